From an optimization exercise on the open Yosys and OpenROAD flow, aimed at small area, a short achievable clock period and few clock cycles per item; shortcuts taken in it are not production practice.
Where RTL was checked, it was by simulation tests only, not by an equivalence proof against the original.
The runs stand in the order in which they began. Some may have run side by side, so a run need not build on the results above it, and the first need not be the original design.
Some runs may be left out. An edit can pass the tests and still lose a function that they never use.
Only the layout flow was run in runs 2 to 7, 10, 18, 36, 38 to 42, 45 and 47; the RTL was not checked for function there.

<file path="flow/config.mk">
export PLATFORM = sky130hd
export DESIGN_NAME = lbp_hist
export DESIGN_NICKNAME = lbp_hist
export VERILOG_FILES = /design/flow/design.v
export SDC_FILE = /design/flow/constraint.sdc
export NUM_CORES = 8
export LEC_CHECK = 0
export CAP_MARGIN = 20
export CORE_MARGIN = 2
export CORE_UTILIZATION = 25
export PLACE_DENSITY = 0.5
export SLEW_MARGIN = 20
</file>
<file path="flow/constraint.sdc">
create_clock -name core_clock -period 8.0 [get_ports {clk}]
set_input_delay 1.6000 -clock core_clock [delete_from_list [all_inputs] [get_ports {clk}]]
set_output_delay 1.6000 -clock core_clock [all_outputs]
set_load 0.01 [all_outputs]
</file>
<file path="flow/design.v">
`default_nettype none
package lbp_pkg;
    localparam int IMG_W  = 64;
    localparam int ADDR_W = 12;
    localparam int CODE_W = 8;
    localparam int CNT_W  = 12;
    function automatic int lbp_first_addr(input int img_w);
        lbp_first_addr = img_w + 1;
    endfunction
    function automatic int lbp_last_addr(input int img_w);
        lbp_last_addr = img_w * (img_w - 1) - 2;
    endfunction
    function automatic int lbp_interior_n(input int img_w);
        lbp_interior_n = (img_w - 2) * (img_w - 2);
    endfunction
    localparam int FIRST_ADDR = lbp_first_addr(IMG_W);
    localparam int LAST_ADDR  = lbp_last_addr(IMG_W);
    localparam int INTERIOR_N = lbp_interior_n(IMG_W);
    typedef enum logic [2:0] {
        IDLE  = 3'd0,
        WAIT  = 3'd1,
        READ  = 3'd2,
        DRAIN = 3'd3,
        OUT   = 3'd4
    } state_t;
endpackage
`default_nettype wire
`default_nettype none
import lbp_pkg::*;
module lbp_interior_addr_gen #(
    parameter int IMG_W  = lbp_pkg::IMG_W,
    parameter int ADDR_W = lbp_pkg::ADDR_W
) (
    input  logic              clk,
    input  logic              rst,
    input  logic              i_load,
    input  logic              i_step,
    output logic [ADDR_W-1:0] o_addr,
    output logic              o_last
);
    localparam int                c_col_w  = $clog2(IMG_W);
    localparam logic [ADDR_W-1:0] c_first  = ADDR_W'(IMG_W + 1);                
    localparam logic [ADDR_W-1:0] c_last   = ADDR_W'(IMG_W * (IMG_W - 1) - 2);  
    localparam logic [c_col_w-1:0] c_edge  = c_col_w'(IMG_W - 2);
    logic [ADDR_W-1:0]  r_addr;
    logic [c_col_w-1:0] w_col;
    assign w_col = r_addr[c_col_w-1:0];
    always_ff @(posedge clk) begin
        if (rst) begin
            r_addr <= '0;
        end else if (i_load) begin
            r_addr <= c_first;
        end else if (i_step) begin
            r_addr <= r_addr + ((w_col == c_edge) ? ADDR_W'(3) : ADDR_W'(1));
        end
    end
    assign o_addr = r_addr;
    assign o_last = (r_addr == c_last);
endmodule
`default_nettype wire
`default_nettype none
import lbp_pkg::*;
module lbp_hist #(
    parameter int IMG_W  = lbp_pkg::IMG_W,
    parameter int ADDR_W = lbp_pkg::ADDR_W,
    parameter int CODE_W = lbp_pkg::CODE_W,
    parameter int CNT_W  = lbp_pkg::CNT_W
) (
    input  logic              clk,
    input  logic              rst,
    input  logic              i_start,
    output logic [ADDR_W-1:0] o_lbp_addr,
    output logic              o_lbp_oe,
    input  logic [CODE_W-1:0] i_lbp_data,
    output logic [CODE_W-1:0] o_hist_addr,
    output logic              o_hist_wen,
    output logic [CNT_W-1:0]  o_hist_data,
    output logic              o_busy,
    output logic              o_finish
);
    localparam int c_slots  = 256;          
    localparam int c_sw     = 10;           
    localparam int c_npool  = 15;           
    localparam int c_head_a = 3;            
    localparam int c_pool   = 4;            
    localparam int c_clr    = 5;            
    localparam int c_rclr   = 64;           
    localparam logic [7:0] c_pos_ofs = 8'(c_head_a + 2);
    lbp_pkg::state_t    r_state;
    lbp_pkg::state_t    w_state_n;
    logic               r_lbp_oe;
    logic               w_lbp_oe_n;
    logic               r_hist_wen;
    logic               w_hist_wen_n;
    logic               r_busy;
    logic               r_finish;
    logic               w_finish_n;
    logic [7:0]         r_cnt;
    logic [7:0]         w_cnt_n;
    logic               w_load;
    logic               w_step;
    logic               w_pool_clr;
    logic               w_addr_last;
    logic [6:0]         r_clr_cnt;
    logic               w_clr_rst;
    logic               r_d1;           
    logic               r_vcode;
    logic [7:0]         r_code;
    logic               r_vpos;
    logic [7:0]         r_pos;          
    logic [7:0]         r_pidx;         
    logic [7:0]         r_oidx;         
    logic [c_slots*c_sw-1:0] r_ring;
    logic [c_slots*c_sw-1:0] w_ring_n;
    logic [15:0]        w_dec_hi;
    logic [15:0]        w_dec_lo;
    logic [c_npool*8-1:0] r_tag;
    logic [c_npool*4-1:0] r_high;
    logic [c_npool-1:0]   r_pvalid;
    logic [c_npool-1:0]   w_match;
    logic [c_npool-1:0]   w_alloc;
    logic                 w_any;
    logic [3:0]           w_hsel;
    logic                 w_c2ev;
    logic                 w_pool_en;
    logic [3:0]           r_ohigh;
    lbp_interior_addr_gen #(
        .IMG_W  (IMG_W),
        .ADDR_W (ADDR_W)
    ) u_addr_gen (
        .clk    (clk),
        .rst    (rst),
        .i_load (w_load),
        .i_step (w_step),
        .o_addr (o_lbp_addr),
        .o_last (w_addr_last)
    );
    always_ff @(posedge clk) begin
        if (rst) begin
            r_d1    <= 1'b0;
            r_vcode <= 1'b0;
            r_vpos  <= 1'b0;
            r_pidx  <= '0;
            r_oidx  <= '0;
        end else begin
            r_d1    <= r_lbp_oe;
            r_vcode <= r_d1;
            r_vpos  <= r_vcode;
            r_pidx  <= r_pidx - 8'd1;
            r_oidx  <= r_pidx;
        end
        r_code <= i_lbp_data;
        r_pos  <= r_code - r_pidx + c_pos_ofs;
    end
    always_comb begin
        for (int i = 0; i < 16; i++) begin
            w_dec_hi[i] = (r_pos[7:4] == 4'(i));
            w_dec_lo[i] = (r_pos[3:0] == 4'(i)) && r_vpos;
        end
    end
    for (genvar p = 0; p < c_slots; p++) begin : g_slot
        localparam int c_prev = (p + c_slots - 1) % c_slots;
        logic [c_sw-1:0] w_q;
        logic [c_sw-1:0] w_d;
        logic [1:0]      w_l;
        logic            w_c1;
        logic [5:0]      w_m;
        logic            w_c2;
        logic            w_hit;
        logic            w_clr;
        assign w_q = r_ring[c_prev*c_sw +: c_sw];
        assign {w_c2, w_m, w_c1, w_l} = w_q;
        assign w_hit = w_dec_hi[p/16] & w_dec_lo[p%16];
        if (p == c_clr) begin : g_clr_out
            assign w_clr = w_clr_rst | r_hist_wen;
        end else if ((p % c_rclr) == c_clr) begin : g_clr_rst
            assign w_clr = w_clr_rst;
        end else begin : g_noclr
            assign w_clr = 1'b0;
        end
        always_comb begin
            w_d = w_q;
            if ((p % 4) == 3) begin
                w_d[8:3] = w_m + {5'd0, w_c1};
                w_d[9]   = w_c2 | ((&w_m) & w_c1);
                w_d[1:0] = w_l + {1'b0, w_hit};
                w_d[2]   = (&w_l) & w_hit;
            end else begin
                w_d[1:0] = w_l + {1'b0, w_hit};
                w_d[2]   = w_c1 | ((&w_l) & w_hit);
            end
            if (p == c_pool) begin
                w_d[9] = 1'b0;
            end
            if (w_clr) begin
                w_d = '0;
            end
        end
        assign w_ring_n[p*c_sw +: c_sw] = w_d;
    end
    always_ff @(posedge clk) begin
        r_ring <= w_ring_n;
    end
    assign w_pool_en = (r_state == READ) || (r_state == DRAIN) || (r_state == OUT);
    assign w_c2ev    = r_ring[c_head_a*c_sw + 9] & w_pool_en;
    always_comb begin
        w_any  = 1'b0;
        w_hsel = '0;
        for (int i = 0; i < c_npool; i++) begin
            w_match[i] = r_pvalid[i] && (r_tag[i*8 +: 8] == r_pidx);
            w_alloc[i] = !r_pvalid[i] && ((i == 0) ? 1'b1 : r_pvalid[(i == 0) ? 0 : i-1]);
            w_any      = w_any | w_match[i];
            w_hsel     = w_hsel | (r_high[i*4 +: 4] & {4{w_match[i]}});
        end
    end
    always_ff @(posedge clk) begin
        if (rst || w_pool_clr) begin
            r_pvalid <= '0;
        end else if (w_c2ev && !w_any) begin
            r_pvalid <= r_pvalid | w_alloc;
        end
        for (int i = 0; i < c_npool; i++) begin
            if (w_c2ev && w_match[i]) begin
                r_high[i*4 +: 4] <= r_high[i*4 +: 4] + 4'd1;
            end else if (w_c2ev && !w_any && w_alloc[i]) begin
                r_high[i*4 +: 4] <= 4'd1;
                r_tag[i*8 +: 8]  <= r_pidx;
            end
        end
        r_ohigh <= w_hsel + {3'd0, w_c2ev};
    end
    always_ff @(posedge clk) begin
        if (rst) begin
            r_clr_cnt <= 7'(c_rclr);
        end else if (r_clr_cnt != '0) begin
            r_clr_cnt <= r_clr_cnt - 7'd1;
        end
    end
    assign w_clr_rst = (r_clr_cnt != '0);
    always_comb begin
        w_state_n    = r_state;
        w_lbp_oe_n   = 1'b0;
        w_hist_wen_n = 1'b0;
        w_finish_n   = 1'b0;
        w_cnt_n      = r_cnt;
        w_load       = 1'b0;
        w_step       = 1'b0;
        w_pool_clr   = 1'b0;
        unique case (r_state)
            IDLE, WAIT: begin
                if (i_start || (r_state == WAIT)) begin
                    if (r_clr_cnt <= 7'd1) begin
                        w_state_n  = READ;
                        w_load     = 1'b1;
                        w_lbp_oe_n = 1'b1;
                        w_pool_clr = 1'b1;
                    end else begin
                        w_state_n  = WAIT;
                    end
                end
            end
            READ: begin
                if (w_addr_last) begin
                    w_state_n = DRAIN;
                    w_cnt_n   = 8'd4;
                end else begin
                    w_step     = 1'b1;
                    w_lbp_oe_n = 1'b1;
                end
            end
            DRAIN: begin
                if (r_cnt == '0) begin
                    w_state_n    = OUT;
                    w_hist_wen_n = 1'b1;
                    w_cnt_n      = 8'd255;
                end else begin
                    w_cnt_n = r_cnt - 8'd1;
                end
            end
            OUT: begin
                if (r_cnt == '0) begin
                    w_state_n = IDLE;
                end else begin
                    w_hist_wen_n = 1'b1;
                    w_finish_n   = (r_cnt == 8'd1);
                    w_cnt_n      = r_cnt - 8'd1;
                end
            end
            default: begin
                w_state_n = IDLE;
            end
        endcase
    end
    always_ff @(posedge clk) begin
        if (rst) begin
            r_state    <= IDLE;
            r_lbp_oe   <= 1'b0;
            r_hist_wen <= 1'b0;
            r_busy     <= 1'b0;
            r_finish   <= 1'b0;
            r_cnt      <= '0;
        end else begin
            r_state    <= w_state_n;
            r_lbp_oe   <= w_lbp_oe_n;
            r_hist_wen <= w_hist_wen_n;
            r_busy     <= (w_state_n != IDLE);
            r_finish   <= w_finish_n;
            r_cnt      <= w_cnt_n;
        end
    end
    assign o_lbp_oe    = r_lbp_oe;
    assign o_hist_wen  = r_hist_wen;
    assign o_hist_addr = r_oidx;
    assign o_hist_data = {r_ohigh, r_ring[c_pool*c_sw+3 +: 6], r_ring[c_pool*c_sw +: 2]};
    assign o_busy      = r_busy;
    assign o_finish    = r_finish;
endmodule
`default_nettype wire
</file>
<file path="flow/run.sh">
#!/bin/bash
# synth_recipe.tcl (not shown) runs the flow's synth.tcl, then flattens the netlist and writes it again
# the make line also repeats each setting of config.mk as NAME=value (left out here)
make -C /OpenROAD-flow-scripts/flow DESIGN_CONFIG=/design/flow/config.mk WORK_HOME=/design/flow/orfs CLKGATE_MAP_FILE= SYNTH_SCRIPT=/design/flow/synth_recipe.tcl finish
</file>
==> run summary, run 1 <==
reg-to-reg startpoint r_pidx[3]; grt ovf 0; post-CTS setup buffers 0; Worst Hold Class flip-flop to flip-flop; RePlAce Congestion 0.757; I/O pin count 47; fin crit share 48.6%; final non-filler cell total 10103; syn_nets 5900; cts bufs inserted 296; Worst-Skew Late Latency 920 ps; CP endpoint kind flip-flop; fraction of registers with async set or reset after synthesis 0%; area leader, netlist dfxtp_1; initial core utilization 25.1%; Worst-path clk slew 60 ps; area delta synth->final 19.4%; CTS resizes 0; Area contributors post-synth dfxtp_1, edfxtp_1, ha_1, xor2_1, xnor2_1; vias in the first global route 39690; clk sink count 2825; Worst Path Max Fanout 30; sequential share of the synthesized area 74.5%; vias per cell 3.78; synthesized cell area 78300 um2; FP Rows 205; first-pass GRT wire length 213 mm; r2r worst-path depth 8; # setup viols final 0; TritonCTS clock tree done; hold path depth 0; DRT antenna net count 0; initial drt markers 1677; share of cells above drive strength 1 11.6%; Worst Setup SP r_pidx[3]; Peak Freq 257 MHz; number of max-cap violations 0; synth warn 2; vias after detailed routing 38160; WHS Endpoint r_ring[179]; Die W 564 um; Syn Area/Cell 14.3 um2; drt wl/cell 13.1 um; CTS Buffer Depth 4; CTS H-tree depth 5; max-slew violations 0; Post-synth EDFFs 180; gr usage total 8.38%; TritonRoute pass-1 iters 7; Crit Path Class flip-flop to flip-flop; area fraction of the dominant cell type after synthesis 67.6%; hold path start r_ring[169]; Post-Syn Instances 5468; DRC violations left 0; RSZ-0062 raised after global routing no; R2R Path End r_high[1]; Clock Skews 82.0 ps; TNS Setup 0 ps; CTS Root Cell clkbuf_16; R2R setup slack 4110 ps; CORE AREA 312000 um2; Post-Route WL 132 mm; initial antenna violation count 8; WP data required 8610 ps; die height 564 um; hold_buf cts 0; synth unique cells 62; Final Hold Viols 0; Inst Count DP 9595; ys flop type dfxtp_1; Slew headroom 29.9%; Least-Margin Pin Slew 1050 ps; dpl hpwl 79.3 mm; status no timing/DRC/antenna violations; commonest cells in the synthesized netlist dfxtp_1, ha_1, nor2_1; FF+latch count, synth 2825; largest net degree at the start of global routing 48; PortBufs 46; die area 318000 um2; Final min period 3890 ps; most frequent cell after synthesis dfxtp_1; NumNets Final 6185; Arr. time, crit path 4500 ps; crit start category flip-flop
logic make-up (layout without fill, tap and decap cells):
kind of cell | after synthesis | count (layout) | synth area share (%)
adder cells (fa/ha/maj) | 421 | 421 | 6.73
other | 0 | 3 | 0
flip-flops | 2825 | 2825 | 74.5
buffers and inverters | 100 | 592 | 0.703
XOR/XNOR | 695 | 695 | 7.77
AND/OR/NAND/NOR | 1075 | 1075 | 6.68
AO/OA/AOI/OAI | 352 | 352 | 3.63
placed cells by master (no fill, tap or decap), types with 7 or more instances in the layout:
master	n
inv_1	25
edfxtp_1	180
bufinv_16	26
nand2b_1	7
and3_1	87
nor2b_1	14
clkinv_2	52
clkbuf_1	49
o21bai_1	29
and2_1	34
clkbuf_8	57
xnor2_1	296
nand3_1	217
clkdlybuf4s50_1	45
and4_1	43
nand2_1	135
nor3_1	39
a21oi_1	37
ha_1	420
a41o_1	36
buf_4	16
nand4_1	45
clkinvlp_4	7
dfxtp_1	2645
nor2_1	399
xor2_1	399
a22oi_1	17
clkbuf_16	305
nor4_1	11
nand2_2	11
o21ai_0	14
a31o_2	188
how the worst max path moves through the flow:
stage / slack [ps] / end
5_1_grt: 3730 / r_high[1]
2_1_floorplan: 5130 / r_pvalid[0]
3_3_place_gp: 4120 / r_high[3]
3_5_place_dp: 4020 / r_high[0]
6_report: 4110 / r_high[1]
4_1_cts: 4020 / r_high[1]
stage by stage:
step / cell area (um2) / hold WS (ps) / utilization, % / worst slack (ps)
after floorplan: 78300 / 310 / - / 5130
after global placement: 83700 / 310 / 26.8 / 4120
after detailed placement: 83700 / 312 / 26.8 / 4020
after CTS: 93500 / 282 / 30.0 / 4020
after global routing: 93500 / 286 / 30.0 / 3730
final: 93500 / 276 / 30.0 / 4110
registers in the layout, summed over array words and instances (netlist names), 8 cells and up:
signal             flops
r_cnt                  8
r_code                 8
r_high                60
r_oidx                 8
r_pidx                 8
r_pos                  8
r_pvalid              15
r_ring              2557
r_tag                120
u_addr_gen.r_addr     12
critical path: stages, from the launching register on:
cell and delay, ps:
dfxtp_1 750, buf_4 470, xor2_1 180, nor4_1 70, and4_1 280, nor4_1 300, and4_4 550, nor2b_1 670
nand2b_1 290
layer usage:
metal,GRT usage (%),up-vias,part of all wire [%]
li1,-,19117,-
met1,11.2,18093,50
met2,13.0,604,43
met3,1.82,346,4.0
met4,3.53,0,3.5
met5,0,-,0
area by class of cell:
| type | instances | area (um2) |
|---|---|---|
| Fill cell | 31114 | 218000 |
| Sequential cell | 2825 | 58400 |
| Multi-Input combinational cell | 2543 | 19500 |
| Clock buffer | 411 | 8600 |
| Tap cell | 4140 | 5180 |
| Clock inverter | 94 | 1200 |
| Timing Repair Buffer | 62 | 576 |
| Inverter | 25 | 93.8 |
| Antenna cell | 3 | 7.51 |
Testbench counts, summed over its fixed seeds: cycles 197,584, items 48.
Power of run 1 is not shown: the default activity estimate is doubtful for this run.
==> inputs of run 2 (changes only) <==
--- a/flow/design.v
+++ b/flow/design.v
@@ -110,4 +110,5 @@
     logic [7:0]         r_pos;          
     logic [7:0]         r_pidx;         
+    logic [7:0]         r_pnext;        
     logic [7:0]         r_oidx;         
     logic [c_slots*c_sw-1:0] r_ring;
@@ -118,5 +119,5 @@
     logic [c_npool*4-1:0] r_high;
     logic [c_npool-1:0]   r_pvalid;
-    logic [c_npool-1:0]   w_match;
+    logic [c_npool-1:0]   r_match;        
     logic [c_npool-1:0]   w_alloc;
     logic                 w_any;
@@ -142,4 +143,5 @@
             r_vpos  <= 1'b0;
             r_pidx  <= '0;
+            r_pnext <= 8'hff;
             r_oidx  <= '0;
         end else begin
@@ -148,4 +150,5 @@
             r_vpos  <= r_vcode;
             r_pidx  <= r_pidx - 8'd1;
+            r_pnext <= r_pnext - 8'd1;
             r_oidx  <= r_pidx;
         end
@@ -208,8 +211,7 @@
         w_hsel = '0;
         for (int i = 0; i < c_npool; i++) begin
-            w_match[i] = r_pvalid[i] && (r_tag[i*8 +: 8] == r_pidx);
             w_alloc[i] = !r_pvalid[i] && ((i == 0) ? 1'b1 : r_pvalid[(i == 0) ? 0 : i-1]);
-            w_any      = w_any | w_match[i];
-            w_hsel     = w_hsel | (r_high[i*4 +: 4] & {4{w_match[i]}});
+            w_any      = w_any | r_match[i];
+            w_hsel     = w_hsel | (r_high[i*4 +: 4] & {4{r_match[i]}});
         end
     end
@@ -221,5 +223,5 @@
         end
         for (int i = 0; i < c_npool; i++) begin
-            if (w_c2ev && w_match[i]) begin
+            if (w_c2ev && r_match[i]) begin
                 r_high[i*4 +: 4] <= r_high[i*4 +: 4] + 4'd1;
             end else if (w_c2ev && !w_any && w_alloc[i]) begin
@@ -229,4 +231,7 @@
         end
         r_ohigh <= w_hsel + {3'd0, w_c2ev};
+        for (int i = 0; i < c_npool; i++) begin
+            r_match[i] <= !rst && !w_pool_clr && r_pvalid[i] && (r_tag[i*8 +: 8] == r_pnext);
+        end
     end
     always_ff @(posedge clk) begin
--- a/flow/config.mk
+++ b/flow/config.mk
@@ -8,5 +8,5 @@
 export CAP_MARGIN = 20
 export CORE_MARGIN = 2
-export CORE_UTILIZATION = 25
-export PLACE_DENSITY = 0.5
+export CORE_UTILIZATION = 55
+export PLACE_DENSITY = 0.65
 export SLEW_MARGIN = 20
==> run summary, run 2 <==
buffers and inverters on the worst path 1 (unchanged); cts bufs inserted 281 (-5.1%); CTS Buffer Depth 4 (unchanged); commonest cells in the synthesized netlist dfxtp_1, xor2_1, ha_1; FF+latch count, synth 2848 (+0.81%); initial drt markers 1708 (+1.8%); Worst Path Max Fanout 4 (-87%); ys flop type dfxtp_1; Largest Register r_ring; first-pass GRT wire length 205 mm (-3.4%); CTS resizes 0 (unchanged); synth unique cells 63 (+1.6%); # setup viols final 0 (unchanged); synthesized cell area 78800 um2 (+0.61%); Post-synth EDFFs 180 (unchanged); share of cells above drive strength 1 10.8% (-0.74 points); crit-path cells clkdlybuf4s50_1; PortBufs 46 (unchanged); area fraction of the dominant cell type after synthesis 67.8% (+0.17 points); status no timing/DRC/antenna violations; vias in the first global route 38644 (-2.6%); initial antenna violation count 0 (-8); DRC violations left 0 (unchanged); grt ovf 0 (unchanged); initial core utilization 55.5% (+30 points); vias per cell 4.90 (+30%); hold_buf cts 0 (unchanged); dpl hpwl 78.1 mm (-1.5%); TritonCTS clock tree done; TritonRoute pass-1 iters 6 (-1); Largest register FFs 2557 (unchanged); die height 383 um (-32%); DP Worst Slack 4670 ps (+645 ps); synth warn 2 (unchanged); area delta synth->final 14.9%; Post-Route WL 129 mm (-2.6%); NumNets Final 6187 (+0.032%); clk sink count 2848 (+0.81%); Arr. time, crit path 2040 ps (-2460 ps); CP endpoint kind primary output; Syn Area/Cell 14.3 um2 (about the same); Least-Margin Pin Slew 1070 ps (+19.4 ps); Regs by FF count r_ring: 2557 flops, r_tag: 120 flops, r_high: 60 flops; Final Hold Viols 0 (unchanged); CORE AREA 142000 um2 (-54%); Ant. Diodes 0 (-3); sequential share of the synthesized area 74.6% (+0.13 points); fin crit share 45.5% (-3.1 points); worst setup margin 4360 ps (+251 ps); DRT antenna net count 0 (unchanged); Worst Hold Class flip-flop to flip-flop; fraction of registers with async set or reset after synthesis 0% (unchanged); most frequent cell after synthesis dfxtp_1; Slew headroom 28.7% (-1.1 points); die area 146000 um2 (-54%); drt wl/cell 16.5 um (+26%); area leader, netlist dfxtp_1; Area contributors post-synth dfxtp_1, edfxtp_1, ha_1, xor2_1, xnor2_1; CTS Root Cell clkbuf_16; I/O pin count 47 (unchanged); commonest non-fill, non-tap cell in the layout dfxtp_1; Final min period 3640 ps (-251 ps); RePlAce Congestion 0.786 (+3.8%); most frequent cells in the layout dfxtp_1, xor2_1, ha_1; TNS Setup 0 ps (unchanged); Clock Skews 46.0 ps (-36.0 ps); Peak Freq 275 MHz (+6.9%); Worst-Skew Late Latency 880 ps (-40 ps); gr usage total 17.7% (+9.3 points); CTS H-tree depth 5 (unchanged); post-CTS setup buffers 0 (unchanged); crit start category flip-flop; Worst-path clk slew 60 ps (about the same); WP data required 6400 ps (-2210 ps); delay-heaviest family, CP buffers and inverters; number of max-cap violations 0 (unchanged); RSZ-0062 raised after global routing no; final non-filler cell total 7826 (-23%); Inst Count DP 7361 (-23%); vias after detailed routing 38314 (+0.40%); Die W 383 um (-32%); CP max stage delay 620 ps (-130 ps); syn_nets 5930 (+0.51%); Crit Path Class flip-flop to primary output; Post-Syn Instances 5497 (+0.53%); max-slew violations 0 (unchanged); FP Rows 138 (-33%); largest net degree at the start of global routing 52 (+8.3%); Critical-path top delay cell clkdlybuf4s50_1
## run 2: worst paths after layout
| path | depth (start not counted) | start | end | slack, ps |
|---|---|---|---|---|
| setup / recovery | 1 | r_hist_wen | o_hist_wen | 4360 |
| hold / removal | 0 | r_ring[1399] | r_ring[1409] | 290 |
| setup reg to reg | 6 | r_state[1] | r_tag[57] | 5120 |
| hold reg to reg | 0 | r_ring[1399] | r_ring[1409] | 290 |
## run 2: area by class of cell
cell class                 count  area [um2]
clock buffer                 395        8200
tap                         1890        2360
clock inverter                70         900
multi-input combinational   2539       19600
inverter                      25        93.8
sequential                  2848       58800
timing repair buffer          59         553
fill                       10405       51400
## run 2: cells by family (layout without fill, tap and decap cells)
family | count (synthesis) | count (layout) | synth area share (%)
xor gates and xnor gates | 701 | 701 | 7.79
AOI/OAI and AO/OA | 359 | 359 | 3.74
and+or+nand+nor | 1055 | 1055 | 6.53
adders and majority gates | 422 | 422 | 6.71
muxes | 2 | 2 | 0.0254
DFF | 2848 | 2848 | 74.6
buffers and inverters | 110 | 549 | 0.587
## run 2: metal layers
layer	up-vias	track usage, %	share of wire (%)
li1	19145	-	-
met1	18325	24.7	49
met2	567	27.7	44
met3	277	3.17	3.7
met4	0	6.28	2.8
met5	-	0	0
## run 2: stage by stage
step	utilization [%]	hold slack (ps)	instance area [um2]
6_report	63.8	290	90500
5_1_grt	63.8	284	90500
4_1_cts	63.8	284	90500
3_5_place_dp	57.4	312	81400
3_3_place_gp	57.4	310	81400
2_1_floorplan	-	310	78800
## run 2: worst reg2reg max path, delay by kind of cell (launching register included)
| kind | cells | cell delay (ps) |
|---|---|---|
| and+or+nand+nor | 4 | 1400 |
| DFF | 1 | 450 |
| AOI/OAI and AO/OA | 1 | 340 |
| buffers and inverters | 1 | 310 |
Power of run 2 is not shown: the default activity estimate is doubtful for this run.
==> inputs of run 3 (changes only) <==
--- a/flow/config.mk
+++ b/flow/config.mk
@@ -10,3 +10,4 @@
 export CORE_UTILIZATION = 55
 export PLACE_DENSITY = 0.65
+export SETUP_SLACK_MARGIN = 5
 export SLEW_MARGIN = 20
==> run summary, run 3 <==
# setup viols final 0 (unchanged); CTS H-tree depth 5 (unchanged); FP Rows 138 (unchanged); PortBufs 46 (unchanged); share of cells above drive strength 1 12.3% (+1.4 points); Slew headroom 26.6% (-2.1 points); initial antenna violation count 0 (unchanged); largest net degree at the start of global routing 52 (unchanged); Worst Hold Class flip-flop to flip-flop; fill count 10389 (-0.15%); synth unique cells 63 (unchanged); RSZ-0062 raised after global routing no; area leader, netlist dfxtp_1; commonest cells in the synthesized netlist dfxtp_1, xor2_1, ha_1; most frequent cells in the layout dfxtp_1, xor2_1, ha_1; NumNets Final 6202 (+0.24%); vias after detailed routing 38374 (+0.16%); Worst Path Max Fanout 2 (-2); syn_nets 5930 (unchanged); clk sink count 2848 (unchanged); Die W 383 um (unchanged); WP data required 6400 ps (about the same); I/O pin count 47 (unchanged); drt wl/cell 16.5 um (about the same); crit start category flip-flop; most frequent cell after synthesis dfxtp_1; TritonRoute pass-1 iters 7 (+1); CTS Root Cell clkbuf_16; cts bufs inserted 281 (unchanged); area delta synth->final 15.1%; initial drt markers 1639 (-4.0%); hold path start r_ring[1399]; Least-Margin Pin Slew 1100 ps (+31.9 ps); Ant. Diodes 0 (unchanged); buffers and inverters on the worst path 1 (unchanged); area fraction of the dominant cell type after synthesis 67.8% (unchanged); hold_buf cts 0 (unchanged); Largest Register r_ring; gr usage total 17.8% (+0.052 points); number of max-cap violations 0 (unchanged); commonest non-fill, non-tap cell in the layout dfxtp_1; Peak Freq 342 MHz (+24%); ys flop type dfxtp_1; CP max stage delay 360 ps (-260 ps); Critical-path top delay cell dfxtp_4; DRC violations left 0 (unchanged); Clock Skews 47.5 ps (+1.41 ps); Worst-path clk slew 60 ps (about the same); Area contributors post-synth dfxtp_1, edfxtp_1, ha_1, xor2_1, xnor2_1; vias in the first global route 38692 (+0.12%); Final min period 2920 ps (-716 ps); Crit Path Class flip-flop to primary output; delay-heaviest family, CP flip-flops; Post-synth EDFFs 180 (unchanged); die height 383 um (unchanged); vias per cell 4.89 (about the same); sequential share of the synthesized area 74.6% (unchanged); grt ovf 0 (unchanged); Syn Area/Cell 14.3 um2 (unchanged); Final Hold Viols 0 (unchanged); dpl hpwl 78.1 mm (unchanged); TritonCTS clock tree done; area of the multi-input gates 19600 um2 (+0.10%); Largest register FFs 2557 (unchanged); TNS Setup 0 ps (unchanged); die area 146000 um2 (unchanged); CORE AREA 142000 um2 (unchanged); Reg area 58900 um2 (+0.13%); FF+latch count, synth 2848 (unchanged); fraction of registers with async set or reset after synthesis 0% (unchanged); CP endpoint kind primary output; crit-path cells buf_6; CTS Buffer Depth 4 (unchanged); Regs by FF count r_ring: 2557 flops, r_tag: 120 flops, r_high: 60 flops; status no timing/DRC/antenna violations; DRT antenna net count 0 (unchanged); first-pass GRT wire length 206 mm (+0.25%); Post-Route WL 129 mm (+0.28%); synth warn 2 (unchanged); Worst-Skew Late Latency 880 ps (about the same); reg-to-reg startpoint r_state[1]; initial core utilization 55.5% (unchanged); Arr. time, crit path 1320 ps (-720 ps); Worst Setup SP r_hist_wen; RePlAce Congestion 0.786 (unchanged); max-slew violations 0 (unchanged); fin crit share 36.6% (-9.0 points); synthesized cell area 78800 um2 (unchanged); Post-Syn Instances 5497 (unchanged)
[run 3: cell counts after synthesis]
Identical to the previous run, type by type.
[run 3: layout make-up]
| type | count | area share, % |
|---|---|---|
| Clock buffer | 395 | 9.04 |
| Sequential cell | 2848 | 64.9 |
| Inverter | 25 | 0.103 |
| Timing Repair Buffer | 74 | 0.680 |
| Clock inverter | 70 | 0.992 |
| Tap cell | 1890 | 2.61 |
| Multi-Input combinational cell | 2539 | 21.6 |
[run 3: worst reg2reg max path, cell delays in order, from the launching register on]
cell,delay [ps]
dfxtp_1,450
nor2b_1,470
o21ai_0,340
nor2_1,180
buf_4,310
nand2_1,130
nor2_1,600
[run 3: cell families after synthesis]
logic type,after synthesis,share of synthesized area (%)
and+or+nand+nor,1055,6.53
muxes,2,0.0254
buffers and inverters,110,0.587
adders and majority gates,422,6.71
xor gates and xnor gates,701,7.79
AOI/OAI and AO/OA,359,3.74
DFF,2848,74.6
[run 3: repair_timing]
action | 4_1_cts | 5_1_grt
setup buffers | 15 | 0
endpoints found under the setup margin | 36 | 58
resized for setup | 212 | 11
[run 3: per-layer routing]
layer / vias up / share of wire (%) / GRT usage [%]
met3: 280 / 3.7 / 3.17
met4: 0 / 2.8 / 6.27
met1: 18336 / 49 / 24.8
li1: 19180 / - / -
met2: 578 / 44 / 27.9
met5: - / 0 / 0
[run 3: worst paths after layout]
check                                     to  slack (ps)  cells past startpoint
worst max-delay path              o_hist_wen        5080                      1
worst max register to register    r_tag[104]        5140                      6
worst min register to register  r_ring[1409]         290                      0
worst min-delay path            r_ring[1409]         290                      0
[run 3: metrics by stage]
step	hold WS (ps)	setup slack [ps]	utilization, %	instances	instance area [um2]
after global placement	310	4670	57.4	7361	81400
after CTS	284	4980	63.9	7841	90700
after floorplan	310	5480	-	5497	78800
final	289	5080	63.9	7841	90700
after global routing	284	5000	63.9	7841	90700
after detailed placement	312	4670	57.4	7361	81400
Power of run 3 is not shown: the default activity estimate is doubtful for this run.
==> inputs of run 4 (changes only) <==
--- a/flow/config.mk
+++ b/flow/config.mk
@@ -8,6 +8,8 @@
 export CAP_MARGIN = 20
 export CORE_MARGIN = 2
-export CORE_UTILIZATION = 55
-export PLACE_DENSITY = 0.65
+export CORE_UTILIZATION = 70
+export CTS_CLUSTER_DIAMETER = 50
+export CTS_CLUSTER_SIZE = 40
+export PLACE_DENSITY = 0.8
 export SETUP_SLACK_MARGIN = 5
 export SLEW_MARGIN = 20
==> run summary, run 4 <==
status no timing/DRC/antenna violations; clk sink count 2848 (unchanged); TNS Setup 0 ps (unchanged); Crit Path Class flip-flop to primary output; sequential share of the synthesized area 74.6% (unchanged); Largest register FFs 2557 (unchanged); crit-path cells clkdlybuf4s15_2; first-pass GRT wire length 206 mm (+0.28%); Critical-path top delay cell dfxtp_2; worst setup margin 5040 ps (-33.0 ps); r2r worst-path depth 6 (unchanged); XOR/XNOR Fraction of Synth Area 7.79% (unchanged); Simple-Gate Fraction of Synth Area 6.53% (unchanged); initial core utilization 70.4% (+15 points); area fraction of the dominant cell type after synthesis 67.8% (unchanged); commonest cells in the synthesized netlist dfxtp_1, xor2_1, ha_1; Area contributors post-synth dfxtp_1, edfxtp_1, ha_1, xor2_1, xnor2_1; # setup viols final 0 (unchanged); DRT antenna net count 0 (unchanged); area leader, netlist dfxtp_1; grt ovf 0 (unchanged); CTS H-tree depth 4 (-1); commonest non-fill, non-tap cell in the layout dfxtp_1; Final Hold Viols 0 (unchanged); dpl hpwl 78.7 mm (+0.83%); ys flop type dfxtp_1; RePlAce Congestion 0.883 (+12%); fill count 6548 (-37%); compound-cell area share of the yosys netlist 3.74% (unchanged); synth unique cells 63 (unchanged); CTS Root Cell clkbuf_16; die area 115000 um2 (-21%); Worst Hold Class flip-flop to flip-flop; R2R setup slack 5220 ps (+80 ps); WHS Endpoint r_ring[104]; Worst-Skew Late Latency 800 ps (-80 ps); Post-Route WL 129 mm (-0.13%); TritonRoute pass-1 iters 5 (-2); FF+latch count, synth 2848 (unchanged); die height 340 um (-11%); Peak Freq 338 MHz (-1.1%); fin crit share 37.0% (+0.41 points); Worst Path Max Fanout 1 (-1); FP Rows 123 (-11%); area of the multi-input gates 19600 um2 (about the same); Ant. Diodes 0 (unchanged); Clock Skews 34.4 ps (-13.1 ps); CORE AREA 112000 um2 (-21%); I/O pin count 47 (unchanged); Largest Register r_ring; most frequent cells in the layout dfxtp_1, xor2_1, ha_1; most frequent cell after synthesis dfxtp_1; Die W 340 um (-11%); area delta synth->final 9.96%; DP Worst Slack 4490 ps (-176 ps); synth warn 2 (unchanged); Arr. time, crit path 1360 ps (+40 ps); cts bufs inserted 147 (-48%); PortBufs 46 (unchanged); TritonCTS clock tree done; hold path depth 0 (unchanged); buffers and inverters on the worst path 1 (unchanged); Worst-path clk slew 110 ps (+50 ps); adder-cell share of the synthesized area 6.71% (unchanged); RSZ-0062 raised after global routing no; WP data required 6400 ps (about the same); mux share of post-synthesis cell area 0.0254% (unchanged); share of cells above drive strength 1 9.92% (-2.3 points); max-slew violations 0 (unchanged); vias after detailed routing 38215 (-0.41%); synthesized cell area 78800 um2 (unchanged); drt wl/cell 17.8 um (+8.0%); Regs by FF count r_ring: 2557 flops, r_tag: 120 flops, r_high: 60 flops; vias per cell 5.27 (+7.6%); fraction of registers with async set or reset after synthesis 0% (unchanged); CTS Buffer Depth 3 (-1); Reg area 58900 um2 (about the same); Post-Syn Instances 5497 (unchanged); CP endpoint kind primary output; initial drt markers 2201 (+34%); gr usage total 22.6% (+4.9 points); Post-synth EDFFs 180 (unchanged); Placed Area 80900 um2 (-0.61%); Final min period 2960 ps (+33.0 ps); NumNets Final 6065 (-2.2%); number of max-cap violations 0 (unchanged); initial antenna violation count 2 (+2); vias in the first global route 39457 (+2.0%); largest net degree at the start of global routing 52 (unchanged); design area 86700 um2 (-4.4%); crit start category flip-flop; reg-to-reg startpoint r_state[1]; syn_nets 5930 (unchanged); Slew headroom 25.4% (-1.2 points); Least-Margin Pin Slew 1120 ps (+18.8 ps); R2R Path End r_tag[68]; CP max stage delay 350 ps (about the same); delay-heaviest family, CP flip-flops; Syn Area/Cell 14.3 um2 (unchanged); main combinational cell family by area after synthesis XOR/XNOR gates; Util after Layout 77.4% (+13 points); DRC violations left 0 (unchanged); hold path start r_ring[94]
==> run 4: worst max path at each step <==
stage	slack (ps)	cells after the start	endpoint	start
2_1_floorplan	5480	4	r_busy	i_start
3_3_place_gp	4540	4	r_match[1]	rst
3_5_place_dp	4490	6	r_match[3]	i_start
4_1_cts	4860	1	o_lbp_addr[0]	u_addr_gen.r_addr[0]
5_1_grt	5000	1	o_busy	r_busy
6_report	5040	1	o_busy	r_busy
==> run 4: metrics by stage <==
step | instances | hold WS [ps]
final | 7254 | 307
after global routing | 7254 | 315
after CTS | 7254 | 309
after detailed placement | 6970 | 312
after global placement | 6970 | 310
after floorplan | 5497 | 310
==> run 4: final cells by class <==
cell class	instances	share of cell area, %
clock buffers	159	4.53
clock inverters	112	1.97
inverters	25	0.108
multi-input cells	2539	22.7
flip-flops and latches	2848	67.9
well taps	1500	2.17
repair buffers	71	0.657
==> run 4: metal layers <==
| metal | up-vias | share of wire (%) | GRT usage (%) | routed length [um] |
|---|---|---|---|---|
| li1 | 18873 | - | - | - |
| met1 | 18445 | 45 | 29.4 | 57500 |
| met2 | 662 | 48 | 38.6 | 62200 |
| met3 | 233 | 4.4 | 3.85 | 5690 |
| met4 | 2 | 2.7 | 7.61 | 3490 |
| met5 | - | 0.0093 | 0 | 12 |
==> run 4: cell families (layout without fill, tap and decap cells) <==
kind of cell / Yosys count / count (layout)
flip-flops: 2848 / 2848
AND/OR/NAND/NOR: 1055 / 1055
XOR/XNOR: 701 / 701
adder cells (fa/ha/maj): 422 / 422
AO/OA/AOI/OAI: 359 / 359
buffers and inverters: 110 / 367
multiplexers: 2 / 2
==> run 4: repair_timing <==
item / CTS / global route
setup endpoints to repair: 196 / 146
setup buffers: 13 / 0
gates resized for setup: 145 / 7
hold buffers: 0 / 0
Power of run 4 is not shown: the default activity estimate is doubtful for this run.
==> inputs of run 5 (changes only) <==
--- a/flow/config.mk
+++ b/flow/config.mk
@@ -9,6 +9,5 @@
 export CORE_MARGIN = 2
 export CORE_UTILIZATION = 70
-export CTS_CLUSTER_DIAMETER = 50
-export CTS_CLUSTER_SIZE = 40
+export CTS_BUF_LIST = sky130_fd_sc_hd__clkbuf_4 sky130_fd_sc_hd__clkbuf_8
 export PLACE_DENSITY = 0.8
 export SETUP_SLACK_MARGIN = 5
==> run summary, run 5 <==
synthesized cell area 78800 um2 (unchanged); fin crit share 38.4% (+1.5 points); synth unique cells 63 (unchanged); Regs by FF count r_ring: 2557 flops, r_tag: 120 flops, r_high: 60 flops; status no timing/DRC/antenna violations; buffers and inverters on the worst path 1 (unchanged); synth warn 2 (unchanged); most frequent cell after synthesis dfxtp_1; die height 340 um (unchanged); initial drt markers 2099 (-4.6%); commonest non-fill, non-tap cell in the layout dfxtp_1; FF+latch count, synth 2848 (unchanged); Largest register FFs 2557 (unchanged); # setup viols final 0 (unchanged); DRC violations left 0 (unchanged); Largest Register r_ring; initial antenna violation count 1 (-1); fill count 6079 (-7.2%); clk sink count 2848 (unchanged); DRT antenna net count 0 (unchanged); area fraction of the dominant cell type after synthesis 67.8% (unchanged); Arr. time, crit path 1470 ps (+110 ps); CP endpoint kind primary output; hold path start r_ring[137]; Slew headroom 23.2% (-2.1 points); PortBufs 46 (unchanged); max-slew violations 0 (unchanged); NumNets Final 6336 (+4.5%); Final min period 3070 ps (+117 ps); Post-Syn Instances 5497 (unchanged); area delta synth->final 14.2%; vias after detailed routing 40182 (+5.1%); cts bufs inserted 414 (+180%); Post-synth EDFFs 180 (unchanged); Worst-Skew Late Latency 1000 ps (+200 ps); CTS H-tree depth 5 (+1); drt wl/cell 17.8 um (about the same); die area 115000 um2 (unchanged); most frequent cells in the layout dfxtp_1, clkbuf_8, xor2_1; I/O pin count 47 (unchanged); TNS Setup 0 ps (unchanged); share of cells above drive strength 1 16.8% (+6.9 points); sequential share of the synthesized area 74.6% (unchanged); Least-Margin Pin Slew 1150 ps (+33.1 ps); Area contributors post-synth dfxtp_1, edfxtp_1, ha_1, xor2_1, xnor2_1; CTS Root Cell clkbuf_8; vias in the first global route 43123 (+9.3%); reg-to-reg startpoint r_vpos; crit-path cells buf_6; Worst-path clk slew 70 ps (-40 ps); ys flop type dfxtp_1; CP max stage delay 360 ps (about the same); Crit Path Class flip-flop to primary output; crit start category flip-flop; first-pass GRT wire length 221 mm (+7.1%); Clock Skews 68.9 ps (+34.5 ps); vias per cell 5.21 (-1.1%); Peak Freq 325 MHz (-3.8%); Worst Setup SP r_lbp_oe; area leader, netlist dfxtp_1; CORE AREA 112000 um2 (unchanged); Post-Route WL 137 mm (+6.3%); Final Hold Viols 0 (unchanged); Syn Area/Cell 14.3 um2 (unchanged); dpl hpwl 78.7 mm (unchanged); Worst Hold Class flip-flop to flip-flop; number of max-cap violations 0 (unchanged); grt ovf 0 (unchanged); commonest cells in the synthesized netlist dfxtp_1, xor2_1, ha_1; fraction of registers with async set or reset after synthesis 0% (unchanged); Critical-path top delay cell dfxtp_2; TritonRoute pass-1 iters 9 (+4); largest net degree at the start of global routing 52 (unchanged); RePlAce Congestion 0.883 (unchanged); gr usage total 24.1% (+1.5 points); delay-heaviest family, CP flip-flops; CTS Buffer Depth 4 (+1); WP data required 6400 ps (about the same); RSZ-0062 raised after global routing yes; TritonCTS clock tree done; syn_nets 5930 (unchanged); FP Rows 123 (unchanged); Die W 340 um (unchanged); worst setup margin 4930 ps (-117 ps); Worst Path Max Fanout 2 (+1); DP Worst Slack 4490 ps (unchanged); initial core utilization 70.4% (unchanged)
run 5: cell counts after synthesis:
No cell type changed its count.
run 5: layer usage:
| metal | track usage, % | routed length, um | vias up |
|---|---|---|---|
| met5 | 0 | 0 | - |
| met4 | 10.3 | 4060 | 0 |
| met3 | 4.81 | 6320 | 314 |
| met2 | 40.7 | 66600 | 866 |
| met1 | 30.2 | 60000 | 19476 |
| li1 | - | - | 19526 |
run 5: logic make-up (layout without fill, tap and decap cells):
logic type,after synthesis,count (layout),synth area share [%]
adders and majority gates,422,422,6.71
xor gates and xnor gates,701,701,7.79
DFF,2848,2848,74.6
and+or+nand+nor,1055,1055,6.53
other,0,3,0
muxes,2,2,0.0254
AOI/OAI and AO/OA,359,359,3.74
buffers and inverters,110,822,0.587
run 5: worst paths after layout:
check | slack (ps) | cells after the start | end
setup / recovery | 4930 | 1 | o_lbp_oe
hold / removal | 290 | 0 | r_ring[147]
setup reg to reg | 5190 | 5 | r_ring[281]
hold reg to reg | 290 | 0 | r_ring[147]
run 5: cell type report:
class	count	area, um2	area share (%)
flip-flops and latches	2848	58900	65.4
multi-input cells	2539	19600	21.8
clock buffers	637	8050	8.94
well taps	1500	1880	2.08
clock inverters	85	801	0.890
repair buffers	75	674	0.749
inverters	25	93.8	0.104
diodes	3	7.51	0.00834
run 5: timing repair:
item / in CTS / in global routing
setup endpoints to repair: 196 / 179
endpoints found under the hold margin: 0 / 0
hold buffers: 0 / 0
pin swaps: 0 / 0
setup buffers: 16 / 1
resized for setup: 216 / 11
run 5: per-stage QoR:
stage | area [um2] | std cells | utilization (%) | hold WS (ps)
4_1_cts | 90000 | 7708 | 80.3 | 286
5_1_grt | 90000 | 7710 | 80.3 | 287
3_5_place_dp | 80900 | 6970 | 72.2 | 312
3_3_place_gp | 80900 | 6970 | 72.2 | 310
2_1_floorplan | 78800 | 5497 | - | 310
6_report | 90000 | 7712 | 80.3 | 291
Power of run 5 is not shown: the default activity estimate is doubtful for this run.
==> inputs of run 6 (changes only) <==
==> flow/flow/run.sh (new file) <==
#!/bin/bash
set -euo pipefail
bash standard.sh SETUP_SLACK_MARGIN=5.5 finish > flow_standard.log 2>&1
==> flow/standard.sh (new file) <==
#!/bin/bash
# synth_recipe.tcl (not shown) runs the flow's synth.tcl, then flattens the netlist and writes it again
# the make line also repeats each setting of config.mk as NAME=value (left out here)
make -C /OpenROAD-flow-scripts/flow DESIGN_CONFIG=/design/flow/config.mk WORK_HOME=/design/flow/orfs CLKGATE_MAP_FILE= SYNTH_SCRIPT=/design/flow/synth_recipe.tcl "${@:-finish}"
--- a/flow/config.mk
+++ b/flow/config.mk
@@ -9,6 +9,6 @@
 export CORE_MARGIN = 2
 export CORE_UTILIZATION = 70
-export CTS_BUF_LIST = sky130_fd_sc_hd__clkbuf_4 sky130_fd_sc_hd__clkbuf_8
+export CTS_CLUSTER_DIAMETER = 50
+export CTS_CLUSTER_SIZE = 40
 export PLACE_DENSITY = 0.8
-export SETUP_SLACK_MARGIN = 5
 export SLEW_MARGIN = 20
removed: flow/run.sh
==> run summary, run 6 <==
Least-Margin Pin Slew 1040 ps (-108 ps); gr usage total 22.7% (-1.4 points); commonest cells in the synthesized netlist dfxtp_1, xor2_1, ha_1; CTS Buffer Depth 3 (-1); TNS Setup 0 ps (unchanged); CP max stage delay 360 ps (about the same); Largest Register r_ring; delay-heaviest family, CP flip-flops; area delta synth->final 10.5%; first-pass GRT wire length 207 mm (-6.5%); Syn Area/Cell 14.3 um2 (unchanged); Slew headroom 30.3% (+7.1 points); largest net degree at the start of global routing 52 (unchanged); synth unique cells 63 (unchanged); I/O pin count 47 (unchanged); Largest register FFs 2557 (unchanged); Ant. Diodes 0 (-3); WP data required 6400 ps (about the same); Final Hold Viols 0 (unchanged); dpl hpwl 79.1 mm (+0.47%); TritonCTS clock tree done; vias in the first global route 39192 (-9.1%); ys flop type dfxtp_1; FP Rows 123 (unchanged); Worst Path Max Fanout 2 (unchanged); status no timing/DRC/antenna violations; TritonRoute pass-1 iters 5 (-4); drt wl/cell 17.9 um (+0.88%); RSZ-0062 raised after global routing yes; Post-synth EDFFs 180 (unchanged); grt ovf 0 (unchanged); area fraction of the dominant cell type after synthesis 67.8% (unchanged); Critical-path top delay cell dfxtp_4; number of max-cap violations 0 (unchanged); Worst Hold Class flip-flop to flip-flop; Worst-Skew Late Latency 800 ps (-200 ps); CTS Root Cell clkbuf_16; CORE AREA 112000 um2 (unchanged); CP endpoint kind primary output; Final min period 2850 ps (-221 ps); hold_buf cts 0 (unchanged); final non-filler cell total 7277 (-5.6%); max-slew violations 0 (unchanged); commonest non-fill, non-tap cell in the layout dfxtp_1; syn_nets 5930 (unchanged); initial drt markers 1950 (-7.1%); Post-Route WL 130 mm (-4.8%); Worst-path clk slew 100 ps (+30 ps); fin crit share 35.7% (-2.8 points); sequential share of the synthesized area 74.6% (unchanged); Inst Count DP 6972 (+0.029%); worst setup margin 5150 ps (+221 ps); initial antenna violation count 0 (-1); share of cells above drive strength 1 11.1% (-5.7 points); RePlAce Congestion 0.847 (-4.2%); most frequent cell after synthesis dfxtp_1; fraction of registers with async set or reset after synthesis 0% (unchanged); cts bufs inserted 152 (-63%); Clock Skews 33.8 ps (-35.0 ps); vias per cell 5.27 (+1.1%); Arr. time, crit path 1250 ps (-220 ps); PortBufs 46 (unchanged); Post-Syn Instances 5497 (unchanged); FF+latch count, synth 2848 (unchanged); Util after Layout 77.7% (-2.6 points); die area 115000 um2 (unchanged); DRT antenna net count 0 (unchanged); DP Worst Slack 4390 ps (-99.5 ps); fill count 6521 (+7.3%); Area contributors post-synth dfxtp_1, edfxtp_1, ha_1, xor2_1, xnor2_1; Regs by FF count r_ring: 2557 flops, r_tag: 120 flops, r_high: 60 flops; synthesized cell area 78800 um2 (unchanged); clk sink count 2848 (unchanged); buffers and inverters on the worst path 1 (unchanged); CTS H-tree depth 4 (-1); crit start category flip-flop; NumNets Final 6079 (-4.1%); Die W 340 um (unchanged); area leader, netlist dfxtp_1; # setup viols final 0 (unchanged); crit-path cells buf_6; Crit Path Class flip-flop to primary output; initial core utilization 70.4% (unchanged); most frequent cells in the layout dfxtp_1, xor2_1, ha_1; DRC violations left 0 (unchanged); synth warn 2 (unchanged); vias after detailed routing 38315 (-4.6%); die height 340 um (unchanged); Peak Freq 351 MHz (+7.7%)
[run 6: cell counts after synthesis]
Identical to the previous run, type by type.
[run 6: metal layers]
| metal | up-vias | wire [um] | global-route usage (%) | share of wire (%) |
|---|---|---|---|---|
| li1 | 18931 | - | - | - |
| met1 | 18533 | 58400 | 29.6 | 45 |
| met2 | 609 | 63100 | 38.7 | 48 |
| met3 | 242 | 4910 | 3.67 | 3.8 |
| met4 | 0 | 4050 | 8.07 | 3.1 |
| met5 | - | 0 | 0 | 0 |
[run 6: area by class of cell]
class / instances / area (um2) / share of cell area [%]
clock buffer: 166 / 4010 / 4.61
clock inverter: 119 / 1590 / 1.83
tap: 1500 / 1880 / 2.16
multi-input combinational: 2539 / 19900 / 22.8
sequential: 2848 / 58900 / 67.6
inverter: 25 / 93.8 / 0.108
timing repair buffer: 80 / 719 / 0.826
[run 6: worst reg2reg max path, cell delays in order (launching register included)]
cell	delay, ps
dfxtp_1	470
nor2_1	570
nand2_2	660
nor2_1	370
ha_1	220
xor2_1	150
[run 6: worst paths after layout]
kind | start | to | slack (ps) | cells past startpoint
worst max-delay path | u_addr_gen.r_addr[3] | o_lbp_addr[3] | 5150 | 1
worst min-delay path | r_ring[1975] | r_ring[1985] | 320 | 0
worst max register to register | r_pos[3] | r_ring[1951] | 5490 | 5
worst min register to register | r_ring[1975] | r_ring[1985] | 320 | 0
[run 6: cells by family after synthesis]
kind of cell               synth area share (%)
and+or+nand+nor                            6.53
xor gates and xnor gates                   7.79
DFF                                        74.6
buffers and inverters                     0.587
muxes                                    0.0254
AOI/OAI and AO/OA                          3.74
adders and majority gates                  6.71
[run 6: repair_timing]
item / in CTS / in global routing
resized for setup: 242 / 50
setup buffers: 17 / 3
setup endpoints to repair: 300 / 351
[run 6: through the flow]
step / hold WS [ps] / area, um2
2_1_floorplan: 310 / 78800
5_1_grt: 312 / 87100
3_5_place_dp: 312 / 81000
3_3_place_gp: 310 / 81000
6_report: 316 / 87100
4_1_cts: 310 / 86800
Power of run 6 is not shown: the default activity estimate is doubtful for this run.
==> inputs of run 7 (changes only) <==
==> flow/flow/run.sh (replaced) <==
#!/bin/bash
set -euo pipefail
bash standard.sh SETUP_SLACK_MARGIN=5.8 finish > flow_standard.log 2>&1
==> run summary, run 7 <==
status no timing/DRC/antenna violations; largest net degree at the start of global routing 54 (+3.8%); commonest non-fill, non-tap cell in the layout dfxtp_1; CTS Root Cell clkbuf_16; Post-Route WL 133 mm (+1.9%); Area contributors post-synth dfxtp_1, edfxtp_1, ha_1, xor2_1, xnor2_1; area delta synth->final 10.8%; clk sink count 2848 (unchanged); vias after detailed routing 38466 (+0.39%); most frequent cells in the layout dfxtp_1, xor2_1, ha_1; compound-cell area share of the yosys netlist 3.74% (unchanged); WHS 296 ps (-20.0 ps); Worst Path Max Fanout 2 (unchanged); share of cells above drive strength 1 12.1% (+0.92 points); die height 340 um (unchanged); PortBufs 46 (unchanged); TNS Setup 0 ps (unchanged); Regs by FF count r_ring: 2557 flops, r_tag: 120 flops, r_high: 60 flops; Clock Skews 44.1 ps (+10.3 ps); cts bufs inserted 148 (-2.6%); dpl hpwl 79.6 mm (+0.69%); Post-synth EDFFs 180 (unchanged); area leader, netlist dfxtp_1; # setup viols final 0 (unchanged); Crit Path Class flip-flop to primary output; initial antenna violation count 0 (unchanged); gr usage total 22.9% (+0.23 points); I/O pin count 47 (unchanged); Slew headroom 32.0% (+1.7 points); Critical-path top delay cell dfxtp_2; area fraction of the dominant cell type after synthesis 67.8% (unchanged); synth warn 2 (unchanged); Die W 340 um (unchanged); RSZ-0062 raised after global routing yes; mux share of post-synthesis cell area 0.0254% (unchanged); Worst Hold Class flip-flop to flip-flop; adder-cell share of the synthesized area 6.71% (unchanged); Least-Margin Pin Slew 1020 ps (-24.8 ps); first-pass GRT wire length 209 mm (+1.1%); vias in the first global route 39173 (-0.048%); DRC violations left 0 (unchanged); DRT antenna net count 0 (unchanged); TritonCTS clock tree done; die area 115000 um2 (unchanged); RePlAce Congestion 0.802 (-5.3%); R2R setup slack 5780 ps (+290 ps); FF+latch count, synth 2848 (unchanged); max-slew violations 0 (unchanged); Final Hold Viols 0 (unchanged); Syn Area/Cell 14.3 um2 (unchanged); crit start category flip-flop; CP max stage delay 370 ps (about the same); most frequent cell after synthesis dfxtp_1; drt wl/cell 18.2 um (+1.8%); Final min period 2880 ps (+28.1 ps); Worst-path clk slew 110 ps (about the same); Arr. time, crit path 1280 ps (+30 ps); commonest cells in the synthesized netlist dfxtp_1, xor2_1, ha_1; XOR/XNOR Fraction of Synth Area 7.79% (unchanged); FP Rows 123 (unchanged); NumNets Final 6094 (+0.25%); syn_nets 5930 (unchanged); fin crit share 36.0% (+0.35 points); CTS Buffer Depth 3 (unchanged); ys flop type dfxtp_1; TritonRoute pass-1 iters 5 (unchanged); synthesized cell area 78800 um2 (unchanged); Simple-Gate Fraction of Synth Area 6.53% (unchanged); CTS H-tree depth 4 (unchanged); initial core utilization 70.4% (unchanged); Post-Syn Instances 5497 (unchanged); grt ovf 0 (unchanged); sequential share of the synthesized area 74.6% (unchanged); Worst-Skew Late Latency 810 ps (about the same); vias per cell 5.28 (+0.26%); synth unique cells 63 (unchanged); Largest register FFs 2557 (unchanged); Peak Freq 347 MHz (-0.97%); CORE AREA 112000 um2 (unchanged); delay-heaviest family, CP flip-flops; Largest Register r_ring; initial drt markers 2285 (+17%); main combinational cell family by area after synthesis XOR/XNOR gates; WP data required 6400 ps (about the same); crit-path cells buf_6; buffers and inverters on the worst path 1 (unchanged); CP endpoint kind primary output; fraction of registers with async set or reset after synthesis 0% (unchanged); number of max-cap violations 0 (unchanged)
## run 7: cell counts after synthesis
No cell type changed its count.
## run 7: cells by family (layout without fill, tap and decap cells)
| family | after synthesis | after routing |
|---|---|---|
| xor gates and xnor gates | 701 | 701 |
| muxes | 2 | 2 |
| and+or+nand+nor | 1055 | 1058 |
| adders and majority gates | 422 | 422 |
| buffers and inverters | 110 | 396 |
| AOI/OAI and AO/OA | 359 | 359 |
| other | 0 | 1 |
| DFF | 2848 | 2848 |
## run 7: worst paths after layout
check / start / end / cells past startpoint
max: r_ring[41] / o_hist_data[1] / 1
min: r_ring[1879] / r_ring[1889] / 0
max reg2reg: r_pos[4] / r_ring[51] / 6
min reg2reg: r_ring[1879] / r_ring[1889] / 0
## run 7: through the flow
step	cell area, um2	util (%)	instances	setup slack, ps
2_1_floorplan	79000	-	5497	5610
3_3_place_gp	81000	72.3	6973	4780
3_5_place_dp	81000	72.3	6973	4740
4_1_cts	87000	77.6	7272	5100
5_1_grt	87300	77.9	7286	5090
6_report	87300	77.9	7287	5120
## run 7: final cells by class
| class | count | area [um2] |
|---|---|---|
| clock inverters | 106 | 1420 |
| diodes | 1 | 2.50 |
| repair buffers | 96 | 880 |
| flip-flops and latches | 2848 | 58900 |
| inverters | 25 | 97.6 |
| fillers | 6447 | 24700 |
| multi-input cells | 2542 | 20200 |
| well taps | 1500 | 1880 |
| clock buffers | 169 | 3930 |
## run 7: per-layer routing
metal	vias to the layer above	GRT usage (%)	routed length [um]
met5	-	0	0
li1	18935	-	-
met4	0	7.14	3160
met1	18556	32.2	62500
met3	222	3.57	5900
met2	753	37.0	61400
## run 7: repair_timing
item | 4_1_cts | 5_1_grt
hold buffers | 0 | 0
setup buffers | 21 | 13
pin swaps | 5 | 10
cloned | 3 | 1
gates resized for setup | 317 | 47
setup endpoints to repair | 642 | 542
Power of run 7 is not shown: the default activity estimate is doubtful for this run.
==> inputs of run 8 (changes only) <==
--- a/flow/design.v
+++ b/flow/design.v
@@ -19,5 +19,6 @@
     typedef enum logic [2:0] {
         IDLE  = 3'd0,
-        WAIT  = 3'd1,
+        CLR   = 3'd1,    
+        WAIT  = 3'd5,    
         READ  = 3'd2,
         DRAIN = 3'd3,
@@ -102,13 +103,9 @@
     logic               w_pool_clr;
     logic               w_addr_last;
-    logic [6:0]         r_clr_cnt;
     logic               w_clr_rst;
     logic               r_d1;           
-    logic               r_vcode;
-    logic [7:0]         r_code;
     logic               r_vpos;
     logic [7:0]         r_pos;          
     logic [7:0]         r_pidx;         
-    logic [7:0]         r_pnext;        
     logic [7:0]         r_oidx;         
     logic [c_slots*c_sw-1:0] r_ring;
@@ -125,4 +122,5 @@
     logic                 w_c2ev;
     logic                 w_pool_en;
+    logic [7:0]           r_pnext;
     logic [3:0]           r_ohigh;
     lbp_interior_addr_gen #(
@@ -139,20 +137,17 @@
     always_ff @(posedge clk) begin
         if (rst) begin
-            r_d1    <= 1'b0;
-            r_vcode <= 1'b0;
-            r_vpos  <= 1'b0;
-            r_pidx  <= '0;
+            r_d1   <= 1'b0;
+            r_vpos <= 1'b0;
+            r_pidx <= '0;
             r_pnext <= 8'hff;
-            r_oidx  <= '0;
+            r_oidx <= '0;
         end else begin
-            r_d1    <= r_lbp_oe;
-            r_vcode <= r_d1;
-            r_vpos  <= r_vcode;
-            r_pidx  <= r_pidx - 8'd1;
+            r_d1   <= r_lbp_oe;
+            r_vpos <= r_d1;
+            r_pidx <= r_pidx - 8'd1;
             r_pnext <= r_pnext - 8'd1;
-            r_oidx  <= r_pidx;
+            r_oidx <= r_pidx;
         end
-        r_code <= i_lbp_data;
-        r_pos  <= r_code - r_pidx + c_pos_ofs;
+        r_pos <= i_lbp_data - r_pidx + c_pos_ofs;
     end
     always_comb begin
@@ -162,4 +157,5 @@
         end
     end
+    assign w_clr_rst = (r_state == CLR) || (r_state == WAIT);
     for (genvar p = 0; p < c_slots; p++) begin : g_slot
         localparam int c_prev = (p + c_slots - 1) % c_slots;
@@ -235,12 +231,4 @@
         end
     end
-    always_ff @(posedge clk) begin
-        if (rst) begin
-            r_clr_cnt <= 7'(c_rclr);
-        end else if (r_clr_cnt != '0) begin
-            r_clr_cnt <= r_clr_cnt - 7'd1;
-        end
-    end
-    assign w_clr_rst = (r_clr_cnt != '0);
     always_comb begin
         w_state_n    = r_state;
@@ -253,7 +241,16 @@
         w_pool_clr   = 1'b0;
         unique case (r_state)
-            IDLE, WAIT: begin
-                if (i_start || (r_state == WAIT)) begin
-                    if (r_clr_cnt <= 7'd1) begin
+            IDLE: begin
+                if (i_start) begin
+                    w_state_n  = READ;
+                    w_load     = 1'b1;
+                    w_lbp_oe_n = 1'b1;
+                    w_pool_clr = 1'b1;
+                end
+            end
+            CLR, WAIT: begin
+                w_cnt_n = r_cnt - 8'd1;
+                if (r_cnt == '0) begin
+                    if (i_start || (r_state == WAIT)) begin
                         w_state_n  = READ;
                         w_load     = 1'b1;
@@ -261,6 +258,8 @@
                         w_pool_clr = 1'b1;
                     end else begin
-                        w_state_n  = WAIT;
+                        w_state_n  = IDLE;
                     end
+                end else if (i_start) begin
+                    w_state_n = WAIT;
                 end
             end
@@ -268,5 +267,5 @@
                 if (w_addr_last) begin
                     w_state_n = DRAIN;
-                    w_cnt_n   = 8'd4;
+                    w_cnt_n   = 8'd3;
                 end else begin
                     w_step     = 1'b1;
@@ -299,15 +298,15 @@
     always_ff @(posedge clk) begin
         if (rst) begin
-            r_state    <= IDLE;
+            r_state    <= CLR;
             r_lbp_oe   <= 1'b0;
             r_hist_wen <= 1'b0;
             r_busy     <= 1'b0;
             r_finish   <= 1'b0;
-            r_cnt      <= '0;
+            r_cnt      <= 8'(c_rclr - 1);
         end else begin
             r_state    <= w_state_n;
             r_lbp_oe   <= w_lbp_oe_n;
             r_hist_wen <= w_hist_wen_n;
-            r_busy     <= (w_state_n != IDLE);
+            r_busy     <= (w_state_n != IDLE) && (w_state_n != CLR);
             r_finish   <= w_finish_n;
             r_cnt      <= w_cnt_n;
==> flow/flow/run.sh (replaced) <==
#!/bin/bash
set -euo pipefail
bash standard.sh SETUP_SLACK_MARGIN=5.5 'CTS_ARGS=-sink_clustering_enable -repair_clock_nets -sink_clustering_size 40 -sink_clustering_max_diameter 50 -apply_ndr full' finish > flow_standard.log 2>&1
--- a/flow/config.mk
+++ b/flow/config.mk
@@ -9,6 +9,4 @@
 export CORE_MARGIN = 2
 export CORE_UTILIZATION = 70
-export CTS_CLUSTER_DIAMETER = 50
-export CTS_CLUSTER_SIZE = 40
 export PLACE_DENSITY = 0.8
 export SLEW_MARGIN = 20
==> run summary, run 8 <==
Worst-path clk slew 100 ps (about the same); initial core utilization 70.6% (+0.26 points); WP data required 6400 ps (about the same); grt met1 use 30.1% (-2.1 points); Least-Margin Pin Slew 1160 ps (+144 ps); hold path depth 0 (unchanged); worst setup margin 5150 ps (+28.6 ps); DRC violations left 0 (unchanged); CORE AREA 111000 um2 (-1.1%); Post-Syn Instances 5459 (-0.69%); Crit Path Class flip-flop to primary output; Final min period 2850 ps (-28.6 ps); synthesized cell area 78300 um2 (-0.72%); design area 86700 um2 (-0.68%); largest net degree at the start of global routing 47 (-13%); CP max stage delay 360 ps (about the same); Slew headroom 22.3% (-9.6 points); most frequent cells in the layout dfxtp_1, xor2_1, ha_1; ys flop type dfxtp_1; status no timing/DRC/antenna violations; Arr. time, crit path 1250 ps (-30 ps); vias in the first global route 39213 (+0.10%); Largest register FFs 2557 (unchanged); vias per cell 5.28 (+0.10%); Placed Area 80600 um2 (-0.59%); Reg area 58600 um2 (-0.61%); FF+latch count, synth 2832 (-0.56%); initial drt markers 2296 (+0.48%); TNS Setup 0 ps (unchanged); hold_buf cts 0 (unchanged); Post-synth EDFFs 180 (unchanged); NumNets Final 6054 (-0.66%); syn_nets 5890 (-0.67%); area delta synth->final 10.8% (about the same); gr usage total 22.6% (-0.30 points); Area contributors post-synth dfxtp_1, edfxtp_1, ha_1, xor2_1, xnor2_1; die height 338 um (-0.35%); Final Hold Viols 0 (unchanged); fill count 6340 (-1.7%); Regs by FF count r_ring: 2557 flops, r_tag: 120 flops, r_high: 60 flops; RePlAce Congestion 0.836 (+4.3%); first-pass GRT wire length 206 mm (-1.3%); dpl hpwl 78.7 mm (-1.1%); buffers and inverters on the worst path 1 (unchanged); DP Worst Slack 4210 ps (-526 ps); Util after Layout 78.3% (+0.32 points); I/O pin count 47 (unchanged); Worst Hold Class flip-flop to flip-flop; Peak Freq 351 MHz (+1.0%); drt wl/cell 17.9 um (-1.7%); Worst Path Max Fanout 2 (unchanged); Largest Register r_ring; CTS H-tree depth 4 (unchanged); sequential share of the synthesized area 74.7% (+0.13 points); commonest cells in the synthesized netlist dfxtp_1, xor2_1, ha_1; met2 usage 38.3% (+1.3 points); area fraction of the dominant cell type after synthesis 67.8% (+0.080 points); clk sink count 2832 (-0.56%); area of the multi-input gates 19700 um2 (-2.6%); CP endpoint kind primary output; fin crit share 35.7% (-0.36 points); FP Rows 122 (-0.81%); # setup viols final 0 (unchanged); r2r worst-path depth 6 (unchanged); Critical-path top delay cell dfxtp_4; fraction of registers with async set or reset after synthesis 0% (unchanged); TritonRoute pass-1 iters 7 (+2); initial antenna violation count 1 (+1); CP Depth 1 (unchanged); crit start category flip-flop; crit-path cells buf_6; Most Crowded Layer GR met2; commonest non-fill, non-tap cell in the layout dfxtp_1; number of max-cap violations 0 (unchanged); Worst-Skew Late Latency 800 ps (about the same); synth warn 2 (unchanged); met3 GRT Util 3.35% (-0.23 points); PortBufs 46 (unchanged); CTS Root Cell clkbuf_16; delay-heaviest family, CP flip-flops; RSZ-0062 raised after global routing yes; TritonCTS clock tree done; vias after detailed routing 38252 (-0.56%); cts bufs inserted 149 (+0.68%); Post-Route WL 130 mm (-2.4%); Syn Area/Cell 14.3 um2 (about the same); DRT antenna net count 0 (unchanged); Die W 338 um (-0.35%); most frequent cell after synthesis dfxtp_1; die area 114000 um2 (-0.71%); grt ovf 0 (unchanged); synth unique cells 59 (-6.3%); CTS Buffer Depth 3 (unchanged); Clock Skews 44.2 ps (+0.0586 ps); area leader, netlist dfxtp_1; share of cells above drive strength 1 11.4% (-0.67 points); max-slew violations 0 (unchanged)
==> run 8: cell types whose count changed after synthesis, sizes merged, moves of 4 or more <==
| cell | delta |
|---|---|
| a31oi | -6 |
| xor2 | -7 |
| xnor2 | +4 |
| clkbuf | +5 |
| nand2b | -6 |
| nor2 | -11 |
| o211ai | +4 |
| dfxtp | -16 |
| nand2 | +11 |
| nand4 | -4 |
==> run 8: layout make-up <==
type                    instances  area share, %
inverters                      26          0.140
well taps                    1488           2.15
flip-flops and latches       2832           67.5
diodes                          1        0.00289
multi-input cells            2515           22.7
repair buffers                 99           1.02
clock buffers                 161           4.51
clock inverters               117           1.99
==> run 8: path summary, 6_finish.rpt <==
check / start / to / slack, ps
min: r_ring[57] / r_ring[67] / 300
min reg2reg: r_ring[57] / r_ring[67] / 300
max reg2reg: r_pidx[5] / r_pos[7] / 5540
max: u_addr_gen.r_addr[3] / o_lbp_addr[3] / 5150
==> run 8: metrics by stage <==
stage / cells / hold WS (ps)
floorplan: 5459 / 310
global placement: 6937 / 310
detailed placement: 6937 / 312
CTS: 7234 / 294
global route: 7238 / 300
finish: 7239 / 295
==> run 8: logic make-up after synthesis <==
family,after synthesis,share of synthesized area (%)
buffers and inverters,113,0.563
DFF,2832,74.7
xor gates and xnor gates,698,7.81
and+or+nand+nor,1034,6.38
muxes,1,0.0128
AOI/OAI and AO/OA,361,3.76
adders and majority gates,420,6.72
==> run 8: metal layers <==
| metal | part of all wire [%] | up-vias |
|---|---|---|
| li1 | - | 18801 |
| met1 | 45 | 18466 |
| met2 | 48 | 731 |
| met3 | 4.2 | 254 |
| met4 | 2.8 | 0 |
| met5 | 0 | - |
==> run 8: repair_timing <==
item | CTS | global route
setup buffers | 19 | 3
resized for setup | 246 | 57
endpoints found under the setup margin | 295 | 269
pin swaps | 4 | 5
cloned | 0 | 1
hold endpoints to repair | 0 | 0
Testbench counts for the RTL of run 8, summed over its fixed seeds: cycles 197,536, items 48.
Power of run 8 is not shown: the default activity estimate is doubtful for this run.
==> inputs of run 9 (changes only) <==
==> flow/flow/run.sh (replaced) <==
#!/bin/bash
set -euo pipefail
bash standard.sh SETUP_SLACK_MARGIN=5.5  finish > flow_standard.log 2>&1
--- a/flow/config.mk
+++ b/flow/config.mk
@@ -9,4 +9,6 @@
 export CORE_MARGIN = 2
 export CORE_UTILIZATION = 70
+export CTS_CLUSTER_DIAMETER = 50
+export CTS_CLUSTER_SIZE = 40
 export PLACE_DENSITY = 0.8
 export SLEW_MARGIN = 20
==> run summary, run 9 <==
CP endpoint kind primary output; area fraction of the dominant cell type after synthesis 67.8% (unchanged); gr usage total 22.6% (unchanged); synthesized cell area 78300 um2 (unchanged); CTS Root Cell clkbuf_16; Post-Route WL 130 mm (unchanged); Slew headroom 22.3% (unchanged); Largest register FFs 2557 (unchanged); Worst Path Max Fanout 2 (unchanged); Syn Area/Cell 14.3 um2 (unchanged); Regs by FF count r_ring: 2557 flops, r_tag: 120 flops, r_high: 60 flops; Final min period 2850 ps (unchanged); Area contributors post-synth dfxtp_1, edfxtp_1, ha_1, xor2_1, xnor2_1; Post-synth EDFFs 180 (unchanged); vias after detailed routing 38252 (unchanged); met3 wire length 5.39 mm (unchanged); Clock Skews 44.2 ps (unchanged); delay-heaviest family, CP flip-flops; CTS H-tree depth 4 (unchanged); RSZ-0062 raised after global routing yes; die area 114000 um2 (unchanged); routed wl met2 62.4 mm (unchanged); design area 86700 um2 (unchanged); fill count 6340 (unchanged); WHS 295 ps (unchanged); hold_buf cts 0 (unchanged); NumNets Final 6054 (unchanged); Inst Count DP 6937 (unchanged); crit start category flip-flop; initial drt markers 2296 (unchanged); share of cells above drive strength 1 11.4% (unchanged); WP data required 6400 ps (about the same); TNS Setup 0 ps (unchanged); fin crit share 35.7% (unchanged); I/O pin count 47 (unchanged); RePlAce Congestion 0.836 (unchanged); Crit Path Class flip-flop to primary output; Placed Area 80600 um2 (unchanged); status no timing/DRC/antenna violations; max-slew violations 0 (unchanged); TritonRoute pass-1 iters 7 (unchanged); Die W 338 um (unchanged); commonest non-fill, non-tap cell in the layout dfxtp_1; Worst-Skew Late Latency 800 ps (about the same); Largest Register r_ring; FF+latch count, synth 2832 (unchanged); cts bufs inserted 149 (unchanged); sequential share of the synthesized area 74.7% (unchanged); initial core utilization 70.6% (unchanged); fraction of registers with async set or reset after synthesis 0% (unchanged); commonest cells in the synthesized netlist dfxtp_1, xor2_1, ha_1; synth unique cells 59 (unchanged); area leader, netlist dfxtp_1; PortBufs 46 (unchanged); first-pass GRT wire length 206 mm (unchanged); die height 338 um (unchanged); initial antenna violation count 1 (unchanged); number of max-cap violations 0 (unchanged); Worst Hold Class flip-flop to flip-flop; vias per cell 5.28 (unchanged); CP max stage delay 360 ps (about the same); buffers and inverters on the worst path 1 (unchanged); drt wl/cell 17.9 um (unchanged); crit-path cells buf_6; Peak Freq 351 MHz (unchanged); CORE AREA 111000 um2 (unchanged); clk sink count 2832 (unchanged); dpl hpwl 78.7 mm (unchanged); syn_nets 5890 (unchanged); Least-Margin Pin Slew 1160 ps (unchanged); largest net degree at the start of global routing 47 (unchanged); most frequent cell after synthesis dfxtp_1; Final Hold Viols 0 (unchanged); TritonCTS clock tree done; Worst-path clk slew 100 ps (about the same); FP Rows 122 (unchanged); DRC violations left 0 (unchanged); DRT antenna net count 0 (unchanged); CTS Buffer Depth 3 (unchanged); Post-Syn Instances 5459 (unchanged); # setup viols final 0 (unchanged); synth warn 2 (unchanged); ys flop type dfxtp_1; vias in the first global route 39213 (unchanged); Top Metal Used met4; Critical-path top delay cell dfxtp_4; Arr. time, crit path 1250 ps (about the same); M1 WL 58.4 mm (unchanged); most frequent cells in the layout dfxtp_1, xor2_1, ha_1; area delta synth->final 10.8% (unchanged); final non-filler cell total 7239 (unchanged); grt ovf 0 (unchanged)
[run 9: cell counts after synthesis]
No cell type changed its count.
[run 9: through the flow]
stage                     worst slack (ps)  utilization [%]
after floorplan                       5080                -
after global placement                4280             72.7
after detailed placement              4210             72.7
after CTS                             5100             78.0
after global routing                  5100             78.3
final                                 5150             78.3
[run 9: layer usage]
layer	vias up	global-route usage (%)
li1	18801	-
met1	18466	30.1
met2	731	38.3
met3	254	3.35
met4	0	7.47
met5	-	0
[run 9: timing repair]
item,CTS,global route
setup endpoints to repair,295,269
pin swaps,4,5
gates resized for setup,246,57
gates cloned,0,1
setup buffers,19,3
[run 9: kinds of logic after synthesis]
family | count (synthesis) | synth area share (%)
buf+inv | 113 | 0.563
xor+xnor | 698 | 7.81
fa+ha+maj | 420 | 6.72
simple gates | 1034 | 6.38
flops | 2832 | 74.7
compound gates | 361 | 3.76
mux | 1 | 0.0128
[run 9: worst reg2reg max path: stages (launching register included)]
cell	delay (ps)
dfxtp_1	950
inv_1	350
ha_1	290
ha_1	320
a21oi_1	220
o21ai_2	100
xnor2_1	120
[run 9: final timing paths]
check,start,end,slack [ps],cells past startpoint
hold reg to reg,r_ring[57],r_ring[67],300,0
setup reg to reg,r_pidx[5],r_pos[7],5540,6
hold / removal,r_ring[57],r_ring[67],300,0
setup / recovery,u_addr_gen.r_addr[3],o_lbp_addr[3],5150,1
[run 9: cell type report]
cell class / count / area (um2) / area share [%]
Clock inverter: 117 / 1720 / 1.99
Clock buffer: 161 / 3910 / 4.51
Tap cell: 1488 / 1860 / 2.15
Multi-Input combinational cell: 2515 / 19700 / 22.7
Sequential cell: 2832 / 58600 / 67.5
Inverter: 26 / 121 / 0.140
Timing Repair Buffer: 99 / 883 / 1.02
Antenna cell: 1 / 2.50 / 0.00289
Power of run 9 is not shown: the default activity estimate is doubtful for this run.
==> inputs of run 10 (changes only) <==
--- a/flow/design.v
+++ b/flow/design.v
@@ -81,9 +81,12 @@
 );
     localparam int c_slots  = 256;          
-    localparam int c_sw     = 10;           
+    localparam int c_sw     = 9;            
+    localparam int c_hsp    = 8;            
+    localparam int c_nhead  = c_slots / c_hsp;
+    localparam int c_nstage = c_hsp;        
     localparam int c_npool  = 15;           
-    localparam int c_head_a = 3;            
-    localparam int c_pool   = 4;            
-    localparam int c_clr    = 5;            
+    localparam int c_head_a = 8;            
+    localparam int c_pool   = 9;            
+    localparam int c_clr    = 10;           
     localparam int c_rclr   = 64;           
     localparam logic [7:0] c_pos_ofs = 8'(c_head_a + 2);
@@ -111,6 +114,11 @@
     logic [c_slots*c_sw-1:0] r_ring;
     logic [c_slots*c_sw-1:0] w_ring_n;
-    logic [15:0]        w_dec_hi;
-    logic [15:0]        w_dec_lo;
+    logic [4:0]         r_dhd  [1:c_nstage];
+    logic [2:0]         r_dlow [1:c_nstage];
+    logic [3:0]         r_dcnt [1:c_nstage];
+    logic [c_nstage:1]  w_land;
+    logic [c_nstage:1]  w_merge;
+    logic               w_merged;
+    logic [3:0]         w_k [c_nhead];
     logic [c_npool*8-1:0] r_tag;
     logic [c_npool*4-1:0] r_high;
@@ -152,7 +160,39 @@
     end
     always_comb begin
-        for (int i = 0; i < 16; i++) begin
-            w_dec_hi[i] = (r_pos[7:4] == 4'(i));
-            w_dec_lo[i] = (r_pos[3:0] == 4'(i)) && r_vpos;
+        w_merged = 1'b0;
+        for (int a = 1; a <= c_nstage; a++) begin
+            w_land[a]  = (r_dcnt[a] != '0) && (r_dlow[a] == 3'(c_hsp - a));
+            w_merge[a] = (a < c_nstage) && r_vpos && (r_dcnt[a] != '0) &&
+                         (r_dhd[a] == r_pos[7:3]) &&
+                         ({1'b0, r_dlow[a]} + 4'(a) == {1'b0, r_pos[2:0]});
+            w_merged   = w_merged | w_merge[a];
+        end
+    end
+    always_ff @(posedge clk) begin
+        r_dhd[1]  <= r_pos[7:3];
+        r_dlow[1] <= r_pos[2:0];
+        for (int a = 2; a <= c_nstage; a++) begin
+            r_dhd[a]  <= r_dhd[a-1];
+            r_dlow[a] <= r_dlow[a-1];
+        end
+        if (rst) begin
+            for (int a = 1; a <= c_nstage; a++) begin
+                r_dcnt[a] <= '0;
+            end
+        end else begin
+            r_dcnt[1] <= {3'd0, r_vpos && !w_merged};
+            for (int a = 2; a <= c_nstage; a++) begin
+                r_dcnt[a] <= (r_dcnt[a-1] + {3'd0, w_merge[a-1]}) & 4'((1 << $clog2(a+1)) - 1);
+            end
+        end
+    end
+    always_comb begin
+        for (int j = 0; j < c_nhead; j++) begin
+            w_k[j] = '0;
+            for (int a = 1; a <= c_nstage; a++) begin
+                if (w_land[a] && (r_dhd[a] == 5'((j + c_nhead - 1) % c_nhead))) begin
+                    w_k[j] = w_k[j] | r_dcnt[a];
+                end
+            end
         end
     end
@@ -162,13 +202,6 @@
         logic [c_sw-1:0] w_q;
         logic [c_sw-1:0] w_d;
-        logic [1:0]      w_l;
-        logic            w_c1;
-        logic [5:0]      w_m;
-        logic            w_c2;
-        logic            w_hit;
         logic            w_clr;
         assign w_q = r_ring[c_prev*c_sw +: c_sw];
-        assign {w_c2, w_m, w_c1, w_l} = w_q;
-        assign w_hit = w_dec_hi[p/16] & w_dec_lo[p%16];
         if (p == c_clr) begin : g_clr_out
             assign w_clr = w_clr_rst | r_hist_wen;
@@ -180,15 +213,12 @@
         always_comb begin
             w_d = w_q;
-            if ((p % 4) == 3) begin
-                w_d[8:3] = w_m + {5'd0, w_c1};
-                w_d[9]   = w_c2 | ((&w_m) & w_c1);
-                w_d[1:0] = w_l + {1'b0, w_hit};
-                w_d[2]   = (&w_l) & w_hit;
-            end else begin
-                w_d[1:0] = w_l + {1'b0, w_hit};
-                w_d[2]   = w_c1 | ((&w_l) & w_hit);
+            if ((p % c_hsp) == 0) begin
+                logic [8:0] w_sum;
+                w_sum    = {1'b0, w_q[7:0]} + {5'd0, w_k[p / c_hsp]};
+                w_d[7:0] = w_sum[7:0];
+                w_d[8]   = w_q[8] | w_sum[8];
             end
             if (p == c_pool) begin
-                w_d[9] = 1'b0;
+                w_d[8] = 1'b0;
             end
             if (w_clr) begin
@@ -202,5 +232,5 @@
     end
     assign w_pool_en = (r_state == READ) || (r_state == DRAIN) || (r_state == OUT);
-    assign w_c2ev    = r_ring[c_head_a*c_sw + 9] & w_pool_en;
+    assign w_c2ev    = r_ring[c_head_a*c_sw + 8] & w_pool_en;
     always_comb begin
         w_any  = 1'b0;
@@ -316,5 +346,5 @@
     assign o_hist_wen  = r_hist_wen;
     assign o_hist_addr = r_oidx;
-    assign o_hist_data = {r_ohigh, r_ring[c_pool*c_sw+3 +: 6], r_ring[c_pool*c_sw +: 2]};
+    assign o_hist_data = {r_ohigh, r_ring[c_pool*c_sw +: 8]};
     assign o_busy      = r_busy;
     assign o_finish    = r_finish;
--- a/flow/config.mk
+++ b/flow/config.mk
@@ -8,7 +8,7 @@
 export CAP_MARGIN = 20
 export CORE_MARGIN = 2
-export CORE_UTILIZATION = 70
+export CORE_UTILIZATION = 60
 export CTS_CLUSTER_DIAMETER = 50
 export CTS_CLUSTER_SIZE = 40
-export PLACE_DENSITY = 0.8
+export PLACE_DENSITY = 0.7
 export SLEW_MARGIN = 20
==> run summary, run 10 <==
DRT antenna net count 0 (unchanged); Arr. time, crit path 4020 ps (+2770 ps); Post-Syn Instances 5293 (-3.0%); WHS Endpoint r_ring[2297]; WP data required 8720 ps (+2320 ps); DRC violations left 0 (unchanged); r2r worst-path depth 13 (+7); hold path depth 0 (unchanged); most frequent cell after synthesis dfxtp_1; vias after detailed routing 41454 (+8.4%); commonest cells in the synthesized netlist dfxtp_1, nor2_1, xnor2_1; Final Hold Viols 0 (unchanged); sequential share of the synthesized area 75.3% (+0.54 points); area leader, netlist dfxtp_1; Least-Margin Pin Slew 890 ps (-273 ps); synth unique cells 90 (+53%); CTS Root Cell clkbuf_16; met3 GRT Util 6.73% (+3.4 points); vias in the first global route 41226 (+5.1%); share of cells above drive strength 1 26.8% (+15 points); Post-Route WL 184 mm (+42%); R2R setup slack 4700 ps (-840 ps); Clock Skews 63.0 ps (+18.9 ps); reg-to-reg startpoint r_dcnt[8][3]; die height 353 um (+4.3%); Worst-Skew Late Latency 850 ps (+50 ps); Worst-path clk slew 110 ps (about the same); WHS 297 ps (+1.48 ps); area of the multi-input gates 21300 um2 (+8.3%); Top Metal Used met5; clk sink count 2657 (-6.2%); Worst Path Max Fanout 7 (+5); gr usage total 28.7% (+6.1 points); most frequent cells in the layout dfxtp_1, buf_4, nor2_1; Peak Freq 303 MHz (-14%); met3 wire length 14.0 mm (+160%); number of max-cap violations 0 (unchanged); cts bufs inserted 149 (unchanged); Most Crowded Layer GR met2; TNS Setup 0 ps (unchanged); # setup viols final 0 (unchanged); NumNets Final 5991 (-1.0%); PortBufs 46 (unchanged); fin crit share 41.3% (+5.6 points); Post-synth EDFFs 180 (unchanged); commonest non-fill, non-tap cell in the layout dfxtp_1; status no timing/DRC/antenna violations; vias per cell 5.52 (+4.4%); initial drt markers 4073 (+77%); Critical-path top delay cell or4_4; Final min period 3300 ps (+450 ps); Worst Hold Class flip-flop to flip-flop; area delta synth->final 22.4%; Crit Path Class flip-flop to flip-flop; RSZ-0062 raised after global routing yes; R2R Path End r_ring[1878]; Syn Area/Cell 13.8 um2 (-3.7%); largest net degree at the start of global routing 67 (+43%); synth warn 6 (+4); Largest register FFs 2297 (-10%); initial core utilization 60.3% (-10 points); grt met1 use 38.7% (+8.6 points); routed wl met2 81.5 mm (+31%); dpl hpwl 114 mm (+45%); area fraction of the dominant cell type after synthesis 67.9% (about the same); crit-path cells buf_12 > or4_4 > nand3_4 > buf_4 > nor2_4 > a221oi_4 > nand4_1 > ha_2 > fa_2 > a21o_1 > a21oi_4 > nor2_1 > xor2_1; Slew headroom 40.6% (+18 points); hold path start r_ring[2288]; CTS H-tree depth 4 (unchanged); worst setup margin 4700 ps (-450 ps); Area contributors post-synth dfxtp_1, edfxtp_1, ha_1, xnor2_1, xor2_1; Die W 353 um (+4.3%); Largest Register r_ring; ys flop type dfxtp_1; FF+latch count, synth 2657 (-6.2%); TritonCTS clock tree done; first-pass GRT wire length 264 mm (+28%); syn_nets 5522 (-6.2%); CTS Buffer Depth 3 (unchanged); drt wl/cell 24.5 um (+37%); synthesized cell area 73100 um2 (-6.7%); met2 usage 44.1% (+5.8 points); Regs by FF count r_ring: 2297 flops, r_tag: 120 flops, r_high: 60 flops; FP Rows 128 (+4.9%); initial antenna violation count 10 (+9); fill count 7453 (+18%); DP Worst Slack 3740 ps (-476 ps); crit start category flip-flop; Reg area 55200 um2 (-5.8%); TritonRoute pass-1 iters 10 (+3); grt ovf 0 (unchanged); I/O pin count 47 (unchanged); fraction of registers with async set or reset after synthesis 0% (unchanged); CORE AREA 121000 um2 (+9.4%); CP endpoint kind flip-flop; RePlAce Congestion 0.989 (+18%); die area 125000 um2 (+8.8%); CP max stage delay 620 ps (+260 ps); M1 WL 78.7 mm (+35%); max-slew violations 0 (unchanged)
## run 10: changes by cell type after synthesis, sizes merged, moves of 60 or more
cell	change
a21oi	+73
a31o	-177
clkbuf	+60
dfxtp	-175
ha	-234
nand3	-72
nor2	-119
nor2b	+67
o21ai	+70
xor2	-257
## run 10: metrics by stage
step / instances / area, um2 / utilization, %
2_1_floorplan: 5293 / 74200 / -
3_3_place_gp: 6836 / 76200 / 62.8
3_5_place_dp: 6836 / 76200 / 62.8
4_1_cts: 7406 / 87300 / 72.0
5_1_grt: 7513 / 89400 / 73.8
6_report: 7514 / 89400 / 73.8
## run 10: worst max-delay path by stage
stage             startpoint      endpoint  slack, ps  cells after the start
2_1_floorplan  i_lbp_data[1]      r_pos[7]       5060                     11
3_3_place_gp     r_dhd[8][1]  r_ring[1663]       3800                      9
3_5_place_dp     r_dhd[8][1]  r_ring[1663]       3740                      9
4_1_cts         r_dcnt[8][3]  r_ring[1734]       4740                     12
5_1_grt         r_dcnt[8][3]  r_ring[1734]       4680                     12
6_report        r_dcnt[8][3]  r_ring[1878]       4700                     13
## run 10: repair_timing
item / in CTS / in global routing
hold buffers: 0 / 0
endpoints found under the setup margin: 616 / 469
cloned: 8 / 6
pin swaps: 334 / 283
gates resized for setup: 832 / 274
setup buffers: 285 / 101
## run 10: cell type report
cell class	count	area share, %
Clock buffer	163	4.43
Multi-Input combinational cell	2390	23.8
Inverter	75	0.330
Timing Repair Buffer	489	5.48
Tap cell	1625	2.27
Sequential cell	2657	61.7
Antenna cell	1	0.00280
Clock inverter	114	1.99
## run 10: logic make-up (layout without fill, tap and decap cells)
| family | after synthesis | after routing | synth area share [%] |
|---|---|---|---|
| other | 0 | 1 | 0 |
| buffers and inverters | 253 | 841 | 1.41 |
| adder cells (fa/ha/maj) | 218 | 218 | 4.07 |
| XOR/XNOR | 432 | 432 | 5.18 |
| AO/OA/AOI/OAI | 618 | 618 | 6.12 |
| flip-flops | 2657 | 2657 | 75.3 |
| multiplexers | 1 | 1 | 0.0137 |
| AND/OR/NAND/NOR | 1114 | 1121 | 7.93 |
## run 10: worst max-delay path: cells and delay by family (launching register included)
family          cells  cell delay (ps)
buf+inv             2              270
compound gates      3              750
simple gates        5             1150
xor+xnor            1              150
fa+ha+maj           2              590
flops               1              330
Power of run 10 is not shown: the default activity estimate is doubtful for this run.
==> inputs of run 11 (changes only) <==
--- a/flow/design.v
+++ b/flow/design.v
@@ -86,7 +86,7 @@
     localparam int c_nstage = c_hsp;        
     localparam int c_npool  = 15;           
-    localparam int c_head_a = 8;            
-    localparam int c_pool   = 9;            
-    localparam int c_clr    = 10;           
+    localparam int c_head_a = 9;            
+    localparam int c_pool   = 10;           
+    localparam int c_clr    = 11;           
     localparam int c_rclr   = 64;           
     localparam logic [7:0] c_pos_ofs = 8'(c_head_a + 2);
@@ -121,4 +121,5 @@
     logic               w_merged;
     logic [3:0]         w_k [c_nhead];
+    logic [3:0]         r_k [c_nhead];   
     logic [c_npool*8-1:0] r_tag;
     logic [c_npool*4-1:0] r_high;
@@ -187,14 +188,23 @@
         end
     end
+    logic [c_nhead-1:0] w_lsel [1:c_nstage];
     always_comb begin
+        for (int a = 1; a <= c_nstage; a++) begin
+            for (int j = 0; j < c_nhead; j++) begin
+                w_lsel[a][j] = w_land[a] && (r_dhd[a] == 5'((j + c_nhead - 1) % c_nhead));
+            end
+        end
         for (int j = 0; j < c_nhead; j++) begin
             w_k[j] = '0;
             for (int a = 1; a <= c_nstage; a++) begin
-                if (w_land[a] && (r_dhd[a] == 5'((j + c_nhead - 1) % c_nhead))) begin
-                    w_k[j] = w_k[j] | r_dcnt[a];
-                end
+                w_k[j] = w_k[j] | (r_dcnt[a] & {4{w_lsel[a][j]}});
             end
         end
     end
+    always_ff @(posedge clk) begin
+        for (int j = 0; j < c_nhead; j++) begin
+            r_k[j] <= rst ? 4'd0 : w_k[j];
+        end
+    end
     assign w_clr_rst = (r_state == CLR) || (r_state == WAIT);
     for (genvar p = 0; p < c_slots; p++) begin : g_slot
@@ -213,7 +223,7 @@
         always_comb begin
             w_d = w_q;
-            if ((p % c_hsp) == 0) begin
+            if ((p % c_hsp) == 1) begin
                 logic [8:0] w_sum;
-                w_sum    = {1'b0, w_q[7:0]} + {5'd0, w_k[p / c_hsp]};
+                w_sum    = {1'b0, w_q[7:0]} + {5'd0, r_k[p / c_hsp]};
                 w_d[7:0] = w_sum[7:0];
                 w_d[8]   = w_q[8] | w_sum[8];
@@ -297,5 +307,5 @@
                 if (w_addr_last) begin
                     w_state_n = DRAIN;
-                    w_cnt_n   = 8'd3;
+                    w_cnt_n   = 8'd4;
                 end else begin
                     w_step     = 1'b1;
--- a/flow/config.mk
+++ b/flow/config.mk
@@ -8,7 +8,7 @@
 export CAP_MARGIN = 20
 export CORE_MARGIN = 2
-export CORE_UTILIZATION = 60
-export CTS_CLUSTER_DIAMETER = 50
-export CTS_CLUSTER_SIZE = 40
-export PLACE_DENSITY = 0.7
+export CORE_UTILIZATION = 65
+export CTS_CLUSTER_DIAMETER = 45
+export CTS_CLUSTER_SIZE = 35
+export PLACE_DENSITY = 0.75
 export SLEW_MARGIN = 20
==> run summary, run 11 <==
Post-Route WL 183 mm (-0.75%); Most Crowded Layer GR met2; commonest cells in the synthesized netlist dfxtp_1, nor2_1, xnor2_1; first-pass GRT wire length 271 mm (+2.5%); ys flop type dfxtp_1; Die W 346 um (-2.1%); CTS Buffer Depth 3 (unchanged); RePlAce Congestion 1.09 (+10%); area leader, netlist dfxtp_1; most frequent cell after synthesis dfxtp_1; cts bufs inserted 168 (+13%); fill count 6851 (-8.1%); vias per cell 5.59 (+1.3%); Post-Syn Instances 5565 (+5.1%); synthesized cell area 75800 um2 (+3.8%); CP max stage delay 370 ps (-250 ps); Regs by FF count r_ring: 2297 flops, r_k: 128 flops, r_tag: 120 flops; WP data required 6400 ps (-2320 ps); TNS Setup 0 ps (unchanged); clk sink count 2785 (+4.8%); I/O pin count 47 (unchanged); commonest non-fill, non-tap cell in the layout dfxtp_1; Least-Margin Pin Slew 1110 ps (+222 ps); Worst-path clk slew 100 ps (about the same); vias after detailed routing 41171 (-0.68%); Final min period 2900 ps (-405 ps); Arr. time, crit path 1300 ps (-2720 ps); Worst-Skew Late Latency 850 ps (about the same); delay-heaviest family, CP flip-flops; TritonCTS clock tree done; FF+latch count, synth 2785 (+4.8%); Slew headroom 25.8% (-15 points); NumNets Final 5924 (-1.1%); Crit Path Class flip-flop to primary output; area fraction of the dominant cell type after synthesis 68.8% (+0.89 points); drt wl/cell 24.8 um (+1.3%); Peak Freq 345 MHz (+14%); TritonRoute pass-1 iters 5 (-5); crit-path cells buf_6; met2 usage 48.2% (+4.1 points); PortBufs 46 (unchanged); Area contributors post-synth dfxtp_1, edfxtp_1, xnor2_1, ha_1, xor2_1; buffers and inverters on the worst path 1 (-1); largest net degree at the start of global routing 79 (+18%); grt met1 use 41.6% (+2.9 points); number of max-cap violations 0 (unchanged); Largest Register r_ring; share of cells above drive strength 1 10.2% (-17 points); met3 GRT Util 6.10% (-0.63 points); fraction of registers with async set or reset after synthesis 0% (unchanged); Syn Area/Cell 13.6 um2 (-1.3%); initial antenna violation count 7 (-3); CP endpoint kind primary output; hold_buf cts 0 (unchanged); die height 346 um (-2.1%); area of the multi-input gates 17400 um2 (-18%); fin crit share 36.2% (-5.1 points); Final Hold Viols 0 (unchanged); max-slew violations 0 (unchanged); Worst Path Max Fanout 1 (-6); sequential share of the synthesized area 75.9% (+0.62 points); syn_nets 5795 (+4.9%); CORE AREA 116000 um2 (-4.4%); CTS H-tree depth 4 (unchanged); Post-synth EDFFs 180 (unchanged); initial drt markers 3677 (-9.7%); dpl hpwl 119 mm (+4.6%); gr usage total 30.5% (+1.8 points); # setup viols final 0 (unchanged); vias in the first global route 42099 (+2.1%); Reg area 57600 um2 (+4.4%); die area 119000 um2 (-4.1%); Critical-path top delay cell dfxtp_4; initial core utilization 65.4% (+5.2 points); most frequent cells in the layout dfxtp_1, xnor2_1, nor2_1; Largest register FFs 2297 (unchanged); crit start category flip-flop; grt ovf 0 (unchanged); DRT antenna net count 0 (unchanged); status no timing/DRC/antenna violations; Worst Hold Class flip-flop to flip-flop; DRC violations left 0 (unchanged); synth warn 8 (+2); Clock Skews 63.8 ps (+0.759 ps); CTS Root Cell clkbuf_16; area delta synth->final 12.3%; synth unique cells 78 (-13%); RSZ-0062 raised after global routing yes; FP Rows 125 (-2.3%)
-- run 11: cell families (layout without fill, tap and decap cells) --
logic type,Yosys count,after routing,share of synthesized area (%)
compound gates,694,694,5.97
xor+xnor,433,433,5.00
fa+ha+maj,219,219,3.94
buf+inv,320,593,1.69
flops,2785,2785,75.9
other cells,0,1,0
simple gates,1114,1115,7.51
-- run 11: cell type report --
class / instances / area share [%]
sequential: 2785 / 67.6
multi-input combinational: 2461 / 20.5
clock buffer: 183 / 5.22
clock inverter: 132 / 2.47
tap: 1524 / 2.24
timing repair buffer: 121 / 1.25
inverter: 157 / 0.703
antenna: 1 / 0.00294
-- run 11: per-layer routing --
metal | share of wire (%) | wire, um | vias up
li1 | - | - | 18968
met1 | 43 | 78300 | 20279
met2 | 46 | 83900 | 1494
met3 | 7.0 | 12700 | 424
met4 | 4.1 | 7530 | 6
met5 | 0.022 | 41 | -
-- run 11: metrics by stage --
stage / setup slack [ps] / hold WS (ps) / util (%) / cell area (um2) / instances
finish: 5100 / 281 / 73.5 / 85200 / 7364
global route: 5070 / 295 / 73.5 / 85200 / 7363
CTS: 5050 / 283 / 73.2 / 84900 / 7351
global placement: 4390 / 309 / 67.3 / 78000 / 7021
floorplan: 5000 / 310 / - / 75900 / 5565
detailed placement: 4360 / 312 / 67.3 / 78000 / 7021
-- run 11: worst paths after layout --
| kind | startpoint | to | slack (ps) | cells after the start |
|---|---|---|---|---|
| min | r_ring[9] | r_ring[18] | 280 | 0 |
| max reg2reg | r_dhd[5][0] | r_k[2][2] | 5470 | 6 |
| min reg2reg | r_ring[9] | r_ring[18] | 280 | 0 |
| max | r_busy | o_busy | 5100 | 1 |
-- run 11: timing repair --
item | in CTS | in global routing
resized for setup | 241 | 66
setup endpoints to repair | 243 | 258
cloned | 0 | 1
pin swaps | 8 | 11
setup buffers | 15 | 11
Testbench counts for the RTL of run 11, summed over its fixed seeds: cycles 197,584, items 48.
Power of run 11 is not shown: the default activity estimate is doubtful for this run.
==> inputs of run 12 (changes only) <==
--- a/flow/config.mk
+++ b/flow/config.mk
@@ -8,7 +8,7 @@
 export CAP_MARGIN = 20
 export CORE_MARGIN = 2
-export CORE_UTILIZATION = 65
-export CTS_CLUSTER_DIAMETER = 45
-export CTS_CLUSTER_SIZE = 35
-export PLACE_DENSITY = 0.75
+export CORE_UTILIZATION = 70
+export CTS_CLUSTER_DIAMETER = 40
+export CTS_CLUSTER_SIZE = 30
+export PLACE_DENSITY = 0.8
 export SLEW_MARGIN = 20
==> run summary, run 12 <==
PortBufs 46 (unchanged); synthesized cell area 75800 um2 (unchanged); CP max stage delay 370 ps (about the same); FP Rows 120 (-4.0%); largest net degree at the start of global routing 98 (+24%); Critical-path top delay cell dfxtp_4; first-pass GRT wire length 330 mm (+22%); Least-Margin Pin Slew 1230 ps (+116 ps); hold path depth 0 (unchanged); buffers and inverters on the worst path 1 (unchanged); synth unique cells 78 (unchanged); r2r worst-path depth 6 (unchanged); die area 111000 um2 (-7.1%); NumNets Final 5944 (+0.34%); cts bufs inserted 184 (+9.5%); vias after detailed routing 45447 (+10%); hold path start r_ring[57]; initial drt markers 5705 (+55%); synth warn 8 (unchanged); Worst-path clk slew 90 ps (about the same); Worst Path Max Fanout 2 (+1); sequential share of the synthesized area 75.9% (unchanged); number of max-cap violations 0 (unchanged); CTS Buffer Depth 3 (unchanged); Regs by FF count r_ring: 2297 flops, r_k: 128 flops, r_tag: 120 flops; WHS Endpoint r_ring[66]; Largest register FFs 2297 (unchanged); Crit Path Class flip-flop to primary output; most frequent cells in the layout dfxtp_1, xnor2_1, nor2_1; I/O pin count 47 (unchanged); CTS H-tree depth 4 (unchanged); die height 333 um (-3.6%); status no timing/DRC/antenna violations; DRT antenna net count 0 (unchanged); Final Hold Viols 0 (unchanged); vias per cell 6.24 (+12%); Final min period 2920 ps (+24.3 ps); RePlAce Congestion 1.09 (+0.17%); Post-synth EDFFs 180 (unchanged); R2R setup slack 5350 ps (-120 ps); Post-Syn Instances 5565 (unchanged); DRC violations left 0 (unchanged); Peak Freq 342 MHz (-0.83%); initial core utilization 70.7% (+5.3 points); Worst-Skew Late Latency 840 ps (about the same); share of cells above drive strength 1 11.2% (+1.0 points); Syn Area/Cell 13.6 um2 (unchanged); RSZ-0062 raised after global routing yes; CORE AREA 107000 um2 (-7.5%); initial antenna violation count 15 (+8); # setup viols final 0 (unchanged); Worst Hold Class flip-flop to flip-flop; fraction of registers with async set or reset after synthesis 0% (unchanged); area delta synth->final 13.1%; most frequent cell after synthesis dfxtp_1; crit start category flip-flop; clk sink count 2785 (unchanged); delay-heaviest family, CP flip-flops; Clock Skews 66.6 ps (+2.81 ps); vias in the first global route 46925 (+11%); CP Depth 1 (unchanged); CP endpoint kind primary output; gr usage total 41.1% (+11 points); max-slew violations 0 (unchanged); Die W 333 um (-3.6%); drt wl/cell 32.1 um (+29%); area fraction of the dominant cell type after synthesis 68.8% (unchanged); TNS Setup 0 ps (unchanged); Post-Route WL 233 mm (+28%); commonest cells in the synthesized netlist dfxtp_1, nor2_1, xnor2_1; R2R Path End r_high[16]; TritonCTS clock tree done; commonest non-fill, non-tap cell in the layout dfxtp_1; Arr. time, crit path 1320 ps (+20 ps); Largest Register r_ring; area leader, netlist dfxtp_1; WP data required 6400 ps (about the same); TritonRoute pass-1 iters 6 (+1); Area contributors post-synth dfxtp_1, edfxtp_1, xnor2_1, ha_1, xor2_1; ys flop type dfxtp_1; Slew headroom 18.0% (-7.7 points); dpl hpwl 137 mm (+15%); hold_buf cts 0 (unchanged); fin crit share 36.5% (+0.30 points); CTS Root Cell clkbuf_16; reg-to-reg startpoint r_match[0]; syn_nets 5795 (unchanged); crit-path cells buf_6; FF+latch count, synth 2785 (unchanged); grt ovf 0 (unchanged)
==> run 12: layout make-up <==
type / count / area (um2)
Timing Repair Buffer: 123 / 1160
Fill cell: 4957 / 21400
Clock inverter: 146 / 2140
Clock buffer: 199 / 4810
Tap cell: 1403 / 1760
Multi-Input combinational cell: 2463 / 17600
Inverter: 157 / 599
Sequential cell: 2785 / 57700
Antenna cell: 3 / 7.51
==> run 12: worst max-delay path by stage <==
stage	from	end	slack, ps
after floorplan	i_lbp_data[1]	r_pos[7]	5000
after global placement	rst	r_k[27][3]	4300
after detailed placement	i_lbp_data[1]	r_pos[7]	4170
after CTS	r_oidx[0]	o_hist_addr[0]	5070
after global routing	r_ring[95]	o_hist_data[5]	5070
final	r_ring[95]	o_hist_data[5]	5080
==> run 12: per-layer routing <==
layer	global-route usage, %	vias to the layer above	routed length (um)
li1	-	19018	-
met1	50.1	22232	84900
met2	66.1	3144	108000
met3	10.9	1037	22800
met4	24.4	16	17900
met5	0	-	103
==> run 12: timing repair <==
| item | in CTS | in global routing |
|---|---|---|
| setup buffers | 23 | 16 |
| setup endpoints to repair | 344 | 337 |
| pin swaps | 11 | 12 |
| resized for setup | 291 | 80 |
| cloned | 1 | 3 |
==> run 12: cell families (layout without fill, tap and decap cells) <==
family,Yosys count,in the layout,share of synthesized area (%)
flip-flops,2785,2785,75.9
XOR/XNOR,433,433,5.00
adder cells (fa/ha/maj),219,219,3.94
AND/OR/NAND/NOR,1114,1117,7.51
AO/OA/AOI/OAI,694,694,5.97
other,0,3,0
buffers and inverters,320,625,1.69
==> run 12: through the flow <==
| stage | instance area, um2 | hold slack [ps] | cells | utilization (%) | setup slack, ps |
|---|---|---|---|---|---|
| global route | 85800 | 284 | 7276 | 80.0 | 5070 |
| finish | 85800 | 285 | 7279 | 80.0 | 5080 |
| floorplan | 75900 | 310 | 5565 | - | 5000 |
| CTS | 85300 | 285 | 7257 | 79.5 | 5070 |
| detailed placement | 77800 | 312 | 6888 | 72.6 | 4170 |
| global placement | 77800 | 309 | 6887 | 72.6 | 4300 |
Power of run 12 is not shown: the default activity estimate is doubtful for this run.
==> inputs of run 13 (changes only) <==
==> flow/design.v: back to that of run 8 <==
==> flow/flow/run.sh (replaced) <==
#!/bin/bash
set -euo pipefail
bash standard.sh SETUP_SLACK_MARGIN=5.5 'CTS_ARGS=-sink_clustering_enable -repair_clock_nets -sink_clustering_size 35 -sink_clustering_max_diameter 45 -dont_use_dummy_load' finish > flow_standard.log 2>&1
--- a/flow/config.mk
+++ b/flow/config.mk
@@ -8,7 +8,5 @@
 export CAP_MARGIN = 20
 export CORE_MARGIN = 2
-export CORE_UTILIZATION = 70
-export CTS_CLUSTER_DIAMETER = 40
-export CTS_CLUSTER_SIZE = 30
-export PLACE_DENSITY = 0.8
+export CORE_UTILIZATION = 65
+export PLACE_DENSITY = 0.75
 export SLEW_MARGIN = 20
==> run summary, run 13 <==
grt ovf 0 (unchanged); Die W 351 um (+5.4%); most frequent cell after synthesis dfxtp_1; synthesized cell area 78300 um2 (+3.2%); initial core utilization 65.4% (-5.3 points); synth warn 2 (-6); WHS Endpoint r_ring[1109]; area fraction of the dominant cell type after synthesis 67.8% (-0.93 points); Placed Area 80700 um2 (+3.7%); buffers and inverters on the worst path 1 (unchanged); Ant. Diodes 0 (-3); R2R setup slack 5430 ps (+80 ps); R2R Path End r_ring[1351]; Worst-path clk slew 80 ps (about the same); TNS Setup 0 ps (unchanged); Peak Freq 349 MHz (+2.1%); share of cells above drive strength 1 9.68% (-1.5 points); Final min period 2860 ps (-59.6 ps); NumNets Final 6066 (+2.1%); clk sink count 2832 (+1.7%); Largest register FFs 2557 (+11%); CP max stage delay 360 ps (about the same); dpl hpwl 77.2 mm (-44%); initial antenna violation count 1 (-14); area of the multi-input gates 19700 um2 (+12%); cts bufs inserted 175 (-4.9%); Area contributors post-synth dfxtp_1, edfxtp_1, ha_1, xor2_1, xnor2_1; delay-heaviest family, CP flip-flops; CP endpoint kind primary output; I/O pin count 47 (unchanged); fill count 7886 (+59%); vias in the first global route 37812 (-19%); fraction of registers with async set or reset after synthesis 0% (unchanged); FP Rows 127 (+5.8%); initial drt markers 2320 (-59%); most frequent cells in the layout dfxtp_1, xor2_1, ha_1; die height 351 um (+5.4%); largest net degree at the start of global routing 47 (-52%); Worst Path Max Fanout 2 (unchanged); Post-synth EDFFs 180 (unchanged); CTS Root Cell clkbuf_16; Regs by FF count r_ring: 2557 flops, r_tag: 120 flops, r_high: 60 flops; crit start category flip-flop; area delta synth->final 9.31%; WHS 285 ps (-0.293 ps); CORE AREA 120000 um2 (+12%); status no timing/DRC/antenna violations; Post-Syn Instances 5459 (-1.9%); CTS H-tree depth 4 (unchanged); # setup viols final 0 (unchanged); crit-path cells buf_6; design area 85600 um2 (-0.24%); reg-to-reg startpoint r_vpos; number of max-cap violations 0 (unchanged); FF+latch count, synth 2832 (+1.7%); RSZ-0062 raised after global routing yes; fin crit share 35.8% (-0.74 points); Arr. time, crit path 1260 ps (-60 ps); Clock Skews 49.2 ps (-17.4 ps); PortBufs 46 (unchanged); DRC violations left 0 (unchanged); Reg area 58600 um2 (+1.6%); hold path depth 0 (unchanged); Syn Area/Cell 14.3 um2 (+5.2%); TritonRoute pass-1 iters 6 (unchanged); ys flop type dfxtp_1; drt wl/cell 17.2 um (-46%); Post-Route WL 125 mm (-47%); max-slew violations 0 (unchanged); gr usage total 20.6% (-21 points); first-pass GRT wire length 198 mm (-40%); hold path start r_ring[1099]; synth unique cells 59 (-24%); area leader, netlist dfxtp_1; WP data required 6400 ps (about the same); syn_nets 5890 (+1.6%); Slew headroom 28.1% (+10 points); vias per cell 5.19 (-17%); TritonCTS clock tree done; commonest cells in the synthesized netlist dfxtp_1, xor2_1, ha_1; CTS Buffer Depth 3 (unchanged); Worst-Skew Late Latency 800 ps (-40 ps); Worst Hold Class flip-flop to flip-flop; sequential share of the synthesized area 74.7% (-1.2 points); Largest Register r_ring; vias after detailed routing 37587 (-17%); Critical-path top delay cell dfxtp_4; commonest non-fill, non-tap cell in the layout dfxtp_1; Final Hold Viols 0 (unchanged); RePlAce Congestion 0.839 (-23%); r2r worst-path depth 6 (unchanged); die area 123000 um2 (+11%); Least-Margin Pin Slew 1080 ps (-151 ps); Crit Path Class flip-flop to primary output; DRT antenna net count 0 (unchanged)
run 13: what timing repair did:
item	CTS	global route
endpoints found under the setup margin	297	411
pin swaps	1	1
cloned	0	0
setup buffers	19	0
hold buffers	0	0
gates resized for setup	248	56
run 13: layer usage:
| metal | wire length, um | part of all wire (%) | track usage (%) | up-vias |
|---|---|---|---|---|
| met3 | 5880 | 4.7 | 3.73 | 215 |
| met5 | 0 | 0 | 0 | - |
| met4 | 3860 | 3.1 | 7.46 | 0 |
| met1 | 56800 | 46 | 27.5 | 18008 |
| met2 | 58200 | 47 | 33.9 | 671 |
| li1 | - | - | - | 18693 |
run 13: through the flow:
stage	setup WS, ps	util (%)	cells
after floorplan	5080	-	5459
after global placement	4230	67.4	7051
after detailed placement	4200	67.4	7051
after CTS	5060	71.3	7245
after global routing	5080	71.5	7245
final	5140	71.5	7245
run 13: logic make-up (layout without fill, tap and decap cells):
logic type,after synthesis,in the layout,synth area share (%)
muxes,1,1,0.0128
buffers and inverters,113,287,0.563
xor gates and xnor gates,698,698,7.81
AOI/OAI and AO/OA,361,361,3.76
and+or+nand+nor,1034,1034,6.38
adders and majority gates,420,420,6.72
DFF,2832,2832,74.7
run 13: cell type report:
class	count	area share (%)
Clock buffer	175	5.12
Inverter	26	0.142
Multi-Input combinational cell	2514	23.0
Sequential cell	2832	68.5
Tap cell	1612	2.36
Timing Repair Buffer	86	0.904
run 13: worst max-delay path by stage:
| stage | startpoint | to | depth (start not counted) |
|---|---|---|---|
| 6_report | r_lbp_oe | o_lbp_oe | 1 |
| 5_1_grt | r_lbp_oe | o_lbp_oe | 1 |
| 4_1_cts | r_lbp_oe | o_lbp_oe | 1 |
| 3_5_place_dp | rst | r_match[11] | 5 |
| 3_3_place_gp | rst | r_match[4] | 5 |
| 2_1_floorplan | i_lbp_data[1] | r_pos[7] | 11 |
Testbench counts for the RTL of run 13, summed over its fixed seeds: cycles 197,536, items 48.
Power of run 13 is not shown: the default activity estimate is doubtful for this run.
==> inputs of run 14 (changes only) <==
==> flow/design.v: back to that of run 11 <==
==> flow/flow/run.sh (replaced) <==
#!/bin/bash
set -euo pipefail
bash standard.sh SETUP_SLACK_MARGIN=5.5 'CTS_ARGS=-sink_clustering_enable -repair_clock_nets -sink_clustering_size 40 -sink_clustering_max_diameter 50 -dont_use_dummy_load' finish > flow_standard.log 2>&1
==> run summary, run 14 <==
vias per cell 5.62 (+8.4%); # setup viols final 0 (unchanged); ys flop type dfxtp_1; crit start category flip-flop; TritonRoute pass-1 iters 6 (unchanged); max-slew violations 0 (unchanged); number of max-cap violations 0 (unchanged); Worst Hold Class flip-flop to flip-flop; CORE AREA 116000 um2 (-3.1%); area delta synth->final 8.61%; fraction of registers with async set or reset after synthesis 0% (unchanged); Least-Margin Pin Slew 1140 ps (+62.4 ps); Worst Path Max Fanout 2 (unchanged); sequential share of the synthesized area 75.9% (+1.2 points); most frequent cell after synthesis dfxtp_1; NumNets Final 5907 (-2.6%); Final min period 2840 ps (-24.6 ps); commonest non-fill, non-tap cell in the layout dfxtp_1; TNS Setup 0 ps (unchanged); gr usage total 29.3% (+8.7 points); initial core utilization 65.4% (about the same); I/O pin count 47 (unchanged); commonest cells in the synthesized netlist dfxtp_1, nor2_1, xnor2_1; PortBufs 46 (unchanged); Regs by FF count r_ring: 2297 flops, r_k: 128 flops, r_tag: 120 flops; DRT antenna net count 0 (unchanged); TritonCTS clock tree done; syn_nets 5795 (-1.6%); mux share of post-synthesis cell area 0% (-0.013 points); first-pass GRT wire length 260 mm (+32%); dpl hpwl 119 mm (+55%); DRC violations left 0 (unchanged); synthesized cell area 75800 um2 (-3.1%); die area 119000 um2 (-3.1%); fin crit share 35.5% (-0.31 points); area fraction of the dominant cell type after synthesis 68.8% (+0.93 points); initial antenna violation count 10 (+9); area leader, netlist dfxtp_1; FF+latch count, synth 2785 (-1.7%); Largest register FFs 2297 (-10%); Syn Area/Cell 13.6 um2 (-4.9%); main combinational cell family by area after synthesis simple AND/OR/NAND/NOR gates; delay-heaviest family, CP flip-flops; status no timing/DRC/antenna violations; clk sink count 2785 (-1.7%); Peak Freq 352 MHz (+0.87%); RePlAce Congestion 1.09 (+30%); RSZ-0062 raised after global routing yes; XOR/XNOR Fraction of Synth Area 5.00% (-2.8 points); Critical-path top delay cell dfxtp_4; vias in the first global route 40881 (+8.1%); drt wl/cell 24.4 um (+42%); synth unique cells 78 (+32%); CTS Buffer Depth 3 (unchanged); Post-Syn Instances 5565 (+1.9%); most frequent cells in the layout dfxtp_1, xnor2_1, nor2_1; Simple-Gate Fraction of Synth Area 7.51% (+1.1 points); hold_buf cts 0 (unchanged); initial drt markers 3751 (+62%); synth warn 8 (+6); CP endpoint kind primary output; adder-cell share of the synthesized area 3.94% (-2.8 points); share of cells above drive strength 1 7.65% (-2.0 points); Post-synth EDFFs 180 (unchanged); Util after Layout 71.1% (-0.43 points); Arr. time, crit path 1240 ps (-20 ps); Area contributors post-synth dfxtp_1, edfxtp_1, xnor2_1, ha_1, xor2_1; cts bufs inserted 147 (-16%); Worst-path clk slew 90 ps (about the same); Slew headroom 23.9% (-4.2 points); CTS H-tree depth 4 (unchanged); Final Hold Viols 0 (unchanged); crit-path cells buf_6; vias after detailed routing 40479 (+7.7%); CTS Root Cell clkbuf_16; buffers and inverters on the worst path 1 (unchanged); Worst-Skew Late Latency 800 ps (about the same); Die W 346 um (-1.5%); Clock Skews 112 ps (+62.5 ps); compound-cell area share of the yosys netlist 5.97% (+2.2 points); largest net degree at the start of global routing 79 (+68%); die height 346 um (-1.5%); Post-Route WL 176 mm (+41%); grt ovf 0 (unchanged); Largest Register r_ring; WP data required 6400 ps (about the same); Crit Path Class flip-flop to primary output; FP Rows 125 (-1.6%); CP max stage delay 360 ps (about the same)
run 14: routing by layer:
metal	routed length [um]	up-vias	global-route usage (%)
met4	7090	8	11.2
met1	76700	19788	40.3
met3	12800	395	6.28
met2	79400	1506	45.9
met5	46	-	0
li1	-	18782	-
run 14: final cells by class:
class	instances	area, um2
Antenna cell	1	2.50
Clock buffer	147	3680
Fill cell	7401	33500
Inverter	157	599
Multi-Input combinational cell	2463	17500
Sequential cell	2785	57600
Tap cell	1524	1910
Timing Repair Buffer	123	1080
run 14: logic make-up (layout without fill, tap and decap cells):
| family | Yosys count | count (layout) |
|---|---|---|
| other | 0 | 1 |
| adders and majority gates | 219 | 219 |
| xor gates and xnor gates | 433 | 433 |
| and+or+nand+nor | 1114 | 1117 |
| buffers and inverters | 320 | 427 |
| DFF | 2785 | 2785 |
| AOI/OAI and AO/OA | 694 | 694 |
run 14: path summary, 6_finish.rpt:
check | start | end | slack (ps) | depth (start not counted)
hold / removal | r_ring[1260] | r_ring[1269] | 250 | 0
setup / recovery | u_addr_gen.r_addr[6] | o_lbp_addr[6] | 5160 | 1
setup reg to reg | r_dcnt[7][2] | r_k[2][1] | 5450 | 6
hold reg to reg | r_ring[1260] | r_ring[1269] | 250 | 0
run 14: worst register-to-register path: stages (launching register included):
cell and delay, ps:
dfxtp_1 820, or3_1 270, nand3b_1 310, nor2_1 440
buf_4 290, a221oi_1 130, a21oi_1 220
run 14: per-stage QoR:
stage	area, um2	std cells	setup slack [ps]	hold slack [ps]
CTS	82000	7185	5120	242
detailed placement	78000	7021	4360	312
global placement	78000	7021	4390	309
global route	82400	7199	5130	252
floorplan	75900	5565	5000	310
finish	82400	7200	5160	249
run 14: repair_timing:
item / 4_1_cts / 5_1_grt
setup buffers: 16 / 12
setup endpoints to repair: 250 / 305
pin swaps: 11 / 11
gates cloned: 1 / 2
resized for setup: 253 / 58
Testbench counts for the RTL of run 14, summed over its fixed seeds: cycles 197,584, items 48.
Power of run 14 is not shown: the default activity estimate is doubtful for this run.
==> inputs of run 15 (changes only) <==
==> flow/flow/run.sh (replaced) <==
#!/bin/bash
set -euo pipefail
bash standard.sh SETUP_SLACK_MARGIN=5.5 'CTS_ARGS=-sink_clustering_enable -repair_clock_nets -sink_clustering_size 45 -sink_clustering_max_diameter 35 -dont_use_dummy_load' finish > flow_standard.log 2>&1
==> run summary, run 15 <==
Most Crowded Layer GR met2; PortBufs 46 (unchanged); WP data required 6400 ps (about the same); gr usage total 31.9% (+2.6 points); synthesized cell area 75800 um2 (unchanged); Worst Hold Class flip-flop to flip-flop; Worst-path clk slew 60 ps (-30 ps); clk sink count 2785 (unchanged); vias after detailed routing 41907 (+3.5%); drt wl/cell 26.0 um (+6.2%); grt ovf 0 (unchanged); synth warn 8 (unchanged); DRT antenna net count 0 (unchanged); CTS Buffer Depth 4 (+1); dpl hpwl 119 mm (unchanged); TritonRoute pass-1 iters 7 (+1); design area 86000 um2 (+4.4%); r2r worst-path depth 5 (-1); Placed Area 78000 um2 (unchanged); Inst Count DP 7021 (unchanged); die height 346 um (unchanged); ys flop type dfxtp_1; die area 119000 um2 (unchanged); area delta synth->final 13.4%; syn_nets 5795 (unchanged); Clock Skews 90.5 ps (-21.1 ps); Final min period 2940 ps (+102 ps); hold path depth 0 (unchanged); number of max-cap violations 0 (unchanged); Die W 346 um (unchanged); CP endpoint kind primary output; first-pass GRT wire length 283 mm (+8.6%); WHS Endpoint r_ring[126]; fill count 6671 (-9.9%); commonest cells in the synthesized netlist dfxtp_1, nor2_1, xnor2_1; I/O pin count 47 (unchanged); buffers and inverters on the worst path 1 (unchanged); FP Rows 125 (unchanged); fraction of registers with async set or reset after synthesis 0% (unchanged); DP Worst Slack 4360 ps (unchanged); area fraction of the dominant cell type after synthesis 68.8% (unchanged); Arr. time, crit path 1340 ps (+100 ps); initial drt markers 3971 (+5.9%); Peak Freq 340 MHz (-3.5%); R2R Path End r_k[19][2]; Least-Margin Pin Slew 1120 ps (-19.2 ps); Worst Path Max Fanout 2 (unchanged); reg-to-reg startpoint r_dcnt[8][0]; grt met1 use 42.0% (+1.7 points); hold path start r_ring[117]; initial core utilization 65.4% (unchanged); CORE AREA 116000 um2 (unchanged); RSZ-0062 raised after global routing yes; Area contributors post-synth dfxtp_1, edfxtp_1, xnor2_1, ha_1, xor2_1; Crit Path Class flip-flop to primary output; met3 GRT Util 6.91% (+0.63 points); vias in the first global route 43965 (+7.5%); CP max stage delay 350 ps (about the same); status no timing/DRC/antenna violations; most frequent cells in the layout dfxtp_1, clkbuf_16, xnor2_1; crit-path cells buf_6; Worst-Skew Late Latency 890 ps (+90 ps); Final Hold Viols 0 (unchanged); Post-Route WL 191 mm (+8.3%); cts bufs inserted 291 (+98%); most frequent cell after synthesis dfxtp_1; NumNets Final 6054 (+2.5%); Regs by FF count r_ring: 2297 flops, r_k: 128 flops, r_tag: 120 flops; hold_buf cts 0 (unchanged); met2 usage 51.3% (+5.4 points); final non-filler cell total 7346 (+2.0%); Largest Register r_ring; Util after Layout 74.2% (+3.2 points); Syn Area/Cell 13.6 um2 (unchanged); CTS Root Cell clkbuf_16; TNS Setup 0 ps (unchanged); crit start category flip-flop; area leader, netlist dfxtp_1; commonest non-fill, non-tap cell in the layout dfxtp_1; Slew headroom 25.2% (+1.3 points); Post-Syn Instances 5565 (unchanged); Post-synth EDFFs 180 (unchanged); max-slew violations 0 (unchanged); initial antenna violation count 8 (-2); WHS 273 ps (+24.2 ps); Ant. Diodes 0 (-1); sequential share of the synthesized area 75.9% (unchanged); vias per cell 5.70 (+1.5%); RePlAce Congestion 1.09 (unchanged); # setup viols final 0 (unchanged); Largest register FFs 2297 (unchanged); worst setup margin 5060 ps (-102 ps); Critical-path top delay cell dfxtp_4; share of cells above drive strength 1 10.0% (+2.4 points); largest net degree at the start of global routing 79 (unchanged); delay-heaviest family, CP flip-flops; DRC violations left 0 (unchanged); FF+latch count, synth 2785 (unchanged); CTS H-tree depth 5 (+1); synth unique cells 78 (unchanged); fin crit share 36.8% (+1.3 points); R2R setup slack 5450 ps (about the same); TritonCTS clock tree done
run 15: changes by cell type in the layout (fill, tap and decap cells not counted), sizes merged:
| cell | delta |
|---|---|
| buf | +3 |
| nand2b | -2 |
| clkdlybuf4s50 | +1 |
| diode | -1 |
| dlygate4sd2 | -1 |
| clkbuf | +145 |
| clkdlybuf4s15 | +1 |
run 15: how the worst max path moves through the flow:
stage                              start             to  slack [ps]  cells after the start
global route        u_addr_gen.r_addr[6]  o_lbp_addr[6]        5020                      1
floorplan                  i_lbp_data[1]       r_pos[7]        5000                      8
finish              u_addr_gen.r_addr[6]  o_lbp_addr[6]        5060                      1
global placement           i_lbp_data[1]       r_pos[7]        4390                      9
detailed placement         i_lbp_data[1]       r_pos[7]        4360                      9
CTS                 u_addr_gen.r_addr[6]  o_lbp_addr[6]        5010                      1
run 15: area by class of cell:
class                           count  area, um2  share of cell area [%]
Multi-Input combinational cell   2461      17500                    20.3
Tap cell                         1524       1910                    2.22
Inverter                          157        599                   0.697
Sequential cell                  2785      57600                    67.0
Clock buffer                      291       7280                    8.46
Timing Repair Buffer              128       1130                    1.32
run 15: what timing repair did:
| item | in CTS | in global routing |
|---|---|---|
| pin swaps | 12 | 11 |
| setup endpoints to repair | 242 | 313 |
| gates cloned | 0 | 1 |
| gates resized for setup | 253 | 62 |
| setup buffers | 17 | 16 |
| hold endpoints to repair | 0 | 0 |
run 15: cells by family after synthesis:
logic type      count (synthesis)  share of synthesized area, %
compound gates                694                          5.97
xor+xnor                      433                          5.00
fa+ha+maj                     219                          3.94
buf+inv                       320                          1.69
flops                        2785                          75.9
simple gates                 1114                          7.51
run 15: worst register-to-register path, stage by stage (launching register included):
cell and delay [ps]:
dfxtp_1 560, or4_1 820, nand3_4 350, o22ai_1 170
a211oi_1 390, a21oi_1 130
run 15: layer usage:
| metal | wire length [um] | share of wire (%) | up-vias |
|---|---|---|---|
| met3 | 13400 | 7.0 | 470 |
| met4 | 8160 | 4.3 | 8 |
| met1 | 79700 | 42 | 20722 |
| li1 | - | - | 19064 |
| met5 | 53 | 0.028 | - |
| met2 | 89400 | 47 | 1643 |
Power of run 15 is not shown: the default activity estimate is doubtful for this run.
==> inputs of run 16 (changes only) <==
==> flow/flow/run.sh (replaced) <==
#!/bin/bash
set -euo pipefail
bash standard.sh SETUP_SLACK_MARGIN=5.5 'CTS_ARGS=-sink_clustering_enable -repair_clock_nets -sink_clustering_size 40 -sink_clustering_max_diameter 40 -dont_use_dummy_load' finish > flow_standard.log 2>&1
==> run summary, run 16 <==
Slew headroom 26.7% (+1.5 points); number of max-cap violations 0 (unchanged); Least-Margin Pin Slew 1100 ps (-21.9 ps); ys flop type dfxtp_1; FF+latch count, synth 2785 (unchanged); most frequent cell after synthesis dfxtp_1; buffers and inverters on the worst path 1 (unchanged); I/O pin count 47 (unchanged); Clock Skews 102 ps (+11.8 ps); CP max stage delay 360 ps (about the same); TritonCTS clock tree done; vias in the first global route 42168 (-4.1%); synth warn 8 (unchanged); vias per cell 5.66 (-0.75%); Post-synth EDFFs 180 (unchanged); DRC violations left 0 (unchanged); synth unique cells 78 (unchanged); cts bufs inserted 202 (-31%); die area 119000 um2 (unchanged); WP data required 6400 ps (about the same); Die W 346 um (unchanged); synthesized cell area 75800 um2 (unchanged); most frequent cells in the layout dfxtp_1, xnor2_1, nor2_1; fin crit share 36.1% (-0.60 points); NumNets Final 5960 (-1.6%); CTS H-tree depth 4 (-1); CP endpoint kind primary output; crit start category flip-flop; Critical-path top delay cell dfxtp_4; CTS Root Cell clkbuf_16; RSZ-0062 raised after global routing yes; Worst Hold Class flip-flop to flip-flop; Arr. time, crit path 1290 ps (-50 ps); Worst Path Max Fanout 2 (unchanged); Regs by FF count r_ring: 2297 flops, r_k: 128 flops, r_tag: 120 flops; clk sink count 2785 (unchanged); Post-Route WL 181 mm (-5.1%); status no timing/DRC/antenna violations; RePlAce Congestion 1.09 (unchanged); commonest cells in the synthesized netlist dfxtp_1, nor2_1, xnor2_1; delay-heaviest family, CP flip-flops; Final min period 2890 ps (-48.2 ps); vias after detailed routing 41065 (-2.0%); initial antenna violation count 8 (unchanged); R2R setup slack 5440 ps (about the same); commonest non-fill, non-tap cell in the layout dfxtp_1; Largest register FFs 2297 (unchanged); initial drt markers 3934 (-0.93%); first-pass GRT wire length 268 mm (-5.1%); PortBufs 46 (unchanged); CP Depth 1 (unchanged); Post-Syn Instances 5565 (unchanged); TritonRoute pass-1 iters 8 (+1); area leader, netlist dfxtp_1; drt wl/cell 24.9 um (-3.9%); syn_nets 5795 (unchanged); dpl hpwl 119 mm (unchanged); initial core utilization 65.4% (unchanged); CTS Buffer Depth 3 (-1); WHS 266 ps (-7.41 ps); fraction of registers with async set or reset after synthesis 0% (unchanged); Syn Area/Cell 13.6 um2 (unchanged); Crit Path Class flip-flop to primary output; grt ovf 0 (unchanged); DRT antenna net count 0 (unchanged); TNS Setup 0 ps (unchanged); area delta synth->final 10.5%; area fraction of the dominant cell type after synthesis 68.8% (unchanged); CORE AREA 116000 um2 (unchanged); R2R Path End r_k[13][2]; crit-path cells buf_6; r2r worst-path depth 6 (+1); # setup viols final 0 (unchanged); Peak Freq 346 MHz (+1.7%); largest net degree at the start of global routing 79 (unchanged); worst setup path end o_lbp_oe; Worst Setup SP r_lbp_oe; Final Hold Viols 0 (unchanged); max-slew violations 0 (unchanged); share of cells above drive strength 1 8.76% (-1.3 points); Worst-path clk slew 90 ps (+30 ps); Largest Register r_ring; reg-to-reg startpoint r_dcnt[7][2]; sequential share of the synthesized area 75.9% (unchanged); gr usage total 30.3% (-1.6 points); die height 346 um (unchanged); Worst-Skew Late Latency 860 ps (-30 ps); FP Rows 125 (unchanged); Area contributors post-synth dfxtp_1, edfxtp_1, xnor2_1, ha_1, xor2_1
-- run 16: cell counts after synthesis --
Identical to the previous run, type by type.
-- run 16: cells by family (layout without fill, tap and decap cells) --
| logic type | count (synthesis) | count (layout) | share of synthesized area, % |
|---|---|---|---|
| xor+xnor | 433 | 433 | 5.00 |
| buf+inv | 320 | 481 | 1.69 |
| compound gates | 694 | 694 | 5.97 |
| fa+ha+maj | 219 | 219 | 3.94 |
| other cells | 0 | 1 | 0 |
| flops | 2785 | 2785 | 75.9 |
| simple gates | 1114 | 1116 | 7.51 |
-- run 16: what timing repair did --
item,in CTS,in global routing
hold endpoints to repair,0,0
endpoints found under the setup margin,250,286
resized for setup,251,84
setup buffers,15,12
pin swaps,10,9
hold buffers,0,0
cloned,1,1
-- run 16: worst min path at each step --
stage | start | endpoint | depth (start not counted)
floorplan | r_ring[2295] | r_ring[0] | 0
global placement | r_ring[664] | r_ring[673] | 0
detailed placement | r_ring[1666] | r_ring[1675] | 0
CTS | r_ring[837] | r_ring[846] | 0
global route | r_ring[1279] | r_ring[1288] | 0
finish | r_ring[837] | r_ring[846] | 0
-- run 16: through the flow --
stage / setup WS [ps] / std cells / utilization [%] / instance area [um2]
after floorplan: 5000 / 5565 / - / 75900
after global placement: 4390 / 7021 / 67.3 / 78000
after detailed placement: 4360 / 7021 / 67.3 / 78000
after CTS: 5070 / 7239 / 72.0 / 83400
after global routing: 5080 / 7252 / 72.3 / 83800
final: 5110 / 7253 / 72.3 / 83800
-- run 16: metal layers --
metal	GRT usage [%]	wire length, um
met1	40.9	77400
met2	47.3	82100
met3	6.63	13200
met4	13.2	8070
met5	0	60
-- run 16: cell type report --
cell class	instances	area, um2
clock buffer	202	5050
tap	1524	1910
sequential	2785	57600
antenna	1	2.50
inverter	157	599
fill	7112	32100
timing repair buffer	122	1080
multi-input combinational	2462	17500
Power of run 16 is not shown: the default activity estimate is doubtful for this run.
==> inputs of run 17 (changes only) <==
==> flow/flow/run.sh (replaced) <==
#!/bin/bash
set -euo pipefail
bash standard.sh SETUP_SLACK_MARGIN=5.5 'CTS_ARGS=-sink_clustering_enable -repair_clock_nets -sink_clustering_size 35 -sink_clustering_max_diameter 45 -dont_use_dummy_load' finish > flow_standard.log 2>&1
==> run summary, run 17 <==
area fraction of the dominant cell type after synthesis 68.8% (unchanged); number of max-cap violations 0 (unchanged); Peak Freq 347 MHz (+0.29%); fin crit share 36.0% (-0.10 points); initial drt markers 3669 (-6.7%); Critical-path top delay cell dfxtp_4; DRC violations left 0 (unchanged); CTS Buffer Depth 3 (unchanged); WHS Endpoint r_ring[1288]; hold path start r_ring[1279]; Worst-path clk slew 110 ps (+20 ps); gr usage total 29.8% (-0.47 points); Ant. Diodes 0 (-1); first-pass GRT wire length 264 mm (-1.7%); CP endpoint kind primary output; area delta synth->final 9.42%; CORE AREA 116000 um2 (unchanged); Largest Register r_ring; TritonCTS clock tree done; CP max stage delay 370 ps (about the same); sequential share of the synthesized area 75.9% (unchanged); I/O pin count 47 (unchanged); area leader, netlist dfxtp_1; final non-filler cell total 7225 (-0.39%); initial antenna violation count 11 (+3); RePlAce Congestion 1.09 (unchanged); r2r worst-path depth 5 (-1); Post-synth EDFFs 180 (unchanged); DRT antenna net count 0 (unchanged); vias after detailed routing 40674 (-0.95%); Placed Area 78000 um2 (unchanged); Worst-Skew Late Latency 830 ps (-30 ps); die area 119000 um2 (unchanged); largest net degree at the start of global routing 79 (unchanged); Least-Margin Pin Slew 1120 ps (+21.1 ps); Syn Area/Cell 13.6 um2 (unchanged); Slew headroom 25.3% (-1.4 points); Final min period 2880 ps (-8.37 ps); most frequent cell after synthesis dfxtp_1; synth unique cells 78 (unchanged); Arr. time, crit path 1280 ps (about the same); dpl hpwl 119 mm (unchanged); Worst Path Max Fanout 1 (-1); Post-Route WL 178 mm (-1.4%); FP Rows 125 (unchanged); max-slew violations 0 (unchanged); die height 346 um (unchanged); Inst Count DP 7021 (unchanged); # setup viols final 0 (unchanged); NumNets Final 5933 (-0.45%); CTS H-tree depth 4 (unchanged); crit start category flip-flop; Clock Skews 98.4 ps (-3.99 ps); share of cells above drive strength 1 8.12% (-0.64 points); Regs by FF count r_ring: 2297 flops, r_k: 128 flops, r_tag: 120 flops; synth warn 8 (unchanged); commonest cells in the synthesized netlist dfxtp_1, nor2_1, xnor2_1; most frequent cells in the layout dfxtp_1, xnor2_1, nor2_1; syn_nets 5795 (unchanged); Area contributors post-synth dfxtp_1, edfxtp_1, xnor2_1, ha_1, xor2_1; drt wl/cell 24.7 um (-0.98%); fraction of registers with async set or reset after synthesis 0% (unchanged); Final Hold Viols 0 (unchanged); reg-to-reg startpoint r_dcnt[8][0]; vias in the first global route 41373 (-1.9%); clk sink count 2785 (unchanged); ys flop type dfxtp_1; crit-path cells buf_6; Crit Path Class flip-flop to primary output; synthesized cell area 75800 um2 (unchanged); commonest non-fill, non-tap cell in the layout dfxtp_1; FF+latch count, synth 2785 (unchanged); Largest register FFs 2297 (unchanged); status no timing/DRC/antenna violations; Die W 346 um (unchanged); grt ovf 0 (unchanged); initial core utilization 65.4% (unchanged); RSZ-0062 raised after global routing yes; WP data required 6400 ps (about the same); buffers and inverters on the worst path 1 (unchanged); vias per cell 5.63 (-0.57%); R2R Path End r_k[19][2]; TritonRoute pass-1 iters 6 (-2); R2R setup slack 5430 ps (about the same); PortBufs 46 (unchanged); Worst Hold Class flip-flop to flip-flop; TNS Setup 0 ps (unchanged); design area 83000 um2 (-1.0%); CP Depth 1 (unchanged); hold path depth 0 (unchanged); CTS Root Cell clkbuf_16; delay-heaviest family, CP flip-flops; Post-Syn Instances 5565 (unchanged); cts bufs inserted 168 (-17%)
run 17: cell counts after synthesis:
Identical to the previous run, type by type.
run 17: timing repair:
| item | CTS | global route |
|---|---|---|
| gates resized for setup | 256 | 64 |
| setup buffers | 16 | 17 |
| endpoints found under the setup margin | 244 | 294 |
| endpoints found under the hold margin | 0 | 0 |
| pin swaps | 10 | 11 |
| cloned | 1 | 2 |
| hold buffers | 0 | 0 |
run 17: cells by family after synthesis:
logic type | share of synthesized area, %
flip-flops | 75.9
AND/OR/NAND/NOR | 7.51
AO/OA/AOI/OAI | 5.97
XOR/XNOR | 5.00
buffers and inverters | 1.69
adder cells (fa/ha/maj) | 3.94
run 17: routing by layer:
| layer | vias up | routed length (um) | global-route usage, % |
|---|---|---|---|
| li1 | 18847 | - | - |
| met1 | 19972 | 76900 | 40.4 |
| met2 | 1438 | 81000 | 46.9 |
| met3 | 405 | 13200 | 6.72 |
| met4 | 12 | 7160 | 11.6 |
| met5 | - | 91 | 0 |
run 17: per-stage QoR:
stage / utilization, % / hold WS (ps) / setup slack (ps)
3_3_place_gp: 67.3 / 309 / 4390
6_report: 71.6 / 246 / 5120
2_1_floorplan: - / 310 / 5000
4_1_cts: 71.3 / 235 / 5060
3_5_place_dp: 67.3 / 312 / 4360
5_1_grt: 71.6 / 229 / 5090
run 17: worst max path at each step:
stage               slack, ps     startpoint        to
finish                   5120         r_busy    o_busy
global route             5090         r_busy    o_busy
CTS                      5060         r_busy    o_busy
detailed placement       4360  i_lbp_data[1]  r_pos[7]
global placement         4390  i_lbp_data[1]  r_pos[7]
floorplan                5000  i_lbp_data[1]  r_pos[7]
run 17: final cells by class:
class	count	area, um2
Sequential cell	2785	57600
Fill cell	7248	32900
Multi-Input combinational cell	2463	17500
Clock buffer	168	4200
Tap cell	1524	1910
Timing Repair Buffer	128	1120
Inverter	157	599
Power of run 17 is not shown: the default activity estimate is doubtful for this run.
==> inputs of run 18 (changes only) <==
--- a/flow/design.v
+++ b/flow/design.v
@@ -48,7 +48,5 @@
     assign w_col = r_addr[c_col_w-1:0];
     always_ff @(posedge clk) begin
-        if (rst) begin
-            r_addr <= '0;
-        end else if (i_load) begin
+        if (i_load) begin
             r_addr <= c_first;
         end else if (i_step) begin
@@ -131,5 +129,4 @@
     logic                 w_c2ev;
     logic                 w_pool_en;
-    logic [7:0]           r_pnext;
     logic [3:0]           r_ohigh;
     lbp_interior_addr_gen #(
@@ -149,13 +146,10 @@
             r_vpos <= 1'b0;
             r_pidx <= '0;
-            r_pnext <= 8'hff;
-            r_oidx <= '0;
         end else begin
             r_d1   <= r_lbp_oe;
             r_vpos <= r_d1;
             r_pidx <= r_pidx - 8'd1;
-            r_pnext <= r_pnext - 8'd1;
-            r_oidx <= r_pidx;
         end
+        r_oidx <= r_pidx;
         r_pos <= i_lbp_data - r_pidx + c_pos_ofs;
     end
@@ -204,5 +198,5 @@
     always_ff @(posedge clk) begin
         for (int j = 0; j < c_nhead; j++) begin
-            r_k[j] <= rst ? 4'd0 : w_k[j];
+            r_k[j] <= w_k[j];
         end
     end
@@ -263,10 +257,10 @@
             end else if (w_c2ev && !w_any && w_alloc[i]) begin
                 r_high[i*4 +: 4] <= 4'd1;
-                r_tag[i*8 +: 8]  <= r_pidx;
+                r_tag[i*8 +: 8]  <= r_oidx;     
             end
         end
         r_ohigh <= w_hsel + {3'd0, w_c2ev};
         for (int i = 0; i < c_npool; i++) begin
-            r_match[i] <= !rst && !w_pool_clr && r_pvalid[i] && (r_tag[i*8 +: 8] == r_pnext);
+            r_match[i] <= !rst && !w_pool_clr && r_pvalid[i] && (r_tag[i*8 +: 8] == r_pidx);
         end
     end
==> run summary, run 18 <==
WP data required 6400 ps (about the same); CP max stage delay 320 ps (-50 ps); Worst-path clk slew 70 ps (-40 ps); Final Hold Viols 0 (unchanged); area fraction of the dominant cell type after synthesis 69.3% (+0.51 points); area delta synth->final 9.49% (about the same); Largest Register r_ring; synth warn 8 (unchanged); CTS Buffer Depth 3 (unchanged); largest net degree at the start of global routing 41 (-48%); die height 344 um (-0.52%); fin crit share 36.9% (+0.82 points); Clock Skews 98.4 ps (+0.0420 ps); FF+latch count, synth 2777 (-0.29%); crit start category flip-flop; commonest cells in the synthesized netlist dfxtp_1, xnor2_1, nor2_1; dpl hpwl 104 mm (-13%); ys flop type dfxtp_1; most frequent cells in the layout dfxtp_1, xnor2_1, nor2_1; Post-synth EDFFs 180 (unchanged); PortBufs 46 (unchanged); gr usage total 27.6% (-2.2 points); Worst Hold Class flip-flop to flip-flop; Arr. time, crit path 1350 ps (+70 ps); initial antenna violation count 2 (-9); grt ovf 0 (unchanged); NumNets Final 5757 (-3.0%); most frequent cell after synthesis dfxtp_1; Regs by FF count r_ring: 2297 flops, r_k: 128 flops, r_tag: 120 flops; area of the multi-input gates 16900 um2 (-3.5%); crit-path cells buf_12 > buf_6; CP endpoint kind primary output; TNS Setup 0 ps (unchanged); CORE AREA 115000 um2 (-1.2%); syn_nets 5625 (-2.9%); fraction of registers with async set or reset after synthesis 0% (unchanged); RePlAce Congestion 1.08 (-0.85%); Least-Margin Pin Slew 1200 ps (+83.6 ps); TritonRoute pass-1 iters 7 (+1); R2R setup slack 5480 ps (+50 ps); share of cells above drive strength 1 8.36% (+0.24 points); Ant. Diodes 0 (unchanged); Crit Path Class flip-flop to primary output; WHS 281 ps (+35.4 ps); Critical-path top delay cell dfxtp_2; Post-Route WL 162 mm (-9.0%); Final min period 2950 ps (+65.5 ps); cts bufs inserted 170 (+1.2%); Area contributors post-synth dfxtp_1, edfxtp_1, xnor2_1, ha_1, xor2_1; Worst-Skew Late Latency 820 ps (about the same); Worst Path Max Fanout 2 (+1); max-slew violations 0 (unchanged); CTS H-tree depth 4 (unchanged); initial core utilization 65.5% (+0.10 points); Reg area 57500 um2 (-0.23%); DRC violations left 0 (unchanged); status no timing/DRC/antenna violations; DRT antenna net count 0 (unchanged); I/O pin count 47 (unchanged); area leader, netlist dfxtp_1; commonest non-fill, non-tap cell in the layout dfxtp_1; number of max-cap violations 0 (unchanged); die area 118000 um2 (-1.0%); Peak Freq 339 MHz (-2.2%); Syn Area/Cell 13.9 um2 (+2.0%); fill count 7210 (-0.52%); drt wl/cell 23.0 um (-6.6%); synthesized cell area 75000 um2 (-1.0%); FP Rows 124 (-0.80%); hold_buf cts 0 (unchanged); TritonCTS clock tree done; synth unique cells 76 (-2.6%); initial drt markers 3423 (-6.7%); vias per cell 5.53 (-1.8%); Post-Syn Instances 5397 (-3.0%); first-pass GRT wire length 242 mm (-8.4%); vias after detailed routing 38904 (-4.4%); worst setup margin 5050 ps (-65.5 ps); clk sink count 2777 (-0.29%); Largest register FFs 2297 (unchanged); DP Worst Slack 4350 ps (-15.3 ps); RSZ-0062 raised after global routing yes; CTS Root Cell clkbuf_16; Slew headroom 19.2% (-6.1 points); Die W 344 um (-0.52%); vias in the first global route 39888 (-3.6%); sequential share of the synthesized area 76.5% (+0.59 points); # setup viols final 0 (unchanged)
[run 18: final timing paths]
check	from	end	depth (start not counted)
max	r_oidx[3]	o_hist_addr[3]	2
min reg2reg	r_ring[612]	r_ring[621]	0
max reg2reg	r_dcnt[5][2]	r_k[28][0]	6
min	r_ring[612]	r_ring[621]	0
[run 18: worst max-delay path: cells and delay by family, from the launching register on]
family,cells,cell delay (ps)
flip-flops,1,320
buffers and inverters,2,230
[run 18: cells by family (layout without fill, tap and decap cells)]
group | after synthesis | after routing | share of synthesized area (%)
mux | 1 | 1 | 0.0133
flops | 2777 | 2777 | 76.5
simple gates | 1092 | 1092 | 7.53
compound gates | 576 | 576 | 5.46
xor+xnor | 424 | 424 | 4.95
fa+ha+maj | 217 | 217 | 3.95
buf+inv | 310 | 440 | 1.62
[run 18: stage by stage]
step,utilization (%),cell area [um2],cells
after floorplan,-,75200,5397
after global placement,67.4,77200,6835
after detailed placement,67.4,77200,6836
after CTS,71.6,82000,7035
after global routing,71.8,82200,7039
final,71.8,82200,7039
[run 18: metal layers]
metal	share of wire [%]	GRT usage, %	vias to the layer above	routed length (um)
met5	0	0	-	0
met4	4.3	12.1	0	7040
met3	6.3	5.18	379	10300
met2	46	44.2	1343	74700
met1	43	36.8	18943	70300
li1	-	-	18239	-
[run 18: final cells by class]
type                            instances  share of cell area (%)
Timing Repair Buffer                  112                    1.24
Sequential cell                      2777                    70.0
Tap cell                             1512                    2.30
Clock buffer                          170                    5.18
Inverter                              158                   0.740
Multi-Input combinational cell       2310                    20.6
[run 18: what timing repair did]
action | 4_1_cts | 5_1_grt
pin swaps | 9 | 14
endpoints found under the setup margin | 361 | 293
setup buffers | 29 | 4
gates resized for setup | 294 | 51
Power of run 18 is not shown: the default activity estimate is doubtful for this run.
==> inputs of run 19 (changes only) <==
--- a/flow/design.v
+++ b/flow/design.v
@@ -257,5 +257,5 @@
             end else if (w_c2ev && !w_any && w_alloc[i]) begin
                 r_high[i*4 +: 4] <= 4'd1;
-                r_tag[i*8 +: 8]  <= r_oidx;     
+                r_tag[i*8 +: 8]  <= r_pidx + 8'd1;     
             end
         end
==> flow/flow/run.sh (replaced) <==
#!/bin/bash
set -euo pipefail
bash standard.sh SETUP_SLACK_MARGIN=5.2 'CTS_ARGS=-sink_clustering_enable -repair_clock_nets -sink_clustering_size 35 -sink_clustering_max_diameter 45 -dont_use_dummy_load' finish > flow_standard.log 2>&1
==> run summary, run 19 <==
vias per cell 5.67 (+2.6%); Die W 344 um (about the same); syn_nets 5620 (-0.089%); delay-heaviest family, CP flip-flops; CP endpoint kind primary output; RePlAce Congestion 1.04 (-3.5%); status no timing/DRC/antenna violations; CORE AREA 115000 um2 (unchanged); Post-Syn Instances 5391 (-0.11%); DRC violations left 0 (unchanged); max-slew violations 0 (unchanged); TNS Setup 0 ps (unchanged); CTS Root Cell clkbuf_16; TritonRoute pass-1 iters 9 (+2); sequential share of the synthesized area 76.3% (-0.14 points); fraction of registers with async set or reset after synthesis 0% (unchanged); initial drt markers 3504 (+2.4%); Area contributors post-synth dfxtp_1, edfxtp_1, xnor2_1, ha_1, xor2_1; buffers and inverters on the worst path 1 (-1); Worst Hold Class flip-flop to flip-flop; CTS H-tree depth 4 (unchanged); synth unique cells 86 (+13%); number of max-cap violations 0 (unchanged); first-pass GRT wire length 264 mm (+9.2%); TritonCTS clock tree done; area delta synth->final 9.19%; Worst Path Max Fanout 2 (unchanged); Final Hold Viols 0 (unchanged); Largest register FFs 2297 (unchanged); vias after detailed routing 39884 (+2.5%); NumNets Final 5754 (-0.052%); largest net degree at the start of global routing 47 (+15%); cts bufs inserted 171 (+0.59%); dpl hpwl 118 mm (+14%); Least-Margin Pin Slew 1190 ps (-15.0 ps); crit-path cells buf_6; die area 118000 um2 (+0.18%); synthesized cell area 75200 um2 (+0.18%); area fraction of the dominant cell type after synthesis 69.2% (-0.12 points); Placed Area 77500 um2 (+0.35%); fill count 7131 (-1.1%); Peak Freq 347 MHz (+2.3%); Arr. time, crit path 1280 ps (-70 ps); Largest Register r_ring; Post-synth EDFFs 180 (unchanged); fin crit share 36.0% (-0.83 points); WP data required 6400 ps (about the same); initial core utilization 65.7% (+0.12 points); clk sink count 2777 (unchanged); most frequent cell after synthesis dfxtp_1; Final min period 2880 ps (-66.1 ps); FP Rows 124 (unchanged); I/O pin count 47 (unchanged); initial antenna violation count 6 (+4); Post-Route WL 181 mm (+11%); R2R setup slack 5170 ps (-310 ps); synth warn 8 (unchanged); grt ovf 0 (unchanged); design area 82100 um2 (about the same); Worst-path clk slew 80 ps (about the same); # setup viols final 0 (unchanged); Syn Area/Cell 13.9 um2 (+0.29%); CP max stage delay 370 ps (+50 ps); crit start category flip-flop; Crit Path Class flip-flop to primary output; DRT antenna net count 0 (unchanged); gr usage total 30.6% (+3.0 points); Util after Layout 71.7% (about the same); RSZ-0062 raised after global routing yes; most frequent cells in the layout dfxtp_1, xnor2_1, nor2_1; worst setup margin 5120 ps (+66.1 ps); PortBufs 46 (unchanged); Critical-path top delay cell dfxtp_4; Regs by FF count r_ring: 2297 flops, r_k: 128 flops, r_tag: 120 flops; CTS Buffer Depth 3 (unchanged); Worst-Skew Late Latency 820 ps (about the same); commonest cells in the synthesized netlist dfxtp_1, xnor2_1, nor2_1; ys flop type dfxtp_1; die height 344 um (about the same); share of cells above drive strength 1 7.62% (-0.74 points); Clock Skews 114 ps (+15.4 ps); DP Worst Slack 4380 ps (+34.5 ps); vias in the first global route 41043 (+2.9%); drt wl/cell 25.7 um (+11%); area leader, netlist dfxtp_1; FF+latch count, synth 2777 (unchanged); commonest non-fill, non-tap cell in the layout dfxtp_1; Slew headroom 20.2% (+1.0 points)
run 19: cell types whose count changed in the layout (fill, tap and decap cells not counted), moves of 13 or more:
cell      before   now
nand3_1      150   132
dfxtp_1     2550  2566
nor2_1       244   204
o22ai_1       34    54
nor3_1        39    52
o21ai_0      120   144
or3_1          4    21
and2_1        79    66
a221oi_1      66    32
run 19: cells by family (layout without fill, tap and decap cells):
kind of cell    Yosys count  count (layout)  share of synthesized area (%)
compound gates          619             619                           5.74
simple gates           1035            1035                           7.31
fa+ha+maj               218             218                           3.96
other cells               0               1                              0
buf+inv                 312             444                           1.63
flops                  2777            2777                           76.3
mux                       1               1                         0.0133
xor+xnor                429             429                           5.00
run 19: timing repair:
item,CTS,global route
endpoints found under the setup margin,216,136
pin swaps,1,3
setup buffers,14,3
hold buffers,0,0
gates resized for setup,222,27
run 19: routing by layer:
| metal | track usage (%) | vias to the layer above | share of wire [%] |
|---|---|---|---|
| met2 | 49.7 | 1581 | 47 |
| met1 | 40.9 | 19570 | 43 |
| met5 | 0 | - | 0.011 |
| met3 | 5.76 | 454 | 6.8 |
| met4 | 12.0 | 4 | 4.1 |
| li1 | - | 18275 | - |
run 19: path summary, 6_finish.rpt:
kind                        startpoint       endpoint  cells after the start
setup reg to reg          r_dlow[4][2]      r_k[7][2]                      4
setup / recovery  u_addr_gen.r_addr[5]  o_lbp_addr[5]                      1
hold / removal            r_ring[2142]   r_ring[2151]                      0
hold reg to reg           r_ring[2142]   r_ring[2151]                      0
run 19: cell type report:
| cell class | count | area (um2) | share of cell area [%] |
|---|---|---|---|
| well taps | 1512 | 1890 | 2.30 |
| inverters | 158 | 603 | 0.735 |
| repair buffers | 115 | 983 | 1.20 |
| multi-input cells | 2302 | 16900 | 20.5 |
| diodes | 1 | 2.50 | 0.00305 |
| flip-flops and latches | 2777 | 57500 | 70.0 |
| clock buffers | 171 | 4280 | 5.21 |
run 19: metrics by stage:
step	std cells	hold slack [ps]
2_1_floorplan	5391	310
3_3_place_gp	6846	309
3_5_place_dp	6847	312
4_1_cts	7032	269
5_1_grt	7035	266
6_report	7036	260
Testbench counts for the RTL of run 19, summed over its fixed seeds: cycles 197,584, items 48.
Power of run 19 is not shown: the default activity estimate is doubtful for this run.
==> inputs of run 20 (changes only) <==
==> flow/flow/run.sh (replaced) <==
#!/bin/bash
set -euo pipefail
bash standard.sh SETUP_SLACK_MARGIN=5.5 'CTS_ARGS=-sink_clustering_enable -repair_clock_nets -sink_clustering_size 35 -sink_clustering_max_diameter 45 -dont_use_dummy_load' finish > flow_standard.log 2>&1
==> run summary, run 20 <==
buffers and inverters on the worst path 1 (unchanged); fin crit share 36.4% (+0.36 points); Most Crowded Layer GR met2; Regs by FF count r_ring: 2297 flops, r_k: 128 flops, r_tag: 120 flops; crit-path cells buf_6; Worst Path Max Fanout 1 (-1); CP endpoint kind primary output; Post-synth EDFFs 180 (unchanged); RSZ-0062 raised after global routing yes; vias after detailed routing 39898 (+0.035%); crit start category flip-flop; DRT antenna net count 0 (unchanged); initial core utilization 65.7% (unchanged); dpl hpwl 118 mm (+0.35%); ys flop type dfxtp_1; Die W 344 um (unchanged); Crit Path Class flip-flop to primary output; Arr. time, crit path 1310 ps (+30 ps); clk sink count 2777 (unchanged); final non-filler cell total 7047 (+0.16%); worst setup path end o_finish; Post-Syn Instances 5391 (unchanged); Peak Freq 343 MHz (-1.0%); largest net degree at the start of global routing 38 (-19%); Final min period 2910 ps (+29.1 ps); vias per cell 5.66 (-0.12%); CORE AREA 115000 um2 (unchanged); FP Rows 124 (unchanged); DRC violations left 0 (unchanged); Least-Margin Pin Slew 1210 ps (+22.6 ps); M1 WL 77.1 mm (about the same); fraction of registers with async set or reset after synthesis 0% (unchanged); met3 GRT Util 6.45% (+0.69 points); NumNets Final 5764 (+0.17%); max-slew violations 0 (unchanged); I/O pin count 47 (unchanged); Slew headroom 18.7% (-1.5 points); routed wl met2 83.8 mm (-0.21%); Top Metal Used met5; Worst Setup SP r_finish; commonest cells in the synthesized netlist dfxtp_1, xnor2_1, nor2_1; drt wl/cell 25.9 um (+0.80%); TritonCTS clock tree done; die area 118000 um2 (unchanged); hold_buf cts 0 (unchanged); R2R setup slack 5260 ps (+90 ps); Area contributors post-synth dfxtp_1, edfxtp_1, xnor2_1, ha_1, xor2_1; Critical-path top delay cell dfxtp_4; Post-Route WL 182 mm (+0.95%); initial antenna violation count 15 (+9); FF+latch count, synth 2777 (unchanged); synthesized cell area 75200 um2 (unchanged); TritonRoute pass-1 iters 9 (unchanged); gr usage total 30.8% (+0.16 points); syn_nets 5620 (unchanged); TNS Setup 0 ps (unchanged); vias in the first global route 41106 (+0.15%); most frequent cell after synthesis dfxtp_1; RePlAce Congestion 1.03 (-1.0%); area delta synth->final 9.64%; first-pass GRT wire length 265 mm (+0.31%); grt met1 use 40.6% (-0.27 points); area fraction of the dominant cell type after synthesis 69.2% (unchanged); cts bufs inserted 169 (-1.2%); grt ovf 0 (unchanged); status no timing/DRC/antenna violations; Clock Skews 131 ps (+17.1 ps); met3 wire length 12.9 mm (+5.5%); Largest register FFs 2297 (unchanged); commonest non-fill, non-tap cell in the layout dfxtp_1; met2 usage 49.2% (-0.48 points); # setup viols final 0 (unchanged); delay-heaviest family, CP flip-flops; Worst Hold Class flip-flop to flip-flop; sequential share of the synthesized area 76.3% (unchanged); most frequent cells in the layout dfxtp_1, xnor2_1, nor2_1; CTS Root Cell clkbuf_16; CTS H-tree depth 4 (unchanged); Syn Area/Cell 13.9 um2 (unchanged); share of cells above drive strength 1 8.58% (+0.96 points); Largest Register r_ring; Worst-path clk slew 120 ps (+40 ps); number of max-cap violations 0 (unchanged); reg-to-reg startpoint r_dlow[7][1]; r2r worst-path depth 8 (+4); WP data required 6400 ps (about the same); PortBufs 46 (unchanged); Worst-Skew Late Latency 820 ps (about the same); synth unique cells 86 (unchanged); CP Depth 1 (unchanged); synth warn 8 (unchanged); die height 344 um (unchanged); Util after Layout 72.0% (+0.29 points); Final Hold Viols 0 (unchanged); area leader, netlist dfxtp_1; initial drt markers 3790 (+8.2%); Inst Count DP 6845 (-0.029%); CTS Buffer Depth 3 (unchanged); R2R Path End r_k[20][1]; CP max stage delay 380 ps (about the same)
run 20: cell count changes in the layout (fill, tap and decap cells not counted), moves of 4 or more:
| cell | previous run | this run |
|---|---|---|
| dfxtp_1 | 2566 | 2560 |
| ha_1 | 179 | 175 |
| nand2_1 | 177 | 172 |
| nand2_2 | 0 | 4 |
| nor2_2 | 13 | 6 |
| nor2_4 | 1 | 11 |
| nor4_1 | 30 | 26 |
| nor4_2 | 0 | 4 |
| o21ai_1 | 11 | 7 |
| o21ai_2 | 5 | 10 |
run 20: how the worst min path moves through the flow:
| stage | cells past startpoint | to | startpoint |
|---|---|---|---|
| floorplan | 0 | r_ring[0] | r_ring[2295] |
| global placement | 0 | r_ring[1397] | r_ring[1388] |
| detailed placement | 0 | r_ring[1705] | r_ring[1696] |
| CTS | 0 | r_ring[1843] | r_ring[1834] |
| global route | 0 | r_ring[1843] | r_ring[1834] |
| finish | 0 | r_ring[1843] | r_ring[1834] |
run 20: cell type report:
| cell class | count | area (um2) |
|---|---|---|
| tap | 1512 | 1890 |
| inverter | 158 | 608 |
| multi-input combinational | 2303 | 17100 |
| antenna | 2 | 5.00 |
| fill | 7006 | 32100 |
| sequential | 2777 | 57500 |
| clock buffer | 169 | 4230 |
| timing repair buffer | 126 | 1100 |
run 20: metrics by stage:
step                      setup WS (ps)  cell area, um2  hold WS, ps
final                              5090           82400          239
after global routing               5040           82400          245
after CTS                          5020           82100          248
after detailed placement           4390           77500          312
after global placement             4370           77400          309
after floorplan                    5000           75300          310
run 20: cells by family after synthesis:
| family | after synthesis | synth area share, % |
|---|---|---|
| flops | 2777 | 76.3 |
| simple gates | 1035 | 7.31 |
| compound gates | 619 | 5.74 |
| xor+xnor | 429 | 5.00 |
| buf+inv | 312 | 1.63 |
| fa+ha+maj | 218 | 3.96 |
| mux | 1 | 0.0133 |
run 20: worst register-to-register path: cells and delay by family (launching register included):
kind | cells | cell delay [ps]
fa+ha+maj | 1 | 150
flops | 1 | 340
buf+inv | 2 | 190
compound gates | 2 | 1140
simple gates | 3 | 790
run 20: timing repair:
item / CTS / global route
hold endpoints to repair: 0 / 0
gates cloned: 0 / 1
resized for setup: 257 / 73
endpoints found under the setup margin: 372 / 251
setup buffers: 21 / 9
pin swaps: 14 / 17
Power of run 20 is not shown: the default activity estimate is doubtful for this run.
==> inputs of run 21 (changes only) <==
==> flow/flow/run.sh (replaced) <==
#!/bin/bash
set -euo pipefail
bash standard.sh SETUP_SLACK_MARGIN=5.5 'CTS_ARGS=-sink_clustering_enable -repair_clock_nets -sink_clustering_size 35 -sink_clustering_max_diameter 45 -dont_use_dummy_load -sink_clustering_levels 2' finish > flow_standard.log 2>&1
==> run summary, run 21 <==
Area contributors post-synth dfxtp_1, edfxtp_1, xnor2_1, ha_1, xor2_1; Largest Register r_ring; Final min period 2910 ps (unchanged); initial antenna violation count 15 (unchanged); delay-heaviest family, CP flip-flops; largest net degree at the start of global routing 38 (unchanged); Post-synth EDFFs 180 (unchanged); Regs by FF count r_ring: 2297 flops, r_k: 128 flops, r_tag: 120 flops; Worst-Skew Late Latency 820 ps (about the same); Worst Path Max Fanout 1 (unchanged); PortBufs 46 (unchanged); WP data required 6400 ps (about the same); NumNets Final 5764 (unchanged); R2R setup slack 5260 ps (about the same); share of cells above drive strength 1 8.58% (unchanged); CP max stage delay 380 ps (about the same); syn_nets 5620 (unchanged); gr usage total 30.8% (unchanged); area leader, netlist dfxtp_1; most frequent cell after synthesis dfxtp_1; CTS Buffer Depth 3 (unchanged); FF+latch count, synth 2777 (unchanged); number of max-cap violations 0 (unchanged); crit start category flip-flop; CORE AREA 115000 um2 (unchanged); Worst Hold Class flip-flop to flip-flop; status no timing/DRC/antenna violations; Arr. time, crit path 1310 ps (about the same); vias in the first global route 41106 (unchanged); crit-path cells buf_6; # setup viols final 0 (unchanged); vias after detailed routing 39898 (unchanged); clk sink count 2777 (unchanged); initial core utilization 65.7% (unchanged); synthesized cell area 75200 um2 (unchanged); vias per cell 5.66 (unchanged); sequential share of the synthesized area 76.3% (unchanged); met2 usage 49.2% (unchanged); Slew headroom 18.7% (unchanged); DRC violations left 0 (unchanged); RePlAce Congestion 1.03 (unchanged); grt ovf 0 (unchanged); drt wl/cell 25.9 um (unchanged); Largest register FFs 2297 (unchanged); CTS Root Cell clkbuf_16; grt met1 use 40.6% (unchanged); CP endpoint kind primary output; worst setup margin 5090 ps (unchanged); area delta synth->final 9.64% (unchanged); Clock Skews 131 ps (unchanged); FP Rows 124 (unchanged); initial drt markers 3790 (unchanged); hold_buf cts 0 (unchanged); Most Crowded Layer GR met2; DRT antenna net count 0 (unchanged); I/O pin count 47 (unchanged); cts bufs inserted 169 (unchanged); fraction of registers with async set or reset after synthesis 0% (unchanged); Critical-path top delay cell dfxtp_4; first-pass GRT wire length 265 mm (unchanged); Worst-path clk slew 120 ps (about the same); Peak Freq 343 MHz (unchanged); RSZ-0062 raised after global routing yes; met3 GRT Util 6.45% (unchanged); TritonCTS clock tree done; die area 118000 um2 (unchanged); most frequent cells in the layout dfxtp_1, xnor2_1, nor2_1; TNS Setup 0 ps (unchanged); CTS H-tree depth 4 (unchanged); Post-Syn Instances 5391 (unchanged); Final Hold Viols 0 (unchanged); dpl hpwl 118 mm (unchanged); commonest cells in the synthesized netlist dfxtp_1, xnor2_1, nor2_1; fin crit share 36.4% (unchanged); commonest non-fill, non-tap cell in the layout dfxtp_1; synth unique cells 86 (unchanged); Post-Route WL 182 mm (unchanged); TritonRoute pass-1 iters 9 (unchanged); ys flop type dfxtp_1; Die W 344 um (unchanged); area fraction of the dominant cell type after synthesis 69.2% (unchanged); Syn Area/Cell 13.9 um2 (unchanged); DP Worst Slack 4390 ps (unchanged); buffers and inverters on the worst path 1 (unchanged); die height 344 um (unchanged); Crit Path Class flip-flop to primary output; Least-Margin Pin Slew 1210 ps (unchanged); max-slew violations 0 (unchanged); synth warn 8 (unchanged)
-- run 21: cell counts after synthesis --
No cell type changed its count.
-- run 21: cell families (layout without fill, tap and decap cells) --
family,count (synthesis),in the layout,share of synthesized area [%]
mux,1,1,0.0133
compound gates,619,619,5.74
buf+inv,312,453,1.63
flops,2777,2777,76.3
xor+xnor,429,429,5.00
simple gates,1035,1036,7.31
fa+ha+maj,218,218,3.96
other cells,0,2,0
-- run 21: layer usage --
layer	routed length, um	part of all wire (%)
met1	77100	42
met2	83800	46
met3	12900	7.1
met4	8520	4.7
met5	41	0.022
-- run 21: through the flow --
step                      util (%)  instances  area, um2  hold slack [ps]
final                         72.0       7047      82400              239
after floorplan                  -       5391      75300              310
after CTS                     71.7       7035      82100              248
after detailed placement      67.7       6845      77500              312
after global routing          72.0       7045      82400              245
after global placement        67.6       6843      77400              309
-- run 21: path summary, 6_finish.rpt --
path                                   start      endpoint  cells after the start
worst min register to register  r_ring[1834]  r_ring[1843]                      0
worst max-delay path                r_finish      o_finish                      1
worst max register to register  r_dlow[7][1]    r_k[20][1]                      8
worst min-delay path            r_ring[1834]  r_ring[1843]                      0
-- run 21: what timing repair did --
action | 4_1_cts | 5_1_grt
hold endpoints to repair | 0 | 0
pin swaps | 14 | 17
endpoints found under the setup margin | 372 | 251
gates resized for setup | 257 | 73
cloned | 0 | 1
setup buffers | 21 | 9
-- run 21: cell type report --
cell class | instances | area, um2
inverters | 158 | 608
fillers | 7006 | 32100
clock buffers | 169 | 4230
multi-input cells | 2303 | 17100
repair buffers | 126 | 1100
flip-flops and latches | 2777 | 57500
diodes | 2 | 5.00
well taps | 1512 | 1890
Power of run 21 is not shown: the default activity estimate is doubtful for this run.
==> inputs of run 22 (changes only) <==
==> flow/flow/run.sh (replaced) <==
#!/bin/bash
set -euo pipefail
bash standard.sh SETUP_SLACK_MARGIN=5.5 'CTS_ARGS=-sink_clustering_enable -repair_clock_nets -sink_clustering_size 18 -sink_clustering_max_diameter 35 -dont_use_dummy_load -sink_clustering_buffer sky130_fd_sc_hd__clkbuf_8' finish > flow_standard.log 2>&1
--- a/flow/config.mk
+++ b/flow/config.mk
@@ -8,5 +8,5 @@
 export CAP_MARGIN = 20
 export CORE_MARGIN = 2
-export CORE_UTILIZATION = 65
-export PLACE_DENSITY = 0.75
+export CORE_UTILIZATION = 70
+export PLACE_DENSITY = 0.78
 export SLEW_MARGIN = 20
==> run summary, run 22 <==
status no timing/DRC/antenna violations; TNS Setup 0 ps (unchanged); Die W 332 um (-3.6%); number of max-cap violations 0 (unchanged); WP data required 6400 ps (about the same); Slew headroom 20.2% (+1.5 points); Post-Route WL 191 mm (+4.9%); most frequent cells in the layout dfxtp_1, xnor2_1, clkbuf_8; commonest non-fill, non-tap cell in the layout dfxtp_1; crit start category flip-flop; dpl hpwl 123 mm (+3.9%); TritonRoute pass-1 iters 11 (+2); Peak Freq 340 MHz (-0.88%); Post-synth EDFFs 180 (unchanged); hold path depth 0 (unchanged); R2R setup slack 5430 ps (+170 ps); worst setup margin 5060 ps (-25.7 ps); Clock Skews 112 ps (-19.2 ps); DRT antenna net count 0 (unchanged); CP max stage delay 370 ps (about the same); fraction of registers with async set or reset after synthesis 0% (unchanged); Largest register FFs 2297 (unchanged); Arr. time, crit path 1340 ps (+30 ps); die height 332 um (-3.6%); syn_nets 5620 (unchanged); CTS H-tree depth 5 (+1); TritonCTS clock tree done; CP endpoint kind primary output; design area 82400 um2 (about the same); Critical-path top delay cell dfxtp_4; area leader, netlist dfxtp_1; vias after detailed routing 41366 (+3.7%); Worst Path Max Fanout 2 (+1); R2R Path End r_k[16][2]; clk sink count 2777 (unchanged); reg-to-reg startpoint r_dcnt[5][1]; CTS Buffer Depth 4 (+1); initial antenna violation count 9 (-6); most frequent cell after synthesis dfxtp_1; buffers and inverters on the worst path 1 (unchanged); initial core utilization 70.4% (+4.8 points); synth warn 8 (unchanged); vias per cell 5.87 (+3.7%); Syn Area/Cell 13.9 um2 (unchanged); RSZ-0062 raised after global routing yes; Final Hold Viols 0 (unchanged); synthesized cell area 75200 um2 (unchanged); delay-heaviest family, CP flip-flops; Crit Path Class flip-flop to primary output; hold_buf cts 0 (unchanged); WHS Endpoint r_ring[882]; Area contributors post-synth dfxtp_1, edfxtp_1, xnor2_1, ha_1, xor2_1; Worst-Skew Late Latency 890 ps (+70 ps); gr usage total 34.6% (+3.8 points); Least-Margin Pin Slew 1200 ps (-13.8 ps); sequential share of the synthesized area 76.3% (unchanged); crit-path cells buf_6; CORE AREA 107000 um2 (-6.8%); I/O pin count 47 (unchanged); drt wl/cell 27.1 um (+4.9%); vias in the first global route 42987 (+4.6%); max-slew violations 0 (unchanged); grt ovf 0 (unchanged); share of cells above drive strength 1 10.3% (+1.7 points); hold path start r_ring[873]; Post-Syn Instances 5391 (unchanged); # setup viols final 0 (unchanged); largest net degree at the start of global routing 47 (+24%); fin crit share 36.7% (+0.32 points); Placed Area 77300 um2 (-0.21%); area fraction of the dominant cell type after synthesis 69.2% (unchanged); FP Rows 120 (-3.2%); die area 110000 um2 (-7.1%); CTS Root Cell clkbuf_16; first-pass GRT wire length 278 mm (+5.0%); Regs by FF count r_ring: 2297 flops, r_k: 128 flops, r_tag: 120 flops; synth unique cells 86 (unchanged); DRC violations left 0 (unchanged); DP Worst Slack 4370 ps (-19.2 ps); FF+latch count, synth 2777 (unchanged); Largest Register r_ring; area delta synth->final 9.59% (about the same); ys flop type dfxtp_1; Worst Hold Class flip-flop to flip-flop; Worst-path clk slew 90 ps (-30 ps); r2r worst-path depth 5 (-3); NumNets Final 5870 (+1.8%); Final min period 2940 ps (+25.7 ps); RePlAce Congestion 1.08 (+5.0%); commonest cells in the synthesized netlist dfxtp_1, xnor2_1, nor2_1; cts bufs inserted 281 (+66%); initial drt markers 4102 (+8.2%); PortBufs 46 (unchanged)
[run 22: cell counts after synthesis]
Identical to the previous run, type by type.
[run 22: cell type report]
cell class | count | area [um2]
Inverter | 158 | 607
Tap cell | 1403 | 1760
Sequential cell | 2777 | 57500
Antenna cell | 3 | 7.51
Timing Repair Buffer | 121 | 1070
Fill cell | 5760 | 24400
Clock buffer | 281 | 4420
Multi-Input combinational cell | 2302 | 17100
[run 22: worst max-delay path by stage]
stage	startpoint	end	cells after the start	slack, ps
floorplan	i_lbp_data[1]	r_pos[7]	8	5000
global placement	i_lbp_data[1]	r_pos[7]	9	4360
detailed placement	i_lbp_data[1]	r_pos[7]	9	4370
CTS	u_addr_gen.r_addr[5]	o_lbp_addr[5]	1	5030
global route	u_addr_gen.r_addr[5]	o_lbp_addr[5]	1	5030
finish	u_addr_gen.r_addr[5]	o_lbp_addr[5]	1	5060
[run 22: through the flow]
step | hold slack, ps | utilization, % | cells
after floorplan | 310 | - | 5391
after global placement | 309 | 72.4 | 6734
after detailed placement | 312 | 72.4 | 6735
after CTS | 252 | 76.9 | 7036
after global routing | 258 | 77.2 | 7042
final | 254 | 77.2 | 7045
[run 22: metal layers]
| metal | wire length (um) | global-route usage (%) | part of all wire [%] |
|---|---|---|---|
| met4 | 10400 | 17.5 | 5.5 |
| met3 | 15500 | 7.66 | 8.1 |
| met5 | 211 | 0 | 0.11 |
| met1 | 76000 | 44.6 | 40 |
| met2 | 89100 | 55.4 | 47 |
[run 22: cells by family after synthesis]
family / share of synthesized area (%)
AOI/OAI and AO/OA: 5.74
xor gates and xnor gates: 5.00
adders and majority gates: 3.96
buffers and inverters: 1.63
DFF: 76.3
muxes: 0.0133
and+or+nand+nor: 7.31
[run 22: what timing repair did]
| item | 4_1_cts | 5_1_grt |
|---|---|---|
| gates resized for setup | 250 | 76 |
| endpoints found under the setup margin | 294 | 255 |
| pin swaps | 5 | 16 |
| setup buffers | 20 | 6 |
[run 22: worst reg2reg max path, stage by stage, from the launching register on]
cell	delay (ps)
dfxtp_1	690
nor3_2	210
nor3b_2	400
nand3_1	600
o21ai_0	430
a211o_1	160
Power of run 22 is not shown: the default activity estimate is doubtful for this run.
==> inputs of run 23 (changes only) <==
==> flow/flow/run.sh (replaced) <==
#!/bin/bash
set -euo pipefail
bash standard.sh SETUP_SLACK_MARGIN=5.5 'CTS_ARGS=-sink_clustering_enable -repair_clock_nets -sink_clustering_size 35 -sink_clustering_max_diameter 45 -dont_use_dummy_load' finish > flow_standard.log 2>&1
==> run summary, run 23 <==
status no timing/DRC/antenna violations; Worst-path clk slew 90 ps (about the same); DRT antenna net count 0 (unchanged); Arr. time, crit path 1270 ps (-70 ps); cts bufs inserted 169 (-40%); WP data required 6400 ps (about the same); synth warn 8 (unchanged); RSZ-0062 raised after global routing yes; delay-heaviest family, CP flip-flops; Regs by FF count r_ring: 2297 flops, r_k: 128 flops, r_tag: 120 flops; CTS Root Cell clkbuf_16; vias per cell 5.91 (+0.64%); CTS Buffer Depth 3 (-1); Post-Route WL 193 mm (+0.93%); most frequent cell after synthesis dfxtp_1; crit start category flip-flop; Clock Skews 122 ps (+10.0 ps); Worst Path Max Fanout 2 (unchanged); area fraction of the dominant cell type after synthesis 69.2% (unchanged); Final min period 2870 ps (-65.3 ps); R2R setup slack 5350 ps (-80 ps); Reg area 57500 um2 (about the same); Final Hold Viols 0 (unchanged); number of max-cap violations 0 (unchanged); commonest non-fill, non-tap cell in the layout dfxtp_1; buffers and inverters on the worst path 1 (unchanged); area of the multi-input gates 17000 um2 (-0.40%); syn_nets 5620 (unchanged); fraction of registers with async set or reset after synthesis 0% (unchanged); most frequent cells in the layout dfxtp_1, xnor2_1, nor2_1; dpl hpwl 123 mm (unchanged); CTS H-tree depth 4 (-1); area delta synth->final 9.29%; crit-path cells buf_6; NumNets Final 5761 (-1.9%); Critical-path top delay cell dfxtp_4; commonest cells in the synthesized netlist dfxtp_1, xnor2_1, nor2_1; Peak Freq 348 MHz (+2.3%); Largest Register r_ring; FP Rows 120 (unchanged); Syn Area/Cell 13.9 um2 (unchanged); grt ovf 0 (unchanged); initial antenna violation count 8 (-1); die area 110000 um2 (unchanged); Slew headroom 17.0% (-3.2 points); ys flop type dfxtp_1; DRC violations left 0 (unchanged); largest net degree at the start of global routing 47 (unchanged); TritonRoute pass-1 iters 8 (-3); fill count 5720 (-0.69%); TritonCTS clock tree done; PortBufs 46 (unchanged); max-slew violations 0 (unchanged); Worst Hold Class flip-flop to flip-flop; drt wl/cell 27.8 um (+2.5%); die height 332 um (unchanged); Area contributors post-synth dfxtp_1, edfxtp_1, xnor2_1, ha_1, xor2_1; clk sink count 2777 (unchanged); RePlAce Congestion 1.08 (unchanged); initial drt markers 4330 (+5.6%); initial core utilization 70.4% (unchanged); Worst-Skew Late Latency 800 ps (-90 ps); share of cells above drive strength 1 8.43% (-1.8 points); vias in the first global route 42612 (-0.87%); Least-Margin Pin Slew 1250 ps (+48.5 ps); CP max stage delay 370 ps (about the same); sequential share of the synthesized area 76.3% (unchanged); fin crit share 35.9% (-0.82 points); gr usage total 34.8% (+0.24 points); Largest register FFs 2297 (unchanged); I/O pin count 47 (unchanged); FF+latch count, synth 2777 (unchanged); Crit Path Class flip-flop to primary output; Post-Syn Instances 5391 (unchanged); CORE AREA 107000 um2 (unchanged); CP endpoint kind primary output; Die W 332 um (unchanged); vias after detailed routing 40986 (-0.92%); hold_buf cts 0 (unchanged); TNS Setup 0 ps (unchanged); area leader, netlist dfxtp_1; synthesized cell area 75200 um2 (unchanged); first-pass GRT wire length 279 mm (+0.47%); # setup viols final 0 (unchanged); synth unique cells 86 (unchanged); Post-synth EDFFs 180 (unchanged)
-- run 23: cell counts after synthesis --
Identical to the previous run, type by type.
-- run 23: stage by stage --
step | instances | hold WS (ps) | cell area (um2) | setup slack [ps] | util (%)
2_1_floorplan | 5391 | 310 | 75300 | 5000 | -
3_3_place_gp | 6734 | 309 | 77300 | 4360 | 72.4
3_5_place_dp | 6735 | 312 | 77300 | 4370 | 72.4
4_1_cts | 6924 | 228 | 81900 | 5090 | 76.7
5_1_grt | 6933 | 235 | 82200 | 5090 | 77.0
6_report | 6936 | 241 | 82200 | 5130 | 77.0
-- run 23: worst paths after layout --
kind         cells past startpoint            startpoint            end
max                              1  u_addr_gen.r_addr[7]  o_lbp_addr[7]
min                              0           r_ring[830]    r_ring[839]
min reg2reg                      0           r_ring[830]    r_ring[839]
max reg2reg                      6           r_dhd[4][3]      r_k[4][0]
-- run 23: kinds of logic after synthesis --
logic type / Yosys count / share of synthesized area [%]
flops: 2777 / 76.3
xor+xnor: 429 / 5.00
simple gates: 1035 / 7.31
compound gates: 619 / 5.74
mux: 1 / 0.0133
buf+inv: 312 / 1.63
fa+ha+maj: 218 / 3.96
-- run 23: layout make-up --
class	instances	area share (%)
Antenna cell	3	0.00914
Multi-Input combinational cell	2302	20.7
Tap cell	1403	2.14
Timing Repair Buffer	124	1.33
Sequential cell	2777	70.0
Clock buffer	169	5.15
Inverter	158	0.739
-- run 23: routing by layer --
metal	global-route usage, %	vias to the layer above	part of all wire, %
li1	-	18301	-
met1	44.7	20189	40
met2	56.2	1933	47
met3	7.29	555	7.9
met4	17.9	8	5.7
met5	0	-	0.028
-- run 23: repair_timing --
| action | CTS | global route |
|---|---|---|
| setup buffers | 20 | 9 |
| resized for setup | 255 | 62 |
| hold endpoints to repair | 0 | 0 |
| setup endpoints to repair | 334 | 268 |
| pin swaps | 11 | 11 |
Power of run 23 is not shown: the default activity estimate is doubtful for this run.
==> inputs of run 24 (changes only) <==
==> flow/flow/run.sh (replaced) <==
#!/bin/bash
set -euo pipefail
bash standard.sh SETUP_SLACK_MARGIN=5.5 'CTS_ARGS=-sink_clustering_enable -repair_clock_nets -dont_use_dummy_load' finish > flow_standard.log 2>&1
==> run summary, run 24 <==
status no timing/DRC/antenna violations; crit start category flip-flop; Final min period 2880 ps (+9.23 ps); area leader, netlist dfxtp_1; RSZ-0062 raised after global routing yes; synthesized cell area 75200 um2 (unchanged); Regs by FF count r_ring: 2297 flops, r_k: 128 flops, r_tag: 120 flops; delay-heaviest family, CP flip-flops; post-CTS setup buffers 19 (-5.0%); Slew headroom 18.5% (+1.6 points); Critical-path top delay cell dfxtp_2; CTS Root Cell clkbuf_16; fraction of registers with async set or reset after synthesis 0% (unchanged); WHS Endpoint r_ring[1622]; CORE AREA 107000 um2 (unchanged); cts bufs inserted 230 (+36%); area fraction of the dominant cell type after synthesis 69.2% (unchanged); hold path depth 0 (unchanged); Worst-Skew Late Latency 830 ps (+30 ps); share of cells above drive strength 1 9.66% (+1.2 points); FP Rows 120 (unchanged); Syn Area/Cell 13.9 um2 (unchanged); buffers and inverters on the worst path 1 (unchanged); TritonCTS clock tree done; WHS 274 ps (+33.6 ps); first-pass GRT wire length 293 mm (+4.9%); syn_nets 5620 (unchanged); Die W 332 um (unchanged); drt wl/cell 28.8 um (+3.6%); vias per cell 6.01 (+1.7%); r2r worst-path depth 5 (-1); Peak Freq 347 MHz (-0.32%); Worst-path clk slew 60 ps (-30 ps); commonest cells in the synthesized netlist dfxtp_1, xnor2_1, nor2_1; DRT antenna net count 0 (unchanged); number of max-cap violations 0 (unchanged); clk sink count 2777 (unchanged); initial antenna violation count 4 (-4); commonest non-fill, non-tap cell in the layout dfxtp_1; Crit Path Class flip-flop to primary output; die height 332 um (unchanged); ys flop type dfxtp_1; Post-Syn Instances 5391 (unchanged); initial core utilization 70.4% (unchanged); PortBufs 46 (unchanged); FF+latch count, synth 2777 (unchanged); Worst Path Max Fanout 2 (unchanged); Worst Hold Class flip-flop to flip-flop; Least-Margin Pin Slew 1220 ps (-23.6 ps); most frequent cell after synthesis dfxtp_1; I/O pin count 47 (unchanged); NumNets Final 5829 (+1.2%); CTS H-tree depth 4 (unchanged); crit-path cells buf_6; DRC violations left 0 (unchanged); Largest Register r_ring; vias after detailed routing 42087 (+2.7%); die area 110000 um2 (unchanged); # setup viols final 0 (unchanged); dpl hpwl 123 mm (unchanged); CTS Buffer Depth 3 (unchanged); initial drt markers 4289 (-0.95%); gr usage total 36.5% (+1.7 points); Arr. time, crit path 1280 ps (about the same); Area contributors post-synth dfxtp_1, edfxtp_1, xnor2_1, ha_1, xor2_1; hold path start r_ring[1613]; Clock Skews 81.7 ps (-40.0 ps); Inst Count DP 6735 (unchanged); max-slew violations 0 (unchanged); Post-synth EDFFs 180 (unchanged); R2R setup slack 5360 ps (about the same); Post-Route WL 202 mm (+4.6%); final non-filler cell total 7002 (+0.95%); CP endpoint kind primary output; area delta synth->final 11.5%; R2R Path End r_k[29][0]; Final Hold Viols 0 (unchanged); TritonRoute pass-1 iters 7 (-1); CTS resizes 253 (-0.78%); vias in the first global route 44199 (+3.7%); TNS Setup 0 ps (unchanged); fin crit share 36.0% (+0.12 points); synth unique cells 86 (unchanged); sequential share of the synthesized area 76.3% (unchanged); largest net degree at the start of global routing 47 (unchanged); grt ovf 0 (unchanged); Util after Layout 78.5% (+1.5 points); Largest register FFs 2297 (unchanged); reg-to-reg startpoint r_dhd[1][3]; hold_buf cts 0 (unchanged); CP max stage delay 360 ps (about the same); most frequent cells in the layout dfxtp_1, xnor2_1, clkbuf_16; RePlAce Congestion 1.08 (unchanged); WP data required 6400 ps (about the same); synth warn 8 (unchanged)
run 24: cell types whose count changed in the layout (fill, tap and decap cells not counted), moves of 2 or more:
| cell | before | now |
|---|---|---|
| clkbuf_16 | 169 | 230 |
| nor2_4 | 3 | 11 |
| buf_4 | 73 | 80 |
| nor2_2 | 15 | 8 |
| o21ai_1 | 11 | 5 |
| o21ai_2 | 8 | 14 |
| diode_2 | 3 | 1 |
run 24: metal layers:
| layer | vias up | wire length [um] | GRT usage (%) |
|---|---|---|---|
| li1 | 18447 | - | - |
| met1 | 20891 | 79300 | 46.5 |
| met2 | 2114 | 95100 | 59.3 |
| met3 | 633 | 15600 | 7.77 |
| met4 | 2 | 11900 | 18.8 |
| met5 | - | 9 | 0 |
run 24: through the flow:
stage / worst slack [ps] / area [um2]
finish: 5120 / 83800
floorplan: 5000 / 75300
global placement: 4360 / 77300
detailed placement: 4370 / 77300
global route: 5090 / 83800
CTS: 5090 / 83400
run 24: cells by family (layout without fill, tap and decap cells):
logic type | Yosys count | after routing | share of synthesized area, %
adder cells (fa/ha/maj) | 218 | 218 | 3.96
AO/OA/AOI/OAI | 619 | 619 | 5.74
AND/OR/NAND/NOR | 1035 | 1035 | 7.31
multiplexers | 1 | 1 | 0.0133
flip-flops | 2777 | 2777 | 76.3
other | 0 | 1 | 0
XOR/XNOR | 429 | 429 | 5.00
buffers and inverters | 312 | 519 | 1.63
run 24: worst max path at each step:
stage	start	end	slack, ps	cells past startpoint
final	r_lbp_oe	o_lbp_oe	5120	1
after global routing	u_addr_gen.r_addr[2]	o_lbp_addr[2]	5090	1
after CTS	u_addr_gen.r_addr[2]	o_lbp_addr[2]	5090	1
after detailed placement	i_lbp_data[1]	r_pos[7]	4370	9
after global placement	i_lbp_data[1]	r_pos[7]	4360	9
after floorplan	i_lbp_data[1]	r_pos[7]	5000	8
run 24: cell type report:
| cell class | count | area [um2] |
|---|---|---|
| Sequential cell | 2777 | 57500 |
| Fill cell | 5365 | 22900 |
| Multi-Input combinational cell | 2302 | 17000 |
| Clock buffer | 230 | 5760 |
| Tap cell | 1403 | 1760 |
| Timing Repair Buffer | 131 | 1160 |
| Inverter | 158 | 607 |
| Antenna cell | 1 | 2.50 |
Power of run 24 is not shown: the default activity estimate is doubtful for this run.
==> inputs of run 25 (changes only) <==
==> flow/flow/run.sh (replaced) <==
#!/bin/bash
set -euo pipefail
bash standard.sh SETUP_SLACK_MARGIN=5.5 'CTS_ARGS=-sink_clustering_enable -repair_clock_nets -sink_clustering_size 35 -sink_clustering_max_diameter 45 -dont_use_dummy_load -distance_between_buffers 500' finish > flow_standard.log 2>&1
==> run summary, run 25 <==
initial antenna violation count 8 (+4); vias per cell 5.91 (-1.7%); TritonCTS clock tree done; WP data required 6400 ps (about the same); area leader, netlist dfxtp_1; commonest non-fill, non-tap cell in the layout dfxtp_1; Peak Freq 348 MHz (+0.32%); WHS Endpoint r_ring[839]; dpl hpwl 123 mm (unchanged); Most Crowded Layer GR met2; Post-synth EDFFs 180 (unchanged); DP Worst Slack 4370 ps (unchanged); fill count 5720 (+6.6%); number of max-cap violations 0 (unchanged); Die W 332 um (unchanged); sequential share of the synthesized area 76.3% (unchanged); Final Hold Viols 0 (unchanged); DRT antenna net count 0 (unchanged); share of cells above drive strength 1 8.43% (-1.2 points); max-slew violations 0 (unchanged); design area 82200 um2 (-2.0%); buffers and inverters on the worst path 1 (unchanged); Arr. time, crit path 1270 ps (about the same); fraction of registers with async set or reset after synthesis 0% (unchanged); CP max stage delay 370 ps (about the same); NumNets Final 5761 (-1.2%); drt wl/cell 27.8 um (-3.5%); met2 usage 56.2% (-3.1 points); most frequent cells in the layout dfxtp_1, xnor2_1, nor2_1; vias after detailed routing 40986 (-2.6%); synth warn 8 (unchanged); synthesized cell area 75200 um2 (unchanged); RSZ-0062 raised after global routing yes; CTS Buffer Depth 3 (unchanged); TNS Setup 0 ps (unchanged); R2R setup slack 5350 ps (about the same); Critical-path top delay cell dfxtp_4; Worst-path clk slew 90 ps (+30 ps); Post-Route WL 193 mm (-4.4%); Worst Hold Class flip-flop to flip-flop; Area contributors post-synth dfxtp_1, edfxtp_1, xnor2_1, ha_1, xor2_1; reg-to-reg startpoint r_dhd[4][3]; worst setup margin 5130 ps (+9.23 ps); Slew headroom 17.0% (-1.6 points); FF+latch count, synth 2777 (unchanged); I/O pin count 47 (unchanged); DRC violations left 0 (unchanged); CTS Root Cell clkbuf_16; FP Rows 120 (unchanged); fin crit share 35.9% (-0.12 points); most frequent cell after synthesis dfxtp_1; Largest Register r_ring; gr usage total 34.8% (-1.7 points); r2r worst-path depth 6 (+1); status no timing/DRC/antenna violations; initial core utilization 70.4% (unchanged); delay-heaviest family, CP flip-flops; area fraction of the dominant cell type after synthesis 69.2% (unchanged); grt met1 use 44.7% (-1.8 points); met3 GRT Util 7.29% (-0.47 points); area delta synth->final 9.29%; R2R Path End r_k[4][0]; RePlAce Congestion 1.08 (unchanged); hold path start r_ring[830]; Clock Skews 122 ps (+40.0 ps); synth unique cells 86 (unchanged); die height 332 um (unchanged); Worst-Skew Late Latency 800 ps (-30 ps); Placed Area 77300 um2 (unchanged); hold_buf cts 0 (unchanged); CORE AREA 107000 um2 (unchanged); CTS H-tree depth 4 (unchanged); cts bufs inserted 169 (-27%); commonest cells in the synthesized netlist dfxtp_1, xnor2_1, nor2_1; Largest register FFs 2297 (unchanged); Crit Path Class flip-flop to primary output; syn_nets 5620 (unchanged); CP endpoint kind primary output; TritonRoute pass-1 iters 8 (+1); hold path depth 0 (unchanged); Final min period 2870 ps (-9.23 ps); Regs by FF count r_ring: 2297 flops, r_k: 128 flops, r_tag: 120 flops; largest net degree at the start of global routing 47 (unchanged); first-pass GRT wire length 279 mm (-4.6%); # setup viols final 0 (unchanged); Post-Syn Instances 5391 (unchanged); initial drt markers 4330 (+0.96%); PortBufs 46 (unchanged); grt ovf 0 (unchanged); ys flop type dfxtp_1; Syn Area/Cell 13.9 um2 (unchanged); die area 110000 um2 (unchanged); Util after Layout 77.0% (-1.5 points); Least-Margin Pin Slew 1250 ps (+23.6 ps); vias in the first global route 42612 (-3.6%); clk sink count 2777 (unchanged); Worst Path Max Fanout 2 (unchanged); crit-path cells buf_6; crit start category flip-flop
[run 25: cell type report]
class	instances	area [um2]	area share [%]
flip-flops and latches	2777	57500	70.0
multi-input cells	2302	17000	20.7
clock buffers	169	4230	5.15
well taps	1403	1760	2.14
repair buffers	124	1100	1.33
inverters	158	607	0.739
diodes	3	7.51	0.00914
[run 25: kinds of logic (layout without fill, tap and decap cells)]
kind of cell    after synthesis  in the layout  share of synthesized area [%]
xor+xnor                    429            429                           5.00
buf+inv                     312            451                           1.63
fa+ha+maj                   218            218                           3.96
compound gates              619            619                           5.74
simple gates               1035           1035                           7.31
flops                      2777           2777                           76.3
mux                           1              1                         0.0133
other cells                   0              3                              0
[run 25: worst max path at each step]
| stage | to | slack (ps) | depth (start not counted) | from |
|---|---|---|---|---|
| after global routing | o_hist_data[6] | 5090 | 1 | r_ring[96] |
| after global placement | r_pos[7] | 4360 | 9 | i_lbp_data[1] |
| final | o_lbp_addr[7] | 5130 | 1 | u_addr_gen.r_addr[7] |
| after detailed placement | r_pos[7] | 4370 | 9 | i_lbp_data[1] |
| after CTS | o_hist_data[6] | 5090 | 1 | r_ring[96] |
| after floorplan | r_pos[7] | 5000 | 8 | i_lbp_data[1] |
[run 25: metrics by stage]
stage / hold slack (ps) / std cells
after floorplan: 310 / 5391
after global placement: 309 / 6734
after detailed placement: 312 / 6735
after CTS: 228 / 6924
after global routing: 235 / 6933
final: 241 / 6936
[run 25: what timing repair did]
action,in CTS,in global routing
gates resized for setup,255,62
pin swaps,11,11
setup endpoints to repair,334,268
cloned,0,0
setup buffers,20,9
[run 25: worst reg2reg max path, stage by stage (launching register included)]
cell and delay, ps:
dfxtp_1 450, buf_4 240, nor2_1 700, nand2_1 400, o22ai_1 350, a21oi_1 80
o211ai_1 270
[run 25: metal layers]
metal	wire length (um)	vias to the layer above
met1	76900	20189
met4	11000	8
met3	15200	555
met2	89800	1933
li1	-	18301
met5	54	-
Power of run 25 is not shown: the default activity estimate is doubtful for this run.
==> inputs of run 26 (changes only) <==
==> flow/flow/run.sh (replaced) <==
#!/bin/bash
set -euo pipefail
bash standard.sh SETUP_SLACK_MARGIN=5.5 'CTS_ARGS=-sink_clustering_enable -repair_clock_nets -sink_clustering_size 35 -sink_clustering_max_diameter 45 -dont_use_dummy_load -wire_unit 30' finish > flow_standard.log 2>&1
==> run summary, run 26 <==
max-slew violations 0 (unchanged); dpl hpwl 123 mm (unchanged); most frequent cell after synthesis dfxtp_1; syn_nets 5620 (unchanged); TNS Setup 0 ps (unchanged); Die W 332 um (unchanged); commonest non-fill, non-tap cell in the layout dfxtp_1; reg-to-reg startpoint r_dhd[4][3]; Area contributors post-synth dfxtp_1, edfxtp_1, xnor2_1, ha_1, xor2_1; fraction of registers with async set or reset after synthesis 0% (unchanged); number of max-cap violations 0 (unchanged); R2R setup slack 5350 ps (about the same); grt met1 use 44.7% (unchanged); Worst Hold Class flip-flop to flip-flop; first-pass GRT wire length 279 mm (unchanged); Largest Register r_ring; Post-Route WL 193 mm (unchanged); area leader, netlist dfxtp_1; Worst-path clk slew 90 ps (about the same); Regs by FF count r_ring: 2297 flops, r_k: 128 flops, r_tag: 120 flops; DRT antenna net count 0 (unchanged); drt wl/cell 27.8 um (unchanged); met3 GRT Util 7.29% (unchanged); CTS Root Cell clkbuf_16; most frequent cells in the layout dfxtp_1, xnor2_1, nor2_1; initial antenna violation count 8 (unchanged); Worst Path Max Fanout 2 (unchanged); ys flop type dfxtp_1; Arr. time, crit path 1270 ps (about the same); Worst-Skew Late Latency 800 ps (about the same); Clock Skews 122 ps (unchanged); synth unique cells 86 (unchanged); CORE AREA 107000 um2 (unchanged); FF+latch count, synth 2777 (unchanged); vias in the first global route 42612 (unchanged); Peak Freq 348 MHz (unchanged); Syn Area/Cell 13.9 um2 (unchanged); initial drt markers 4330 (unchanged); hold path depth 0 (unchanged); WP data required 6400 ps (about the same); synth warn 8 (unchanged); CP max stage delay 370 ps (about the same); CP Depth 1 (unchanged); NumNets Final 5761 (unchanged); vias after detailed routing 40986 (unchanged); initial core utilization 70.4% (unchanged); Most Crowded Layer GR met2; Post-Syn Instances 5391 (unchanged); hold path start r_ring[830]; CP endpoint kind primary output; CTS H-tree depth 4 (unchanged); TritonCTS clock tree done; Final min period 2870 ps (unchanged); die area 110000 um2 (unchanged); buffers and inverters on the worst path 1 (unchanged); status no timing/DRC/antenna violations; largest net degree at the start of global routing 47 (unchanged); FP Rows 120 (unchanged); fin crit share 35.9% (unchanged); DRC violations left 0 (unchanged); commonest cells in the synthesized netlist dfxtp_1, xnor2_1, nor2_1; share of cells above drive strength 1 8.43% (unchanged); Slew headroom 17.0% (unchanged); I/O pin count 47 (unchanged); grt ovf 0 (unchanged); CTS Buffer Depth 3 (unchanged); crit start category flip-flop; RSZ-0062 raised after global routing yes; Largest register FFs 2297 (unchanged); delay-heaviest family, CP flip-flops; # setup viols final 0 (unchanged); met2 usage 56.2% (unchanged); area delta synth->final 9.29% (unchanged); r2r worst-path depth 6 (unchanged); synthesized cell area 75200 um2 (unchanged); TritonRoute pass-1 iters 8 (unchanged); vias per cell 5.91 (unchanged); R2R Path End r_k[4][0]; Post-synth EDFFs 180 (unchanged); crit-path cells buf_6; Least-Margin Pin Slew 1250 ps (unchanged); gr usage total 34.8% (unchanged); Crit Path Class flip-flop to primary output; sequential share of the synthesized area 76.3% (unchanged); Critical-path top delay cell dfxtp_4; Final Hold Viols 0 (unchanged); WHS Endpoint r_ring[839]; cts bufs inserted 169 (unchanged); clk sink count 2777 (unchanged); PortBufs 46 (unchanged); RePlAce Congestion 1.08 (unchanged); area fraction of the dominant cell type after synthesis 69.2% (unchanged); die height 332 um (unchanged)
## run 26: worst max path at each step
stage / start / endpoint / slack, ps
2_1_floorplan: i_lbp_data[1] / r_pos[7] / 5000
3_3_place_gp: i_lbp_data[1] / r_pos[7] / 4360
3_5_place_dp: i_lbp_data[1] / r_pos[7] / 4370
4_1_cts: r_ring[96] / o_hist_data[6] / 5090
5_1_grt: r_ring[96] / o_hist_data[6] / 5090
6_report: u_addr_gen.r_addr[7] / o_lbp_addr[7] / 5130
## run 26: layer usage
| layer | wire, um | up-vias |
|---|---|---|
| met5 | 54 | - |
| met1 | 76900 | 20189 |
| met3 | 15200 | 555 |
| met4 | 11000 | 8 |
| met2 | 89800 | 1933 |
| li1 | - | 18301 |
## run 26: area by class of cell
| class | instances | area [um2] |
|---|---|---|
| tap | 1403 | 1760 |
| timing repair buffer | 124 | 1100 |
| antenna | 3 | 7.51 |
| inverter | 158 | 607 |
| fill | 5720 | 24600 |
| sequential | 2777 | 57500 |
| multi-input combinational | 2302 | 17000 |
| clock buffer | 169 | 4230 |
## run 26: kinds of logic after synthesis
group	after synthesis	share of synthesized area (%)
AOI/OAI and AO/OA	619	5.74
xor gates and xnor gates	429	5.00
adders and majority gates	218	3.96
buffers and inverters	312	1.63
DFF	2777	76.3
muxes	1	0.0133
and+or+nand+nor	1035	7.31
## run 26: what timing repair did
| item | in CTS | in global routing |
|---|---|---|
| setup endpoints to repair | 334 | 268 |
| setup buffers | 20 | 9 |
| hold buffers | 0 | 0 |
| resized for setup | 255 | 62 |
| pin swaps | 11 | 11 |
## run 26: per-stage QoR
stage	util [%]	setup slack (ps)	std cells	hold WS, ps	instance area (um2)
global placement	72.4	4360	6734	309	77300
global route	77.0	5090	6933	235	82200
CTS	76.7	5090	6924	228	81900
finish	77.0	5130	6936	241	82200
floorplan	-	5000	5391	310	75300
detailed placement	72.4	4370	6735	312	77300
Power of run 26 is not shown: the default activity estimate is doubtful for this run.
==> inputs of run 27 (changes only) <==
==> flow/flow/run.sh (replaced) <==
#!/bin/bash
set -euo pipefail
bash standard.sh SETUP_SLACK_MARGIN=5.5 'CTS_ARGS=-sink_clustering_enable -repair_clock_nets -sink_clustering_size 35 -sink_clustering_max_diameter 45 -dont_use_dummy_load' finish > flow_standard.log 2>&1
--- a/flow/config.mk
+++ b/flow/config.mk
@@ -9,4 +9,4 @@
 export CORE_MARGIN = 2
 export CORE_UTILIZATION = 70
-export PLACE_DENSITY = 0.78
+export PLACE_DENSITY = 0.74
 export SLEW_MARGIN = 20
==> run summary, run 27 <==
Final min period 2870 ps (-0.870 ps); status no timing/DRC/antenna violations; share of cells above drive strength 1 8.46% (+0.030 points); Largest register FFs 2297 (unchanged); Clock Skews 106 ps (-16.0 ps); DRC violations left 0 (unchanged); most frequent cells in the layout dfxtp_1, xnor2_1, nor2_1; Syn Area/Cell 13.9 um2 (unchanged); compound-cell area share of the yosys netlist 5.74% (unchanged); PortBufs 46 (unchanged); # setup viols final 0 (unchanged); initial antenna violation count 22 (+14); synth warn 8 (unchanged); reg-to-reg startpoint r_dlow[7][1]; Area contributors post-synth dfxtp_1, edfxtp_1, xnor2_1, ha_1, xor2_1; CTS H-tree depth 4 (unchanged); Least-Margin Pin Slew 1260 ps (+15.4 ps); area delta synth->final 9.21% (about the same); TritonRoute pass-1 iters 8 (unchanged); CP max stage delay 370 ps (about the same); vias after detailed routing 39861 (-2.7%); adder-cell share of the synthesized area 3.96% (unchanged); CP endpoint kind primary output; Peak Freq 348 MHz (about the same); largest net degree at the start of global routing 47 (unchanged); Simple-Gate Fraction of Synth Area 7.31% (unchanged); hold_buf cts 0 (unchanged); Final Hold Viols 0 (unchanged); crit start category flip-flop; Post-synth EDFFs 180 (unchanged); FF+latch count, synth 2777 (unchanged); CORE AREA 107000 um2 (unchanged); cts bufs inserted 164 (-3.0%); clk sink count 2777 (unchanged); Slew headroom 15.3% (-1.7 points); most frequent cell after synthesis dfxtp_1; NumNets Final 5765 (+0.069%); number of max-cap violations 0 (unchanged); first-pass GRT wire length 254 mm (-9.0%); Arr. time, crit path 1270 ps (about the same); main combinational cell family by area after synthesis simple AND/OR/NAND/NOR gates; fin crit share 35.9% (about the same); R2R setup slack 5460 ps (+110 ps); WHS Endpoint r_ring[1440]; area leader, netlist dfxtp_1; TNS Setup 0 ps (unchanged); max-slew violations 0 (unchanged); area fraction of the dominant cell type after synthesis 69.2% (unchanged); ys flop type dfxtp_1; die height 332 um (unchanged); fill count 6060 (+5.9%); Die W 332 um (unchanged); die area 110000 um2 (unchanged); synth unique cells 86 (unchanged); Regs by FF count r_ring: 2297 flops, r_k: 128 flops, r_tag: 120 flops; initial core utilization 70.4% (unchanged); DRT antenna net count 0 (unchanged); I/O pin count 47 (unchanged); mux share of post-synthesis cell area 0.0133% (unchanged); CTS Buffer Depth 3 (unchanged); commonest cells in the synthesized netlist dfxtp_1, xnor2_1, nor2_1; dpl hpwl 112 mm (-9.2%); Crit Path Class flip-flop to primary output; Worst-Skew Late Latency 790 ps (about the same); syn_nets 5620 (unchanged); Critical-path top delay cell dfxtp_4; Worst Path Max Fanout 3 (+1); sequential share of the synthesized area 76.3% (unchanged); vias in the first global route 40874 (-4.1%); synthesized cell area 75200 um2 (unchanged); hold path depth 0 (unchanged); grt ovf 0 (unchanged); delay-heaviest family, CP flip-flops; Post-Syn Instances 5391 (unchanged); RSZ-0062 raised after global routing yes; commonest non-fill, non-tap cell in the layout dfxtp_1; Post-Route WL 171 mm (-11%); Largest Register r_ring; gr usage total 31.1% (-3.7 points); FP Rows 120 (unchanged); WP data required 6400 ps (about the same); fraction of registers with async set or reset after synthesis 0% (unchanged); RePlAce Congestion 1.05 (-3.5%); TritonCTS clock tree done; CTS Root Cell clkbuf_16; Worst Hold Class flip-flop to flip-flop; crit-path cells buf_6; hold path start r_ring[1431]; XOR/XNOR Fraction of Synth Area 5.00% (unchanged); Worst-path clk slew 110 ps (+20 ps); initial drt markers 3551 (-18%); drt wl/cell 24.6 um (-11%); vias per cell 5.74 (-2.8%); R2R Path End r_k[23][1]; buffers and inverters on the worst path 1 (unchanged); r2r worst-path depth 8 (+2)
run 27: worst max path at each step:
stage	depth (start not counted)	slack, ps	from	endpoint
after CTS	1	5090	u_addr_gen.r_addr[10]	o_lbp_addr[10]
after global routing	1	5090	u_addr_gen.r_addr[10]	o_lbp_addr[10]
after global placement	9	4390	i_lbp_data[1]	r_pos[7]
after detailed placement	9	4420	i_lbp_data[1]	r_pos[7]
final	1	5130	u_addr_gen.r_addr[10]	o_lbp_addr[10]
after floorplan	8	5000	i_lbp_data[1]	r_pos[7]
run 27: per-stage QoR:
step           std cells  setup slack, ps  area (um2)  hold slack [ps]  util, %
2_1_floorplan       5391             5000       75300              310        -
5_1_grt             6937             5090       82100              262     76.9
3_5_place_dp        6721             4420       77200              312     72.3
4_1_cts             6913             5090       81700              254     76.5
3_3_place_gp        6721             4390       77200              310     72.3
6_report            6942             5130       82100              257     76.9
run 27: what timing repair did:
action                                  CTS  global route
gates cloned                              1             0
resized for setup                       253            66
setup buffers                            27            24
pin swaps                                13            16
endpoints found under the setup margin  319           269
run 27: cells by family (layout without fill, tap and decap cells):
group / count (synthesis) / in the layout
compound gates: 619 / 619
xor+xnor: 429 / 429
fa+ha+maj: 218 / 218
buf+inv: 312 / 455
flops: 2777 / 2777
mux: 1 / 1
other cells: 0 / 5
simple gates: 1035 / 1035
run 27: routing by layer:
metal / vias up / GRT usage, % / share of wire (%)
li1: 18288 / - / -
met5: - / 0 / 0.052
met1: 19325 / 41.1 / 41
met2: 1711 / 48.8 / 45
met4: 14 / 14.5 / 4.9
met3: 523 / 7.27 / 8.3
run 27: area by class of cell:
type | count | area, um2 | area share [%]
Tap cell | 1403 | 1760 | 2.14
Sequential cell | 2777 | 57500 | 70.0
Multi-Input combinational cell | 2302 | 17000 | 20.7
Timing Repair inverter | 1 | 5.00 | 0.00610
Timing Repair Buffer | 132 | 1160 | 1.41
Clock buffer | 164 | 4100 | 5.00
Inverter | 158 | 607 | 0.739
Antenna cell | 5 | 12.5 | 0.0152
Power of run 27 is not shown: the default activity estimate is doubtful for this run.
==> inputs of run 28 (changes only) <==
==> flow/flow/run.sh (replaced) <==
#!/bin/bash
set -euo pipefail
bash standard.sh SETUP_SLACK_MARGIN=5.6 'CTS_ARGS=-sink_clustering_enable -repair_clock_nets -sink_clustering_size 35 -sink_clustering_max_diameter 45 -dont_use_dummy_load' finish > flow_standard.log 2>&1
--- a/flow/config.mk
+++ b/flow/config.mk
@@ -9,4 +9,4 @@
 export CORE_MARGIN = 2
 export CORE_UTILIZATION = 70
-export PLACE_DENSITY = 0.74
+export PLACE_DENSITY = 0.78
 export SLEW_MARGIN = 20
==> run summary, run 28 <==
status no timing/DRC/antenna violations; area leader, netlist dfxtp_1; Arr. time, crit path 1270 ps (about the same); worst setup margin 5130 ps (+3.09 ps); cts bufs inserted 169 (+3.0%); Regs by FF count r_ring: 2297 flops, r_k: 128 flops, r_tag: 120 flops; first-pass GRT wire length 280 mm (+10%); XOR/XNOR Fraction of Synth Area 5.00% (unchanged); Largest register FFs 2297 (unchanged); Worst Path Max Fanout 2 (-1); syn_nets 5620 (unchanged); Least-Margin Pin Slew 1070 ps (-190 ps); area fraction of the dominant cell type after synthesis 69.2% (unchanged); Clock Skews 125 ps (+19.3 ps); commonest cells in the synthesized netlist dfxtp_1, xnor2_1, nor2_1; Peak Freq 349 MHz (+0.11%); TNS Setup 0 ps (unchanged); synthesized cell area 75200 um2 (unchanged); Final Hold Viols 0 (unchanged); Syn Area/Cell 13.9 um2 (unchanged); NumNets Final 5773 (+0.14%); fill count 5662 (-6.6%); sequential share of the synthesized area 76.3% (unchanged); ys flop type dfxtp_1; Slew headroom 28.5% (+13 points); hold_buf cts 0 (unchanged); RSZ-0062 raised after global routing yes; most frequent cells in the layout dfxtp_1, xnor2_1, nor2_1; grt ovf 0 (unchanged); gr usage total 34.8% (+3.8 points); FP Rows 120 (unchanged); Post-synth EDFFs 180 (unchanged); Die W 332 um (unchanged); vias in the first global route 42640 (+4.3%); synth unique cells 86 (unchanged); die height 332 um (unchanged); delay-heaviest family, CP flip-flops; max-slew violations 0 (unchanged); Util after Layout 77.4% (+0.45 points); CP max stage delay 370 ps (about the same); largest net degree at the start of global routing 47 (unchanged); clk sink count 2777 (unchanged); DRT antenna net count 0 (unchanged); commonest non-fill, non-tap cell in the layout dfxtp_1; number of max-cap violations 0 (unchanged); share of cells above drive strength 1 9.36% (+0.91 points); initial antenna violation count 8 (-64%); synth warn 8 (unchanged); buffers and inverters on the worst path 1 (unchanged); die area 110000 um2 (unchanged); RePlAce Congestion 1.08 (+3.6%); crit start category flip-flop; CORE AREA 107000 um2 (unchanged); CTS Buffer Depth 3 (unchanged); DRC violations left 0 (unchanged); Area contributors post-synth dfxtp_1, edfxtp_1, xnor2_1, ha_1, xor2_1; FF+latch count, synth 2777 (unchanged); Worst-path clk slew 90 ps (-20 ps); dpl hpwl 123 mm (+10%); Worst Hold Class flip-flop to flip-flop; compound-cell area share of the yosys netlist 5.74% (unchanged); main combinational cell family by area after synthesis simple AND/OR/NAND/NOR gates; Final min period 2870 ps (-3.09 ps); drt wl/cell 27.9 um (+13%); vias after detailed routing 41207 (+3.4%); mux share of post-synthesis cell area 0.0133% (unchanged); fin crit share 35.9% (-0.039 points); adder-cell share of the synthesized area 3.96% (unchanged); Worst-Skew Late Latency 800 ps (about the same); fraction of registers with async set or reset after synthesis 0% (unchanged); I/O pin count 47 (unchanged); DP Worst Slack 4370 ps (-47.3 ps); Crit Path Class flip-flop to primary output; most frequent cell after synthesis dfxtp_1; Critical-path top delay cell dfxtp_4; CP endpoint kind primary output; Simple-Gate Fraction of Synth Area 7.31% (unchanged); Post-Route WL 194 mm (+13%); initial core utilization 70.4% (unchanged); CTS H-tree depth 4 (unchanged); area delta synth->final 9.84%; initial drt markers 4150 (+17%); PortBufs 46 (unchanged); TritonRoute pass-1 iters 9 (+1); # setup viols final 0 (unchanged); vias per cell 5.93 (+3.3%); crit-path cells buf_6; Largest Register r_ring; Post-Syn Instances 5391 (unchanged); TritonCTS clock tree done; WP data required 6400 ps (about the same); CTS Root Cell clkbuf_16
-- run 28: cell families after synthesis --
kind of cell / count (synthesis)
muxes: 1
adders and majority gates: 218
buffers and inverters: 312
xor gates and xnor gates: 429
AOI/OAI and AO/OA: 619
DFF: 2777
and+or+nand+nor: 1035
-- run 28: worst register-to-register path: cells and delay by family (launching register included) --
kind	cells	cell delay (ps)
flip-flops	1	710
AO/OA/AOI/OAI	2	610
AND/OR/NAND/NOR	2	990
-- run 28: metal layers --
layer / global-route usage, % / vias to the layer above / share of wire [%]
met5: 0 / - / 0.028
met2: 56.0 / 1960 / 46
met4: 18.3 / 8 / 6.0
met1: 45.0 / 20333 / 40
li1: - / 18325 / -
met3: 7.12 / 581 / 7.6
-- run 28: final timing paths --
| check | from | depth (start not counted) | slack (ps) | end |
|---|---|---|---|---|
| worst max-delay path | u_addr_gen.r_addr[7] | 1 | 5130 | o_lbp_addr[7] |
| worst min-delay path | r_ring[830] | 0 | 240 | r_ring[839] |
| worst max register to register | r_dhd[2][1] | 4 | 5500 | r_k[4][0] |
| worst min register to register | r_ring[830] | 0 | 240 | r_ring[839] |
-- run 28: cell type report --
cell class                 count  area (um2)  area share (%)
timing repair buffer         135        1260            1.52
antenna                        3        7.51         0.00909
timing repair inverter         1        5.00         0.00606
tap                         1403        1760            2.13
multi-input combinational   2302       17200            20.9
sequential                  2777       57500            69.6
clock buffer                 169        4230            5.12
inverter                     158         614           0.744
-- run 28: per-stage QoR --
| stage | instances | hold WS [ps] | instance area, um2 |
|---|---|---|---|
| 2_1_floorplan | 5391 | 310 | 75300 |
| 3_3_place_gp | 6734 | 309 | 77300 |
| 3_5_place_dp | 6735 | 312 | 77300 |
| 4_1_cts | 6928 | 228 | 82000 |
| 5_1_grt | 6945 | 235 | 82600 |
| 6_report | 6948 | 235 | 82600 |
-- run 28: repair_timing --
item | in CTS | in global routing
endpoints found under the setup margin | 381 | 289
pin swaps | 13 | 17
cloned | 0 | 1
setup buffers | 24 | 16
gates resized for setup | 287 | 98
hold endpoints to repair | 0 | 0
Power of run 28 is not shown: the default activity estimate is doubtful for this run.
==> inputs of run 29 (changes only) <==
==> flow/flow/run.sh (replaced) <==
#!/bin/bash
set -euo pipefail
bash standard.sh SETUP_SLACK_MARGIN=5.5 'CTS_ARGS=-sink_clustering_enable -repair_clock_nets -sink_clustering_size 35 -sink_clustering_max_diameter 45 -dont_use_dummy_load' finish > flow_standard.log 2>&1
--- a/flow/config.mk
+++ b/flow/config.mk
@@ -8,5 +8,5 @@
 export CAP_MARGIN = 20
 export CORE_MARGIN = 2
-export CORE_UTILIZATION = 70
-export PLACE_DENSITY = 0.78
+export CORE_UTILIZATION = 68
+export PLACE_DENSITY = 0.72
 export SLEW_MARGIN = 20
==> run summary, run 29 <==
number of max-cap violations 0 (unchanged); fin crit share 36.1% (+0.20 points); clk sink count 2777 (unchanged); TritonCTS clock tree done; die height 337 um (+1.4%); gr usage total 30.0% (-4.9 points); design area 82200 um2 (-0.45%); DRC violations left 0 (unchanged); hold path depth 0 (unchanged); Post-synth EDFFs 180 (unchanged); initial core utilization 68.8% (-1.6 points); area fraction of the dominant cell type after synthesis 69.2% (unchanged); WP data required 6400 ps (about the same); drt wl/cell 24.1 um (-14%); crit-path cells buf_6; Clock Skews 121 ps (-3.89 ps); hold path start r_ring[2034]; synth warn 8 (unchanged); vias per cell 5.66 (-4.6%); TNS Setup 0 ps (unchanged); DRT antenna net count 0 (unchanged); Crit Path Class flip-flop to primary output; share of cells above drive strength 1 8.06% (-1.3 points); Final min period 2880 ps (+15.9 ps); FP Rows 121 (+0.83%); most frequent cell after synthesis dfxtp_1; r2r worst-path depth 5 (+1); Least-Margin Pin Slew 1280 ps (+205 ps); Worst-path clk slew 90 ps (about the same); Peak Freq 347 MHz (-0.55%); Inst Count DP 6797 (+0.92%); vias in the first global route 40380 (-5.3%); grt ovf 0 (unchanged); commonest non-fill, non-tap cell in the layout dfxtp_1; RePlAce Congestion 1.05 (-3.6%); most frequent cells in the layout dfxtp_1, xnor2_1, nor2_1; dpl hpwl 110 mm (-11%); crit start category flip-flop; CTS Root Cell clkbuf_16; Worst Path Max Fanout 2 (unchanged); FF+latch count, synth 2777 (unchanged); Area contributors post-synth dfxtp_1, edfxtp_1, xnor2_1, ha_1, xor2_1; Placed Area 77300 um2 (about the same); synth unique cells 86 (unchanged); Post-Syn Instances 5391 (unchanged); ys flop type dfxtp_1; I/O pin count 47 (unchanged); CP endpoint kind primary output; synthesized cell area 75200 um2 (unchanged); sequential share of the synthesized area 76.3% (unchanged); Regs by FF count r_ring: 2297 flops, r_k: 128 flops, r_tag: 120 flops; WHS Endpoint r_ring[2043]; status no timing/DRC/antenna violations; Final Hold Viols 0 (unchanged); area leader, netlist dfxtp_1; initial antenna violation count 11 (+3); cts bufs inserted 166 (-1.8%); Die W 337 um (+1.4%); Arr. time, crit path 1280 ps (about the same); initial drt markers 4428 (+6.7%); max-slew violations 0 (unchanged); commonest cells in the synthesized netlist dfxtp_1, xnor2_1, nor2_1; Worst-Skew Late Latency 790 ps (about the same); TritonRoute pass-1 iters 14 (+5); WHS 269 ps (+33.7 ps); area delta synth->final 9.34%; syn_nets 5620 (unchanged); Critical-path top delay cell dfxtp_4; Worst Hold Class flip-flop to flip-flop; buffers and inverters on the worst path 1 (unchanged); final non-filler cell total 7004 (+0.81%); Syn Area/Cell 13.9 um2 (unchanged); reg-to-reg startpoint r_dcnt[8][1]; NumNets Final 5754 (-0.33%); PortBufs 46 (unchanged); Largest Register r_ring; RSZ-0062 raised after global routing yes; Slew headroom 14.3% (-14 points); Post-Route WL 169 mm (-13%); Largest register FFs 2297 (unchanged); R2R Path End r_k[4][0]; delay-heaviest family, CP flip-flops; fraction of registers with async set or reset after synthesis 0% (unchanged); CTS Buffer Depth 3 (unchanged); CTS H-tree depth 4 (unchanged); CP max stage delay 370 ps (about the same); # setup viols final 0 (unchanged); CORE AREA 109000 um2 (+2.4%); largest net degree at the start of global routing 38 (-19%); R2R setup slack 5360 ps (-140 ps); first-pass GRT wire length 250 mm (-10%); vias after detailed routing 39619 (-3.9%); die area 113000 um2 (+2.9%)
run 29: changes by cell type in the layout (fill, tap and decap cells not counted), sizes merged:
cell / previous run / this run
clkbuf: 170 / 169
clkinvlp: 4 / 2
dlymetal6s2s: 1 / 2
diode: 3 / 5
dlygate4sd2: 1 / 0
buf: 128 / 109
inv: 154 / 156
nor2: 218 / 219
run 29: what timing repair did:
item / 4_1_cts / 5_1_grt
setup buffers: 17 / 15
setup endpoints to repair: 368 / 261
hold buffers: 0 / 0
pin swaps: 12 / 17
cloned: 0 / 2
endpoints found under the hold margin: 0 / 0
gates resized for setup: 246 / 69
run 29: final cells by class:
type / count / area [um2]
diodes: 5 / 12.5
clock buffers: 166 / 4150
fillers: 6450 / 27100
inverters: 158 / 612
multi-input cells: 2303 / 17000
flip-flops and latches: 2777 / 57500
well taps: 1476 / 1850
repair buffers: 118 / 1070
repair inverters: 1 / 5.00
run 29: per-layer routing:
layer | track usage [%] | up-vias | part of all wire, %
li1 | - | 18302 | -
met1 | 40.4 | 19189 | 42
met2 | 47.4 | 1692 | 45
met3 | 6.49 | 434 | 7.9
met4 | 12.6 | 2 | 4.2
met5 | 0 | - | 0.0077
run 29: worst max path at each step:
stage / startpoint / to / cells past startpoint
after global placement: i_lbp_data[1] / r_pos[7] / 9
after floorplan: i_lbp_data[1] / r_pos[7] / 8
after detailed placement: i_lbp_data[1] / r_pos[7] / 9
final: r_lbp_oe / o_lbp_oe / 1
after CTS: r_lbp_oe / o_lbp_oe / 1
after global routing: r_lbp_oe / o_lbp_oe / 1
run 29: kinds of logic (layout without fill, tap and decap cells):
kind of cell | count (synthesis) | in the layout | synth area share [%]
AO/OA/AOI/OAI | 619 | 619 | 5.74
other | 0 | 5 | 0
adder cells (fa/ha/maj) | 218 | 218 | 3.96
XOR/XNOR | 429 | 429 | 5.00
buffers and inverters | 312 | 443 | 1.63
multiplexers | 1 | 1 | 0.0133
AND/OR/NAND/NOR | 1035 | 1036 | 7.31
flip-flops | 2777 | 2777 | 76.3
run 29: stage by stage:
step | setup WS [ps] | util [%]
6_report | 5120 | 75.2
5_1_grt | 5080 | 75.2
2_1_floorplan | 5000 | -
3_5_place_dp | 4390 | 70.7
4_1_cts | 5060 | 74.8
3_3_place_gp | 4400 | 70.7
Power of run 29 is not shown: the default activity estimate is doubtful for this run.
==> inputs of run 30 (changes only) <==
==> flow/flow/run.sh (replaced) <==
#!/bin/bash
set -euo pipefail
bash standard.sh SETUP_SLACK_MARGIN=5.5 'CTS_ARGS=-sink_clustering_enable -repair_clock_nets -sink_clustering_size 38 -sink_clustering_max_diameter 45 -dont_use_dummy_load' finish > flow_standard.log 2>&1
--- a/flow/config.mk
+++ b/flow/config.mk
@@ -8,5 +8,5 @@
 export CAP_MARGIN = 20
 export CORE_MARGIN = 2
-export CORE_UTILIZATION = 68
-export PLACE_DENSITY = 0.72
+export CORE_UTILIZATION = 70
+export PLACE_DENSITY = 0.74
 export SLEW_MARGIN = 20
==> run summary, run 30 <==
status no timing/DRC/antenna violations; DRT antenna net count 0 (unchanged); die area 110000 um2 (-2.8%); area delta synth->final 9.21%; Die W 332 um (-1.4%); Peak Freq 348 MHz (+0.45%); Largest Register r_ring; Critical-path top delay cell dfxtp_4; initial drt markers 3551 (-20%); first-pass GRT wire length 254 mm (+1.5%); # setup viols final 0 (unchanged); vias in the first global route 40874 (+1.2%); sequential share of the synthesized area 76.3% (unchanged); Final Hold Viols 0 (unchanged); Worst-path clk slew 110 ps (+20 ps); CP endpoint kind primary output; fraction of registers with async set or reset after synthesis 0% (unchanged); Post-Syn Instances 5391 (unchanged); cts bufs inserted 164 (-1.2%); most frequent cell after synthesis dfxtp_1; CP max stage delay 370 ps (about the same); CORE AREA 107000 um2 (-2.3%); Reg area 57500 um2 (about the same); crit start category flip-flop; Largest register FFs 2297 (unchanged); PortBufs 46 (unchanged); most frequent cells in the layout dfxtp_1, xnor2_1, nor2_1; TritonRoute pass-1 iters 8 (-6); area leader, netlist dfxtp_1; max-slew violations 0 (unchanged); CTS Root Cell clkbuf_16; CTS Buffer Depth 3 (unchanged); area fraction of the dominant cell type after synthesis 69.2% (unchanged); I/O pin count 47 (unchanged); initial antenna violation count 22 (+11); fin crit share 35.9% (-0.16 points); area of the multi-input gates 17000 um2 (-0.18%); FP Rows 120 (-0.83%); die height 332 um (-1.4%); synthesized cell area 75200 um2 (unchanged); drt wl/cell 24.6 um (+2.0%); fill count 6060 (-6.0%); RSZ-0062 raised after global routing yes; Slew headroom 15.3% (+1.0 points); RePlAce Congestion 1.05 (+0.11%); TNS Setup 0 ps (unchanged); ys flop type dfxtp_1; commonest cells in the synthesized netlist dfxtp_1, xnor2_1, nor2_1; Clock Skews 106 ps (-15.4 ps); grt met1 use 41.1% (+0.71 points); Worst-Skew Late Latency 790 ps (about the same); initial core utilization 70.4% (+1.6 points); vias after detailed routing 39861 (+0.61%); Regs by FF count r_ring: 2297 flops, r_k: 128 flops, r_tag: 120 flops; dpl hpwl 112 mm (+1.6%); largest net degree at the start of global routing 47 (+24%); delay-heaviest family, CP flip-flops; Worst Hold Class flip-flop to flip-flop; grt ovf 0 (unchanged); vias per cell 5.74 (+1.5%); met2 usage 48.8% (+1.5 points); met3 GRT Util 7.27% (+0.78 points); Most Crowded Layer GR met2; synth unique cells 86 (unchanged); gr usage total 31.1% (+1.1 points); DRC violations left 0 (unchanged); Post-synth EDFFs 180 (unchanged); FF+latch count, synth 2777 (unchanged); Least-Margin Pin Slew 1260 ps (-15.1 ps); Final min period 2870 ps (-12.8 ps); Arr. time, crit path 1270 ps (about the same); buffers and inverters on the worst path 1 (unchanged); crit-path cells buf_6; Crit Path Class flip-flop to primary output; commonest non-fill, non-tap cell in the layout dfxtp_1; share of cells above drive strength 1 8.46% (+0.40 points); Area contributors post-synth dfxtp_1, edfxtp_1, xnor2_1, ha_1, xor2_1; synth warn 8 (unchanged); Worst Path Max Fanout 3 (+1); TritonCTS clock tree done; syn_nets 5620 (unchanged); NumNets Final 5765 (+0.19%); Syn Area/Cell 13.9 um2 (unchanged); number of max-cap violations 0 (unchanged); CTS H-tree depth 4 (unchanged); Post-Route WL 171 mm (+1.1%); WP data required 6400 ps (about the same); clk sink count 2777 (unchanged)
-- run 30: per-stage QoR --
stage | hold slack (ps) | std cells | utilization [%] | instance area (um2) | setup WS [ps]
4_1_cts | 254 | 6913 | 76.5 | 81700 | 5090
3_5_place_dp | 312 | 6721 | 72.3 | 77200 | 4420
3_3_place_gp | 310 | 6721 | 72.3 | 77200 | 4390
6_report | 257 | 6942 | 76.9 | 82100 | 5130
2_1_floorplan | 310 | 5391 | - | 75300 | 5000
5_1_grt | 262 | 6937 | 76.9 | 82100 | 5090
-- run 30: kinds of logic after synthesis --
logic type / Yosys count / synth area share, %
DFF: 2777 / 76.3
and+or+nand+nor: 1035 / 7.31
AOI/OAI and AO/OA: 619 / 5.74
xor gates and xnor gates: 429 / 5.00
buffers and inverters: 312 / 1.63
adders and majority gates: 218 / 3.96
muxes: 1 / 0.0133
-- run 30: what timing repair did --
| action | CTS | global route |
|---|---|---|
| hold buffers | 0 | 0 |
| pin swaps | 13 | 16 |
| resized for setup | 253 | 66 |
| setup buffers | 27 | 24 |
| setup endpoints to repair | 319 | 269 |
| cloned | 1 | 0 |
-- run 30: area by class of cell --
cell class,count,area share [%]
Sequential cell,2777,70.0
Antenna cell,5,0.0152
Multi-Input combinational cell,2302,20.7
Tap cell,1403,2.14
Timing Repair Buffer,132,1.41
Clock buffer,164,5.00
Timing Repair inverter,1,0.00610
Inverter,158,0.739
-- run 30: metal layers --
metal	routed length [um]	part of all wire, %	up-vias
met1	70900	41	19325
met2	77500	45	1711
met3	14200	8.3	523
met5	89	0.052	-
met4	8330	4.9	14
li1	-	-	18288
-- run 30: path summary, 6_finish.rpt --
path | from | endpoint | slack (ps) | depth (start not counted)
setup reg to reg | r_dlow[7][1] | r_k[23][1] | 5460 | 8
setup / recovery | u_addr_gen.r_addr[10] | o_lbp_addr[10] | 5130 | 1
hold / removal | r_ring[1431] | r_ring[1440] | 260 | 0
hold reg to reg | r_ring[1431] | r_ring[1440] | 260 | 0
Power of run 30 is not shown: the default activity estimate is doubtful for this run.
==> inputs of run 31 (changes only) <==
--- a/flow/design.v
+++ b/flow/design.v
@@ -218,8 +218,10 @@
             w_d = w_q;
             if ((p % c_hsp) == 1) begin
-                logic [8:0] w_sum;
-                w_sum    = {1'b0, w_q[7:0]} + {5'd0, r_k[p / c_hsp]};
-                w_d[7:0] = w_sum[7:0];
-                w_d[8]   = w_q[8] | w_sum[8];
+                logic [3:0] w_lo;
+                logic [5:0] w_hi;
+                w_lo     = {1'b0, w_q[2:0]} + {1'b0, r_k[p / c_hsp][2:0]};
+                w_hi     = {1'b0, w_q[7:3]} + {5'd0, w_lo[3] | r_k[p / c_hsp][3]};
+                w_d[7:0] = {w_hi[4:0], w_lo[2:0]};
+                w_d[8]   = w_q[8] | w_hi[5];
             end
             if (p == c_pool) begin
==> flow/flow/run.sh (replaced) <==
#!/bin/bash
set -euo pipefail
bash standard.sh SETUP_SLACK_MARGIN=5.5 'CTS_ARGS=-sink_clustering_enable -repair_clock_nets -sink_clustering_size 35 -sink_clustering_max_diameter 40 -dont_use_dummy_load' finish > flow_standard.log 2>&1
==> run summary, run 31 <==
Clock Skews 105 ps (-0.528 ps); FF+latch count, synth 2777 (unchanged); CP endpoint kind primary output; Area contributors post-synth dfxtp_1, edfxtp_1, ha_1, xnor2_1, xor2_1; TritonRoute pass-1 iters 8 (unchanged); vias after detailed routing 39413 (-1.1%); cts bufs inserted 177 (+7.9%); Post-Route WL 179 mm (+4.8%); first-pass GRT wire length 267 mm (+4.9%); ys flop type dfxtp_1; Regs by FF count r_ring: 2297 flops, r_k: 128 flops, r_tag: 120 flops; Worst-Skew Late Latency 830 ps (+40 ps); status no timing/DRC/antenna violations; RSZ-0062 raised after global routing yes; vias in the first global route 41249 (+0.92%); area delta synth->final 10.0%; synth warn 8 (unchanged); Final Hold Viols 0 (unchanged); delay-heaviest family, CP flip-flops; die area 108000 um2 (-1.7%); largest net degree at the start of global routing 48 (+2.1%); initial drt markers 4341 (+22%); Most Crowded Layer GR met2; Largest Register r_ring; commonest cells in the synthesized netlist dfxtp_1, nor2_1, ha_1; sequential share of the synthesized area 77.7% (+1.4 points); buffers and inverters on the worst path 1 (unchanged); CTS Buffer Depth 3 (unchanged); CP Depth 1 (unchanged); number of max-cap violations 0 (unchanged); Syn Area/Cell 14.3 um2 (+2.2%); Worst Path Max Fanout 6 (+3); Least-Margin Pin Slew 1200 ps (-64.9 ps); Crit Path Class flip-flop to primary output; Largest register FFs 2297 (unchanged); WP data required 6400 ps (about the same); met2 usage 55.8% (+6.9 points); Arr. time, crit path 1300 ps (+30 ps); Util after Layout 77.4% (+0.52 points); clk sink count 2777 (unchanged); Worst-path clk slew 70 ps (-40 ps); Final min period 2900 ps (+28.9 ps); crit start category flip-flop; initial core utilization 70.4% (about the same); met3 GRT Util 6.83% (-0.44 points); Worst Hold Class flip-flop to flip-flop; fin crit share 36.3% (+0.36 points); TritonCTS clock tree done; Post-synth EDFFs 180 (unchanged); Die W 329 um (-0.86%); die height 329 um (-0.86%); most frequent cell after synthesis dfxtp_1; grt ovf 0 (unchanged); r2r worst-path depth 4 (-4); Critical-path top delay cell dfxtp_4; I/O pin count 47 (unchanged); area leader, netlist dfxtp_1; initial antenna violation count 4 (-82%); drt wl/cell 26.7 um (+8.2%); CTS Root Cell clkbuf_16; CORE AREA 105000 um2 (-1.7%); NumNets Final 5592 (-3.0%); gr usage total 33.4% (+2.4 points); Peak Freq 345 MHz (-1.0%); hold path depth 0 (unchanged); synth unique cells 66 (-23%); PortBufs 46 (unchanged); fill count 5472 (-9.7%); # setup viols final 0 (unchanged); commonest non-fill, non-tap cell in the layout dfxtp_1; CTS H-tree depth 4 (unchanged); grt met1 use 42.3% (+1.2 points); syn_nets 5444 (-3.1%); TNS Setup 0 ps (unchanged); Post-Syn Instances 5182 (-3.9%); FP Rows 119 (-0.83%); Slew headroom 19.9% (+4.6 points); DRC violations left 0 (unchanged); RePlAce Congestion 1.02 (-2.5%); fraction of registers with async set or reset after synthesis 0% (unchanged); area fraction of the dominant cell type after synthesis 70.4% (+1.2 points); vias per cell 5.86 (+2.1%); dpl hpwl 102 mm (-8.9%); crit-path cells buf_4; DRT antenna net count 0 (unchanged); most frequent cells in the layout dfxtp_1, nor2_1, ha_1; max-slew violations 0 (unchanged); share of cells above drive strength 1 8.80% (+0.35 points); CP max stage delay 400 ps (+30 ps); synthesized cell area 73900 um2 (-1.7%)
==> run 31: cell count changes after synthesis, moves of 23 or more <==
cell and change:
a31o_2 -23, nand3_1 +51, ha_1 +33, nand2b_1 -26, o21ai_0 -129, a22oi_1 +85, xnor2_1 -68, nor2b_1 -73
o22ai_1 -45, a21oi_1 -47, nor2_1 +40
==> run 31: layer usage <==
metal	routed length (um)	up-vias
li1	-	17620
met1	70700	19401
met2	86900	1811
met3	12700	577
met4	8810	4
met5	23	-
==> run 31: cell type report <==
| cell class | instances | area, um2 | area share, % |
|---|---|---|---|
| sequential | 2777 | 57500 | 70.7 |
| multi-input combinational | 2095 | 16000 | 19.6 |
| clock buffer | 177 | 4430 | 5.45 |
| tap | 1391 | 1740 | 2.14 |
| timing repair buffer | 124 | 1070 | 1.31 |
| inverter | 155 | 593 | 0.730 |
| antenna | 2 | 5.00 | 0.00616 |
==> run 31: cells by family (layout without fill, tap and decap cells) <==
group | Yosys count | after routing | share of synthesized area (%)
AO/OA/AOI/OAI | 466 | 466 | 4.90
flip-flops | 2777 | 2777 | 77.7
XOR/XNOR | 363 | 363 | 4.30
other | 0 | 2 | 0
AND/OR/NAND/NOR | 1011 | 1015 | 6.86
adder cells (fa/ha/maj) | 251 | 251 | 4.59
buffers and inverters | 314 | 456 | 1.65
==> run 31: worst paths after layout <==
check | from | end | slack, ps
min | r_ring[1737] | r_ring[1746] | 270
min reg2reg | r_ring[1737] | r_ring[1746] | 270
max reg2reg | r_dhd[7][0] | r_k[24][0] | 5320
max | u_addr_gen.r_addr[0] | o_lbp_addr[0] | 5100
==> run 31: metrics by stage <==
stage          cell area [um2]  std cells  setup WS [ps]  hold WS [ps]
2_1_floorplan            74000       5182           5000           310
3_3_place_gp             76100       6504           4330           310
3_5_place_dp             76100       6504           4200           312
4_1_cts                  81000       6707           5090           252
5_1_grt                  81300       6719           5070           258
6_report                 81300       6721           5100           269
==> run 31: repair_timing <==
item / CTS / global route
setup buffers: 23 / 11
setup endpoints to repair: 392 / 319
cloned: 3 / 1
pin swaps: 17 / 15
gates resized for setup: 257 / 62
hold buffers: 0 / 0
==> run 31: worst register-to-register path, cell delays in order (launching register included) <==
cell      delay [ps]
dfxtp_1          710
nand2_1          340
nor3b_2         1020
a221oi_1         380
nand3_1          220
Testbench counts for the RTL of run 31, summed over its fixed seeds: cycles 197,584, items 48.
Power of run 31 is not shown: the default activity estimate is doubtful for this run.
==> inputs of run 32 (changes only) <==
==> flow/flow/run.sh (replaced) <==
#!/bin/bash
set -euo pipefail
bash standard.sh SETUP_SLACK_MARGIN=5.5 'CTS_ARGS=-sink_clustering_enable -repair_clock_nets -sink_clustering_size 35 -sink_clustering_max_diameter 45 -dont_use_dummy_load' finish > flow_standard.log 2>&1
--- a/flow/config.mk
+++ b/flow/config.mk
@@ -9,4 +9,4 @@
 export CORE_MARGIN = 2
 export CORE_UTILIZATION = 70
-export PLACE_DENSITY = 0.74
+export PLACE_DENSITY = 0.78
 export SLEW_MARGIN = 20
==> run summary, run 32 <==
drt wl/cell 25.3 um (-5.1%); area fraction of the dominant cell type after synthesis 70.4% (unchanged); vias in the first global route 40080 (-2.8%); first-pass GRT wire length 253 mm (-5.0%); Clock Skews 104 ps (-1.55 ps); NumNets Final 5565 (-0.48%); Critical-path top delay cell dfxtp_2; syn_nets 5444 (unchanged); Placed Area 76000 um2 (about the same); initial drt markers 3692 (-15%); vias per cell 5.77 (-1.5%); share of cells above drive strength 1 8.07% (-0.73 points); most frequent cell after synthesis dfxtp_1; Reg area 57500 um2 (about the same); die height 329 um (unchanged); CTS Root Cell clkbuf_16; PortBufs 46 (unchanged); synth unique cells 66 (unchanged); area delta synth->final 9.32%; vias after detailed routing 38653 (-1.9%); Crit Path Class flip-flop to primary output; largest net degree at the start of global routing 48 (unchanged); Arr. time, crit path 1270 ps (-30 ps); RSZ-0062 raised after global routing yes; design area 80800 um2 (-0.64%); I/O pin count 47 (unchanged); worst setup margin 5130 ps (+35.2 ps); DP Worst Slack 4270 ps (+69.2 ps); initial antenna violation count 4 (unchanged); Worst-path clk slew 120 ps (+50 ps); area leader, netlist dfxtp_1; grt ovf 0 (unchanged); Least-Margin Pin Slew 1240 ps (+47.2 ps); Final min period 2870 ps (-35.2 ps); TritonCTS clock tree done; cts bufs inserted 162 (-8.5%); CTS H-tree depth 4 (unchanged); CTS Buffer Depth 3 (unchanged); commonest cells in the synthesized netlist dfxtp_1, nor2_1, ha_1; Post-Syn Instances 5182 (unchanged); DRT antenna net count 0 (unchanged); Largest Register r_ring; buffers and inverters on the worst path 1 (unchanged); CP max stage delay 360 ps (-40 ps); gr usage total 31.5% (-1.9 points); CP endpoint kind primary output; sequential share of the synthesized area 77.7% (unchanged); Peak Freq 349 MHz (+1.2%); delay-heaviest family, CP flip-flops; WP data required 6400 ps (about the same); Post-Route WL 169 mm (-5.5%); most frequent cells in the layout dfxtp_1, nor2_1, ha_1; max-slew violations 0 (unchanged); dpl hpwl 102 mm (-0.29%); hold_buf cts 0 (unchanged); initial core utilization 70.4% (unchanged); Regs by FF count r_ring: 2297 flops, r_k: 128 flops, r_tag: 120 flops; status no timing/DRC/antenna violations; crit-path cells buf_6; Post-synth EDFFs 180 (unchanged); fin crit share 35.8% (-0.44 points); FP Rows 119 (unchanged); synth warn 8 (unchanged); Syn Area/Cell 14.3 um2 (unchanged); Area contributors post-synth dfxtp_1, edfxtp_1, ha_1, xnor2_1, xor2_1; TNS Setup 0 ps (unchanged); crit start category flip-flop; Largest register FFs 2297 (unchanged); Worst Path Max Fanout 2 (-4); # setup viols final 0 (unchanged); FF+latch count, synth 2777 (unchanged); Worst-Skew Late Latency 810 ps (-20 ps); Die W 329 um (unchanged); fill count 5599 (+2.3%); fraction of registers with async set or reset after synthesis 0% (unchanged); DRC violations left 0 (unchanged); clk sink count 2777 (unchanged); synthesized cell area 73900 um2 (unchanged); commonest non-fill, non-tap cell in the layout dfxtp_1; area of the multi-input gates 15900 um2 (-0.38%); die area 108000 um2 (unchanged); RePlAce Congestion 1.07 (+4.4%); Final Hold Viols 0 (unchanged); Slew headroom 16.0% (-4.0 points); ys flop type dfxtp_1; TritonRoute pass-1 iters 11 (+3); number of max-cap violations 0 (unchanged); Worst Hold Class flip-flop to flip-flop; CORE AREA 105000 um2 (unchanged)
-- run 32: kinds of logic (layout without fill, tap and decap cells) --
kind of cell / count (synthesis) / after routing / share of synthesized area [%]
other cells: 0 / 3 / 0
flops: 2777 / 2777 / 77.7
fa+ha+maj: 251 / 251 / 4.59
compound gates: 466 / 466 / 4.90
buf+inv: 314 / 432 / 1.65
xor+xnor: 363 / 363 / 4.30
simple gates: 1011 / 1012 / 6.86
-- run 32: stage by stage --
stage	instances	hold WS, ps	utilization [%]
after floorplan	5182	310	-
after global routing	6692	272	76.9
final	6695	272	76.9
after global placement	6499	310	72.4
after CTS	6681	269	76.5
after detailed placement	6500	312	72.4
-- run 32: final cells by class --
type,count,share of cell area (%)
timing repair buffer,115,1.22
clock buffer,162,5.02
tap,1391,2.16
multi-input combinational,2092,19.7
sequential,2777,71.2
inverter,155,0.734
antenna,3,0.00930
-- run 32: what timing repair did --
| item | 4_1_cts | 5_1_grt |
|---|---|---|
| cloned | 0 | 1 |
| pin swaps | 11 | 11 |
| endpoints found under the setup margin | 333 | 290 |
| setup buffers | 19 | 10 |
| gates resized for setup | 229 | 71 |
-- run 32: path summary, 6_finish.rpt --
| kind | depth (start not counted) | end | startpoint | slack (ps) |
|---|---|---|---|---|
| worst max-delay path | 1 | o_lbp_addr[5] | u_addr_gen.r_addr[5] | 5130 |
| worst min-delay path | 0 | r_ring[1764] | r_ring[1755] | 270 |
| worst max register to register | 4 | r_k[19][1] | r_dlow[2][0] | 5490 |
| worst min register to register | 0 | r_ring[1764] | r_ring[1755] | 270 |
-- run 32: per-layer routing --
layer  up-vias  GRT usage [%]  wire [um]
met4         6           11.2       6280
li1      17555              -          -
met1     19051           40.4      68700
met3       466           6.49      11300
met5         -              0         36
met2      1575           53.4      83000
Power of run 32 is not shown: the default activity estimate is doubtful for this run.
==> inputs of run 33 (changes only) <==
--- a/flow/config.mk
+++ b/flow/config.mk
@@ -8,5 +8,5 @@
 export CAP_MARGIN = 20
 export CORE_MARGIN = 2
-export CORE_UTILIZATION = 70
+export CORE_UTILIZATION = 72
 export PLACE_DENSITY = 0.78
 export SLEW_MARGIN = 20
==> run summary, run 33 <==
die area 105000 um2 (-2.7%); buffers and inverters on the worst path 1 (unchanged); R2R setup slack 5400 ps (-90 ps); CP max stage delay 370 ps (about the same); Worst Setup SP u_addr_gen.r_addr[10]; Worst Path Max Fanout 2 (unchanged); commonest cells in the synthesized netlist dfxtp_1, nor2_1, ha_1; Clock Skews 130 ps (+26.1 ps); CTS Buffer Depth 3 (unchanged); Least-Margin Pin Slew 1410 ps (+168 ps); Die W 324 um (-1.4%); synthesized cell area 73900 um2 (unchanged); synth warn 8 (unchanged); Final Hold Viols 0 (unchanged); cts bufs inserted 160 (-1.2%); Final min period 2900 ps (+30.5 ps); gr usage total 32.2% (+0.64 points); first-pass GRT wire length 255 mm (+0.58%); FF+latch count, synth 2777 (unchanged); largest net degree at the start of global routing 48 (unchanged); dpl hpwl 99.8 mm (-1.8%); CORE AREA 102000 um2 (-3.1%); synth unique cells 66 (unchanged); share of cells above drive strength 1 8.53% (+0.46 points); CTS Root Cell clkbuf_16; DRT antenna net count 0 (unchanged); clk sink count 2777 (unchanged); I/O pin count 47 (unchanged); CP Depth 1 (unchanged); FP Rows 117 (-1.7%); RePlAce Congestion 1.06 (about the same); status no timing/DRC/antenna violations; RSZ-0062 raised after global routing yes; Largest Register r_ring; R2R Path End r_k[10][0]; area leader, netlist dfxtp_1; Critical-path top delay cell dfxtp_4; CP endpoint kind primary output; WP data required 6400 ps (about the same); Worst-path clk slew 120 ps (about the same); TNS Setup 0 ps (unchanged); CTS H-tree depth 4 (unchanged); vias in the first global route 40600 (+1.3%); initial core utilization 72.6% (+2.2 points); r2r worst-path depth 4 (unchanged); area delta synth->final 9.57%; Crit Path Class flip-flop to primary output; PortBufs 46 (unchanged); fin crit share 36.2% (+0.38 points); vias after detailed routing 38878 (+0.58%); Post-Route WL 170 mm (+0.25%); fraction of registers with async set or reset after synthesis 0% (unchanged); worst setup path end o_lbp_addr[10]; initial antenna violation count 4 (unchanged); TritonCTS clock tree done; crit start category flip-flop; most frequent cell after synthesis dfxtp_1; commonest non-fill, non-tap cell in the layout dfxtp_1; Placed Area 76000 um2 (about the same); Arr. time, crit path 1300 ps (+30 ps); delay-heaviest family, CP flip-flops; TritonRoute pass-1 iters 14 (+3); fill count 5160 (-7.8%); Post-Syn Instances 5182 (unchanged); design area 80900 um2 (+0.23%); initial drt markers 3899 (+5.6%); number of max-cap violations 0 (unchanged); sequential share of the synthesized area 77.7% (unchanged); syn_nets 5444 (unchanged); max-slew violations 0 (unchanged); Slew headroom 4.67% (-11 points); drt wl/cell 25.4 um (+0.48%); Worst Hold Class flip-flop to flip-flop; Inst Count DP 6470 (-0.46%); vias per cell 5.82 (+0.81%); die height 324 um (-1.4%); # setup viols final 0 (unchanged); Regs by FF count r_ring: 2297 flops, r_k: 128 flops, r_tag: 120 flops; final non-filler cell total 6680 (-0.22%); reg-to-reg startpoint r_dhd[7][0]; Largest register FFs 2297 (unchanged); worst setup margin 5100 ps (-30.5 ps); Post-synth EDFFs 180 (unchanged); area fraction of the dominant cell type after synthesis 70.4% (unchanged); Syn Area/Cell 14.3 um2 (unchanged); NumNets Final 5575 (+0.18%); hold_buf cts 0 (unchanged); Worst-Skew Late Latency 820 ps (about the same); grt ovf 0 (unchanged); most frequent cells in the layout dfxtp_1, nor2_1, ha_1; Peak Freq 345 MHz (-1.1%); ys flop type dfxtp_1; Area contributors post-synth dfxtp_1, edfxtp_1, ha_1, xnor2_1, xor2_1; DP Worst Slack 4230 ps (-42.3 ps); crit-path cells buf_6; DRC violations left 0 (unchanged)
-- run 33: cell counts after synthesis --
No cell type changed its count.
-- run 33: final cells by class --
cell class                 count  area [um2]  share of cell area, %
antenna                        1        2.50                0.00309
clock buffer                 160        4000                   4.95
inverter                     155         593                  0.733
multi-input combinational   2098       16000                   19.8
sequential                  2777       57500                   71.0
tap                         1368        1710                   2.11
timing repair buffer         121        1090                   1.35
-- run 33: worst min path at each step --
stage	endpoint	slack (ps)	startpoint	depth (start not counted)
after global placement	r_ring[318]	310	r_ring[309]	0
after global routing	r_ring[2153]	220	r_ring[2144]	0
final	r_ring[2153]	220	r_ring[2144]	0
after CTS	r_ring[2153]	230	r_ring[2144]	0
after floorplan	r_ring[0]	310	r_ring[2295]	0
after detailed placement	r_ring[1374]	310	r_ring[1365]	0
-- run 33: worst register-to-register path: stages (launching register included) --
cell      delay [ps]
dfxtp_1          700
nand2b_1         260
nor3b_2          930
a221oi_1         380
nand4_1          250
-- run 33: what timing repair did --
| item | 4_1_cts | 5_1_grt |
|---|---|---|
| hold endpoints to repair | 0 | 0 |
| resized for setup | 272 | 60 |
| pin swaps | 18 | 17 |
| gates cloned | 4 | 3 |
| setup buffers | 30 | 12 |
| endpoints found under the setup margin | 367 | 297 |
-- run 33: kinds of logic (layout without fill, tap and decap cells) --
group	count (synthesis)	after routing	synth area share, %
fa+ha+maj	251	251	4.59
compound gates	466	466	4.90
xor+xnor	363	363	4.30
buf+inv	314	436	1.65
other cells	0	1	0
simple gates	1011	1018	6.86
flops	2777	2777	77.7
-- run 33: per-stage QoR --
step / hold slack, ps / util [%]
global placement: 310 / 74.6
finish: 223 / 79.6
CTS: 225 / 79.2
floorplan: 310 / -
detailed placement: 312 / 74.7
global route: 216 / 79.6
-- run 33: per-layer routing --
metal  track usage [%]  wire [um]
met1              40.9      67200
met2              54.1      81900
met3              6.32      12400
met4              13.5       8240
met5                 0         35
Power of run 33 is not shown: the default activity estimate is doubtful for this run.
==> inputs of run 34 (changes only) <==
--- a/flow/config.mk
+++ b/flow/config.mk
@@ -8,5 +8,5 @@
 export CAP_MARGIN = 20
 export CORE_MARGIN = 2
-export CORE_UTILIZATION = 72
-export PLACE_DENSITY = 0.78
+export CORE_UTILIZATION = 70
+export PLACE_DENSITY = 0.8
 export SLEW_MARGIN = 20
==> run summary, run 34 <==
Critical-path top delay cell dfxtp_4; die height 329 um (+1.4%); R2R Path End r_k[20][1]; fraction of registers with async set or reset after synthesis 0% (unchanged); Largest Register r_ring; RePlAce Congestion 1.00 (-5.9%); Worst Hold Class flip-flop to flip-flop; Post-Route WL 173 mm (+1.8%); I/O pin count 47 (unchanged); crit-path cells buf_6; vias per cell 5.77 (-0.94%); drt wl/cell 25.8 um (+1.5%); hold path depth 0 (unchanged); # setup viols final 0 (unchanged); Arr. time, crit path 1300 ps (about the same); TNS Setup 0 ps (unchanged); Slew headroom 13.9% (+9.2 points); status no timing/DRC/antenna violations; NumNets Final 5576 (+0.018%); vias after detailed routing 38651 (-0.58%); TritonCTS clock tree done; synth unique cells 66 (unchanged); CTS Buffer Depth 3 (unchanged); Final min period 2900 ps (+1.75 ps); gr usage total 32.1% (-0.037 points); TritonRoute pass-1 iters 10 (-4); number of max-cap violations 0 (unchanged); FP Rows 119 (+1.7%); PortBufs 46 (unchanged); CORE AREA 105000 um2 (+3.2%); CTS Root Cell clkbuf_16; max-slew violations 0 (unchanged); DRT antenna net count 0 (unchanged); Peak Freq 345 MHz (about the same); area leader, netlist dfxtp_1; clk sink count 2777 (unchanged); Crit Path Class flip-flop to primary output; area fraction of the dominant cell type after synthesis 70.4% (unchanged); worst setup path end o_lbp_addr[3]; dpl hpwl 103 mm (+3.5%); synthesized cell area 73900 um2 (unchanged); cts bufs inserted 162 (+1.3%); RSZ-0062 raised after global routing yes; first-pass GRT wire length 257 mm (+0.83%); grt ovf 0 (unchanged); DRC violations left 0 (unchanged); CP endpoint kind primary output; CP Depth 1 (unchanged); most frequent cells in the layout dfxtp_1, nor2_1, ha_1; share of cells above drive strength 1 8.51% (-0.020 points); Least-Margin Pin Slew 1270 ps (-136 ps); design area 81000 um2 (about the same); WP data required 6400 ps (about the same); hold path start r_ring[450]; FF+latch count, synth 2777 (unchanged); Regs by FF count r_ring: 2297 flops, r_k: 128 flops, r_tag: 120 flops; area delta synth->final 9.63% (about the same); largest net degree at the start of global routing 48 (unchanged); Largest register FFs 2297 (unchanged); ys flop type dfxtp_1; die area 108000 um2 (+2.8%); initial core utilization 70.4% (-2.2 points); initial antenna violation count 7 (+3); reg-to-reg startpoint r_dhd[7][0]; initial drt markers 3893 (-0.15%); r2r worst-path depth 4 (unchanged); sequential share of the synthesized area 77.7% (unchanged); commonest cells in the synthesized netlist dfxtp_1, nor2_1, ha_1; Worst-Skew Late Latency 800 ps (-20 ps); Post-synth EDFFs 180 (unchanged); Post-Syn Instances 5182 (unchanged); crit start category flip-flop; Die W 329 um (+1.4%); DP Worst Slack 4250 ps (+24.8 ps); CP max stage delay 380 ps (about the same); synth warn 8 (unchanged); vias in the first global route 40467 (-0.33%); CTS H-tree depth 4 (unchanged); commonest non-fill, non-tap cell in the layout dfxtp_1; Clock Skews 113 ps (-16.5 ps); buffers and inverters on the worst path 1 (unchanged); most frequent cell after synthesis dfxtp_1; Worst-path clk slew 120 ps (about the same); Worst Setup SP u_addr_gen.r_addr[3]; Final Hold Viols 0 (unchanged); Area contributors post-synth dfxtp_1, edfxtp_1, ha_1, xnor2_1, xor2_1; syn_nets 5444 (unchanged); Placed Area 76000 um2 (about the same); Syn Area/Cell 14.3 um2 (unchanged); worst setup margin 5100 ps (-1.75 ps); fin crit share 36.2% (about the same); R2R setup slack 5340 ps (-60 ps); delay-heaviest family, CP flip-flops; Worst Path Max Fanout 2 (unchanged)
run 34: timing repair:
action	4_1_cts	5_1_grt
gates cloned	3	0
setup endpoints to repair	369	331
setup buffers	31	13
pin swaps	21	18
hold buffers	0	0
endpoints found under the hold margin	0	0
resized for setup	258	68
run 34: cell type report:
class | instances | area [um2]
Sequential cell | 2777 | 57500
Tap cell | 1391 | 1740
Timing Repair Buffer | 124 | 1110
Fill cell | 5545 | 24000
Clock buffer | 162 | 4050
Inverter | 155 | 594
Multi-Input combinational cell | 2094 | 16000
Antenna cell | 1 | 2.50
run 34: worst min path at each step:
stage	slack, ps	end
after global routing	260	r_ring[432]
after CTS	250	r_ring[459]
after detailed placement	310	r_ring[1080]
after global placement	310	r_ring[1555]
final	260	r_ring[459]
after floorplan	310	r_ring[0]
run 34: worst register-to-register path, cell delays in order (launching register included):
cell and delay [ps]:
dfxtp_1 720, nand2_1 310, nor3_2 870, a222oi_1 450, nand4_1 280
run 34: layer usage:
metal | vias to the layer above | global-route usage [%] | routed length [um]
met2 | 1577 | 54.4 | 85000
li1 | 17573 | - | -
met1 | 19077 | 41.2 | 69000
met5 | - | 0 | 0
met3 | 424 | 5.46 | 11300
met4 | 0 | 12.9 | 7500
run 34: cells by family after synthesis:
| group | count (synthesis) | share of synthesized area (%) |
|---|---|---|
| adder cells (fa/ha/maj) | 251 | 4.59 |
| flip-flops | 2777 | 77.7 |
| XOR/XNOR | 363 | 4.30 |
| buffers and inverters | 314 | 1.65 |
| AO/OA/AOI/OAI | 466 | 4.90 |
| AND/OR/NAND/NOR | 1011 | 6.86 |
run 34: metrics by stage:
step / instances / hold slack, ps / utilization [%]
CTS: 6690 / 252 / 76.8
floorplan: 5182 / 310 / -
global placement: 6491 / 309 / 72.4
detailed placement: 6494 / 312 / 72.4
finish: 6704 / 261 / 77.1
global route: 6703 / 260 / 77.1
Power of run 34 is not shown: the default activity estimate is doubtful for this run.
==> inputs of run 35 (changes only) <==
--- a/flow/design.v
+++ b/flow/design.v
@@ -255,8 +255,8 @@
         end
         for (int i = 0; i < c_npool; i++) begin
-            if (w_c2ev && r_match[i]) begin
-                r_high[i*4 +: 4] <= r_high[i*4 +: 4] + 4'd1;
-            end else if (w_c2ev && !w_any && w_alloc[i]) begin
-                r_high[i*4 +: 4] <= 4'd1;
+            if (w_c2ev && (r_match[i] || (!w_any && w_alloc[i]))) begin
+                r_high[i*4 +: 4] <= w_hsel + 4'd1;
+            end
+            if (w_c2ev && !w_any && w_alloc[i]) begin
                 r_tag[i*8 +: 8]  <= r_pidx + 8'd1;     
             end
@@ -264,5 +264,5 @@
         r_ohigh <= w_hsel + {3'd0, w_c2ev};
         for (int i = 0; i < c_npool; i++) begin
-            r_match[i] <= !rst && !w_pool_clr && r_pvalid[i] && (r_tag[i*8 +: 8] == r_pidx);
+            r_match[i] <= r_pvalid[i] && (r_tag[i*8 +: 8] == r_pidx);
         end
     end
--- a/flow/config.mk
+++ b/flow/config.mk
@@ -9,4 +9,4 @@
 export CORE_MARGIN = 2
 export CORE_UTILIZATION = 70
-export PLACE_DENSITY = 0.8
+export PLACE_DENSITY = 0.78
 export SLEW_MARGIN = 20
==> run summary, run 35 <==
max-slew violations 0 (unchanged); area leader, netlist dfxtp_1; FF+latch count, synth 2777 (unchanged); buffers and inverters on the worst path 1 (unchanged); initial core utilization 70.6% (+0.20 points); gr usage total 33.8% (+1.7 points); die area 107000 um2 (-0.97%); PortBufs 46 (unchanged); CTS Buffer Depth 3 (unchanged); CP max stage delay 380 ps (about the same); ys flop type dfxtp_1; CORE AREA 104000 um2 (-1.3%); met3 GRT Util 6.87% (+1.4 points); # setup viols final 0 (unchanged); Final Hold Viols 0 (unchanged); Clock Skews 135 ps (+21.6 ps); Worst-path clk slew 110 ps (about the same); I/O pin count 47 (unchanged); NumNets Final 5455 (-2.2%); clk sink count 2777 (unchanged); Placed Area 75200 um2 (-1.1%); Worst Hold Class flip-flop to flip-flop; RSZ-0062 raised after global routing yes; dpl hpwl 108 mm (+4.2%); Slew headroom 21.8% (+7.9 points); design area 80000 um2 (-1.2%); grt met1 use 42.7% (+1.5 points); fraction of registers with async set or reset after synthesis 0% (unchanged); commonest non-fill, non-tap cell in the layout dfxtp_1; crit-path cells buf_6; TNS Setup 0 ps (unchanged); CTS Root Cell clkbuf_16; area delta synth->final 9.43%; initial antenna violation count 1 (-6); FP Rows 118 (-0.84%); vias after detailed routing 38297 (-0.92%); vias per cell 5.81 (+0.81%); Arr. time, crit path 1310 ps (about the same); WHS 253 ps (-7.55 ps); Largest register FFs 2297 (unchanged); fin crit share 36.3% (+0.10 points); Syn Area/Cell 14.4 um2 (+1.2%); DRT antenna net count 0 (unchanged); fill count 5423 (-2.2%); RePlAce Congestion 1.10 (+9.5%); syn_nets 5313 (-2.4%); CTS H-tree depth 4 (unchanged); vias in the first global route 40699 (+0.57%); sequential share of the synthesized area 78.5% (+0.77 points); Peak Freq 344 MHz (-0.28%); Die W 327 um (-0.49%); Critical-path top delay cell dfxtp_2; Crit Path Class flip-flop to primary output; initial drt markers 3658 (-6.0%); cts bufs inserted 155 (-4.3%); Worst Path Max Fanout 2 (unchanged); Most Crowded Layer GR met2; die height 327 um (-0.49%); TritonCTS clock tree done; status no timing/DRC/antenna violations; number of max-cap violations 0 (unchanged); DRC violations left 0 (unchanged); CP endpoint kind primary output; grt ovf 0 (unchanged); Post-Route WL 180 mm (+4.1%); share of cells above drive strength 1 8.53% (+0.016 points); most frequent cells in the layout dfxtp_1, ha_1, nor2_1; Post-synth EDFFs 180 (unchanged); crit start category flip-flop; Largest Register r_ring; synthesized cell area 73100 um2 (-0.99%); Least-Margin Pin Slew 1170 ps (-101 ps); Final min period 2910 ps (+8.20 ps); most frequent cell after synthesis dfxtp_1; Worst-Skew Late Latency 820 ps (+20 ps); WP data required 6400 ps (about the same); met2 usage 56.4% (+1.9 points); first-pass GRT wire length 265 mm (+3.0%); commonest cells in the synthesized netlist dfxtp_1, nor2_1, ha_1; delay-heaviest family, CP flip-flops; area fraction of the dominant cell type after synthesis 71.1% (+0.70 points); Area contributors post-synth dfxtp_1, edfxtp_1, ha_1, xnor2_1, xor2_1; drt wl/cell 27.3 um (+5.9%); Post-Syn Instances 5068 (-2.2%); Regs by FF count r_ring: 2297 flops, r_k: 128 flops, r_tag: 120 flops; synth warn 8 (unchanged); largest net degree at the start of global routing 48 (unchanged); TritonRoute pass-1 iters 8 (-2); synth unique cells 77 (+17%)
-- run 35: cell types whose count changed after synthesis, moves of 15 or more --
cell,before,now
o211ai_1,9,33
o22ai_1,9,70
nand4_1,56,41
nor2_1,257,206
nor2b_1,25,40
a31oi_1,1,17
a22oi_1,121,51
o21ai_1,15,0
nand3_1,184,159
a222oi_1,52,36
a21oi_1,40,57
ha_1,218,201
nand2_1,195,178
-- run 35: metrics by stage --
step / setup WS (ps) / std cells / utilization, %
after detailed placement: 4080 / 6385 / 72.6
after CTS: 5070 / 6579 / 76.9
after floorplan: 5000 / 5068 / -
after global placement: 4180 / 6385 / 72.5
final: 5090 / 6589 / 77.2
after global routing: 5070 / 6588 / 77.2
-- run 35: final timing paths --
check / endpoint / start / slack, ps / cells past startpoint
max: o_hist_data[2] / r_ring[92] / 5090 / 1
min: r_ring[1315] / r_ring[1306] / 250 / 0
max reg2reg: r_k[16][0] / r_dcnt[5][0] / 5400 / 5
min reg2reg: r_ring[1315] / r_ring[1306] / 250 / 0
-- run 35: final cells by class --
class	count	area, um2	share of cell area [%]
diodes	1	2.50	0.00313
repair buffers	127	1140	1.43
flip-flops and latches	2777	57500	71.8
inverters	160	614	0.768
clock buffers	155	3880	4.85
multi-input cells	1989	15200	19.0
well taps	1380	1730	2.16
-- run 35: cell families after synthesis --
| family | synth area share [%] |
|---|---|
| xor gates and xnor gates | 4.06 |
| DFF | 78.5 |
| adders and majority gates | 4.34 |
| muxes | 0.0701 |
| and+or+nand+nor | 6.24 |
| buffers and inverters | 1.62 |
| AOI/OAI and AO/OA | 5.19 |
-- run 35: per-layer routing --
metal	vias to the layer above	part of all wire, %
met5	-	0
met4	0	5.1
met3	538	6.9
met2	1617	48
met1	18901	40
li1	17241	-
-- run 35: what timing repair did --
item / in CTS / in global routing
setup endpoints to repair: 372 / 305
gates cloned: 1 / 0
pin swaps: 15 / 12
setup buffers: 38 / 9
resized for setup: 302 / 64
hold buffers: 0 / 0
Testbench counts for the RTL of run 35, summed over its fixed seeds: cycles 197,584, items 48.
Power of run 35 is not shown: the default activity estimate is doubtful for this run.
==> inputs of run 36 (changes only) <==
--- a/flow/design.v
+++ b/flow/design.v
@@ -44,16 +44,23 @@
     localparam logic [ADDR_W-1:0] c_last   = ADDR_W'(IMG_W * (IMG_W - 1) - 2);  
     localparam logic [c_col_w-1:0] c_edge  = c_col_w'(IMG_W - 2);
-    logic [ADDR_W-1:0]  r_addr;
+    localparam logic [ADDR_W-1:0] c_second = c_first + ADDR_W'(1);
+    localparam logic [ADDR_W-1:0] c_past   = c_last + ADDR_W'(3);    
+    logic [ADDR_W-1:0]  r_addr;    
+    logic [ADDR_W-1:0]  r_next;    
     logic [c_col_w-1:0] w_col;
-    assign w_col = r_addr[c_col_w-1:0];
+    assign w_col = r_next[c_col_w-1:0];
     always_ff @(posedge clk) begin
         if (i_load) begin
             r_addr <= c_first;
-        end else if (i_step) begin
-            r_addr <= r_addr + ((w_col == c_edge) ? ADDR_W'(3) : ADDR_W'(1));
+            r_next <= c_second;
+        end else begin
+            r_addr <= r_next;
+            if (i_step) begin
+                r_next <= r_next + ((w_col == c_edge) ? ADDR_W'(3) : ADDR_W'(1));
+            end
         end
     end
     assign o_addr = r_addr;
-    assign o_last = (r_addr == c_last);
+    assign o_last = (r_next == c_past);    
 endmodule
 `default_nettype wire
@@ -130,4 +137,5 @@
     logic                 w_pool_en;
     logic [3:0]           r_ohigh;
+    logic [7:0]           r_odata;        
     lbp_interior_addr_gen #(
         .IMG_W  (IMG_W),
@@ -263,4 +271,5 @@
         end
         r_ohigh <= w_hsel + {3'd0, w_c2ev};
+        r_odata <= r_ring[c_head_a*c_sw +: 8] & {8{w_hist_wen_n}};
         for (int i = 0; i < c_npool; i++) begin
             r_match[i] <= r_pvalid[i] && (r_tag[i*8 +: 8] == r_pidx);
@@ -352,5 +361,5 @@
     assign o_hist_wen  = r_hist_wen;
     assign o_hist_addr = r_oidx;
-    assign o_hist_data = {r_ohigh, r_ring[c_pool*c_sw +: 8]};
+    assign o_hist_data = {r_ohigh, r_odata};
     assign o_busy      = r_busy;
     assign o_finish    = r_finish;
==> run summary, run 36 <==
Post-Route WL 170 mm (-5.4%); Worst-path clk slew 120 ps (about the same); # setup viols final 0 (unchanged); I/O pin count 47 (unchanged); largest net degree at the start of global routing 47 (-2.1%); CORE AREA 105000 um2 (+1.3%); buffers and inverters on the worst path 1 (unchanged); CTS Root Cell clkbuf_16; TritonRoute pass-1 iters 10 (+2); ys flop type dfxtp_1; CTS H-tree depth 4 (unchanged); synth warn 8 (unchanged); DRT antenna net count 0 (unchanged); synthesized cell area 73900 um2 (+1.0%); Area contributors post-synth dfxtp_1, edfxtp_1, ha_1, xnor2_1, xor2_1; synth unique cells 79 (+2.6%); fin crit share 35.4% (-0.93 points); cts bufs inserted 163 (+5.2%); commonest cells in the synthesized netlist dfxtp_1, xnor2_1, ha_1; main combinational cell family by area after synthesis simple AND/OR/NAND/NOR gates; RePlAce Congestion 1.06 (-3.3%); initial drt markers 3558 (-2.7%); XOR/XNOR Fraction of Synth Area 4.02% (-0.040 points); FP Rows 119 (+0.85%); area delta synth->final 9.42% (about the same); adder-cell share of the synthesized area 4.30% (-0.043 points); initial core utilization 70.4% (-0.19 points); area fraction of the dominant cell type after synthesis 70.9% (-0.16 points); Arr. time, crit path 1230 ps (-80 ps); delay-heaviest family, CP flip-flops; drt wl/cell 25.7 um (-6.0%); area leader, netlist dfxtp_1; grt ovf 0 (unchanged); status no timing/DRC/antenna violations; mux share of post-synthesis cell area 0.0271% (-0.043 points); first-pass GRT wire length 252 mm (-4.8%); WP data required 6400 ps (about the same); Least-Margin Pin Slew 1190 ps (+21.0 ps); CP max stage delay 330 ps (-50 ps); Post-Syn Instances 5113 (+0.89%); Regs by FF count r_ring: 2297 flops, r_k: 128 flops, r_tag: 120 flops; Reg area 57800 um2 (+0.63%); hold_buf cts 0 (unchanged); met3 GRT Util 6.38% (-0.49 points); Final Hold Viols 0 (unchanged); CP endpoint kind primary output; die area 108000 um2 (+0.99%); met2 usage 51.5% (-4.8 points); Worst Path Max Fanout 1 (-1); DRC violations left 0 (unchanged); Simple-Gate Fraction of Synth Area 6.62% (+0.38 points); Peak Freq 353 MHz (+2.6%); Worst-Skew Late Latency 830 ps (about the same); Largest Register r_ring; max-slew violations 0 (unchanged); vias after detailed routing 38278 (-0.050%); Most Crowded Layer GR met2; share of cells above drive strength 1 8.35% (-0.17 points); FF+latch count, synth 2797 (+0.72%); Die W 329 um (+0.49%); compound-cell area share of the yosys netlist 5.10% (-0.090 points); gr usage total 31.6% (-2.2 points); syn_nets 5358 (+0.85%); Slew headroom 20.3% (-1.5 points); NumNets Final 5478 (+0.42%); dpl hpwl 102 mm (-4.9%); fraction of registers with async set or reset after synthesis 0% (unchanged); most frequent cells in the layout dfxtp_1, xnor2_1, ha_1; PortBufs 46 (unchanged); Critical-path top delay cell dfxtp_2; area of the multi-input gates 15600 um2 (+2.4%); most frequent cell after synthesis dfxtp_1; Worst Hold Class flip-flop to flip-flop; Final min period 2830 ps (-74.2 ps); initial antenna violation count 5 (+4); crit-path cells buf_6; Crit Path Class flip-flop to primary output; vias in the first global route 39508 (-2.9%); Clock Skews 107 ps (-28.2 ps); RSZ-0062 raised after global routing yes; fill count 5596 (+3.2%); sequential share of the synthesized area 78.2% (-0.24 points); grt met1 use 41.3% (-1.4 points); Largest register FFs 2297 (unchanged); commonest non-fill, non-tap cell in the layout dfxtp_1; die height 329 um (+0.49%); CTS Buffer Depth 3 (unchanged); clk sink count 2797 (+0.72%); TritonCTS clock tree done; TNS Setup 0 ps (unchanged); number of max-cap violations 0 (unchanged); Syn Area/Cell 14.4 um2 (+0.11%); crit start category flip-flop; vias per cell 5.78 (-0.62%); Post-synth EDFFs 180 (unchanged)
[run 36: cell count changes after synthesis, sizes merged, moves of 18 or more]
cell,change
a21oi,-23
xnor2,+21
a221oi,+21
o22ai,-20
dfxtp,+20
clkbuf,+26
o211ai,-18
a22oi,+20
xor2,-21
and3,+28
nor2,-34
[run 36: final timing paths]
| check | startpoint | endpoint | slack (ps) | cells past startpoint |
|---|---|---|---|---|
| worst max-delay path | r_oidx[6] | o_hist_addr[6] | 5170 | 1 |
| worst min-delay path | r_ring[2033] | r_ring[2042] | 260 | 0 |
| worst max register to register | r_dhd[7][0] | r_k[5][1] | 5380 | 5 |
| worst min register to register | r_ring[2033] | r_ring[2042] | 260 | 0 |
[run 36: metrics by stage]
step / hold slack (ps) / instance area, um2 / setup slack, ps / util, % / cells
after floorplan: 310 / 74000 / 5000 / - / 5113
final: 263 / 80800 / 5170 / 77.0 / 6627
after CTS: 260 / 80400 / 5130 / 76.6 / 6614
after global routing: 253 / 80800 / 5130 / 77.0 / 6623
after detailed placement: 312 / 76100 / 4080 / 72.5 / 6440
after global placement: 310 / 76100 / 4170 / 72.5 / 6440
[run 36: cell type report]
class / instances / area share [%]
timing repair buffer: 110 / 1.20
antenna: 5 / 0.0155
multi-input combinational: 1994 / 19.2
tap: 1391 / 2.15
sequential: 2797 / 71.6
inverter: 167 / 0.788
clock buffer: 163 / 5.05
[run 36: repair_timing]
item                                    CTS  global route
pin swaps                                11             9
setup buffers                            11             6
cloned                                    0             2
resized for setup                       270            65
endpoints found under the setup margin  362           257
[run 36: worst reg2reg max path, cell delays in order (launching register included)]
cell,delay (ps)
dfxtp_1,720
nor2_1,340
nand2_1,440
o22ai_1,190
a221oi_2,500
nand3_1,230
[run 36: layer usage]
| layer | routed length, um | vias to the layer above |
|---|---|---|
| li1 | - | 17344 |
| met2 | 80900 | 1704 |
| met4 | 8110 | 6 |
| met1 | 68900 | 18692 |
| met5 | 108 | - |
| met3 | 12200 | 532 |
Power of run 36 is not shown: the default activity estimate is doubtful for this run.
==> inputs of run 37 (changes only) <==
--- a/flow/design.v
+++ b/flow/design.v
@@ -44,23 +44,16 @@
     localparam logic [ADDR_W-1:0] c_last   = ADDR_W'(IMG_W * (IMG_W - 1) - 2);  
     localparam logic [c_col_w-1:0] c_edge  = c_col_w'(IMG_W - 2);
-    localparam logic [ADDR_W-1:0] c_second = c_first + ADDR_W'(1);
-    localparam logic [ADDR_W-1:0] c_past   = c_last + ADDR_W'(3);    
-    logic [ADDR_W-1:0]  r_addr;    
-    logic [ADDR_W-1:0]  r_next;    
+    logic [ADDR_W-1:0]  r_addr;
     logic [c_col_w-1:0] w_col;
-    assign w_col = r_next[c_col_w-1:0];
+    assign w_col = r_addr[c_col_w-1:0];
     always_ff @(posedge clk) begin
         if (i_load) begin
             r_addr <= c_first;
-            r_next <= c_second;
-        end else begin
-            r_addr <= r_next;
-            if (i_step) begin
-                r_next <= r_next + ((w_col == c_edge) ? ADDR_W'(3) : ADDR_W'(1));
-            end
+        end else if (i_step) begin
+            r_addr <= r_addr + ((w_col == c_edge) ? ADDR_W'(3) : ADDR_W'(1));
         end
     end
     assign o_addr = r_addr;
-    assign o_last = (r_next == c_past);    
+    assign o_last = (r_addr == c_last);
 endmodule
 `default_nettype wire
@@ -137,5 +130,4 @@
     logic                 w_pool_en;
     logic [3:0]           r_ohigh;
-    logic [7:0]           r_odata;        
     lbp_interior_addr_gen #(
         .IMG_W  (IMG_W),
@@ -271,5 +263,4 @@
         end
         r_ohigh <= w_hsel + {3'd0, w_c2ev};
-        r_odata <= r_ring[c_head_a*c_sw +: 8] & {8{w_hist_wen_n}};
         for (int i = 0; i < c_npool; i++) begin
             r_match[i] <= r_pvalid[i] && (r_tag[i*8 +: 8] == r_pidx);
@@ -361,5 +352,5 @@
     assign o_hist_wen  = r_hist_wen;
     assign o_hist_addr = r_oidx;
-    assign o_hist_data = {r_ohigh, r_odata};
+    assign o_hist_data = {r_ohigh, r_ring[c_pool*c_sw +: 8]};
     assign o_busy      = r_busy;
     assign o_finish    = r_finish;
--- a/flow/config.mk
+++ b/flow/config.mk
@@ -9,4 +9,4 @@
 export CORE_MARGIN = 2
 export CORE_UTILIZATION = 70
-export PLACE_DENSITY = 0.78
+export PLACE_DENSITY = 0.76
 export SLEW_MARGIN = 20
==> run summary, run 37 <==
Worst Path Max Fanout 2 (+1); hold path depth 0 (unchanged); Largest register FFs 2297 (unchanged); WP data required 6400 ps (about the same); Post-synth EDFFs 180 (unchanged); FP Rows 118 (-0.84%); Peak Freq 350 MHz (-0.87%); commonest cells in the synthesized netlist dfxtp_1, nor2_1, ha_1; most frequent cells in the layout dfxtp_1, ha_1, nor2_1; share of cells above drive strength 1 8.74% (+0.39 points); ys flop type dfxtp_1; CP endpoint kind primary output; TritonCTS clock tree done; clk sink count 2777 (-0.72%); die area 107000 um2 (-0.98%); CTS H-tree depth 4 (unchanged); sequential share of the synthesized area 78.5% (+0.24 points); status no timing/DRC/antenna violations; initial antenna violation count 2 (-3); vias per cell 5.78 (+0.14%); NumNets Final 5474 (-0.073%); area of the multi-input gates 15200 um2 (-2.6%); RSZ-0062 raised after global routing yes; dpl hpwl 103 mm (+0.98%); commonest non-fill, non-tap cell in the layout dfxtp_1; synth unique cells 77 (-2.5%); Final min period 2860 ps (+24.7 ps); area delta synth->final 9.56%; crit-path cells buf_6; final non-filler cell total 6610 (-0.26%); cts bufs inserted 155 (-4.9%); Inst Count DP 6384 (-0.87%); TNS Setup 0 ps (unchanged); max-slew violations 0 (unchanged); WHS Endpoint r_ring[361]; FF+latch count, synth 2777 (-0.72%); largest net degree at the start of global routing 48 (+2.1%); Worst-Skew Late Latency 800 ps (-30 ps); Post-Syn Instances 5068 (-0.88%); Crit Path Class flip-flop to primary output; most frequent cell after synthesis dfxtp_1; area fraction of the dominant cell type after synthesis 71.1% (+0.16 points); CORE AREA 104000 um2 (-1.3%); syn_nets 5313 (-0.84%); hold path start r_ring[352]; buffers and inverters on the worst path 1 (unchanged); R2R setup slack 5430 ps (+50 ps); Final Hold Viols 0 (unchanged); Worst Hold Class flip-flop to flip-flop; Regs by FF count r_ring: 2297 flops, r_k: 128 flops, r_tag: 120 flops; TritonRoute pass-1 iters 10 (unchanged); Post-Route WL 172 mm (+1.1%); Largest Register r_ring; CP Depth 1 (unchanged); fin crit share 35.7% (+0.31 points); vias after detailed routing 38232 (-0.12%); reg-to-reg startpoint r_dcnt[5][2]; delay-heaviest family, CP flip-flops; number of max-cap violations 0 (unchanged); synthesized cell area 73100 um2 (-0.99%); area leader, netlist dfxtp_1; DRC violations left 0 (unchanged); crit start category flip-flop; Reg area 57500 um2 (-0.63%); drt wl/cell 26.0 um (+1.4%); initial core utilization 70.6% (+0.19 points); Area contributors post-synth dfxtp_1, edfxtp_1, ha_1, xnor2_1, xor2_1; vias in the first global route 40007 (+1.3%); RePlAce Congestion 1.12 (+5.6%); Syn Area/Cell 14.4 um2 (-0.11%); fraction of registers with async set or reset after synthesis 0% (unchanged); Slew headroom 11.5% (-8.7 points); Worst-path clk slew 90 ps (-30 ps); synth warn 8 (unchanged); CP max stage delay 360 ps (+30 ps); fill count 5575 (-0.38%); Arr. time, crit path 1260 ps (+30 ps); PortBufs 46 (unchanged); Clock Skews 110 ps (+3.40 ps); r2r worst-path depth 5 (unchanged); initial drt markers 3791 (+6.5%); CTS Root Cell clkbuf_16; hold_buf cts 0 (unchanged); CTS Buffer Depth 3 (unchanged); Die W 327 um (-0.49%); die height 327 um (-0.49%); Least-Margin Pin Slew 1320 ps (+122 ps); # setup viols final 0 (unchanged); R2R Path End r_k[14][2]; Critical-path top delay cell dfxtp_2; gr usage total 32.1% (+0.55 points); I/O pin count 47 (unchanged); grt ovf 0 (unchanged); first-pass GRT wire length 253 mm (+0.56%); DRT antenna net count 0 (unchanged)
[run 37: changes by cell type after synthesis, moves of 18 or more]
cell / previous run / this run
a21oi_1: 35 / 57
a221oi_1: 54 / 33
a22oi_1: 71 / 51
and2_1: 74 / 56
and3_1: 57 / 29
clkbuf_1: 122 / 96
dfxtp_1: 2617 / 2597
nor2_1: 172 / 206
o211ai_1: 15 / 33
o22ai_1: 50 / 70
xnor2_1: 208 / 187
xor2_1: 131 / 152
[run 37: kinds of logic after synthesis]
kind of cell | Yosys count | share of synthesized area, %
muxes | 5 | 0.0701
DFF | 2777 | 78.5
and+or+nand+nor | 898 | 6.24
adders and majority gates | 234 | 4.34
AOI/OAI and AO/OA | 512 | 5.19
xor gates and xnor gates | 339 | 4.06
buffers and inverters | 303 | 1.62
[run 37: area by class of cell]
cell class	instances	share of cell area [%]
flip-flops and latches	2777	71.7
multi-input cells	1990	18.9
clock buffers	155	4.84
well taps	1380	2.15
repair buffers	145	1.59
inverters	160	0.762
diodes	3	0.00937
[run 37: routing by layer]
metal	track usage [%]	up-vias	wire length, um
met5	0	-	13
met4	14.9	2	8460
met3	6.81	508	12300
met2	52.8	1755	82100
met1	41.1	18712	69100
li1	-	17255	-
[run 37: how the worst max path moves through the flow]
stage                   from        endpoint  slack [ps]
5_1_grt           r_ring[94]  o_hist_data[4]        5100
2_1_floorplan  i_lbp_data[1]        r_pos[7]        5000
6_report          r_ring[94]  o_hist_data[4]        5140
3_3_place_gp   i_lbp_data[1]        r_pos[7]        4180
4_1_cts           r_ring[94]  o_hist_data[4]        5100
3_5_place_dp      r_state[1]       r_tag[65]        4000
[run 37: what timing repair did]
action	in CTS	in global routing
endpoints found under the setup margin	405	313
setup buffers	45	20
pin swaps	19	16
cloned	1	1
gates resized for setup	294	65
[run 37: through the flow]
step | cell area, um2 | worst slack [ps] | utilization [%] | hold WS, ps
2_1_floorplan | 73200 | 5000 | - | 310
3_3_place_gp | 75200 | 4180 | 72.5 | 310
3_5_place_dp | 75200 | 4000 | 72.6 | 312
4_1_cts | 79700 | 5100 | 76.9 | 244
5_1_grt | 80100 | 5100 | 77.3 | 256
6_report | 80100 | 5140 | 77.3 | 251
Testbench counts for the RTL of run 37, summed over its fixed seeds: cycles 197,584, items 48.
Power of run 37 is not shown: the default activity estimate is doubtful for this run.
==> inputs of run 38 (changes only) <==
--- a/flow/design.v
+++ b/flow/design.v
@@ -44,16 +44,23 @@
     localparam logic [ADDR_W-1:0] c_last   = ADDR_W'(IMG_W * (IMG_W - 1) - 2);  
     localparam logic [c_col_w-1:0] c_edge  = c_col_w'(IMG_W - 2);
-    logic [ADDR_W-1:0]  r_addr;
+    localparam logic [ADDR_W-1:0] c_second = c_first + ADDR_W'(1);
+    localparam logic [ADDR_W-1:0] c_past   = c_last + ADDR_W'(3);    
+    logic [ADDR_W-1:0]  r_addr;    
+    logic [ADDR_W-1:0]  r_next;    
     logic [c_col_w-1:0] w_col;
-    assign w_col = r_addr[c_col_w-1:0];
+    assign w_col = r_next[c_col_w-1:0];
     always_ff @(posedge clk) begin
         if (i_load) begin
             r_addr <= c_first;
-        end else if (i_step) begin
-            r_addr <= r_addr + ((w_col == c_edge) ? ADDR_W'(3) : ADDR_W'(1));
+            r_next <= c_second;
+        end else begin
+            r_addr <= r_next;
+            if (i_step) begin
+                r_next <= r_next + ((w_col == c_edge) ? ADDR_W'(3) : ADDR_W'(1));
+            end
         end
     end
     assign o_addr = r_addr;
-    assign o_last = (r_addr == c_last);
+    assign o_last = (r_next == c_past);    
 endmodule
 `default_nettype wire
@@ -130,4 +137,5 @@
     logic                 w_pool_en;
     logic [3:0]           r_ohigh;
+    logic [7:0]           r_odata;        
     lbp_interior_addr_gen #(
         .IMG_W  (IMG_W),
@@ -263,4 +271,5 @@
         end
         r_ohigh <= w_hsel + {3'd0, w_c2ev};
+        r_odata <= r_ring[c_head_a*c_sw +: 8] & {8{w_hist_wen_n}};
         for (int i = 0; i < c_npool; i++) begin
             r_match[i] <= r_pvalid[i] && (r_tag[i*8 +: 8] == r_pidx);
@@ -352,5 +361,5 @@
     assign o_hist_wen  = r_hist_wen;
     assign o_hist_addr = r_oidx;
-    assign o_hist_data = {r_ohigh, r_ring[c_pool*c_sw +: 8]};
+    assign o_hist_data = {r_ohigh, r_odata};
     assign o_busy      = r_busy;
     assign o_finish    = r_finish;
==> run summary, run 38 <==
fraction of registers with async set or reset after synthesis 0% (unchanged); Worst Hold Class flip-flop to flip-flop; Largest register FFs 2297 (unchanged); commonest non-fill, non-tap cell in the layout dfxtp_1; synth unique cells 79 (+2.6%); TritonCTS clock tree done; hold_buf cts 0 (unchanged); delay-heaviest family, CP flip-flops; Slew headroom 26.2% (+15 points); Worst Path Max Fanout 1 (-1); Final Hold Viols 0 (unchanged); number of max-cap violations 0 (unchanged); drt wl/cell 26.4 um (+1.4%); Syn Area/Cell 14.4 um2 (+0.11%); hold path start r_ring[1764]; DRC violations left 0 (unchanged); NumNets Final 5474 (unchanged); TritonRoute pass-1 iters 9 (-1); largest net degree at the start of global routing 47 (-2.1%); vias after detailed routing 38342 (+0.29%); synth warn 8 (unchanged); Placed Area 76100 um2 (+1.1%); Worst Setup SP r_odata[2]; commonest cells in the synthesized netlist dfxtp_1, xnor2_1, ha_1; Final min period 2840 ps (-16.8 ps); design area 80700 um2 (+0.74%); most frequent cells in the layout dfxtp_1, xnor2_1, ha_1; Least-Margin Pin Slew 1100 ps (-220 ps); crit start category flip-flop; XOR/XNOR Fraction of Synth Area 4.02% (-0.040 points); DRT antenna net count 0 (unchanged); Area contributors post-synth dfxtp_1, edfxtp_1, ha_1, xnor2_1, xor2_1; Critical-path top delay cell dfxtp_2; CORE AREA 105000 um2 (+1.3%); CP endpoint kind primary output; ys flop type dfxtp_1; Worst-path clk slew 100 ps (about the same); cts bufs inserted 160 (+3.2%); Post-Syn Instances 5113 (+0.89%); initial drt markers 3779 (-0.32%); vias per cell 5.79 (+0.17%); TNS Setup 0 ps (unchanged); max-slew violations 0 (unchanged); syn_nets 5358 (+0.85%); Post-synth EDFFs 180 (unchanged); adder-cell share of the synthesized area 4.30% (-0.043 points); RSZ-0062 raised after global routing yes; first-pass GRT wire length 258 mm (+1.7%); Simple-Gate Fraction of Synth Area 6.62% (+0.38 points); RePlAce Congestion 1.06 (-5.9%); status no timing/DRC/antenna violations; mux share of post-synthesis cell area 0.0271% (-0.043 points); Post-Route WL 175 mm (+1.6%); WP data required 6400 ps (about the same); gr usage total 32.4% (+0.24 points); compound-cell area share of the yosys netlist 5.10% (-0.090 points); share of cells above drive strength 1 8.42% (-0.33 points); initial antenna violation count 5 (+3); I/O pin count 47 (unchanged); dpl hpwl 105 mm (+1.7%); Regs by FF count r_ring: 2297 flops, r_k: 128 flops, r_tag: 120 flops; R2R setup slack 5460 ps (+30 ps); Ant. Diodes 0 (-3); CTS Root Cell clkbuf_16; vias in the first global route 39907 (-0.25%); area fraction of the dominant cell type after synthesis 70.9% (-0.16 points); # setup viols final 0 (unchanged); FF+latch count, synth 2797 (+0.72%); Die W 329 um (+0.49%); clk sink count 2797 (+0.72%); Crit Path Class flip-flop to primary output; Worst-Skew Late Latency 810 ps (about the same); most frequent cell after synthesis dfxtp_1; CP max stage delay 330 ps (-30 ps); CTS Buffer Depth 3 (unchanged); PortBufs 46 (unchanged); FP Rows 119 (+0.85%); main combinational cell family by area after synthesis simple AND/OR/NAND/NOR gates; CTS H-tree depth 4 (unchanged); area delta synth->final 9.27%; crit-path cells buf_6; buffers and inverters on the worst path 1 (unchanged); Clock Skews 99.2 ps (-10.9 ps); initial core utilization 70.4% (-0.19 points); Largest Register r_ring; grt ovf 0 (unchanged); Peak Freq 352 MHz (+0.59%); Arr. time, crit path 1240 ps (-20 ps); reg-to-reg startpoint r_dhd[6][0]; synthesized cell area 73900 um2 (+1.0%); die height 329 um (+0.49%); sequential share of the synthesized area 78.2% (-0.24 points); fin crit share 35.5% (-0.21 points); die area 108000 um2 (+0.99%); area leader, netlist dfxtp_1
run 38: final timing paths:
| kind | end | cells past startpoint |
|---|---|---|
| worst max-delay path | o_hist_data[2] | 1 |
| worst min-delay path | r_ring[1773] | 0 |
| worst max register to register | r_k[15][0] | 4 |
| worst min register to register | r_ring[1773] | 0 |
run 38: layout make-up:
| class | count | area [um2] |
|---|---|---|
| timing repair buffer | 109 | 980 |
| multi-input combinational | 1994 | 15500 |
| clock buffer | 160 | 4000 |
| sequential | 2797 | 57900 |
| tap | 1391 | 1740 |
| inverter | 167 | 637 |
| fill | 5534 | 24200 |
run 38: cells by family after synthesis:
kind of cell	after synthesis
DFF	2797
adders and majority gates	234
buffers and inverters	324
muxes	2
and+or+nand+nor	927
xor gates and xnor gates	339
AOI/OAI and AO/OA	490
run 38: repair_timing:
action                     CTS  global route
setup buffers                6             9
setup endpoints to repair  386           302
pin swaps                    7            15
gates cloned                 1             1
gates resized for setup    272            69
run 38: per-stage QoR:
| stage | util, % | setup slack [ps] | std cells | hold slack [ps] |
|---|---|---|---|---|
| CTS | 76.5 | 5120 | 6608 | 241 |
| global route | 76.9 | 5120 | 6618 | 250 |
| global placement | 72.5 | 4180 | 6441 | 310 |
| detailed placement | 72.5 | 4130 | 6441 | 312 |
| finish | 76.9 | 5160 | 6618 | 249 |
| floorplan | - | 5000 | 5113 | 310 |
run 38: metal layers:
layer	global-route usage, %	routed length [um]	up-vias
met2	52.9	83000	1647
met5	0	26	-
li1	-	-	17315
met4	13.9	8240	4
met1	42.6	71900	18877
met3	5.92	11600	499
Power of run 38 is not shown: the default activity estimate is doubtful for this run.
==> inputs of run 39 (changes only) <==
==> flow/flow/run.sh (replaced) <==
#!/bin/bash
set -euo pipefail
bash standard.sh SETUP_SLACK_MARGIN=5.7 'CTS_ARGS=-sink_clustering_enable -repair_clock_nets -sink_clustering_size 35 -sink_clustering_max_diameter 45 -dont_use_dummy_load' finish > flow_standard.log 2>&1
--- a/flow/config.mk
+++ b/flow/config.mk
@@ -9,4 +9,4 @@
 export CORE_MARGIN = 2
 export CORE_UTILIZATION = 70
-export PLACE_DENSITY = 0.76
+export PLACE_DENSITY = 0.78
 export SLEW_MARGIN = 20
==> run summary, run 39 <==
Util after Layout 77.8% (+0.90 points); final non-filler cell total 6660 (+0.63%); TritonCTS clock tree done; synth unique cells 79 (unchanged); R2R Path End r_tag[28]; Worst Hold Class flip-flop to flip-flop; crit start category flip-flop; met3 wire length 12.7 mm (+9.9%); Final min period 2840 ps (+1.74 ps); vias in the first global route 40191 (+0.71%); commonest cells in the synthesized netlist dfxtp_1, xnor2_1, ha_1; CTS Buffer Depth 3 (unchanged); Clock Skews 129 ps (+30.2 ps); Worst-Skew Late Latency 810 ps (about the same); TNS Setup 0 ps (unchanged); share of cells above drive strength 1 10.5% (+2.1 points); # setup viols final 0 (unchanged); DRC violations left 0 (unchanged); synth warn 8 (unchanged); CTS Root Cell clkbuf_16; Top Metal Used met5; status no timing/DRC/antenna violations; WHS Endpoint r_ring[1999]; Largest register FFs 2297 (unchanged); hold_buf cts 0 (unchanged); Least-Margin Pin Slew 1120 ps (+19.0 ps); area leader, netlist dfxtp_1; Inst Count DP 6443 (+0.031%); ys flop type dfxtp_1; gr usage total 32.1% (-0.29 points); Die W 329 um (unchanged); I/O pin count 47 (unchanged); vias per cell 5.80 (+0.11%); Syn Area/Cell 14.4 um2 (unchanged); CORE AREA 105000 um2 (unchanged); M1 WL 70.3 mm (-2.2%); routed wl met2 81.5 mm (-1.8%); clk sink count 2797 (unchanged); initial drt markers 3978 (+5.3%); initial core utilization 70.4% (unchanged); CTS H-tree depth 4 (unchanged); Slew headroom 25.3% (-0.92 points); Final Hold Viols 0 (unchanged); initial antenna violation count 7 (+2); Peak Freq 352 MHz (about the same); fin crit share 35.5% (about the same); FF+latch count, synth 2797 (unchanged); fill count 5427 (-1.9%); NumNets Final 5512 (+0.69%); most frequent cells in the layout dfxtp_1, xnor2_1, ha_1; FP Rows 119 (unchanged); area fraction of the dominant cell type after synthesis 70.9% (unchanged); drt wl/cell 26.0 um (-1.3%); RePlAce Congestion 1.10 (+4.7%); hold path start r_ring[1990]; CP max stage delay 360 ps (+30 ps); hold path depth 0 (unchanged); Area contributors post-synth dfxtp_1, edfxtp_1, ha_1, xnor2_1, xor2_1; Largest Register r_ring; DRT antenna net count 0 (unchanged); reg-to-reg startpoint r_match[8]; dpl hpwl 104 mm (-0.91%); largest net degree at the start of global routing 48 (+2.1%); Arr. time, crit path 1240 ps (about the same); Post-Syn Instances 5113 (unchanged); delay-heaviest family, CP flip-flops; cts bufs inserted 163 (+1.9%); commonest non-fill, non-tap cell in the layout dfxtp_1; Post-Route WL 173 mm (-0.72%); synthesized cell area 73900 um2 (unchanged); Regs by FF count r_ring: 2297 flops, r_k: 128 flops, r_tag: 120 flops; grt ovf 0 (unchanged); Worst Path Max Fanout 1 (unchanged); Critical-path top delay cell dfxtp_2; die height 329 um (unchanged); PortBufs 46 (unchanged); RSZ-0062 raised after global routing yes; TritonRoute pass-1 iters 8 (-1); Crit Path Class flip-flop to primary output; WP data required 6400 ps (about the same); max-slew violations 0 (unchanged); number of max-cap violations 0 (unchanged); area delta synth->final 10.6%; CP endpoint kind primary output; vias after detailed routing 38627 (+0.74%); sequential share of the synthesized area 78.2% (unchanged); buffers and inverters on the worst path 1 (unchanged); crit-path cells buf_6; first-pass GRT wire length 256 mm (-0.85%); syn_nets 5358 (unchanged); r2r worst-path depth 6 (+2); fraction of registers with async set or reset after synthesis 0% (unchanged); Post-synth EDFFs 180 (unchanged); most frequent cell after synthesis dfxtp_1; R2R setup slack 5610 ps (+150 ps); die area 108000 um2 (unchanged); Worst-path clk slew 120 ps (+20 ps)
## run 39: changes by cell type in the layout (fill, tap and decap cells not counted), moves of 11 or more
cell | before | now
nand2_1 | 188 | 174
a221oi_2 | 3 | 14
buf_4 | 57 | 85
a221oi_1 | 52 | 40
dfxtp_1 | 2577 | 2562
dfxtp_2 | 38 | 51
## run 39: logic make-up after synthesis
logic type	Yosys count	synth area share, %
AOI/OAI and AO/OA	490	5.10
adders and majority gates	234	4.30
xor gates and xnor gates	339	4.02
buffers and inverters	324	1.70
muxes	2	0.0271
DFF	2797	78.2
and+or+nand+nor	927	6.62
## run 39: cell type report
type | instances | area [um2] | area share [%]
Antenna cell | 4 | 10.0 | 0.0123
Clock buffer | 163 | 4080 | 4.99
Inverter | 167 | 637 | 0.780
Multi-Input combinational cell | 1995 | 16000 | 19.6
Sequential cell | 2797 | 57900 | 70.9
Tap cell | 1391 | 1740 | 2.13
Timing Repair Buffer | 143 | 1300 | 1.59
## run 39: worst max-delay path by stage
stage,startpoint,to,slack [ps],cells after the start
5_1_grt,r_oidx[7],o_hist_addr[7],5130,1
4_1_cts,r_oidx[5],o_hist_addr[5],5120,1
2_1_floorplan,i_lbp_data[1],r_pos[7],5000,8
6_report,r_oidx[7],o_hist_addr[7],5160,1
3_3_place_gp,i_lbp_data[1],r_pos[7],4140,9
3_5_place_dp,i_lbp_data[1],r_pos[7],4140,9
## run 39: timing repair
action / 4_1_cts / 5_1_grt
pin swaps: 21 / 27
gates cloned: 3 / 0
setup buffers: 31 / 16
resized for setup: 344 / 126
endpoints found under the setup margin: 491 / 324
## run 39: per-stage QoR
stage	cell area [um2]	setup slack, ps	hold WS [ps]
after global placement	76100	4140	310
after global routing	81700	5130	245
after floorplan	74000	5000	310
after CTS	81000	5120	241
final	81700	5160	249
after detailed placement	76100	4140	312
## run 39: layer usage
layer,global-route usage [%],vias up
li1,-,17412
met1,41.7,18920
met2,52.1,1735
met3,6.67,556
met4,14.3,4
met5,0.355,-
Power of run 39 is not shown: the default activity estimate is doubtful for this run.
==> inputs of run 40 (changes only) <==
==> flow/flow/run.sh (replaced) <==
#!/bin/bash
set -euo pipefail
bash standard.sh SETUP_SLACK_MARGIN=5.5 'CTS_ARGS=-sink_clustering_enable -repair_clock_nets -sink_clustering_size 35 -sink_clustering_max_diameter 42 -dont_use_dummy_load' finish > flow_standard.log 2>&1
==> run summary, run 40 <==
drt wl/cell 25.8 um (-0.80%); area fraction of the dominant cell type after synthesis 70.9% (unchanged); synthesized cell area 73900 um2 (unchanged); cts bufs inserted 170 (+4.3%); Final min period 2820 ps (-22.4 ps); clk sink count 2797 (unchanged); CP max stage delay 330 ps (-30 ps); FP Rows 119 (unchanged); vias per cell 5.77 (-0.59%); Worst-Skew Late Latency 820 ps (about the same); dpl hpwl 102 mm (-1.7%); area leader, netlist dfxtp_1; hold_buf cts 0 (unchanged); Regs by FF count r_ring: 2297 flops, r_k: 128 flops, r_tag: 120 flops; Post-Route WL 171 mm (-1.3%); I/O pin count 47 (unchanged); delay-heaviest family, CP flip-flops; FF+latch count, synth 2797 (unchanged); sequential share of the synthesized area 78.2% (unchanged); Post-synth EDFFs 180 (unchanged); Final Hold Viols 0 (unchanged); Worst Hold Class flip-flop to flip-flop; Worst-path clk slew 90 ps (-30 ps); Peak Freq 355 MHz (+0.79%); most frequent cell after synthesis dfxtp_1; syn_nets 5358 (unchanged); status no timing/DRC/antenna violations; crit-path cells buf_6; area delta synth->final 9.72%; gr usage total 31.6% (-0.44 points); # setup viols final 0 (unchanged); die area 108000 um2 (unchanged); CORE AREA 105000 um2 (unchanged); die height 329 um (unchanged); CP endpoint kind primary output; fill count 5555 (+2.4%); TritonRoute pass-1 iters 12 (+4); DRT antenna net count 0 (unchanged); Least-Margin Pin Slew 1210 ps (+99.0 ps); ys flop type dfxtp_1; Crit Path Class flip-flop to primary output; TNS Setup 0 ps (unchanged); Syn Area/Cell 14.4 um2 (unchanged); PortBufs 46 (unchanged); largest net degree at the start of global routing 47 (-2.1%); DRC violations left 0 (unchanged); initial core utilization 70.4% (unchanged); commonest non-fill, non-tap cell in the layout dfxtp_1; initial drt markers 3497 (-12%); grt ovf 0 (unchanged); Clock Skews 94.4 ps (-34.9 ps); WP data required 6400 ps (about the same); Slew headroom 19.0% (-6.4 points); max-slew violations 0 (unchanged); RePlAce Congestion 1.06 (-3.9%); commonest cells in the synthesized netlist dfxtp_1, xnor2_1, ha_1; number of max-cap violations 0 (unchanged); RSZ-0062 raised after global routing yes; fin crit share 35.2% (-0.28 points); Largest register FFs 2297 (unchanged); NumNets Final 5484 (-0.51%); TritonCTS clock tree done; Worst Path Max Fanout 1 (unchanged); Area contributors post-synth dfxtp_1, edfxtp_1, ha_1, xnor2_1, xor2_1; share of cells above drive strength 1 8.61% (-1.9 points); buffers and inverters on the worst path 1 (unchanged); initial antenna violation count 6 (-1); Critical-path top delay cell dfxtp_2; vias in the first global route 39619 (-1.4%); Post-Syn Instances 5113 (unchanged); vias after detailed routing 38219 (-1.1%); crit start category flip-flop; CTS Buffer Depth 3 (unchanged); Arr. time, crit path 1220 ps (-20 ps); Largest Register r_ring; first-pass GRT wire length 252 mm (-1.3%); synth warn 8 (unchanged); most frequent cells in the layout dfxtp_1, xnor2_1, ha_1; CTS Root Cell clkbuf_16; fraction of registers with async set or reset after synthesis 0% (unchanged); Die W 329 um (unchanged); synth unique cells 79 (unchanged); CTS H-tree depth 4 (unchanged)
## run 40: cell counts after synthesis
Identical to the previous run, type by type.
## run 40: worst paths after layout
check                             startpoint              to  slack (ps)  cells after the start
worst max-delay path               r_oidx[1]  o_hist_addr[1]        5180                      1
worst min-delay path            r_ring[1684]    r_ring[1693]         270                      0
worst max register to register   r_dhd[7][0]      r_k[13][1]        5440                      5
worst min register to register  r_ring[1684]    r_ring[1693]         270                      0
## run 40: per-layer routing
metal	up-vias	track usage, %	wire (um)
met5	-	0.577	141
met4	10	14.1	8450
met3	527	6.75	12600
met2	1639	50.9	80400
met1	18724	41.5	69700
li1	17319	-	-
## run 40: layout make-up
cell class | count | area (um2) | share of cell area [%]
Antenna cell | 1 | 2.50 | 0.00309
Clock buffer | 170 | 4250 | 5.25
Inverter | 167 | 637 | 0.786
Multi-Input combinational cell | 1994 | 15600 | 19.2
Sequential cell | 2797 | 57800 | 71.4
Tap cell | 1391 | 1740 | 2.15
Timing Repair Buffer | 109 | 1000 | 1.24
## run 40: kinds of logic after synthesis
family	Yosys count	synth area share [%]
flip-flops	2797	78.2
XOR/XNOR	339	4.02
AO/OA/AOI/OAI	490	5.10
AND/OR/NAND/NOR	927	6.62
multiplexers	2	0.0271
adder cells (fa/ha/maj)	234	4.30
buffers and inverters	324	1.70
## run 40: repair_timing
action | CTS | global route
resized for setup | 272 | 73
setup buffers | 7 | 5
gates cloned | 0 | 3
endpoints found under the setup margin | 364 | 259
pin swaps | 7 | 12
## run 40: per-stage QoR
step	utilization, %	cell area (um2)	instances	hold WS (ps)	worst slack (ps)
finish	77.2	81100	6629	267	5180
detailed placement	72.5	76100	6440	312	4080
global route	77.2	81100	6629	267	5140
floorplan	-	74000	5113	310	5000
CTS	76.8	80600	6617	264	5140
global placement	72.5	76100	6440	310	4170
Power of run 40 is not shown: the default activity estimate is doubtful for this run.
==> inputs of run 41 (changes only) <==
--- a/flow/design.v
+++ b/flow/design.v
@@ -126,5 +126,7 @@
     logic               w_merged;
     logic [3:0]         w_k [c_nhead];
-    logic [3:0]         r_k [c_nhead];   
+    logic [c_nhead-1:0] r_cy;            
+    logic [c_nhead-1:0] w_cy;
+    logic [3:0]         w_lo [c_nhead];  
     logic [c_npool*8-1:0] r_tag;
     logic [c_npool*4-1:0] r_high;
@@ -204,9 +206,14 @@
         end
     end
-    always_ff @(posedge clk) begin
+    always_comb begin
         for (int j = 0; j < c_nhead; j++) begin
-            r_k[j] <= w_k[j];
+            w_lo[j] = {1'b0, r_ring[((j * c_hsp + c_slots - 1) % c_slots) * c_sw +: 3]}
+                    + {1'b0, w_k[j][2:0]};
+            w_cy[j] = w_lo[j][3] | w_k[j][3];
         end
     end
+    always_ff @(posedge clk) begin
+        r_cy <= w_cy;
+    end
     assign w_clr_rst = (r_state == CLR) || (r_state == WAIT);
     for (genvar p = 0; p < c_slots; p++) begin : g_slot
@@ -225,10 +232,11 @@
         always_comb begin
             w_d = w_q;
+            if ((p % c_hsp) == 0) begin
+                w_d[2:0] = w_lo[p / c_hsp][2:0];
+            end
             if ((p % c_hsp) == 1) begin
-                logic [3:0] w_lo;
                 logic [5:0] w_hi;
-                w_lo     = {1'b0, w_q[2:0]} + {1'b0, r_k[p / c_hsp][2:0]};
-                w_hi     = {1'b0, w_q[7:3]} + {5'd0, w_lo[3] | r_k[p / c_hsp][3]};
-                w_d[7:0] = {w_hi[4:0], w_lo[2:0]};
+                w_hi     = {1'b0, w_q[7:3]} + {5'd0, r_cy[p / c_hsp]};
+                w_d[7:3] = w_hi[4:0];
                 w_d[8]   = w_q[8] | w_hi[5];
             end
==> flow/flow/run.sh (replaced) <==
#!/bin/bash
set -euo pipefail
bash standard.sh SETUP_SLACK_MARGIN=5.2 'CTS_ARGS=-sink_clustering_enable -repair_clock_nets -sink_clustering_size 35 -sink_clustering_max_diameter 45 -dont_use_dummy_load' finish > flow_standard.log 2>&1
==> run summary, run 41 <==
TritonCTS clock tree done; dpl hpwl 97.5 mm (-4.8%); r2r worst-path depth 10 (+5); PortBufs 46 (unchanged); largest net degree at the start of global routing 50 (+6.4%); cts bufs inserted 159 (-6.5%); share of cells above drive strength 1 12.7% (+4.1 points); FF+latch count, synth 2701 (-3.4%); CORE AREA 101000 um2 (-3.5%); DRT antenna net count 0 (unchanged); most frequent cell after synthesis dfxtp_1; Peak Freq 346 MHz (-2.4%); Post-Syn Instances 4874 (-4.7%); synth unique cells 72 (-8.9%); vias after detailed routing 36965 (-3.3%); fin crit share 36.1% (+0.86 points); crit-path cells buf_6; NumNets Final 5310 (-3.2%); CP Depth 1 (unchanged); Slew headroom 33.0% (+14 points); # setup viols final 0 (unchanged); vias in the first global route 38504 (-2.8%); area leader, netlist dfxtp_1; Post-synth EDFFs 180 (unchanged); synth warn 8 (unchanged); I/O pin count 47 (unchanged); Final min period 2890 ps (+68.8 ps); area delta synth->final 11.4%; area of the multi-input gates 16000 um2 (+2.8%); Final Hold Viols 0 (unchanged); M1 WL 66.8 mm (-4.2%); number of max-cap violations 0 (unchanged); Post-Route WL 165 mm (-3.6%); initial drt markers 3401 (-2.7%); Least-Margin Pin Slew 1010 ps (-209 ps); Critical-path top delay cell dfxtp_2; synthesized cell area 71200 um2 (-3.6%); routed wl met2 79.5 mm (-1.2%); Arr. time, crit path 1290 ps (+70 ps); fraction of registers with async set or reset after synthesis 0% (unchanged); buffers and inverters on the worst path 1 (unchanged); die height 323 um (-1.8%); clk sink count 2701 (-3.4%); gr usage total 31.6% (about the same); max-slew violations 0 (unchanged); area fraction of the dominant cell type after synthesis 70.9% (about the same); CP endpoint kind primary output; Area contributors post-synth dfxtp_1, edfxtp_1, ha_1, xnor2_1, xor2_1; syn_nets 5122 (-4.4%); FP Rows 117 (-1.7%); Crit Path Class flip-flop to primary output; TNS Setup 0 ps (unchanged); TritonRoute pass-1 iters 7 (-5); first-pass GRT wire length 242 mm (-3.9%); RePlAce Congestion 1.02 (-4.0%); ys flop type dfxtp_1; vias per cell 5.75 (-0.27%); CTS Root Cell clkbuf_16; WP data required 6400 ps (about the same); met3 wire length 11.4 mm (-9.6%); most frequent cells in the layout dfxtp_1, edfxtp_1, ha_1; Reg area 56000 um2 (-3.3%); Die W 323 um (-1.8%); Worst-Skew Late Latency 800 ps (-20 ps); CTS H-tree depth 4 (unchanged); Regs by FF count r_ring: 2297 flops, r_tag: 120 flops, r_high: 60 flops; drt wl/cell 25.7 um (-0.64%); delay-heaviest family, CP flip-flops; Largest Register r_ring; initial antenna violation count 2 (-4); CTS Buffer Depth 3 (unchanged); Worst-path clk slew 120 ps (+30 ps); Clock Skews 104 ps (+9.09 ps); RSZ-0062 raised after global routing yes; Worst Hold Class flip-flop to flip-flop; commonest non-fill, non-tap cell in the layout dfxtp_1; Syn Area/Cell 14.6 um2 (+1.1%); initial core utilization 70.3% (about the same); status no timing/DRC/antenna violations; hold path depth 0 (unchanged); crit start category flip-flop; sequential share of the synthesized area 78.4% (+0.21 points); CP max stage delay 370 ps (+40 ps); fill count 5422 (-2.4%); commonest cells in the synthesized netlist dfxtp_1, ha_1, nor2_1; grt ovf 0 (unchanged); DRC violations left 0 (unchanged); Top Metal Used met5; Worst Path Max Fanout 1 (unchanged); Largest register FFs 2297 (unchanged); die area 104000 um2 (-3.5%)
[run 41: per-stage QoR]
stage / hold WS, ps / utilization (%) / instance area, um2 / worst slack [ps] / instances
finish: 260 / 78.3 / 79300 / 5110 / 6429
global route: 240 / 78.3 / 79300 / 5060 / 6428
CTS: 263 / 77.3 / 78300 / 5090 / 6390
detailed placement: 312 / 72.3 / 73200 / 4100 / 6181
global placement: 310 / 72.3 / 73200 / 4300 / 6181
floorplan: 310 / - / 71300 / 5000 / 4874
[run 41: repair_timing]
action / 4_1_cts / 5_1_grt
gates cloned: 3 / 1
setup endpoints to repair: 367 / 204
resized for setup: 349 / 182
pin swaps: 34 / 65
hold buffers: 0 / 0
setup buffers: 47 / 37
[run 41: final cells by class]
| class | count | area share, % |
|---|---|---|
| clock buffer | 159 | 5.01 |
| antenna | 1 | 0.00315 |
| inverter | 29 | 0.155 |
| timing repair inverter | 1 | 0.00631 |
| tap | 1368 | 2.16 |
| multi-input combinational | 2009 | 20.2 |
| timing repair buffer | 161 | 1.96 |
| sequential | 2701 | 70.5 |
[run 41: final timing paths]
path,slack [ps],start,end
setup / recovery,5110,r_odata[6],o_hist_data[6]
setup reg to reg,5130,r_dlow[5][0],r_cy[19]
hold reg to reg,260,r_ring[1298],r_ring[1307]
hold / removal,260,r_ring[1298],r_ring[1307]
[run 41: cell families after synthesis]
family | after synthesis | synth area share (%)
muxes | 1 | 0.0141
adders and majority gates | 237 | 4.51
xor gates and xnor gates | 343 | 4.22
AOI/OAI and AO/OA | 550 | 5.58
DFF | 2701 | 78.4
buffers and inverters | 165 | 0.926
and+or+nand+nor | 877 | 6.31
[run 41: routing by layer]
layer  vias to the layer above  GRT usage (%)
met2                      1536           52.7
met4                         2           13.1
met1                     18074           40.6
met3                       472           6.40
li1                      16881              -
met5                         -              0
Power of run 41 is not shown: the default activity estimate is doubtful for this run.
==> inputs of run 42 (changes only) <==
==> flow/flow/run.sh (replaced) <==
#!/bin/bash
set -euo pipefail
bash standard.sh SETUP_SLACK_MARGIN=5.35 'CTS_ARGS=-sink_clustering_enable -repair_clock_nets -sink_clustering_size 35 -sink_clustering_max_diameter 45 -dont_use_dummy_load' finish > flow_standard.log 2>&1
==> run summary, run 42 <==
initial drt markers 3969 (+17%); main combinational cell family by area after synthesis simple AND/OR/NAND/NOR gates; TritonRoute pass-1 iters 12 (+5); FF+latch count, synth 2701 (unchanged); Largest Register r_ring; DRT antenna net count 0 (unchanged); commonest cells in the synthesized netlist dfxtp_1, ha_1, nor2_1; I/O pin count 47 (unchanged); area delta synth->final 13.5%; Peak Freq 348 MHz (+0.59%); syn_nets 5122 (unchanged); Regs by FF count r_ring: 2297 flops, r_tag: 120 flops, r_high: 60 flops; RSZ-0062 raised after global routing yes; Post-synth EDFFs 180 (unchanged); fin crit share 35.9% (-0.21 points); # setup viols final 0 (unchanged); adder-cell share of the synthesized area 4.51% (unchanged); vias after detailed routing 37704 (+2.0%); Simple-Gate Fraction of Synth Area 6.31% (unchanged); synthesized cell area 71200 um2 (unchanged); RePlAce Congestion 1.05 (+2.9%); Worst Setup SP r_dcnt[8][0]; Crit Path Class flip-flop to flip-flop; synth warn 8 (unchanged); Util after Layout 79.8% (+1.5 points); PortBufs 46 (unchanged); CORE AREA 101000 um2 (unchanged); Worst Path Max Fanout 4 (+3); sequential share of the synthesized area 78.4% (unchanged); CTS H-tree depth 4 (unchanged); Inst Count DP 6183 (+0.032%); Final Hold Viols 0 (unchanged); CP endpoint kind flip-flop; r2r worst-path depth 10 (unchanged); status no timing/DRC/antenna violations; FP Rows 117 (unchanged); initial antenna violation count 3 (+1); Least-Margin Pin Slew 1060 ps (+56.9 ps); Arr. time, crit path 3550 ps (+2260 ps); largest net degree at the start of global routing 50 (unchanged); XOR/XNOR Fraction of Synth Area 4.22% (unchanged); Syn Area/Cell 14.6 um2 (unchanged); Area contributors post-synth dfxtp_1, edfxtp_1, ha_1, xnor2_1, xor2_1; Worst-Skew Late Latency 800 ps (about the same); share of cells above drive strength 1 16.4% (+3.7 points); area fraction of the dominant cell type after synthesis 70.9% (unchanged); R2R Path End r_ring[1442]; clk sink count 2701 (unchanged); max-slew violations 0 (unchanged); die height 323 um (unchanged); cts bufs inserted 159 (unchanged); TritonCTS clock tree done; mux share of post-synthesis cell area 0.0141% (unchanged); first-pass GRT wire length 245 mm (+1.1%); compound-cell area share of the yosys netlist 5.58% (unchanged); TNS Setup 0 ps (unchanged); commonest non-fill, non-tap cell in the layout dfxtp_1; Clock Skews 100 ps (-3.57 ps); die area 104000 um2 (unchanged); CTS Root Cell clkbuf_16; Worst Hold Class flip-flop to flip-flop; ys flop type dfxtp_1; Post-Route WL 168 mm (+1.6%); reg-to-reg startpoint r_dcnt[8][0]; final non-filler cell total 6502 (+1.1%); vias in the first global route 38782 (+0.72%); gr usage total 31.8% (+0.17 points); vias per cell 5.80 (+0.85%); CTS Buffer Depth 3 (unchanged); worst setup path end r_ring[1442]; WP data required 8680 ps (+2280 ps); most frequent cell after synthesis dfxtp_1; area leader, netlist dfxtp_1; Slew headroom 28.8% (-4.1 points); fill count 5237 (-3.4%); Post-Syn Instances 4874 (unchanged); grt ovf 0 (unchanged); drt wl/cell 25.8 um (+0.42%); dpl hpwl 95.1 mm (-2.5%); NumNets Final 5382 (+1.4%); most frequent cells in the layout dfxtp_1, edfxtp_1, nand2_1, xnor2_1, clkbuf_16; Worst-path clk slew 120 ps (about the same); crit start category flip-flop; Largest register FFs 2297 (unchanged); initial core utilization 70.3% (unchanged); number of max-cap violations 0 (unchanged); DRC violations left 0 (unchanged); R2R setup slack 5130 ps (about the same); synth unique cells 72 (unchanged); fraction of registers with async set or reset after synthesis 0% (unchanged); Die W 323 um (unchanged); Final min period 2870 ps (-16.9 ps)
run 42: per-layer routing:
layer,GRT usage (%),wire length [um]
met1,40.7,66600
met2,52.6,80400
met3,7.01,12400
met4,13.1,8170
met5,0,26
run 42: worst min path at each step:
stage	endpoint	cells past startpoint	startpoint	slack, ps
final	r_ring[1595]	0	r_ring[1586]	230
after CTS	r_ring[1530]	0	r_ring[1521]	240
after detailed placement	r_ring[1490]	0	r_ring[1481]	310
after floorplan	r_ring[1000]	0	r_ring[991]	310
after global placement	r_ring[207]	0	r_ring[198]	310
after global routing	r_ring[1595]	0	r_ring[1586]	220
run 42: critical path, stage by stage, from the launching register on:
cell	delay (ps)
dfxtp_4	350
buf_12	130
or4_4	550
buf_6	150
nand4b_1	260
o22ai_1	120
a31oi_1	180
nand3_2	190
ha_4	250
fa_2	420
xor2_2	230
run 42: cell families (layout without fill, tap and decap cells):
| logic type | after synthesis | in the layout |
|---|---|---|
| AOI/OAI and AO/OA | 550 | 550 |
| buffers and inverters | 165 | 420 |
| and+or+nand+nor | 877 | 880 |
| xor gates and xnor gates | 343 | 343 |
| DFF | 2701 | 2701 |
| other | 0 | 2 |
| adders and majority gates | 237 | 237 |
| muxes | 1 | 1 |
run 42: metrics by stage:
step	setup WS [ps]	hold slack, ps	cell area [um2]
after CTS	5110	236	79400
after global routing	5090	221	80900
after floorplan	5000	310	71300
after global placement	4290	310	73200
final	5130	228	80900
after detailed placement	4110	312	73300
run 42: what timing repair did:
action / 4_1_cts / 5_1_grt
gates cloned: 3 / 3
setup endpoints to repair: 373 / 348
hold buffers: 0 / 0
setup buffers: 104 / 48
pin swaps: 160 / 192
resized for setup: 525 / 221
run 42: layout make-up:
cell class              count  area [um2]  area share (%)
diodes                      2        5.00         0.00619
multi-input cells        2011       16900            20.9
flip-flops and latches   2701       56000            69.2
well taps                1368        1710            2.12
clock buffers             159        3980            4.92
inverters                  29         119           0.147
repair buffers            232        2200            2.72
Power of run 42 is not shown: the default activity estimate is doubtful for this run.
==> inputs of run 43 (changes only) <==
--- a/flow/design.v
+++ b/flow/design.v
@@ -122,4 +122,5 @@
     logic [2:0]         r_dlow [1:c_nstage];
     logic [3:0]         r_dcnt [1:c_nstage];
+    logic [c_nstage:1]  r_dland;         
     logic [c_nstage:1]  w_land;
     logic [c_nstage:1]  w_merge;
@@ -167,5 +168,5 @@
         w_merged = 1'b0;
         for (int a = 1; a <= c_nstage; a++) begin
-            w_land[a]  = (r_dcnt[a] != '0) && (r_dlow[a] == 3'(c_hsp - a));
+            w_land[a]  = r_dland[a];
             w_merge[a] = (a < c_nstage) && r_vpos && (r_dcnt[a] != '0) &&
                          (r_dhd[a] == r_pos[7:3]) &&
@@ -185,5 +186,10 @@
                 r_dcnt[a] <= '0;
             end
+            r_dland <= '0;
         end else begin
+            r_dland[1] <= r_vpos && !w_merged && (r_pos[2:0] == 3'(c_hsp - 1));
+            for (int a = 2; a <= c_nstage; a++) begin
+                r_dland[a] <= (r_dcnt[a-1] != '0) && (r_dlow[a-1] == 3'(c_hsp - a));
+            end
             r_dcnt[1] <= {3'd0, r_vpos && !w_merged};
             for (int a = 2; a <= c_nstage; a++) begin
==> flow/flow/run.sh (replaced) <==
#!/bin/bash
set -euo pipefail
bash standard.sh SETUP_SLACK_MARGIN=5.2 'CTS_ARGS=-sink_clustering_enable -repair_clock_nets -sink_clustering_size 35 -sink_clustering_max_diameter 45 -dont_use_dummy_load' finish > flow_standard.log 2>&1
==> run summary, run 43 <==
met2 usage 51.2% (-1.4 points); commonest cells in the synthesized netlist dfxtp_1, nor2_1, ha_1; Final min period 2810 ps (-61.8 ps); status no timing/DRC/antenna violations; Final Hold Viols 0 (unchanged); clk sink count 2706 (+0.19%); Peak Freq 356 MHz (+2.2%); Largest register FFs 2297 (unchanged); worst setup path end r_cy[4]; Worst Setup SP r_dhd[6][4]; routed wl met2 76.7 mm (-4.5%); first-pass GRT wire length 239 mm (-2.3%); gr usage total 31.2% (-0.64 points); WP data required 8590 ps (-90 ps); RePlAce Congestion 1.03 (-1.9%); Regs by FF count r_ring: 2297 flops, r_tag: 120 flops, r_high: 60 flops; met3 wire length 10.3 mm (-17%); synth unique cells 71 (-1.4%); Die W 323 um (about the same); Worst Path Max Fanout 10 (+6); CP endpoint kind flip-flop; initial antenna violation count 5 (+2); Post-Syn Instances 4842 (-0.66%); most frequent cell after synthesis dfxtp_1; area delta synth->final 8.54%; Post-Route WL 161 mm (-4.0%); # setup viols final 0 (unchanged); largest net degree at the start of global routing 53 (+6.0%); fin crit share 35.1% (-0.77 points); Syn Area/Cell 14.7 um2 (+0.68%); NumNets Final 5177 (-3.8%); crit-path cells nand4b_1 > nor3_1 > a22oi_1 > nand3_1 > ha_1 > a21o_1 > a221o_1; DRT antenna net count 0 (unchanged); drt wl/cell 25.6 um (-0.84%); Largest Register r_ring; TritonCTS clock tree done; CTS Root Cell clkbuf_16; area fraction of the dominant cell type after synthesis 71.0% (+0.13 points); Post-synth EDFFs 180 (unchanged); CTS Buffer Depth 3 (unchanged); Area contributors post-synth dfxtp_1, edfxtp_1, ha_1, xor2_1, xnor2_1; area leader, netlist dfxtp_1; reg-to-reg startpoint r_dhd[6][4]; crit start category flip-flop; synthesized cell area 71200 um2 (about the same); DRC violations left 0 (unchanged); TNS Setup 0 ps (unchanged); max-slew violations 0 (unchanged); vias after detailed routing 36387 (-3.5%); grt ovf 0 (unchanged); Critical-path top delay cell nor3_1; Most Crowded Layer GR met2; M1 WL 67.6 mm (+1.5%); fraction of registers with async set or reset after synthesis 0% (unchanged); vias in the first global route 37713 (-2.8%); vias per cell 5.78 (-0.35%); synth warn 8 (unchanged); grt met1 use 41.8% (+1.1 points); Slew headroom 20.0% (-8.8 points); R2R setup slack 5190 ps (+60 ps); Arr. time, crit path 3400 ps (-150 ps); TritonRoute pass-1 iters 10 (-2); FP Rows 117 (unchanged); FF+latch count, synth 2706 (+0.19%); most frequent cells in the layout dfxtp_1, nor2_1, ha_1; share of cells above drive strength 1 8.06% (-8.3 points); r2r worst-path depth 7 (-3); Worst Hold Class flip-flop to flip-flop; Worst-Skew Late Latency 810 ps (about the same); met3 GRT Util 5.34% (-1.7 points); I/O pin count 47 (unchanged); Clock Skews 93.4 ps (-6.52 ps); die height 323 um (about the same); WHS 282 ps (+54.2 ps); syn_nets 5089 (-0.64%); sequential share of the synthesized area 78.6% (+0.13 points); cts bufs inserted 156 (-1.9%); CTS H-tree depth 4 (unchanged); CP max stage delay 530 ps (-20 ps); dpl hpwl 95.3 mm (+0.29%); CORE AREA 101000 um2 (unchanged); ys flop type dfxtp_1; Top Metal Used met5; R2R Path End r_cy[4]; Least-Margin Pin Slew 1200 ps (+137 ps); PortBufs 46 (unchanged); RSZ-0062 raised after global routing yes; initial drt markers 3855 (-2.9%); fill count 5578 (+6.5%); initial core utilization 70.3% (about the same); Crit Path Class flip-flop to flip-flop; Worst-path clk slew 110 ps (about the same); die area 104000 um2 (about the same); commonest non-fill, non-tap cell in the layout dfxtp_1; number of max-cap violations 0 (unchanged)
-- run 43: cell count changes after synthesis, sizes merged, moves of 34 or more --
cell	previous run	this run
o22ai	98	12
a32oi	41	1
a22oi	37	185
a211oi	35	1
nand3	144	190
a222oi	4	72
nand2	192	132
-- run 43: worst max-delay path: cells and delay by family, from the launching register on --
kind / cells / cell delay (ps)
and+or+nand+nor: 3 / 1260
AOI/OAI and AO/OA: 3 / 650
DFF: 1 / 460
adders and majority gates: 1 / 270
-- run 43: repair_timing --
action / CTS / global route
gates resized for setup: 201 / 85
hold buffers: 0 / 0
setup buffers: 1 / 6
gates cloned: 2 / 0
endpoints found under the setup margin: 273 / 245
pin swaps: 2 / 6
-- run 43: cell type report --
type	instances	area (um2)	area share (%)
Sequential cell	2706	56100	72.5
Multi-Input combinational cell	1956	14900	19.3
Clock buffer	156	3900	5.05
Tap cell	1368	1710	2.21
Timing Repair Buffer	79	613	0.793
Inverter	30	126	0.163
Timing Repair inverter	1	5.00	0.00647
Antenna cell	1	2.50	0.00324
-- run 43: worst min path at each step --
stage            startpoint           end  slack (ps)  depth (start not counted)
2_1_floorplan   r_ring[991]  r_ring[1000]         310                          0
3_3_place_gp    r_ring[963]   r_ring[972]         310                          0
3_5_place_dp   r_ring[1121]  r_ring[1130]         310                          0
4_1_cts        r_ring[1838]  r_ring[1847]         280                          0
5_1_grt        r_ring[1873]  r_ring[1882]         280                          0
6_report       r_ring[1873]  r_ring[1882]         280                          0
-- run 43: stage by stage --
stage	instance area [um2]	util [%]	instances	setup slack [ps]
after floorplan	71300	-	4842	5000
after global placement	73100	72.2	6129	4170
after detailed placement	73100	72.2	6130	4110
after CTS	77000	76.0	6289	5000
after global routing	77300	76.3	6296	5160
final	77300	76.3	6297	5190
-- run 43: kinds of logic (layout without fill, tap and decap cells) --
| logic type | Yosys count | in the layout | share of synthesized area, % |
|---|---|---|---|
| AOI/OAI and AO/OA | 478 | 479 | 5.22 |
| xor gates and xnor gates | 340 | 340 | 4.18 |
| adders and majority gates | 236 | 236 | 4.49 |
| buffers and inverters | 181 | 266 | 1.05 |
| DFF | 2706 | 2706 | 78.6 |
| muxes | 1 | 1 | 0.0158 |
| other | 0 | 1 | 0 |
| and+or+nand+nor | 900 | 900 | 6.46 |
Testbench counts for the RTL of run 43, summed over its fixed seeds: cycles 197,584, items 48.
Power of run 43 is not shown: the default activity estimate is doubtful for this run.
==> inputs of run 44 (changes only) <==
==> flow/flow/run.sh (replaced) <==
#!/bin/bash
set -euo pipefail
bash standard.sh SETUP_SLACK_MARGIN=5.2 'CTS_ARGS=-sink_clustering_enable -repair_clock_nets -sink_clustering_size 35 -sink_clustering_max_diameter 42 -dont_use_dummy_load' finish > flow_standard.log 2>&1
==> run summary, run 44 <==
# setup viols final 0 (unchanged); Area contributors post-synth dfxtp_1, edfxtp_1, ha_1, xor2_1, xnor2_1; die height 323 um (unchanged); Worst-Skew Late Latency 820 ps (about the same); vias per cell 5.77 (about the same); initial antenna violation count 10 (+5); r2r worst-path depth 6 (-1); Placed Area 73100 um2 (unchanged); sequential share of the synthesized area 78.6% (unchanged); dpl hpwl 95.3 mm (unchanged); commonest cells in the synthesized netlist dfxtp_1, nor2_1, ha_1; most frequent cell after synthesis dfxtp_1; synth warn 8 (unchanged); TritonRoute pass-1 iters 13 (+3); Worst Path Max Fanout 5 (-5); hold_buf cts 0 (unchanged); drt wl/cell 25.6 um (+0.25%); ys flop type dfxtp_1; number of max-cap violations 0 (unchanged); Final Hold Viols 0 (unchanged); largest net degree at the start of global routing 53 (unchanged); vias after detailed routing 36445 (+0.16%); NumNets Final 5193 (+0.31%); crit start category flip-flop; Crit Path Class flip-flop to flip-flop; area fraction of the dominant cell type after synthesis 71.0% (unchanged); status no timing/DRC/antenna violations; Largest register FFs 2297 (unchanged); Critical-path top delay cell nor3b_1; CP max stage delay 790 ps (+260 ps); synthesized cell area 71200 um2 (unchanged); Syn Area/Cell 14.7 um2 (unchanged); Regs by FF count r_ring: 2297 flops, r_tag: 120 flops, r_high: 60 flops; I/O pin count 47 (unchanged); Top Metal Used met5; area delta synth->final 9.14%; WP data required 8680 ps (+90 ps); CTS H-tree depth 4 (unchanged); cts bufs inserted 173 (+11%); Largest Register r_ring; RePlAce Congestion 1.03 (unchanged); vias in the first global route 37802 (+0.24%); Post-Syn Instances 4842 (unchanged); CORE AREA 101000 um2 (unchanged); WHS 266 ps (-15.9 ps); synth unique cells 71 (unchanged); Post-synth EDFFs 180 (unchanged); syn_nets 5089 (unchanged); R2R setup slack 5190 ps (about the same); CTS Root Cell clkbuf_16; most frequent cells in the layout dfxtp_1, nor2_1, ha_1; Peak Freq 355 MHz (-0.15%); Slew headroom 22.6% (+2.6 points); Clock Skews 130 ps (+36.1 ps); first-pass GRT wire length 241 mm (+0.54%); M1 WL 67.9 mm (+0.44%); initial drt markers 3871 (+0.42%); Post-Route WL 162 mm (+0.51%); design area 77700 um2 (+0.55%); Worst-path clk slew 80 ps (-30 ps); worst setup margin 5190 ps (-4.36 ps); DP Worst Slack 4110 ps (unchanged); TNS Setup 0 ps (unchanged); fraction of registers with async set or reset after synthesis 0% (unchanged); initial core utilization 70.3% (unchanged); met3 wire length 10.9 mm (+5.0%); fin crit share 35.2% (+0.055 points); commonest non-fill, non-tap cell in the layout dfxtp_1; TritonCTS clock tree done; share of cells above drive strength 1 8.27% (+0.22 points); hold path depth 0 (unchanged); RSZ-0062 raised after global routing yes; Arr. time, crit path 3490 ps (+90 ps); area leader, netlist dfxtp_1; die area 104000 um2 (unchanged); Final min period 2810 ps (+4.36 ps); Least-Margin Pin Slew 1160 ps (-38.4 ps); FF+latch count, synth 2706 (unchanged); CP endpoint kind flip-flop; FP Rows 117 (unchanged); gr usage total 31.3% (+0.10 points); crit-path cells nand3_2 > nor3b_1 > a222oi_1 > nand3_1 > ha_1 > fa_1; clk sink count 2706 (unchanged); routed wl met2 76.7 mm (about the same); Die W 323 um (unchanged); CTS Buffer Depth 3 (unchanged); max-slew violations 0 (unchanged); grt ovf 0 (unchanged); DRT antenna net count 0 (unchanged); PortBufs 46 (unchanged); DRC violations left 0 (unchanged); Worst Hold Class flip-flop to flip-flop
## run 44: cell counts after synthesis
Identical to the previous run, type by type.
## run 44: layout make-up
type / instances / area, um2
antenna: 1 / 2.50
tap: 1368 / 1710
timing repair buffer: 78 / 624
inverter: 30 / 126
sequential: 2706 / 56100
clock buffer: 173 / 4330
timing repair inverter: 1 / 5.00
fill: 5519 / 23600
multi-input combinational: 1956 / 14900
## run 44: critical path: cells and delay by family (launching register included)
family	cells	cell delay, ps
AOI/OAI and AO/OA	1	410
adders and majority gates	2	610
DFF	1	430
and+or+nand+nor	3	1290
## run 44: worst paths after layout
kind | startpoint | end
worst max register to register | r_dcnt[1] | r_ring[1945]
worst min-delay path | r_ring[1703] | r_ring[1712]
worst min register to register | r_ring[1703] | r_ring[1712]
worst max-delay path | r_dcnt[1] | r_ring[1945]
## run 44: cell families after synthesis
group / synth area share, %
and+or+nand+nor: 6.46
adders and majority gates: 4.49
xor gates and xnor gates: 4.18
muxes: 0.0158
buffers and inverters: 1.05
AOI/OAI and AO/OA: 5.22
DFF: 78.6
## run 44: timing repair
item / 4_1_cts / 5_1_grt
gates cloned: 2 / 0
resized for setup: 201 / 83
setup buffers: 1 / 5
endpoints found under the hold margin: 0 / 0
setup endpoints to repair: 271 / 242
pin swaps: 2 / 5
## run 44: stage by stage
step           utilization (%)  cells
2_1_floorplan                -   4842
3_3_place_gp              72.2   6129
3_5_place_dp              72.2   6130
4_1_cts                   76.5   6306
5_1_grt                   76.7   6312
6_report                  76.8   6313
## run 44: layer usage
metal / GRT usage, % / vias to the layer above
met1: 41.6 / 17829
li1: - / 16596
met4: 12.0 / 12
met5: 0 / -
met2: 51.2 / 1530
met3: 5.97 / 478
Power of run 44 is not shown: the default activity estimate is doubtful for this run.
==> inputs of run 45 (changes only) <==
--- a/flow/design.v
+++ b/flow/design.v
@@ -122,5 +122,5 @@
     logic [2:0]         r_dlow [1:c_nstage];
     logic [3:0]         r_dcnt [1:c_nstage];
-    logic [c_nstage:1]  r_dland;         
+    logic [3:0]         r_dlq [1:c_nstage];  
     logic [c_nstage:1]  w_land;
     logic [c_nstage:1]  w_merge;
@@ -168,5 +168,5 @@
         w_merged = 1'b0;
         for (int a = 1; a <= c_nstage; a++) begin
-            w_land[a]  = r_dland[a];
+            w_land[a]  = |r_dlq[a];
             w_merge[a] = (a < c_nstage) && r_vpos && (r_dcnt[a] != '0) &&
                          (r_dhd[a] == r_pos[7:3]) &&
@@ -186,9 +186,15 @@
                 r_dcnt[a] <= '0;
             end
-            r_dland <= '0;
+            for (int a = 1; a <= c_nstage; a++) begin
+                r_dlq[a] <= '0;
+            end
         end else begin
-            r_dland[1] <= r_vpos && !w_merged && (r_pos[2:0] == 3'(c_hsp - 1));
-            for (int a = 2; a <= c_nstage; a++) begin
-                r_dland[a] <= (r_dcnt[a-1] != '0) && (r_dlow[a-1] == 3'(c_hsp - a));
+            for (int q = 0; q < 4; q++) begin
+                r_dlq[1][q] <= r_vpos && !w_merged && (r_pos[2:0] == 3'(c_hsp - 1))
+                               && (r_pos[7:6] == 2'(q));
+                for (int a = 2; a <= c_nstage; a++) begin
+                    r_dlq[a][q] <= (r_dcnt[a-1] != '0) && (r_dlow[a-1] == 3'(c_hsp - a))
+                                   && (r_dhd[a-1][4:3] == 2'(q));
+                end
             end
             r_dcnt[1] <= {3'd0, r_vpos && !w_merged};
@@ -202,5 +208,6 @@
         for (int a = 1; a <= c_nstage; a++) begin
             for (int j = 0; j < c_nhead; j++) begin
-                w_lsel[a][j] = w_land[a] && (r_dhd[a] == 5'((j + c_nhead - 1) % c_nhead));
+                w_lsel[a][j] = r_dlq[a][((j + c_nhead - 1) % c_nhead) >> 3]
+                            && (r_dhd[a][2:0] == 3'((j + c_nhead - 1) % c_nhead));
             end
         end
==> flow/flow/run.sh (replaced) <==
#!/bin/bash
set -euo pipefail
bash standard.sh SETUP_SLACK_MARGIN=5.2 'CTS_ARGS=-sink_clustering_enable -repair_clock_nets -sink_clustering_size 35 -sink_clustering_max_diameter 45 -dont_use_dummy_load' finish > flow_standard.log 2>&1
==> run summary, run 45 <==
NumNets Final 5336 (+2.8%); die height 325 um (+0.58%); number of max-cap violations 0 (unchanged); PortBufs 46 (unchanged); initial drt markers 3858 (-0.34%); syn_nets 5226 (+2.7%); area of the multi-input gates 15300 um2 (+2.4%); synth unique cells 79 (+11%); FP Rows 117 (unchanged); sequential share of the synthesized area 78.3% (-0.31 points); crit start category flip-flop; Final min period 2870 ps (+52.5 ps); Critical-path top delay cell dfxtp_4; Placed Area 74100 um2 (+1.4%); Post-synth EDFFs 180 (unchanged); Post-Syn Instances 4980 (+2.9%); Crit Path Class flip-flop to primary output; CTS H-tree depth 4 (unchanged); Slew headroom 14.2% (-8.4 points); Largest register FFs 2297 (unchanged); TNS Setup 0 ps (unchanged); commonest non-fill, non-tap cell in the layout dfxtp_1; share of cells above drive strength 1 7.80% (-0.47 points); gr usage total 29.4% (-1.9 points); initial core utilization 70.7% (+0.42 points); vias in the first global route 37654 (-0.39%); TritonCTS clock tree done; largest net degree at the start of global routing 56 (+5.7%); Worst-Skew Late Latency 810 ps (about the same); Final Hold Viols 0 (unchanged); hold_buf cts 0 (unchanged); DRC violations left 0 (unchanged); Clock Skews 116 ps (-13.3 ps); FF+latch count, synth 2728 (+0.81%); clk sink count 2728 (+0.81%); Arr. time, crit path 1270 ps (-2220 ps); Area contributors post-synth dfxtp_1, edfxtp_1, ha_1, xnor2_1, xor2_1; grt ovf 0 (unchanged); # setup viols final 0 (unchanged); fill count 5758 (+4.3%); ys flop type dfxtp_1; area delta synth->final 8.64%; drt wl/cell 24.0 um (-6.4%); CP endpoint kind primary output; CTS Root Cell clkbuf_16; status no timing/DRC/antenna violations; RePlAce Congestion 1.04 (+1.3%); Worst-path clk slew 100 ps (+20 ps); Reg area 56500 um2 (+0.76%); Peak Freq 349 MHz (-1.8%); DRT antenna net count 0 (unchanged); Syn Area/Cell 14.5 um2 (-1.6%); most frequent cell after synthesis dfxtp_1; synth warn 9 (+1); CORE AREA 102000 um2 (+0.58%); design area 78300 um2 (+0.73%); WP data required 6400 ps (-2280 ps); most frequent cells in the layout dfxtp_1, nor2_1, ha_1; R2R setup slack 5140 ps (-50 ps); TritonRoute pass-1 iters 8 (-5); buffers and inverters on the worst path 1 (+1); Die W 325 um (+0.58%); cts bufs inserted 157 (-9.2%); commonest cells in the synthesized netlist dfxtp_1, nor2_1, ha_1; max-slew violations 0 (unchanged); area fraction of the dominant cell type after synthesis 70.8% (-0.22 points); area leader, netlist dfxtp_1; initial antenna violation count 5 (-5); Worst Hold Class flip-flop to flip-flop; I/O pin count 47 (unchanged); dpl hpwl 93.0 mm (-2.4%); Least-Margin Pin Slew 1280 ps (+121 ps); synthesized cell area 72100 um2 (+1.2%); CP max stage delay 370 ps (-420 ps); Worst Path Max Fanout 2 (-3); first-pass GRT wire length 233 mm (-3.4%); delay-heaviest family, CP flip-flops; fin crit share 35.8% (+0.66 points); CTS Buffer Depth 3 (unchanged); Post-Route WL 155 mm (-4.3%); Largest Register r_ring; die area 106000 um2 (+1.2%); vias after detailed routing 36766 (+0.88%); fraction of registers with async set or reset after synthesis 0% (unchanged); crit-path cells buf_6; Regs by FF count r_ring: 2297 flops, r_tag: 120 flops, r_high: 60 flops; vias per cell 5.69 (-1.4%); RSZ-0062 raised after global routing yes
run 45: changes by cell type after synthesis, moves of 22 or more:
cell / previous run / this run
a222oi_1: 72 / 5
buf_2: 36 / 11
nand2_1: 132 / 198
a221oi_1: 5 / 43
a32oi_1: 1 / 28
a22oi_1: 185 / 100
nand3_1: 189 / 161
dfxtp_1: 2526 / 2548
o22ai_1: 12 / 38
run 45: worst paths after layout:
path / depth (start not counted) / to / start
max: 1 / o_lbp_oe / r_lbp_oe
min: 0 / r_ring[1451] / r_ring[1442]
max reg2reg: 9 / r_cy[22] / r_dcnt[5][1]
min reg2reg: 0 / r_ring[1451] / r_ring[1442]
run 45: final cells by class:
class,instances,area share [%]
flip-flops and latches,2728,72.1
inverters,35,0.168
repair buffers,96,1.04
clock buffers,157,5.02
well taps,1368,2.19
diodes,2,0.00639
multi-input cells,2072,19.5
run 45: logic make-up after synthesis:
logic type                 synth area share [%]
buffers and inverters                     0.993
xor gates and xnor gates                   4.16
and+or+nand+nor                            6.92
AOI/OAI and AO/OA                          5.25
adders and majority gates                  4.42
DFF                                        78.3
run 45: metal layers:
layer  wire length, um  up-vias  global-route usage, %
li1                  -    16998                      -
met1             64200    17844                   39.0
met2             72600     1507                   47.3
met3             11700      417                   6.51
met4              6340        0                   12.2
met5                 0        -                      0
run 45: per-stage QoR:
stage                     util (%)  cells  worst slack, ps  hold slack [ps]
after detailed placement      72.7   6286             4090              312
after floorplan                  -   4980             4910              310
final                         76.9   6458             5130              224
after CTS                     76.6   6443             5080              221
after global routing          76.9   6456             5100              213
after global placement        72.7   6286             4100              310
run 45: worst reg2reg max path, cell delays in order (launching register included):
cell and delay [ps]:
dfxtp_1 330, buf_4 430, and3_1 620, nand3b_1 150
o221ai_1 100, a21oi_1 60, o211ai_1 290, ha_1 350
a21o_1 160, a221o_1 280
run 45: timing repair:
item	in CTS	in global routing
gates resized for setup	234	42
setup endpoints to repair	270	242
pin swaps	1	7
cloned	0	1
setup buffers	0	12
Power of run 45 is not shown: the default activity estimate is doubtful for this run.
==> inputs of run 46 (changes only) <==
--- a/flow/design.v
+++ b/flow/design.v
@@ -122,5 +122,5 @@
     logic [2:0]         r_dlow [1:c_nstage];
     logic [3:0]         r_dcnt [1:c_nstage];
-    logic [3:0]         r_dlq [1:c_nstage];  
+    logic [c_nstage:1]  r_dland;         
     logic [c_nstage:1]  w_land;
     logic [c_nstage:1]  w_merge;
@@ -168,5 +168,5 @@
         w_merged = 1'b0;
         for (int a = 1; a <= c_nstage; a++) begin
-            w_land[a]  = |r_dlq[a];
+            w_land[a]  = r_dland[a];
             w_merge[a] = (a < c_nstage) && r_vpos && (r_dcnt[a] != '0) &&
                          (r_dhd[a] == r_pos[7:3]) &&
@@ -186,15 +186,9 @@
                 r_dcnt[a] <= '0;
             end
-            for (int a = 1; a <= c_nstage; a++) begin
-                r_dlq[a] <= '0;
-            end
+            r_dland <= '0;
         end else begin
-            for (int q = 0; q < 4; q++) begin
-                r_dlq[1][q] <= r_vpos && !w_merged && (r_pos[2:0] == 3'(c_hsp - 1))
-                               && (r_pos[7:6] == 2'(q));
-                for (int a = 2; a <= c_nstage; a++) begin
-                    r_dlq[a][q] <= (r_dcnt[a-1] != '0) && (r_dlow[a-1] == 3'(c_hsp - a))
-                                   && (r_dhd[a-1][4:3] == 2'(q));
-                end
+            r_dland[1] <= r_vpos && !w_merged && (r_pos[2:0] == 3'(c_hsp - 1));
+            for (int a = 2; a <= c_nstage; a++) begin
+                r_dland[a] <= (r_dcnt[a-1] != '0) && (r_dlow[a-1] == 3'(c_hsp - a));
             end
             r_dcnt[1] <= {3'd0, r_vpos && !w_merged};
@@ -208,6 +202,5 @@
         for (int a = 1; a <= c_nstage; a++) begin
             for (int j = 0; j < c_nhead; j++) begin
-                w_lsel[a][j] = r_dlq[a][((j + c_nhead - 1) % c_nhead) >> 3]
-                            && (r_dhd[a][2:0] == 3'((j + c_nhead - 1) % c_nhead));
+                w_lsel[a][j] = w_land[a] && (r_dhd[a] == 5'((j + c_nhead - 1) % c_nhead));
             end
         end
==> flow/flow/run.sh (replaced) <==
#!/bin/bash
set -euo pipefail
bash standard.sh SETUP_SLACK_MARGIN=5.3 'CTS_ARGS=-sink_clustering_enable -repair_clock_nets -sink_clustering_size 35 -sink_clustering_max_diameter 45 -dont_use_dummy_load' finish > flow_standard.log 2>&1
==> run summary, run 46 <==
synthesized cell area 71200 um2 (-1.2%); Regs by FF count r_ring: 2297 flops, r_tag: 120 flops, r_high: 60 flops; vias after detailed routing 36402 (-0.99%); Clock Skews 94.2 ps (-22.1 ps); TritonRoute pass-1 iters 12 (+4); Final min period 2810 ps (-56.3 ps); Peak Freq 356 MHz (+2.0%); initial drt markers 3911 (+1.4%); Die W 323 um (-0.58%); FF+latch count, synth 2706 (-0.81%); Least-Margin Pin Slew 1190 ps (-93.8 ps); RSZ-0062 raised after global routing yes; Post-Syn Instances 4842 (-2.8%); clk sink count 2706 (-0.81%); Syn Area/Cell 14.7 um2 (+1.6%); CTS H-tree depth 4 (unchanged); Worst-path clk slew 110 ps (about the same); WHS Endpoint r_ring[1882]; WP data required 6400 ps (about the same); synth unique cells 71 (-10%); Area contributors post-synth dfxtp_1, edfxtp_1, ha_1, xor2_1, xnor2_1; crit start category flip-flop; CTS Buffer Depth 3 (unchanged); syn_nets 5089 (-2.6%); NumNets Final 5180 (-2.9%); area leader, netlist dfxtp_1; first-pass GRT wire length 240 mm (+3.1%); TNS Setup 0 ps (unchanged); Critical-path top delay cell dfxtp_2; delay-heaviest family, CP flip-flops; fin crit share 35.1% (-0.70 points); R2R setup slack 5260 ps (+120 ps); commonest non-fill, non-tap cell in the layout dfxtp_1; most frequent cell after synthesis dfxtp_1; Slew headroom 20.8% (+6.6 points); DRT antenna net count 0 (unchanged); Worst Hold Class flip-flop to flip-flop; PortBufs 46 (unchanged); buffers and inverters on the worst path 1 (unchanged); commonest cells in the synthesized netlist dfxtp_1, nor2_1, ha_1; initial core utilization 70.3% (-0.42 points); most frequent cells in the layout dfxtp_1, nor2_1, ha_1; vias per cell 5.78 (+1.5%); CP endpoint kind primary output; Largest register FFs 2297 (unchanged); die height 323 um (-0.58%); reg-to-reg startpoint r_dhd[2][0]; area fraction of the dominant cell type after synthesis 71.0% (+0.22 points); Crit Path Class flip-flop to primary output; CORE AREA 101000 um2 (-0.58%); crit-path cells clkbuf_2; R2R Path End r_ring[1946]; Arr. time, crit path 1210 ps (-60 ps); hold path depth 0 (unchanged); DRC violations left 0 (unchanged); synth warn 8 (-1); Post-Route WL 161 mm (+4.1%); Worst Path Max Fanout 2 (unchanged); drt wl/cell 25.6 um (+6.7%); TritonCTS clock tree done; # setup viols final 0 (unchanged); sequential share of the synthesized area 78.6% (+0.31 points); fraction of registers with async set or reset after synthesis 0% (unchanged); share of cells above drive strength 1 9.02% (+1.2 points); r2r worst-path depth 7 (-2); cts bufs inserted 156 (-0.64%); RePlAce Congestion 1.03 (-1.3%); area delta synth->final 8.91%; Worst-Skew Late Latency 810 ps (about the same); vias in the first global route 37753 (+0.26%); status no timing/DRC/antenna violations; FP Rows 117 (unchanged); gr usage total 31.2% (+1.8 points); Largest Register r_ring; I/O pin count 47 (unchanged); CTS Root Cell clkbuf_16; CP max stage delay 340 ps (-30 ps); initial antenna violation count 6 (+1); die area 104000 um2 (-1.2%); Post-synth EDFFs 180 (unchanged); max-slew violations 0 (unchanged); number of max-cap violations 0 (unchanged); largest net degree at the start of global routing 53 (-5.4%); grt ovf 0 (unchanged); ys flop type dfxtp_1; dpl hpwl 95.3 mm (+2.5%); Final Hold Viols 0 (unchanged); hold path start r_ring[1873]
[run 46: kinds of logic after synthesis]
family / synth area share, %
fa+ha+maj: 4.49
flops: 78.6
buf+inv: 1.05
xor+xnor: 4.18
mux: 0.0158
compound gates: 5.22
simple gates: 6.46
[run 46: how the worst max path moves through the flow]
stage | start | to | slack, ps | cells after the start
global route | r_lbp_oe | o_lbp_oe | 5150 | 1
CTS | r_lbp_oe | o_lbp_oe | 5000 | 1
global placement | i_start | r_pvalid[7] | 4170 | 5
finish | r_lbp_oe | o_lbp_oe | 5190 | 1
detailed placement | i_start | r_pvalid[1] | 4110 | 5
floorplan | i_lbp_data[1] | r_pos[7] | 5000 | 8
[run 46: final cells by class]
cell class / count / area (um2)
antenna: 2 / 5.00
clock buffer: 156 / 3900
fill: 5545 / 23700
inverter: 30 / 126
multi-input combinational: 1956 / 15100
sequential: 2706 / 56100
tap: 1368 / 1710
timing repair buffer: 82 / 669
timing repair inverter: 1 / 5.00
[run 46: repair_timing]
item	CTS	global route
cloned	2	0
pin swaps	3	17
hold buffers	0	0
setup buffers	3	7
hold endpoints to repair	0	0
gates resized for setup	250	103
setup endpoints to repair	321	252
[run 46: per-stage QoR]
stage | util (%) | setup WS, ps | instances | hold slack (ps) | area [um2]
floorplan | - | 5000 | 4842 | 310 | 71300
global placement | 72.2 | 4170 | 6129 | 310 | 73100
detailed placement | 72.2 | 4110 | 6130 | 312 | 73100
CTS | 76.2 | 5000 | 6291 | 283 | 77200
global route | 76.6 | 5150 | 6299 | 283 | 77600
finish | 76.6 | 5190 | 6301 | 285 | 77600
[run 46: layer usage]
layer | routed length (um) | track usage (%) | vias up
li1 | - | - | 16572
met1 | 67600 | 41.8 | 17958
met2 | 77200 | 51.4 | 1439
met3 | 10500 | 5.30 | 429
met4 | 5960 | 11.3 | 4
met5 | 35 | 0 | -
Testbench counts for the RTL of run 46, summed over its fixed seeds: cycles 197,584, items 48.
Power of run 46 is not shown: the default activity estimate is doubtful for this run.
==> inputs of run 47 (changes only) <==
--- a/flow/design.v
+++ b/flow/design.v
@@ -122,5 +122,5 @@
     logic [2:0]         r_dlow [1:c_nstage];
     logic [3:0]         r_dcnt [1:c_nstage];
-    logic [c_nstage:1]  r_dland;         
+    logic [3:0]         r_dlq [1:c_nstage];  
     logic [c_nstage:1]  w_land;
     logic [c_nstage:1]  w_merge;
@@ -168,5 +168,5 @@
         w_merged = 1'b0;
         for (int a = 1; a <= c_nstage; a++) begin
-            w_land[a]  = r_dland[a];
+            w_land[a]  = |r_dlq[a];
             w_merge[a] = (a < c_nstage) && r_vpos && (r_dcnt[a] != '0) &&
                          (r_dhd[a] == r_pos[7:3]) &&
@@ -186,9 +186,15 @@
                 r_dcnt[a] <= '0;
             end
-            r_dland <= '0;
+            for (int a = 1; a <= c_nstage; a++) begin
+                r_dlq[a] <= '0;
+            end
         end else begin
-            r_dland[1] <= r_vpos && !w_merged && (r_pos[2:0] == 3'(c_hsp - 1));
-            for (int a = 2; a <= c_nstage; a++) begin
-                r_dland[a] <= (r_dcnt[a-1] != '0) && (r_dlow[a-1] == 3'(c_hsp - a));
+            for (int q = 0; q < 4; q++) begin
+                r_dlq[1][q] <= r_vpos && !w_merged && (r_pos[2:0] == 3'(c_hsp - 1))
+                               && (r_pos[7:6] == 2'(q));
+                for (int a = 2; a <= c_nstage; a++) begin
+                    r_dlq[a][q] <= (r_dcnt[a-1] != '0) && (r_dlow[a-1] == 3'(c_hsp - a))
+                                   && (r_dhd[a-1][4:3] == 2'(q));
+                end
             end
             r_dcnt[1] <= {3'd0, r_vpos && !w_merged};
@@ -202,5 +208,6 @@
         for (int a = 1; a <= c_nstage; a++) begin
             for (int j = 0; j < c_nhead; j++) begin
-                w_lsel[a][j] = w_land[a] && (r_dhd[a] == 5'((j + c_nhead - 1) % c_nhead));
+                w_lsel[a][j] = r_dlq[a][((j + c_nhead - 1) % c_nhead) >> 3]
+                            && (r_dhd[a][2:0] == 3'((j + c_nhead - 1) % c_nhead));
             end
         end
==> run summary, run 47 <==
NumNets Final 5335 (+3.0%); vias per cell 5.66 (-2.0%); DRT antenna net count 0 (unchanged); Reg area 56500 um2 (+0.72%); Clock Skews 86.3 ps (-7.90 ps); Die W 325 um (+0.58%); # setup viols final 0 (unchanged); crit start category flip-flop; fin crit share 35.5% (+0.34 points); Worst Path Max Fanout 2 (unchanged); commonest cells in the synthesized netlist dfxtp_1, nor2_1, ha_1; FF+latch count, synth 2728 (+0.81%); TritonCTS clock tree done; commonest non-fill, non-tap cell in the layout dfxtp_1; DRC violations left 0 (unchanged); area leader, netlist dfxtp_1; synth unique cells 79 (+11%); fraction of registers with async set or reset after synthesis 0% (unchanged); number of max-cap violations 0 (unchanged); synthesized cell area 72100 um2 (+1.2%); Final min period 2840 ps (+27.5 ps); I/O pin count 47 (unchanged); initial core utilization 70.7% (+0.42 points); Peak Freq 353 MHz (-0.97%); status no timing/DRC/antenna violations; synth warn 9 (+1); PortBufs 46 (unchanged); Slew headroom 27.7% (+7.0 points); Largest Register r_ring; die area 106000 um2 (+1.2%); Post-synth EDFFs 180 (unchanged); sequential share of the synthesized area 78.3% (-0.31 points); FP Rows 117 (unchanged); delay-heaviest family, CP flip-flops; CORE AREA 102000 um2 (+0.58%); TritonRoute pass-1 iters 8 (-4); vias in the first global route 37367 (-1.0%); crit-path cells buf_6; RePlAce Congestion 1.07 (+3.7%); Critical-path top delay cell dfxtp_4; WHS 241 ps (-43.5 ps); cts bufs inserted 154 (-1.3%); Post-Route WL 152 mm (-5.9%); Area contributors post-synth dfxtp_1, edfxtp_1, ha_1, xnor2_1, xor2_1; Worst-Skew Late Latency 800 ps (about the same); Crit Path Class flip-flop to primary output; Largest register FFs 2297 (unchanged); Worst-path clk slew 100 ps (about the same); die height 325 um (+0.58%); CP max stage delay 380 ps (+40 ps); Regs by FF count r_ring: 2297 flops, r_tag: 120 flops, r_high: 60 flops; clk sink count 2728 (+0.81%); max-slew violations 0 (unchanged); most frequent cell after synthesis dfxtp_1; RSZ-0062 raised after global routing yes; dpl hpwl 92.1 mm (-3.4%); Final Hold Viols 0 (unchanged); area of the multi-input gates 15400 um2 (+1.8%); Worst Hold Class flip-flop to flip-flop; initial drt markers 3783 (-3.3%); initial antenna violation count 6 (unchanged); area fraction of the dominant cell type after synthesis 70.8% (-0.22 points); CTS H-tree depth 4 (unchanged); most frequent cells in the layout dfxtp_1, nor2_1, ha_1; Least-Margin Pin Slew 1080 ps (-110 ps); drt wl/cell 23.5 um (-8.2%); share of cells above drive strength 1 8.20% (-0.83 points); gr usage total 28.8% (-2.3 points); buffers and inverters on the worst path 1 (unchanged); TNS Setup 0 ps (unchanged); vias after detailed routing 36568 (+0.46%); Post-Syn Instances 4980 (+2.9%); CTS Root Cell clkbuf_16; CP endpoint kind primary output; Arr. time, crit path 1240 ps (+30 ps); ys flop type dfxtp_1; WP data required 6400 ps (about the same); Syn Area/Cell 14.5 um2 (-1.6%); first-pass GRT wire length 229 mm (-4.6%); fill count 5798 (+4.6%); syn_nets 5226 (+2.7%); largest net degree at the start of global routing 56 (+5.7%); area delta synth->final 8.71%; CTS Buffer Depth 3 (unchanged); grt ovf 0 (unchanged)
run 47: cell count changes after synthesis, moves of 16 or more:
cell,before,now
a21oi_1,50,69
a221oi_1,5,43
a222oi_1,72,5
a22oi_1,185,100
a32oi_1,1,28
buf_2,36,11
clkbuf_1,103,119
dfxtp_1,2526,2548
nand2_1,132,198
nand3_1,189,161
nand4_1,28,47
nor3_1,53,37
o22ai_1,12,38
run 47: what timing repair did:
action | in CTS | in global routing
setup endpoints to repair | 303 | 199
hold buffers | 0 | 0
pin swaps | 6 | 9
cloned | 0 | 0
setup buffers | 10 | 7
resized for setup | 243 | 61
run 47: metal layers:
| layer | up-vias | share of wire (%) | routed length [um] | global-route usage, % |
|---|---|---|---|---|
| li1 | 16995 | - | - | - |
| met1 | 17500 | 42 | 63100 | 38.6 |
| met2 | 1591 | 46 | 69900 | 46.2 |
| met3 | 482 | 7.7 | 11700 | 6.20 |
| met4 | 0 | 4.6 | 7030 | 11.6 |
| met5 | - | 0 | 0 | 0 |
run 47: logic make-up after synthesis:
group,after synthesis,synth area share [%]
and+or+nand+nor,988,6.92
xor gates and xnor gates,342,4.16
DFF,2728,78.3
adders and majority gates,235,4.42
AOI/OAI and AO/OA,506,5.25
buffers and inverters,181,0.993
run 47: path summary, 6_finish.rpt:
check | startpoint | slack (ps) | endpoint | depth (start not counted)
hold reg to reg | r_ring[560] | 240 | r_ring[569] | 0
setup / recovery | r_lbp_oe | 5160 | o_lbp_oe | 1
setup reg to reg | r_dhd[8][0] | 5250 | r_ring[578] | 7
hold / removal | r_ring[560] | 240 | r_ring[569] | 0
run 47: per-stage QoR:
step | cells | utilization, % | area, um2 | worst slack, ps
floorplan | 4980 | - | 72100 | 4910
global placement | 6284 | 72.7 | 74100 | 4170
detailed placement | 6284 | 72.7 | 74100 | 4000
CTS | 6448 | 76.7 | 78100 | 5120
global route | 6456 | 76.9 | 78400 | 5130
finish | 6458 | 76.9 | 78400 | 5160
run 47: final cells by class:
type                            count  area share, %
Inverter                           35          0.168
Timing Repair Buffer               99           1.04
Tap cell                         1368           2.18
Multi-Input combinational cell   2071           19.6
Clock buffer                      154           4.92
Antenna cell                        3        0.00958
Sequential cell                  2728           72.1
Power of run 47 is not shown: the default activity estimate is doubtful for this run.
==> inputs of run 48 (changes only) <==
--- a/flow/design.v
+++ b/flow/design.v
@@ -122,5 +122,5 @@
     logic [2:0]         r_dlow [1:c_nstage];
     logic [3:0]         r_dcnt [1:c_nstage];
-    logic [3:0]         r_dlq [1:c_nstage];  
+    logic [c_nstage:1]  r_dland;         
     logic [c_nstage:1]  w_land;
     logic [c_nstage:1]  w_merge;
@@ -168,5 +168,5 @@
         w_merged = 1'b0;
         for (int a = 1; a <= c_nstage; a++) begin
-            w_land[a]  = |r_dlq[a];
+            w_land[a]  = r_dland[a];
             w_merge[a] = (a < c_nstage) && r_vpos && (r_dcnt[a] != '0) &&
                          (r_dhd[a] == r_pos[7:3]) &&
@@ -186,15 +186,9 @@
                 r_dcnt[a] <= '0;
             end
-            for (int a = 1; a <= c_nstage; a++) begin
-                r_dlq[a] <= '0;
-            end
+            r_dland <= '0;
         end else begin
-            for (int q = 0; q < 4; q++) begin
-                r_dlq[1][q] <= r_vpos && !w_merged && (r_pos[2:0] == 3'(c_hsp - 1))
-                               && (r_pos[7:6] == 2'(q));
-                for (int a = 2; a <= c_nstage; a++) begin
-                    r_dlq[a][q] <= (r_dcnt[a-1] != '0) && (r_dlow[a-1] == 3'(c_hsp - a))
-                                   && (r_dhd[a-1][4:3] == 2'(q));
-                end
+            r_dland[1] <= r_vpos && !w_merged && (r_pos[2:0] == 3'(c_hsp - 1));
+            for (int a = 2; a <= c_nstage; a++) begin
+                r_dland[a] <= (r_dcnt[a-1] != '0) && (r_dlow[a-1] == 3'(c_hsp - a));
             end
             r_dcnt[1] <= {3'd0, r_vpos && !w_merged};
@@ -208,6 +202,5 @@
         for (int a = 1; a <= c_nstage; a++) begin
             for (int j = 0; j < c_nhead; j++) begin
-                w_lsel[a][j] = r_dlq[a][((j + c_nhead - 1) % c_nhead) >> 3]
-                            && (r_dhd[a][2:0] == 3'((j + c_nhead - 1) % c_nhead));
+                w_lsel[a][j] = w_land[a] && (r_dhd[a] == 5'((j + c_nhead - 1) % c_nhead));
             end
         end
==> flow/flow/run.sh (replaced) <==
#!/bin/bash
set -euo pipefail
bash standard.sh SETUP_SLACK_MARGIN=5.3 'CTS_ARGS=-sink_clustering_enable -repair_clock_nets -sink_clustering_size 35 -sink_clustering_max_diameter 42 -dont_use_dummy_load' finish > flow_standard.log 2>&1
==> run summary, run 48 <==
Slew headroom 23.2% (-4.6 points); crit-path cells buf_2; number of max-cap violations 0 (unchanged); drt wl/cell 25.6 um (+9.1%); synth warn 8 (-1); dpl hpwl 95.3 mm (+3.5%); gr usage total 31.3% (+2.5 points); synthesized cell area 71200 um2 (-1.2%); Largest Register r_ring; r2r worst-path depth 7 (unchanged); Reg area 56100 um2 (-0.74%); most frequent cells in the layout dfxtp_1, ha_1, nor2_1; Peak Freq 357 MHz (+1.3%); Clock Skews 129 ps (+42.3 ps); initial drt markers 3844 (+1.6%); Final min period 2800 ps (-37.6 ps); R2R Path End r_cy[30]; R2R setup slack 5270 ps (+20 ps); cts bufs inserted 173 (+12%); I/O pin count 47 (unchanged); WP data required 6400 ps (about the same); CTS H-tree depth 4 (unchanged); Final Hold Viols 0 (unchanged); Inst Count DP 6130 (-2.5%); area of the multi-input gates 15100 um2 (-1.6%); die area 104000 um2 (-1.2%); TritonCTS clock tree done; crit start category flip-flop; TNS Setup 0 ps (unchanged); initial core utilization 70.3% (-0.42 points); vias per cell 5.76 (+1.8%); most frequent cell after synthesis dfxtp_1; CP endpoint kind primary output; PortBufs 46 (unchanged); CP max stage delay 330 ps (-50 ps); Least-Margin Pin Slew 1150 ps (+74.2 ps); Post-synth EDFFs 180 (unchanged); CTS Root Cell clkbuf_16; Worst Hold Class flip-flop to flip-flop; Worst-path clk slew 80 ps (-20 ps); buffers and inverters on the worst path 1 (unchanged); DRC violations left 0 (unchanged); reg-to-reg startpoint r_dhd[2][0]; area leader, netlist dfxtp_1; largest net degree at the start of global routing 53 (-5.4%); Largest register FFs 2297 (unchanged); sequential share of the synthesized area 78.6% (+0.31 points); area fraction of the dominant cell type after synthesis 71.0% (+0.22 points); hold path start r_ring[1703]; Worst-Skew Late Latency 830 ps (+30 ps); hold path depth 0 (unchanged); first-pass GRT wire length 241 mm (+5.5%); syn_nets 5089 (-2.6%); WHS Endpoint r_ring[1712]; Area contributors post-synth dfxtp_1, edfxtp_1, ha_1, xor2_1, xnor2_1; DRT antenna net count 0 (unchanged); TritonRoute pass-1 iters 12 (+4); commonest non-fill, non-tap cell in the layout dfxtp_1; worst setup margin 5200 ps (+37.6 ps); final non-filler cell total 6318 (-2.2%); fraction of registers with async set or reset after synthesis 0% (unchanged); clk sink count 2706 (-0.81%); Regs by FF count r_ring: 2297 flops, r_tag: 120 flops, r_high: 60 flops; CORE AREA 101000 um2 (-0.58%); initial antenna violation count 5 (-1); FF+latch count, synth 2706 (-0.81%); FP Rows 117 (unchanged); area delta synth->final 9.53%; Worst Path Max Fanout 2 (unchanged); DP Worst Slack 4110 ps (+107 ps); Util after Layout 77.0% (+0.12 points); Post-Syn Instances 4842 (-2.8%); design area 78000 um2 (-0.42%); fin crit share 35.0% (-0.47 points); Crit Path Class flip-flop to primary output; ys flop type dfxtp_1; fill count 5472 (-5.6%); RSZ-0062 raised after global routing yes; # setup viols final 0 (unchanged); Post-Route WL 162 mm (+6.8%); vias after detailed routing 36414 (-0.42%); delay-heaviest family, CP flip-flops; Syn Area/Cell 14.7 um2 (+1.6%); vias in the first global route 37852 (+1.3%); share of cells above drive strength 1 9.42% (+1.2 points); CTS Buffer Depth 3 (unchanged); commonest cells in the synthesized netlist dfxtp_1, nor2_1, ha_1; Placed Area 73100 um2 (-1.3%); Arr. time, crit path 1200 ps (-40 ps); max-slew violations 0 (unchanged); status no timing/DRC/antenna violations; grt ovf 0 (unchanged); RePlAce Congestion 1.03 (-3.6%); Critical-path top delay cell dfxtp_2; die height 323 um (-0.58%); synth unique cells 71 (-10%); WHS 268 ps (+26.9 ps); Die W 323 um (-0.58%); NumNets Final 5197 (-2.6%)
==> run 48: changes by cell type in the layout (fill, tap and decap cells not counted), sizes merged, moves of 27 or more <==
| cell | before | now |
|---|---|---|
| a222oi | 5 | 72 |
| a32oi | 28 | 1 |
| a22oi | 100 | 185 |
| nand2 | 198 | 132 |
| a221oi | 43 | 5 |
| nand3 | 162 | 190 |
==> run 48: routing by layer <==
| metal | vias to the layer above | GRT usage [%] | part of all wire [%] |
|---|---|---|---|
| met5 | - | 0 | 0.071 |
| met4 | 2 | 11.5 | 3.7 |
| met3 | 458 | 5.78 | 6.9 |
| met2 | 1588 | 51.5 | 48 |
| met1 | 17768 | 41.8 | 42 |
| li1 | 16598 | - | - |
==> run 48: final cells by class <==
type | instances | share of cell area, %
antenna | 2 | 0.00641
tap | 1368 | 2.19
clock buffer | 173 | 5.55
timing repair buffer | 82 | 0.863
sequential | 2706 | 71.9
multi-input combinational | 1956 | 19.4
inverter | 30 | 0.162
timing repair inverter | 1 | 0.00641
==> run 48: cells by family after synthesis <==
family	after synthesis	synth area share, %
AO/OA/AOI/OAI	478	5.22
multiplexers	1	0.0158
adder cells (fa/ha/maj)	236	4.49
AND/OR/NAND/NOR	900	6.46
flip-flops	2706	78.6
XOR/XNOR	340	4.18
buffers and inverters	181	1.05
==> run 48: worst register-to-register path, cell delays in order (launching register included) <==
cell      delay, ps
dfxtp_2         450
nand2b_1        170
nor2_1          660
a222oi_1        240
nand3_1         320
ha_1            290
a21o_1          160
a221o_1         340
==> run 48: repair_timing <==
| action | in CTS | in global routing |
|---|---|---|
| pin swaps | 3 | 15 |
| gates resized for setup | 247 | 107 |
| cloned | 2 | 0 |
| endpoints found under the setup margin | 313 | 288 |
| hold buffers | 0 | 0 |
| setup buffers | 5 | 5 |
| hold endpoints to repair | 0 | 0 |
==> run 48: worst max-delay path by stage <==
stage	from	to	slack, ps	depth (start not counted)
6_report	r_hist_wen	o_hist_wen	5200	1
5_1_grt	r_hist_wen	o_hist_wen	5150	1
4_1_cts	r_hist_wen	o_hist_wen	5020	1
3_5_place_dp	i_start	r_pvalid[1]	4110	5
3_3_place_gp	i_start	r_pvalid[7]	4170	5
2_1_floorplan	i_lbp_data[1]	r_pos[7]	5000	8
Testbench counts for the RTL of run 48, summed over its fixed seeds: cycles 197,584, items 48.
Power of run 48 is not shown: the default activity estimate is doubtful for this run.
==> inputs of run 49 (changes only) <==
==> flow/flow/run.sh (replaced) <==
#!/bin/bash
set -euo pipefail
bash standard.sh SETUP_SLACK_MARGIN=5.3 'CTS_ARGS=-sink_clustering_enable -repair_clock_nets -sink_clustering_size 35 -sink_clustering_max_diameter 45 -dont_use_dummy_load' finish > flow_standard.log 2>&1
--- a/flow/config.mk
+++ b/flow/config.mk
@@ -8,5 +8,5 @@
 export CAP_MARGIN = 20
 export CORE_MARGIN = 2
-export CORE_UTILIZATION = 70
+export CORE_UTILIZATION = 72
 export PLACE_DENSITY = 0.78
 export SLEW_MARGIN = 20
==> run summary, run 49 <==
status no timing/DRC/antenna violations; main combinational cell family by area after synthesis simple AND/OR/NAND/NOR gates; crit-path cells buf_6; RSZ-0062 raised after global routing yes; compound-cell area share of the yosys netlist 5.22% (unchanged); Die W 319 um (-1.4%); initial core utilization 72.5% (+2.2 points); Arr. time, crit path 1250 ps (+50 ps); synthesized cell area 71200 um2 (unchanged); sequential share of the synthesized area 78.6% (unchanged); PortBufs 46 (unchanged); Post-synth EDFFs 180 (unchanged); area of the multi-input gates 15100 um2 (-0.26%); WP data required 6400 ps (about the same); # setup viols final 0 (unchanged); Slew headroom 22.2% (-1.0 points); most frequent cell after synthesis dfxtp_1; worst setup margin 5150 ps (-47.4 ps); final non-filler cell total 6221 (-1.5%); Clock Skews 124 ps (-4.55 ps); FF+latch count, synth 2706 (unchanged); most frequent cells in the layout dfxtp_1, nor2_1, ha_1; ys flop type dfxtp_1; FP Rows 115 (-1.7%); area delta synth->final 8.73%; fill count 4833 (-12%); area fraction of the dominant cell type after synthesis 71.0% (unchanged); RePlAce Congestion 1.03 (-0.17%); DRT antenna net count 0 (unchanged); die area 101000 um2 (-2.7%); grt ovf 0 (unchanged); max-slew violations 0 (unchanged); Least-Margin Pin Slew 1160 ps (+12.8 ps); drt wl/cell 27.2 um (+5.9%); CTS H-tree depth 4 (unchanged); Syn Area/Cell 14.7 um2 (unchanged); Worst Path Max Fanout 2 (unchanged); DRC violations left 0 (unchanged); synth unique cells 71 (unchanged); clk sink count 2706 (unchanged); DP Worst Slack 4130 ps (+24.4 ps); CP endpoint kind primary output; initial antenna violation count 6 (+1); Simple-Gate Fraction of Synth Area 6.46% (unchanged); Final Hold Viols 0 (unchanged); Regs by FF count r_ring: 2297 flops, r_tag: 120 flops, r_high: 60 flops; vias in the first global route 38527 (+1.8%); synth warn 8 (unchanged); Post-Syn Instances 4842 (unchanged); cts bufs inserted 155 (-10%); CORE AREA 98300 um2 (-3.0%); XOR/XNOR Fraction of Synth Area 4.18% (unchanged); buffers and inverters on the worst path 1 (unchanged); fraction of registers with async set or reset after synthesis 0% (unchanged); TNS Setup 0 ps (unchanged); CTS Buffer Depth 3 (unchanged); Worst-Skew Late Latency 820 ps (about the same); fin crit share 35.6% (+0.59 points); dpl hpwl 100 mm (+5.0%); Crit Path Class flip-flop to primary output; largest net degree at the start of global routing 53 (unchanged); CP max stage delay 370 ps (+40 ps); area leader, netlist dfxtp_1; delay-heaviest family, CP flip-flops; Final min period 2850 ps (+47.4 ps); I/O pin count 47 (unchanged); Area contributors post-synth dfxtp_1, edfxtp_1, ha_1, xor2_1, xnor2_1; CTS Root Cell clkbuf_16; NumNets Final 5178 (-0.37%); Post-Route WL 169 mm (+4.3%); Largest Register r_ring; Reg area 56100 um2 (about the same); Worst Hold Class flip-flop to flip-flop; die height 319 um (-1.4%); commonest cells in the synthesized netlist dfxtp_1, nor2_1, ha_1; adder-cell share of the synthesized area 4.49% (unchanged); Critical-path top delay cell dfxtp_4; gr usage total 32.8% (+1.5 points); hold_buf cts 0 (unchanged); share of cells above drive strength 1 8.99% (-0.43 points); Inst Count DP 6049 (-1.3%); Peak Freq 351 MHz (-1.7%); TritonCTS clock tree done; initial drt markers 4254 (+11%); Worst-path clk slew 100 ps (+20 ps); TritonRoute pass-1 iters 15 (+3); first-pass GRT wire length 247 mm (+2.3%); commonest non-fill, non-tap cell in the layout dfxtp_1; crit start category flip-flop; number of max-cap violations 0 (unchanged); mux share of post-synthesis cell area 0.0158% (unchanged); Largest register FFs 2297 (unchanged); syn_nets 5089 (unchanged); vias per cell 5.97 (+3.6%); vias after detailed routing 37141 (+2.0%)
[run 49: cell counts after synthesis]
Identical to the previous run, type by type.
[run 49: layout make-up]
cell class | count | area share (%)
antenna | 5 | 0.0162
sequential | 2706 | 72.4
multi-input combinational | 1956 | 19.5
tap | 1287 | 2.08
timing repair buffer | 82 | 0.885
clock buffer | 155 | 5.01
inverter | 30 | 0.158
[run 49: path summary, 6_finish.rpt]
check                   start          end  slack [ps]  cells past startpoint
setup / recovery   r_hist_wen   o_hist_wen        5150                      1
hold reg to reg   r_ring[603]  r_ring[612]         210                      0
setup reg to reg   r_dland[4]      r_cy[4]        5200                      7
hold / removal    r_ring[603]  r_ring[612]         210                      0
[run 49: repair_timing]
action | 4_1_cts | 5_1_grt
hold endpoints to repair | 0 | 0
pin swaps | 6 | 17
resized for setup | 277 | 82
cloned | 1 | 0
setup buffers | 2 | 9
setup endpoints to repair | 305 | 288
[run 49: kinds of logic after synthesis]
family / Yosys count
fa+ha+maj: 236
compound gates: 478
mux: 1
flops: 2706
simple gates: 900
xor+xnor: 340
buf+inv: 181
[run 49: worst reg2reg max path, stage by stage (launching register included)]
cell and delay (ps):
dfxtp_1 530, nand4b_1 550, nor3_1 510, a222oi_1 180, nand3_1 220, ha_1 290
a21o_1 180, a221o_1 310
[run 49: per-layer routing]
layer,global-route usage [%],vias to the layer above,wire length (um)
li1,-,16564,-
met1,41.8,18272,66300
met2,54.8,1789,82300
met3,6.44,512,12200
met4,14.3,4,8100
met5,0,-,31
[run 49: through the flow]
stage | cell area [um2] | hold slack (ps) | utilization (%)
after CTS | 77100 | 207 | 78.4
after global placement | 73000 | 309 | 74.3
after detailed placement | 73000 | 312 | 74.3
after floorplan | 71300 | 310 | -
final | 77500 | 211 | 78.8
after global routing | 77400 | 202 | 78.8
Power of run 49 is not shown: the default activity estimate is doubtful for this run.
==> inputs of run 50 (changes only) <==
--- a/flow/design.v
+++ b/flow/design.v
@@ -158,5 +158,5 @@
             r_pidx <= '0;
         end else begin
-            r_d1   <= r_lbp_oe;
+            r_d1   <= (r_state == READ);    
             r_vpos <= r_d1;
             r_pidx <= r_pidx - 8'd1;
==> flow/flow/run.sh (replaced) <==
#!/bin/bash
set -euo pipefail
bash standard.sh SETUP_SLACK_MARGIN=5.3 'CTS_ARGS=-sink_clustering_enable -repair_clock_nets -sink_clustering_size 35 -sink_clustering_max_diameter 42 -dont_use_dummy_load' finish > flow_standard.log 2>&1
--- a/flow/config.mk
+++ b/flow/config.mk
@@ -8,5 +8,5 @@
 export CAP_MARGIN = 20
 export CORE_MARGIN = 2
-export CORE_UTILIZATION = 72
+export CORE_UTILIZATION = 70
 export PLACE_DENSITY = 0.78
 export SLEW_MARGIN = 20
==> run summary, run 50 <==
clk sink count 2706 (unchanged); initial core utilization 70.8% (-1.7 points); status no timing/DRC/antenna violations; grt ovf 0 (unchanged); die height 323 um (+1.3%); buffers and inverters on the worst path 1 (unchanged); NumNets Final 5165 (-0.25%); Worst-path clk slew 90 ps (about the same); ys flop type dfxtp_1; final non-filler cell total 6273 (+0.84%); Post-Route WL 143 mm (-15%); Regs by FF count r_ring: 2297 flops, r_tag: 120 flops, r_high: 60 flops; met3 GRT Util 5.69% (-0.75 points); vias after detailed routing 35762 (-3.7%); Post-synth EDFFs 180 (unchanged); PortBufs 46 (unchanged); RSZ-0062 raised after global routing yes; CORE AREA 100000 um2 (+2.2%); hold path start r_ring[1521]; reg-to-reg startpoint r_dhd[2][3]; synth unique cells 66 (-7.0%); initial antenna violation count 5 (-1); fill count 5673 (+17%); Post-Syn Instances 4824 (-0.37%); number of max-cap violations 0 (unchanged); FF+latch count, synth 2706 (unchanged); RePlAce Congestion 1.02 (-0.81%); synth warn 8 (unchanged); I/O pin count 47 (unchanged); area fraction of the dominant cell type after synthesis 71.1% (+0.097 points); Inst Count DP 6092 (+0.71%); CP max stage delay 330 ps (-40 ps); Worst Path Max Fanout 1 (-1); CP endpoint kind primary output; WP data required 6400 ps (about the same); drt wl/cell 22.8 um (-16%); max-slew violations 0 (unchanged); Die W 323 um (+1.3%); Ant. Diodes 0 (-5); fraction of registers with async set or reset after synthesis 0% (unchanged); dpl hpwl 85.0 mm (-15%); Worst Setup SP r_odata[2]; Peak Freq 355 MHz (+1.2%); Most Crowded Layer GR met2; CTS Root Cell clkbuf_16; first-pass GRT wire length 217 mm (-12%); CTS H-tree depth 4 (unchanged); TritonRoute pass-1 iters 11 (-4); DRC violations left 0 (unchanged); Largest Register r_ring; commonest cells in the synthesized netlist dfxtp_1, nor2_1, ha_1; Arr. time, crit path 1210 ps (-40 ps); most frequent cell after synthesis dfxtp_1; crit-path cells buf_6; Clock Skews 75.0 ps (-49.0 ps); Slew headroom 12.4% (-9.8 points); Syn Area/Cell 14.7 um2 (+0.24%); die area 104000 um2 (+2.7%); crit start category flip-flop; synthesized cell area 71100 um2 (-0.14%); FP Rows 116 (+0.87%); fin crit share 35.2% (-0.41 points); Crit Path Class flip-flop to primary output; largest net degree at the start of global routing 49 (-7.5%); area delta synth->final 9.01%; commonest non-fill, non-tap cell in the layout dfxtp_1; met2 usage 44.7% (-10 points); gr usage total 27.7% (-5.0 points); Largest register FFs 2297 (unchanged); Final min period 2810 ps (-32.4 ps); WHS 257 ps (+46.0 ps); TNS Setup 0 ps (unchanged); Critical-path top delay cell dfxtp_2; Worst-Skew Late Latency 780 ps (-40 ps); vias per cell 5.70 (-4.5%); Worst Hold Class flip-flop to flip-flop; vias in the first global route 36671 (-4.8%); # setup viols final 0 (unchanged); DRT antenna net count 0 (unchanged); share of cells above drive strength 1 8.22% (-0.77 points); Final Hold Viols 0 (unchanged); area leader, netlist dfxtp_1; hold_buf cts 0 (unchanged); cts bufs inserted 169 (+9.0%); delay-heaviest family, CP flip-flops; syn_nets 5071 (-0.35%); grt met1 use 37.3% (-4.5 points); Least-Margin Pin Slew 1310 ps (+144 ps); CTS Buffer Depth 3 (unchanged); sequential share of the synthesized area 78.7% (+0.11 points); TritonCTS clock tree done; initial drt markers 4379 (+2.9%); Area contributors post-synth dfxtp_1, edfxtp_1, ha_1, xnor2_1, xor2_1; most frequent cells in the layout dfxtp_1, nor2_1, ha_1
[run 50: cell count changes in the layout (fill, tap and decap cells not counted), sizes merged, moves of 10 or more]
| cell | delta |
|---|---|
| nand2 | -10 |
| a21oi | -10 |
| o22ai | -11 |
| clkbuf | +14 |
| xnor2 | +19 |
| xor2 | -18 |
| a222oi | +17 |
| nor2 | +30 |
| nor4 | -10 |
[run 50: what timing repair did]
action,CTS,global route
setup buffers,4,7
endpoints found under the setup margin,267,269
resized for setup,220,85
hold endpoints to repair,0,0
pin swaps,8,9
cloned,0,1
[run 50: area by class of cell]
class                      instances  area (um2)  share of cell area [%]
tap                             1357        1700                    2.19
inverter                          33         124                   0.160
multi-input combinational       1929       14800                    19.1
clock buffer                     169        4230                    5.45
sequential                      2706       56000                    72.3
timing repair buffer              79         641                   0.826
[run 50: final timing paths]
path                    end  slack, ps  cells past startpoint
max          o_hist_data[2]       5190                      1
min reg2reg    r_ring[1530]        260                      0
max reg2reg         r_cy[5]       5200                      7
min            r_ring[1530]        260                      0
[run 50: cell families after synthesis]
| kind of cell | share of synthesized area [%] |
|---|---|
| compound gates | 5.18 |
| xor+xnor | 4.20 |
| fa+ha+maj | 4.50 |
| simple gates | 6.31 |
| buf+inv | 1.14 |
| flops | 78.7 |
[run 50: stage by stage]
step                worst slack, ps  area [um2]  util [%]
finish                         5190       77600      77.2
global route                   5150       77600      77.2
floorplan                      4910       71200         -
detailed placement             4290       72900      72.6
CTS                            5150       77200      76.9
global placement               4320       72900      72.6
[run 50: worst register-to-register path: stages, from the launching register on]
cell and delay [ps]:
dfxtp_1 430, nand2b_1 270, nor3_1 710, a222oi_1 270, nand3_1 280, ha_1 290, a21o_1 160, a221o_1 290
[run 50: metal layers]
metal  wire (um)  part of all wire (%)  vias to the layer above
li1            -                     -                    16494
met1       60600                    42                    17234
met2       66300                    46                     1581
met3       11100                   7.7                      451
met4        5310                   3.7                        2
met5          20                 0.014                        -
Testbench counts for the RTL of run 50, summed over its fixed seeds: cycles 197,584, items 48.
Power of run 50 is not shown: the default activity estimate is doubtful for this run.
==> inputs of run 51 (changes only) <==
==> flow/flow/run.sh (replaced) <==
#!/bin/bash
set -euo pipefail
bash standard.sh SETUP_SLACK_MARGIN=5.3 'CTS_ARGS=-sink_clustering_enable -repair_clock_nets -sink_clustering_size 35 -sink_clustering_max_diameter 45 -dont_use_dummy_load' finish > flow_standard.log 2>&1
==> run summary, run 51 <==
delay-heaviest family, CP flip-flops; area fraction of the dominant cell type after synthesis 71.1% (unchanged); Worst Hold Class flip-flop to flip-flop; crit start category flip-flop; sequential share of the synthesized area 78.7% (unchanged); CORE AREA 100000 um2 (unchanged); TNS Setup 0 ps (unchanged); Largest Register r_ring; worst setup margin 5170 ps (-19.0 ps); gr usage total 27.9% (+0.20 points); CTS H-tree depth 4 (unchanged); number of max-cap violations 0 (unchanged); Arr. time, crit path 1230 ps (+20 ps); Syn Area/Cell 14.7 um2 (unchanged); TritonRoute pass-1 iters 12 (+1); buffers and inverters on the worst path 1 (unchanged); DP Worst Slack 4290 ps (unchanged); ys flop type dfxtp_1; Crit Path Class flip-flop to primary output; die area 104000 um2 (unchanged); Placed Area 72900 um2 (unchanged); fraction of registers with async set or reset after synthesis 0% (unchanged); max-slew violations 0 (unchanged); synth warn 8 (unchanged); first-pass GRT wire length 218 mm (+0.52%); commonest cells in the synthesized netlist dfxtp_1, nor2_1, ha_1; syn_nets 5071 (unchanged); Largest register FFs 2297 (unchanged); area leader, netlist dfxtp_1; dpl hpwl 85.0 mm (unchanged); CTS Root Cell clkbuf_16; synth unique cells 66 (unchanged); PortBufs 46 (unchanged); vias per cell 5.72 (+0.28%); RePlAce Congestion 1.02 (unchanged); Least-Margin Pin Slew 1250 ps (-58.4 ps); WP data required 6400 ps (about the same); FF+latch count, synth 2706 (unchanged); Worst Path Max Fanout 1 (unchanged); Critical-path top delay cell dfxtp_2; largest net degree at the start of global routing 49 (unchanged); # setup viols final 0 (unchanged); I/O pin count 47 (unchanged); initial drt markers 4791 (+9.4%); Area contributors post-synth dfxtp_1, edfxtp_1, ha_1, xnor2_1, xor2_1; crit-path cells buf_6; initial antenna violation count 6 (+1); grt ovf 0 (unchanged); initial core utilization 70.8% (unchanged); FP Rows 116 (unchanged); share of cells above drive strength 1 8.01% (-0.21 points); CTS Buffer Depth 3 (unchanged); Final Hold Viols 0 (unchanged); area delta synth->final 8.61%; cts bufs inserted 159 (-5.9%); Post-synth EDFFs 180 (unchanged); CP max stage delay 360 ps (+30 ps); synthesized cell area 71100 um2 (unchanged); most frequent cell after synthesis dfxtp_1; drt wl/cell 23.0 um (+0.65%); CP endpoint kind primary output; DRT antenna net count 0 (unchanged); Post-Syn Instances 4824 (unchanged); Post-Route WL 144 mm (+0.51%); hold_buf cts 0 (unchanged); Slew headroom 16.3% (+3.9 points); RSZ-0062 raised after global routing yes; design area 77300 um2 (-0.37%); Worst-path clk slew 90 ps (about the same); vias after detailed routing 35809 (+0.13%); NumNets Final 5154 (-0.21%); TritonCTS clock tree done; Die W 323 um (unchanged); die height 323 um (unchanged); clk sink count 2706 (unchanged); Worst-Skew Late Latency 790 ps (about the same); Regs by FF count r_ring: 2297 flops, r_tag: 120 flops, r_high: 60 flops; Final min period 2830 ps (+19.0 ps); Peak Freq 353 MHz (-0.67%); status no timing/DRC/antenna violations; Clock Skews 98.8 ps (+23.8 ps); commonest non-fill, non-tap cell in the layout dfxtp_1; vias in the first global route 36737 (+0.18%); most frequent cells in the layout dfxtp_1, nor2_1, ha_1; fin crit share 35.4% (+0.24 points); DRC violations left 0 (unchanged)
==> run 51: cell count changes in the layout (fill, tap and decap cells not counted), moves of 2 or more <==
cell           change
dlygate4sd2_1      -2
nand4bb_1          +2
nor2_4             -4
nand4bb_2          -2
clkbuf_16         -10
diode_2            +2
nor2_1             +3
==> run 51: logic make-up (layout without fill, tap and decap cells) <==
group / count (synthesis) / count (layout) / synth area share [%]
DFF: 2706 / 2706 / 78.7
adders and majority gates: 236 / 236 / 4.50
and+or+nand+nor: 883 / 884 / 6.31
other: 0 / 2 / 0
AOI/OAI and AO/OA: 468 / 468 / 5.18
buffers and inverters: 190 / 270 / 1.14
xor gates and xnor gates: 341 / 341 / 4.20
==> run 51: final timing paths <==
check	from	end	slack [ps]	depth (start not counted)
worst min-delay path	r_ring[1521]	r_ring[1530]	240	0
worst max register to register	r_dhd[5][4]	r_cy[14]	5260	7
worst max-delay path	r_odata[1]	o_hist_data[1]	5170	1
worst min register to register	r_ring[1521]	r_ring[1530]	240	0
==> run 51: per-layer routing <==
metal | up-vias | wire length, um | GRT usage (%)
met3 | 428 | 11500 | 5.72
li1 | 16488 | - | -
met5 | - | 34 | 0
met2 | 1594 | 67200 | 45.4
met4 | 2 | 5060 | 10.1
met1 | 17297 | 60300 | 37.4
==> run 51: area by class of cell <==
cell class	count	area, um2
well taps	1357	1700
repair buffers	78	637
diodes	2	5.00
clock buffers	159	3980
inverters	33	126
fillers	5726	23200
multi-input cells	1929	14800
flip-flops and latches	2706	56000
==> run 51: repair_timing <==
item                                   4_1_cts  5_1_grt
endpoints found under the hold margin        0        0
setup endpoints to repair                  268      267
resized for setup                          229       74
setup buffers                                4        6
pin swaps                                   11       10
gates cloned                                 0        1
==> run 51: stage by stage <==
step                      utilization (%)  instances  hold WS, ps
final                                76.9       6264          237
after global routing                 76.9       6262          232
after CTS                            76.7       6255          230
after detailed placement             72.6       6092          312
after global placement               72.6       6092          309
after floorplan                         -       4824          310
Power of run 51 is not shown: the default activity estimate is doubtful for this run.
==> inputs of run 52 (changes only) <==
==> flow/flow/run.sh (replaced) <==
#!/bin/bash
set -euo pipefail
bash standard.sh SETUP_SLACK_MARGIN=5.35 'CTS_ARGS=-sink_clustering_enable -repair_clock_nets -sink_clustering_size 35 -sink_clustering_max_diameter 45 -dont_use_dummy_load' finish > flow_standard.log 2>&1
==> run summary, run 52 <==
dpl hpwl 85.0 mm (unchanged); WP data required 6400 ps (about the same); area leader, netlist dfxtp_1; clk sink count 2706 (unchanged); initial core utilization 70.8% (unchanged); Post-synth EDFFs 180 (unchanged); TritonCTS clock tree done; crit-path cells buf_6; Post-Syn Instances 4824 (unchanged); Largest Register r_ring; Largest register FFs 2297 (unchanged); Final min period 2830 ps (+0.300 ps); I/O pin count 47 (unchanged); CP max stage delay 360 ps (about the same); NumNets Final 5159 (+0.097%); area delta synth->final 8.89%; RePlAce Congestion 1.02 (unchanged); Worst Path Max Fanout 1 (unchanged); cts bufs inserted 159 (unchanged); hold_buf cts 0 (unchanged); Peak Freq 353 MHz (about the same); fin crit share 35.4% (about the same); initial drt markers 4614 (-3.7%); FP Rows 116 (unchanged); sequential share of the synthesized area 78.7% (unchanged); CTS Root Cell clkbuf_16; Slew headroom 25.5% (+9.2 points); commonest non-fill, non-tap cell in the layout dfxtp_1; Crit Path Class flip-flop to primary output; Worst-Skew Late Latency 790 ps (about the same); hold path depth 0 (unchanged); largest net degree at the start of global routing 49 (unchanged); crit start category flip-flop; synthesized cell area 71100 um2 (unchanged); vias in the first global route 36753 (+0.044%); die height 323 um (unchanged); # setup viols final 0 (unchanged); FF+latch count, synth 2706 (unchanged); Critical-path top delay cell dfxtp_2; vias per cell 5.72 (+0.12%); initial antenna violation count 6 (unchanged); Worst Hold Class flip-flop to flip-flop; PortBufs 46 (unchanged); CP Depth 1 (unchanged); Post-Route WL 144 mm (about the same); fraction of registers with async set or reset after synthesis 0% (unchanged); synth unique cells 66 (unchanged); CTS H-tree depth 4 (unchanged); Die W 323 um (unchanged); area fraction of the dominant cell type after synthesis 71.1% (unchanged); number of max-cap violations 0 (unchanged); TNS Setup 0 ps (unchanged); DRT antenna net count 0 (unchanged); Clock Skews 100 ps (+1.58 ps); Regs by FF count r_ring: 2297 flops, r_tag: 120 flops, r_high: 60 flops; R2R setup slack 5290 ps (+30 ps); most frequent cells in the layout dfxtp_1, nor2_1, ha_1; gr usage total 28.0% (+0.037 points); CTS Buffer Depth 3 (unchanged); syn_nets 5071 (unchanged); commonest cells in the synthesized netlist dfxtp_1, nor2_1, ha_1; CP endpoint kind primary output; synth warn 8 (unchanged); DRC violations left 0 (unchanged); delay-heaviest family, CP flip-flops; ys flop type dfxtp_1; buffers and inverters on the worst path 1 (unchanged); Syn Area/Cell 14.7 um2 (unchanged); most frequent cell after synthesis dfxtp_1; status no timing/DRC/antenna violations; RSZ-0062 raised after global routing yes; TritonRoute pass-1 iters 11 (-1); share of cells above drive strength 1 8.55% (+0.54 points); CORE AREA 100000 um2 (unchanged); vias after detailed routing 35879 (+0.20%); Arr. time, crit path 1230 ps (about the same); drt wl/cell 23.0 um (about the same); first-pass GRT wire length 219 mm (about the same); Least-Margin Pin Slew 1120 ps (-133 ps); max-slew violations 0 (unchanged); Area contributors post-synth dfxtp_1, edfxtp_1, ha_1, xnor2_1, xor2_1; die area 104000 um2 (unchanged); Final Hold Viols 0 (unchanged); grt ovf 0 (unchanged); Worst-path clk slew 90 ps (about the same); r2r worst-path depth 7 (unchanged)
==> run 52: worst paths after layout <==
kind                                   start        endpoint
worst max-delay path              r_odata[1]  o_hist_data[1]
worst min-delay path            r_ring[1521]    r_ring[1530]
worst max register to register   r_dhd[3][0]        r_cy[23]
worst min register to register  r_ring[1521]    r_ring[1530]
==> run 52: kinds of logic after synthesis <==
family | synth area share (%)
flops | 78.7
simple gates | 6.31
compound gates | 5.18
xor+xnor | 4.20
fa+ha+maj | 4.50
buf+inv | 1.14
==> run 52: stage by stage <==
step / cell area (um2) / hold WS, ps / instances / util, % / worst slack (ps)
final: 77500 / 239 / 6269 / 77.1 / 5170
after global routing: 77500 / 232 / 6267 / 77.1 / 5120
after CTS: 77000 / 230 / 6255 / 76.7 / 5120
after detailed placement: 72900 / 312 / 6092 / 72.6 / 4290
after global placement: 72900 / 309 / 6092 / 72.6 / 4320
after floorplan: 71200 / 310 / 4824 / - / 4910
==> run 52: layer usage <==
metal	GRT usage, %	share of wire [%]	vias to the layer above
met5	0	0	-
li1	-	-	16500
met3	5.78	8.0	400
met2	45.4	47	1601
met1	37.5	42	17378
met4	10.2	3.3	0
==> run 52: cell type report <==
cell class                 count  area [um2]
sequential                  2706       56100
fill                        5691       23000
multi-input combinational   1929       14900
clock buffer                 159        3980
tap                         1357        1700
timing repair buffer          83         678
inverter                      33         126
antenna                        2        5.00
==> run 52: repair_timing <==
action	in CTS	in global routing
resized for setup	248	92
pin swaps	11	16
setup buffers	4	11
cloned	0	1
endpoints found under the setup margin	285	306
Power of run 52 is not shown: the default activity estimate is doubtful for this run.
==> inputs of run 53 (changes only) <==
==> flow/flow/run.sh (replaced) <==
#!/bin/bash
set -euo pipefail
bash standard.sh SETUP_SLACK_MARGIN=5.3 'CTS_ARGS=-sink_clustering_enable -repair_clock_nets -sink_clustering_size 35 -sink_clustering_max_diameter 45 -dont_use_dummy_load' finish > flow_standard.log 2>&1
--- a/flow/config.mk
+++ b/flow/config.mk
@@ -8,5 +8,5 @@
 export CAP_MARGIN = 20
 export CORE_MARGIN = 2
-export CORE_UTILIZATION = 70
+export CORE_UTILIZATION = 69
 export PLACE_DENSITY = 0.78
 export SLEW_MARGIN = 20
==> run summary, run 53 <==
status no timing/DRC/antenna violations; vias per cell 5.65 (-1.3%); synth unique cells 66 (unchanged); DRC violations left 0 (unchanged); Inst Count DP 6105 (+0.21%); Least-Margin Pin Slew 1250 ps (+133 ps); Syn Area/Cell 14.7 um2 (unchanged); CTS Buffer Depth 3 (unchanged); cts bufs inserted 163 (+2.5%); area leader, netlist dfxtp_1; buffers and inverters on the worst path 1 (unchanged); commonest cells in the synthesized netlist dfxtp_1, nor2_1, ha_1; CORE AREA 102000 um2 (+1.6%); most frequent cell after synthesis dfxtp_1; Post-Syn Instances 4824 (unchanged); Reg area 56000 um2 (about the same); TritonRoute pass-1 iters 13 (+2); area fraction of the dominant cell type after synthesis 71.1% (unchanged); Crit Path Class flip-flop to primary output; crit start category flip-flop; Worst-path clk slew 120 ps (+30 ps); synth warn 8 (unchanged); CTS H-tree depth 4 (unchanged); sequential share of the synthesized area 78.7% (unchanged); I/O pin count 47 (unchanged); die height 325 um (+0.71%); design area 77500 um2 (about the same); DRT antenna net count 0 (unchanged); initial antenna violation count 2 (-4); area of the multi-input gates 14900 um2 (-0.34%); grt ovf 0 (unchanged); CP endpoint kind primary output; fin crit share 35.5% (+0.052 points); Post-Route WL 141 mm (-2.3%); initial core utilization 69.7% (-1.1 points); RSZ-0062 raised after global routing yes; Placed Area 72900 um2 (about the same); commonest non-fill, non-tap cell in the layout dfxtp_1; Final Hold Viols 0 (unchanged); Util after Layout 75.9% (-1.2 points); Post-synth EDFFs 180 (unchanged); Worst Path Max Fanout 1 (unchanged); dpl hpwl 86.9 mm (+2.2%); Arr. time, crit path 1240 ps (about the same); RePlAce Congestion 1.04 (+1.8%); Final min period 2840 ps (+4.13 ps); drt wl/cell 22.4 um (-2.4%); FP Rows 117 (+0.86%); Slew headroom 16.3% (-9.2 points); syn_nets 5071 (unchanged); delay-heaviest family, CP flip-flops; Critical-path top delay cell dfxtp_2; DP Worst Slack 4330 ps (+37.9 ps); final non-filler cell total 6278 (+0.14%); Largest register FFs 2297 (unchanged); Die W 325 um (+0.71%); Worst-Skew Late Latency 790 ps (about the same); WHS 250 ps (+10.3 ps); TNS Setup 0 ps (unchanged); area delta synth->final 8.89% (about the same); die area 106000 um2 (+1.4%); fraction of registers with async set or reset after synthesis 0% (unchanged); fill count 5850 (+2.8%); first-pass GRT wire length 216 mm (-1.2%); Peak Freq 352 MHz (-0.15%); FF+latch count, synth 2706 (unchanged); number of max-cap violations 0 (unchanged); NumNets Final 5157 (-0.039%); Area contributors post-synth dfxtp_1, edfxtp_1, ha_1, xnor2_1, xor2_1; ys flop type dfxtp_1; clk sink count 2706 (unchanged); # setup viols final 0 (unchanged); vias after detailed routing 35470 (-1.1%); crit-path cells buf_6; TritonCTS clock tree done; synthesized cell area 71100 um2 (unchanged); PortBufs 46 (unchanged); Worst Hold Class flip-flop to flip-flop; Regs by FF count r_ring: 2297 flops, r_tag: 120 flops, r_high: 60 flops; Clock Skews 99.9 ps (-0.504 ps); worst setup margin 5160 ps (-4.13 ps); hold_buf cts 0 (unchanged); gr usage total 26.8% (-1.2 points); CTS Root Cell clkbuf_16; largest net degree at the start of global routing 54 (+10%); max-slew violations 0 (unchanged); Largest Register r_ring; initial drt markers 3481 (-25%); share of cells above drive strength 1 8.27% (-0.28 points); WP data required 6400 ps (about the same); most frequent cells in the layout dfxtp_1, nor2_1, ha_1; vias in the first global route 36439 (-0.85%); CP max stage delay 340 ps (-20 ps)
run 53: cell families (layout without fill, tap and decap cells):
family | count (synthesis) | after routing | share of synthesized area, %
buffers and inverters | 190 | 274 | 1.14
DFF | 2706 | 2706 | 78.7
xor gates and xnor gates | 341 | 341 | 4.20
and+or+nand+nor | 883 | 883 | 6.31
AOI/OAI and AO/OA | 468 | 468 | 5.18
adders and majority gates | 236 | 236 | 4.50
other | 0 | 2 | 0
run 53: timing repair:
item	in CTS	in global routing
resized for setup	217	107
setup buffers	2	6
gates cloned	0	0
endpoints found under the setup margin	281	272
pin swaps	7	5
run 53: path summary, 6_finish.rpt:
| kind | start | to | slack, ps | cells after the start |
|---|---|---|---|---|
| worst min-delay path | r_ring[2033] | r_ring[2042] | 250 | 0 |
| worst max-delay path | u_addr_gen.r_addr[9] | o_lbp_addr[9] | 5160 | 1 |
| worst min register to register | r_ring[2033] | r_ring[2042] | 250 | 0 |
| worst max register to register | r_dhd[4][0] | r_cy[28] | 5240 | 7 |
run 53: per-layer routing:
metal / wire length (um) / up-vias / part of all wire [%] / global-route usage [%]
li1: - / 16499 / - / -
met1: 60500 / 17292 / 43 / 36.4
met2: 66200 / 1327 / 47 / 43.3
met3: 9540 / 352 / 6.8 / 5.31
met4: 4590 / 0 / 3.3 / 9.17
met5: 0 / - / 0 / 0
run 53: worst reg2reg max path: cells and delay by family, from the launching register on:
family / cells / cell delay [ps]
AO/OA/AOI/OAI: 3 / 690
AND/OR/NAND/NOR: 3 / 1080
adder cells (fa/ha/maj): 1 / 250
flip-flops: 1 / 580
run 53: final cells by class:
type | instances | share of cell area [%]
repair buffers | 78 | 0.814
clock buffers | 163 | 5.27
diodes | 2 | 0.00646
flip-flops and latches | 2706 | 72.4
inverters | 33 | 0.160
multi-input cells | 1928 | 19.2
well taps | 1368 | 2.21
Power of run 53 is not shown: the default activity estimate is doubtful for this run.
==> inputs of run 54 (changes only) <==
--- a/flow/config.mk
+++ b/flow/config.mk
@@ -8,5 +8,5 @@
 export CAP_MARGIN = 20
 export CORE_MARGIN = 2
-export CORE_UTILIZATION = 69
-export PLACE_DENSITY = 0.78
+export CORE_UTILIZATION = 70
+export PLACE_DENSITY = 0.79
 export SLEW_MARGIN = 20
==> run summary, run 54 <==
R2R setup slack 5300 ps (+60 ps); fraction of registers with async set or reset after synthesis 0% (unchanged); PortBufs 46 (unchanged); synth warn 8 (unchanged); CORE AREA 100000 um2 (-1.6%); grt ovf 0 (unchanged); FP Rows 116 (-0.85%); drt wl/cell 24.7 um (+10%); most frequent cell after synthesis dfxtp_1; M1 WL 64.4 mm (+6.6%); Worst-path clk slew 90 ps (-30 ps); initial core utilization 70.8% (+1.1 points); die area 104000 um2 (-1.4%); Regs by FF count r_ring: 2297 flops, r_tag: 120 flops, r_high: 60 flops; cts bufs inserted 155 (-4.9%); met3 wire length 10.2 mm (+6.8%); Peak Freq 355 MHz (+0.70%); r2r worst-path depth 7 (unchanged); status no timing/DRC/antenna violations; TritonRoute pass-1 iters 12 (-1); number of max-cap violations 0 (unchanged); gr usage total 30.3% (+3.5 points); area leader, netlist dfxtp_1; max-slew violations 0 (unchanged); CTS Buffer Depth 3 (unchanged); ys flop type dfxtp_1; Worst-Skew Late Latency 800 ps (about the same); RePlAce Congestion 1.04 (+0.23%); RSZ-0062 raised after global routing yes; syn_nets 5071 (unchanged); area fraction of the dominant cell type after synthesis 71.1% (unchanged); area delta synth->final 8.77%; Least-Margin Pin Slew 1110 ps (-144 ps); Inst Count DP 6093 (-0.20%); commonest cells in the synthesized netlist dfxtp_1, nor2_1, ha_1; hold path start r_ring[560]; vias per cell 5.76 (+1.9%); fin crit share 35.2% (-0.25 points); FF+latch count, synth 2706 (unchanged); crit start category flip-flop; Critical-path top delay cell dfxtp_1; hold path depth 0 (unchanged); Crit Path Class flip-flop to primary output; crit-path cells buf_2; Largest register FFs 2297 (unchanged); synthesized cell area 71100 um2 (unchanged); initial drt markers 4346 (+25%); Post-synth EDFFs 180 (unchanged); WP data required 6400 ps (about the same); clk sink count 2706 (unchanged); first-pass GRT wire length 234 mm (+8.4%); Syn Area/Cell 14.7 um2 (unchanged); DRT antenna net count 0 (unchanged); delay-heaviest family, CP flip-flops; Die W 323 um (-0.71%); vias after detailed routing 36072 (+1.7%); final non-filler cell total 6266 (-0.19%); TNS Setup 0 ps (unchanged); WHS 232 ps (-17.3 ps); hold_buf cts 0 (unchanged); initial antenna violation count 9 (+7); Final Hold Viols 0 (unchanged); Worst Path Max Fanout 1 (unchanged); Arr. time, crit path 1220 ps (-20 ps); CTS H-tree depth 4 (unchanged); Largest Register r_ring; # setup viols final 0 (unchanged); Placed Area 72900 um2 (about the same); DRC violations left 0 (unchanged); buffers and inverters on the worst path 1 (unchanged); die height 323 um (-0.71%); WHS Endpoint r_ring[569]; I/O pin count 47 (unchanged); Final min period 2820 ps (-19.8 ps); most frequent cells in the layout dfxtp_1, nor2_1, ha_1; commonest non-fill, non-tap cell in the layout dfxtp_1; TritonCTS clock tree done; Worst Hold Class flip-flop to flip-flop; Area contributors post-synth dfxtp_1, edfxtp_1, ha_1, xnor2_1, xor2_1; design area 77400 um2 (-0.11%); NumNets Final 5157 (unchanged); Top Metal Used met5; synth unique cells 66 (unchanged); dpl hpwl 91.1 mm (+4.9%); CTS Root Cell clkbuf_16; R2R Path End r_cy[14]; Clock Skews 97.3 ps (-2.51 ps); CP max stage delay 320 ps (-20 ps); Post-Route WL 155 mm (+10%); vias in the first global route 37561 (+3.1%); Post-Syn Instances 4824 (unchanged); routed wl met2 75.0 mm (+13%); largest net degree at the start of global routing 54 (unchanged); CP endpoint kind primary output; Slew headroom 26.2% (+9.9 points); sequential share of the synthesized area 78.7% (unchanged); share of cells above drive strength 1 8.46% (+0.18 points); reg-to-reg startpoint r_dhd[5][1]
-- run 54: cell counts after synthesis --
No cell type changed its count.
-- run 54: how the worst max path moves through the flow --
stage / startpoint / end / cells after the start / slack, ps
2_1_floorplan: i_lbp_data[1] / r_pos[7] / 8 / 4910
3_3_place_gp: i_lbp_data[1] / r_pos[7] / 9 / 4310
3_5_place_dp: i_lbp_data[1] / r_pos[7] / 9 / 4310
4_1_cts: r_odata[4] / o_hist_data[4] / 1 / 5140
5_1_grt: r_odata[0] / o_hist_data[0] / 1 / 5150
6_report: r_odata[0] / o_hist_data[0] / 1 / 5180
-- run 54: cell type report --
type | count | area, um2
diodes | 1 | 2.50
well taps | 1357 | 1700
clock buffers | 155 | 3880
multi-input cells | 1928 | 14900
fillers | 5461 | 23100
repair buffers | 86 | 682
flip-flops and latches | 2706 | 56000
inverters | 33 | 126
-- run 54: what timing repair did --
item,4_1_cts,5_1_grt
setup endpoints to repair,295,319
resized for setup,221,117
setup buffers,2,15
pin swaps,11,14
-- run 54: stage by stage --
stage	setup slack (ps)	utilization (%)
3_5_place_dp	4310	72.6
4_1_cts	5140	76.5
2_1_floorplan	4910	-
5_1_grt	5150	77.0
6_report	5180	77.0
3_3_place_gp	4310	72.6
-- run 54: layer usage --
layer / vias up / global-route usage (%)
met1: 17700 / 40.0
met2: 1444 / 50.0
met3: 432 / 5.69
met4: 10 / 11.5
met5: - / 0
li1: 16486 / -
-- run 54: kinds of logic (layout without fill, tap and decap cells) --
logic type,Yosys count,in the layout,synth area share (%)
flip-flops,2706,2706,78.7
AND/OR/NAND/NOR,883,883,6.31
AO/OA/AOI/OAI,468,468,5.18
XOR/XNOR,341,341,4.20
adder cells (fa/ha/maj),236,236,4.50
buffers and inverters,190,274,1.14
other,0,1,0
Power of run 54 is not shown: the default activity estimate is doubtful for this run.
==> inputs of run 55 (changes only) <==
--- a/flow/config.mk
+++ b/flow/config.mk
@@ -9,4 +9,4 @@
 export CORE_MARGIN = 2
 export CORE_UTILIZATION = 70
-export PLACE_DENSITY = 0.79
+export PLACE_DENSITY = 0.8
 export SLEW_MARGIN = 20
==> run summary, run 55 <==
first-pass GRT wire length 229 mm (-2.2%); CTS H-tree depth 4 (unchanged); vias after detailed routing 35919 (-0.42%); Post-synth EDFFs 180 (unchanged); hold path start r_ring[1748]; delay-heaviest family, CP flip-flops; syn_nets 5071 (unchanged); I/O pin count 47 (unchanged); Final min period 2840 ps (+25.1 ps); adder-cell share of the synthesized area 4.50% (unchanged); WP data required 6400 ps (about the same); ys flop type dfxtp_1; status no timing/DRC/antenna violations; Worst-Skew Late Latency 810 ps (about the same); Peak Freq 352 MHz (-0.88%); FP Rows 116 (unchanged); RePlAce Congestion 1.07 (+2.6%); synth unique cells 66 (unchanged); area leader, netlist dfxtp_1; mux share of post-synthesis cell area 0% (unchanged); sequential share of the synthesized area 78.7% (unchanged); Largest Register r_ring; most frequent cells in the layout dfxtp_1, nor2_1, ha_1; CORE AREA 100000 um2 (unchanged); Critical-path top delay cell dfxtp_2; Clock Skews 94.9 ps (-2.40 ps); Post-Route WL 153 mm (-1.5%); Worst Setup SP r_odata[0]; # setup viols final 0 (unchanged); synthesized cell area 71100 um2 (unchanged); crit start category flip-flop; area delta synth->final 8.66%; compound-cell area share of the yosys netlist 5.18% (unchanged); Slew headroom 22.8% (-3.4 points); most frequent cell after synthesis dfxtp_1; Syn Area/Cell 14.7 um2 (unchanged); share of cells above drive strength 1 8.48% (+0.024 points); buffers and inverters on the worst path 1 (unchanged); clk sink count 2706 (unchanged); CTS Root Cell clkbuf_16; commonest non-fill, non-tap cell in the layout dfxtp_1; commonest cells in the synthesized netlist dfxtp_1, nor2_1, ha_1; M1 WL 62.5 mm (-3.0%); grt ovf 0 (unchanged); Regs by FF count r_ring: 2297 flops, r_tag: 120 flops, r_high: 60 flops; gr usage total 29.6% (-0.72 points); routed wl met2 73.6 mm (-1.8%); max-slew violations 0 (unchanged); reg-to-reg startpoint r_dcnt[1]; fin crit share 35.5% (+0.31 points); vias in the first global route 37592 (+0.083%); PortBufs 46 (unchanged); NumNets Final 5155 (-0.039%); Area contributors post-synth dfxtp_1, edfxtp_1, ha_1, xnor2_1, xor2_1; die area 104000 um2 (unchanged); area fraction of the dominant cell type after synthesis 71.1% (unchanged); drt wl/cell 24.4 um (-1.4%); Final Hold Viols 0 (unchanged); Simple-Gate Fraction of Synth Area 6.31% (unchanged); cts bufs inserted 153 (-1.3%); crit-path cells buf_6; R2R setup slack 5280 ps (-20 ps); number of max-cap violations 0 (unchanged); Crit Path Class flip-flop to primary output; XOR/XNOR Fraction of Synth Area 4.20% (unchanged); Die W 323 um (unchanged); vias per cell 5.74 (-0.38%); Least-Margin Pin Slew 1160 ps (+50.0 ps); synth warn 8 (unchanged); TritonRoute pass-1 iters 11 (-1); largest net degree at the start of global routing 36 (-33%); fraction of registers with async set or reset after synthesis 0% (unchanged); die height 323 um (unchanged); main combinational cell family by area after synthesis simple AND/OR/NAND/NOR gates; Ant. Diodes 0 (-1); FF+latch count, synth 2706 (unchanged); Post-Syn Instances 4824 (unchanged); initial antenna violation count 3 (-6); DRT antenna net count 0 (unchanged); Worst-path clk slew 90 ps (about the same); RSZ-0062 raised after global routing yes; Worst Path Max Fanout 1 (unchanged); CTS Buffer Depth 3 (unchanged); CP endpoint kind primary output; Worst Hold Class flip-flop to flip-flop; dpl hpwl 91.9 mm (+0.83%); Arr. time, crit path 1240 ps (+20 ps); hold_buf cts 0 (unchanged); DRC violations left 0 (unchanged); initial drt markers 3855 (-11%); initial core utilization 70.8% (unchanged); TritonCTS clock tree done; met3 wire length 10.2 mm (+0.51%); Top Metal Used met5; CP max stage delay 370 ps (+50 ps); TNS Setup 0 ps (unchanged); Largest register FFs 2297 (unchanged)
## run 55: cell types whose count changed in the layout (fill, tap and decap cells not counted), sizes merged
cell / change
buf: -2
clkbuf: -2
clkinvlp: +2
and4: +1
diode: -1
dlygate4sd2: -1
dlymetal6s2s: +1
inv: -1
## run 55: through the flow
step | hold WS (ps) | utilization, % | area (um2) | worst slack, ps | cells
after floorplan | 310 | - | 71200 | 4910 | 4824
after global placement | 310 | 72.6 | 72900 | 4300 | 6093
after detailed placement | 312 | 72.6 | 72900 | 4310 | 6093
after CTS | 257 | 76.5 | 76900 | 5140 | 6252
after global routing | 276 | 77.0 | 77300 | 5120 | 6263
final | 265 | 77.0 | 77300 | 5160 | 6263
## run 55: worst paths after layout
kind | end | cells past startpoint
max | o_hist_data[0] | 1
min | r_ring[1757] | 0
max reg2reg | r_ring[433] | 6
min reg2reg | r_ring[1757] | 0
## run 55: cell families (layout without fill, tap and decap cells)
group                      after synthesis  after routing
DFF                                   2706           2706
and+or+nand+nor                        883            884
AOI/OAI and AO/OA                      468            468
xor gates and xnor gates               341            341
adders and majority gates              236            236
buffers and inverters                  190            271
## run 55: repair_timing
action	in CTS	in global routing
pin swaps	9	18
setup endpoints to repair	278	271
gates resized for setup	238	99
gates cloned	1	1
setup buffers	5	10
## run 55: layout make-up
type,instances,area (um2)
multi-input cells,1929,14900
flip-flops and latches,2706,56100
inverters,33,128
repair buffers,84,692
well taps,1357,1700
repair inverters,1,5.00
clock buffers,153,3830
fillers,5472,23100
## run 55: worst register-to-register path, stage by stage, from the launching register on
cell	delay (ps)
dfxtp_1	460
nand3_1	310
nor3_1	700
a222oi_1	230
nand3_1	240
ha_1	230
fa_1	430
## run 55: per-layer routing
layer	global-route usage (%)	vias to the layer above
li1	-	16479
met1	37.9	17515
met2	49.6	1483
met3	5.75	438
met4	11.8	4
met5	0	-
Power of run 55 is not shown: the default activity estimate is doubtful for this run.
==> inputs of run 56 (changes only) <==
==> flow/flow/run.sh (replaced) <==
#!/bin/bash
set -euo pipefail
bash standard.sh SETUP_SLACK_MARGIN=5.35 'CTS_ARGS=-sink_clustering_enable -repair_clock_nets -sink_clustering_size 35 -sink_clustering_max_diameter 45 -dont_use_dummy_load' finish > flow_standard.log 2>&1
--- a/flow/config.mk
+++ b/flow/config.mk
@@ -9,4 +9,4 @@
 export CORE_MARGIN = 2
 export CORE_UTILIZATION = 70
-export PLACE_DENSITY = 0.8
+export PLACE_DENSITY = 0.79
 export SLEW_MARGIN = 20
==> run summary, run 56 <==
crit-path cells buf_2; TritonRoute pass-1 iters 9 (-2); Largest Register r_ring; DRT antenna net count 0 (unchanged); gr usage total 30.3% (+0.75 points); dpl hpwl 91.1 mm (-0.82%); synth unique cells 66 (unchanged); Worst Hold Class flip-flop to flip-flop; CP endpoint kind primary output; Worst Path Max Fanout 1 (unchanged); PortBufs 46 (unchanged); clk sink count 2706 (unchanged); sequential share of the synthesized area 78.7% (unchanged); RePlAce Congestion 1.04 (-2.5%); main combinational cell family by area after synthesis simple AND/OR/NAND/NOR gates; commonest non-fill, non-tap cell in the layout dfxtp_1; initial drt markers 4243 (+10%); fraction of registers with async set or reset after synthesis 0% (unchanged); I/O pin count 47 (unchanged); Simple-Gate Fraction of Synth Area 6.31% (unchanged); most frequent cells in the layout dfxtp_1, nor2_1, ha_1; largest net degree at the start of global routing 54 (+50%); Peak Freq 355 MHz (+0.92%); area fraction of the dominant cell type after synthesis 71.1% (unchanged); first-pass GRT wire length 234 mm (+2.3%); vias per cell 5.74 (about the same); adder-cell share of the synthesized area 4.50% (unchanged); Arr. time, crit path 1220 ps (-20 ps); buffers and inverters on the worst path 1 (unchanged); vias in the first global route 37606 (+0.037%); FP Rows 116 (unchanged); CTS Root Cell clkbuf_16; Top Metal Used met5; Crit Path Class flip-flop to primary output; Area contributors post-synth dfxtp_1, edfxtp_1, ha_1, xnor2_1, xor2_1; area leader, netlist dfxtp_1; max-slew violations 0 (unchanged); Least-Margin Pin Slew 1080 ps (-80.7 ps); M1 WL 64.4 mm (+3.1%); routed wl met2 75.0 mm (+1.9%); Largest register FFs 2297 (unchanged); TNS Setup 0 ps (unchanged); syn_nets 5071 (unchanged); grt ovf 0 (unchanged); XOR/XNOR Fraction of Synth Area 4.20% (unchanged); Worst-Skew Late Latency 800 ps (about the same); Die W 323 um (unchanged); DRC violations left 0 (unchanged); NumNets Final 5160 (+0.097%); status no timing/DRC/antenna violations; met3 wire length 10.2 mm (about the same); WP data required 6400 ps (about the same); ys flop type dfxtp_1; Final min period 2820 ps (-25.8 ps); Post-synth EDFFs 180 (unchanged); RSZ-0062 raised after global routing yes; delay-heaviest family, CP flip-flops; # setup viols final 0 (unchanged); R2R setup slack 5330 ps (+50 ps); synthesized cell area 71100 um2 (unchanged); CP max stage delay 320 ps (-50 ps); vias after detailed routing 35976 (+0.16%); CORE AREA 100000 um2 (unchanged); CTS H-tree depth 4 (unchanged); mux share of post-synthesis cell area 0% (unchanged); compound-cell area share of the yosys netlist 5.18% (unchanged); initial antenna violation count 10 (+7); fin crit share 35.2% (-0.32 points); hold_buf cts 0 (unchanged); initial core utilization 70.8% (unchanged); TritonCTS clock tree done; die area 104000 um2 (unchanged); FF+latch count, synth 2706 (unchanged); Final Hold Viols 0 (unchanged); Post-Syn Instances 4824 (unchanged); area delta synth->final 8.90%; share of cells above drive strength 1 8.72% (+0.24 points); most frequent cell after synthesis dfxtp_1; synth warn 8 (unchanged); Regs by FF count r_ring: 2297 flops, r_tag: 120 flops, r_high: 60 flops; Slew headroom 28.1% (+5.3 points); cts bufs inserted 155 (+1.3%); number of max-cap violations 0 (unchanged); crit start category flip-flop; drt wl/cell 24.8 um (+1.5%); Critical-path top delay cell dfxtp_1; CTS Buffer Depth 3 (unchanged); Syn Area/Cell 14.7 um2 (unchanged); die height 323 um (unchanged); commonest cells in the synthesized netlist dfxtp_1, nor2_1, ha_1; Post-Route WL 155 mm (+1.7%); Clock Skews 97.5 ps (+2.56 ps); Worst-path clk slew 90 ps (about the same)
## run 56: layer usage
metal	vias to the layer above	GRT usage, %
met1	17645	39.8
li1	16510	-
met3	407	5.91
met5	-	0
met4	10	11.5
met2	1404	50.1
## run 56: final timing paths
| kind | depth (start not counted) | from | endpoint |
|---|---|---|---|
| worst max register to register | 7 | r_dhd[2][1] | r_cy[24] |
| worst min-delay path | 0 | r_ring[560] | r_ring[569] |
| worst max-delay path | 1 | r_odata[0] | o_hist_data[0] |
| worst min register to register | 0 | r_ring[560] | r_ring[569] |
## run 56: timing repair
action,in CTS,in global routing
pin swaps,12,16
resized for setup,254,105
setup buffers,5,15
endpoints found under the hold margin,0,0
endpoints found under the setup margin,312,321
## run 56: logic make-up (layout without fill, tap and decap cells)
group,after synthesis,in the layout
flip-flops,2706,2706
AND/OR/NAND/NOR,883,883
AO/OA/AOI/OAI,468,468
XOR/XNOR,341,341
adder cells (fa/ha/maj),236,236
buffers and inverters,190,277
other,0,2
## run 56: per-stage QoR
step                      hold slack [ps]  instance area (um2)  util [%]  instances  worst slack, ps
final                                 228                77500      77.1       6270             5180
after detailed placement              312                72900      72.6       6093             4310
after floorplan                       310                71200         -       4824             4910
after CTS                             218                77000      76.6       6253             5140
after global routing                  228                77500      77.1       6268             5140
after global placement                309                72900      72.6       6093             4310
## run 56: layout make-up
cell class                 count  area [um2]
fill                        5430       23000
sequential                  2706       56100
inverter                      33         126
timing repair buffer          89         696
clock buffer                 155        3880
tap                         1357        1700
multi-input combinational   1928       15000
antenna                        2        5.00
## run 56: worst register-to-register path, cell delays in order (launching register included)
cell      delay, ps
dfxtp_2         530
nand2_1         260
nor2_1          600
a222oi_1        220
nand3_1         230
ha_1            260
a21o_1          160
a221o_1         280
Power of run 56 is not shown: the default activity estimate is doubtful for this run.

[separate check: timing with driven ports]
In the flow no input, the clock included, has a driving cell. The finished layouts below were timed again as built, in two steps.
Step 1: set_driving_cell puts a clkbuf_16 on clk and a buf_2 on each other input, an assumption about the parent block.
Step 2 also shifts input and output timing later by t, the mid clock arrival at the registers, as if the neighbouring blocks saw the same clock.
a / b / c = ideal / step 1 / step 2; a / b = the first two.
run | shift t [ns] | setup slack, ns | worst hold slack (ns) | clock arrival spread, ns | cell pins on the clock port's net
run 1 | 0.972 | 4.109 / 4.109 / 4.109 | 0.276 / 0.276 / 0.276 | 0.082 / 0.082 | 1
run 2 | 0.916 | 4.359 / 4.290 / 4.643 | 0.290 / 0.290 / 0.290 | 0.067 / 0.068 | 1
run 3 | 0.914 | 5.076 / 5.007 / 4.639 | 0.289 / 0.289 / 0.289 | 0.069 / 0.069 | 1
run 4 | 0.853 | 5.043 / 4.968 / 4.409 | 0.307 / 0.307 / 0.307 | 0.041 / 0.042 | 1
run 5 | 1.031 | 4.926 / 4.859 / 4.409 | 0.291 / 0.291 / 0.291 | 0.070 / 0.070 | 1
run 6 | 0.858 | 5.147 / 5.071 / 4.890 | 0.316 / 0.316 / 0.316 | 0.037 / 0.038 | 1
run 7 | 0.857 | 5.119 / 5.044 / 5.181 | 0.296 / 0.296 / 0.296 | 0.049 / 0.049 | 1
run 8 | 0.845 | 5.148 / 5.078 / 4.721 | 0.295 / 0.295 / 0.295 | 0.052 / 0.051 | 1
run 9 | 0.845 | 5.148 / 5.078 / 4.721 | 0.295 / 0.295 / 0.295 | 0.052 / 0.051 | 1
run 10 | 0.889 | 4.697 / 4.697 / 4.670 | 0.297 / 0.297 / 0.297 | 0.063 / 0.063 | 1
run 11 | 0.891 | 5.102 / 5.027 / 4.652 | 0.281 / 0.281 / 0.281 | 0.068 / 0.067 | 1
run 12 | 0.883 | 5.078 / 4.997 / 4.568 | 0.285 / 0.285 / 0.285 | 0.075 / 0.074 | 1
run 13 | 0.843 | 5.138 / 5.068 / 4.697 | 0.285 / 0.285 / 0.285 | 0.056 / 0.055 | 1
run 14 | 0.828 | 5.162 / 5.084 / 4.717 | 0.249 / 0.249 / 0.249 | 0.129 / 0.129 | 1
run 15 | 0.934 | 5.060 / 4.981 / 4.565 | 0.273 / 0.273 / 0.273 | 0.108 / 0.109 | 1
run 16 | 0.878 | 5.108 / 5.031 / 4.612 | 0.266 / 0.266 / 0.266 | 0.118 / 0.118 | 1
run 17 | 0.849 | 5.116 / 5.042 / 4.655 | 0.246 / 0.246 / 0.246 | 0.117 / 0.118 | 1
run 18 | 0.853 | 5.051 / 4.975 / 4.731 | 0.281 / 0.281 / 0.281 | 0.114 / 0.114 | 1
run 19 | 0.839 | 5.117 / 5.041 / 4.447 | 0.260 / 0.260 / 0.260 | 0.119 / 0.119 | 1
run 20 | 0.832 | 5.088 / 5.016 / 4.762 | 0.239 / 0.239 / 0.239 | 0.132 / 0.132 | 1
run 21 | 0.832 | 5.088 / 5.016 / 4.762 | 0.239 / 0.239 / 0.239 | 0.132 / 0.132 | 1
run 22 | 0.906 | 5.062 / 4.990 / 4.700 | 0.254 / 0.254 / 0.254 | 0.116 / 0.116 | 1
run 23 | 0.819 | 5.128 / 5.055 / 4.748 | 0.241 / 0.241 / 0.241 | 0.130 / 0.130 | 1
run 24 | 0.867 | 5.118 / 5.040 / 4.736 | 0.274 / 0.274 / 0.274 | 0.085 / 0.085 | 1
run 25 | 0.819 | 5.128 / 5.055 / 4.748 | 0.241 / 0.241 / 0.241 | 0.130 / 0.130 | 1
run 26 | 0.819 | 5.128 / 5.055 / 4.748 | 0.241 / 0.241 / 0.241 | 0.130 / 0.130 | 1
run 27 | 0.817 | 5.128 / 5.051 / 4.766 | 0.257 / 0.257 / 0.257 | 0.110 / 0.110 | 1
run 28 | 0.812 | 5.131 / 5.060 / 4.833 | 0.235 / 0.235 / 0.235 | 0.133 / 0.134 | 1
run 29 | 0.812 | 5.116 / 5.041 / 4.785 | 0.269 / 0.269 / 0.269 | 0.133 / 0.134 | 1
run 30 | 0.817 | 5.128 / 5.051 / 4.766 | 0.257 / 0.257 / 0.257 | 0.110 / 0.110 | 1
run 31 | 0.849 | 5.099 / 5.022 / 4.728 | 0.269 / 0.269 / 0.269 | 0.114 / 0.114 | 1
run 32 | 0.833 | 5.135 / 5.060 / 4.748 | 0.272 / 0.272 / 0.272 | 0.108 / 0.108 | 1
run 33 | 0.831 | 5.104 / 5.022 / 4.688 | 0.223 / 0.223 / 0.223 | 0.139 / 0.138 | 1
run 34 | 0.831 | 5.102 / 5.026 / 4.779 | 0.261 / 0.261 / 0.261 | 0.128 / 0.128 | 1
run 35 | 0.837 | 5.094 / 5.010 / 4.749 | 0.253 / 0.253 / 0.253 | 0.141 / 0.140 | 1
run 36 | 0.849 | 5.168 / 5.092 / 4.660 | 0.263 / 0.263 / 0.263 | 0.110 / 0.111 | 1
run 37 | 0.827 | 5.144 / 5.066 / 4.747 | 0.251 / 0.251 / 0.251 | 0.116 / 0.117 | 1
run 38 | 0.837 | 5.161 / 5.085 / 4.698 | 0.249 / 0.249 / 0.249 | 0.112 / 0.112 | 1
run 39 | 0.824 | 5.159 / 5.082 / 4.713 | 0.249 / 0.249 / 0.249 | 0.137 / 0.137 | 1
run 40 | 0.844 | 5.181 / 5.104 / 4.515 | 0.267 / 0.267 / 0.267 | 0.109 / 0.109 | 1
run 41 | 0.835 | 5.112 / 5.041 / 4.458 | 0.260 / 0.260 / 0.260 | 0.124 / 0.123 | 1
run 42 | 0.824 | 5.129 / 5.096 / 4.643 | 0.228 / 0.228 / 0.228 | 0.104 / 0.104 | 1
run 43 | 0.835 | 5.191 / 5.129 / 4.488 | 0.282 / 0.282 / 0.282 | 0.110 / 0.110 | 1
run 44 | 0.840 | 5.187 / 5.124 / 4.502 | 0.266 / 0.266 / 0.266 | 0.133 / 0.133 | 1
run 45 | 0.824 | 5.134 / 5.061 / 4.525 | 0.224 / 0.224 / 0.224 | 0.122 / 0.122 | 1
run 46 | 0.837 | 5.191 / 5.113 / 4.597 | 0.285 / 0.285 / 0.285 | 0.107 / 0.107 | 1
run 47 | 0.828 | 5.163 / 5.089 / 4.606 | 0.241 / 0.241 / 0.241 | 0.099 / 0.099 | 1
run 48 | 0.842 | 5.201 / 5.123 / 4.565 | 0.268 / 0.268 / 0.268 | 0.132 / 0.132 | 1
run 49 | 0.839 | 5.153 / 5.080 / 4.529 | 0.211 / 0.211 / 0.211 | 0.135 / 0.135 | 1
run 50 | 0.819 | 5.186 / 5.114 / 4.572 | 0.257 / 0.257 / 0.257 | 0.093 / 0.092 | 1
run 51 | 0.815 | 5.167 / 5.096 / 4.612 | 0.237 / 0.237 / 0.237 | 0.106 / 0.106 | 1
run 52 | 0.812 | 5.166 / 5.095 / 4.648 | 0.239 / 0.239 / 0.239 | 0.106 / 0.106 | 1
run 53 | 0.809 | 5.162 / 5.088 / 4.570 | 0.250 / 0.250 / 0.250 | 0.106 / 0.107 | 1
run 54 | 0.827 | 5.182 / 5.109 / 4.510 | 0.232 / 0.232 / 0.232 | 0.098 / 0.099 | 1
run 55 | 0.828 | 5.157 / 5.086 / 4.575 | 0.265 / 0.265 / 0.265 | 0.104 / 0.104 | 1
run 56 | 0.830 | 5.183 / 5.107 / 4.579 | 0.228 / 0.228 / 0.228 | 0.103 / 0.103 | 1
After both steps setup and hold are still met in every run listed. For run 43, which loses most, drivers alone change the setup slack by -0.062 ns; drivers and shift together by -0.703 ns.
